What follows belongs to an exercise in optimizing a design on an open flow for small area, a short achievable clock period and few clock cycles; a production flow would make more cautious choices.
Where RTL was checked, it was by simulation tests only, not by an equivalence proof against the original.
Runs are listed by start time; runs that overlapped did not see each other's results, and the first one shown may already differ from the original design.
Not every run is shown, and edits may drop behaviour that the tests do not exercise.
Only the layout flow was run in runs 2 to 10, 13, 14 and 16; the RTL was not checked for function there.

$ cat design/flow/design.v
package ping_ram_dot_pkg;
  typedef logic [2:0] state_t;
  localparam state_t StIdle = 3'd0;
  localparam state_t StRdIn = 3'd1;
  localparam state_t StWtIn = 3'd2;
  localparam state_t StRdW  = 3'd3;
  localparam state_t StWtW  = 3'd4;
  localparam state_t StMac  = 3'd5;
  localparam state_t StWr   = 3'd6;
  localparam state_t StDone = 3'd7;
  localparam logic [1:0] FMT_I8X4  = 2'd0;
  localparam logic [1:0] FMT_I16X2 = 2'd1;
  localparam int unsigned DONE_B = 31;
  localparam int unsigned BUSY_B = 30;
  localparam int unsigned ERR_B  = 29;
  localparam int unsigned WORD_BYTES = 4;
endpackage
module dot_lane_sum
(
  input  logic [1:0]  fmt_i,
  input  logic [31:0] a_i,
  input  logic [31:0] b_i,
  output logic [33:0] sum_o
);
  logic signed [15:0] p8  [4];
  logic signed [31:0] p16 [2];
  logic        [17:0] s8;
  logic        [32:0] s16;
  always_comb begin
    s8 = '0;
    for (int i = 0; i < 4; i++) begin
      p8[i] = $signed({{8{a_i[8*i+7]}}, a_i[8*i +: 8]}) *
              $signed({{8{b_i[8*i+7]}}, b_i[8*i +: 8]});
      s8 = s8 + {{2{p8[i][15]}}, p8[i]};
    end
    s16 = '0;
    for (int j = 0; j < 2; j++) begin
      p16[j] = $signed({{16{a_i[16*j+15]}}, a_i[16*j +: 16]}) *
               $signed({{16{b_i[16*j+15]}}, b_i[16*j +: 16]});
      s16 = s16 + {p16[j][31], p16[j]};
    end
    case (fmt_i)
      ping_ram_dot_pkg::FMT_I8X4:  sum_o = {{16{s8[17]}}, s8};
      ping_ram_dot_pkg::FMT_I16X2: sum_o = {s16[32], s16};
      default:   sum_o = '0;
    endcase
  end
endmodule
module ping_ram_dot_engine
#(
  parameter int unsigned ACC_W = 40,
  parameter int unsigned LEN_W = 16
) (
  input  logic                         clk,
  input  logic                         reset,
  input  logic [31:0]                  input_addr,
  input  logic [31:0]                  weight_addr,
  input  logic [31:0]                  output_addr,
  input  logic [31:0]                  data_type,
  output logic [31:0]                  finish_signal,
  output logic [26:0]                  avm_address,
  output logic                         avm_read,
  output logic                         avm_write,
  output logic [31:0]                  avm_writedata,
  output logic [3:0]                   avm_byteenable,
  output logic                         avm_burstcount,
  input  logic [31:0]                  avm_readdata,
  input  logic                         avm_readdatavalid,
  input  logic                         avm_waitrequest
);
  ping_ram_dot_pkg::state_t             state_q, state_d;
  logic               go_q;
  logic [LEN_W-1:0]   len_q, len_d;
  logic [1:0]         fmt_q, fmt_d;
  logic [26:0]        in_base_q, in_base_d;
  logic [26:0]        w_base_q, w_base_d;
  logic [26:0]        out_addr_q, out_addr_d;
  logic [26:0]        off_q, off_d;
  logic [31:0]        in_word_q, in_word_d;
  logic [31:0]        w_word_q, w_word_d;
  logic [ACC_W-1:0]   acc_q, acc_d;
  logic [LEN_W-1:0]   count_q, count_d;
  logic               done_q, done_d;
  logic               busy_q, busy_d;
  logic               err_q, err_d;
  logic               go_rise;
  logic [1:0]         start_fmt;
  logic [LEN_W-1:0]   start_len;
  logic               start_bad;
  logic [33:0]        lane_sum;
  logic [ACC_W-1:0]   lane_ext;
  logic [31:0]        result;
  assign go_rise   = data_type[31] & ~go_q;
  assign start_fmt = data_type[25:24];
  assign start_len = data_type[LEN_W-1:0];
  assign start_bad = ((start_fmt != ping_ram_dot_pkg::FMT_I8X4) && (start_fmt != ping_ram_dot_pkg::FMT_I16X2)) ||
                     (|input_addr[1:0]) || (|weight_addr[1:0]) || (|output_addr[1:0]);
  dot_lane_sum u_lane_sum (
    .fmt_i (fmt_q),
    .a_i   (in_word_q),
    .b_i   (w_word_q),
    .sum_o (lane_sum)
  );
  assign lane_ext = ACC_W'($signed(lane_sum));
  logic unused_bits;
  assign result      = acc_q[31:0];
  assign unused_bits = ^{input_addr[31:27], weight_addr[31:27], output_addr[31:27], data_type,
                         acc_q};
  always_comb begin
    state_d    = state_q;
    len_d      = len_q;
    fmt_d      = fmt_q;
    in_base_d  = in_base_q;
    w_base_d   = w_base_q;
    out_addr_d = out_addr_q;
    off_d      = off_q;
    in_word_d  = in_word_q;
    w_word_d   = w_word_q;
    acc_d      = acc_q;
    count_d    = count_q;
    done_d     = done_q;
    busy_d     = busy_q;
    err_d      = err_q;
    unique case (state_q)
      ping_ram_dot_pkg::StIdle: begin
        if (go_rise) begin
          len_d      = start_len;
          fmt_d      = start_fmt;
          in_base_d  = input_addr[26:0];
          w_base_d   = weight_addr[26:0];
          out_addr_d = output_addr[26:0];
          count_d    = '0;
          if (start_bad) begin
            done_d = 1'b1;
            err_d  = 1'b1;
            busy_d = 1'b0;
          end else begin
            done_d  = 1'b0;
            err_d   = 1'b0;
            busy_d  = 1'b1;
            acc_d   = '0;
            off_d   = '0;
            state_d = (start_len == '0) ? ping_ram_dot_pkg::StWr : ping_ram_dot_pkg::StRdIn;
          end
        end
      end
      ping_ram_dot_pkg::StRdIn: if (!avm_waitrequest) state_d = ping_ram_dot_pkg::StWtIn;
      ping_ram_dot_pkg::StWtIn: begin
        if (avm_readdatavalid) begin
          in_word_d = avm_readdata;
          state_d   = ping_ram_dot_pkg::StRdW;
        end
      end
      ping_ram_dot_pkg::StRdW: if (!avm_waitrequest) state_d = ping_ram_dot_pkg::StWtW;
      ping_ram_dot_pkg::StWtW: begin
        if (avm_readdatavalid) begin
          w_word_d = avm_readdata;
          state_d  = ping_ram_dot_pkg::StMac;
        end
      end
      ping_ram_dot_pkg::StMac: begin
        acc_d   = acc_q + lane_ext;
        count_d = count_q + LEN_W'(1);
        off_d   = off_q + 27'(ping_ram_dot_pkg::WORD_BYTES);
        state_d = (count_d < len_q) ? ping_ram_dot_pkg::StRdIn : ping_ram_dot_pkg::StWr;
      end
      ping_ram_dot_pkg::StWr: if (!avm_waitrequest) state_d = ping_ram_dot_pkg::StDone;
      ping_ram_dot_pkg::StDone: begin
        done_d  = 1'b1;
        busy_d  = 1'b0;
        state_d = ping_ram_dot_pkg::StIdle;
      end
      default: state_d = ping_ram_dot_pkg::StIdle;
    endcase
  end
  always_ff @(posedge clk) begin
    if (reset) begin
      state_q    <= ping_ram_dot_pkg::StIdle;
      go_q       <= 1'b0;
      len_q      <= '0;
      fmt_q      <= '0;
      in_base_q  <= '0;
      w_base_q   <= '0;
      out_addr_q <= '0;
      off_q      <= '0;
      in_word_q  <= '0;
      w_word_q   <= '0;
      acc_q      <= '0;
      count_q    <= '0;
      done_q     <= 1'b0;
      busy_q     <= 1'b0;
      err_q      <= 1'b0;
    end else begin
      state_q    <= state_d;
      go_q       <= data_type[31];
      len_q      <= len_d;
      fmt_q      <= fmt_d;
      in_base_q  <= in_base_d;
      w_base_q   <= w_base_d;
      out_addr_q <= out_addr_d;
      off_q      <= off_d;
      in_word_q  <= in_word_d;
      w_word_q   <= w_word_d;
      acc_q      <= acc_d;
      count_q    <= count_d;
      done_q     <= done_d;
      busy_q     <= busy_d;
      err_q      <= err_d;
    end
  end
  always_comb begin
    avm_read      = 1'b0;
    avm_write     = 1'b0;
    avm_address   = '0;
    avm_writedata = '0;
    unique case (state_q)
      ping_ram_dot_pkg::StRdIn: begin
        avm_read    = 1'b1;
        avm_address = in_base_q + off_q;
      end
      ping_ram_dot_pkg::StRdW: begin
        avm_read    = 1'b1;
        avm_address = w_base_q + off_q;
      end
      ping_ram_dot_pkg::StWr: begin
        avm_write     = 1'b1;
        avm_address   = out_addr_q;
        avm_writedata = result;
      end
      default: ;
    endcase
  end
  assign avm_byteenable = 4'hF;
  assign avm_burstcount = 1'b1;
  always_comb begin
    finish_signal               = '0;
    finish_signal[ping_ram_dot_pkg::DONE_B]       = done_q;
    finish_signal[ping_ram_dot_pkg::BUSY_B]       = busy_q;
    finish_signal[ping_ram_dot_pkg::ERR_B]        = err_q;
    finish_signal[LEN_W-1:0]    = count_q;
  end
endmodule
$ cat design/flow/run.sh
#!/bin/bash
# synth_recipe.tcl (not shown) runs the flow's synth.tcl, then flattens the netlist and writes it again
# the make line also repeats each setting of config.mk as NAME=value (left out here)
make -C /OpenROAD-flow-scripts/flow DESIGN_CONFIG=/design/flow/config.mk WORK_HOME=/design/flow/orfs CLKGATE_MAP_FILE= SYNTH_SCRIPT=/design/flow/synth_recipe.tcl finish
$ cat design/flow/config.mk
export PLATFORM = sky130hd
export DESIGN_NAME = ping_ram_dot_engine
export DESIGN_NICKNAME = ping_ram_dot_engine
export VERILOG_FILES = /design/flow/design.v
export SDC_FILE = /design/flow/constraint.sdc
export NUM_CORES = 4
export LEC_CHECK = 0
export CAP_MARGIN = 20
export CORE_MARGIN = 2
export CORE_UTILIZATION = 40
export PLACE_DENSITY = 0.6
export SLEW_MARGIN = 20
$ cat design/flow/constraint.sdc
create_clock -name core_clock -period 12.0 [get_ports {clk}]
set_input_delay 2.4000 -clock core_clock [delete_from_list [all_inputs] [get_ports {clk}]]
set_output_delay 2.4000 -clock core_clock [all_outputs]
set_load 0.01 [all_outputs]
==> results of run 1 <==
-- flip-flops by register name, summed over array words and instances, names as in the netlist --
signal / cells
acc_q: 32
busy_q: 1
count_q: 16
done_q: 1
err_q: 1
fmt_q: 2
go_q: 1
in_base_q: 27
in_word_q: 32
len_q: 16
off_q: 25
out_addr_q: 27
state_q: 3
w_base_q: 27
w_word_q: 32
-- worst max-delay path, delay by kind of cell, from the launching register on --
kind,cells,cell delay [ps]
adder cells (fa/ha/maj),10,4270
AO/OA/AOI/OAI,17,3680
buffers and inverters,8,1150
AND/OR/NAND/NOR,6,830
XOR/XNOR,2,790
flip-flops,1,310
-- metal layers --
layer,track usage [%],part of all wire (%),vias to the layer above
li1,-,-,14700
met1,31.3,45,15600
met2,37.8,48,761
met3,2.23,4.7,143
met4,4.97,2.5,2
met5,0,0.011,-
-- placed cells by master, fill, tap and decap left out, drive strengths merged, types with 71 or more instances in the layout --
master         netlist  routed
nand2              656     656
o21ai               88      88
buf                 26      71
dfxtp              243     243
fa                 822     822
and2               243     243
a21oi              276     276
xnor2              126     126
nor2               163     163
inv               1021    1023
ha                 347     347
clkdlybuf4s50        0     214
-- worst max path at each step --
stage                  from         to  slack [ps]  depth (start not counted)
6_report        w_word_q[8]  acc_q[31]         810                         43
5_1_grt        in_word_q[3]  acc_q[31]          90                         43
4_1_cts        in_word_q[3]  acc_q[31]         720                         44
3_5_place_dp   in_word_q[3]  acc_q[31]         790                         44
3_3_place_gp    w_word_q[8]  acc_q[31]         830                         44
2_1_floorplan  in_word_q[3]  acc_q[31]        1920                         44
-- logic make-up after synthesis --
group / synth area share, %
AOI/OAI and AO/OA: 8.79
DFF: 11.6
muxes: 0.819
adders and majority gates: 49.5
xor gates and xnor gates: 4.08
and+or+nand+nor: 14.1
buffers and inverters: 11.1
other: 0.0179
-- per-stage QoR --
stage          hold slack (ps)  std cells  area [µm²]  setup slack [ps]  util [%]
2_1_floorplan              433       4744       42100              1920         -
3_3_place_gp               440       6214       45700               831      44.0
3_5_place_dp               443       6214       45700               788      44.0
4_1_cts                    453       6270       46800               720      45.0
5_1_grt                    472       6272       46900              87.0      45.1
6_report                   452       6274       46900               811      45.1
-- cell type report --
| class | instances | area [µm²] | area share, % |
|---|---|---|---|
| clock buffers | 40 | 868 | 1.85 |
| well taps | 1380 | 1730 | 3.68 |
| diodes | 4 | 10.0 | 0.0214 |
| repair buffers | 285 | 2680 | 5.72 |
| multi-input cells | 3283 | 32600 | 69.6 |
| flip-flops and latches | 243 | 4870 | 10.4 |
| clock inverters | 16 | 253 | 0.539 |
| inverters | 1023 | 3840 | 8.19 |
==> results.sh, run 1 <==
export IMPL_overflow=0
export IMPL_criticalPathCategory="reg2reg"
export IMPL_rows=118
export IMPL_grt_antenna_before_repair=8
export IMPL_hold_depth=2
export IMPL_grt_pass1_vias=32700
export IMPL_end_kind="register"
export IMPL_relSlewSlack_pct=21.7
export IMPL_worstPathRequired_ps=12490
export IMPL_detailed_place_hpwl_mm=101
export IMPL_drive_gt1_share_pct=3.80
export IMPL_grt_max_degree=100
export IMPL_cts_buffers=30
export IMPL_max_cap_viol_count=0
export IMPL_critPathLaunchType="register"
export IMPL_fp_dieW_um=328
export IMPL_ant_nets=0
export IMPL_globalRouteTotalUtil_pct=22.5
export IMPL_synth_top_cell_by_area="fa_1"
export IMPL_slowest_delay_ps=660
export IMPL_synth_edf_count=0
export IMPL_die_area_um2=108000
export IMPL_routed_wl_mm=118
export IMPL_setup_viol=0
export IMPL_drc=0
export IMPL_viasPerCell=4.97
export IMPL_worstSkewPairLatency_ps=630
export IMPL_rsz0062_at_grt="false"
export IMPL_cts_hold_buf=0
export IMPL_cp_max_fo=17
export IMPL_yosys_top_cells_area="fa_1, dfxtp_1, ha_1, inv_1, nand2_1"
export IMPL_yosys_warnings=4
export IMPL_fin_crit_sh_pct=93.2
export IMPL_syn_to_final_growth_pct=11.5
export IMPL_io_pins=262
export IMPL_core_area_um2=104000
export IMPL_ys_async_sr_fraction_pct=0
export IMPL_nets=6199
export IMPL_tritoncts="built"
export IMPL_syn_cell_area_um2=42000
export IMPL_slowest_stage="xnor2_1"
export IMPL_die_y_um=328
export IMPL_fmax_mhz=89.4
export IMPL_gp_congestion=0.910
export IMPL_ys_ff_latch=243
export IMPL_ctsRootBufferMaster="clkbuf_16"
export IMPL_critical_path_arrival_ps=11680
export IMPL_final_max_slew_viol_count=0
export IMPL_synth_top_area_share_pct=39.2
export IMPL_start_util_pct=40.4
export IMPL_rr_endpoint="acc_q[31]"
export IMPL_cts_sinks=243
export IMPL_synthFlopType="dfxtp_1"
export IMPL_holdPathEnd="w_base_q[15]"
export IMPL_ys_types=82
export IMPL_finClkSkew_ps=38.3
export IMPL_portBuffers=215
export IMPL_worst_slew_pin_slew_ps=1170
export IMPL_n_fill_cell=10200
export IMPL_hp_start="w_base_q[15]"
export IMPL_setup_tns_ps=0
export IMPL_h_tree_depth=1
export IMPL_grt_pass1_wl_mm=188
export IMPL_synth_commonest_cells="inv_1, fa_1, nand2_1"
export IMPL_syn_mean_instance_area_um2=8.89
export IMPL_cts_clk_slew_worst_paths_ps=70
export IMPL_postSynthCellCount=4727
export IMPL_dr_total_vias=31200
export IMPL_r2r_cells=43
export IMPL_hold_violations=0
export IMPL_seq_area_frac_synth_pct=11.6
export IMPL_yosysMostFrequentCell="inv_1"
export IMPL_min_period_ps=11190
export IMPL_post_cts_resize_count=0
export IMPL_min_path_type="reg2reg"
export IMPL_ctsLongestPathBuffers=3
export IMPL_initialDrtViolationCount=2011
export IMPL_outcome="complete, no violations"
export IMPL_cts_setup_buffers=0
export IMPL_dr_pass1_iters=6
export IMPL_r2r_start="w_word_q[8]"
export IMPL_reg2reg_slack_ps=810
export IMPL_wire_per_inst_um=18.8
Testbench counts, summed over its fixed seeds: cycles 125,578.
Power of run 1 is not shown: the default activity estimate is doubtful for this run.
==> inputs of run 2 (changes only) <==
==> design/flow/design.v (replaced) <==
package ping_ram_dot_pkg;
  localparam logic [1:0] FMT_I8X4  = 2'd0;
  localparam logic [1:0] FMT_I16X2 = 2'd1;
  localparam int unsigned DONE_B = 31;
  localparam int unsigned BUSY_B = 30;
  localparam int unsigned ERR_B  = 29;
  localparam int unsigned WORD_BYTES = 4;
endpackage
module dot_lane_sum
(
  input  logic          fmt16_i,
  input  logic [15:0]   x_i,
  input  logic [15:0]   y_i,
  input  logic [39:0]   s_i,
  input  logic [39:0]   c_i,
  output logic [39:0]   s_o,
  output logic [39:0]   c_o
);
  logic [15:0] op_lo, op_hi;    
  assign op_lo = fmt16_i ? x_i : {x_i[7:0], 8'd0};
  assign op_hi = fmt16_i ? x_i : {{8{x_i[15]}}, x_i[15:8]};
  logic one0;
  logic two0;
  logic neg0;
  logic r0_0;
  logic r0_1;
  logic r0_2;
  logic r0_3;
  logic r0_4;
  logic r0_5;
  logic r0_6;
  logic r0_7;
  logic r0_8;
  logic r0_9;
  logic r0_10;
  logic r0_11;
  logic r0_12;
  logic r0_13;
  logic r0_14;
  logic r0_15;
  logic r0_16;
  logic one1;
  logic two1;
  logic neg1;
  logic r1_0;
  logic r1_1;
  logic r1_2;
  logic r1_3;
  logic r1_4;
  logic r1_5;
  logic r1_6;
  logic r1_7;
  logic r1_8;
  logic r1_9;
  logic r1_10;
  logic r1_11;
  logic r1_12;
  logic r1_13;
  logic r1_14;
  logic r1_15;
  logic r1_16;
  logic one2;
  logic two2;
  logic neg2;
  logic r2_0;
  logic r2_1;
  logic r2_2;
  logic r2_3;
  logic r2_4;
  logic r2_5;
  logic r2_6;
  logic r2_7;
  logic r2_8;
  logic r2_9;
  logic r2_10;
  logic r2_11;
  logic r2_12;
  logic r2_13;
  logic r2_14;
  logic r2_15;
  logic r2_16;
  logic one3;
  logic two3;
  logic neg3;
  logic r3_0;
  logic r3_1;
  logic r3_2;
  logic r3_3;
  logic r3_4;
  logic r3_5;
  logic r3_6;
  logic r3_7;
  logic r3_8;
  logic r3_9;
  logic r3_10;
  logic r3_11;
  logic r3_12;
  logic r3_13;
  logic r3_14;
  logic r3_15;
  logic r3_16;
  logic one4;
  logic two4;
  logic neg4;
  logic r4_0;
  logic r4_1;
  logic r4_2;
  logic r4_3;
  logic r4_4;
  logic r4_5;
  logic r4_6;
  logic r4_7;
  logic r4_8;
  logic r4_9;
  logic r4_10;
  logic r4_11;
  logic r4_12;
  logic r4_13;
  logic r4_14;
  logic r4_15;
  logic r4_16;
  logic one5;
  logic two5;
  logic neg5;
  logic r5_0;
  logic r5_1;
  logic r5_2;
  logic r5_3;
  logic r5_4;
  logic r5_5;
  logic r5_6;
  logic r5_7;
  logic r5_8;
  logic r5_9;
  logic r5_10;
  logic r5_11;
  logic r5_12;
  logic r5_13;
  logic r5_14;
  logic r5_15;
  logic r5_16;
  logic one6;
  logic two6;
  logic neg6;
  logic r6_0;
  logic r6_1;
  logic r6_2;
  logic r6_3;
  logic r6_4;
  logic r6_5;
  logic r6_6;
  logic r6_7;
  logic r6_8;
  logic r6_9;
  logic r6_10;
  logic r6_11;
  logic r6_12;
  logic r6_13;
  logic r6_14;
  logic r6_15;
  logic r6_16;
  logic one7;
  logic two7;
  logic neg7;
  logic r7_0;
  logic r7_1;
  logic r7_2;
  logic r7_3;
  logic r7_4;
  logic r7_5;
  logic r7_6;
  logic r7_7;
  logic r7_8;
  logic r7_9;
  logic r7_10;
  logic r7_11;
  logic r7_12;
  logic r7_13;
  logic r7_14;
  logic r7_15;
  logic r7_16;
  logic hs0;
  logic hc0;
  logic hs1;
  logic hc1;
  logic fs2;
  logic fc2;
  logic hs3;
  logic hc3;
  logic fs4;
  logic fc4;
  logic hs5;
  logic hc5;
  logic fs6;
  logic fc6;
  logic fs7;
  logic fc7;
  logic fs8;
  logic fc8;
  logic hs9;
  logic hc9;
  logic fs10;
  logic fc10;
  logic hs11;
  logic hc11;
  logic hs12;
  logic hc12;
  logic hs13;
  logic hc13;
  logic fs14;
  logic fc14;
  logic hs15;
  logic hc15;
  logic fs16;
  logic fc16;
  logic hs17;
  logic hc17;
  logic fs18;
  logic fc18;
  logic fs19;
  logic fc19;
  logic hs20;
  logic hc20;
  logic fs21;
  logic fc21;
  logic fs22;
  logic fc22;
  logic hs23;
  logic hc23;
  logic fs24;
  logic fc24;
  logic fs25;
  logic fc25;
  logic fs26;
  logic fc26;
  logic fs27;
  logic fc27;
  logic fs28;
  logic fc28;
  logic fs29;
  logic fc29;
  logic fs30;
  logic fc30;
  logic fs31;
  logic fc31;
  logic fs32;
  logic fc32;
  logic fs33;
  logic fc33;
  logic fs34;
  logic fc34;
  logic fs35;
  logic fc35;
  logic fs36;
  logic fc36;
  logic fs37;
  logic fc37;
  logic fs38;
  logic fc38;
  logic fs39;
  logic fc39;
  logic fs40;
  logic fc40;
  logic fs41;
  logic fc41;
  logic fs42;
  logic fc42;
  logic fs43;
  logic fc43;
  logic fs44;
  logic fc44;
  logic fs45;
  logic fc45;
  logic fs46;
  logic fc46;
  logic fs47;
  logic fc47;
  logic fs48;
  logic fc48;
  logic fs49;
  logic fc49;
  logic fs50;
  logic fc50;
  logic fs51;
  logic fc51;
  logic fs52;
  logic fc52;
  logic hs53;
  logic hc53;
  logic fs54;
  logic fc54;
  logic fs55;
  logic fc55;
  logic fs56;
  logic fc56;
  logic hs57;
  logic hc57;
  logic fs58;
  logic fc58;
  logic hs59;
  logic hc59;
  logic hs60;
  logic hc60;
  logic hs61;
  logic hc61;
  logic fs62;
  logic fc62;
  logic hs63;
  logic hc63;
  logic fs64;
  logic fc64;
  logic hs65;
  logic hc65;
  logic fs66;
  logic fc66;
  logic fs67;
  logic fc67;
  logic fs68;
  logic fc68;
  logic fs69;
  logic fc69;
  logic fs70;
  logic fc70;
  logic fs71;
  logic fc71;
  logic fs72;
  logic fc72;
  logic fs73;
  logic fc73;
  logic fs74;
  logic fc74;
  logic fs75;
  logic fc75;
  logic fs76;
  logic fc76;
  logic fs77;
  logic fc77;
  logic fs78;
  logic fc78;
  logic fs79;
  logic fc79;
  logic fs80;
  logic fc80;
  logic fs81;
  logic fc81;
  logic fs82;
  logic fc82;
  logic fs83;
  logic fc83;
  logic fs84;
  logic fc84;
  logic fs85;
  logic fc85;
  logic fs86;
  logic fc86;
  logic fs87;
  logic fc87;
  logic fs88;
  logic fc88;
  logic fs89;
  logic fc89;
  logic fs90;
  logic fc90;
  logic fs91;
  logic fc91;
  logic fs92;
  logic fc92;
  logic fs93;
  logic fc93;
  logic fs94;
  logic fc94;
  logic fs95;
  logic fc95;
  logic fs96;
  logic fc96;
  logic fs97;
  logic fc97;
  logic fs98;
  logic fc98;
  logic fs99;
  logic fc99;
  logic fs100;
  logic fc100;
  logic fs101;
  logic fc101;
  logic fs102;
  logic fc102;
  logic fs103;
  logic fc103;
  logic fs104;
  logic fc104;
  logic fs105;
  logic fc105;
  logic fs106;
  logic fc106;
  logic fs107;
  logic fc107;
  logic fs108;
  logic fc108;
  logic hs109;
  logic hc109;
  logic fs110;
  logic fc110;
  logic hs111;
  logic hc111;
  logic hs112;
  logic hc112;
  logic hs113;
  logic hc113;
  logic fs114;
  logic fc114;
  logic fs115;
  logic fc115;
  logic fs116;
  logic fc116;
  logic fs117;
  logic fc117;
  logic fs118;
  logic fc118;
  logic fs119;
  logic fc119;
  logic fs120;
  logic fc120;
  logic fs121;
  logic fc121;
  logic fs122;
  logic fc122;
  logic fs123;
  logic fc123;
  logic fs124;
  logic fc124;
  logic fs125;
  logic fc125;
  logic fs126;
  logic fc126;
  logic fs127;
  logic fc127;
  logic fs128;
  logic fc128;
  logic fs129;
  logic fc129;
  logic fs130;
  logic fc130;
  logic fs131;
  logic fc131;
  logic fs132;
  logic fc132;
  logic fs133;
  logic fc133;
  logic fs134;
  logic fc134;
  logic fs135;
  logic fc135;
  logic fs136;
  logic fc136;
  logic fs137;
  logic fc137;
  logic fs138;
  logic fc138;
  logic fs139;
  logic fc139;
  logic fs140;
  logic fc140;
  logic fs141;
  logic fc141;
  logic fs142;
  logic fc142;
  logic hs143;
  logic hc143;
  logic hs144;
  logic hc144;
  logic hs145;
  logic hc145;
  logic hs146;
  logic hc146;
  logic hs147;
  logic hc147;
  logic hs148;
  logic hc148;
  logic hs149;
  logic hc149;
  logic hs150;
  logic hc150;
  logic hs151;
  logic hc151;
  logic hs152;
  logic hc152;
  logic fs153;
  logic fc153;
  logic fs154;
  logic fc154;
  logic fs155;
  logic fc155;
  logic fs156;
  logic fc156;
  logic fs157;
  logic fc157;
  logic fs158;
  logic fc158;
  logic fs159;
  logic fc159;
  logic fs160;
  logic fc160;
  logic fs161;
  logic fc161;
  logic fs162;
  logic fc162;
  logic fs163;
  logic fc163;
  logic fs164;
  logic fc164;
  logic fs165;
  logic fc165;
  logic fs166;
  logic fc166;
  logic fs167;
  logic fc167;
  logic fs168;
  logic fc168;
  logic fs169;
  logic fc169;
  logic fs170;
  logic fc170;
  logic fs171;
  logic fc171;
  logic fs172;
  logic fc172;
  logic fs173;
  logic fc173;
  logic fs174;
  logic fc174;
  logic fs175;
  logic fc175;
  logic fs176;
  logic fc176;
  logic fs177;
  logic fc177;
  logic fs178;
  logic fc178;
  logic fs179;
  logic fc179;
  logic fs180;
  logic fc180;
  logic fs181;
  logic fc181;
  logic fs182;
  logic fc182;
  logic fs183;
  logic fc183;
  logic fs184;
  logic fc184;
  logic fs185;
  logic fc185;
  logic fs186;
  logic fc186;
  logic fs187;
  logic fc187;
  logic fs188;
  logic fc188;
  logic fs189;
  logic fc189;
  logic fs190;
  logic fc190;
  logic fs191;
  logic fc191;
  assign one0 = y_i[0] ^ 1'b0;
  assign two0 = (y_i[1] & ~y_i[0] & ~1'b0) | (~y_i[1] & y_i[0] & 1'b0);
  assign neg0 = y_i[1];
  assign r0_0 = ((one0 & op_lo[0]) | (two0 & 1'b0)) ^ neg0;
  assign r0_1 = ((one0 & op_lo[1]) | (two0 & op_lo[0])) ^ neg0;
  assign r0_2 = ((one0 & op_lo[2]) | (two0 & op_lo[1])) ^ neg0;
  assign r0_3 = ((one0 & op_lo[3]) | (two0 & op_lo[2])) ^ neg0;
  assign r0_4 = ((one0 & op_lo[4]) | (two0 & op_lo[3])) ^ neg0;
  assign r0_5 = ((one0 & op_lo[5]) | (two0 & op_lo[4])) ^ neg0;
  assign r0_6 = ((one0 & op_lo[6]) | (two0 & op_lo[5])) ^ neg0;
  assign r0_7 = ((one0 & op_lo[7]) | (two0 & op_lo[6])) ^ neg0;
  assign r0_8 = ((one0 & op_lo[8]) | (two0 & op_lo[7])) ^ neg0;
  assign r0_9 = ((one0 & op_lo[9]) | (two0 & op_lo[8])) ^ neg0;
  assign r0_10 = ((one0 & op_lo[10]) | (two0 & op_lo[9])) ^ neg0;
  assign r0_11 = ((one0 & op_lo[11]) | (two0 & op_lo[10])) ^ neg0;
  assign r0_12 = ((one0 & op_lo[12]) | (two0 & op_lo[11])) ^ neg0;
  assign r0_13 = ((one0 & op_lo[13]) | (two0 & op_lo[12])) ^ neg0;
  assign r0_14 = ((one0 & op_lo[14]) | (two0 & op_lo[13])) ^ neg0;
  assign r0_15 = ((one0 & op_lo[15]) | (two0 & op_lo[14])) ^ neg0;
  assign r0_16 = ((one0 & op_lo[15]) | (two0 & op_lo[15])) ^ neg0;
  assign one1 = y_i[2] ^ y_i[1];
  assign two1 = (y_i[3] & ~y_i[2] & ~y_i[1]) | (~y_i[3] & y_i[2] & y_i[1]);
  assign neg1 = y_i[3];
  assign r1_0 = ((one1 & op_lo[0]) | (two1 & 1'b0)) ^ neg1;
  assign r1_1 = ((one1 & op_lo[1]) | (two1 & op_lo[0])) ^ neg1;
  assign r1_2 = ((one1 & op_lo[2]) | (two1 & op_lo[1])) ^ neg1;
  assign r1_3 = ((one1 & op_lo[3]) | (two1 & op_lo[2])) ^ neg1;
  assign r1_4 = ((one1 & op_lo[4]) | (two1 & op_lo[3])) ^ neg1;
  assign r1_5 = ((one1 & op_lo[5]) | (two1 & op_lo[4])) ^ neg1;
  assign r1_6 = ((one1 & op_lo[6]) | (two1 & op_lo[5])) ^ neg1;
  assign r1_7 = ((one1 & op_lo[7]) | (two1 & op_lo[6])) ^ neg1;
  assign r1_8 = ((one1 & op_lo[8]) | (two1 & op_lo[7])) ^ neg1;
  assign r1_9 = ((one1 & op_lo[9]) | (two1 & op_lo[8])) ^ neg1;
  assign r1_10 = ((one1 & op_lo[10]) | (two1 & op_lo[9])) ^ neg1;
  assign r1_11 = ((one1 & op_lo[11]) | (two1 & op_lo[10])) ^ neg1;
  assign r1_12 = ((one1 & op_lo[12]) | (two1 & op_lo[11])) ^ neg1;
  assign r1_13 = ((one1 & op_lo[13]) | (two1 & op_lo[12])) ^ neg1;
  assign r1_14 = ((one1 & op_lo[14]) | (two1 & op_lo[13])) ^ neg1;
  assign r1_15 = ((one1 & op_lo[15]) | (two1 & op_lo[14])) ^ neg1;
  assign r1_16 = ((one1 & op_lo[15]) | (two1 & op_lo[15])) ^ neg1;
  assign one2 = y_i[4] ^ y_i[3];
  assign two2 = (y_i[5] & ~y_i[4] & ~y_i[3]) | (~y_i[5] & y_i[4] & y_i[3]);
  assign neg2 = y_i[5];
  assign r2_0 = ((one2 & op_lo[0]) | (two2 & 1'b0)) ^ neg2;
  assign r2_1 = ((one2 & op_lo[1]) | (two2 & op_lo[0])) ^ neg2;
  assign r2_2 = ((one2 & op_lo[2]) | (two2 & op_lo[1])) ^ neg2;
  assign r2_3 = ((one2 & op_lo[3]) | (two2 & op_lo[2])) ^ neg2;
  assign r2_4 = ((one2 & op_lo[4]) | (two2 & op_lo[3])) ^ neg2;
  assign r2_5 = ((one2 & op_lo[5]) | (two2 & op_lo[4])) ^ neg2;
  assign r2_6 = ((one2 & op_lo[6]) | (two2 & op_lo[5])) ^ neg2;
  assign r2_7 = ((one2 & op_lo[7]) | (two2 & op_lo[6])) ^ neg2;
  assign r2_8 = ((one2 & op_lo[8]) | (two2 & op_lo[7])) ^ neg2;
  assign r2_9 = ((one2 & op_lo[9]) | (two2 & op_lo[8])) ^ neg2;
  assign r2_10 = ((one2 & op_lo[10]) | (two2 & op_lo[9])) ^ neg2;
  assign r2_11 = ((one2 & op_lo[11]) | (two2 & op_lo[10])) ^ neg2;
  assign r2_12 = ((one2 & op_lo[12]) | (two2 & op_lo[11])) ^ neg2;
  assign r2_13 = ((one2 & op_lo[13]) | (two2 & op_lo[12])) ^ neg2;
  assign r2_14 = ((one2 & op_lo[14]) | (two2 & op_lo[13])) ^ neg2;
  assign r2_15 = ((one2 & op_lo[15]) | (two2 & op_lo[14])) ^ neg2;
  assign r2_16 = ((one2 & op_lo[15]) | (two2 & op_lo[15])) ^ neg2;
  assign one3 = y_i[6] ^ y_i[5];
  assign two3 = (y_i[7] & ~y_i[6] & ~y_i[5]) | (~y_i[7] & y_i[6] & y_i[5]);
  assign neg3 = y_i[7];
  assign r3_0 = ((one3 & op_lo[0]) | (two3 & 1'b0)) ^ neg3;
  assign r3_1 = ((one3 & op_lo[1]) | (two3 & op_lo[0])) ^ neg3;
  assign r3_2 = ((one3 & op_lo[2]) | (two3 & op_lo[1])) ^ neg3;
  assign r3_3 = ((one3 & op_lo[3]) | (two3 & op_lo[2])) ^ neg3;
  assign r3_4 = ((one3 & op_lo[4]) | (two3 & op_lo[3])) ^ neg3;
  assign r3_5 = ((one3 & op_lo[5]) | (two3 & op_lo[4])) ^ neg3;
  assign r3_6 = ((one3 & op_lo[6]) | (two3 & op_lo[5])) ^ neg3;
  assign r3_7 = ((one3 & op_lo[7]) | (two3 & op_lo[6])) ^ neg3;
  assign r3_8 = ((one3 & op_lo[8]) | (two3 & op_lo[7])) ^ neg3;
  assign r3_9 = ((one3 & op_lo[9]) | (two3 & op_lo[8])) ^ neg3;
  assign r3_10 = ((one3 & op_lo[10]) | (two3 & op_lo[9])) ^ neg3;
  assign r3_11 = ((one3 & op_lo[11]) | (two3 & op_lo[10])) ^ neg3;
  assign r3_12 = ((one3 & op_lo[12]) | (two3 & op_lo[11])) ^ neg3;
  assign r3_13 = ((one3 & op_lo[13]) | (two3 & op_lo[12])) ^ neg3;
  assign r3_14 = ((one3 & op_lo[14]) | (two3 & op_lo[13])) ^ neg3;
  assign r3_15 = ((one3 & op_lo[15]) | (two3 & op_lo[14])) ^ neg3;
  assign r3_16 = ((one3 & op_lo[15]) | (two3 & op_lo[15])) ^ neg3;
  assign one4 = y_i[8] ^ (y_i[7] & fmt16_i);
  assign two4 = (y_i[9] & ~y_i[8] & ~(y_i[7] & fmt16_i)) | (~y_i[9] & y_i[8] & (y_i[7] & fmt16_i));
  assign neg4 = y_i[9];
  assign r4_0 = ((one4 & op_hi[0]) | (two4 & 1'b0)) ^ neg4;
  assign r4_1 = ((one4 & op_hi[1]) | (two4 & op_hi[0])) ^ neg4;
  assign r4_2 = ((one4 & op_hi[2]) | (two4 & op_hi[1])) ^ neg4;
  assign r4_3 = ((one4 & op_hi[3]) | (two4 & op_hi[2])) ^ neg4;
  assign r4_4 = ((one4 & op_hi[4]) | (two4 & op_hi[3])) ^ neg4;
  assign r4_5 = ((one4 & op_hi[5]) | (two4 & op_hi[4])) ^ neg4;
  assign r4_6 = ((one4 & op_hi[6]) | (two4 & op_hi[5])) ^ neg4;
  assign r4_7 = ((one4 & op_hi[7]) | (two4 & op_hi[6])) ^ neg4;
  assign r4_8 = ((one4 & op_hi[8]) | (two4 & op_hi[7])) ^ neg4;
  assign r4_9 = ((one4 & op_hi[9]) | (two4 & op_hi[8])) ^ neg4;
  assign r4_10 = ((one4 & op_hi[10]) | (two4 & op_hi[9])) ^ neg4;
  assign r4_11 = ((one4 & op_hi[11]) | (two4 & op_hi[10])) ^ neg4;
  assign r4_12 = ((one4 & op_hi[12]) | (two4 & op_hi[11])) ^ neg4;
  assign r4_13 = ((one4 & op_hi[13]) | (two4 & op_hi[12])) ^ neg4;
  assign r4_14 = ((one4 & op_hi[14]) | (two4 & op_hi[13])) ^ neg4;
  assign r4_15 = ((one4 & op_hi[15]) | (two4 & op_hi[14])) ^ neg4;
  assign r4_16 = ((one4 & op_hi[15]) | (two4 & op_hi[15])) ^ neg4;
  assign one5 = y_i[10] ^ y_i[9];
  assign two5 = (y_i[11] & ~y_i[10] & ~y_i[9]) | (~y_i[11] & y_i[10] & y_i[9]);
  assign neg5 = y_i[11];
  assign r5_0 = ((one5 & op_hi[0]) | (two5 & 1'b0)) ^ neg5;
  assign r5_1 = ((one5 & op_hi[1]) | (two5 & op_hi[0])) ^ neg5;
  assign r5_2 = ((one5 & op_hi[2]) | (two5 & op_hi[1])) ^ neg5;
  assign r5_3 = ((one5 & op_hi[3]) | (two5 & op_hi[2])) ^ neg5;
  assign r5_4 = ((one5 & op_hi[4]) | (two5 & op_hi[3])) ^ neg5;
  assign r5_5 = ((one5 & op_hi[5]) | (two5 & op_hi[4])) ^ neg5;
  assign r5_6 = ((one5 & op_hi[6]) | (two5 & op_hi[5])) ^ neg5;
  assign r5_7 = ((one5 & op_hi[7]) | (two5 & op_hi[6])) ^ neg5;
  assign r5_8 = ((one5 & op_hi[8]) | (two5 & op_hi[7])) ^ neg5;
  assign r5_9 = ((one5 & op_hi[9]) | (two5 & op_hi[8])) ^ neg5;
  assign r5_10 = ((one5 & op_hi[10]) | (two5 & op_hi[9])) ^ neg5;
  assign r5_11 = ((one5 & op_hi[11]) | (two5 & op_hi[10])) ^ neg5;
  assign r5_12 = ((one5 & op_hi[12]) | (two5 & op_hi[11])) ^ neg5;
  assign r5_13 = ((one5 & op_hi[13]) | (two5 & op_hi[12])) ^ neg5;
  assign r5_14 = ((one5 & op_hi[14]) | (two5 & op_hi[13])) ^ neg5;
  assign r5_15 = ((one5 & op_hi[15]) | (two5 & op_hi[14])) ^ neg5;
  assign r5_16 = ((one5 & op_hi[15]) | (two5 & op_hi[15])) ^ neg5;
  assign one6 = y_i[12] ^ y_i[11];
  assign two6 = (y_i[13] & ~y_i[12] & ~y_i[11]) | (~y_i[13] & y_i[12] & y_i[11]);
  assign neg6 = y_i[13];
  assign r6_0 = ((one6 & op_hi[0]) | (two6 & 1'b0)) ^ neg6;
  assign r6_1 = ((one6 & op_hi[1]) | (two6 & op_hi[0])) ^ neg6;
  assign r6_2 = ((one6 & op_hi[2]) | (two6 & op_hi[1])) ^ neg6;
  assign r6_3 = ((one6 & op_hi[3]) | (two6 & op_hi[2])) ^ neg6;
  assign r6_4 = ((one6 & op_hi[4]) | (two6 & op_hi[3])) ^ neg6;
  assign r6_5 = ((one6 & op_hi[5]) | (two6 & op_hi[4])) ^ neg6;
  assign r6_6 = ((one6 & op_hi[6]) | (two6 & op_hi[5])) ^ neg6;
  assign r6_7 = ((one6 & op_hi[7]) | (two6 & op_hi[6])) ^ neg6;
  assign r6_8 = ((one6 & op_hi[8]) | (two6 & op_hi[7])) ^ neg6;
  assign r6_9 = ((one6 & op_hi[9]) | (two6 & op_hi[8])) ^ neg6;
  assign r6_10 = ((one6 & op_hi[10]) | (two6 & op_hi[9])) ^ neg6;
  assign r6_11 = ((one6 & op_hi[11]) | (two6 & op_hi[10])) ^ neg6;
  assign r6_12 = ((one6 & op_hi[12]) | (two6 & op_hi[11])) ^ neg6;
  assign r6_13 = ((one6 & op_hi[13]) | (two6 & op_hi[12])) ^ neg6;
  assign r6_14 = ((one6 & op_hi[14]) | (two6 & op_hi[13])) ^ neg6;
  assign r6_15 = ((one6 & op_hi[15]) | (two6 & op_hi[14])) ^ neg6;
  assign r6_16 = ((one6 & op_hi[15]) | (two6 & op_hi[15])) ^ neg6;
  assign one7 = y_i[14] ^ y_i[13];
  assign two7 = (y_i[15] & ~y_i[14] & ~y_i[13]) | (~y_i[15] & y_i[14] & y_i[13]);
  assign neg7 = y_i[15];
  assign r7_0 = ((one7 & op_hi[0]) | (two7 & 1'b0)) ^ neg7;
  assign r7_1 = ((one7 & op_hi[1]) | (two7 & op_hi[0])) ^ neg7;
  assign r7_2 = ((one7 & op_hi[2]) | (two7 & op_hi[1])) ^ neg7;
  assign r7_3 = ((one7 & op_hi[3]) | (two7 & op_hi[2])) ^ neg7;
  assign r7_4 = ((one7 & op_hi[4]) | (two7 & op_hi[3])) ^ neg7;
  assign r7_5 = ((one7 & op_hi[5]) | (two7 & op_hi[4])) ^ neg7;
  assign r7_6 = ((one7 & op_hi[6]) | (two7 & op_hi[5])) ^ neg7;
  assign r7_7 = ((one7 & op_hi[7]) | (two7 & op_hi[6])) ^ neg7;
  assign r7_8 = ((one7 & op_hi[8]) | (two7 & op_hi[7])) ^ neg7;
  assign r7_9 = ((one7 & op_hi[9]) | (two7 & op_hi[8])) ^ neg7;
  assign r7_10 = ((one7 & op_hi[10]) | (two7 & op_hi[9])) ^ neg7;
  assign r7_11 = ((one7 & op_hi[11]) | (two7 & op_hi[10])) ^ neg7;
  assign r7_12 = ((one7 & op_hi[12]) | (two7 & op_hi[11])) ^ neg7;
  assign r7_13 = ((one7 & op_hi[13]) | (two7 & op_hi[12])) ^ neg7;
  assign r7_14 = ((one7 & op_hi[14]) | (two7 & op_hi[13])) ^ neg7;
  assign r7_15 = ((one7 & op_hi[15]) | (two7 & op_hi[14])) ^ neg7;
  assign r7_16 = ((one7 & op_hi[15]) | (two7 & op_hi[15])) ^ neg7;
  assign hs0 = neg6 ^ s_i[12];
  assign hc0 = neg6 & s_i[12];
  assign hs1 = s_i[13] ^ c_i[13];
  assign hc1 = s_i[13] & c_i[13];
  assign fs2 = neg7 ^ s_i[14] ^ c_i[14];
  assign fc2 = (neg7 & s_i[14]) | (neg7 & c_i[14]) | (s_i[14] & c_i[14]);
  assign hs3 = r0_14 ^ r1_12;
  assign hc3 = r0_14 & r1_12;
  assign fs4 = s_i[15] ^ c_i[15] ^ r0_15;
  assign fc4 = (s_i[15] & c_i[15]) | (s_i[15] & r0_15) | (c_i[15] & r0_15);
  assign hs5 = r1_13 ^ r2_11;
  assign hc5 = r1_13 & r2_11;
  assign fs6 = 1'b1 ^ s_i[16] ^ c_i[16];
  assign fc6 = (1'b1 & s_i[16]) | (1'b1 & c_i[16]) | (s_i[16] & c_i[16]);
  assign fs7 = ~r0_16 ^ r1_14 ^ r2_12;
  assign fc7 = (~r0_16 & r1_14) | (~r0_16 & r2_12) | (r1_14 & r2_12);
  assign fs8 = 1'b1 ^ s_i[17] ^ c_i[17];
  assign fc8 = (1'b1 & s_i[17]) | (1'b1 & c_i[17]) | (s_i[17] & c_i[17]);
  assign hs9 = r1_15 ^ r2_13;
  assign hc9 = r1_15 & r2_13;
  assign fs10 = s_i[18] ^ c_i[18] ^ ~r1_16;
  assign fc10 = (s_i[18] & c_i[18]) | (s_i[18] & ~r1_16) | (c_i[18] & ~r1_16);
  assign hs11 = 1'b1 ^ s_i[19];
  assign hc11 = 1'b1 & s_i[19];
  assign hs12 = neg3 ^ s_i[6];
  assign hc12 = neg3 & s_i[6];
  assign hs13 = s_i[7] ^ c_i[7];
  assign hc13 = s_i[7] & c_i[7];
  assign fs14 = neg4 ^ s_i[8] ^ c_i[8];
  assign fc14 = (neg4 & s_i[8]) | (neg4 & c_i[8]) | (s_i[8] & c_i[8]);
  assign hs15 = r0_8 ^ r1_6;
  assign hc15 = r0_8 & r1_6;
  assign fs16 = s_i[9] ^ c_i[9] ^ r0_9;
  assign fc16 = (s_i[9] & c_i[9]) | (s_i[9] & r0_9) | (c_i[9] & r0_9);
  assign hs17 = r1_7 ^ r2_5;
  assign hc17 = r1_7 & r2_5;
  assign fs18 = neg5 ^ s_i[10] ^ c_i[10];
  assign fc18 = (neg5 & s_i[10]) | (neg5 & c_i[10]) | (s_i[10] & c_i[10]);
  assign fs19 = r0_10 ^ r1_8 ^ r2_6;
  assign fc19 = (r0_10 & r1_8) | (r0_10 & r2_6) | (r1_8 & r2_6);
  assign hs20 = r3_4 ^ r4_2;
  assign hc20 = r3_4 & r4_2;
  assign fs21 = s_i[11] ^ c_i[11] ^ r0_11;
  assign fc21 = (s_i[11] & c_i[11]) | (s_i[11] & r0_11) | (c_i[11] & r0_11);
  assign fs22 = r1_9 ^ r2_7 ^ r3_5;
  assign fc22 = (r1_9 & r2_7) | (r1_9 & r3_5) | (r2_7 & r3_5);
  assign hs23 = r4_3 ^ r5_1;
  assign hc23 = r4_3 & r5_1;
  assign fs24 = c_i[12] ^ hs0 ^ r0_12;
  assign fc24 = (c_i[12] & hs0) | (c_i[12] & r0_12) | (hs0 & r0_12);
  assign fs25 = r1_10 ^ r2_8 ^ r3_6;
  assign fc25 = (r1_10 & r2_8) | (r1_10 & r3_6) | (r2_8 & r3_6);
  assign fs26 = r4_4 ^ r5_2 ^ r6_0;
  assign fc26 = (r4_4 & r5_2) | (r4_4 & r6_0) | (r5_2 & r6_0);
  assign fs27 = hc0 ^ hs1 ^ r0_13;
  assign fc27 = (hc0 & hs1) | (hc0 & r0_13) | (hs1 & r0_13);
  assign fs28 = r1_11 ^ r2_9 ^ r3_7;
  assign fc28 = (r1_11 & r2_9) | (r1_11 & r3_7) | (r2_9 & r3_7);
  assign fs29 = r4_5 ^ r5_3 ^ r6_1;
  assign fc29 = (r4_5 & r5_3) | (r4_5 & r6_1) | (r5_3 & r6_1);
  assign fs30 = hc1 ^ fs2 ^ r2_10;
  assign fc30 = (hc1 & fs2) | (hc1 & r2_10) | (fs2 & r2_10);
  assign fs31 = r3_8 ^ r4_6 ^ r5_4;
  assign fc31 = (r3_8 & r4_6) | (r3_8 & r5_4) | (r4_6 & r5_4);
  assign fs32 = r6_2 ^ r7_0 ^ hs3;
  assign fc32 = (r6_2 & r7_0) | (r6_2 & hs3) | (r7_0 & hs3);
  assign fs33 = fc2 ^ r3_9 ^ r4_7;
  assign fc33 = (fc2 & r3_9) | (fc2 & r4_7) | (r3_9 & r4_7);
  assign fs34 = r5_5 ^ r6_3 ^ r7_1;
  assign fc34 = (r5_5 & r6_3) | (r5_5 & r7_1) | (r6_3 & r7_1);
  assign fs35 = hc3 ^ fs4 ^ hs5;
  assign fc35 = (hc3 & fs4) | (hc3 & hs5) | (fs4 & hs5);
  assign fs36 = fs6 ^ r3_10 ^ r4_8;
  assign fc36 = (fs6 & r3_10) | (fs6 & r4_8) | (r3_10 & r4_8);
  assign fs37 = r5_6 ^ r6_4 ^ r7_2;
  assign fc37 = (r5_6 & r6_4) | (r5_6 & r7_2) | (r6_4 & r7_2);
  assign fs38 = fc4 ^ hc5 ^ fs7;
  assign fc38 = (fc4 & hc5) | (fc4 & fs7) | (hc5 & fs7);
  assign fs39 = fc6 ^ fs8 ^ r3_11;
  assign fc39 = (fc6 & fs8) | (fc6 & r3_11) | (fs8 & r3_11);
  assign fs40 = r4_9 ^ r5_7 ^ r6_5;
  assign fc40 = (r4_9 & r5_7) | (r4_9 & r6_5) | (r5_7 & r6_5);
  assign fs41 = r7_3 ^ fc7 ^ hs9;
  assign fc41 = (r7_3 & fc7) | (r7_3 & hs9) | (fc7 & hs9);
  assign fs42 = fc8 ^ r2_14 ^ r3_12;
  assign fc42 = (fc8 & r2_14) | (fc8 & r3_12) | (r2_14 & r3_12);
  assign fs43 = r4_10 ^ r5_8 ^ r6_6;
  assign fc43 = (r4_10 & r5_8) | (r4_10 & r6_6) | (r5_8 & r6_6);
  assign fs44 = r7_4 ^ hc9 ^ fs10;
  assign fc44 = (r7_4 & hc9) | (r7_4 & fs10) | (hc9 & fs10);
  assign fs45 = c_i[19] ^ hs11 ^ r2_15;
  assign fc45 = (c_i[19] & hs11) | (c_i[19] & r2_15) | (hs11 & r2_15);
  assign fs46 = r3_13 ^ r4_11 ^ r5_9;
  assign fc46 = (r3_13 & r4_11) | (r3_13 & r5_9) | (r4_11 & r5_9);
  assign fs47 = r6_7 ^ r7_5 ^ fc10;
  assign fc47 = (r6_7 & r7_5) | (r6_7 & fc10) | (r7_5 & fc10);
  assign fs48 = s_i[20] ^ c_i[20] ^ hc11;
  assign fc48 = (s_i[20] & c_i[20]) | (s_i[20] & hc11) | (c_i[20] & hc11);
  assign fs49 = ~r2_16 ^ r3_14 ^ r4_12;
  assign fc49 = (~r2_16 & r3_14) | (~r2_16 & r4_12) | (r3_14 & r4_12);
  assign fs50 = r5_10 ^ r6_8 ^ r7_6;
  assign fc50 = (r5_10 & r6_8) | (r5_10 & r7_6) | (r6_8 & r7_6);
  assign fs51 = 1'b1 ^ s_i[21] ^ c_i[21];
  assign fc51 = (1'b1 & s_i[21]) | (1'b1 & c_i[21]) | (s_i[21] & c_i[21]);
  assign fs52 = r3_15 ^ r4_13 ^ r5_11;
  assign fc52 = (r3_15 & r4_13) | (r3_15 & r5_11) | (r4_13 & r5_11);
  assign hs53 = r6_9 ^ r7_7;
  assign hc53 = r6_9 & r7_7;
  assign fs54 = s_i[22] ^ c_i[22] ^ ~r3_16;
  assign fc54 = (s_i[22] & c_i[22]) | (s_i[22] & ~r3_16) | (c_i[22] & ~r3_16);
  assign fs55 = r4_14 ^ r5_12 ^ r6_10;
  assign fc55 = (r4_14 & r5_12) | (r4_14 & r6_10) | (r5_12 & r6_10);
  assign fs56 = 1'b1 ^ s_i[23] ^ c_i[23];
  assign fc56 = (1'b1 & s_i[23]) | (1'b1 & c_i[23]) | (s_i[23] & c_i[23]);
  assign hs57 = r4_15 ^ r5_13;
  assign hc57 = r4_15 & r5_13;
  assign fs58 = s_i[24] ^ c_i[24] ^ ~r4_16;
  assign fc58 = (s_i[24] & c_i[24]) | (s_i[24] & ~r4_16) | (c_i[24] & ~r4_16);
  assign hs59 = 1'b1 ^ s_i[25];
  assign hc59 = 1'b1 & s_i[25];
  assign hs60 = neg1 ^ s_i[2];
  assign hc60 = neg1 & s_i[2];
  assign hs61 = s_i[3] ^ c_i[3];
  assign hc61 = s_i[3] & c_i[3];
  assign fs62 = neg2 ^ s_i[4] ^ c_i[4];
  assign fc62 = (neg2 & s_i[4]) | (neg2 & c_i[4]) | (s_i[4] & c_i[4]);
  assign hs63 = r0_4 ^ r1_2;
  assign hc63 = r0_4 & r1_2;
  assign fs64 = s_i[5] ^ c_i[5] ^ r0_5;
  assign fc64 = (s_i[5] & c_i[5]) | (s_i[5] & r0_5) | (c_i[5] & r0_5);
  assign hs65 = r1_3 ^ r2_1;
  assign hc65 = r1_3 & r2_1;
  assign fs66 = c_i[6] ^ hs12 ^ r0_6;
  assign fc66 = (c_i[6] & hs12) | (c_i[6] & r0_6) | (hs12 & r0_6);
  assign fs67 = r1_4 ^ r2_2 ^ r3_0;
  assign fc67 = (r1_4 & r2_2) | (r1_4 & r3_0) | (r2_2 & r3_0);
  assign fs68 = hc12 ^ hs13 ^ r0_7;
  assign fc68 = (hc12 & hs13) | (hc12 & r0_7) | (hs13 & r0_7);
  assign fs69 = r1_5 ^ r2_3 ^ r3_1;
  assign fc69 = (r1_5 & r2_3) | (r1_5 & r3_1) | (r2_3 & r3_1);
  assign fs70 = hc13 ^ fs14 ^ r2_4;
  assign fc70 = (hc13 & fs14) | (hc13 & r2_4) | (fs14 & r2_4);
  assign fs71 = r3_2 ^ r4_0 ^ hs15;
  assign fc71 = (r3_2 & r4_0) | (r3_2 & hs15) | (r4_0 & hs15);
  assign fs72 = fc14 ^ r3_3 ^ r4_1;
  assign fc72 = (fc14 & r3_3) | (fc14 & r4_1) | (r3_3 & r4_1);
  assign fs73 = hc15 ^ fs16 ^ hs17;
  assign fc73 = (hc15 & fs16) | (hc15 & hs17) | (fs16 & hs17);
  assign fs74 = fs18 ^ r5_0 ^ fc16;
  assign fc74 = (fs18 & r5_0) | (fs18 & fc16) | (r5_0 & fc16);
  assign fs75 = hc17 ^ fs19 ^ hs20;
  assign fc75 = (hc17 & fs19) | (hc17 & hs20) | (fs19 & hs20);
  assign fs76 = fc18 ^ fc19 ^ hc20;
  assign fc76 = (fc18 & fc19) | (fc18 & hc20) | (fc19 & hc20);
  assign fs77 = fs21 ^ fs22 ^ hs23;
  assign fc77 = (fs21 & fs22) | (fs21 & hs23) | (fs22 & hs23);
  assign fs78 = fc21 ^ fc22 ^ hc23;
  assign fc78 = (fc21 & fc22) | (fc21 & hc23) | (fc22 & hc23);
  assign fs79 = fs24 ^ fs25 ^ fs26;
  assign fc79 = (fs24 & fs25) | (fs24 & fs26) | (fs25 & fs26);
  assign fs80 = fc24 ^ fc25 ^ fc26;
  assign fc80 = (fc24 & fc25) | (fc24 & fc26) | (fc25 & fc26);
  assign fs81 = fs27 ^ fs28 ^ fs29;
  assign fc81 = (fs27 & fs28) | (fs27 & fs29) | (fs28 & fs29);
  assign fs82 = fc27 ^ fc28 ^ fc29;
  assign fc82 = (fc27 & fc28) | (fc27 & fc29) | (fc28 & fc29);
  assign fs83 = fs30 ^ fs31 ^ fs32;
  assign fc83 = (fs30 & fs31) | (fs30 & fs32) | (fs31 & fs32);
  assign fs84 = fc30 ^ fc31 ^ fs33;
  assign fc84 = (fc30 & fc31) | (fc30 & fs33) | (fc31 & fs33);
  assign fs85 = fs34 ^ fc32 ^ fs35;
  assign fc85 = (fs34 & fc32) | (fs34 & fs35) | (fc32 & fs35);
  assign fs86 = fc33 ^ fc34 ^ fs36;
  assign fc86 = (fc33 & fc34) | (fc33 & fs36) | (fc34 & fs36);
  assign fs87 = fs37 ^ fc35 ^ fs38;
  assign fc87 = (fs37 & fc35) | (fs37 & fs38) | (fc35 & fs38);
  assign fs88 = fc36 ^ fc37 ^ fs39;
  assign fc88 = (fc36 & fc37) | (fc36 & fs39) | (fc37 & fs39);
  assign fs89 = fs40 ^ fc38 ^ fs41;
  assign fc89 = (fs40 & fc38) | (fs40 & fs41) | (fc38 & fs41);
  assign fs90 = fc39 ^ fc40 ^ fs42;
  assign fc90 = (fc39 & fc40) | (fc39 & fs42) | (fc40 & fs42);
  assign fs91 = fs43 ^ fc41 ^ fs44;
  assign fc91 = (fs43 & fc41) | (fs43 & fs44) | (fc41 & fs44);
  assign fs92 = fc42 ^ fc43 ^ fs45;
  assign fc92 = (fc42 & fc43) | (fc42 & fs45) | (fc43 & fs45);
  assign fs93 = fs46 ^ fc44 ^ fs47;
  assign fc93 = (fs46 & fc44) | (fs46 & fs47) | (fc44 & fs47);
  assign fs94 = fc45 ^ fc46 ^ fs48;
  assign fc94 = (fc45 & fc46) | (fc45 & fs48) | (fc46 & fs48);
  assign fs95 = fs49 ^ fs50 ^ fc47;
  assign fc95 = (fs49 & fs50) | (fs49 & fc47) | (fs50 & fc47);
  assign fs96 = fs51 ^ fc48 ^ fc49;
  assign fc96 = (fs51 & fc48) | (fs51 & fc49) | (fc48 & fc49);
  assign fs97 = fc50 ^ fs52 ^ hs53;
  assign fc97 = (fc50 & fs52) | (fc50 & hs53) | (fs52 & hs53);
  assign fs98 = fc51 ^ r7_8 ^ fc52;
  assign fc98 = (fc51 & r7_8) | (fc51 & fc52) | (r7_8 & fc52);
  assign fs99 = hc53 ^ fs54 ^ fs55;
  assign fc99 = (hc53 & fs54) | (hc53 & fs55) | (fs54 & fs55);
  assign fs100 = fs56 ^ r6_11 ^ r7_9;
  assign fc100 = (fs56 & r6_11) | (fs56 & r7_9) | (r6_11 & r7_9);
  assign fs101 = fc54 ^ fc55 ^ hs57;
  assign fc101 = (fc54 & fc55) | (fc54 & hs57) | (fc55 & hs57);
  assign fs102 = fc56 ^ r5_14 ^ r6_12;
  assign fc102 = (fc56 & r5_14) | (fc56 & r6_12) | (r5_14 & r6_12);
  assign fs103 = r7_10 ^ hc57 ^ fs58;
  assign fc103 = (r7_10 & hc57) | (r7_10 & fs58) | (hc57 & fs58);
  assign fs104 = c_i[25] ^ hs59 ^ r5_15;
  assign fc104 = (c_i[25] & hs59) | (c_i[25] & r5_15) | (hs59 & r5_15);
  assign fs105 = r6_13 ^ r7_11 ^ fc58;
  assign fc105 = (r6_13 & r7_11) | (r6_13 & fc58) | (r7_11 & fc58);
  assign fs106 = s_i[26] ^ c_i[26] ^ hc59;
  assign fc106 = (s_i[26] & c_i[26]) | (s_i[26] & hc59) | (c_i[26] & hc59);
  assign fs107 = ~r5_16 ^ r6_14 ^ r7_12;
  assign fc107 = (~r5_16 & r6_14) | (~r5_16 & r7_12) | (r6_14 & r7_12);
  assign fs108 = 1'b1 ^ s_i[27] ^ c_i[27];
  assign fc108 = (1'b1 & s_i[27]) | (1'b1 & c_i[27]) | (s_i[27] & c_i[27]);
  assign hs109 = r6_15 ^ r7_13;
  assign hc109 = r6_15 & r7_13;
  assign fs110 = s_i[28] ^ c_i[28] ^ ~r6_16;
  assign fc110 = (s_i[28] & c_i[28]) | (s_i[28] & ~r6_16) | (c_i[28] & ~r6_16);
  assign hs111 = 1'b1 ^ s_i[29];
  assign hc111 = 1'b1 & s_i[29];
  assign hs112 = neg0 ^ s_i[0];
  assign hc112 = neg0 & s_i[0];
  assign hs113 = s_i[1] ^ c_i[1];
  assign hc113 = s_i[1] & c_i[1];
  assign fs114 = c_i[2] ^ hs60 ^ r0_2;
  assign fc114 = (c_i[2] & hs60) | (c_i[2] & r0_2) | (hs60 & r0_2);
  assign fs115 = hc60 ^ hs61 ^ r0_3;
  assign fc115 = (hc60 & hs61) | (hc60 & r0_3) | (hs61 & r0_3);
  assign fs116 = hc61 ^ fs62 ^ r2_0;
  assign fc116 = (hc61 & fs62) | (hc61 & r2_0) | (fs62 & r2_0);
  assign fs117 = fc62 ^ hc63 ^ fs64;
  assign fc117 = (fc62 & hc63) | (fc62 & fs64) | (hc63 & fs64);
  assign fs118 = fc64 ^ hc65 ^ fs66;
  assign fc118 = (fc64 & hc65) | (fc64 & fs66) | (hc65 & fs66);
  assign fs119 = fc66 ^ fc67 ^ fs68;
  assign fc119 = (fc66 & fc67) | (fc66 & fs68) | (fc67 & fs68);
  assign fs120 = fc68 ^ fc69 ^ fs70;
  assign fc120 = (fc68 & fc69) | (fc68 & fs70) | (fc69 & fs70);
  assign fs121 = fc70 ^ fs72 ^ fc71;
  assign fc121 = (fc70 & fs72) | (fc70 & fc71) | (fs72 & fc71);
  assign fs122 = fc72 ^ fc73 ^ fs74;
  assign fc122 = (fc72 & fc73) | (fc72 & fs74) | (fc73 & fs74);
  assign fs123 = fc74 ^ fc75 ^ fs76;
  assign fc123 = (fc74 & fc75) | (fc74 & fs76) | (fc75 & fs76);
  assign fs124 = fc76 ^ fc77 ^ fs78;
  assign fc124 = (fc76 & fc77) | (fc76 & fs78) | (fc77 & fs78);
  assign fs125 = fc78 ^ fc79 ^ fs80;
  assign fc125 = (fc78 & fc79) | (fc78 & fs80) | (fc79 & fs80);
  assign fs126 = fc80 ^ fc81 ^ fs82;
  assign fc126 = (fc80 & fc81) | (fc80 & fs82) | (fc81 & fs82);
  assign fs127 = fc82 ^ fs84 ^ fc83;
  assign fc127 = (fc82 & fs84) | (fc82 & fc83) | (fs84 & fc83);
  assign fs128 = fc84 ^ fs86 ^ fc85;
  assign fc128 = (fc84 & fs86) | (fc84 & fc85) | (fs86 & fc85);
  assign fs129 = fc86 ^ fs88 ^ fc87;
  assign fc129 = (fc86 & fs88) | (fc86 & fc87) | (fs88 & fc87);
  assign fs130 = fc88 ^ fs90 ^ fc89;
  assign fc130 = (fc88 & fs90) | (fc88 & fc89) | (fs90 & fc89);
  assign fs131 = fc90 ^ fs92 ^ fc91;
  assign fc131 = (fc90 & fs92) | (fc90 & fc91) | (fs92 & fc91);
  assign fs132 = fc92 ^ fs94 ^ fc93;
  assign fc132 = (fc92 & fs94) | (fc92 & fc93) | (fs94 & fc93);
  assign fs133 = fc94 ^ fs96 ^ fs97;
  assign fc133 = (fc94 & fs96) | (fc94 & fs97) | (fs96 & fs97);
  assign fs134 = fc96 ^ fc97 ^ fs98;
  assign fc134 = (fc96 & fc97) | (fc96 & fs98) | (fc97 & fs98);
  assign fs135 = fs100 ^ fc98 ^ fc99;
  assign fc135 = (fs100 & fc98) | (fs100 & fc99) | (fc98 & fc99);
  assign fs136 = fc100 ^ fs102 ^ fc101;
  assign fc136 = (fc100 & fs102) | (fc100 & fc101) | (fs102 & fc101);
  assign fs137 = fc102 ^ fs104 ^ fc103;
  assign fc137 = (fc102 & fs104) | (fc102 & fc103) | (fs104 & fc103);
  assign fs138 = fc104 ^ fs106 ^ fs107;
  assign fc138 = (fc104 & fs106) | (fc104 & fs107) | (fs106 & fs107);
  assign fs139 = fs108 ^ fc106 ^ fc107;
  assign fc139 = (fs108 & fc106) | (fs108 & fc107) | (fc106 & fc107);
  assign fs140 = fc108 ^ r7_14 ^ hc109;
  assign fc140 = (fc108 & r7_14) | (fc108 & hc109) | (r7_14 & hc109);
  assign fs141 = c_i[29] ^ hs111 ^ r7_15;
  assign fc141 = (c_i[29] & hs111) | (c_i[29] & r7_15) | (hs111 & r7_15);
  assign fs142 = s_i[30] ^ c_i[30] ^ hc111;
  assign fc142 = (s_i[30] & c_i[30]) | (s_i[30] & hc111) | (c_i[30] & hc111);
  assign hs143 = 1'b1 ^ s_i[31];
  assign hc143 = 1'b1 & s_i[31];
  assign hs144 = 1'b1 ^ s_i[32];
  assign hc144 = 1'b1 & s_i[32];
  assign hs145 = 1'b1 ^ s_i[33];
  assign hc145 = 1'b1 & s_i[33];
  assign hs146 = 1'b1 ^ s_i[34];
  assign hc146 = 1'b1 & s_i[34];
  assign hs147 = 1'b1 ^ s_i[35];
  assign hc147 = 1'b1 & s_i[35];
  assign hs148 = 1'b1 ^ s_i[36];
  assign hc148 = 1'b1 & s_i[36];
  assign hs149 = 1'b1 ^ s_i[37];
  assign hc149 = 1'b1 & s_i[37];
  assign hs150 = 1'b1 ^ s_i[38];
  assign hc150 = 1'b1 & s_i[38];
  assign hs151 = 1'b1 ^ s_i[39];
  assign hc151 = 1'b1 & s_i[39];
  assign hs152 = c_i[0] ^ hs112;
  assign hc152 = c_i[0] & hs112;
  assign fs153 = hc112 ^ hs113 ^ r0_1;
  assign fc153 = (hc112 & hs113) | (hc112 & r0_1) | (hs113 & r0_1);
  assign fs154 = hc113 ^ r1_0 ^ fs114;
  assign fc154 = (hc113 & r1_0) | (hc113 & fs114) | (r1_0 & fs114);
  assign fs155 = r1_1 ^ fc114 ^ fs115;
  assign fc155 = (r1_1 & fc114) | (r1_1 & fs115) | (fc114 & fs115);
  assign fs156 = fc115 ^ fs116 ^ hs63;
  assign fc156 = (fc115 & fs116) | (fc115 & hs63) | (fs116 & hs63);
  assign fs157 = fc116 ^ hs65 ^ fs117;
  assign fc157 = (fc116 & hs65) | (fc116 & fs117) | (hs65 & fs117);
  assign fs158 = fs67 ^ fc117 ^ fs118;
  assign fc158 = (fs67 & fc117) | (fs67 & fs118) | (fc117 & fs118);
  assign fs159 = fs69 ^ fc118 ^ fs119;
  assign fc159 = (fs69 & fc118) | (fs69 & fs119) | (fc118 & fs119);
  assign fs160 = fc119 ^ fs120 ^ fs71;
  assign fc160 = (fc119 & fs120) | (fc119 & fs71) | (fs120 & fs71);
  assign fs161 = fc120 ^ fs73 ^ fs121;
  assign fc161 = (fc120 & fs73) | (fc120 & fs121) | (fs73 & fs121);
  assign fs162 = fs75 ^ fc121 ^ fs122;
  assign fc162 = (fs75 & fc121) | (fs75 & fs122) | (fc121 & fs122);
  assign fs163 = fs77 ^ fc122 ^ fs123;
  assign fc163 = (fs77 & fc122) | (fs77 & fs123) | (fc122 & fs123);
  assign fs164 = fs79 ^ fc123 ^ fs124;
  assign fc164 = (fs79 & fc123) | (fs79 & fs124) | (fc123 & fs124);
  assign fs165 = fs81 ^ fc124 ^ fs125;
  assign fc165 = (fs81 & fc124) | (fs81 & fs125) | (fc124 & fs125);
  assign fs166 = fc125 ^ fs126 ^ fs83;
  assign fc166 = (fc125 & fs126) | (fc125 & fs83) | (fs126 & fs83);
  assign fs167 = fc126 ^ fs85 ^ fs127;
  assign fc167 = (fc126 & fs85) | (fc126 & fs127) | (fs85 & fs127);
  assign fs168 = fs87 ^ fc127 ^ fs128;
  assign fc168 = (fs87 & fc127) | (fs87 & fs128) | (fc127 & fs128);
  assign fs169 = fs89 ^ fc128 ^ fs129;
  assign fc169 = (fs89 & fc128) | (fs89 & fs129) | (fc128 & fs129);
  assign fs170 = fs91 ^ fc129 ^ fs130;
  assign fc170 = (fs91 & fc129) | (fs91 & fs130) | (fc129 & fs130);
  assign fs171 = fs93 ^ fc130 ^ fs131;
  assign fc171 = (fs93 & fc130) | (fs93 & fs131) | (fc130 & fs131);
  assign fs172 = fs95 ^ fc131 ^ fs132;
  assign fc172 = (fs95 & fc131) | (fs95 & fs132) | (fc131 & fs132);
  assign fs173 = fs133 ^ fc95 ^ fc132;
  assign fc173 = (fs133 & fc95) | (fs133 & fc132) | (fc95 & fc132);
  assign fs174 = fs99 ^ fc133 ^ fs134;
  assign fc174 = (fs99 & fc133) | (fs99 & fs134) | (fc133 & fs134);
  assign fs175 = fs101 ^ fc134 ^ fs135;
  assign fc175 = (fs101 & fc134) | (fs101 & fs135) | (fc134 & fs135);
  assign fs176 = fs103 ^ fc135 ^ fs136;
  assign fc176 = (fs103 & fc135) | (fs103 & fs136) | (fc135 & fs136);
  assign fs177 = fs105 ^ fc136 ^ fs137;
  assign fc177 = (fs105 & fc136) | (fs105 & fs137) | (fc136 & fs137);
  assign fs178 = fs138 ^ fc105 ^ fc137;
  assign fc178 = (fs138 & fc105) | (fs138 & fc137) | (fc105 & fc137);
  assign fs179 = hs109 ^ fc138 ^ fs139;
  assign fc179 = (hs109 & fc138) | (hs109 & fs139) | (fc138 & fs139);
  assign fs180 = fs110 ^ fc139 ^ fs140;
  assign fc180 = (fs110 & fc139) | (fs110 & fs140) | (fc139 & fs140);
  assign fs181 = fs141 ^ fc110 ^ fc140;
  assign fc181 = (fs141 & fc110) | (fs141 & fc140) | (fc110 & fc140);
  assign fs182 = ~r7_16 ^ fc141 ^ fs142;
  assign fc182 = (~r7_16 & fc141) | (~r7_16 & fs142) | (fc141 & fs142);
  assign fs183 = c_i[31] ^ hs143 ^ fc142;
  assign fc183 = (c_i[31] & hs143) | (c_i[31] & fc142) | (hs143 & fc142);
  assign fs184 = c_i[32] ^ hc143 ^ hs144;
  assign fc184 = (c_i[32] & hc143) | (c_i[32] & hs144) | (hc143 & hs144);
  assign fs185 = c_i[33] ^ hc144 ^ hs145;
  assign fc185 = (c_i[33] & hc144) | (c_i[33] & hs145) | (hc144 & hs145);
  assign fs186 = c_i[34] ^ hc145 ^ hs146;
  assign fc186 = (c_i[34] & hc145) | (c_i[34] & hs146) | (hc145 & hs146);
  assign fs187 = c_i[35] ^ hc146 ^ hs147;
  assign fc187 = (c_i[35] & hc146) | (c_i[35] & hs147) | (hc146 & hs147);
  assign fs188 = c_i[36] ^ hc147 ^ hs148;
  assign fc188 = (c_i[36] & hc147) | (c_i[36] & hs148) | (hc147 & hs148);
  assign fs189 = c_i[37] ^ hc148 ^ hs149;
  assign fc189 = (c_i[37] & hc148) | (c_i[37] & hs149) | (hc148 & hs149);
  assign fs190 = c_i[38] ^ hc149 ^ hs150;
  assign fc190 = (c_i[38] & hc149) | (c_i[38] & hs150) | (hc149 & hs150);
  assign fs191 = c_i[39] ^ hc150 ^ hs151;
  assign fc191 = (c_i[39] & hc150) | (c_i[39] & hs151) | (hc150 & hs151);
  assign s_o[0] = hs152;
  assign c_o[0] = r0_0;
  assign s_o[1] = hc152;
  assign c_o[1] = fs153;
  assign s_o[2] = fc153;
  assign c_o[2] = fs154;
  assign s_o[3] = fc154;
  assign c_o[3] = fs155;
  assign s_o[4] = fc155;
  assign c_o[4] = fs156;
  assign s_o[5] = fc156;
  assign c_o[5] = fs157;
  assign s_o[6] = fc157;
  assign c_o[6] = fs158;
  assign s_o[7] = fc158;
  assign c_o[7] = fs159;
  assign s_o[8] = fc159;
  assign c_o[8] = fs160;
  assign s_o[9] = fc160;
  assign c_o[9] = fs161;
  assign s_o[10] = fc161;
  assign c_o[10] = fs162;
  assign s_o[11] = fc162;
  assign c_o[11] = fs163;
  assign s_o[12] = fc163;
  assign c_o[12] = fs164;
  assign s_o[13] = fc164;
  assign c_o[13] = fs165;
  assign s_o[14] = fc165;
  assign c_o[14] = fs166;
  assign s_o[15] = fc166;
  assign c_o[15] = fs167;
  assign s_o[16] = fc167;
  assign c_o[16] = fs168;
  assign s_o[17] = fc168;
  assign c_o[17] = fs169;
  assign s_o[18] = fc169;
  assign c_o[18] = fs170;
  assign s_o[19] = fc170;
  assign c_o[19] = fs171;
  assign s_o[20] = fc171;
  assign c_o[20] = fs172;
  assign s_o[21] = fc172;
  assign c_o[21] = fs173;
  assign s_o[22] = fc173;
  assign c_o[22] = fs174;
  assign s_o[23] = fc174;
  assign c_o[23] = fs175;
  assign s_o[24] = fc175;
  assign c_o[24] = fs176;
  assign s_o[25] = fc176;
  assign c_o[25] = fs177;
  assign s_o[26] = fc177;
  assign c_o[26] = fs178;
  assign s_o[27] = fc178;
  assign c_o[27] = fs179;
  assign s_o[28] = fc179;
  assign c_o[28] = fs180;
  assign s_o[29] = fc180;
  assign c_o[29] = fs181;
  assign s_o[30] = fc181;
  assign c_o[30] = fs182;
  assign s_o[31] = fc182;
  assign c_o[31] = fs183;
  assign s_o[32] = fc183;
  assign c_o[32] = fs184;
  assign s_o[33] = fc184;
  assign c_o[33] = fs185;
  assign s_o[34] = fc185;
  assign c_o[34] = fs186;
  assign s_o[35] = fc186;
  assign c_o[35] = fs187;
  assign s_o[36] = fc187;
  assign c_o[36] = fs188;
  assign s_o[37] = fc188;
  assign c_o[37] = fs189;
  assign s_o[38] = fc189;
  assign c_o[38] = fs190;
  assign s_o[39] = fc190;
  assign c_o[39] = fs191;
endmodule
module ping_ram_dot_engine
#(
  parameter int unsigned ACC_W = 40,
  parameter int unsigned LEN_W = 16
) (
  input  logic                         clk,
  input  logic                         reset,
  input  logic [31:0]                  input_addr,
  input  logic [31:0]                  weight_addr,
  input  logic [31:0]                  output_addr,
  input  logic [31:0]                  data_type,
  output logic [31:0]                  finish_signal,
  output logic [26:0]                  avm_address,
  output logic                         avm_read,
  output logic                         avm_write,
  output logic [31:0]                  avm_writedata,
  output logic [3:0]                   avm_byteenable,
  output logic                         avm_burstcount,
  input  logic [31:0]                  avm_readdata,
  input  logic                         avm_readdatavalid,
  input  logic                         avm_waitrequest
);
  localparam logic [2:0] RD_MAX = 3'd4;
  logic               go_q;
  logic               busy_q, done_q, err_q;
  logic [LEN_W-1:0]   len_q;
  logic               fmt16_q;
  logic               rd_q, wr_q;
  logic [24:0]        cur_q;         
  logic [24:0]        oth_q;         
  logic [24:0]        out_q;         
  logic [LEN_W-1:0]   rem_q;         
  logic               rph_q;         
  logic [2:0]         ocnt_q;        
  logic               dph_q;         
  logic [31:0]        in_q;          
  logic [31:0]        w_q;           
  logic               mac_a_q, mac_b_q;
  logic [39:0]        acc_s_q, acc_c_q;  
  logic               go, start_bad;
  logic               rd_acc, wr_acc, last_rd, more_rd, rd_room, wr_set;
  logic [2:0]         ocnt_d;
  logic [39:0]        mac_s, mac_c, acc_sum;
  logic [31:0]        result;
  assign go        = data_type[31] & ~go_q;
  assign start_bad = data_type[25] | (|input_addr[1:0]) | (|weight_addr[1:0]) |
                     (|output_addr[1:0]);
  assign rd_acc  = rd_q & ~avm_waitrequest;
  assign wr_acc  = wr_q & ~avm_waitrequest;
  assign last_rd = rph_q & (rem_q == LEN_W'(1));
  assign more_rd = (rem_q != '0) & ~(rd_acc & last_rd);
  assign ocnt_d  = ocnt_q + {2'b0, rd_acc} - {2'b0, avm_readdatavalid};
  assign rd_room = avm_readdatavalid ? (~rd_acc | (ocnt_q < RD_MAX)) :
                                       (rd_acc ? (ocnt_q < RD_MAX - 3'd1) : (ocnt_q < RD_MAX));
  assign wr_set  = busy_q & ~rd_q & ~wr_q & (rem_q == '0) & (ocnt_q == '0) & ~mac_a_q &
                   ~mac_b_q;
  always_ff @(posedge clk) begin
    if (reset) begin
      go_q    <= 1'b0;
      busy_q  <= 1'b0;
      done_q  <= 1'b0;
      err_q   <= 1'b0;
      len_q   <= '0;
      rd_q    <= 1'b0;
      wr_q    <= 1'b0;
      ocnt_q  <= '0;
      dph_q   <= 1'b0;
      mac_a_q <= 1'b0;
      mac_b_q <= 1'b0;
    end else begin
      go_q    <= data_type[31];
      ocnt_q  <= ocnt_d;
      mac_a_q <= avm_readdatavalid & dph_q;
      mac_b_q <= mac_a_q;
      if (avm_readdatavalid) dph_q <= ~dph_q;
      if (go) begin
        busy_q <= ~start_bad;
        done_q <= start_bad;
        err_q  <= start_bad;
        len_q  <= start_bad ? '0 : data_type[LEN_W-1:0];
        rd_q   <= ~start_bad & (data_type[LEN_W-1:0] != '0);
        wr_q   <= 1'b0;
      end else begin
        if (rd_q & avm_waitrequest) rd_q <= 1'b1;
        else                        rd_q <= busy_q & more_rd & rd_room;
        if (wr_set) wr_q <= 1'b1;
        else if (wr_acc) begin
          wr_q   <= 1'b0;
          busy_q <= 1'b0;
          done_q <= 1'b1;
        end
      end
    end
  end
  always_ff @(posedge clk) begin
    if (go) begin
      fmt16_q <= data_type[24];
      cur_q   <= input_addr[26:2];
      oth_q   <= weight_addr[26:2];
      out_q   <= output_addr[26:2];
      rem_q   <= data_type[LEN_W-1:0];
      rph_q   <= 1'b0;
    end else if (rd_acc) begin
      cur_q <= oth_q;
      oth_q <= cur_q + 25'd1;
      rph_q <= ~rph_q;
      if (rph_q) rem_q <= rem_q - LEN_W'(1);
    end else if (wr_set) begin
      cur_q <= out_q;
    end
  end
  always_ff @(posedge clk) begin
    if (avm_readdatavalid & ~dph_q) begin
      in_q <= avm_readdata;
    end else if (avm_readdatavalid & dph_q) begin
      in_q[15:0] <= avm_readdata[31:16];
    end else if (wr_set) begin
      in_q <= result;
    end
    if (avm_readdatavalid & dph_q) w_q <= {in_q[15:0], avm_readdata[15:0]};
    else if (mac_a_q)              w_q <= in_q;
  end
  dot_lane_sum u_lane_sum (
    .fmt16_i (fmt16_q),
    .x_i     (w_q[31:16]),
    .y_i     (w_q[15:0]),
    .s_i     (acc_s_q),
    .c_i     (acc_c_q),
    .s_o     (mac_s),
    .c_o     (mac_c)
  );
  always_ff @(posedge clk) begin
    if (go) begin
      acc_s_q <= '0;
      acc_c_q <= '0;
    end else if (mac_a_q | mac_b_q) begin
      acc_s_q <= mac_s;
      acc_c_q <= mac_c;
    end
  end
  assign acc_sum = acc_s_q + acc_c_q;
  assign result  = fmt16_q ? acc_sum[31:0] : acc_sum[39:8];
  assign avm_address    = {cur_q, 2'b00};
  assign avm_read       = rd_q;
  assign avm_write      = wr_q;
  assign avm_writedata  = in_q;
  assign avm_byteenable = 4'hF;
  assign avm_burstcount = 1'b1;
  always_comb begin
    finish_signal                                 = '0;
    finish_signal[ping_ram_dot_pkg::DONE_B]       = done_q;
    finish_signal[ping_ram_dot_pkg::BUSY_B]       = busy_q;
    finish_signal[ping_ram_dot_pkg::ERR_B]        = err_q;
    finish_signal[LEN_W-1:0]                      = len_q;
  end
endmodule
==> results.sh, run 2 <==
export IMPL_outcome="complete, no violations"
export IMPL_cts_setup_buffers=0
export IMPL_setup_tns_ps=0
export IMPL_worstSkewPairLatency_ps=590
export IMPL_overflow=0
export IMPL_post_cts_resize_count=0
export IMPL_grt_antenna_before_repair=6
export IMPL_synth_commonest_cells="nand2_1, a21oi_1, inv_1"
export IMPL_mostFrequentLayoutCell="nand2_1"
export IMPL_tritoncts="built"
export IMPL_criticalPathCategory="reg2reg"
export IMPL_end_kind="register"
export IMPL_critPathLaunchType="register"
export IMPL_ctsLongestPathBuffers=3
export IMPL_reg_top3="acc_c_q: 40 flops, acc_s_q: 40 flops"
export IMPL_portBuffers=213
export IMPL_nets=3390
export IMPL_worst_slew_pin_slew_ps=1120
export IMPL_instances_no_fill=3804
export IMPL_initialDrtViolationCount=2300
export IMPL_post_place_cells=3743
export IMPL_final_cell_mix="nand2_1, a21oi_1, inv_1"
export IMPL_worstPathRequired_ps=12500
export IMPL_finClkSkew_ps=17.1
export IMPL_core_area_um2=60000
export IMPL_drc=0
export IMPL_max_cap_viol_count=0
export IMPL_min_period_ps=5690
export IMPL_hold_violations=0
export IMPL_min_path_type="reg2reg"
export IMPL_grt_max_degree=95
export IMPL_synth_top_area_share_pct=19.4
export IMPL_relSlewSlack_pct=25.2
export IMPL_cts_sinks=265
export IMPL_syn_cell_area_um2=24100
export IMPL_rsz0062_at_grt="false"
export IMPL_die_y_um=250
export IMPL_seq_area_frac_synth_pct=28.4
export IMPL_cp_max_fo=76
export IMPL_ys_async_sr_fraction_pct=0
export IMPL_ant_nets=0
export IMPL_dr_pass1_iters=6
export IMPL_routed_wl_mm=79.6
export IMPL_io_pins=262
export IMPL_synthFlopType="edfxtp_1"
export IMPL_ys_types=87
export IMPL_die_area_um2=62300
export IMPL_grt_pass1_wl_mm=123
export IMPL_drive_gt1_share_pct=5.90
export IMPL_final_max_slew_viol_count=0
export IMPL_gp_congestion=0.941
export IMPL_ys_ff_latch=265
export IMPL_viasPerCell=5.84
export IMPL_n_fill_cell=5862
export IMPL_cts_hold_buf=0
export IMPL_synth_top_cell_by_area="edfxtp_1"
export IMPL_globalRouteTotalUtil_pct=24.8
export IMPL_synth_edf_count=156
export IMPL_yosys_top_cells_area="edfxtp_1, fa_1, dfxtp_1, nand2_1, a21oi_1"
export IMPL_grt_pass1_vias=20700
export IMPL_syn_mean_instance_area_um2=8.17
export IMPL_start_util_pct=40.2
export IMPL_yosysMostFrequentCell="nand2_1"
export IMPL_cts_clk_slew_worst_paths_ps=60
export IMPL_critical_path_arrival_ps=6180
export IMPL_cts_buffers=29
export IMPL_setup_viol=0
export IMPL_yosys_warnings=1
export IMPL_detailed_place_hpwl_mm=58.7
export IMPL_h_tree_depth=1
export IMPL_dr_total_vias=22200
export IMPL_fp_dieW_um=250
export IMPL_syn_to_final_growth_pct=14.3
export IMPL_wire_per_inst_um=20.9
export IMPL_rows=90
export IMPL_fin_crit_sh_pct=47.4
export IMPL_fmax_mhz=176
export IMPL_ctsRootBufferMaster="clkbuf_16"
export IMPL_postSynthCellCount=2955
## run 2: logic make-up after synthesis
| kind of cell | synth area share (%) |
|---|---|
| multiplexers | 3.08 |
| XOR/XNOR | 3.34 |
| AO/OA/AOI/OAI | 22.7 |
| AND/OR/NAND/NOR | 14.8 |
| adder cells (fa/ha/maj) | 19.3 |
| buffers and inverters | 8.34 |
| other | 0.0311 |
| flip-flops | 28.4 |
## run 2: per-stage QoR
| stage | utilization (%) | hold WS (ps) | area (µm²) | setup WS (ps) |
|---|---|---|---|---|
| floorplan | - | 436 | 24200 | 7610 |
| global placement | 44.3 | 443 | 26600 | 5980 |
| detailed placement | 44.3 | 456 | 26600 | 6280 |
| CTS | 45.9 | 464 | 27500 | 6390 |
| global route | 46.0 | 490 | 27600 | 6060 |
| finish | 46.0 | 462 | 27600 | 6310 |
## run 2: final cells by class
type                       count  area (µm²)  share of cell area, %
antenna                        6        15.0                 0.0544
clock buffer                  42         851                   3.08
clock inverter                12         110                  0.399
inverter                     239         902                   3.27
multi-input combinational   2199       15400                   55.7
sequential                   265        6870                   24.9
tap                          782         978                   3.55
timing repair buffer         259        2500                   9.05
## run 2: layer usage
metal | global-route usage [%] | vias to the layer above | part of all wire, %
met5 | 0 | - | 0
met4 | 6.27 | 0 | 2.4
met3 | 3.63 | 103 | 7.7
met2 | 39.7 | 959 | 46
met1 | 35.0 | 10800 | 44
li1 | - | 10300 | -
## run 2: worst paths after layout
path	depth (start not counted)	slack, ps	to	startpoint
max	16	6310	acc_c_q[17]	fmt16_q
max reg2reg	16	6310	acc_c_q[17]	fmt16_q
min	2	460	acc_s_q[3]	acc_s_q[3]
min reg2reg	2	460	acc_s_q[3]	acc_s_q[3]
## run 2: worst max-delay path: stages, from the launching register on
cell	delay, ps
edfxtp_1	320
buf_4	440
buf_4	700
nand2_1	340
o21ai_1	530
maj3_1	310
o221ai_1	140
fa_1	550
inv_1	50
fa_1	480
inv_1	50
fa_1	390
fa_1	490
inv_1	50
fa_1	500
nand2_1	60
a21oi_1	150
Power of run 2 is not shown: the default activity estimate is doubtful for this run.
==> inputs of run 3 (changes only) <==
--- a/design/flow/config.mk
+++ b/design/flow/config.mk
@@ -6,4 +6,5 @@
 export NUM_CORES = 4
 export LEC_CHECK = 0
+export ABC_AREA = 1
 export CAP_MARGIN = 20
 export CORE_MARGIN = 2
==> results.sh, run 3 <==
export IMPL_criticalPathCategory="reg2reg"
export IMPL_grt_antenna_before_repair=2
export IMPL_synth_xor_area_share_pct=6.64
export IMPL_cts_clk_slew_worst_paths_ps=60
export IMPL_placed_area_um2=24500
export IMPL_slowest_delay_ps=720
export IMPL_ctsRootBufferMaster="clkbuf_16"
export IMPL_ant_nets=0
export IMPL_critPathLaunchType="register"
export IMPL_start_util_pct=40.6
export IMPL_portBuffers=213
export IMPL_outcome="complete, no violations"
export IMPL_crit_path_frequent_cell="fa_1"
export IMPL_tritoncts="built"
export IMPL_synth_compound_area_share_pct=12.7
export IMPL_n_antenna_cell=0
export IMPL_ctsLongestPathBuffers=3
export IMPL_cp_max_fo=15
export IMPL_cp_cell_sequence="inv_1 > nor2_1 > o21ai_2 > o22ai_1 > xor2_1 > fa_1 > inv_1 > fa_1 > inv_1 > fa_1 > fa_1 > inv_1 > fa_1 > o21ai_0 > a21oi_1"
export IMPL_post_cts_resize_count=0
export IMPL_yosys_warnings=1
export IMPL_min_period_ps=5300
export IMPL_setup_viol=0
export IMPL_hp_start="len_q[7]"
export IMPL_reg2reg_slack_ps=6700
export IMPL_min_path_type="reg2reg"
export IMPL_crit_family="adder cells"
export IMPL_overflow=0
export IMPL_relSlewSlack_pct=30.4
export IMPL_cts_setup_buffers=0
export IMPL_synth_top_area_share_pct=21.4
export IMPL_place_ws_ps=6830
export IMPL_worstPathRequired_ps=12420
export IMPL_final_max_slew_viol_count=0
export IMPL_seq_area_frac_synth_pct=31.4
export IMPL_fin_crit_sh_pct=44.1
export IMPL_syn_cell_area_um2=21900
export IMPL_synthAdderAreaFrac_pct=18.6
export IMPL_rr_endpoint="acc_c_q[17]"
export IMPL_ys_types=52
export IMPL_synth_comb_area_leader="simple AND/OR/NAND/NOR gates"
export IMPL_finish_utilization_pct=47.5
export IMPL_synth_commonest_cells="nand2_1, inv_1, nor2_1"
export IMPL_postSynthCellCount=2753
export IMPL_cts_hold_buf=0
export IMPL_setup_tns_ps=0
export IMPL_synth_edf_count=156
export IMPL_ys_async_sr_fraction_pct=0
export IMPL_max_cap_viol_count=0
export IMPL_wire_per_inst_um=20.0
export IMPL_worst_slew_pin_slew_ps=1040
export IMPL_mostFrequentLayoutCell="nand2_1"
export IMPL_grt_pass1_vias=18900
export IMPL_synthFlopType="edfxtp_1"
export IMPL_yosys_top_cells_area="edfxtp_1, fa_1, dfxtp_1, nand2_1, inv_1"
export IMPL_r2r_start="w_q[1]"
export IMPL_hold_violations=0
export IMPL_dr_pass1_iters=6
export IMPL_syn_mean_instance_area_um2=7.94
export IMPL_die_y_um=238
export IMPL_gp_congestion=0.954
export IMPL_worstSkewPairLatency_ps=550
export IMPL_cts_buffers=34
export IMPL_grt_pass1_wl_mm=111
export IMPL_synth_top_cell_by_area="edfxtp_1"
export IMPL_end_kind="register"
export IMPL_slowest_stage="edfxtp_1"
export IMPL_finClkSkew_ps=26.2
export IMPL_cts_sinks=265
export IMPL_crit_cells=15
export IMPL_cp_startpoint="w_q[1]"
export IMPL_yosysMostFrequentCell="nand2_1"
export IMPL_r2r_cells=15
export IMPL_io_pins=262
export IMPL_final_cell_mix="nand2_1, inv_1, nor2_1"
export IMPL_routed_wl_mm=72.6
export IMPL_rows=85
export IMPL_core_area_um2=53900
export IMPL_synth_simple_area_share_pct=19.6
export IMPL_drc=0
export IMPL_nets=3308
export IMPL_fin_ws_ps=6700
export IMPL_reg_top3="acc_c_q: 40 flops, acc_s_q: 40 flops"
export IMPL_critical_path_arrival_ps=5710
export IMPL_fp_dieW_um=238
export IMPL_ys_ff_latch=265
export IMPL_globalRouteTotalUtil_pct=25.5
export IMPL_holdPathEnd="len_q[7]"
export IMPL_dr_total_vias=19400
export IMPL_detailed_place_hpwl_mm=57.2
export IMPL_hold_depth=2
export IMPL_finalInstanceArea_um2=25600
export IMPL_synth_mux_area_share_pct=0
export IMPL_syn_to_final_growth_pct=17.1
export IMPL_cp_num_buf_inv=4
export IMPL_fmax_mhz=189
export IMPL_drive_gt1_share_pct=5.89
export IMPL_grt_max_degree=93
export IMPL_viasPerCell=5.33
export IMPL_initialDrtViolationCount=1880
export IMPL_rsz0062_at_grt="false"
export IMPL_die_area_um2=56600
export IMPL_h_tree_depth=2
-- run 3: cell types whose count changed in the layout (fill, tap and decap cells not counted), moves of 39 or more --
| cell | delta |
|---|---|
| xnor2_1 | -39 |
| a21oi_1 | -217 |
| inv_1 | +207 |
| nand2_1 | +114 |
| maj3_1 | -57 |
| mux2_2 | -43 |
| xor2_1 | +111 |
-- run 3: final cells by class --
cell class | instances | area (µm²)
Fill cell | 5325 | 28300
Sequential cell | 265 | 6870
Clock buffer | 46 | 967
Multi-Input combinational cell | 1911 | 12700
Timing Repair Buffer | 234 | 2290
Clock inverter | 15 | 173
Tap cell | 696 | 871
Inverter | 465 | 1750
-- run 3: worst min-delay path: cells and delay by family, from the launching register on --
kind / cells / cell delay (ps)
simple gates: 1 / 50
flops: 1 / 330
compound gates: 1 / 50
-- run 3: how the worst max path moves through the flow --
stage | to | slack (ps)
6_report | acc_c_q[17] | 6700
5_1_grt | acc_c_q[17] | 6480
4_1_cts | acc_c_q[17] | 6830
3_5_place_dp | acc_c_q[17] | 6830
3_3_place_gp | acc_c_q[17] | 6890
2_1_floorplan | rem_q[0] | 7430
-- run 3: kinds of logic (layout without fill, tap and decap cells) --
logic type,Yosys count,in the layout
AND/OR/NAND/NOR,1001,1001
buffers and inverters,595,760
AO/OA/AOI/OAI,492,492
flip-flops,265,265
adder cells (fa/ha/maj),233,233
XOR/XNOR,165,165
other,2,20
-- run 3: per-stage QoR --
step                      hold slack (ps)  std cells
after floorplan                       436       2771
after global placement                439       3571
after detailed placement              453       3571
after CTS                             473       3632
after global routing                  498       3632
final                                 471       3632
-- run 3: metal layers --
metal | GRT usage [%] | wire length, µm
met5 | 0 | 30
met4 | 6.37 | 1670
met3 | 4.01 | 6330
met2 | 38.6 | 31300
met1 | 38.1 | 33300
Power of run 3 is not shown: the default activity estimate is doubtful for this run.
==> inputs of run 4 (changes only) <==
==> design/flow/flow/run.sh (new file) <==
#!/bin/bash
set -euo pipefail
bash standard.sh SETUP_SLACK_MARGIN=8 finish > make.log 2>&1
==> design/flow/standard.sh (new file) <==
#!/bin/bash
# synth_recipe.tcl (not shown) runs the flow's synth.tcl, then flattens the netlist and writes it again
# the make line also repeats each setting of config.mk as NAME=value (left out here)
make -C /OpenROAD-flow-scripts/flow DESIGN_CONFIG=/design/flow/config.mk WORK_HOME=/design/flow/orfs CLKGATE_MAP_FILE= SYNTH_SCRIPT=/design/flow/synth_recipe.tcl "${@:-finish}"
removed: design/flow/run.sh
==> results.sh, run 4 <==
export IMPL_slowest_stage="fa_2"
export IMPL_end_kind="register"
export IMPL_critical_path_arrival_ps=4590
export IMPL_cts_sinks=265
export IMPL_drive_gt1_share_pct=12.2
export IMPL_cp_num_buf_inv=7
export IMPL_yosys_warnings=1
export IMPL_cp_cell_sequence="buf_6 > buf_16 > buf_8 > nand2_4 > inv_4 > or2_4 > nand2_4 > buf_12 > nand2_8 > o22ai_1 > xor2_1 > fa_2 > fa_1 > inv_1 > fa_1 > inv_1 > fa_1 > o21ai_0 > a21oi_1"
export IMPL_synth_commonest_cells="nand2_1, inv_1, nor2_1"
export IMPL_die_area_um2=56600
export IMPL_synth_top_cell_by_area="edfxtp_1"
export IMPL_yosysMostFrequentCell="nand2_1"
export IMPL_final_max_slew_viol_count=0
export IMPL_cp_max_fo=5
export IMPL_fmax_mhz=238
export IMPL_use_met2_pct=42.6
export IMPL_viasPerCell=5.36
export IMPL_slowest_delay_ps=500
export IMPL_outcome="complete, no violations"
export IMPL_core_area_um2=53900
export IMPL_initialDrtViolationCount=1590
export IMPL_reg_top3="acc_c_q: 40 flops, acc_s_q: 40 flops"
export IMPL_criticalPathCategory="reg2reg"
export IMPL_drc=0
export IMPL_fin_crit_sh_pct=35.0
export IMPL_dr_pass1_iters=6
export IMPL_top_usage_layer="met2"
export IMPL_worstSkewPairLatency_ps=560
export IMPL_postSynthCellCount=2753
export IMPL_min_period_ps=4200
export IMPL_h_tree_depth=2
export IMPL_syn_to_final_growth_pct=24.2
export IMPL_synth_edf_count=156
export IMPL_ant_nets=0
export IMPL_detailed_place_hpwl_mm=56.0
export IMPL_syn_mean_instance_area_um2=7.94
export IMPL_cts_clk_slew_worst_paths_ps=60
export IMPL_ctsRootBufferMaster="clkbuf_16"
export IMPL_io_pins=262
export IMPL_dr_total_vias=19900
export IMPL_seq_area_frac_synth_pct=31.4
export IMPL_crit_path_frequent_cell="fa_1"
export IMPL_critPathLaunchType="register"
export IMPL_min_path_type="reg2reg"
export IMPL_relSlewSlack_pct=27.6
export IMPL_grt_pass1_vias=19800
export IMPL_met3_usage_pct=5.36
export IMPL_met1_usage_pct=35.9
export IMPL_wire_per_inst_um=20.3
export IMPL_crit_family="adder cells"
export IMPL_portBuffers=213
export IMPL_overflow=0
export IMPL_hold_violations=0
export IMPL_setup_viol=0
export IMPL_grt_pass1_wl_mm=115
export IMPL_setup_tns_ps=0
export IMPL_synthFlopType="edfxtp_1"
export IMPL_gp_congestion=0.969
export IMPL_cts_hold_buf=0
export IMPL_cts_buffers=34
export IMPL_worst_slew_pin_slew_ps=1090
export IMPL_tritoncts="built"
export IMPL_final_cell_mix="nand2_1, inv_1, nor2_1"
export IMPL_ys_ff_latch=265
export IMPL_start_util_pct=40.6
export IMPL_syn_cell_area_um2=21900
export IMPL_ctsLongestPathBuffers=3
export IMPL_ys_async_sr_fraction_pct=0
export IMPL_synth_top_area_share_pct=21.4
export IMPL_nets=3391
export IMPL_yosys_top_cells_area="edfxtp_1, fa_1, dfxtp_1, nand2_1, inv_1"
export IMPL_routed_wl_mm=75.5
export IMPL_globalRouteTotalUtil_pct=26.5
export IMPL_finClkSkew_ps=23.7
export IMPL_rows=85
export IMPL_ys_types=52
export IMPL_worstPathRequired_ps=12390
export IMPL_grt_max_degree=114
export IMPL_fp_dieW_um=238
export IMPL_grt_antenna_before_repair=3
export IMPL_rsz0062_at_grt="true"
export IMPL_max_cap_viol_count=0
export IMPL_n_antenna_cell=0
export IMPL_die_y_um=238
export IMPL_mostFrequentLayoutCell="nand2_1"
-- run 4: cell counts after synthesis --
No cell type changed its count.
-- run 4: logic make-up (layout without fill, tap and decap cells) --
group / count (synthesis) / in the layout / synth area share (%)
XOR/XNOR: 165 / 165 / 6.64
other: 2 / 20 / 0.0343
AND/OR/NAND/NOR: 1001 / 1004 / 19.6
AO/OA/AOI/OAI: 492 / 493 / 12.7
adder cells (fa/ha/maj): 233 / 233 / 18.6
buffers and inverters: 595 / 840 / 11.0
flip-flops: 265 / 265 / 31.4
-- run 4: path summary, 6_finish.rpt --
path / startpoint / end / slack [ps] / cells after the start
setup / recovery: fmt16_q / acc_c_q[19] / 7800 / 19
hold reg to reg: len_q[8] / len_q[8] / 470 / 2
setup reg to reg: fmt16_q / acc_c_q[19] / 7800 / 19
hold / removal: len_q[8] / len_q[8] / 470 / 2
-- run 4: area by class of cell --
type / count / area (µm²)
fillers: 5192 / 26800
multi-input cells: 1915 / 13500
flip-flops and latches: 265 / 6870
repair buffers: 313 / 3050
inverters: 465 / 1810
clock buffers: 49 / 937
well taps: 696 / 871
clock inverters: 13 / 156
-- run 4: repair_timing --
action	CTS	global route
setup endpoints to repair	274	121
pin swaps	21	47
cloned	6	1
resized for setup	127	111
setup buffers	67	16
-- run 4: per-stage QoR --
stage | area (µm²) | util [%] | hold WS, ps | cells | setup slack (ps)
after global placement | 24400 | 45.3 | 438 | 3564 | 6350
after detailed placement | 24400 | 45.3 | 450 | 3564 | 6280
final | 27200 | 50.4 | 465 | 3716 | 7800
after floorplan | 22000 | - | 451 | 2771 | 8010
after global routing | 27200 | 50.4 | 480 | 3716 | 7720
after CTS | 26600 | 49.4 | 465 | 3699 | 7790
-- run 4: tightest hold or removal path, stage by stage, from the launching register on --
cell and delay [ps]:
dfxtp_1 330, nand2_1 50, o21ai_0 60
-- run 4: metal layers --
metal	share of wire (%)	wire length (µm)
met5	0.060	45
met2	46	34700
met4	3.0	2300
met1	42	31900
met3	8.7	6560
Power of run 4 is not shown: the default activity estimate is doubtful for this run.
==> inputs of run 5 (changes only) <==
--- a/design/flow/design.v
+++ b/design/flow/design.v
@@ -9,4 +9,5 @@
 module dot_lane_sum
 (
+  input  logic          en_i,
   input  logic          fmt16_i,
   input  logic [15:0]   x_i,
@@ -564,7 +565,7 @@
   logic fs191;
   logic fc191;
-  assign one0 = y_i[0] ^ 1'b0;
-  assign two0 = (y_i[1] & ~y_i[0] & ~1'b0) | (~y_i[1] & y_i[0] & 1'b0);
-  assign neg0 = y_i[1];
+  assign one0 = en_i & (y_i[0] ^ 1'b0);
+  assign two0 = en_i & ((y_i[1] & ~y_i[0] & ~1'b0) | (~y_i[1] & y_i[0] & 1'b0));
+  assign neg0 = en_i & y_i[1];
   assign r0_0 = ((one0 & op_lo[0]) | (two0 & 1'b0)) ^ neg0;
   assign r0_1 = ((one0 & op_lo[1]) | (two0 & op_lo[0])) ^ neg0;
@@ -584,7 +585,7 @@
   assign r0_15 = ((one0 & op_lo[15]) | (two0 & op_lo[14])) ^ neg0;
   assign r0_16 = ((one0 & op_lo[15]) | (two0 & op_lo[15])) ^ neg0;
-  assign one1 = y_i[2] ^ y_i[1];
-  assign two1 = (y_i[3] & ~y_i[2] & ~y_i[1]) | (~y_i[3] & y_i[2] & y_i[1]);
-  assign neg1 = y_i[3];
+  assign one1 = en_i & (y_i[2] ^ y_i[1]);
+  assign two1 = en_i & ((y_i[3] & ~y_i[2] & ~y_i[1]) | (~y_i[3] & y_i[2] & y_i[1]));
+  assign neg1 = en_i & y_i[3];
   assign r1_0 = ((one1 & op_lo[0]) | (two1 & 1'b0)) ^ neg1;
   assign r1_1 = ((one1 & op_lo[1]) | (two1 & op_lo[0])) ^ neg1;
@@ -604,7 +605,7 @@
   assign r1_15 = ((one1 & op_lo[15]) | (two1 & op_lo[14])) ^ neg1;
   assign r1_16 = ((one1 & op_lo[15]) | (two1 & op_lo[15])) ^ neg1;
-  assign one2 = y_i[4] ^ y_i[3];
-  assign two2 = (y_i[5] & ~y_i[4] & ~y_i[3]) | (~y_i[5] & y_i[4] & y_i[3]);
-  assign neg2 = y_i[5];
+  assign one2 = en_i & (y_i[4] ^ y_i[3]);
+  assign two2 = en_i & ((y_i[5] & ~y_i[4] & ~y_i[3]) | (~y_i[5] & y_i[4] & y_i[3]));
+  assign neg2 = en_i & y_i[5];
   assign r2_0 = ((one2 & op_lo[0]) | (two2 & 1'b0)) ^ neg2;
   assign r2_1 = ((one2 & op_lo[1]) | (two2 & op_lo[0])) ^ neg2;
@@ -624,7 +625,7 @@
   assign r2_15 = ((one2 & op_lo[15]) | (two2 & op_lo[14])) ^ neg2;
   assign r2_16 = ((one2 & op_lo[15]) | (two2 & op_lo[15])) ^ neg2;
-  assign one3 = y_i[6] ^ y_i[5];
-  assign two3 = (y_i[7] & ~y_i[6] & ~y_i[5]) | (~y_i[7] & y_i[6] & y_i[5]);
-  assign neg3 = y_i[7];
+  assign one3 = en_i & (y_i[6] ^ y_i[5]);
+  assign two3 = en_i & ((y_i[7] & ~y_i[6] & ~y_i[5]) | (~y_i[7] & y_i[6] & y_i[5]));
+  assign neg3 = en_i & y_i[7];
   assign r3_0 = ((one3 & op_lo[0]) | (two3 & 1'b0)) ^ neg3;
   assign r3_1 = ((one3 & op_lo[1]) | (two3 & op_lo[0])) ^ neg3;
@@ -644,7 +645,7 @@
   assign r3_15 = ((one3 & op_lo[15]) | (two3 & op_lo[14])) ^ neg3;
   assign r3_16 = ((one3 & op_lo[15]) | (two3 & op_lo[15])) ^ neg3;
-  assign one4 = y_i[8] ^ (y_i[7] & fmt16_i);
-  assign two4 = (y_i[9] & ~y_i[8] & ~(y_i[7] & fmt16_i)) | (~y_i[9] & y_i[8] & (y_i[7] & fmt16_i));
-  assign neg4 = y_i[9];
+  assign one4 = en_i & (y_i[8] ^ (y_i[7] & fmt16_i));
+  assign two4 = en_i & ((y_i[9] & ~y_i[8] & ~(y_i[7] & fmt16_i)) | (~y_i[9] & y_i[8] & (y_i[7] & fmt16_i)));
+  assign neg4 = en_i & y_i[9];
   assign r4_0 = ((one4 & op_hi[0]) | (two4 & 1'b0)) ^ neg4;
   assign r4_1 = ((one4 & op_hi[1]) | (two4 & op_hi[0])) ^ neg4;
@@ -664,7 +665,7 @@
   assign r4_15 = ((one4 & op_hi[15]) | (two4 & op_hi[14])) ^ neg4;
   assign r4_16 = ((one4 & op_hi[15]) | (two4 & op_hi[15])) ^ neg4;
-  assign one5 = y_i[10] ^ y_i[9];
-  assign two5 = (y_i[11] & ~y_i[10] & ~y_i[9]) | (~y_i[11] & y_i[10] & y_i[9]);
-  assign neg5 = y_i[11];
+  assign one5 = en_i & (y_i[10] ^ y_i[9]);
+  assign two5 = en_i & ((y_i[11] & ~y_i[10] & ~y_i[9]) | (~y_i[11] & y_i[10] & y_i[9]));
+  assign neg5 = en_i & y_i[11];
   assign r5_0 = ((one5 & op_hi[0]) | (two5 & 1'b0)) ^ neg5;
   assign r5_1 = ((one5 & op_hi[1]) | (two5 & op_hi[0])) ^ neg5;
@@ -684,7 +685,7 @@
   assign r5_15 = ((one5 & op_hi[15]) | (two5 & op_hi[14])) ^ neg5;
   assign r5_16 = ((one5 & op_hi[15]) | (two5 & op_hi[15])) ^ neg5;
-  assign one6 = y_i[12] ^ y_i[11];
-  assign two6 = (y_i[13] & ~y_i[12] & ~y_i[11]) | (~y_i[13] & y_i[12] & y_i[11]);
-  assign neg6 = y_i[13];
+  assign one6 = en_i & (y_i[12] ^ y_i[11]);
+  assign two6 = en_i & ((y_i[13] & ~y_i[12] & ~y_i[11]) | (~y_i[13] & y_i[12] & y_i[11]));
+  assign neg6 = en_i & y_i[13];
   assign r6_0 = ((one6 & op_hi[0]) | (two6 & 1'b0)) ^ neg6;
   assign r6_1 = ((one6 & op_hi[1]) | (two6 & op_hi[0])) ^ neg6;
@@ -704,7 +705,7 @@
   assign r6_15 = ((one6 & op_hi[15]) | (two6 & op_hi[14])) ^ neg6;
   assign r6_16 = ((one6 & op_hi[15]) | (two6 & op_hi[15])) ^ neg6;
-  assign one7 = y_i[14] ^ y_i[13];
-  assign two7 = (y_i[15] & ~y_i[14] & ~y_i[13]) | (~y_i[15] & y_i[14] & y_i[13]);
-  assign neg7 = y_i[15];
+  assign one7 = en_i & (y_i[14] ^ y_i[13]);
+  assign two7 = en_i & ((y_i[15] & ~y_i[14] & ~y_i[13]) | (~y_i[15] & y_i[14] & y_i[13]));
+  assign neg7 = en_i & y_i[15];
   assign r7_0 = ((one7 & op_hi[0]) | (two7 & 1'b0)) ^ neg7;
   assign r7_1 = ((one7 & op_hi[1]) | (two7 & op_hi[0])) ^ neg7;
@@ -1284,5 +1285,5 @@
   end
   always_ff @(posedge clk) begin
-    if (go) begin
+    if (~busy_q) begin
       fmt16_q <= data_type[24];
       cur_q   <= input_addr[26:2];
@@ -1312,4 +1313,5 @@
   end
   dot_lane_sum u_lane_sum (
+    .en_i    (mac_a_q | mac_b_q),
     .fmt16_i (fmt16_q),
     .x_i     (w_q[31:16]),
@@ -1321,8 +1323,8 @@
   );
   always_ff @(posedge clk) begin
-    if (go) begin
+    if (reset | wr_set) begin
       acc_s_q <= '0;
       acc_c_q <= '0;
-    end else if (mac_a_q | mac_b_q) begin
+    end else begin
       acc_s_q <= mac_s;
       acc_c_q <= mac_c;
==> design/flow/flow/run.sh (replaced) <==
#!/bin/bash
set -euo pipefail
bash standard.sh SETUP_SLACK_MARGIN=9 finish > make.log 2>&1
==> results.sh, run 5 <==
export IMPL_outcome="complete, but fails checks"
export IMPL_so_violations="max-capacitance violations, max-slew violations"
export IMPL_ant_nets=0
export IMPL_syn_to_final_growth_pct=42.0
export IMPL_grt_max_degree=110
export IMPL_place_ws_ps=6850
export IMPL_wire_per_inst_um=21.4
export IMPL_mostFrequentLayoutCell="nand2_1"
export IMPL_synth_xor_area_share_pct=7.05
export IMPL_detailed_place_hpwl_mm=53.6
export IMPL_io_pins=262
export IMPL_synth_simple_area_share_pct=18.4
export IMPL_start_util_pct=40.4
export IMPL_top_layer_used="met4"
export IMPL_relSlewSlack_pct=-0.540
export IMPL_wl_met1_mm=33.8
export IMPL_synth_commonest_cells="nand2_1, inv_1, nor2_1"
export IMPL_worst_slew_pin_slew_ps=1510
export IMPL_fmax_mhz=243
export IMPL_final_cell_mix="nand2_1, inv_1, nor2_1"
export IMPL_ys_async_sr_fraction_pct=0
export IMPL_setup_viol=0
export IMPL_fin_crit_sh_pct=34.3
export IMPL_viasPerCell=5.35
export IMPL_yosys_top_cells_area="edfxtp_1, fa_1, dfxtp_1, nand2_1, inv_1"
export IMPL_tritoncts="built"
export IMPL_criticalPathCategory="reg2reg"
export IMPL_cts_clk_slew_worst_paths_ps=60
export IMPL_postSynthCellCount=2643
export IMPL_synthFlopType="edfxtp_1"
export IMPL_die_y_um=234
export IMPL_synth_compound_area_share_pct=11.1
export IMPL_yosysMostFrequentCell="nand2_1"
export IMPL_syn_cell_area_um2=21200
export IMPL_cp_max_fo=7
export IMPL_cts_hold_buf=0
export IMPL_die_area_um2=55000
export IMPL_routed_wl_mm=81.5
export IMPL_gp_congestion=0.940
export IMPL_min_period_ps=4120
export IMPL_n_fill_cell=4597
export IMPL_globalRouteTotalUtil_pct=28.3
export IMPL_worstSkewPairLatency_ps=580
export IMPL_min_path_type="reg2reg"
export IMPL_rsz0062_at_grt="true"
export IMPL_fp_dieW_um=234
export IMPL_hold_violations=0
export IMPL_ctsLongestPathBuffers=3
export IMPL_synth_top_area_share_pct=22.1
export IMPL_cts_sinks=265
export IMPL_max_cap_viol_count=1
export IMPL_dr_total_vias=20300
export IMPL_initialDrtViolationCount=1816
export IMPL_wl_met2_mm=37.1
export IMPL_final_max_slew_viol_count=10
export IMPL_cts_buffers=35
export IMPL_fin_ws_ps=7880
export IMPL_reg_top3="acc_c_q: 40 flops, acc_s_q: 40 flops"
export IMPL_grt_pass1_vias=19500
export IMPL_grt_pass1_wl_mm=117
export IMPL_syn_mean_instance_area_um2=8.04
export IMPL_worstPathRequired_ps=12500
export IMPL_critPathLaunchType="register"
export IMPL_ctsRootBufferMaster="clkbuf_16"
export IMPL_finClkSkew_ps=16.2
export IMPL_yosys_warnings=1
export IMPL_critical_path_arrival_ps=4620
export IMPL_grt_antenna_before_repair=1
export IMPL_nets=3484
export IMPL_synth_comb_area_leader="adder cells"
export IMPL_core_area_um2=52600
export IMPL_seq_area_frac_synth_pct=32.3
export IMPL_ys_ff_latch=265
export IMPL_setup_tns_ps=0
export IMPL_drive_gt1_share_pct=26.9
export IMPL_synthAdderAreaFrac_pct=19.2
export IMPL_drc=0
export IMPL_rows=84
export IMPL_h_tree_depth=2
export IMPL_dr_wl_met3_mm=7.33
export IMPL_ys_types=51
export IMPL_overflow=0
export IMPL_synth_mux_area_share_pct=0
export IMPL_synth_top_cell_by_area="edfxtp_1"
export IMPL_synth_edf_count=156
export IMPL_portBuffers=213
export IMPL_end_kind="register"
export IMPL_dr_pass1_iters=6
-- run 5: kinds of logic (layout without fill, tap and decap cells) --
group                      count (synthesis)  in the layout
AOI/OAI and AO/OA                        411            411
xor gates and xnor gates                 171            171
adders and majority gates                233            233
buffers and inverters                    616           1056
DFF                                      265            265
other                                      2             21
and+or+nand+nor                          945            958
-- run 5: layout make-up --
class,instances,area (µm²),share of cell area (%)
repair buffers,475,4890,16.2
multi-input cells,1793,14100,46.7
repair inverters,6,73.8,0.245
clock inverters,17,305,1.01
well taps,688,861,2.85
inverters,511,2060,6.84
flip-flops and latches,265,6900,22.9
diodes,1,2.50,0.00829
clock buffers,47,983,3.26
-- run 5: metrics by stage --
| step | utilization, % | cell area, µm² | hold slack (ps) | instances |
|---|---|---|---|---|
| final | 57.4 | 30200 | 466 | 3803 |
| after global routing | 57.4 | 30200 | 484 | 3802 |
| after CTS | 54.7 | 28700 | 464 | 3728 |
| after detailed placement | 46.6 | 24500 | 444 | 3468 |
| after global placement | 46.6 | 24500 | 437 | 3468 |
| after floorplan | - | 22400 | 456 | 2661 |
-- run 5: timing repair --
item | in CTS | in global routing
setup buffers | 175 | 64
gates cloned | 21 | 10
endpoints found under the setup margin | 403 | 312
resized for setup | 664 | 189
pin swaps | 97 | 81
-- run 5: path summary, 6_finish.rpt --
check             startpoint  slack, ps           to  cells after the start
setup / recovery     fmt16_q       7880  acc_c_q[17]                     17
hold reg to reg     len_q[3]        470     len_q[3]                      2
hold / removal      len_q[3]        470     len_q[3]                      2
setup reg to reg     fmt16_q       7880  acc_c_q[17]                     17
-- run 5: routing by layer --
metal	GRT usage, %	up-vias
met1	39.0	9839
met2	45.2	1043
met5	0	-
met3	4.42	203
met4	10.3	0
li1	-	9262
-- run 5: worst max-delay path, cell delays in order (launching register included) --
cell and delay, ps:
edfxtp_1 440, buf_12 190, buf_4 150, nor2_1 120
nor2_1 80, inv_2 140, o22ai_2 90, xor2_1 180
fa_1 550, inv_1 60, fa_1 490, inv_2 50
fa_2 330, fa_1 480, inv_1 50, fa_2 520
inv_1 40, nor2_1 90
Power of run 5 is not shown: the default activity estimate is doubtful for this run.
==> inputs of run 6 (changes only) <==
--- a/design/flow/design.v
+++ b/design/flow/design.v
@@ -11,4 +11,5 @@
   input  logic          en_i,
   input  logic          fmt16_i,
+  input  logic          fmt8_i,        
   input  logic [15:0]   x_i,
   input  logic [15:0]   y_i,
@@ -19,5 +20,5 @@
 );
   logic [15:0] op_lo, op_hi;    
-  assign op_lo = fmt16_i ? x_i : {x_i[7:0], 8'd0};
+  assign op_lo = fmt8_i ? {x_i[7:0], 8'd0} : x_i;
   assign op_hi = fmt16_i ? x_i : {{8{x_i[15]}}, x_i[15:8]};
   logic one0;
@@ -1217,4 +1218,5 @@
   logic [LEN_W-1:0]   len_q;
   logic               fmt16_q;
+  logic               fmt8_q;        
   logic               rd_q, wr_q;
   logic [24:0]        cur_q;         
@@ -1287,4 +1289,5 @@
     if (~busy_q) begin
       fmt16_q <= data_type[24];
+      fmt8_q  <= ~data_type[24];
       cur_q   <= input_addr[26:2];
       oth_q   <= weight_addr[26:2];
@@ -1315,4 +1318,5 @@
     .en_i    (mac_a_q | mac_b_q),
     .fmt16_i (fmt16_q),
+    .fmt8_i  (fmt8_q),
     .x_i     (w_q[31:16]),
     .y_i     (w_q[15:0]),
@@ -1332,5 +1336,5 @@
   end
   assign acc_sum = acc_s_q + acc_c_q;
-  assign result  = fmt16_q ? acc_sum[31:0] : acc_sum[39:8];
+  assign result  = fmt8_q ? acc_sum[39:8] : acc_sum[31:0];
   assign avm_address    = {cur_q, 2'b00};
   assign avm_read       = rd_q;
==> results.sh, run 6 <==
export IMPL_setup_viol=0
export IMPL_die_area_um2=55400
export IMPL_grt_pass1_vias=20200
export IMPL_nets=3570
export IMPL_instances_no_fill=3890
export IMPL_dr_pass1_iters=8
export IMPL_ant_nets=0
export IMPL_grt_pass1_wl_mm=122
export IMPL_criticalPathCategory="reg2reg"
export IMPL_syn_to_final_growth_pct=41.2
export IMPL_ys_async_sr_fraction_pct=0
export IMPL_ctsLongestPathBuffers=3
export IMPL_ys_ff_latch=266
export IMPL_synth_commonest_cells="nand2_1, inv_1, nor2_1"
export IMPL_syn_mean_instance_area_um2=7.84
export IMPL_gp_congestion=0.976
export IMPL_detailed_place_hpwl_mm=54.4
export IMPL_setup_tns_ps=0
export IMPL_portBuffers=213
export IMPL_min_period_ps=4030
export IMPL_end_kind="register"
export IMPL_fp_dieW_um=235
export IMPL_outcome="complete, no violations"
export IMPL_slowest_delay_ps=540
export IMPL_final_max_slew_viol_count=0
export IMPL_synthFlopType="edfxtp_1"
export IMPL_tritoncts="built"
export IMPL_fin_crit_sh_pct=33.6
export IMPL_cp_max_fo=3
export IMPL_synth_top_area_share_pct=22.0
export IMPL_grt_antenna_before_repair=3
export IMPL_crit_family="adder cells"
export IMPL_final_cell_mix="nand2_1, inv_1, nor2_1"
export IMPL_mostFrequentLayoutCell="nand2_1"
export IMPL_rsz0062_at_grt="true"
export IMPL_holdWs_ps=460
export IMPL_grt_max_degree=91
export IMPL_cts_sinks=266
export IMPL_start_util_pct=40.6
export IMPL_critPathLaunchType="register"
export IMPL_worstSkewPairLatency_ps=570
export IMPL_worst_slew_pin_slew_ps=1470
export IMPL_wire_per_inst_um=21.7
export IMPL_h_tree_depth=2
export IMPL_postSynthCellCount=2731
export IMPL_die_y_um=235
export IMPL_initialDrtViolationCount=2079
export IMPL_ys_types=46
export IMPL_max_cap_viol_count=0
export IMPL_yosysMostFrequentCell="nand2_1"
export IMPL_globalRouteTotalUtil_pct=29.0
export IMPL_yosys_warnings=1
export IMPL_overflow=0
export IMPL_synth_top_cell_by_area="edfxtp_1"
export IMPL_worstPathRequired_ps=12480
export IMPL_cts_hold_buf=0
export IMPL_cp_num_buf_inv=6
export IMPL_crit_path_frequent_cell="fa_2"
export IMPL_slowest_stage="fa_1"
export IMPL_syn_cell_area_um2=21400
export IMPL_ctsRootBufferMaster="clkbuf_16"
export IMPL_min_path_type="reg2reg"
export IMPL_placed_area_um2=24700
export IMPL_drc=0
export IMPL_cts_clk_slew_worst_paths_ps=60
export IMPL_routed_wl_mm=84.5
export IMPL_fmax_mhz=248
export IMPL_post_place_cells=3557
export IMPL_finClkSkew_ps=21.7
export IMPL_cp_cell_sequence="inv_2 > buf_4 > o21ai_4 > o22ai_2 > xor2_1 > fa_1 > inv_1 > fa_2 > inv_2 > fa_2 > fa_2 > inv_2 > fa_2 > inv_1 > nor2_1"
export IMPL_drive_gt1_share_pct=27.2
export IMPL_hold_violations=0
export IMPL_critical_path_arrival_ps=4510
export IMPL_synth_edf_count=157
export IMPL_finalInstanceArea_um2=30300
export IMPL_core_area_um2=52800
export IMPL_reg_top3="acc_c_q: 40 flops, acc_s_q: 40 flops"
export IMPL_seq_area_frac_synth_pct=32.2
export IMPL_yosys_top_cells_area="edfxtp_1, fa_1, dfxtp_1, nand2_1, inv_1"
export IMPL_rows=84
export IMPL_io_pins=262
export IMPL_relSlewSlack_pct=2.17
export IMPL_viasPerCell=5.31
export IMPL_cts_buffers=36
export IMPL_dr_total_vias=20700
## run 6: what timing repair did
action	in CTS	in global routing
setup endpoints to repair	404	356
gates cloned	23	13
setup buffers	157	73
pin swaps	97	72
gates resized for setup	744	190
## run 6: per-layer routing
metal	part of all wire [%]	routed length, µm	vias to the layer above	global-route usage, %
li1	-	-	9464	-
met1	40	34100	9898	37.8
met2	45	37700	1053	46.0
met3	9.2	7740	252	5.63
met4	5.9	4950	4	14.5
met5	0.031	26	-	0
## run 6: worst paths after layout
| kind | startpoint | end | slack (ps) | cells past startpoint |
|---|---|---|---|---|
| worst max-delay path | w_q[3] | acc_c_q[17] | 7970 | 15 |
| worst min-delay path | len_q[4] | len_q[4] | 460 | 2 |
| worst max register to register | w_q[3] | acc_c_q[17] | 7970 | 15 |
| worst min register to register | len_q[4] | len_q[4] | 460 | 2 |
## run 6: worst min-delay path: cells and delay by family, from the launching register on
kind,cells,cell delay [ps]
simple gates,1,50
flops,1,320
compound gates,1,50
## run 6: cell type report
cell class                 instances  area [µm²]
antenna                            1        2.50
clock buffer                      49        1000
clock inverter                    17         145
fill                            4659       22500
inverter                         562        2330
multi-input combinational       1831       14100
sequential                       266        6940
tap                              688         861
timing repair buffer             465        4660
timing repair inverter            11         163
## run 6: cells by family after synthesis
group / share of synthesized area (%)
compound gates: 10.2
xor+xnor: 6.58
fa+ha+maj: 19.0
buf+inv: 12.5
flops: 32.2
other cells: 0.0351
simple gates: 19.4
## run 6: stage by stage
step	utilization [%]	worst slack [ps]
4_1_cts	54.5	8000
3_5_place_dp	46.8	6510
2_1_floorplan	-	8160
5_1_grt	57.3	7880
6_report	57.3	7970
3_3_place_gp	46.8	6540
Power of run 6 is not shown: the default activity estimate is doubtful for this run.
==> inputs of run 7 (changes only) <==
--- a/design/flow/config.mk
+++ b/design/flow/config.mk
@@ -12,2 +12,3 @@
 export PLACE_DENSITY = 0.6
 export SLEW_MARGIN = 20
+export TNS_END_PERCENT = 0
==> results.sh, run 7 <==
export IMPL_worstSkewPairLatency_ps=560
export IMPL_detailed_place_hpwl_mm=53.3
export IMPL_fmax_mhz=250
export IMPL_final_cell_mix="nand2_1, inv_1, nor2_1"
export IMPL_grt_pass1_vias=18500
export IMPL_yosys_top_cells_area="edfxtp_1, fa_1, dfxtp_1, nand2_1, inv_1"
export IMPL_fin_crit_sh_pct=33.3
export IMPL_max_cap_viol_count=0
export IMPL_critical_path_arrival_ps=4460
export IMPL_reg_top3="acc_c_q: 40 flops, acc_s_q: 40 flops"
export IMPL_rows=84
export IMPL_grt_antenna_before_repair=1
export IMPL_yosysMostFrequentCell="nand2_1"
export IMPL_rsz0062_at_grt="true"
export IMPL_h_tree_depth=2
export IMPL_min_period_ps=3990
export IMPL_grt_pass1_wl_mm=108
export IMPL_ys_ff_latch=266
export IMPL_routed_wl_mm=69.8
export IMPL_cts_hold_buf=0
export IMPL_initialDrtViolationCount=1847
export IMPL_min_path_type="reg2reg"
export IMPL_cts_clk_slew_worst_paths_ps=60
export IMPL_gp_congestion=0.988
export IMPL_dr_total_vias=18800
export IMPL_synthFlopType="edfxtp_1"
export IMPL_setup_viol=0
export IMPL_synth_top_cell_by_area="edfxtp_1"
export IMPL_synth_edf_count=157
export IMPL_finClkSkew_ps=31.0
export IMPL_final_max_slew_viol_count=0
export IMPL_syn_mean_instance_area_um2=7.84
export IMPL_n_fill_cell=5153
export IMPL_cp_max_fo=9
export IMPL_ys_types=46
export IMPL_setup_tns_ps=0
export IMPL_n_antenna_cell=0
export IMPL_cts_buffers=34
export IMPL_ys_async_sr_fraction_pct=0
export IMPL_mostFrequentLayoutCell="nand2_1"
export IMPL_ctsLongestPathBuffers=3
export IMPL_postSynthCellCount=2731
export IMPL_core_area_um2=52800
export IMPL_start_util_pct=40.6
export IMPL_tritoncts="built"
export IMPL_post_place_cells=3566
export IMPL_reg2reg_slack_ps=8010
export IMPL_synth_commonest_cells="nand2_1, inv_1, nor2_1"
export IMPL_end_kind="register"
export IMPL_holdWs_ps=470
export IMPL_synth_top_area_share_pct=22.0
export IMPL_wire_per_inst_um=19.0
export IMPL_ctsRootBufferMaster="clkbuf_16"
export IMPL_critPathLaunchType="register"
export IMPL_cts_sinks=266
export IMPL_io_pins=262
export IMPL_ant_nets=0
export IMPL_globalRouteTotalUtil_pct=25.1
export IMPL_nets=3356
export IMPL_portBuffers=213
export IMPL_die_y_um=235
export IMPL_viasPerCell=5.13
export IMPL_worst_slew_pin_slew_ps=886
export IMPL_criticalPathCategory="reg2reg"
export IMPL_drive_gt1_share_pct=7.81
export IMPL_dr_pass1_iters=6
export IMPL_seq_area_frac_synth_pct=32.2
export IMPL_hold_violations=0
export IMPL_die_area_um2=55400
export IMPL_finish_utilization_pct=49.3
export IMPL_outcome="complete, no violations"
export IMPL_syn_to_final_growth_pct=21.3
export IMPL_instances_no_fill=3672
export IMPL_yosys_warnings=1
export IMPL_grt_max_degree=84
export IMPL_relSlewSlack_pct=40.9
export IMPL_worstPathRequired_ps=12470
export IMPL_fp_dieW_um=235
export IMPL_syn_cell_area_um2=21400
export IMPL_drc=0
export IMPL_overflow=0
## run 7: cell counts after synthesis
No cell type changed its count.
## run 7: final timing paths
path	from	to	cells past startpoint
setup / recovery	fmt8_q	acc_c_q[17]	18
hold / removal	len_q[14]	len_q[14]	2
setup reg to reg	fmt8_q	acc_c_q[17]	18
hold reg to reg	len_q[14]	len_q[14]	2
## run 7: kinds of logic after synthesis
kind of cell	synth area share (%)
AOI/OAI and AO/OA	10.2
and+or+nand+nor	19.4
other	0.0351
xor gates and xnor gates	6.58
adders and majority gates	19.0
buffers and inverters	12.5
DFF	32.2
## run 7: what timing repair did
action                                  CTS  global route
endpoints found under the setup margin  402           404
resized for setup                        97            34
pin swaps                                 8            13
gates cloned                              4             1
setup buffers                            29            11
endpoints found under the hold margin     0             0
## run 7: critical path: stages (launching register included)
cell and delay, ps:
edfxtp_1 450, buf_12 170, clkinvlp_4 80, buf_12 120, nand2_1 50, o21ai_1 110, inv_2 80, o22ai_2 150
xor2_1 110, fa_1 540, inv_2 50, fa_1 470, inv_1 50, fa_2 340, fa_1 480, inv_1 50
fa_1 480, inv_1 40, nor2_1 100
## run 7: per-layer routing
metal  vias to the layer above  GRT usage, %  part of all wire (%)
met1                      8930          34.0                    43
met5                         -             0                 0.019
li1                       8990             -                     -
met4                         2          9.82                   4.0
met3                       155          3.49                   6.7
met2                       746          40.7                    46
## run 7: layout make-up
class                   count  area (µm²)  area share, %
repair inverters            1        7.51         0.0289
multi-input cells        1816       12300           47.2
inverters                 562        2160           8.30
flip-flops and latches    266        6900           26.5
clock inverters            18         176          0.679
repair buffers            278        2730           10.5
clock buffers              43         885           3.40
well taps                 688         861           3.31
## run 7: metrics by stage
stage / cell area (µm²) / setup slack (ps)
CTS: 25800 / 8000
detailed placement: 24100 / 5840
global route: 26000 / 7850
global placement: 24100 / 5870
floorplan: 21600 / 8140
finish: 26000 / 8010
Power of run 7 is not shown: the default activity estimate is doubtful for this run.
==> inputs of run 8 (changes only) <==
==> design/flow/flow/run.sh (replaced) <==
#!/bin/bash
set -euo pipefail
bash standard.sh SETUP_SLACK_MARGIN=8.5 finish > make.log 2>&1
--- a/design/flow/config.mk
+++ b/design/flow/config.mk
@@ -9,6 +9,6 @@
 export CAP_MARGIN = 20
 export CORE_MARGIN = 2
-export CORE_UTILIZATION = 40
-export PLACE_DENSITY = 0.6
+export CORE_UTILIZATION = 65
+export PLACE_DENSITY = 0.75
 export SLEW_MARGIN = 20
 export TNS_END_PERCENT = 0
==> results.sh, run 8 <==
export IMPL_wl_met2_mm=33.0
export IMPL_ctsRootBufferMaster="clkbuf_16"
export IMPL_die_area_um2=34400
export IMPL_dr_wl_met3_mm=9.33
export IMPL_gp_congestion=0.988
export IMPL_start_util_pct=65.8
export IMPL_holdWs_ps=468
export IMPL_finClkSkew_ps=40.8
export IMPL_worstSkewPairLatency_ps=610
export IMPL_tritoncts="built"
export IMPL_yosysMostFrequentCell="nand2_1"
export IMPL_synthFlopType="edfxtp_1"
export IMPL_max_cap_viol_count=0
export IMPL_r2r_start="mac_a_q"
export IMPL_fin_crit_sh_pct=34.8
export IMPL_cts_sinks=266
export IMPL_grt_pass1_wl_mm=111
export IMPL_critical_path_arrival_ps=4660
export IMPL_final_max_slew_viol_count=0
export IMPL_ctsLongestPathBuffers=3
export IMPL_dr_total_vias=20300
export IMPL_worst_slew_pin_slew_ps=1100
export IMPL_critPathLaunchType="register"
export IMPL_overflow=0
export IMPL_yosys_top_cells_area="edfxtp_1, fa_1, dfxtp_1, nand2_1, inv_1"
export IMPL_cp_startpoint="mac_a_q"
export IMPL_synth_top_cell_by_area="edfxtp_1"
export IMPL_mostFrequentLayoutCell="nand2_1"
export IMPL_syn_to_final_growth_pct=20.8
export IMPL_portBuffers=213
export IMPL_yosys_warnings=1
export IMPL_synth_edf_count=157
export IMPL_end_kind="register"
export IMPL_seq_area_frac_synth_pct=32.2
export IMPL_viasPerCell=5.89
export IMPL_cts_buffers=30
export IMPL_hold_violations=0
export IMPL_core_area_um2=32500
export IMPL_wl_met1_mm=25.6
export IMPL_fmax_mhz=240
export IMPL_n_antenna_cell=0
export IMPL_initialDrtViolationCount=2406
export IMPL_final_cell_mix="nand2_1, inv_1, nor2_1"
export IMPL_fp_dieW_um=186
export IMPL_synth_commonest_cells="nand2_1, inv_1, nor2_1"
export IMPL_dr_pass1_iters=7
export IMPL_io_pins=262
export IMPL_syn_mean_instance_area_um2=7.84
export IMPL_hp_start="len_q[3]"
export IMPL_grt_pass1_vias=19900
export IMPL_postSynthCellCount=2731
export IMPL_min_period_ps=4170
export IMPL_cts_hold_buf=0
export IMPL_relSlewSlack_pct=26.9
export IMPL_outcome="complete, no violations"
export IMPL_grt_antenna_before_repair=1
export IMPL_globalRouteTotalUtil_pct=43.0
export IMPL_cts_clk_slew_worst_paths_ps=60
export IMPL_grt_max_degree=104
export IMPL_wire_per_inst_um=21.5
export IMPL_seq_area_um2=6900
export IMPL_ys_types=46
export IMPL_routed_wl_mm=73.9
export IMPL_synth_top_area_share_pct=22.0
export IMPL_detailed_place_hpwl_mm=51.9
export IMPL_multi_input_area_um2=12300
export IMPL_reg_top3="acc_c_q: 40 flops, acc_s_q: 40 flops"
export IMPL_nets=3372
export IMPL_rows=66
export IMPL_criticalPathCategory="reg2reg"
export IMPL_setup_tns_ps=0
export IMPL_worstPathRequired_ps=12480
export IMPL_n_fill_cell=2203
export IMPL_cp_max_fo=16
export IMPL_h_tree_depth=1
export IMPL_min_path_type="reg2reg"
export IMPL_rsz0062_at_grt="true"
export IMPL_syn_cell_area_um2=21400
export IMPL_die_y_um=186
export IMPL_ant_nets=0
export IMPL_drive_gt1_share_pct=8.51
export IMPL_drc=0
export IMPL_setup_viol=0
export IMPL_ys_ff_latch=266
export IMPL_top_layer_used="met5"
export IMPL_ys_async_sr_fraction_pct=0
-- run 8: cell counts after synthesis --
Identical to the previous run, type by type.
-- run 8: cell families after synthesis --
family / after synthesis / synth area share (%)
other cells: 2 / 0.0351
simple gates: 1012 / 19.4
compound gates: 390 / 10.2
fa+ha+maj: 233 / 19.0
flops: 266 / 32.2
buf+inv: 667 / 12.5
xor+xnor: 161 / 6.58
-- run 8: critical path, cell delays in order (launching register included) --
cell and delay [ps]:
dfxtp_1 390, nor2_4 90, buf_6 160, nor3_4 270
inv_4 150, o22ai_2 190, xor2_2 120, fa_1 530
inv_1 60, fa_1 480, inv_1 70, fa_2 350
fa_1 490, inv_1 50, fa_1 500, inv_1 50
nor2_1 110
-- run 8: area by class of cell --
class / count / share of cell area (%)
clock inverter: 20 / 0.957
clock buffer: 35 / 2.97
inverter: 562 / 8.31
tap: 442 / 2.14
timing repair buffer: 298 / 11.5
multi-input combinational: 1816 / 47.4
timing repair inverter: 1 / 0.0290
sequential: 266 / 26.7
-- run 8: what timing repair did --
item                       4_1_cts  5_1_grt
setup endpoints to repair      400      371
setup buffers                   55        5
gates cloned                     8        0
gates resized for setup        107       21
pin swaps                        8        9
-- run 8: layer usage --
metal	track usage, %	up-vias
met5	0	-
met4	27.9	2
met3	12.9	402
met2	68.4	1473
met1	51.0	9349
li1	-	9032
-- run 8: per-stage QoR --
stage / area, µm² / cells / setup WS, ps / util (%)
4_1_cts: 25800 / 3435 / 7980 / 79.2
6_report: 25900 / 3440 / 7830 / 79.5
5_1_grt: 25900 / 3440 / 7740 / 79.5
3_5_place_dp: 23800 / 3317 / 6030 / 73.3
2_1_floorplan: 21600 / 2749 / 8140 / -
3_3_place_gp: 23800 / 3316 / 6080 / 73.2
-- run 8: final timing paths --
check | to | slack (ps) | cells past startpoint
max | acc_c_q[17] | 7830 | 16
min | len_q[3] | 470 | 2
max reg2reg | acc_c_q[17] | 7830 | 16
min reg2reg | len_q[3] | 470 | 2
Power of run 8 is not shown: the default activity estimate is doubtful for this run.
==> inputs of run 9 (changes only) <==
--- a/design/flow/design.v
+++ b/design/flow/design.v
@@ -9,9 +9,10 @@
 module dot_lane_sum
 (
-  input  logic          en_i,
   input  logic          fmt16_i,
   input  logic          fmt8_i,        
   input  logic [15:0]   x_i,
-  input  logic [15:0]   y_i,
+  input  logic [7:0]    one_i,
+  input  logic [7:0]    two_i,
+  input  logic [7:0]    neg_i,
   input  logic [39:0]   s_i,
   input  logic [39:0]   c_i,
@@ -22,7 +23,4 @@
   assign op_lo = fmt8_i ? {x_i[7:0], 8'd0} : x_i;
   assign op_hi = fmt16_i ? x_i : {{8{x_i[15]}}, x_i[15:8]};
-  logic one0;
-  logic two0;
-  logic neg0;
   logic r0_0;
   logic r0_1;
@@ -42,7 +40,4 @@
   logic r0_15;
   logic r0_16;
-  logic one1;
-  logic two1;
-  logic neg1;
   logic r1_0;
   logic r1_1;
@@ -62,7 +57,4 @@
   logic r1_15;
   logic r1_16;
-  logic one2;
-  logic two2;
-  logic neg2;
   logic r2_0;
   logic r2_1;
@@ -82,7 +74,4 @@
   logic r2_15;
   logic r2_16;
-  logic one3;
-  logic two3;
-  logic neg3;
   logic r3_0;
   logic r3_1;
@@ -102,7 +91,4 @@
   logic r3_15;
   logic r3_16;
-  logic one4;
-  logic two4;
-  logic neg4;
   logic r4_0;
   logic r4_1;
@@ -122,7 +108,4 @@
   logic r4_15;
   logic r4_16;
-  logic one5;
-  logic two5;
-  logic neg5;
   logic r5_0;
   logic r5_1;
@@ -142,7 +125,4 @@
   logic r5_15;
   logic r5_16;
-  logic one6;
-  logic two6;
-  logic neg6;
   logic r6_0;
   logic r6_1;
@@ -162,7 +142,4 @@
   logic r6_15;
   logic r6_16;
-  logic one7;
-  logic two7;
-  logic neg7;
   logic r7_0;
   logic r7_1;
@@ -566,170 +543,146 @@
   logic fs191;
   logic fc191;
-  assign one0 = en_i & (y_i[0] ^ 1'b0);
-  assign two0 = en_i & ((y_i[1] & ~y_i[0] & ~1'b0) | (~y_i[1] & y_i[0] & 1'b0));
-  assign neg0 = en_i & y_i[1];
-  assign r0_0 = ((one0 & op_lo[0]) | (two0 & 1'b0)) ^ neg0;
-  assign r0_1 = ((one0 & op_lo[1]) | (two0 & op_lo[0])) ^ neg0;
-  assign r0_2 = ((one0 & op_lo[2]) | (two0 & op_lo[1])) ^ neg0;
-  assign r0_3 = ((one0 & op_lo[3]) | (two0 & op_lo[2])) ^ neg0;
-  assign r0_4 = ((one0 & op_lo[4]) | (two0 & op_lo[3])) ^ neg0;
-  assign r0_5 = ((one0 & op_lo[5]) | (two0 & op_lo[4])) ^ neg0;
-  assign r0_6 = ((one0 & op_lo[6]) | (two0 & op_lo[5])) ^ neg0;
-  assign r0_7 = ((one0 & op_lo[7]) | (two0 & op_lo[6])) ^ neg0;
-  assign r0_8 = ((one0 & op_lo[8]) | (two0 & op_lo[7])) ^ neg0;
-  assign r0_9 = ((one0 & op_lo[9]) | (two0 & op_lo[8])) ^ neg0;
-  assign r0_10 = ((one0 & op_lo[10]) | (two0 & op_lo[9])) ^ neg0;
-  assign r0_11 = ((one0 & op_lo[11]) | (two0 & op_lo[10])) ^ neg0;
-  assign r0_12 = ((one0 & op_lo[12]) | (two0 & op_lo[11])) ^ neg0;
-  assign r0_13 = ((one0 & op_lo[13]) | (two0 & op_lo[12])) ^ neg0;
-  assign r0_14 = ((one0 & op_lo[14]) | (two0 & op_lo[13])) ^ neg0;
-  assign r0_15 = ((one0 & op_lo[15]) | (two0 & op_lo[14])) ^ neg0;
-  assign r0_16 = ((one0 & op_lo[15]) | (two0 & op_lo[15])) ^ neg0;
-  assign one1 = en_i & (y_i[2] ^ y_i[1]);
-  assign two1 = en_i & ((y_i[3] & ~y_i[2] & ~y_i[1]) | (~y_i[3] & y_i[2] & y_i[1]));
-  assign neg1 = en_i & y_i[3];
-  assign r1_0 = ((one1 & op_lo[0]) | (two1 & 1'b0)) ^ neg1;
-  assign r1_1 = ((one1 & op_lo[1]) | (two1 & op_lo[0])) ^ neg1;
-  assign r1_2 = ((one1 & op_lo[2]) | (two1 & op_lo[1])) ^ neg1;
-  assign r1_3 = ((one1 & op_lo[3]) | (two1 & op_lo[2])) ^ neg1;
-  assign r1_4 = ((one1 & op_lo[4]) | (two1 & op_lo[3])) ^ neg1;
-  assign r1_5 = ((one1 & op_lo[5]) | (two1 & op_lo[4])) ^ neg1;
-  assign r1_6 = ((one1 & op_lo[6]) | (two1 & op_lo[5])) ^ neg1;
-  assign r1_7 = ((one1 & op_lo[7]) | (two1 & op_lo[6])) ^ neg1;
-  assign r1_8 = ((one1 & op_lo[8]) | (two1 & op_lo[7])) ^ neg1;
-  assign r1_9 = ((one1 & op_lo[9]) | (two1 & op_lo[8])) ^ neg1;
-  assign r1_10 = ((one1 & op_lo[10]) | (two1 & op_lo[9])) ^ neg1;
-  assign r1_11 = ((one1 & op_lo[11]) | (two1 & op_lo[10])) ^ neg1;
-  assign r1_12 = ((one1 & op_lo[12]) | (two1 & op_lo[11])) ^ neg1;
-  assign r1_13 = ((one1 & op_lo[13]) | (two1 & op_lo[12])) ^ neg1;
-  assign r1_14 = ((one1 & op_lo[14]) | (two1 & op_lo[13])) ^ neg1;
-  assign r1_15 = ((one1 & op_lo[15]) | (two1 & op_lo[14])) ^ neg1;
-  assign r1_16 = ((one1 & op_lo[15]) | (two1 & op_lo[15])) ^ neg1;
-  assign one2 = en_i & (y_i[4] ^ y_i[3]);
-  assign two2 = en_i & ((y_i[5] & ~y_i[4] & ~y_i[3]) | (~y_i[5] & y_i[4] & y_i[3]));
-  assign neg2 = en_i & y_i[5];
-  assign r2_0 = ((one2 & op_lo[0]) | (two2 & 1'b0)) ^ neg2;
-  assign r2_1 = ((one2 & op_lo[1]) | (two2 & op_lo[0])) ^ neg2;
-  assign r2_2 = ((one2 & op_lo[2]) | (two2 & op_lo[1])) ^ neg2;
-  assign r2_3 = ((one2 & op_lo[3]) | (two2 & op_lo[2])) ^ neg2;
-  assign r2_4 = ((one2 & op_lo[4]) | (two2 & op_lo[3])) ^ neg2;
-  assign r2_5 = ((one2 & op_lo[5]) | (two2 & op_lo[4])) ^ neg2;
-  assign r2_6 = ((one2 & op_lo[6]) | (two2 & op_lo[5])) ^ neg2;
-  assign r2_7 = ((one2 & op_lo[7]) | (two2 & op_lo[6])) ^ neg2;
-  assign r2_8 = ((one2 & op_lo[8]) | (two2 & op_lo[7])) ^ neg2;
-  assign r2_9 = ((one2 & op_lo[9]) | (two2 & op_lo[8])) ^ neg2;
-  assign r2_10 = ((one2 & op_lo[10]) | (two2 & op_lo[9])) ^ neg2;
-  assign r2_11 = ((one2 & op_lo[11]) | (two2 & op_lo[10])) ^ neg2;
-  assign r2_12 = ((one2 & op_lo[12]) | (two2 & op_lo[11])) ^ neg2;
-  assign r2_13 = ((one2 & op_lo[13]) | (two2 & op_lo[12])) ^ neg2;
-  assign r2_14 = ((one2 & op_lo[14]) | (two2 & op_lo[13])) ^ neg2;
-  assign r2_15 = ((one2 & op_lo[15]) | (two2 & op_lo[14])) ^ neg2;
-  assign r2_16 = ((one2 & op_lo[15]) | (two2 & op_lo[15])) ^ neg2;
-  assign one3 = en_i & (y_i[6] ^ y_i[5]);
-  assign two3 = en_i & ((y_i[7] & ~y_i[6] & ~y_i[5]) | (~y_i[7] & y_i[6] & y_i[5]));
-  assign neg3 = en_i & y_i[7];
-  assign r3_0 = ((one3 & op_lo[0]) | (two3 & 1'b0)) ^ neg3;
-  assign r3_1 = ((one3 & op_lo[1]) | (two3 & op_lo[0])) ^ neg3;
-  assign r3_2 = ((one3 & op_lo[2]) | (two3 & op_lo[1])) ^ neg3;
-  assign r3_3 = ((one3 & op_lo[3]) | (two3 & op_lo[2])) ^ neg3;
-  assign r3_4 = ((one3 & op_lo[4]) | (two3 & op_lo[3])) ^ neg3;
-  assign r3_5 = ((one3 & op_lo[5]) | (two3 & op_lo[4])) ^ neg3;
-  assign r3_6 = ((one3 & op_lo[6]) | (two3 & op_lo[5])) ^ neg3;
-  assign r3_7 = ((one3 & op_lo[7]) | (two3 & op_lo[6])) ^ neg3;
-  assign r3_8 = ((one3 & op_lo[8]) | (two3 & op_lo[7])) ^ neg3;
-  assign r3_9 = ((one3 & op_lo[9]) | (two3 & op_lo[8])) ^ neg3;
-  assign r3_10 = ((one3 & op_lo[10]) | (two3 & op_lo[9])) ^ neg3;
-  assign r3_11 = ((one3 & op_lo[11]) | (two3 & op_lo[10])) ^ neg3;
-  assign r3_12 = ((one3 & op_lo[12]) | (two3 & op_lo[11])) ^ neg3;
-  assign r3_13 = ((one3 & op_lo[13]) | (two3 & op_lo[12])) ^ neg3;
-  assign r3_14 = ((one3 & op_lo[14]) | (two3 & op_lo[13])) ^ neg3;
-  assign r3_15 = ((one3 & op_lo[15]) | (two3 & op_lo[14])) ^ neg3;
-  assign r3_16 = ((one3 & op_lo[15]) | (two3 & op_lo[15])) ^ neg3;
-  assign one4 = en_i & (y_i[8] ^ (y_i[7] & fmt16_i));
-  assign two4 = en_i & ((y_i[9] & ~y_i[8] & ~(y_i[7] & fmt16_i)) | (~y_i[9] & y_i[8] & (y_i[7] & fmt16_i)));
-  assign neg4 = en_i & y_i[9];
-  assign r4_0 = ((one4 & op_hi[0]) | (two4 & 1'b0)) ^ neg4;
-  assign r4_1 = ((one4 & op_hi[1]) | (two4 & op_hi[0])) ^ neg4;
-  assign r4_2 = ((one4 & op_hi[2]) | (two4 & op_hi[1])) ^ neg4;
-  assign r4_3 = ((one4 & op_hi[3]) | (two4 & op_hi[2])) ^ neg4;
-  assign r4_4 = ((one4 & op_hi[4]) | (two4 & op_hi[3])) ^ neg4;
-  assign r4_5 = ((one4 & op_hi[5]) | (two4 & op_hi[4])) ^ neg4;
-  assign r4_6 = ((one4 & op_hi[6]) | (two4 & op_hi[5])) ^ neg4;
-  assign r4_7 = ((one4 & op_hi[7]) | (two4 & op_hi[6])) ^ neg4;
-  assign r4_8 = ((one4 & op_hi[8]) | (two4 & op_hi[7])) ^ neg4;
-  assign r4_9 = ((one4 & op_hi[9]) | (two4 & op_hi[8])) ^ neg4;
-  assign r4_10 = ((one4 & op_hi[10]) | (two4 & op_hi[9])) ^ neg4;
-  assign r4_11 = ((one4 & op_hi[11]) | (two4 & op_hi[10])) ^ neg4;
-  assign r4_12 = ((one4 & op_hi[12]) | (two4 & op_hi[11])) ^ neg4;
-  assign r4_13 = ((one4 & op_hi[13]) | (two4 & op_hi[12])) ^ neg4;
-  assign r4_14 = ((one4 & op_hi[14]) | (two4 & op_hi[13])) ^ neg4;
-  assign r4_15 = ((one4 & op_hi[15]) | (two4 & op_hi[14])) ^ neg4;
-  assign r4_16 = ((one4 & op_hi[15]) | (two4 & op_hi[15])) ^ neg4;
-  assign one5 = en_i & (y_i[10] ^ y_i[9]);
-  assign two5 = en_i & ((y_i[11] & ~y_i[10] & ~y_i[9]) | (~y_i[11] & y_i[10] & y_i[9]));
-  assign neg5 = en_i & y_i[11];
-  assign r5_0 = ((one5 & op_hi[0]) | (two5 & 1'b0)) ^ neg5;
-  assign r5_1 = ((one5 & op_hi[1]) | (two5 & op_hi[0])) ^ neg5;
-  assign r5_2 = ((one5 & op_hi[2]) | (two5 & op_hi[1])) ^ neg5;
-  assign r5_3 = ((one5 & op_hi[3]) | (two5 & op_hi[2])) ^ neg5;
-  assign r5_4 = ((one5 & op_hi[4]) | (two5 & op_hi[3])) ^ neg5;
-  assign r5_5 = ((one5 & op_hi[5]) | (two5 & op_hi[4])) ^ neg5;
-  assign r5_6 = ((one5 & op_hi[6]) | (two5 & op_hi[5])) ^ neg5;
-  assign r5_7 = ((one5 & op_hi[7]) | (two5 & op_hi[6])) ^ neg5;
-  assign r5_8 = ((one5 & op_hi[8]) | (two5 & op_hi[7])) ^ neg5;
-  assign r5_9 = ((one5 & op_hi[9]) | (two5 & op_hi[8])) ^ neg5;
-  assign r5_10 = ((one5 & op_hi[10]) | (two5 & op_hi[9])) ^ neg5;
-  assign r5_11 = ((one5 & op_hi[11]) | (two5 & op_hi[10])) ^ neg5;
-  assign r5_12 = ((one5 & op_hi[12]) | (two5 & op_hi[11])) ^ neg5;
-  assign r5_13 = ((one5 & op_hi[13]) | (two5 & op_hi[12])) ^ neg5;
-  assign r5_14 = ((one5 & op_hi[14]) | (two5 & op_hi[13])) ^ neg5;
-  assign r5_15 = ((one5 & op_hi[15]) | (two5 & op_hi[14])) ^ neg5;
-  assign r5_16 = ((one5 & op_hi[15]) | (two5 & op_hi[15])) ^ neg5;
-  assign one6 = en_i & (y_i[12] ^ y_i[11]);
-  assign two6 = en_i & ((y_i[13] & ~y_i[12] & ~y_i[11]) | (~y_i[13] & y_i[12] & y_i[11]));
-  assign neg6 = en_i & y_i[13];
-  assign r6_0 = ((one6 & op_hi[0]) | (two6 & 1'b0)) ^ neg6;
-  assign r6_1 = ((one6 & op_hi[1]) | (two6 & op_hi[0])) ^ neg6;
-  assign r6_2 = ((one6 & op_hi[2]) | (two6 & op_hi[1])) ^ neg6;
-  assign r6_3 = ((one6 & op_hi[3]) | (two6 & op_hi[2])) ^ neg6;
-  assign r6_4 = ((one6 & op_hi[4]) | (two6 & op_hi[3])) ^ neg6;
-  assign r6_5 = ((one6 & op_hi[5]) | (two6 & op_hi[4])) ^ neg6;
-  assign r6_6 = ((one6 & op_hi[6]) | (two6 & op_hi[5])) ^ neg6;
-  assign r6_7 = ((one6 & op_hi[7]) | (two6 & op_hi[6])) ^ neg6;
-  assign r6_8 = ((one6 & op_hi[8]) | (two6 & op_hi[7])) ^ neg6;
-  assign r6_9 = ((one6 & op_hi[9]) | (two6 & op_hi[8])) ^ neg6;
-  assign r6_10 = ((one6 & op_hi[10]) | (two6 & op_hi[9])) ^ neg6;
-  assign r6_11 = ((one6 & op_hi[11]) | (two6 & op_hi[10])) ^ neg6;
-  assign r6_12 = ((one6 & op_hi[12]) | (two6 & op_hi[11])) ^ neg6;
-  assign r6_13 = ((one6 & op_hi[13]) | (two6 & op_hi[12])) ^ neg6;
-  assign r6_14 = ((one6 & op_hi[14]) | (two6 & op_hi[13])) ^ neg6;
-  assign r6_15 = ((one6 & op_hi[15]) | (two6 & op_hi[14])) ^ neg6;
-  assign r6_16 = ((one6 & op_hi[15]) | (two6 & op_hi[15])) ^ neg6;
-  assign one7 = en_i & (y_i[14] ^ y_i[13]);
-  assign two7 = en_i & ((y_i[15] & ~y_i[14] & ~y_i[13]) | (~y_i[15] & y_i[14] & y_i[13]));
-  assign neg7 = en_i & y_i[15];
-  assign r7_0 = ((one7 & op_hi[0]) | (two7 & 1'b0)) ^ neg7;
-  assign r7_1 = ((one7 & op_hi[1]) | (two7 & op_hi[0])) ^ neg7;
-  assign r7_2 = ((one7 & op_hi[2]) | (two7 & op_hi[1])) ^ neg7;
-  assign r7_3 = ((one7 & op_hi[3]) | (two7 & op_hi[2])) ^ neg7;
-  assign r7_4 = ((one7 & op_hi[4]) | (two7 & op_hi[3])) ^ neg7;
-  assign r7_5 = ((one7 & op_hi[5]) | (two7 & op_hi[4])) ^ neg7;
-  assign r7_6 = ((one7 & op_hi[6]) | (two7 & op_hi[5])) ^ neg7;
-  assign r7_7 = ((one7 & op_hi[7]) | (two7 & op_hi[6])) ^ neg7;
-  assign r7_8 = ((one7 & op_hi[8]) | (two7 & op_hi[7])) ^ neg7;
-  assign r7_9 = ((one7 & op_hi[9]) | (two7 & op_hi[8])) ^ neg7;
-  assign r7_10 = ((one7 & op_hi[10]) | (two7 & op_hi[9])) ^ neg7;
-  assign r7_11 = ((one7 & op_hi[11]) | (two7 & op_hi[10])) ^ neg7;
-  assign r7_12 = ((one7 & op_hi[12]) | (two7 & op_hi[11])) ^ neg7;
-  assign r7_13 = ((one7 & op_hi[13]) | (two7 & op_hi[12])) ^ neg7;
-  assign r7_14 = ((one7 & op_hi[14]) | (two7 & op_hi[13])) ^ neg7;
-  assign r7_15 = ((one7 & op_hi[15]) | (two7 & op_hi[14])) ^ neg7;
-  assign r7_16 = ((one7 & op_hi[15]) | (two7 & op_hi[15])) ^ neg7;
-  assign hs0 = neg6 ^ s_i[12];
-  assign hc0 = neg6 & s_i[12];
+  assign r0_0 = ((one_i[0] & op_lo[0]) | (two_i[0] & 1'b0)) ^ neg_i[0];
+  assign r0_1 = ((one_i[0] & op_lo[1]) | (two_i[0] & op_lo[0])) ^ neg_i[0];
+  assign r0_2 = ((one_i[0] & op_lo[2]) | (two_i[0] & op_lo[1])) ^ neg_i[0];
+  assign r0_3 = ((one_i[0] & op_lo[3]) | (two_i[0] & op_lo[2])) ^ neg_i[0];
+  assign r0_4 = ((one_i[0] & op_lo[4]) | (two_i[0] & op_lo[3])) ^ neg_i[0];
+  assign r0_5 = ((one_i[0] & op_lo[5]) | (two_i[0] & op_lo[4])) ^ neg_i[0];
+  assign r0_6 = ((one_i[0] & op_lo[6]) | (two_i[0] & op_lo[5])) ^ neg_i[0];
+  assign r0_7 = ((one_i[0] & op_lo[7]) | (two_i[0] & op_lo[6])) ^ neg_i[0];
+  assign r0_8 = ((one_i[0] & op_lo[8]) | (two_i[0] & op_lo[7])) ^ neg_i[0];
+  assign r0_9 = ((one_i[0] & op_lo[9]) | (two_i[0] & op_lo[8])) ^ neg_i[0];
+  assign r0_10 = ((one_i[0] & op_lo[10]) | (two_i[0] & op_lo[9])) ^ neg_i[0];
+  assign r0_11 = ((one_i[0] & op_lo[11]) | (two_i[0] & op_lo[10])) ^ neg_i[0];
+  assign r0_12 = ((one_i[0] & op_lo[12]) | (two_i[0] & op_lo[11])) ^ neg_i[0];
+  assign r0_13 = ((one_i[0] & op_lo[13]) | (two_i[0] & op_lo[12])) ^ neg_i[0];
+  assign r0_14 = ((one_i[0] & op_lo[14]) | (two_i[0] & op_lo[13])) ^ neg_i[0];
+  assign r0_15 = ((one_i[0] & op_lo[15]) | (two_i[0] & op_lo[14])) ^ neg_i[0];
+  assign r0_16 = ((one_i[0] & op_lo[15]) | (two_i[0] & op_lo[15])) ^ neg_i[0];
+  assign r1_0 = ((one_i[1] & op_lo[0]) | (two_i[1] & 1'b0)) ^ neg_i[1];
+  assign r1_1 = ((one_i[1] & op_lo[1]) | (two_i[1] & op_lo[0])) ^ neg_i[1];
+  assign r1_2 = ((one_i[1] & op_lo[2]) | (two_i[1] & op_lo[1])) ^ neg_i[1];
+  assign r1_3 = ((one_i[1] & op_lo[3]) | (two_i[1] & op_lo[2])) ^ neg_i[1];
+  assign r1_4 = ((one_i[1] & op_lo[4]) | (two_i[1] & op_lo[3])) ^ neg_i[1];
+  assign r1_5 = ((one_i[1] & op_lo[5]) | (two_i[1] & op_lo[4])) ^ neg_i[1];
+  assign r1_6 = ((one_i[1] & op_lo[6]) | (two_i[1] & op_lo[5])) ^ neg_i[1];
+  assign r1_7 = ((one_i[1] & op_lo[7]) | (two_i[1] & op_lo[6])) ^ neg_i[1];
+  assign r1_8 = ((one_i[1] & op_lo[8]) | (two_i[1] & op_lo[7])) ^ neg_i[1];
+  assign r1_9 = ((one_i[1] & op_lo[9]) | (two_i[1] & op_lo[8])) ^ neg_i[1];
+  assign r1_10 = ((one_i[1] & op_lo[10]) | (two_i[1] & op_lo[9])) ^ neg_i[1];
+  assign r1_11 = ((one_i[1] & op_lo[11]) | (two_i[1] & op_lo[10])) ^ neg_i[1];
+  assign r1_12 = ((one_i[1] & op_lo[12]) | (two_i[1] & op_lo[11])) ^ neg_i[1];
+  assign r1_13 = ((one_i[1] & op_lo[13]) | (two_i[1] & op_lo[12])) ^ neg_i[1];
+  assign r1_14 = ((one_i[1] & op_lo[14]) | (two_i[1] & op_lo[13])) ^ neg_i[1];
+  assign r1_15 = ((one_i[1] & op_lo[15]) | (two_i[1] & op_lo[14])) ^ neg_i[1];
+  assign r1_16 = ((one_i[1] & op_lo[15]) | (two_i[1] & op_lo[15])) ^ neg_i[1];
+  assign r2_0 = ((one_i[2] & op_lo[0]) | (two_i[2] & 1'b0)) ^ neg_i[2];
+  assign r2_1 = ((one_i[2] & op_lo[1]) | (two_i[2] & op_lo[0])) ^ neg_i[2];
+  assign r2_2 = ((one_i[2] & op_lo[2]) | (two_i[2] & op_lo[1])) ^ neg_i[2];
+  assign r2_3 = ((one_i[2] & op_lo[3]) | (two_i[2] & op_lo[2])) ^ neg_i[2];
+  assign r2_4 = ((one_i[2] & op_lo[4]) | (two_i[2] & op_lo[3])) ^ neg_i[2];
+  assign r2_5 = ((one_i[2] & op_lo[5]) | (two_i[2] & op_lo[4])) ^ neg_i[2];
+  assign r2_6 = ((one_i[2] & op_lo[6]) | (two_i[2] & op_lo[5])) ^ neg_i[2];
+  assign r2_7 = ((one_i[2] & op_lo[7]) | (two_i[2] & op_lo[6])) ^ neg_i[2];
+  assign r2_8 = ((one_i[2] & op_lo[8]) | (two_i[2] & op_lo[7])) ^ neg_i[2];
+  assign r2_9 = ((one_i[2] & op_lo[9]) | (two_i[2] & op_lo[8])) ^ neg_i[2];
+  assign r2_10 = ((one_i[2] & op_lo[10]) | (two_i[2] & op_lo[9])) ^ neg_i[2];
+  assign r2_11 = ((one_i[2] & op_lo[11]) | (two_i[2] & op_lo[10])) ^ neg_i[2];
+  assign r2_12 = ((one_i[2] & op_lo[12]) | (two_i[2] & op_lo[11])) ^ neg_i[2];
+  assign r2_13 = ((one_i[2] & op_lo[13]) | (two_i[2] & op_lo[12])) ^ neg_i[2];
+  assign r2_14 = ((one_i[2] & op_lo[14]) | (two_i[2] & op_lo[13])) ^ neg_i[2];
+  assign r2_15 = ((one_i[2] & op_lo[15]) | (two_i[2] & op_lo[14])) ^ neg_i[2];
+  assign r2_16 = ((one_i[2] & op_lo[15]) | (two_i[2] & op_lo[15])) ^ neg_i[2];
+  assign r3_0 = ((one_i[3] & op_lo[0]) | (two_i[3] & 1'b0)) ^ neg_i[3];
+  assign r3_1 = ((one_i[3] & op_lo[1]) | (two_i[3] & op_lo[0])) ^ neg_i[3];
+  assign r3_2 = ((one_i[3] & op_lo[2]) | (two_i[3] & op_lo[1])) ^ neg_i[3];
+  assign r3_3 = ((one_i[3] & op_lo[3]) | (two_i[3] & op_lo[2])) ^ neg_i[3];
+  assign r3_4 = ((one_i[3] & op_lo[4]) | (two_i[3] & op_lo[3])) ^ neg_i[3];
+  assign r3_5 = ((one_i[3] & op_lo[5]) | (two_i[3] & op_lo[4])) ^ neg_i[3];
+  assign r3_6 = ((one_i[3] & op_lo[6]) | (two_i[3] & op_lo[5])) ^ neg_i[3];
+  assign r3_7 = ((one_i[3] & op_lo[7]) | (two_i[3] & op_lo[6])) ^ neg_i[3];
+  assign r3_8 = ((one_i[3] & op_lo[8]) | (two_i[3] & op_lo[7])) ^ neg_i[3];
+  assign r3_9 = ((one_i[3] & op_lo[9]) | (two_i[3] & op_lo[8])) ^ neg_i[3];
+  assign r3_10 = ((one_i[3] & op_lo[10]) | (two_i[3] & op_lo[9])) ^ neg_i[3];
+  assign r3_11 = ((one_i[3] & op_lo[11]) | (two_i[3] & op_lo[10])) ^ neg_i[3];
+  assign r3_12 = ((one_i[3] & op_lo[12]) | (two_i[3] & op_lo[11])) ^ neg_i[3];
+  assign r3_13 = ((one_i[3] & op_lo[13]) | (two_i[3] & op_lo[12])) ^ neg_i[3];
+  assign r3_14 = ((one_i[3] & op_lo[14]) | (two_i[3] & op_lo[13])) ^ neg_i[3];
+  assign r3_15 = ((one_i[3] & op_lo[15]) | (two_i[3] & op_lo[14])) ^ neg_i[3];
+  assign r3_16 = ((one_i[3] & op_lo[15]) | (two_i[3] & op_lo[15])) ^ neg_i[3];
+  assign r4_0 = ((one_i[4] & op_hi[0]) | (two_i[4] & 1'b0)) ^ neg_i[4];
+  assign r4_1 = ((one_i[4] & op_hi[1]) | (two_i[4] & op_hi[0])) ^ neg_i[4];
+  assign r4_2 = ((one_i[4] & op_hi[2]) | (two_i[4] & op_hi[1])) ^ neg_i[4];
+  assign r4_3 = ((one_i[4] & op_hi[3]) | (two_i[4] & op_hi[2])) ^ neg_i[4];
+  assign r4_4 = ((one_i[4] & op_hi[4]) | (two_i[4] & op_hi[3])) ^ neg_i[4];
+  assign r4_5 = ((one_i[4] & op_hi[5]) | (two_i[4] & op_hi[4])) ^ neg_i[4];
+  assign r4_6 = ((one_i[4] & op_hi[6]) | (two_i[4] & op_hi[5])) ^ neg_i[4];
+  assign r4_7 = ((one_i[4] & op_hi[7]) | (two_i[4] & op_hi[6])) ^ neg_i[4];
+  assign r4_8 = ((one_i[4] & op_hi[8]) | (two_i[4] & op_hi[7])) ^ neg_i[4];
+  assign r4_9 = ((one_i[4] & op_hi[9]) | (two_i[4] & op_hi[8])) ^ neg_i[4];
+  assign r4_10 = ((one_i[4] & op_hi[10]) | (two_i[4] & op_hi[9])) ^ neg_i[4];
+  assign r4_11 = ((one_i[4] & op_hi[11]) | (two_i[4] & op_hi[10])) ^ neg_i[4];
+  assign r4_12 = ((one_i[4] & op_hi[12]) | (two_i[4] & op_hi[11])) ^ neg_i[4];
+  assign r4_13 = ((one_i[4] & op_hi[13]) | (two_i[4] & op_hi[12])) ^ neg_i[4];
+  assign r4_14 = ((one_i[4] & op_hi[14]) | (two_i[4] & op_hi[13])) ^ neg_i[4];
+  assign r4_15 = ((one_i[4] & op_hi[15]) | (two_i[4] & op_hi[14])) ^ neg_i[4];
+  assign r4_16 = ((one_i[4] & op_hi[15]) | (two_i[4] & op_hi[15])) ^ neg_i[4];
+  assign r5_0 = ((one_i[5] & op_hi[0]) | (two_i[5] & 1'b0)) ^ neg_i[5];
+  assign r5_1 = ((one_i[5] & op_hi[1]) | (two_i[5] & op_hi[0])) ^ neg_i[5];
+  assign r5_2 = ((one_i[5] & op_hi[2]) | (two_i[5] & op_hi[1])) ^ neg_i[5];
+  assign r5_3 = ((one_i[5] & op_hi[3]) | (two_i[5] & op_hi[2])) ^ neg_i[5];
+  assign r5_4 = ((one_i[5] & op_hi[4]) | (two_i[5] & op_hi[3])) ^ neg_i[5];
+  assign r5_5 = ((one_i[5] & op_hi[5]) | (two_i[5] & op_hi[4])) ^ neg_i[5];
+  assign r5_6 = ((one_i[5] & op_hi[6]) | (two_i[5] & op_hi[5])) ^ neg_i[5];
+  assign r5_7 = ((one_i[5] & op_hi[7]) | (two_i[5] & op_hi[6])) ^ neg_i[5];
+  assign r5_8 = ((one_i[5] & op_hi[8]) | (two_i[5] & op_hi[7])) ^ neg_i[5];
+  assign r5_9 = ((one_i[5] & op_hi[9]) | (two_i[5] & op_hi[8])) ^ neg_i[5];
+  assign r5_10 = ((one_i[5] & op_hi[10]) | (two_i[5] & op_hi[9])) ^ neg_i[5];
+  assign r5_11 = ((one_i[5] & op_hi[11]) | (two_i[5] & op_hi[10])) ^ neg_i[5];
+  assign r5_12 = ((one_i[5] & op_hi[12]) | (two_i[5] & op_hi[11])) ^ neg_i[5];
+  assign r5_13 = ((one_i[5] & op_hi[13]) | (two_i[5] & op_hi[12])) ^ neg_i[5];
+  assign r5_14 = ((one_i[5] & op_hi[14]) | (two_i[5] & op_hi[13])) ^ neg_i[5];
+  assign r5_15 = ((one_i[5] & op_hi[15]) | (two_i[5] & op_hi[14])) ^ neg_i[5];
+  assign r5_16 = ((one_i[5] & op_hi[15]) | (two_i[5] & op_hi[15])) ^ neg_i[5];
+  assign r6_0 = ((one_i[6] & op_hi[0]) | (two_i[6] & 1'b0)) ^ neg_i[6];
+  assign r6_1 = ((one_i[6] & op_hi[1]) | (two_i[6] & op_hi[0])) ^ neg_i[6];
+  assign r6_2 = ((one_i[6] & op_hi[2]) | (two_i[6] & op_hi[1])) ^ neg_i[6];
+  assign r6_3 = ((one_i[6] & op_hi[3]) | (two_i[6] & op_hi[2])) ^ neg_i[6];
+  assign r6_4 = ((one_i[6] & op_hi[4]) | (two_i[6] & op_hi[3])) ^ neg_i[6];
+  assign r6_5 = ((one_i[6] & op_hi[5]) | (two_i[6] & op_hi[4])) ^ neg_i[6];
+  assign r6_6 = ((one_i[6] & op_hi[6]) | (two_i[6] & op_hi[5])) ^ neg_i[6];
+  assign r6_7 = ((one_i[6] & op_hi[7]) | (two_i[6] & op_hi[6])) ^ neg_i[6];
+  assign r6_8 = ((one_i[6] & op_hi[8]) | (two_i[6] & op_hi[7])) ^ neg_i[6];
+  assign r6_9 = ((one_i[6] & op_hi[9]) | (two_i[6] & op_hi[8])) ^ neg_i[6];
+  assign r6_10 = ((one_i[6] & op_hi[10]) | (two_i[6] & op_hi[9])) ^ neg_i[6];
+  assign r6_11 = ((one_i[6] & op_hi[11]) | (two_i[6] & op_hi[10])) ^ neg_i[6];
+  assign r6_12 = ((one_i[6] & op_hi[12]) | (two_i[6] & op_hi[11])) ^ neg_i[6];
+  assign r6_13 = ((one_i[6] & op_hi[13]) | (two_i[6] & op_hi[12])) ^ neg_i[6];
+  assign r6_14 = ((one_i[6] & op_hi[14]) | (two_i[6] & op_hi[13])) ^ neg_i[6];
+  assign r6_15 = ((one_i[6] & op_hi[15]) | (two_i[6] & op_hi[14])) ^ neg_i[6];
+  assign r6_16 = ((one_i[6] & op_hi[15]) | (two_i[6] & op_hi[15])) ^ neg_i[6];
+  assign r7_0 = ((one_i[7] & op_hi[0]) | (two_i[7] & 1'b0)) ^ neg_i[7];
+  assign r7_1 = ((one_i[7] & op_hi[1]) | (two_i[7] & op_hi[0])) ^ neg_i[7];
+  assign r7_2 = ((one_i[7] & op_hi[2]) | (two_i[7] & op_hi[1])) ^ neg_i[7];
+  assign r7_3 = ((one_i[7] & op_hi[3]) | (two_i[7] & op_hi[2])) ^ neg_i[7];
+  assign r7_4 = ((one_i[7] & op_hi[4]) | (two_i[7] & op_hi[3])) ^ neg_i[7];
+  assign r7_5 = ((one_i[7] & op_hi[5]) | (two_i[7] & op_hi[4])) ^ neg_i[7];
+  assign r7_6 = ((one_i[7] & op_hi[6]) | (two_i[7] & op_hi[5])) ^ neg_i[7];
+  assign r7_7 = ((one_i[7] & op_hi[7]) | (two_i[7] & op_hi[6])) ^ neg_i[7];
+  assign r7_8 = ((one_i[7] & op_hi[8]) | (two_i[7] & op_hi[7])) ^ neg_i[7];
+  assign r7_9 = ((one_i[7] & op_hi[9]) | (two_i[7] & op_hi[8])) ^ neg_i[7];
+  assign r7_10 = ((one_i[7] & op_hi[10]) | (two_i[7] & op_hi[9])) ^ neg_i[7];
+  assign r7_11 = ((one_i[7] & op_hi[11]) | (two_i[7] & op_hi[10])) ^ neg_i[7];
+  assign r7_12 = ((one_i[7] & op_hi[12]) | (two_i[7] & op_hi[11])) ^ neg_i[7];
+  assign r7_13 = ((one_i[7] & op_hi[13]) | (two_i[7] & op_hi[12])) ^ neg_i[7];
+  assign r7_14 = ((one_i[7] & op_hi[14]) | (two_i[7] & op_hi[13])) ^ neg_i[7];
+  assign r7_15 = ((one_i[7] & op_hi[15]) | (two_i[7] & op_hi[14])) ^ neg_i[7];
+  assign r7_16 = ((one_i[7] & op_hi[15]) | (two_i[7] & op_hi[15])) ^ neg_i[7];
+  assign hs0 = neg_i[6] ^ s_i[12];
+  assign hc0 = neg_i[6] & s_i[12];
   assign hs1 = s_i[13] ^ c_i[13];
   assign hc1 = s_i[13] & c_i[13];
-  assign fs2 = neg7 ^ s_i[14] ^ c_i[14];
-  assign fc2 = (neg7 & s_i[14]) | (neg7 & c_i[14]) | (s_i[14] & c_i[14]);
+  assign fs2 = neg_i[7] ^ s_i[14] ^ c_i[14];
+  assign fc2 = (neg_i[7] & s_i[14]) | (neg_i[7] & c_i[14]) | (s_i[14] & c_i[14]);
   assign hs3 = r0_14 ^ r1_12;
   assign hc3 = r0_14 & r1_12;
@@ -750,10 +703,10 @@
   assign hs11 = 1'b1 ^ s_i[19];
   assign hc11 = 1'b1 & s_i[19];
-  assign hs12 = neg3 ^ s_i[6];
-  assign hc12 = neg3 & s_i[6];
+  assign hs12 = neg_i[3] ^ s_i[6];
+  assign hc12 = neg_i[3] & s_i[6];
   assign hs13 = s_i[7] ^ c_i[7];
   assign hc13 = s_i[7] & c_i[7];
-  assign fs14 = neg4 ^ s_i[8] ^ c_i[8];
-  assign fc14 = (neg4 & s_i[8]) | (neg4 & c_i[8]) | (s_i[8] & c_i[8]);
+  assign fs14 = neg_i[4] ^ s_i[8] ^ c_i[8];
+  assign fc14 = (neg_i[4] & s_i[8]) | (neg_i[4] & c_i[8]) | (s_i[8] & c_i[8]);
   assign hs15 = r0_8 ^ r1_6;
   assign hc15 = r0_8 & r1_6;
@@ -762,6 +715,6 @@
   assign hs17 = r1_7 ^ r2_5;
   assign hc17 = r1_7 & r2_5;
-  assign fs18 = neg5 ^ s_i[10] ^ c_i[10];
-  assign fc18 = (neg5 & s_i[10]) | (neg5 & c_i[10]) | (s_i[10] & c_i[10]);
+  assign fs18 = neg_i[5] ^ s_i[10] ^ c_i[10];
+  assign fc18 = (neg_i[5] & s_i[10]) | (neg_i[5] & c_i[10]) | (s_i[10] & c_i[10]);
   assign fs19 = r0_10 ^ r1_8 ^ r2_6;
   assign fc19 = (r0_10 & r1_8) | (r0_10 & r2_6) | (r1_8 & r2_6);
@@ -846,10 +799,10 @@
   assign hs59 = 1'b1 ^ s_i[25];
   assign hc59 = 1'b1 & s_i[25];
-  assign hs60 = neg1 ^ s_i[2];
-  assign hc60 = neg1 & s_i[2];
+  assign hs60 = neg_i[1] ^ s_i[2];
+  assign hc60 = neg_i[1] & s_i[2];
   assign hs61 = s_i[3] ^ c_i[3];
   assign hc61 = s_i[3] & c_i[3];
-  assign fs62 = neg2 ^ s_i[4] ^ c_i[4];
-  assign fc62 = (neg2 & s_i[4]) | (neg2 & c_i[4]) | (s_i[4] & c_i[4]);
+  assign fs62 = neg_i[2] ^ s_i[4] ^ c_i[4];
+  assign fc62 = (neg_i[2] & s_i[4]) | (neg_i[2] & c_i[4]) | (s_i[4] & c_i[4]);
   assign hs63 = r0_4 ^ r1_2;
   assign hc63 = r0_4 & r1_2;
@@ -950,6 +903,6 @@
   assign hs111 = 1'b1 ^ s_i[29];
   assign hc111 = 1'b1 & s_i[29];
-  assign hs112 = neg0 ^ s_i[0];
-  assign hc112 = neg0 & s_i[0];
+  assign hs112 = neg_i[0] ^ s_i[0];
+  assign hc112 = neg_i[0] & s_i[0];
   assign hs113 = s_i[1] ^ c_i[1];
   assign hc113 = s_i[1] & c_i[1];
@@ -1228,5 +1181,9 @@
   logic               dph_q;         
   logic [31:0]        in_q;          
-  logic [31:0]        w_q;           
+  logic [15:0]        x_q;           
+  logic [7:0]         one_q, two_q, neg_q;   
+  logic               dig_ld;
+  logic [15:0]        dig_src;
+  logic [7:0]         one_d, two_d, neg_d;
   logic               mac_a_q, mac_b_q;
   logic [39:0]        acc_s_q, acc_c_q;  
@@ -1312,13 +1269,34 @@
       in_q <= result;
     end
-    if (avm_readdatavalid & dph_q) w_q <= {in_q[15:0], avm_readdata[15:0]};
-    else if (mac_a_q)              w_q <= in_q;
+    if (avm_readdatavalid & dph_q) x_q <= in_q[15:0];
+    else if (mac_a_q)              x_q <= in_q[31:16];
+  end
+  assign dig_ld  = ~reset & ((avm_readdatavalid & dph_q) | mac_a_q);
+  assign dig_src = (avm_readdatavalid & dph_q) ? avm_readdata[15:0] : in_q[15:0];
+  always_comb begin
+    for (int k = 0; k < 8; k++) begin
+      logic b2, b1, b0;
+      b2 = dig_src[2*k+1];
+      b1 = dig_src[2*k];
+      if (k == 0)      b0 = 1'b0;
+      else if (k == 4) b0 = dig_src[7] & fmt16_q;
+      else             b0 = dig_src[2*k-1];
+      one_d[k] = dig_ld & (b1 ^ b0);
+      two_d[k] = dig_ld & ((b2 & ~b1 & ~b0) | (~b2 & b1 & b0));
+      neg_d[k] = dig_ld & b2;
+    end
+  end
+  always_ff @(posedge clk) begin
+    one_q <= one_d;
+    two_q <= two_d;
+    neg_q <= neg_d;
   end
   dot_lane_sum u_lane_sum (
-    .en_i    (mac_a_q | mac_b_q),
     .fmt16_i (fmt16_q),
     .fmt8_i  (fmt8_q),
-    .x_i     (w_q[31:16]),
-    .y_i     (w_q[15:0]),
+    .x_i     (x_q),
+    .one_i   (one_q),
+    .two_i   (two_q),
+    .neg_i   (neg_q),
     .s_i     (acc_s_q),
     .c_i     (acc_c_q),
==> design/flow/flow/run.sh (replaced) <==
#!/bin/bash
set -euo pipefail
bash standard.sh SETUP_SLACK_MARGIN=9 finish > make.log 2>&1
--- a/design/flow/config.mk
+++ b/design/flow/config.mk
@@ -9,6 +9,6 @@
 export CAP_MARGIN = 20
 export CORE_MARGIN = 2
-export CORE_UTILIZATION = 65
-export PLACE_DENSITY = 0.75
+export CORE_UTILIZATION = 40
+export PLACE_DENSITY = 0.6
 export SLEW_MARGIN = 20
 export TNS_END_PERCENT = 0
==> results.sh, run 9 <==
export IMPL_end_kind="register"
export IMPL_ctsLongestPathBuffers=3
export IMPL_critPathLaunchType="register"
export IMPL_rsz0062_at_grt="true"
export IMPL_cp_startpoint="fmt8_q"
export IMPL_detailed_place_hpwl_mm=52.3
export IMPL_grt_pass1_wl_mm=108
export IMPL_hp_start="len_q[5]"
export IMPL_dr_total_vias=18800
export IMPL_rows=84
export IMPL_worst_slew_pin_slew_ps=953
export IMPL_mostFrequentLayoutCell="nand2_1"
export IMPL_relSlewSlack_pct=36.3
export IMPL_drive_gt1_share_pct=5.97
export IMPL_yosys_warnings=1
export IMPL_yosys_top_cells_area="edfxtp_1, fa_1, dfxtp_1, nand2_1, inv_1"
export IMPL_hold_depth=2
export IMPL_hold_violations=0
export IMPL_yosysMostFrequentCell="nand2_1"
export IMPL_cts_clk_slew_worst_paths_ps=60
export IMPL_final_max_slew_viol_count=0
export IMPL_grt_antenna_before_repair=3
export IMPL_worstSkewPairLatency_ps=550
export IMPL_grt_max_degree=83
export IMPL_die_area_um2=55200
export IMPL_synth_top_area_share_pct=19.8
export IMPL_globalRouteTotalUtil_pct=25.1
export IMPL_holdPathEnd="len_q[5]"
export IMPL_setup_tns_ps=0
export IMPL_fin_crit_sh_pct=33.7
export IMPL_syn_cell_area_um2=21300
export IMPL_fmax_mhz=248
export IMPL_grt_pass1_vias=18800
export IMPL_ys_async_sr_fraction_pct=0
export IMPL_worstPathRequired_ps=12480
export IMPL_min_period_ps=4040
export IMPL_wire_per_inst_um=19.1
export IMPL_cts_buffers=34
export IMPL_syn_mean_instance_area_um2=7.85
export IMPL_core_area_um2=52700
export IMPL_top_layer_used="met5"
export IMPL_syn_to_final_growth_pct=20.8
export IMPL_cp_max_fo=5
export IMPL_reg_top3="acc_c_q: 40 flops, acc_s_q: 40 flops, in_q: 32 flops"
export IMPL_wl_met2_mm=31.9
export IMPL_drc=0
export IMPL_critical_path_arrival_ps=4520
export IMPL_overflow=0
export IMPL_h_tree_depth=2
export IMPL_initialDrtViolationCount=1646
export IMPL_synth_top_cell_by_area="edfxtp_1"
export IMPL_min_path_type="reg2reg"
export IMPL_fp_dieW_um=235
export IMPL_postSynthCellCount=2718
export IMPL_final_cell_mix="nand2_1, inv_1, nor2_1"
export IMPL_synth_commonest_cells="nand2_1, inv_1, nor2_1"
export IMPL_start_util_pct=40.5
export IMPL_synth_edf_count=141
export IMPL_rr_endpoint="acc_c_q[17]"
export IMPL_viasPerCell=5.15
export IMPL_tritoncts="built"
export IMPL_reg2reg_slack_ps=7960
export IMPL_ys_ff_latch=274
export IMPL_cts_hold_buf=0
export IMPL_synthFlopType="edfxtp_1"
export IMPL_gp_congestion=0.977
export IMPL_portBuffers=213
export IMPL_ctsRootBufferMaster="clkbuf_16"
export IMPL_dr_wl_met3_mm=5.76
export IMPL_criticalPathCategory="reg2reg"
export IMPL_setup_viol=0
export IMPL_ant_nets=0
export IMPL_io_pins=262
export IMPL_ys_types=47
export IMPL_routed_wl_mm=69.6
export IMPL_seq_area_frac_synth_pct=32.3
export IMPL_die_y_um=235
export IMPL_finClkSkew_ps=19.6
export IMPL_r2r_start="fmt8_q"
export IMPL_dr_pass1_iters=5
export IMPL_outcome="complete, no violations"
export IMPL_wl_met1_mm=29.0
export IMPL_r2r_cells=15
export IMPL_max_cap_viol_count=0
export IMPL_cts_sinks=274
export IMPL_nets=3322
## run 9: cell types whose count changed in the layout (fill, tap and decap cells not counted), sizes merged, moves of 18 or more
cell   before  now
o21ai     121  139
a21oi     115   78
inv       551  507
xnor2      34   15
dfxtp     109  133
buf        80   42
nand2     579  603
xor2      127  154
## run 9: worst max-delay path, stage by stage, from the launching register on
cell	delay, ps
edfxtp_1	440
buf_12	180
buf_12	150
o21ai_4	150
o22ai_2	100
xor2_1	210
fa_1	550
inv_1	70
fa_1	500
inv_1	60
fa_2	330
fa_1	490
inv_1	50
fa_1	530
inv_1	60
nor2_1	80
## run 9: kinds of logic (layout without fill, tap and decap cells)
logic type               Yosys count  after routing  synth area share, %
adder cells (fa/ha/maj)          233            233                 19.1
flip-flops                       274            274                 32.3
buffers and inverters            618            831                 11.6
other                              2             22               0.0352
AO/OA/AOI/OAI                    368            368                 9.64
AND/OR/NAND/NOR                 1054           1055                 20.3
XOR/XNOR                         169            169                 6.94
## run 9: final cells by class
type,instances,area (µm²)
timing repair buffer,259,2620
clock buffer,42,952
clock inverter,19,231
inverter,511,1940
tap,688,861
fill,5094,26900
sequential,274,6900
multi-input combinational,1845,12300
antenna,2,5.00
## run 9: layer usage
layer	vias up	global-route usage, %
met5	-	0
met4	4	10.0
met3	163	5.40
met2	776	40.8
met1	8898	32.6
li1	8917	-
## run 9: worst max-delay path by stage
stage / cells after the start / slack [ps] / endpoint
after floorplan: 10 / 8100 / ocnt_q[1]
after global routing: 16 / 7850 / acc_c_q[17]
after global placement: 9 / 6310 / two_q[5]
after detailed placement: 9 / 6290 / two_q[2]
after CTS: 15 / 8030 / acc_c_q[17]
final: 15 / 7960 / acc_c_q[17]
## run 9: metrics by stage
| step | hold slack, ps | cells | util, % | cell area, µm² | setup WS, ps |
|---|---|---|---|---|---|
| 5_1_grt | 479 | 3638 | 49.0 | 25800 | 7850 |
| 2_1_floorplan | 424 | 2736 | - | 21500 | 8100 |
| 3_3_place_gp | 458 | 3539 | 45.5 | 24000 | 6310 |
| 3_5_place_dp | 457 | 3539 | 45.5 | 24000 | 6290 |
| 6_report | 465 | 3640 | 49.0 | 25800 | 7960 |
| 4_1_cts | 468 | 3638 | 49.0 | 25800 | 8030 |
## run 9: timing repair
item,4_1_cts,5_1_grt
endpoints found under the setup margin,398,395
setup buffers,33,0
pin swaps,8,1
gates cloned,5,0
resized for setup,86,0
hold endpoints to repair,0,0
Power of run 9 is not shown: the default activity estimate is doubtful for this run.
==> inputs of run 10 (changes only) <==
--- a/design/flow/config.mk
+++ b/design/flow/config.mk
@@ -9,6 +9,6 @@
 export CAP_MARGIN = 20
 export CORE_MARGIN = 2
-export CORE_UTILIZATION = 40
-export PLACE_DENSITY = 0.6
+export CORE_UTILIZATION = 60
+export PLACE_DENSITY = 0.7
 export SLEW_MARGIN = 20
 export TNS_END_PERCENT = 0
==> results.sh, run 10 <==
export IMPL_reg2reg_slack_ps=8000
export IMPL_mostFrequentLayoutCell="nand2_1"
export IMPL_reg_top3="acc_c_q: 40 flops, acc_s_q: 40 flops, in_q: 32 flops"
export IMPL_cts_clk_slew_worst_paths_ps=70
export IMPL_slowest_delay_ps=500
export IMPL_synth_edf_count=141
export IMPL_grt_pass1_wl_mm=106
export IMPL_die_area_um2=37100
export IMPL_yosys_warnings=1
export IMPL_fmax_mhz=250
export IMPL_r2r_cells=15
export IMPL_final_cell_mix="nand2_1, inv_1, nor2_1"
export IMPL_rows=69
export IMPL_synthFlopType="edfxtp_1"
export IMPL_cts_sinks=274
export IMPL_dr_pass1_iters=9
export IMPL_setup_viol=0
export IMPL_cts_buffers=34
export IMPL_io_pins=262
export IMPL_portBuffers=213
export IMPL_worstPathRequired_ps=12490
export IMPL_grt_max_degree=104
export IMPL_fp_dieW_um=193
export IMPL_slowest_stage="fa_1"
export IMPL_syn_mean_instance_area_um2=7.85
export IMPL_yosys_top_cells_area="edfxtp_1, fa_1, dfxtp_1, nand2_1, inv_1"
export IMPL_relSlewSlack_pct=26.4
export IMPL_n_antenna_cell=0
export IMPL_die_y_um=193
export IMPL_end_kind="register"
export IMPL_criticalPathCategory="reg2reg"
export IMPL_globalRouteTotalUtil_pct=37.7
export IMPL_min_path_type="reg2reg"
export IMPL_critical_path_arrival_ps=4500
export IMPL_n_fill_cell=2833
export IMPL_fin_crit_sh_pct=33.4
export IMPL_cp_num_buf_inv=6
export IMPL_synth_top_cell_by_area="edfxtp_1"
export IMPL_worstSkewPairLatency_ps=570
export IMPL_initialDrtViolationCount=1983
export IMPL_drive_gt1_share_pct=6.75
export IMPL_finClkSkew_ps=23.4
export IMPL_routed_wl_mm=69.0
export IMPL_wire_per_inst_um=20.2
export IMPL_postSynthCellCount=2718
export IMPL_core_area_um2=35300
export IMPL_r2r_start="fmt8_q"
export IMPL_gp_congestion=1.00
export IMPL_rr_endpoint="acc_c_q[17]"
export IMPL_syn_cell_area_um2=21300
export IMPL_final_max_slew_viol_count=0
export IMPL_dr_total_vias=19500
export IMPL_worst_slew_pin_slew_ps=1100
export IMPL_synth_top_area_share_pct=19.8
export IMPL_viasPerCell=5.71
export IMPL_finalInstanceArea_um2=25700
export IMPL_grt_pass1_vias=19200
export IMPL_rsz0062_at_grt="true"
export IMPL_ys_async_sr_fraction_pct=0
export IMPL_max_cap_viol_count=0
export IMPL_ys_types=47
export IMPL_ctsLongestPathBuffers=3
export IMPL_h_tree_depth=2
export IMPL_critPathLaunchType="register"
export IMPL_cts_hold_buf=0
export IMPL_crit_family="adder cells"
export IMPL_outcome="complete, no violations"
export IMPL_overflow=0
export IMPL_yosysMostFrequentCell="nand2_1"
export IMPL_hold_depth=2
export IMPL_min_period_ps=4000
export IMPL_placed_area_um2=23700
export IMPL_grt_antenna_before_repair=3
export IMPL_start_util_pct=60.4
export IMPL_tritoncts="built"
export IMPL_nets=3333
export IMPL_ys_ff_latch=274
export IMPL_hold_violations=0
export IMPL_drc=0
export IMPL_seq_area_frac_synth_pct=32.3
export IMPL_hp_start="len_q[13]"
export IMPL_holdPathEnd="len_q[13]"
export IMPL_setup_tns_ps=0
export IMPL_synth_commonest_cells="nand2_1, inv_1, nor2_1"
export IMPL_cp_max_fo=5
export IMPL_detailed_place_hpwl_mm=50.3
export IMPL_ctsRootBufferMaster="clkbuf_16"
export IMPL_ant_nets=0
export IMPL_syn_to_final_growth_pct=20.5
export IMPL_cp_cell_sequence="buf_12 > buf_8 > o21ai_4 > o22ai_2 > xor2_1 > fa_1 > inv_1 > fa_1 > inv_1 > fa_2 > fa_1 > inv_1 > fa_1 > inv_1 > nor2_1"
==> run 10: layer usage <==
layer | track usage [%] | routed length [µm] | vias to the layer above
met5 | 0 | 39 | -
met4 | 20.6 | 4070 | 6
met3 | 7.49 | 6950 | 265
met2 | 61.9 | 32400 | 1193
met1 | 46.8 | 25600 | 9121
li1 | - | - | 8945
==> run 10: worst max path at each step <==
stage          depth (start not counted)  slack [ps]           to               from
2_1_floorplan                         10        8100    ocnt_q[1]    avm_waitrequest
3_3_place_gp                           7        6430     two_q[5]  avm_readdatavalid
3_5_place_dp                           7        6330     two_q[7]  avm_readdatavalid
4_1_cts                               15        8030  acc_c_q[17]             fmt8_q
5_1_grt                               17        7970  acc_c_q[17]             fmt8_q
6_report                              15        8000  acc_c_q[17]             fmt8_q
==> run 10: repair_timing <==
action	4_1_cts	5_1_grt
pin swaps	8	16
cloned	7	0
gates resized for setup	71	36
setup buffers	32	7
endpoints found under the setup margin	398	395
==> run 10: area by class of cell <==
type / instances / area, µm² / area share (%)
clock buffer: 47 / 982 / 3.82
clock inverter: 15 / 156 / 0.608
inverter: 511 / 1940 / 7.56
multi-input combinational: 1845 / 12400 / 48.1
sequential: 274 / 6900 / 26.9
tap: 461 / 577 / 2.24
timing repair buffer: 270 / 2770 / 10.8
==> run 10: stage by stage <==
stage / hold WS [ps] / cells / utilization (%) / setup WS (ps)
floorplan: 424 / 2736 / - / 8100
global placement: 455 / 3313 / 67.1 / 6430
detailed placement: 458 / 3315 / 67.2 / 6330
CTS: 469 / 3416 / 72.2 / 8030
global route: 482 / 3423 / 72.8 / 7970
finish: 465 / 3423 / 72.8 / 8000
==> run 10: cell families after synthesis <==
| kind of cell | Yosys count | share of synthesized area, % |
|---|---|---|
| xor gates and xnor gates | 169 | 6.94 |
| DFF | 274 | 32.3 |
| adders and majority gates | 233 | 19.1 |
| and+or+nand+nor | 1054 | 20.3 |
| buffers and inverters | 618 | 11.6 |
| AOI/OAI and AO/OA | 368 | 9.64 |
| other | 2 | 0.0352 |
==> run 10: tightest hold or removal path: stages, from the launching register on <==
cell and delay, ps:
dfxtp_1 310, nand2_1 60, a21oi_1 60
Power of run 10 is not shown: the default activity estimate is doubtful for this run.
==> inputs of run 11 (changes only) <==
--- a/design/flow/design.v
+++ b/design/flow/design.v
@@ -9,7 +9,6 @@
 module dot_lane_sum
 (
-  input  logic          fmt16_i,
-  input  logic          fmt8_i,        
-  input  logic [15:0]   x_i,
+  input  logic [15:0]   op_lo_i,
+  input  logic [15:0]   op_hi_i,
   input  logic [7:0]    one_i,
   input  logic [7:0]    two_i,
@@ -20,7 +19,4 @@
   output logic [39:0]   c_o
 );
-  logic [15:0] op_lo, op_hi;    
-  assign op_lo = fmt8_i ? {x_i[7:0], 8'd0} : x_i;
-  assign op_hi = fmt16_i ? x_i : {{8{x_i[15]}}, x_i[15:8]};
   logic r0_0;
   logic r0_1;
@@ -543,140 +539,140 @@
   logic fs191;
   logic fc191;
-  assign r0_0 = ((one_i[0] & op_lo[0]) | (two_i[0] & 1'b0)) ^ neg_i[0];
-  assign r0_1 = ((one_i[0] & op_lo[1]) | (two_i[0] & op_lo[0])) ^ neg_i[0];
-  assign r0_2 = ((one_i[0] & op_lo[2]) | (two_i[0] & op_lo[1])) ^ neg_i[0];
-  assign r0_3 = ((one_i[0] & op_lo[3]) | (two_i[0] & op_lo[2])) ^ neg_i[0];
-  assign r0_4 = ((one_i[0] & op_lo[4]) | (two_i[0] & op_lo[3])) ^ neg_i[0];
-  assign r0_5 = ((one_i[0] & op_lo[5]) | (two_i[0] & op_lo[4])) ^ neg_i[0];
-  assign r0_6 = ((one_i[0] & op_lo[6]) | (two_i[0] & op_lo[5])) ^ neg_i[0];
-  assign r0_7 = ((one_i[0] & op_lo[7]) | (two_i[0] & op_lo[6])) ^ neg_i[0];
-  assign r0_8 = ((one_i[0] & op_lo[8]) | (two_i[0] & op_lo[7])) ^ neg_i[0];
-  assign r0_9 = ((one_i[0] & op_lo[9]) | (two_i[0] & op_lo[8])) ^ neg_i[0];
-  assign r0_10 = ((one_i[0] & op_lo[10]) | (two_i[0] & op_lo[9])) ^ neg_i[0];
-  assign r0_11 = ((one_i[0] & op_lo[11]) | (two_i[0] & op_lo[10])) ^ neg_i[0];
-  assign r0_12 = ((one_i[0] & op_lo[12]) | (two_i[0] & op_lo[11])) ^ neg_i[0];
-  assign r0_13 = ((one_i[0] & op_lo[13]) | (two_i[0] & op_lo[12])) ^ neg_i[0];
-  assign r0_14 = ((one_i[0] & op_lo[14]) | (two_i[0] & op_lo[13])) ^ neg_i[0];
-  assign r0_15 = ((one_i[0] & op_lo[15]) | (two_i[0] & op_lo[14])) ^ neg_i[0];
-  assign r0_16 = ((one_i[0] & op_lo[15]) | (two_i[0] & op_lo[15])) ^ neg_i[0];
-  assign r1_0 = ((one_i[1] & op_lo[0]) | (two_i[1] & 1'b0)) ^ neg_i[1];
-  assign r1_1 = ((one_i[1] & op_lo[1]) | (two_i[1] & op_lo[0])) ^ neg_i[1];
-  assign r1_2 = ((one_i[1] & op_lo[2]) | (two_i[1] & op_lo[1])) ^ neg_i[1];
-  assign r1_3 = ((one_i[1] & op_lo[3]) | (two_i[1] & op_lo[2])) ^ neg_i[1];
-  assign r1_4 = ((one_i[1] & op_lo[4]) | (two_i[1] & op_lo[3])) ^ neg_i[1];
-  assign r1_5 = ((one_i[1] & op_lo[5]) | (two_i[1] & op_lo[4])) ^ neg_i[1];
-  assign r1_6 = ((one_i[1] & op_lo[6]) | (two_i[1] & op_lo[5])) ^ neg_i[1];
-  assign r1_7 = ((one_i[1] & op_lo[7]) | (two_i[1] & op_lo[6])) ^ neg_i[1];
-  assign r1_8 = ((one_i[1] & op_lo[8]) | (two_i[1] & op_lo[7])) ^ neg_i[1];
-  assign r1_9 = ((one_i[1] & op_lo[9]) | (two_i[1] & op_lo[8])) ^ neg_i[1];
-  assign r1_10 = ((one_i[1] & op_lo[10]) | (two_i[1] & op_lo[9])) ^ neg_i[1];
-  assign r1_11 = ((one_i[1] & op_lo[11]) | (two_i[1] & op_lo[10])) ^ neg_i[1];
-  assign r1_12 = ((one_i[1] & op_lo[12]) | (two_i[1] & op_lo[11])) ^ neg_i[1];
-  assign r1_13 = ((one_i[1] & op_lo[13]) | (two_i[1] & op_lo[12])) ^ neg_i[1];
-  assign r1_14 = ((one_i[1] & op_lo[14]) | (two_i[1] & op_lo[13])) ^ neg_i[1];
-  assign r1_15 = ((one_i[1] & op_lo[15]) | (two_i[1] & op_lo[14])) ^ neg_i[1];
-  assign r1_16 = ((one_i[1] & op_lo[15]) | (two_i[1] & op_lo[15])) ^ neg_i[1];
-  assign r2_0 = ((one_i[2] & op_lo[0]) | (two_i[2] & 1'b0)) ^ neg_i[2];
-  assign r2_1 = ((one_i[2] & op_lo[1]) | (two_i[2] & op_lo[0])) ^ neg_i[2];
-  assign r2_2 = ((one_i[2] & op_lo[2]) | (two_i[2] & op_lo[1])) ^ neg_i[2];
-  assign r2_3 = ((one_i[2] & op_lo[3]) | (two_i[2] & op_lo[2])) ^ neg_i[2];
-  assign r2_4 = ((one_i[2] & op_lo[4]) | (two_i[2] & op_lo[3])) ^ neg_i[2];
-  assign r2_5 = ((one_i[2] & op_lo[5]) | (two_i[2] & op_lo[4])) ^ neg_i[2];
-  assign r2_6 = ((one_i[2] & op_lo[6]) | (two_i[2] & op_lo[5])) ^ neg_i[2];
-  assign r2_7 = ((one_i[2] & op_lo[7]) | (two_i[2] & op_lo[6])) ^ neg_i[2];
-  assign r2_8 = ((one_i[2] & op_lo[8]) | (two_i[2] & op_lo[7])) ^ neg_i[2];
-  assign r2_9 = ((one_i[2] & op_lo[9]) | (two_i[2] & op_lo[8])) ^ neg_i[2];
-  assign r2_10 = ((one_i[2] & op_lo[10]) | (two_i[2] & op_lo[9])) ^ neg_i[2];
-  assign r2_11 = ((one_i[2] & op_lo[11]) | (two_i[2] & op_lo[10])) ^ neg_i[2];
-  assign r2_12 = ((one_i[2] & op_lo[12]) | (two_i[2] & op_lo[11])) ^ neg_i[2];
-  assign r2_13 = ((one_i[2] & op_lo[13]) | (two_i[2] & op_lo[12])) ^ neg_i[2];
-  assign r2_14 = ((one_i[2] & op_lo[14]) | (two_i[2] & op_lo[13])) ^ neg_i[2];
-  assign r2_15 = ((one_i[2] & op_lo[15]) | (two_i[2] & op_lo[14])) ^ neg_i[2];
-  assign r2_16 = ((one_i[2] & op_lo[15]) | (two_i[2] & op_lo[15])) ^ neg_i[2];
-  assign r3_0 = ((one_i[3] & op_lo[0]) | (two_i[3] & 1'b0)) ^ neg_i[3];
-  assign r3_1 = ((one_i[3] & op_lo[1]) | (two_i[3] & op_lo[0])) ^ neg_i[3];
-  assign r3_2 = ((one_i[3] & op_lo[2]) | (two_i[3] & op_lo[1])) ^ neg_i[3];
-  assign r3_3 = ((one_i[3] & op_lo[3]) | (two_i[3] & op_lo[2])) ^ neg_i[3];
-  assign r3_4 = ((one_i[3] & op_lo[4]) | (two_i[3] & op_lo[3])) ^ neg_i[3];
-  assign r3_5 = ((one_i[3] & op_lo[5]) | (two_i[3] & op_lo[4])) ^ neg_i[3];
-  assign r3_6 = ((one_i[3] & op_lo[6]) | (two_i[3] & op_lo[5])) ^ neg_i[3];
-  assign r3_7 = ((one_i[3] & op_lo[7]) | (two_i[3] & op_lo[6])) ^ neg_i[3];
-  assign r3_8 = ((one_i[3] & op_lo[8]) | (two_i[3] & op_lo[7])) ^ neg_i[3];
-  assign r3_9 = ((one_i[3] & op_lo[9]) | (two_i[3] & op_lo[8])) ^ neg_i[3];
-  assign r3_10 = ((one_i[3] & op_lo[10]) | (two_i[3] & op_lo[9])) ^ neg_i[3];
-  assign r3_11 = ((one_i[3] & op_lo[11]) | (two_i[3] & op_lo[10])) ^ neg_i[3];
-  assign r3_12 = ((one_i[3] & op_lo[12]) | (two_i[3] & op_lo[11])) ^ neg_i[3];
-  assign r3_13 = ((one_i[3] & op_lo[13]) | (two_i[3] & op_lo[12])) ^ neg_i[3];
-  assign r3_14 = ((one_i[3] & op_lo[14]) | (two_i[3] & op_lo[13])) ^ neg_i[3];
-  assign r3_15 = ((one_i[3] & op_lo[15]) | (two_i[3] & op_lo[14])) ^ neg_i[3];
-  assign r3_16 = ((one_i[3] & op_lo[15]) | (two_i[3] & op_lo[15])) ^ neg_i[3];
-  assign r4_0 = ((one_i[4] & op_hi[0]) | (two_i[4] & 1'b0)) ^ neg_i[4];
-  assign r4_1 = ((one_i[4] & op_hi[1]) | (two_i[4] & op_hi[0])) ^ neg_i[4];
-  assign r4_2 = ((one_i[4] & op_hi[2]) | (two_i[4] & op_hi[1])) ^ neg_i[4];
-  assign r4_3 = ((one_i[4] & op_hi[3]) | (two_i[4] & op_hi[2])) ^ neg_i[4];
-  assign r4_4 = ((one_i[4] & op_hi[4]) | (two_i[4] & op_hi[3])) ^ neg_i[4];
-  assign r4_5 = ((one_i[4] & op_hi[5]) | (two_i[4] & op_hi[4])) ^ neg_i[4];
-  assign r4_6 = ((one_i[4] & op_hi[6]) | (two_i[4] & op_hi[5])) ^ neg_i[4];
-  assign r4_7 = ((one_i[4] & op_hi[7]) | (two_i[4] & op_hi[6])) ^ neg_i[4];
-  assign r4_8 = ((one_i[4] & op_hi[8]) | (two_i[4] & op_hi[7])) ^ neg_i[4];
-  assign r4_9 = ((one_i[4] & op_hi[9]) | (two_i[4] & op_hi[8])) ^ neg_i[4];
-  assign r4_10 = ((one_i[4] & op_hi[10]) | (two_i[4] & op_hi[9])) ^ neg_i[4];
-  assign r4_11 = ((one_i[4] & op_hi[11]) | (two_i[4] & op_hi[10])) ^ neg_i[4];
-  assign r4_12 = ((one_i[4] & op_hi[12]) | (two_i[4] & op_hi[11])) ^ neg_i[4];
-  assign r4_13 = ((one_i[4] & op_hi[13]) | (two_i[4] & op_hi[12])) ^ neg_i[4];
-  assign r4_14 = ((one_i[4] & op_hi[14]) | (two_i[4] & op_hi[13])) ^ neg_i[4];
-  assign r4_15 = ((one_i[4] & op_hi[15]) | (two_i[4] & op_hi[14])) ^ neg_i[4];
-  assign r4_16 = ((one_i[4] & op_hi[15]) | (two_i[4] & op_hi[15])) ^ neg_i[4];
-  assign r5_0 = ((one_i[5] & op_hi[0]) | (two_i[5] & 1'b0)) ^ neg_i[5];
-  assign r5_1 = ((one_i[5] & op_hi[1]) | (two_i[5] & op_hi[0])) ^ neg_i[5];
-  assign r5_2 = ((one_i[5] & op_hi[2]) | (two_i[5] & op_hi[1])) ^ neg_i[5];
-  assign r5_3 = ((one_i[5] & op_hi[3]) | (two_i[5] & op_hi[2])) ^ neg_i[5];
-  assign r5_4 = ((one_i[5] & op_hi[4]) | (two_i[5] & op_hi[3])) ^ neg_i[5];
-  assign r5_5 = ((one_i[5] & op_hi[5]) | (two_i[5] & op_hi[4])) ^ neg_i[5];
-  assign r5_6 = ((one_i[5] & op_hi[6]) | (two_i[5] & op_hi[5])) ^ neg_i[5];
-  assign r5_7 = ((one_i[5] & op_hi[7]) | (two_i[5] & op_hi[6])) ^ neg_i[5];
-  assign r5_8 = ((one_i[5] & op_hi[8]) | (two_i[5] & op_hi[7])) ^ neg_i[5];
-  assign r5_9 = ((one_i[5] & op_hi[9]) | (two_i[5] & op_hi[8])) ^ neg_i[5];
-  assign r5_10 = ((one_i[5] & op_hi[10]) | (two_i[5] & op_hi[9])) ^ neg_i[5];
-  assign r5_11 = ((one_i[5] & op_hi[11]) | (two_i[5] & op_hi[10])) ^ neg_i[5];
-  assign r5_12 = ((one_i[5] & op_hi[12]) | (two_i[5] & op_hi[11])) ^ neg_i[5];
-  assign r5_13 = ((one_i[5] & op_hi[13]) | (two_i[5] & op_hi[12])) ^ neg_i[5];
-  assign r5_14 = ((one_i[5] & op_hi[14]) | (two_i[5] & op_hi[13])) ^ neg_i[5];
-  assign r5_15 = ((one_i[5] & op_hi[15]) | (two_i[5] & op_hi[14])) ^ neg_i[5];
-  assign r5_16 = ((one_i[5] & op_hi[15]) | (two_i[5] & op_hi[15])) ^ neg_i[5];
-  assign r6_0 = ((one_i[6] & op_hi[0]) | (two_i[6] & 1'b0)) ^ neg_i[6];
-  assign r6_1 = ((one_i[6] & op_hi[1]) | (two_i[6] & op_hi[0])) ^ neg_i[6];
-  assign r6_2 = ((one_i[6] & op_hi[2]) | (two_i[6] & op_hi[1])) ^ neg_i[6];
-  assign r6_3 = ((one_i[6] & op_hi[3]) | (two_i[6] & op_hi[2])) ^ neg_i[6];
-  assign r6_4 = ((one_i[6] & op_hi[4]) | (two_i[6] & op_hi[3])) ^ neg_i[6];
-  assign r6_5 = ((one_i[6] & op_hi[5]) | (two_i[6] & op_hi[4])) ^ neg_i[6];
-  assign r6_6 = ((one_i[6] & op_hi[6]) | (two_i[6] & op_hi[5])) ^ neg_i[6];
-  assign r6_7 = ((one_i[6] & op_hi[7]) | (two_i[6] & op_hi[6])) ^ neg_i[6];
-  assign r6_8 = ((one_i[6] & op_hi[8]) | (two_i[6] & op_hi[7])) ^ neg_i[6];
-  assign r6_9 = ((one_i[6] & op_hi[9]) | (two_i[6] & op_hi[8])) ^ neg_i[6];
-  assign r6_10 = ((one_i[6] & op_hi[10]) | (two_i[6] & op_hi[9])) ^ neg_i[6];
-  assign r6_11 = ((one_i[6] & op_hi[11]) | (two_i[6] & op_hi[10])) ^ neg_i[6];
-  assign r6_12 = ((one_i[6] & op_hi[12]) | (two_i[6] & op_hi[11])) ^ neg_i[6];
-  assign r6_13 = ((one_i[6] & op_hi[13]) | (two_i[6] & op_hi[12])) ^ neg_i[6];
-  assign r6_14 = ((one_i[6] & op_hi[14]) | (two_i[6] & op_hi[13])) ^ neg_i[6];
-  assign r6_15 = ((one_i[6] & op_hi[15]) | (two_i[6] & op_hi[14])) ^ neg_i[6];
-  assign r6_16 = ((one_i[6] & op_hi[15]) | (two_i[6] & op_hi[15])) ^ neg_i[6];
-  assign r7_0 = ((one_i[7] & op_hi[0]) | (two_i[7] & 1'b0)) ^ neg_i[7];
-  assign r7_1 = ((one_i[7] & op_hi[1]) | (two_i[7] & op_hi[0])) ^ neg_i[7];
-  assign r7_2 = ((one_i[7] & op_hi[2]) | (two_i[7] & op_hi[1])) ^ neg_i[7];
-  assign r7_3 = ((one_i[7] & op_hi[3]) | (two_i[7] & op_hi[2])) ^ neg_i[7];
-  assign r7_4 = ((one_i[7] & op_hi[4]) | (two_i[7] & op_hi[3])) ^ neg_i[7];
-  assign r7_5 = ((one_i[7] & op_hi[5]) | (two_i[7] & op_hi[4])) ^ neg_i[7];
-  assign r7_6 = ((one_i[7] & op_hi[6]) | (two_i[7] & op_hi[5])) ^ neg_i[7];
-  assign r7_7 = ((one_i[7] & op_hi[7]) | (two_i[7] & op_hi[6])) ^ neg_i[7];
-  assign r7_8 = ((one_i[7] & op_hi[8]) | (two_i[7] & op_hi[7])) ^ neg_i[7];
-  assign r7_9 = ((one_i[7] & op_hi[9]) | (two_i[7] & op_hi[8])) ^ neg_i[7];
-  assign r7_10 = ((one_i[7] & op_hi[10]) | (two_i[7] & op_hi[9])) ^ neg_i[7];
-  assign r7_11 = ((one_i[7] & op_hi[11]) | (two_i[7] & op_hi[10])) ^ neg_i[7];
-  assign r7_12 = ((one_i[7] & op_hi[12]) | (two_i[7] & op_hi[11])) ^ neg_i[7];
-  assign r7_13 = ((one_i[7] & op_hi[13]) | (two_i[7] & op_hi[12])) ^ neg_i[7];
-  assign r7_14 = ((one_i[7] & op_hi[14]) | (two_i[7] & op_hi[13])) ^ neg_i[7];
-  assign r7_15 = ((one_i[7] & op_hi[15]) | (two_i[7] & op_hi[14])) ^ neg_i[7];
-  assign r7_16 = ((one_i[7] & op_hi[15]) | (two_i[7] & op_hi[15])) ^ neg_i[7];
+  assign r0_0 = ((one_i[0] & op_lo_i[0]) | (two_i[0] & 1'b0)) ^ neg_i[0];
+  assign r0_1 = ((one_i[0] & op_lo_i[1]) | (two_i[0] & op_lo_i[0])) ^ neg_i[0];
+  assign r0_2 = ((one_i[0] & op_lo_i[2]) | (two_i[0] & op_lo_i[1])) ^ neg_i[0];
+  assign r0_3 = ((one_i[0] & op_lo_i[3]) | (two_i[0] & op_lo_i[2])) ^ neg_i[0];
+  assign r0_4 = ((one_i[0] & op_lo_i[4]) | (two_i[0] & op_lo_i[3])) ^ neg_i[0];
+  assign r0_5 = ((one_i[0] & op_lo_i[5]) | (two_i[0] & op_lo_i[4])) ^ neg_i[0];
+  assign r0_6 = ((one_i[0] & op_lo_i[6]) | (two_i[0] & op_lo_i[5])) ^ neg_i[0];
+  assign r0_7 = ((one_i[0] & op_lo_i[7]) | (two_i[0] & op_lo_i[6])) ^ neg_i[0];
+  assign r0_8 = ((one_i[0] & op_lo_i[8]) | (two_i[0] & op_lo_i[7])) ^ neg_i[0];
+  assign r0_9 = ((one_i[0] & op_lo_i[9]) | (two_i[0] & op_lo_i[8])) ^ neg_i[0];
+  assign r0_10 = ((one_i[0] & op_lo_i[10]) | (two_i[0] & op_lo_i[9])) ^ neg_i[0];
+  assign r0_11 = ((one_i[0] & op_lo_i[11]) | (two_i[0] & op_lo_i[10])) ^ neg_i[0];
+  assign r0_12 = ((one_i[0] & op_lo_i[12]) | (two_i[0] & op_lo_i[11])) ^ neg_i[0];
+  assign r0_13 = ((one_i[0] & op_lo_i[13]) | (two_i[0] & op_lo_i[12])) ^ neg_i[0];
+  assign r0_14 = ((one_i[0] & op_lo_i[14]) | (two_i[0] & op_lo_i[13])) ^ neg_i[0];
+  assign r0_15 = ((one_i[0] & op_lo_i[15]) | (two_i[0] & op_lo_i[14])) ^ neg_i[0];
+  assign r0_16 = ((one_i[0] & op_lo_i[15]) | (two_i[0] & op_lo_i[15])) ^ neg_i[0];
+  assign r1_0 = ((one_i[1] & op_lo_i[0]) | (two_i[1] & 1'b0)) ^ neg_i[1];
+  assign r1_1 = ((one_i[1] & op_lo_i[1]) | (two_i[1] & op_lo_i[0])) ^ neg_i[1];
+  assign r1_2 = ((one_i[1] & op_lo_i[2]) | (two_i[1] & op_lo_i[1])) ^ neg_i[1];
+  assign r1_3 = ((one_i[1] & op_lo_i[3]) | (two_i[1] & op_lo_i[2])) ^ neg_i[1];
+  assign r1_4 = ((one_i[1] & op_lo_i[4]) | (two_i[1] & op_lo_i[3])) ^ neg_i[1];
+  assign r1_5 = ((one_i[1] & op_lo_i[5]) | (two_i[1] & op_lo_i[4])) ^ neg_i[1];
+  assign r1_6 = ((one_i[1] & op_lo_i[6]) | (two_i[1] & op_lo_i[5])) ^ neg_i[1];
+  assign r1_7 = ((one_i[1] & op_lo_i[7]) | (two_i[1] & op_lo_i[6])) ^ neg_i[1];
+  assign r1_8 = ((one_i[1] & op_lo_i[8]) | (two_i[1] & op_lo_i[7])) ^ neg_i[1];
+  assign r1_9 = ((one_i[1] & op_lo_i[9]) | (two_i[1] & op_lo_i[8])) ^ neg_i[1];
+  assign r1_10 = ((one_i[1] & op_lo_i[10]) | (two_i[1] & op_lo_i[9])) ^ neg_i[1];
+  assign r1_11 = ((one_i[1] & op_lo_i[11]) | (two_i[1] & op_lo_i[10])) ^ neg_i[1];
+  assign r1_12 = ((one_i[1] & op_lo_i[12]) | (two_i[1] & op_lo_i[11])) ^ neg_i[1];
+  assign r1_13 = ((one_i[1] & op_lo_i[13]) | (two_i[1] & op_lo_i[12])) ^ neg_i[1];
+  assign r1_14 = ((one_i[1] & op_lo_i[14]) | (two_i[1] & op_lo_i[13])) ^ neg_i[1];
+  assign r1_15 = ((one_i[1] & op_lo_i[15]) | (two_i[1] & op_lo_i[14])) ^ neg_i[1];
+  assign r1_16 = ((one_i[1] & op_lo_i[15]) | (two_i[1] & op_lo_i[15])) ^ neg_i[1];
+  assign r2_0 = ((one_i[2] & op_lo_i[0]) | (two_i[2] & 1'b0)) ^ neg_i[2];
+  assign r2_1 = ((one_i[2] & op_lo_i[1]) | (two_i[2] & op_lo_i[0])) ^ neg_i[2];
+  assign r2_2 = ((one_i[2] & op_lo_i[2]) | (two_i[2] & op_lo_i[1])) ^ neg_i[2];
+  assign r2_3 = ((one_i[2] & op_lo_i[3]) | (two_i[2] & op_lo_i[2])) ^ neg_i[2];
+  assign r2_4 = ((one_i[2] & op_lo_i[4]) | (two_i[2] & op_lo_i[3])) ^ neg_i[2];
+  assign r2_5 = ((one_i[2] & op_lo_i[5]) | (two_i[2] & op_lo_i[4])) ^ neg_i[2];
+  assign r2_6 = ((one_i[2] & op_lo_i[6]) | (two_i[2] & op_lo_i[5])) ^ neg_i[2];
+  assign r2_7 = ((one_i[2] & op_lo_i[7]) | (two_i[2] & op_lo_i[6])) ^ neg_i[2];
+  assign r2_8 = ((one_i[2] & op_lo_i[8]) | (two_i[2] & op_lo_i[7])) ^ neg_i[2];
+  assign r2_9 = ((one_i[2] & op_lo_i[9]) | (two_i[2] & op_lo_i[8])) ^ neg_i[2];
+  assign r2_10 = ((one_i[2] & op_lo_i[10]) | (two_i[2] & op_lo_i[9])) ^ neg_i[2];
+  assign r2_11 = ((one_i[2] & op_lo_i[11]) | (two_i[2] & op_lo_i[10])) ^ neg_i[2];
+  assign r2_12 = ((one_i[2] & op_lo_i[12]) | (two_i[2] & op_lo_i[11])) ^ neg_i[2];
+  assign r2_13 = ((one_i[2] & op_lo_i[13]) | (two_i[2] & op_lo_i[12])) ^ neg_i[2];
+  assign r2_14 = ((one_i[2] & op_lo_i[14]) | (two_i[2] & op_lo_i[13])) ^ neg_i[2];
+  assign r2_15 = ((one_i[2] & op_lo_i[15]) | (two_i[2] & op_lo_i[14])) ^ neg_i[2];
+  assign r2_16 = ((one_i[2] & op_lo_i[15]) | (two_i[2] & op_lo_i[15])) ^ neg_i[2];
+  assign r3_0 = ((one_i[3] & op_lo_i[0]) | (two_i[3] & 1'b0)) ^ neg_i[3];
+  assign r3_1 = ((one_i[3] & op_lo_i[1]) | (two_i[3] & op_lo_i[0])) ^ neg_i[3];
+  assign r3_2 = ((one_i[3] & op_lo_i[2]) | (two_i[3] & op_lo_i[1])) ^ neg_i[3];
+  assign r3_3 = ((one_i[3] & op_lo_i[3]) | (two_i[3] & op_lo_i[2])) ^ neg_i[3];
+  assign r3_4 = ((one_i[3] & op_lo_i[4]) | (two_i[3] & op_lo_i[3])) ^ neg_i[3];
+  assign r3_5 = ((one_i[3] & op_lo_i[5]) | (two_i[3] & op_lo_i[4])) ^ neg_i[3];
+  assign r3_6 = ((one_i[3] & op_lo_i[6]) | (two_i[3] & op_lo_i[5])) ^ neg_i[3];
+  assign r3_7 = ((one_i[3] & op_lo_i[7]) | (two_i[3] & op_lo_i[6])) ^ neg_i[3];
+  assign r3_8 = ((one_i[3] & op_lo_i[8]) | (two_i[3] & op_lo_i[7])) ^ neg_i[3];
+  assign r3_9 = ((one_i[3] & op_lo_i[9]) | (two_i[3] & op_lo_i[8])) ^ neg_i[3];
+  assign r3_10 = ((one_i[3] & op_lo_i[10]) | (two_i[3] & op_lo_i[9])) ^ neg_i[3];
+  assign r3_11 = ((one_i[3] & op_lo_i[11]) | (two_i[3] & op_lo_i[10])) ^ neg_i[3];
+  assign r3_12 = ((one_i[3] & op_lo_i[12]) | (two_i[3] & op_lo_i[11])) ^ neg_i[3];
+  assign r3_13 = ((one_i[3] & op_lo_i[13]) | (two_i[3] & op_lo_i[12])) ^ neg_i[3];
+  assign r3_14 = ((one_i[3] & op_lo_i[14]) | (two_i[3] & op_lo_i[13])) ^ neg_i[3];
+  assign r3_15 = ((one_i[3] & op_lo_i[15]) | (two_i[3] & op_lo_i[14])) ^ neg_i[3];
+  assign r3_16 = ((one_i[3] & op_lo_i[15]) | (two_i[3] & op_lo_i[15])) ^ neg_i[3];
+  assign r4_0 = ((one_i[4] & op_hi_i[0]) | (two_i[4] & 1'b0)) ^ neg_i[4];
+  assign r4_1 = ((one_i[4] & op_hi_i[1]) | (two_i[4] & op_hi_i[0])) ^ neg_i[4];
+  assign r4_2 = ((one_i[4] & op_hi_i[2]) | (two_i[4] & op_hi_i[1])) ^ neg_i[4];
+  assign r4_3 = ((one_i[4] & op_hi_i[3]) | (two_i[4] & op_hi_i[2])) ^ neg_i[4];
+  assign r4_4 = ((one_i[4] & op_hi_i[4]) | (two_i[4] & op_hi_i[3])) ^ neg_i[4];
+  assign r4_5 = ((one_i[4] & op_hi_i[5]) | (two_i[4] & op_hi_i[4])) ^ neg_i[4];
+  assign r4_6 = ((one_i[4] & op_hi_i[6]) | (two_i[4] & op_hi_i[5])) ^ neg_i[4];
+  assign r4_7 = ((one_i[4] & op_hi_i[7]) | (two_i[4] & op_hi_i[6])) ^ neg_i[4];
+  assign r4_8 = ((one_i[4] & op_hi_i[8]) | (two_i[4] & op_hi_i[7])) ^ neg_i[4];
+  assign r4_9 = ((one_i[4] & op_hi_i[9]) | (two_i[4] & op_hi_i[8])) ^ neg_i[4];
+  assign r4_10 = ((one_i[4] & op_hi_i[10]) | (two_i[4] & op_hi_i[9])) ^ neg_i[4];
+  assign r4_11 = ((one_i[4] & op_hi_i[11]) | (two_i[4] & op_hi_i[10])) ^ neg_i[4];
+  assign r4_12 = ((one_i[4] & op_hi_i[12]) | (two_i[4] & op_hi_i[11])) ^ neg_i[4];
+  assign r4_13 = ((one_i[4] & op_hi_i[13]) | (two_i[4] & op_hi_i[12])) ^ neg_i[4];
+  assign r4_14 = ((one_i[4] & op_hi_i[14]) | (two_i[4] & op_hi_i[13])) ^ neg_i[4];
+  assign r4_15 = ((one_i[4] & op_hi_i[15]) | (two_i[4] & op_hi_i[14])) ^ neg_i[4];
+  assign r4_16 = ((one_i[4] & op_hi_i[15]) | (two_i[4] & op_hi_i[15])) ^ neg_i[4];
+  assign r5_0 = ((one_i[5] & op_hi_i[0]) | (two_i[5] & 1'b0)) ^ neg_i[5];
+  assign r5_1 = ((one_i[5] & op_hi_i[1]) | (two_i[5] & op_hi_i[0])) ^ neg_i[5];
+  assign r5_2 = ((one_i[5] & op_hi_i[2]) | (two_i[5] & op_hi_i[1])) ^ neg_i[5];
+  assign r5_3 = ((one_i[5] & op_hi_i[3]) | (two_i[5] & op_hi_i[2])) ^ neg_i[5];
+  assign r5_4 = ((one_i[5] & op_hi_i[4]) | (two_i[5] & op_hi_i[3])) ^ neg_i[5];
+  assign r5_5 = ((one_i[5] & op_hi_i[5]) | (two_i[5] & op_hi_i[4])) ^ neg_i[5];
+  assign r5_6 = ((one_i[5] & op_hi_i[6]) | (two_i[5] & op_hi_i[5])) ^ neg_i[5];
+  assign r5_7 = ((one_i[5] & op_hi_i[7]) | (two_i[5] & op_hi_i[6])) ^ neg_i[5];
+  assign r5_8 = ((one_i[5] & op_hi_i[8]) | (two_i[5] & op_hi_i[7])) ^ neg_i[5];
+  assign r5_9 = ((one_i[5] & op_hi_i[9]) | (two_i[5] & op_hi_i[8])) ^ neg_i[5];
+  assign r5_10 = ((one_i[5] & op_hi_i[10]) | (two_i[5] & op_hi_i[9])) ^ neg_i[5];
+  assign r5_11 = ((one_i[5] & op_hi_i[11]) | (two_i[5] & op_hi_i[10])) ^ neg_i[5];
+  assign r5_12 = ((one_i[5] & op_hi_i[12]) | (two_i[5] & op_hi_i[11])) ^ neg_i[5];
+  assign r5_13 = ((one_i[5] & op_hi_i[13]) | (two_i[5] & op_hi_i[12])) ^ neg_i[5];
+  assign r5_14 = ((one_i[5] & op_hi_i[14]) | (two_i[5] & op_hi_i[13])) ^ neg_i[5];
+  assign r5_15 = ((one_i[5] & op_hi_i[15]) | (two_i[5] & op_hi_i[14])) ^ neg_i[5];
+  assign r5_16 = ((one_i[5] & op_hi_i[15]) | (two_i[5] & op_hi_i[15])) ^ neg_i[5];
+  assign r6_0 = ((one_i[6] & op_hi_i[0]) | (two_i[6] & 1'b0)) ^ neg_i[6];
+  assign r6_1 = ((one_i[6] & op_hi_i[1]) | (two_i[6] & op_hi_i[0])) ^ neg_i[6];
+  assign r6_2 = ((one_i[6] & op_hi_i[2]) | (two_i[6] & op_hi_i[1])) ^ neg_i[6];
+  assign r6_3 = ((one_i[6] & op_hi_i[3]) | (two_i[6] & op_hi_i[2])) ^ neg_i[6];
+  assign r6_4 = ((one_i[6] & op_hi_i[4]) | (two_i[6] & op_hi_i[3])) ^ neg_i[6];
+  assign r6_5 = ((one_i[6] & op_hi_i[5]) | (two_i[6] & op_hi_i[4])) ^ neg_i[6];
+  assign r6_6 = ((one_i[6] & op_hi_i[6]) | (two_i[6] & op_hi_i[5])) ^ neg_i[6];
+  assign r6_7 = ((one_i[6] & op_hi_i[7]) | (two_i[6] & op_hi_i[6])) ^ neg_i[6];
+  assign r6_8 = ((one_i[6] & op_hi_i[8]) | (two_i[6] & op_hi_i[7])) ^ neg_i[6];
+  assign r6_9 = ((one_i[6] & op_hi_i[9]) | (two_i[6] & op_hi_i[8])) ^ neg_i[6];
+  assign r6_10 = ((one_i[6] & op_hi_i[10]) | (two_i[6] & op_hi_i[9])) ^ neg_i[6];
+  assign r6_11 = ((one_i[6] & op_hi_i[11]) | (two_i[6] & op_hi_i[10])) ^ neg_i[6];
+  assign r6_12 = ((one_i[6] & op_hi_i[12]) | (two_i[6] & op_hi_i[11])) ^ neg_i[6];
+  assign r6_13 = ((one_i[6] & op_hi_i[13]) | (two_i[6] & op_hi_i[12])) ^ neg_i[6];
+  assign r6_14 = ((one_i[6] & op_hi_i[14]) | (two_i[6] & op_hi_i[13])) ^ neg_i[6];
+  assign r6_15 = ((one_i[6] & op_hi_i[15]) | (two_i[6] & op_hi_i[14])) ^ neg_i[6];
+  assign r6_16 = ((one_i[6] & op_hi_i[15]) | (two_i[6] & op_hi_i[15])) ^ neg_i[6];
+  assign r7_0 = ((one_i[7] & op_hi_i[0]) | (two_i[7] & 1'b0)) ^ neg_i[7];
+  assign r7_1 = ((one_i[7] & op_hi_i[1]) | (two_i[7] & op_hi_i[0])) ^ neg_i[7];
+  assign r7_2 = ((one_i[7] & op_hi_i[2]) | (two_i[7] & op_hi_i[1])) ^ neg_i[7];
+  assign r7_3 = ((one_i[7] & op_hi_i[3]) | (two_i[7] & op_hi_i[2])) ^ neg_i[7];
+  assign r7_4 = ((one_i[7] & op_hi_i[4]) | (two_i[7] & op_hi_i[3])) ^ neg_i[7];
+  assign r7_5 = ((one_i[7] & op_hi_i[5]) | (two_i[7] & op_hi_i[4])) ^ neg_i[7];
+  assign r7_6 = ((one_i[7] & op_hi_i[6]) | (two_i[7] & op_hi_i[5])) ^ neg_i[7];
+  assign r7_7 = ((one_i[7] & op_hi_i[7]) | (two_i[7] & op_hi_i[6])) ^ neg_i[7];
+  assign r7_8 = ((one_i[7] & op_hi_i[8]) | (two_i[7] & op_hi_i[7])) ^ neg_i[7];
+  assign r7_9 = ((one_i[7] & op_hi_i[9]) | (two_i[7] & op_hi_i[8])) ^ neg_i[7];
+  assign r7_10 = ((one_i[7] & op_hi_i[10]) | (two_i[7] & op_hi_i[9])) ^ neg_i[7];
+  assign r7_11 = ((one_i[7] & op_hi_i[11]) | (two_i[7] & op_hi_i[10])) ^ neg_i[7];
+  assign r7_12 = ((one_i[7] & op_hi_i[12]) | (two_i[7] & op_hi_i[11])) ^ neg_i[7];
+  assign r7_13 = ((one_i[7] & op_hi_i[13]) | (two_i[7] & op_hi_i[12])) ^ neg_i[7];
+  assign r7_14 = ((one_i[7] & op_hi_i[14]) | (two_i[7] & op_hi_i[13])) ^ neg_i[7];
+  assign r7_15 = ((one_i[7] & op_hi_i[15]) | (two_i[7] & op_hi_i[14])) ^ neg_i[7];
+  assign r7_16 = ((one_i[7] & op_hi_i[15]) | (two_i[7] & op_hi_i[15])) ^ neg_i[7];
   assign hs0 = neg_i[6] ^ s_i[12];
   assign hc0 = neg_i[6] & s_i[12];
@@ -1171,5 +1167,4 @@
   logic [LEN_W-1:0]   len_q;
   logic               fmt16_q;
-  logic               fmt8_q;        
   logic               rd_q, wr_q;
   logic [24:0]        cur_q;         
@@ -1181,5 +1176,6 @@
   logic               dph_q;         
   logic [31:0]        in_q;          
-  logic [15:0]        x_q;           
+  logic [15:0]        op_lo_q, op_hi_q;  
+  logic [15:0]        x_src;
   logic [7:0]         one_q, two_q, neg_q;   
   logic               dig_ld;
@@ -1246,5 +1242,4 @@
     if (~busy_q) begin
       fmt16_q <= data_type[24];
-      fmt8_q  <= ~data_type[24];
       cur_q   <= input_addr[26:2];
       oth_q   <= weight_addr[26:2];
@@ -1269,7 +1264,10 @@
       in_q <= result;
     end
-    if (avm_readdatavalid & dph_q) x_q <= in_q[15:0];
-    else if (mac_a_q)              x_q <= in_q[31:16];
+    if ((avm_readdatavalid & dph_q) | mac_a_q) begin
+      op_lo_q <= fmt16_q ? x_src : {x_src[7:0], 8'd0};
+      op_hi_q <= fmt16_q ? x_src : {{8{x_src[15]}}, x_src[15:8]};
+    end
   end
+  assign x_src = mac_a_q ? in_q[31:16] : in_q[15:0];
   assign dig_ld  = ~reset & ((avm_readdatavalid & dph_q) | mac_a_q);
   assign dig_src = (avm_readdatavalid & dph_q) ? avm_readdata[15:0] : in_q[15:0];
@@ -1293,7 +1291,6 @@
   end
   dot_lane_sum u_lane_sum (
-    .fmt16_i (fmt16_q),
-    .fmt8_i  (fmt8_q),
-    .x_i     (x_q),
+    .op_lo_i (op_lo_q),
+    .op_hi_i (op_hi_q),
     .one_i   (one_q),
     .two_i   (two_q),
@@ -1314,5 +1311,5 @@
   end
   assign acc_sum = acc_s_q + acc_c_q;
-  assign result  = fmt8_q ? acc_sum[39:8] : acc_sum[31:0];
+  assign result  = fmt16_q ? acc_sum[31:0] : acc_sum[39:8];
   assign avm_address    = {cur_q, 2'b00};
   assign avm_read       = rd_q;
==> design/flow/flow/run.sh (replaced) <==
#!/bin/bash
set -euo pipefail
bash standard.sh SETUP_SLACK_MARGIN=9 "BUFFER_PORTS_ARGS=-buffer_cell sky130_fd_sc_hd__buf_1" finish > make.log 2>&1
--- a/design/flow/config.mk
+++ b/design/flow/config.mk
@@ -9,6 +9,6 @@
 export CAP_MARGIN = 20
 export CORE_MARGIN = 2
-export CORE_UTILIZATION = 60
-export PLACE_DENSITY = 0.7
+export CORE_UTILIZATION = 40
+export PLACE_DENSITY = 0.6
 export SLEW_MARGIN = 20
 export TNS_END_PERCENT = 0
==> results.sh, run 11 <==
export IMPL_synthFlopType="edfxtp_1"
export IMPL_die_y_um=237
export IMPL_synth_edf_count=156
export IMPL_n_fill_cell=5319
export IMPL_overflow=0
export IMPL_seq_area_frac_synth_pct=33.9
export IMPL_initialDrtViolationCount=1795
export IMPL_finClkSkew_ps=25.6
export IMPL_worst_slew_pin_slew_ps=937
export IMPL_io_pins=262
export IMPL_crit_family="flip-flops"
export IMPL_grt_pass1_wl_mm=106
export IMPL_slowest_delay_ps=550
export IMPL_final_max_slew_viol_count=0
export IMPL_hp_start="len_q[5]"
export IMPL_nets=3295
export IMPL_synth_top_cell_by_area="edfxtp_1"
export IMPL_synth_simple_area_share_pct=17.9
export IMPL_fin_crit_sh_pct=31.4
export IMPL_cp_max_fo=3
export IMPL_viasPerCell=5.19
export IMPL_reg2reg_slack_ps=8350
export IMPL_final_cell_mix="inv_1, nand2_1, nor2_1"
export IMPL_min_period_ps=3770
export IMPL_yosysMostFrequentCell="inv_1"
export IMPL_criticalPathCategory="reg2out"
export IMPL_rows=85
export IMPL_synth_top_area_share_pct=21.6
export IMPL_ctsRootBufferMaster="clkbuf_16"
export IMPL_ant_nets=0
export IMPL_reg_top3="acc_c_q: 40 flops, acc_s_q: 40 flops, in_q: 32 flops"
export IMPL_mostFrequentLayoutCell="inv_1"
export IMPL_syn_mean_instance_area_um2=8.11
export IMPL_yosys_warnings=1
export IMPL_start_util_pct=40.3
export IMPL_worstPathRequired_ps=9600
export IMPL_fp_dieW_um=237
export IMPL_setup_tns_ps=0
export IMPL_core_area_um2=53700
export IMPL_ys_async_sr_fraction_pct=0
export IMPL_h_tree_depth=2
export IMPL_slowest_stage="edfxtp_1"
export IMPL_syn_to_final_growth_pct=14.7
export IMPL_crit_cells=1
export IMPL_dr_pass1_iters=6
export IMPL_wl_met1_mm=30.0
export IMPL_dr_wl_met3_mm=6.44
export IMPL_end_kind="output port"
export IMPL_syn_cell_area_um2=21700
export IMPL_cp_num_buf_inv=1
export IMPL_rr_endpoint="acc_c_q[19]"
export IMPL_critical_path_arrival_ps=1370
export IMPL_outcome="complete, no violations"
export IMPL_die_area_um2=56000
export IMPL_min_path_type="reg2reg"
export IMPL_tritoncts="built"
export IMPL_drive_gt1_share_pct=6.80
export IMPL_synthAdderAreaFrac_pct=18.8
export IMPL_gp_congestion=0.958
export IMPL_max_cap_viol_count=0
export IMPL_routed_wl_mm=70.0
export IMPL_cts_clk_slew_worst_paths_ps=60
export IMPL_yosys_top_cells_area="edfxtp_1, fa_1, dfxtp_1, inv_1, nand2_1"
export IMPL_synth_xor_area_share_pct=7.04
export IMPL_synth_compound_area_share_pct=10.1
export IMPL_ys_ff_latch=289
export IMPL_globalRouteTotalUtil_pct=24.6
export IMPL_grt_pass1_vias=18200
export IMPL_hold_depth=2
export IMPL_wl_met2_mm=30.5
export IMPL_wire_per_inst_um=19.3
export IMPL_cts_buffers=38
export IMPL_holdPathEnd="len_q[5]"
export IMPL_n_antenna_cell=0
export IMPL_synth_commonest_cells="inv_1, nand2_1, nor2_1"
export IMPL_grt_antenna_before_repair=1
export IMPL_portBuffers=213
export IMPL_postSynthCellCount=2672
export IMPL_detailed_place_hpwl_mm=54.0
export IMPL_ctsLongestPathBuffers=3
export IMPL_grt_max_degree=109
export IMPL_top_layer_used="met4"
export IMPL_critPathLaunchType="register"
export IMPL_dr_total_vias=18800
export IMPL_synth_comb_area_leader="adder cells"
export IMPL_r2r_start="two_q[2]"
export IMPL_drc=0
export IMPL_setup_viol=0
export IMPL_fmax_mhz=265
export IMPL_cts_sinks=289
export IMPL_relSlewSlack_pct=37.5
export IMPL_ys_types=46
export IMPL_cp_cell_sequence="buf_2"
export IMPL_rsz0062_at_grt="true"
export IMPL_synth_mux_area_share_pct=0.416
export IMPL_worstSkewPairLatency_ps=590
export IMPL_hold_violations=0
export IMPL_r2r_cells=15
==> run 11: changes by cell type in the layout (fill, tap and decap cells not counted), sizes merged, moves of 21 or more <==
cell	change
buf	+219
clkdlybuf4s50	-196
nand2	-103
a21oi	+29
o21ai	-21
==> run 11: kinds of logic after synthesis <==
family / count (synthesis)
xor gates and xnor gates: 174
other: 2
buffers and inverters: 636
AOI/OAI and AO/OA: 385
DFF: 289
adders and majority gates: 233
muxes: 9
and+or+nand+nor: 944
==> run 11: per-stage QoR <==
stage / instances / setup slack (ps) / hold slack (ps) / util (%) / instance area, µm²
4_1_cts: 3587 / 8240 / 466 / 45.5 / 24500
6_report: 3624 / 8230 / 463 / 46.3 / 24900
5_1_grt: 3624 / 8180 / 487 / 46.3 / 24900
2_1_floorplan: 2690 / 8130 / 447 / - / 21800
3_5_place_dp: 3508 / 6620 / 452 / 42.9 / 23000
3_3_place_gp: 3507 / 6640 / 442 / 42.8 / 23000
==> run 11: worst max-delay path by stage <==
stage                        end  slack (ps)            start
6_report       avm_writedata[11]        8230         in_q[11]
5_1_grt              acc_c_q[17]        8180         two_q[2]
4_1_cts        avm_writedata[11]        8240         in_q[11]
3_5_place_dp            oth_q[3]        6620  avm_waitrequest
3_3_place_gp            oth_q[2]        6640  avm_waitrequest
2_1_floorplan          ocnt_q[1]        8130  avm_waitrequest
==> run 11: cell type report <==
cell class	instances	area, µm²	share of cell area [%]
inverter	532	2050	8.23
timing repair inverter	1	7.51	0.0302
tap	696	871	3.50
clock buffer	41	972	3.91
multi-input combinational	1765	12000	48.3
clock inverter	29	287	1.15
timing repair buffer	271	1290	5.19
sequential	289	7370	29.7
==> run 11: metal layers <==
metal	GRT usage [%]	vias up
li1	-	8826
met1	34.3	8862
met2	38.2	945
met3	4.36	178
met4	9.53	0
met5	0	-
==> run 11: timing repair <==
action                                  in CTS  in global routing
resized for setup                           30                 27
hold buffers                                 0                  0
endpoints found under the setup margin     393                392
pin swaps                                    0                  3
cloned                                       1                  1
setup buffers                                8                 36
hold endpoints to repair                     0                  0
Testbench counts for the RTL of run 11, summed over its fixed seeds: cycles 47,048.
Power of run 11 is not shown: the default activity estimate is doubtful for this run.
==> inputs of run 12 (changes only) <==
==> design/flow/flow/run.sh (replaced) <==
#!/bin/bash
set -euo pipefail
bash standard.sh SETUP_SLACK_MARGIN=9 "BUFFER_PORTS_ARGS=-buffer_cell sky130_fd_sc_hd__buf_2" finish > make.log 2>&1
==> results.sh, run 12 <==
export IMPL_outcome="complete, no violations"
export IMPL_fin_ws_ps=8250
export IMPL_slowest_stage="edfxtp_1"
export IMPL_die_y_um=237
export IMPL_ant_nets=0
export IMPL_viasPerCell=5.19
export IMPL_place_ws_ps=6540
export IMPL_cp_cell_sequence="buf_2"
export IMPL_postSynthCellCount=2672
export IMPL_end_kind="output port"
export IMPL_multi_input_area_um2=12000
export IMPL_min_period_ps=3750
export IMPL_worstPathRequired_ps=9600
export IMPL_reg2reg_slack_ps=8330
export IMPL_rsz0062_at_grt="true"
export IMPL_seq_area_frac_synth_pct=33.9
export IMPL_cts_clk_slew_worst_paths_ps=60
export IMPL_r2r_start="neg_q[3]"
export IMPL_start_util_pct=40.3
export IMPL_grt_antenna_before_repair=2
export IMPL_overflow=0
export IMPL_globalRouteTotalUtil_pct=24.8
export IMPL_io_pins=262
export IMPL_hold_depth=2
export IMPL_synth_top_cell_by_area="edfxtp_1"
export IMPL_routed_wl_mm=70.2
export IMPL_seq_area_um2=7370
export IMPL_fmax_mhz=267
export IMPL_min_path_type="reg2reg"
export IMPL_cts_hold_buf=0
export IMPL_syn_to_final_growth_pct=15.6
export IMPL_ys_async_sr_fraction_pct=0
export IMPL_final_cell_mix="inv_1, nand2_1, nor2_1"
export IMPL_fin_crit_sh_pct=31.2
export IMPL_slowest_delay_ps=560
export IMPL_die_area_um2=56000
export IMPL_wire_per_inst_um=19.4
export IMPL_gp_congestion=0.960
export IMPL_nets=3284
export IMPL_ctsRootBufferMaster="clkbuf_16"
export IMPL_rr_endpoint="acc_c_q[21]"
export IMPL_cp_max_fo=2
export IMPL_cp_num_buf_inv=1
export IMPL_synth_xor_area_share_pct=7.04
export IMPL_synth_simple_area_share_pct=17.9
export IMPL_dr_total_vias=18800
export IMPL_dr_pass1_iters=6
export IMPL_rows=85
export IMPL_drive_gt1_share_pct=13.6
export IMPL_worst_slew_pin_slew_ps=911
export IMPL_hold_violations=0
export IMPL_portBuffers=213
export IMPL_syn_mean_instance_area_um2=8.11
export IMPL_ctsLongestPathBuffers=3
export IMPL_synth_edf_count=156
export IMPL_synth_mux_area_share_pct=0.416
export IMPL_ys_ff_latch=289
export IMPL_reg_top3="acc_c_q: 40 flops, acc_s_q: 40 flops, in_q: 32 flops"
export IMPL_crit_family="flip-flops"
export IMPL_synthAdderAreaFrac_pct=18.8
export IMPL_synth_compound_area_share_pct=10.1
export IMPL_core_area_um2=53700
export IMPL_holdPathEnd="len_q[10]"
export IMPL_detailed_place_hpwl_mm=54.2
export IMPL_r2r_cells=9
export IMPL_max_cap_viol_count=0
export IMPL_n_fill_cell=5266
export IMPL_relSlewSlack_pct=38.6
export IMPL_grt_pass1_vias=18200
export IMPL_syn_cell_area_um2=21700
export IMPL_final_max_slew_viol_count=0
export IMPL_hp_start="len_q[10]"
export IMPL_grt_pass1_wl_mm=107
export IMPL_worstSkewPairLatency_ps=590
export IMPL_ys_types=46
export IMPL_yosys_top_cells_area="edfxtp_1, fa_1, dfxtp_1, inv_1, nand2_1"
export IMPL_mostFrequentLayoutCell="inv_1"
export IMPL_grt_max_degree=109
export IMPL_h_tree_depth=2
export IMPL_drc=0
export IMPL_critPathLaunchType="register"
export IMPL_cts_buffers=37
export IMPL_synthFlopType="edfxtp_1"
export IMPL_synth_commonest_cells="inv_1, nand2_1, nor2_1"
export IMPL_finClkSkew_ps=18.4
export IMPL_tritoncts="built"
export IMPL_initialDrtViolationCount=1748
export IMPL_synth_top_area_share_pct=21.6
export IMPL_yosysMostFrequentCell="inv_1"
export IMPL_setup_tns_ps=0
export IMPL_synth_comb_area_leader="adder cells"
export IMPL_setup_viol=0
export IMPL_yosys_warnings=1
export IMPL_criticalPathCategory="reg2out"
export IMPL_critical_path_arrival_ps=1350
export IMPL_fp_dieW_um=237
export IMPL_cts_sinks=289
export IMPL_n_antenna_cell=0
-- run 12: cell counts after synthesis --
Identical to the previous run, type by type.
-- run 12: how the worst max path moves through the flow --
stage / start / slack (ps) / cells past startpoint / to
floorplan: avm_waitrequest / 8130 / 10 / ocnt_q[1]
global placement: avm_readdatavalid / 6600 / 8 / two_q[7]
detailed placement: avm_readdatavalid / 6540 / 8 / two_q[5]
CTS: in_q[9] / 8270 / 1 / avm_writedata[9]
global route: two_q[2] / 8240 / 13 / acc_c_q[17]
finish: in_q[25] / 8250 / 1 / avm_writedata[25]
-- run 12: stage by stage --
step           instances  instance area (µm²)  utilization, %  hold slack (ps)
6_report            3612                25000            46.6              464
5_1_grt             3612                25000            46.6              479
4_1_cts             3588                24800            46.1              463
3_5_place_dp        3506                23300            43.3              445
3_3_place_gp        3506                23300            43.3              440
2_1_floorplan       2690                21800               -              447
-- run 12: layout make-up --
cell class	count	share of cell area, %
sequential	289	29.4
multi-input combinational	1765	47.9
clock inverter	18	0.934
timing repair inverter	1	0.0300
tap	696	3.48
timing repair buffer	261	5.74
clock buffer	50	4.23
inverter	532	8.21
-- run 12: per-layer routing --
layer  vias up  share of wire (%)  global-route usage [%]
li1       8809                  -                       -
met1      8954                 43                    34.5
met2       839                 45                    39.4
met3       149                8.2                    4.06
met4         4                3.6                    8.48
met5         -              0.034                       0
-- run 12: cell families (layout without fill, tap and decap cells) --
group,Yosys count,in the layout
adder cells (fa/ha/maj),233,233
XOR/XNOR,174,174
other,2,20
buffers and inverters,636,862
AO/OA/AOI/OAI,385,385
multiplexers,9,9
flip-flops,289,289
AND/OR/NAND/NOR,944,944
-- run 12: timing repair --
item / CTS / global route
gates cloned: 1 / 0
pin swaps: 0 / 3
endpoints found under the setup margin: 393 / 392
resized for setup: 34 / 23
setup buffers: 13 / 24
Power of run 12 is not shown: the default activity estimate is doubtful for this run.
==> inputs of run 13 (changes only) <==
--- a/design/flow/design.v
+++ b/design/flow/design.v
@@ -159,20 +159,26 @@
   logic hs1;
   logic hc1;
+  logic fx2;
   logic fs2;
   logic fc2;
   logic hs3;
   logic hc3;
+  logic fx4;
   logic fs4;
   logic fc4;
   logic hs5;
   logic hc5;
+  logic fx6;
   logic fs6;
   logic fc6;
+  logic fx7;
   logic fs7;
   logic fc7;
+  logic fx8;
   logic fs8;
   logic fc8;
   logic hs9;
   logic hc9;
+  logic fx10;
   logic fs10;
   logic fc10;
@@ -183,92 +189,131 @@
   logic hs13;
   logic hc13;
+  logic fx14;
   logic fs14;
   logic fc14;
   logic hs15;
   logic hc15;
+  logic fx16;
   logic fs16;
   logic fc16;
   logic hs17;
   logic hc17;
+  logic fx18;
   logic fs18;
   logic fc18;
+  logic fx19;
   logic fs19;
   logic fc19;
   logic hs20;
   logic hc20;
+  logic fx21;
   logic fs21;
   logic fc21;
+  logic fx22;
   logic fs22;
   logic fc22;
   logic hs23;
   logic hc23;
+  logic fx24;
   logic fs24;
   logic fc24;
+  logic fx25;
   logic fs25;
   logic fc25;
+  logic fx26;
   logic fs26;
   logic fc26;
+  logic fx27;
   logic fs27;
   logic fc27;
+  logic fx28;
   logic fs28;
   logic fc28;
+  logic fx29;
   logic fs29;
   logic fc29;
+  logic fx30;
   logic fs30;
   logic fc30;
+  logic fx31;
   logic fs31;
   logic fc31;
+  logic fx32;
   logic fs32;
   logic fc32;
+  logic fx33;
   logic fs33;
   logic fc33;
+  logic fx34;
   logic fs34;
   logic fc34;
+  logic fx35;
   logic fs35;
   logic fc35;
+  logic fx36;
   logic fs36;
   logic fc36;
+  logic fx37;
   logic fs37;
   logic fc37;
+  logic fx38;
   logic fs38;
   logic fc38;
+  logic fx39;
   logic fs39;
   logic fc39;
+  logic fx40;
   logic fs40;
   logic fc40;
+  logic fx41;
   logic fs41;
   logic fc41;
+  logic fx42;
   logic fs42;
   logic fc42;
+  logic fx43;
   logic fs43;
   logic fc43;
+  logic fx44;
   logic fs44;
   logic fc44;
+  logic fx45;
   logic fs45;
   logic fc45;
+  logic fx46;
   logic fs46;
   logic fc46;
+  logic fx47;
   logic fs47;
   logic fc47;
+  logic fx48;
   logic fs48;
   logic fc48;
+  logic fx49;
   logic fs49;
   logic fc49;
+  logic fx50;
   logic fs50;
   logic fc50;
+  logic fx51;
   logic fs51;
   logic fc51;
+  logic fx52;
   logic fs52;
   logic fc52;
   logic hs53;
   logic hc53;
+  logic fx54;
   logic fs54;
   logic fc54;
+  logic fx55;
   logic fs55;
   logic fc55;
+  logic fx56;
   logic fs56;
   logic fc56;
   logic hs57;
   logic hc57;
+  logic fx58;
   logic fs58;
   logic fc58;
@@ -279,100 +324,146 @@
   logic hs61;
   logic hc61;
+  logic fx62;
   logic fs62;
   logic fc62;
   logic hs63;
   logic hc63;
+  logic fx64;
   logic fs64;
   logic fc64;
   logic hs65;
   logic hc65;
+  logic fx66;
   logic fs66;
   logic fc66;
+  logic fx67;
   logic fs67;
   logic fc67;
+  logic fx68;
   logic fs68;
   logic fc68;
+  logic fx69;
   logic fs69;
   logic fc69;
+  logic fx70;
   logic fs70;
   logic fc70;
+  logic fx71;
   logic fs71;
   logic fc71;
+  logic fx72;
   logic fs72;
   logic fc72;
+  logic fx73;
   logic fs73;
   logic fc73;
+  logic fx74;
   logic fs74;
   logic fc74;
+  logic fx75;
   logic fs75;
   logic fc75;
+  logic fx76;
   logic fs76;
   logic fc76;
+  logic fx77;
   logic fs77;
   logic fc77;
+  logic fx78;
   logic fs78;
   logic fc78;
+  logic fx79;
   logic fs79;
   logic fc79;
+  logic fx80;
   logic fs80;
   logic fc80;
+  logic fx81;
   logic fs81;
   logic fc81;
+  logic fx82;
   logic fs82;
   logic fc82;
+  logic fx83;
   logic fs83;
   logic fc83;
+  logic fx84;
   logic fs84;
   logic fc84;
+  logic fx85;
   logic fs85;
   logic fc85;
+  logic fx86;
   logic fs86;
   logic fc86;
+  logic fx87;
   logic fs87;
   logic fc87;
+  logic fx88;
   logic fs88;
   logic fc88;
+  logic fx89;
   logic fs89;
   logic fc89;
+  logic fx90;
   logic fs90;
   logic fc90;
+  logic fx91;
   logic fs91;
   logic fc91;
+  logic fx92;
   logic fs92;
   logic fc92;
+  logic fx93;
   logic fs93;
   logic fc93;
+  logic fx94;
   logic fs94;
   logic fc94;
+  logic fx95;
   logic fs95;
   logic fc95;
+  logic fx96;
   logic fs96;
   logic fc96;
+  logic fx97;
   logic fs97;
   logic fc97;
+  logic fx98;
   logic fs98;
   logic fc98;
+  logic fx99;
   logic fs99;
   logic fc99;
+  logic fx100;
   logic fs100;
   logic fc100;
+  logic fx101;
   logic fs101;
   logic fc101;
+  logic fx102;
   logic fs102;
   logic fc102;
+  logic fx103;
   logic fs103;
   logic fc103;
+  logic fx104;
   logic fs104;
   logic fc104;
+  logic fx105;
   logic fs105;
   logic fc105;
+  logic fx106;
   logic fs106;
   logic fc106;
+  logic fx107;
   logic fs107;
   logic fc107;
+  logic fx108;
   logic fs108;
   logic fc108;
   logic hs109;
   logic hc109;
+  logic fx110;
   logic fs110;
   logic fc110;
@@ -383,60 +474,89 @@
   logic hs113;
   logic hc113;
+  logic fx114;
   logic fs114;
   logic fc114;
+  logic fx115;
   logic fs115;
   logic fc115;
+  logic fx116;
   logic fs116;
   logic fc116;
+  logic fx117;
   logic fs117;
   logic fc117;
+  logic fx118;
   logic fs118;
   logic fc118;
+  logic fx119;
   logic fs119;
   logic fc119;
+  logic fx120;
   logic fs120;
   logic fc120;
+  logic fx121;
   logic fs121;
   logic fc121;
+  logic fx122;
   logic fs122;
   logic fc122;
+  logic fx123;
   logic fs123;
   logic fc123;
+  logic fx124;
   logic fs124;
   logic fc124;
+  logic fx125;
   logic fs125;
   logic fc125;
+  logic fx126;
   logic fs126;
   logic fc126;
+  logic fx127;
   logic fs127;
   logic fc127;
+  logic fx128;
   logic fs128;
   logic fc128;
+  logic fx129;
   logic fs129;
   logic fc129;
+  logic fx130;
   logic fs130;
   logic fc130;
+  logic fx131;
   logic fs131;
   logic fc131;
+  logic fx132;
   logic fs132;
   logic fc132;
+  logic fx133;
   logic fs133;
   logic fc133;
+  logic fx134;
   logic fs134;
   logic fc134;
+  logic fx135;
   logic fs135;
   logic fc135;
+  logic fx136;
   logic fs136;
   logic fc136;
+  logic fx137;
   logic fs137;
   logic fc137;
+  logic fx138;
   logic fs138;
   logic fc138;
+  logic fx139;
   logic fs139;
   logic fc139;
+  logic fx140;
   logic fs140;
   logic fc140;
+  logic fx141;
   logic fs141;
   logic fc141;
+  logic fx142;
   logic fs142;
   logic fc142;
@@ -461,80 +581,119 @@
   logic hs152;
   logic hc152;
+  logic fx153;
   logic fs153;
   logic fc153;
+  logic fx154;
   logic fs154;
   logic fc154;
+  logic fx155;
   logic fs155;
   logic fc155;
+  logic fx156;
   logic fs156;
   logic fc156;
+  logic fx157;
   logic fs157;
   logic fc157;
+  logic fx158;
   logic fs158;
   logic fc158;
+  logic fx159;
   logic fs159;
   logic fc159;
+  logic fx160;
   logic fs160;
   logic fc160;
+  logic fx161;
   logic fs161;
   logic fc161;
+  logic fx162;
   logic fs162;
   logic fc162;
+  logic fx163;
   logic fs163;
   logic fc163;
+  logic fx164;
   logic fs164;
   logic fc164;
+  logic fx165;
   logic fs165;
   logic fc165;
+  logic fx166;
   logic fs166;
   logic fc166;
+  logic fx167;
   logic fs167;
   logic fc167;
+  logic fx168;
   logic fs168;
   logic fc168;
+  logic fx169;
   logic fs169;
   logic fc169;
+  logic fx170;
   logic fs170;
   logic fc170;
+  logic fx171;
   logic fs171;
   logic fc171;
+  logic fx172;
   logic fs172;
   logic fc172;
+  logic fx173;
   logic fs173;
   logic fc173;
+  logic fx174;
   logic fs174;
   logic fc174;
+  logic fx175;
   logic fs175;
   logic fc175;
+  logic fx176;
   logic fs176;
   logic fc176;
+  logic fx177;
   logic fs177;
   logic fc177;
+  logic fx178;
   logic fs178;
   logic fc178;
+  logic fx179;
   logic fs179;
   logic fc179;
+  logic fx180;
   logic fs180;
   logic fc180;
+  logic fx181;
   logic fs181;
   logic fc181;
+  logic fx182;
   logic fs182;
   logic fc182;
+  logic fx183;
   logic fs183;
   logic fc183;
+  logic fx184;
   logic fs184;
   logic fc184;
+  logic fx185;
   logic fs185;
   logic fc185;
+  logic fx186;
   logic fs186;
   logic fc186;
+  logic fx187;
   logic fs187;
   logic fc187;
+  logic fx188;
   logic fs188;
   logic fc188;
+  logic fx189;
   logic fs189;
   logic fc189;
+  logic fx190;
   logic fs190;
   logic fc190;
+  logic fx191;
   logic fs191;
   logic fc191;
@@ -679,22 +838,28 @@
   assign hs1 = s_i[13] ^ c_i[13];
   assign hc1 = s_i[13] & c_i[13];
-  assign fs2 = neg_i[7] ^ s_i[14] ^ c_i[14];
-  assign fc2 = (neg_i[7] & s_i[14]) | (neg_i[7] & c_i[14]) | (s_i[14] & c_i[14]);
+  assign fx2 = neg_i[7] ^ s_i[14];
+  assign fs2 = fx2 ^ c_i[14];
+  assign fc2 = (neg_i[7] & s_i[14]) | (fx2 & c_i[14]);
   assign hs3 = r0_14 ^ r1_12;
   assign hc3 = r0_14 & r1_12;
-  assign fs4 = s_i[15] ^ c_i[15] ^ r0_15;
-  assign fc4 = (s_i[15] & c_i[15]) | (s_i[15] & r0_15) | (c_i[15] & r0_15);
+  assign fx4 = s_i[15] ^ c_i[15];
+  assign fs4 = fx4 ^ r0_15;
+  assign fc4 = (s_i[15] & c_i[15]) | (fx4 & r0_15);
   assign hs5 = r1_13 ^ r2_11;
   assign hc5 = r1_13 & r2_11;
-  assign fs6 = 1'b1 ^ s_i[16] ^ c_i[16];
-  assign fc6 = (1'b1 & s_i[16]) | (1'b1 & c_i[16]) | (s_i[16] & c_i[16]);
-  assign fs7 = ~r0_16 ^ r1_14 ^ r2_12;
-  assign fc7 = (~r0_16 & r1_14) | (~r0_16 & r2_12) | (r1_14 & r2_12);
-  assign fs8 = 1'b1 ^ s_i[17] ^ c_i[17];
-  assign fc8 = (1'b1 & s_i[17]) | (1'b1 & c_i[17]) | (s_i[17] & c_i[17]);
+  assign fx6 = 1'b1 ^ s_i[16];
+  assign fs6 = fx6 ^ c_i[16];
+  assign fc6 = (1'b1 & s_i[16]) | (fx6 & c_i[16]);
+  assign fx7 = ~r0_16 ^ r1_14;
+  assign fs7 = fx7 ^ r2_12;
+  assign fc7 = (~r0_16 & r1_14) | (fx7 & r2_12);
+  assign fx8 = 1'b1 ^ s_i[17];
+  assign fs8 = fx8 ^ c_i[17];
+  assign fc8 = (1'b1 & s_i[17]) | (fx8 & c_i[17]);
   assign hs9 = r1_15 ^ r2_13;
   assign hc9 = r1_15 & r2_13;
-  assign fs10 = s_i[18] ^ c_i[18] ^ ~r1_16;
-  assign fc10 = (s_i[18] & c_i[18]) | (s_i[18] & ~r1_16) | (c_i[18] & ~r1_16);
+  assign fx10 = s_i[18] ^ c_i[18];
+  assign fs10 = fx10 ^ ~r1_16;
+  assign fc10 = (s_i[18] & c_i[18]) | (fx10 & ~r1_16);
   assign hs11 = 1'b1 ^ s_i[19];
   assign hc11 = 1'b1 & s_i[19];
@@ -703,94 +868,133 @@
   assign hs13 = s_i[7] ^ c_i[7];
   assign hc13 = s_i[7] & c_i[7];
-  assign fs14 = neg_i[4] ^ s_i[8] ^ c_i[8];
-  assign fc14 = (neg_i[4] & s_i[8]) | (neg_i[4] & c_i[8]) | (s_i[8] & c_i[8]);
+  assign fx14 = neg_i[4] ^ s_i[8];
+  assign fs14 = fx14 ^ c_i[8];
+  assign fc14 = (neg_i[4] & s_i[8]) | (fx14 & c_i[8]);
   assign hs15 = r0_8 ^ r1_6;
   assign hc15 = r0_8 & r1_6;
-  assign fs16 = s_i[9] ^ c_i[9] ^ r0_9;
-  assign fc16 = (s_i[9] & c_i[9]) | (s_i[9] & r0_9) | (c_i[9] & r0_9);
+  assign fx16 = s_i[9] ^ c_i[9];
+  assign fs16 = fx16 ^ r0_9;
+  assign fc16 = (s_i[9] & c_i[9]) | (fx16 & r0_9);
   assign hs17 = r1_7 ^ r2_5;
   assign hc17 = r1_7 & r2_5;
-  assign fs18 = neg_i[5] ^ s_i[10] ^ c_i[10];
-  assign fc18 = (neg_i[5] & s_i[10]) | (neg_i[5] & c_i[10]) | (s_i[10] & c_i[10]);
-  assign fs19 = r0_10 ^ r1_8 ^ r2_6;
-  assign fc19 = (r0_10 & r1_8) | (r0_10 & r2_6) | (r1_8 & r2_6);
+  assign fx18 = neg_i[5] ^ s_i[10];
+  assign fs18 = fx18 ^ c_i[10];
+  assign fc18 = (neg_i[5] & s_i[10]) | (fx18 & c_i[10]);
+  assign fx19 = r0_10 ^ r1_8;
+  assign fs19 = fx19 ^ r2_6;
+  assign fc19 = (r0_10 & r1_8) | (fx19 & r2_6);
   assign hs20 = r3_4 ^ r4_2;
   assign hc20 = r3_4 & r4_2;
-  assign fs21 = s_i[11] ^ c_i[11] ^ r0_11;
-  assign fc21 = (s_i[11] & c_i[11]) | (s_i[11] & r0_11) | (c_i[11] & r0_11);
-  assign fs22 = r1_9 ^ r2_7 ^ r3_5;
-  assign fc22 = (r1_9 & r2_7) | (r1_9 & r3_5) | (r2_7 & r3_5);
+  assign fx21 = s_i[11] ^ c_i[11];
+  assign fs21 = fx21 ^ r0_11;
+  assign fc21 = (s_i[11] & c_i[11]) | (fx21 & r0_11);
+  assign fx22 = r1_9 ^ r2_7;
+  assign fs22 = fx22 ^ r3_5;
+  assign fc22 = (r1_9 & r2_7) | (fx22 & r3_5);
   assign hs23 = r4_3 ^ r5_1;
   assign hc23 = r4_3 & r5_1;
-  assign fs24 = c_i[12] ^ hs0 ^ r0_12;
-  assign fc24 = (c_i[12] & hs0) | (c_i[12] & r0_12) | (hs0 & r0_12);
-  assign fs25 = r1_10 ^ r2_8 ^ r3_6;
-  assign fc25 = (r1_10 & r2_8) | (r1_10 & r3_6) | (r2_8 & r3_6);
-  assign fs26 = r4_4 ^ r5_2 ^ r6_0;
-  assign fc26 = (r4_4 & r5_2) | (r4_4 & r6_0) | (r5_2 & r6_0);
-  assign fs27 = hc0 ^ hs1 ^ r0_13;
-  assign fc27 = (hc0 & hs1) | (hc0 & r0_13) | (hs1 & r0_13);
-  assign fs28 = r1_11 ^ r2_9 ^ r3_7;
-  assign fc28 = (r1_11 & r2_9) | (r1_11 & r3_7) | (r2_9 & r3_7);
-  assign fs29 = r4_5 ^ r5_3 ^ r6_1;
-  assign fc29 = (r4_5 & r5_3) | (r4_5 & r6_1) | (r5_3 & r6_1);
-  assign fs30 = hc1 ^ fs2 ^ r2_10;
-  assign fc30 = (hc1 & fs2) | (hc1 & r2_10) | (fs2 & r2_10);
-  assign fs31 = r3_8 ^ r4_6 ^ r5_4;
-  assign fc31 = (r3_8 & r4_6) | (r3_8 & r5_4) | (r4_6 & r5_4);
-  assign fs32 = r6_2 ^ r7_0 ^ hs3;
-  assign fc32 = (r6_2 & r7_0) | (r6_2 & hs3) | (r7_0 & hs3);
-  assign fs33 = fc2 ^ r3_9 ^ r4_7;
-  assign fc33 = (fc2 & r3_9) | (fc2 & r4_7) | (r3_9 & r4_7);
-  assign fs34 = r5_5 ^ r6_3 ^ r7_1;
-  assign fc34 = (r5_5 & r6_3) | (r5_5 & r7_1) | (r6_3 & r7_1);
-  assign fs35 = hc3 ^ fs4 ^ hs5;
-  assign fc35 = (hc3 & fs4) | (hc3 & hs5) | (fs4 & hs5);
-  assign fs36 = fs6 ^ r3_10 ^ r4_8;
-  assign fc36 = (fs6 & r3_10) | (fs6 & r4_8) | (r3_10 & r4_8);
-  assign fs37 = r5_6 ^ r6_4 ^ r7_2;
-  assign fc37 = (r5_6 & r6_4) | (r5_6 & r7_2) | (r6_4 & r7_2);
-  assign fs38 = fc4 ^ hc5 ^ fs7;
-  assign fc38 = (fc4 & hc5) | (fc4 & fs7) | (hc5 & fs7);
-  assign fs39 = fc6 ^ fs8 ^ r3_11;
-  assign fc39 = (fc6 & fs8) | (fc6 & r3_11) | (fs8 & r3_11);
-  assign fs40 = r4_9 ^ r5_7 ^ r6_5;
-  assign fc40 = (r4_9 & r5_7) | (r4_9 & r6_5) | (r5_7 & r6_5);
-  assign fs41 = r7_3 ^ fc7 ^ hs9;
-  assign fc41 = (r7_3 & fc7) | (r7_3 & hs9) | (fc7 & hs9);
-  assign fs42 = fc8 ^ r2_14 ^ r3_12;
-  assign fc42 = (fc8 & r2_14) | (fc8 & r3_12) | (r2_14 & r3_12);
-  assign fs43 = r4_10 ^ r5_8 ^ r6_6;
-  assign fc43 = (r4_10 & r5_8) | (r4_10 & r6_6) | (r5_8 & r6_6);
-  assign fs44 = r7_4 ^ hc9 ^ fs10;
-  assign fc44 = (r7_4 & hc9) | (r7_4 & fs10) | (hc9 & fs10);
-  assign fs45 = c_i[19] ^ hs11 ^ r2_15;
-  assign fc45 = (c_i[19] & hs11) | (c_i[19] & r2_15) | (hs11 & r2_15);
-  assign fs46 = r3_13 ^ r4_11 ^ r5_9;
-  assign fc46 = (r3_13 & r4_11) | (r3_13 & r5_9) | (r4_11 & r5_9);
-  assign fs47 = r6_7 ^ r7_5 ^ fc10;
-  assign fc47 = (r6_7 & r7_5) | (r6_7 & fc10) | (r7_5 & fc10);
-  assign fs48 = s_i[20] ^ c_i[20] ^ hc11;
-  assign fc48 = (s_i[20] & c_i[20]) | (s_i[20] & hc11) | (c_i[20] & hc11);
-  assign fs49 = ~r2_16 ^ r3_14 ^ r4_12;
-  assign fc49 = (~r2_16 & r3_14) | (~r2_16 & r4_12) | (r3_14 & r4_12);
-  assign fs50 = r5_10 ^ r6_8 ^ r7_6;
-  assign fc50 = (r5_10 & r6_8) | (r5_10 & r7_6) | (r6_8 & r7_6);
-  assign fs51 = 1'b1 ^ s_i[21] ^ c_i[21];
-  assign fc51 = (1'b1 & s_i[21]) | (1'b1 & c_i[21]) | (s_i[21] & c_i[21]);
-  assign fs52 = r3_15 ^ r4_13 ^ r5_11;
-  assign fc52 = (r3_15 & r4_13) | (r3_15 & r5_11) | (r4_13 & r5_11);
+  assign fx24 = c_i[12] ^ hs0;
+  assign fs24 = fx24 ^ r0_12;
+  assign fc24 = (c_i[12] & hs0) | (fx24 & r0_12);
+  assign fx25 = r1_10 ^ r2_8;
+  assign fs25 = fx25 ^ r3_6;
+  assign fc25 = (r1_10 & r2_8) | (fx25 & r3_6);
+  assign fx26 = r4_4 ^ r5_2;
+  assign fs26 = fx26 ^ r6_0;
+  assign fc26 = (r4_4 & r5_2) | (fx26 & r6_0);
+  assign fx27 = hc0 ^ hs1;
+  assign fs27 = fx27 ^ r0_13;
+  assign fc27 = (hc0 & hs1) | (fx27 & r0_13);
+  assign fx28 = r1_11 ^ r2_9;
+  assign fs28 = fx28 ^ r3_7;
+  assign fc28 = (r1_11 & r2_9) | (fx28 & r3_7);
+  assign fx29 = r4_5 ^ r5_3;
+  assign fs29 = fx29 ^ r6_1;
+  assign fc29 = (r4_5 & r5_3) | (fx29 & r6_1);
+  assign fx30 = hc1 ^ fs2;
+  assign fs30 = fx30 ^ r2_10;
+  assign fc30 = (hc1 & fs2) | (fx30 & r2_10);
+  assign fx31 = r3_8 ^ r4_6;
+  assign fs31 = fx31 ^ r5_4;
+  assign fc31 = (r3_8 & r4_6) | (fx31 & r5_4);
+  assign fx32 = r6_2 ^ r7_0;
+  assign fs32 = fx32 ^ hs3;
+  assign fc32 = (r6_2 & r7_0) | (fx32 & hs3);
+  assign fx33 = fc2 ^ r3_9;
+  assign fs33 = fx33 ^ r4_7;
+  assign fc33 = (fc2 & r3_9) | (fx33 & r4_7);
+  assign fx34 = r5_5 ^ r6_3;
+  assign fs34 = fx34 ^ r7_1;
+  assign fc34 = (r5_5 & r6_3) | (fx34 & r7_1);
+  assign fx35 = hc3 ^ fs4;
+  assign fs35 = fx35 ^ hs5;
+  assign fc35 = (hc3 & fs4) | (fx35 & hs5);
+  assign fx36 = fs6 ^ r3_10;
+  assign fs36 = fx36 ^ r4_8;
+  assign fc36 = (fs6 & r3_10) | (fx36 & r4_8);
+  assign fx37 = r5_6 ^ r6_4;
+  assign fs37 = fx37 ^ r7_2;
+  assign fc37 = (r5_6 & r6_4) | (fx37 & r7_2);
+  assign fx38 = fc4 ^ hc5;
+  assign fs38 = fx38 ^ fs7;
+  assign fc38 = (fc4 & hc5) | (fx38 & fs7);
+  assign fx39 = fc6 ^ fs8;
+  assign fs39 = fx39 ^ r3_11;
+  assign fc39 = (fc6 & fs8) | (fx39 & r3_11);
+  assign fx40 = r4_9 ^ r5_7;
+  assign fs40 = fx40 ^ r6_5;
+  assign fc40 = (r4_9 & r5_7) | (fx40 & r6_5);
+  assign fx41 = r7_3 ^ fc7;
+  assign fs41 = fx41 ^ hs9;
+  assign fc41 = (r7_3 & fc7) | (fx41 & hs9);
+  assign fx42 = fc8 ^ r2_14;
+  assign fs42 = fx42 ^ r3_12;
+  assign fc42 = (fc8 & r2_14) | (fx42 & r3_12);
+  assign fx43 = r4_10 ^ r5_8;
+  assign fs43 = fx43 ^ r6_6;
+  assign fc43 = (r4_10 & r5_8) | (fx43 & r6_6);
+  assign fx44 = r7_4 ^ hc9;
+  assign fs44 = fx44 ^ fs10;
+  assign fc44 = (r7_4 & hc9) | (fx44 & fs10);
+  assign fx45 = c_i[19] ^ hs11;
+  assign fs45 = fx45 ^ r2_15;
+  assign fc45 = (c_i[19] & hs11) | (fx45 & r2_15);
+  assign fx46 = r3_13 ^ r4_11;
+  assign fs46 = fx46 ^ r5_9;
+  assign fc46 = (r3_13 & r4_11) | (fx46 & r5_9);
+  assign fx47 = r6_7 ^ r7_5;
+  assign fs47 = fx47 ^ fc10;
+  assign fc47 = (r6_7 & r7_5) | (fx47 & fc10);
+  assign fx48 = s_i[20] ^ c_i[20];
+  assign fs48 = fx48 ^ hc11;
+  assign fc48 = (s_i[20] & c_i[20]) | (fx48 & hc11);
+  assign fx49 = ~r2_16 ^ r3_14;
+  assign fs49 = fx49 ^ r4_12;
+  assign fc49 = (~r2_16 & r3_14) | (fx49 & r4_12);
+  assign fx50 = r5_10 ^ r6_8;
+  assign fs50 = fx50 ^ r7_6;
+  assign fc50 = (r5_10 & r6_8) | (fx50 & r7_6);
+  assign fx51 = 1'b1 ^ s_i[21];
+  assign fs51 = fx51 ^ c_i[21];
+  assign fc51 = (1'b1 & s_i[21]) | (fx51 & c_i[21]);
+  assign fx52 = r3_15 ^ r4_13;
+  assign fs52 = fx52 ^ r5_11;
+  assign fc52 = (r3_15 & r4_13) | (fx52 & r5_11);
   assign hs53 = r6_9 ^ r7_7;
   assign hc53 = r6_9 & r7_7;
-  assign fs54 = s_i[22] ^ c_i[22] ^ ~r3_16;
-  assign fc54 = (s_i[22] & c_i[22]) | (s_i[22] & ~r3_16) | (c_i[22] & ~r3_16);
-  assign fs55 = r4_14 ^ r5_12 ^ r6_10;
-  assign fc55 = (r4_14 & r5_12) | (r4_14 & r6_10) | (r5_12 & r6_10);
-  assign fs56 = 1'b1 ^ s_i[23] ^ c_i[23];
-  assign fc56 = (1'b1 & s_i[23]) | (1'b1 & c_i[23]) | (s_i[23] & c_i[23]);
+  assign fx54 = s_i[22] ^ c_i[22];
+  assign fs54 = fx54 ^ ~r3_16;
+  assign fc54 = (s_i[22] & c_i[22]) | (fx54 & ~r3_16);
+  assign fx55 = r4_14 ^ r5_12;
+  assign fs55 = fx55 ^ r6_10;
+  assign fc55 = (r4_14 & r5_12) | (fx55 & r6_10);
+  assign fx56 = 1'b1 ^ s_i[23];
+  assign fs56 = fx56 ^ c_i[23];
+  assign fc56 = (1'b1 & s_i[23]) | (fx56 & c_i[23]);
   assign hs57 = r4_15 ^ r5_13;
   assign hc57 = r4_15 & r5_13;
-  assign fs58 = s_i[24] ^ c_i[24] ^ ~r4_16;
-  assign fc58 = (s_i[24] & c_i[24]) | (s_i[24] & ~r4_16) | (c_i[24] & ~r4_16);
+  assign fx58 = s_i[24] ^ c_i[24];
+  assign fs58 = fx58 ^ ~r4_16;
+  assign fc58 = (s_i[24] & c_i[24]) | (fx58 & ~r4_16);
   assign hs59 = 1'b1 ^ s_i[25];
   assign hc59 = 1'b1 & s_i[25];
@@ -799,102 +1003,148 @@
   assign hs61 = s_i[3] ^ c_i[3];
   assign hc61 = s_i[3] & c_i[3];
-  assign fs62 = neg_i[2] ^ s_i[4] ^ c_i[4];
-  assign fc62 = (neg_i[2] & s_i[4]) | (neg_i[2] & c_i[4]) | (s_i[4] & c_i[4]);
+  assign fx62 = neg_i[2] ^ s_i[4];
+  assign fs62 = fx62 ^ c_i[4];
+  assign fc62 = (neg_i[2] & s_i[4]) | (fx62 & c_i[4]);
   assign hs63 = r0_4 ^ r1_2;
   assign hc63 = r0_4 & r1_2;
-  assign fs64 = s_i[5] ^ c_i[5] ^ r0_5;
-  assign fc64 = (s_i[5] & c_i[5]) | (s_i[5] & r0_5) | (c_i[5] & r0_5);
+  assign fx64 = s_i[5] ^ c_i[5];
+  assign fs64 = fx64 ^ r0_5;
+  assign fc64 = (s_i[5] & c_i[5]) | (fx64 & r0_5);
   assign hs65 = r1_3 ^ r2_1;
   assign hc65 = r1_3 & r2_1;
-  assign fs66 = c_i[6] ^ hs12 ^ r0_6;
-  assign fc66 = (c_i[6] & hs12) | (c_i[6] & r0_6) | (hs12 & r0_6);
-  assign fs67 = r1_4 ^ r2_2 ^ r3_0;
-  assign fc67 = (r1_4 & r2_2) | (r1_4 & r3_0) | (r2_2 & r3_0);
-  assign fs68 = hc12 ^ hs13 ^ r0_7;
-  assign fc68 = (hc12 & hs13) | (hc12 & r0_7) | (hs13 & r0_7);
-  assign fs69 = r1_5 ^ r2_3 ^ r3_1;
-  assign fc69 = (r1_5 & r2_3) | (r1_5 & r3_1) | (r2_3 & r3_1);
-  assign fs70 = hc13 ^ fs14 ^ r2_4;
-  assign fc70 = (hc13 & fs14) | (hc13 & r2_4) | (fs14 & r2_4);
-  assign fs71 = r3_2 ^ r4_0 ^ hs15;
-  assign fc71 = (r3_2 & r4_0) | (r3_2 & hs15) | (r4_0 & hs15);
-  assign fs72 = fc14 ^ r3_3 ^ r4_1;
-  assign fc72 = (fc14 & r3_3) | (fc14 & r4_1) | (r3_3 & r4_1);
-  assign fs73 = hc15 ^ fs16 ^ hs17;
-  assign fc73 = (hc15 & fs16) | (hc15 & hs17) | (fs16 & hs17);
-  assign fs74 = fs18 ^ r5_0 ^ fc16;
-  assign fc74 = (fs18 & r5_0) | (fs18 & fc16) | (r5_0 & fc16);
-  assign fs75 = hc17 ^ fs19 ^ hs20;
-  assign fc75 = (hc17 & fs19) | (hc17 & hs20) | (fs19 & hs20);
-  assign fs76 = fc18 ^ fc19 ^ hc20;
-  assign fc76 = (fc18 & fc19) | (fc18 & hc20) | (fc19 & hc20);
-  assign fs77 = fs21 ^ fs22 ^ hs23;
-  assign fc77 = (fs21 & fs22) | (fs21 & hs23) | (fs22 & hs23);
-  assign fs78 = fc21 ^ fc22 ^ hc23;
-  assign fc78 = (fc21 & fc22) | (fc21 & hc23) | (fc22 & hc23);
-  assign fs79 = fs24 ^ fs25 ^ fs26;
-  assign fc79 = (fs24 & fs25) | (fs24 & fs26) | (fs25 & fs26);
-  assign fs80 = fc24 ^ fc25 ^ fc26;
-  assign fc80 = (fc24 & fc25) | (fc24 & fc26) | (fc25 & fc26);
-  assign fs81 = fs27 ^ fs28 ^ fs29;
-  assign fc81 = (fs27 & fs28) | (fs27 & fs29) | (fs28 & fs29);
-  assign fs82 = fc27 ^ fc28 ^ fc29;
-  assign fc82 = (fc27 & fc28) | (fc27 & fc29) | (fc28 & fc29);
-  assign fs83 = fs30 ^ fs31 ^ fs32;
-  assign fc83 = (fs30 & fs31) | (fs30 & fs32) | (fs31 & fs32);
-  assign fs84 = fc30 ^ fc31 ^ fs33;
-  assign fc84 = (fc30 & fc31) | (fc30 & fs33) | (fc31 & fs33);
-  assign fs85 = fs34 ^ fc32 ^ fs35;
-  assign fc85 = (fs34 & fc32) | (fs34 & fs35) | (fc32 & fs35);
-  assign fs86 = fc33 ^ fc34 ^ fs36;
-  assign fc86 = (fc33 & fc34) | (fc33 & fs36) | (fc34 & fs36);
-  assign fs87 = fs37 ^ fc35 ^ fs38;
-  assign fc87 = (fs37 & fc35) | (fs37 & fs38) | (fc35 & fs38);
-  assign fs88 = fc36 ^ fc37 ^ fs39;
-  assign fc88 = (fc36 & fc37) | (fc36 & fs39) | (fc37 & fs39);
-  assign fs89 = fs40 ^ fc38 ^ fs41;
-  assign fc89 = (fs40 & fc38) | (fs40 & fs41) | (fc38 & fs41);
-  assign fs90 = fc39 ^ fc40 ^ fs42;
-  assign fc90 = (fc39 & fc40) | (fc39 & fs42) | (fc40 & fs42);
-  assign fs91 = fs43 ^ fc41 ^ fs44;
-  assign fc91 = (fs43 & fc41) | (fs43 & fs44) | (fc41 & fs44);
-  assign fs92 = fc42 ^ fc43 ^ fs45;
-  assign fc92 = (fc42 & fc43) | (fc42 & fs45) | (fc43 & fs45);
-  assign fs93 = fs46 ^ fc44 ^ fs47;
-  assign fc93 = (fs46 & fc44) | (fs46 & fs47) | (fc44 & fs47);
-  assign fs94 = fc45 ^ fc46 ^ fs48;
-  assign fc94 = (fc45 & fc46) | (fc45 & fs48) | (fc46 & fs48);
-  assign fs95 = fs49 ^ fs50 ^ fc47;
-  assign fc95 = (fs49 & fs50) | (fs49 & fc47) | (fs50 & fc47);
-  assign fs96 = fs51 ^ fc48 ^ fc49;
-  assign fc96 = (fs51 & fc48) | (fs51 & fc49) | (fc48 & fc49);
-  assign fs97 = fc50 ^ fs52 ^ hs53;
-  assign fc97 = (fc50 & fs52) | (fc50 & hs53) | (fs52 & hs53);
-  assign fs98 = fc51 ^ r7_8 ^ fc52;
-  assign fc98 = (fc51 & r7_8) | (fc51 & fc52) | (r7_8 & fc52);
-  assign fs99 = hc53 ^ fs54 ^ fs55;
-  assign fc99 = (hc53 & fs54) | (hc53 & fs55) | (fs54 & fs55);
-  assign fs100 = fs56 ^ r6_11 ^ r7_9;
-  assign fc100 = (fs56 & r6_11) | (fs56 & r7_9) | (r6_11 & r7_9);
-  assign fs101 = fc54 ^ fc55 ^ hs57;
-  assign fc101 = (fc54 & fc55) | (fc54 & hs57) | (fc55 & hs57);
-  assign fs102 = fc56 ^ r5_14 ^ r6_12;
-  assign fc102 = (fc56 & r5_14) | (fc56 & r6_12) | (r5_14 & r6_12);
-  assign fs103 = r7_10 ^ hc57 ^ fs58;
-  assign fc103 = (r7_10 & hc57) | (r7_10 & fs58) | (hc57 & fs58);
-  assign fs104 = c_i[25] ^ hs59 ^ r5_15;
-  assign fc104 = (c_i[25] & hs59) | (c_i[25] & r5_15) | (hs59 & r5_15);
-  assign fs105 = r6_13 ^ r7_11 ^ fc58;
-  assign fc105 = (r6_13 & r7_11) | (r6_13 & fc58) | (r7_11 & fc58);
-  assign fs106 = s_i[26] ^ c_i[26] ^ hc59;
-  assign fc106 = (s_i[26] & c_i[26]) | (s_i[26] & hc59) | (c_i[26] & hc59);
-  assign fs107 = ~r5_16 ^ r6_14 ^ r7_12;
-  assign fc107 = (~r5_16 & r6_14) | (~r5_16 & r7_12) | (r6_14 & r7_12);
-  assign fs108 = 1'b1 ^ s_i[27] ^ c_i[27];
-  assign fc108 = (1'b1 & s_i[27]) | (1'b1 & c_i[27]) | (s_i[27] & c_i[27]);
+  assign fx66 = c_i[6] ^ hs12;
+  assign fs66 = fx66 ^ r0_6;
+  assign fc66 = (c_i[6] & hs12) | (fx66 & r0_6);
+  assign fx67 = r1_4 ^ r2_2;
+  assign fs67 = fx67 ^ r3_0;
+  assign fc67 = (r1_4 & r2_2) | (fx67 & r3_0);
+  assign fx68 = hc12 ^ hs13;
+  assign fs68 = fx68 ^ r0_7;
+  assign fc68 = (hc12 & hs13) | (fx68 & r0_7);
+  assign fx69 = r1_5 ^ r2_3;
+  assign fs69 = fx69 ^ r3_1;
+  assign fc69 = (r1_5 & r2_3) | (fx69 & r3_1);
+  assign fx70 = hc13 ^ fs14;
+  assign fs70 = fx70 ^ r2_4;
+  assign fc70 = (hc13 & fs14) | (fx70 & r2_4);
+  assign fx71 = r3_2 ^ r4_0;
+  assign fs71 = fx71 ^ hs15;
+  assign fc71 = (r3_2 & r4_0) | (fx71 & hs15);
+  assign fx72 = fc14 ^ r3_3;
+  assign fs72 = fx72 ^ r4_1;
+  assign fc72 = (fc14 & r3_3) | (fx72 & r4_1);
+  assign fx73 = hc15 ^ fs16;
+  assign fs73 = fx73 ^ hs17;
+  assign fc73 = (hc15 & fs16) | (fx73 & hs17);
+  assign fx74 = fs18 ^ r5_0;
+  assign fs74 = fx74 ^ fc16;
+  assign fc74 = (fs18 & r5_0) | (fx74 & fc16);
+  assign fx75 = hc17 ^ fs19;
+  assign fs75 = fx75 ^ hs20;
+  assign fc75 = (hc17 & fs19) | (fx75 & hs20);
+  assign fx76 = fc18 ^ fc19;
+  assign fs76 = fx76 ^ hc20;
+  assign fc76 = (fc18 & fc19) | (fx76 & hc20);
+  assign fx77 = fs21 ^ fs22;
+  assign fs77 = fx77 ^ hs23;
+  assign fc77 = (fs21 & fs22) | (fx77 & hs23);
+  assign fx78 = fc21 ^ fc22;
+  assign fs78 = fx78 ^ hc23;
+  assign fc78 = (fc21 & fc22) | (fx78 & hc23);
+  assign fx79 = fs24 ^ fs25;
+  assign fs79 = fx79 ^ fs26;
+  assign fc79 = (fs24 & fs25) | (fx79 & fs26);
+  assign fx80 = fc24 ^ fc25;
+  assign fs80 = fx80 ^ fc26;
+  assign fc80 = (fc24 & fc25) | (fx80 & fc26);
+  assign fx81 = fs27 ^ fs28;
+  assign fs81 = fx81 ^ fs29;
+  assign fc81 = (fs27 & fs28) | (fx81 & fs29);
+  assign fx82 = fc27 ^ fc28;
+  assign fs82 = fx82 ^ fc29;
+  assign fc82 = (fc27 & fc28) | (fx82 & fc29);
+  assign fx83 = fs30 ^ fs31;
+  assign fs83 = fx83 ^ fs32;
+  assign fc83 = (fs30 & fs31) | (fx83 & fs32);
+  assign fx84 = fc30 ^ fc31;
+  assign fs84 = fx84 ^ fs33;
+  assign fc84 = (fc30 & fc31) | (fx84 & fs33);
+  assign fx85 = fs34 ^ fc32;
+  assign fs85 = fx85 ^ fs35;
+  assign fc85 = (fs34 & fc32) | (fx85 & fs35);
+  assign fx86 = fc33 ^ fc34;
+  assign fs86 = fx86 ^ fs36;
+  assign fc86 = (fc33 & fc34) | (fx86 & fs36);
+  assign fx87 = fs37 ^ fc35;
+  assign fs87 = fx87 ^ fs38;
+  assign fc87 = (fs37 & fc35) | (fx87 & fs38);
+  assign fx88 = fc36 ^ fc37;
+  assign fs88 = fx88 ^ fs39;
+  assign fc88 = (fc36 & fc37) | (fx88 & fs39);
+  assign fx89 = fs40 ^ fc38;
+  assign fs89 = fx89 ^ fs41;
+  assign fc89 = (fs40 & fc38) | (fx89 & fs41);
+  assign fx90 = fc39 ^ fc40;
+  assign fs90 = fx90 ^ fs42;
+  assign fc90 = (fc39 & fc40) | (fx90 & fs42);
+  assign fx91 = fs43 ^ fc41;
+  assign fs91 = fx91 ^ fs44;
+  assign fc91 = (fs43 & fc41) | (fx91 & fs44);
+  assign fx92 = fc42 ^ fc43;
+  assign fs92 = fx92 ^ fs45;
+  assign fc92 = (fc42 & fc43) | (fx92 & fs45);
+  assign fx93 = fs46 ^ fc44;
+  assign fs93 = fx93 ^ fs47;
+  assign fc93 = (fs46 & fc44) | (fx93 & fs47);
+  assign fx94 = fc45 ^ fc46;
+  assign fs94 = fx94 ^ fs48;
+  assign fc94 = (fc45 & fc46) | (fx94 & fs48);
+  assign fx95 = fs49 ^ fs50;
+  assign fs95 = fx95 ^ fc47;
+  assign fc95 = (fs49 & fs50) | (fx95 & fc47);
+  assign fx96 = fs51 ^ fc48;
+  assign fs96 = fx96 ^ fc49;
+  assign fc96 = (fs51 & fc48) | (fx96 & fc49);
+  assign fx97 = fc50 ^ fs52;
+  assign fs97 = fx97 ^ hs53;
+  assign fc97 = (fc50 & fs52) | (fx97 & hs53);
+  assign fx98 = fc51 ^ r7_8;
+  assign fs98 = fx98 ^ fc52;
+  assign fc98 = (fc51 & r7_8) | (fx98 & fc52);
+  assign fx99 = hc53 ^ fs54;
+  assign fs99 = fx99 ^ fs55;
+  assign fc99 = (hc53 & fs54) | (fx99 & fs55);
+  assign fx100 = fs56 ^ r6_11;
+  assign fs100 = fx100 ^ r7_9;
+  assign fc100 = (fs56 & r6_11) | (fx100 & r7_9);
+  assign fx101 = fc54 ^ fc55;
+  assign fs101 = fx101 ^ hs57;
+  assign fc101 = (fc54 & fc55) | (fx101 & hs57);
+  assign fx102 = fc56 ^ r5_14;
+  assign fs102 = fx102 ^ r6_12;
+  assign fc102 = (fc56 & r5_14) | (fx102 & r6_12);
+  assign fx103 = r7_10 ^ hc57;
+  assign fs103 = fx103 ^ fs58;
+  assign fc103 = (r7_10 & hc57) | (fx103 & fs58);
+  assign fx104 = c_i[25] ^ hs59;
+  assign fs104 = fx104 ^ r5_15;
+  assign fc104 = (c_i[25] & hs59) | (fx104 & r5_15);
+  assign fx105 = r6_13 ^ r7_11;
+  assign fs105 = fx105 ^ fc58;
+  assign fc105 = (r6_13 & r7_11) | (fx105 & fc58);
+  assign fx106 = s_i[26] ^ c_i[26];
+  assign fs106 = fx106 ^ hc59;
+  assign fc106 = (s_i[26] & c_i[26]) | (fx106 & hc59);
+  assign fx107 = ~r5_16 ^ r6_14;
+  assign fs107 = fx107 ^ r7_12;
+  assign fc107 = (~r5_16 & r6_14) | (fx107 & r7_12);
+  assign fx108 = 1'b1 ^ s_i[27];
+  assign fs108 = fx108 ^ c_i[27];
+  assign fc108 = (1'b1 & s_i[27]) | (fx108 & c_i[27]);
   assign hs109 = r6_15 ^ r7_13;
   assign hc109 = r6_15 & r7_13;
-  assign fs110 = s_i[28] ^ c_i[28] ^ ~r6_16;
-  assign fc110 = (s_i[28] & c_i[28]) | (s_i[28] & ~r6_16) | (c_i[28] & ~r6_16);
+  assign fx110 = s_i[28] ^ c_i[28];
+  assign fs110 = fx110 ^ ~r6_16;
+  assign fc110 = (s_i[28] & c_i[28]) | (fx110 & ~r6_16);
   assign hs111 = 1'b1 ^ s_i[29];
   assign hc111 = 1'b1 & s_i[29];
@@ -903,62 +1153,91 @@
   assign hs113 = s_i[1] ^ c_i[1];
   assign hc113 = s_i[1] & c_i[1];
-  assign fs114 = c_i[2] ^ hs60 ^ r0_2;
-  assign fc114 = (c_i[2] & hs60) | (c_i[2] & r0_2) | (hs60 & r0_2);
-  assign fs115 = hc60 ^ hs61 ^ r0_3;
-  assign fc115 = (hc60 & hs61) | (hc60 & r0_3) | (hs61 & r0_3);
-  assign fs116 = hc61 ^ fs62 ^ r2_0;
-  assign fc116 = (hc61 & fs62) | (hc61 & r2_0) | (fs62 & r2_0);
-  assign fs117 = fc62 ^ hc63 ^ fs64;
-  assign fc117 = (fc62 & hc63) | (fc62 & fs64) | (hc63 & fs64);
-  assign fs118 = fc64 ^ hc65 ^ fs66;
-  assign fc118 = (fc64 & hc65) | (fc64 & fs66) | (hc65 & fs66);
-  assign fs119 = fc66 ^ fc67 ^ fs68;
-  assign fc119 = (fc66 & fc67) | (fc66 & fs68) | (fc67 & fs68);
-  assign fs120 = fc68 ^ fc69 ^ fs70;
-  assign fc120 = (fc68 & fc69) | (fc68 & fs70) | (fc69 & fs70);
-  assign fs121 = fc70 ^ fs72 ^ fc71;
-  assign fc121 = (fc70 & fs72) | (fc70 & fc71) | (fs72 & fc71);
-  assign fs122 = fc72 ^ fc73 ^ fs74;
-  assign fc122 = (fc72 & fc73) | (fc72 & fs74) | (fc73 & fs74);
-  assign fs123 = fc74 ^ fc75 ^ fs76;
-  assign fc123 = (fc74 & fc75) | (fc74 & fs76) | (fc75 & fs76);
-  assign fs124 = fc76 ^ fc77 ^ fs78;
-  assign fc124 = (fc76 & fc77) | (fc76 & fs78) | (fc77 & fs78);
-  assign fs125 = fc78 ^ fc79 ^ fs80;
-  assign fc125 = (fc78 & fc79) | (fc78 & fs80) | (fc79 & fs80);
-  assign fs126 = fc80 ^ fc81 ^ fs82;
-  assign fc126 = (fc80 & fc81) | (fc80 & fs82) | (fc81 & fs82);
-  assign fs127 = fc82 ^ fs84 ^ fc83;
-  assign fc127 = (fc82 & fs84) | (fc82 & fc83) | (fs84 & fc83);
-  assign fs128 = fc84 ^ fs86 ^ fc85;
-  assign fc128 = (fc84 & fs86) | (fc84 & fc85) | (fs86 & fc85);
-  assign fs129 = fc86 ^ fs88 ^ fc87;
-  assign fc129 = (fc86 & fs88) | (fc86 & fc87) | (fs88 & fc87);
-  assign fs130 = fc88 ^ fs90 ^ fc89;
-  assign fc130 = (fc88 & fs90) | (fc88 & fc89) | (fs90 & fc89);
-  assign fs131 = fc90 ^ fs92 ^ fc91;
-  assign fc131 = (fc90 & fs92) | (fc90 & fc91) | (fs92 & fc91);
-  assign fs132 = fc92 ^ fs94 ^ fc93;
-  assign fc132 = (fc92 & fs94) | (fc92 & fc93) | (fs94 & fc93);
-  assign fs133 = fc94 ^ fs96 ^ fs97;
-  assign fc133 = (fc94 & fs96) | (fc94 & fs97) | (fs96 & fs97);
-  assign fs134 = fc96 ^ fc97 ^ fs98;
-  assign fc134 = (fc96 & fc97) | (fc96 & fs98) | (fc97 & fs98);
-  assign fs135 = fs100 ^ fc98 ^ fc99;
-  assign fc135 = (fs100 & fc98) | (fs100 & fc99) | (fc98 & fc99);
-  assign fs136 = fc100 ^ fs102 ^ fc101;
-  assign fc136 = (fc100 & fs102) | (fc100 & fc101) | (fs102 & fc101);
-  assign fs137 = fc102 ^ fs104 ^ fc103;
-  assign fc137 = (fc102 & fs104) | (fc102 & fc103) | (fs104 & fc103);
-  assign fs138 = fc104 ^ fs106 ^ fs107;
-  assign fc138 = (fc104 & fs106) | (fc104 & fs107) | (fs106 & fs107);
-  assign fs139 = fs108 ^ fc106 ^ fc107;
-  assign fc139 = (fs108 & fc106) | (fs108 & fc107) | (fc106 & fc107);
-  assign fs140 = fc108 ^ r7_14 ^ hc109;
-  assign fc140 = (fc108 & r7_14) | (fc108 & hc109) | (r7_14 & hc109);
-  assign fs141 = c_i[29] ^ hs111 ^ r7_15;
-  assign fc141 = (c_i[29] & hs111) | (c_i[29] & r7_15) | (hs111 & r7_15);
-  assign fs142 = s_i[30] ^ c_i[30] ^ hc111;
-  assign fc142 = (s_i[30] & c_i[30]) | (s_i[30] & hc111) | (c_i[30] & hc111);
+  assign fx114 = c_i[2] ^ hs60;
+  assign fs114 = fx114 ^ r0_2;
+  assign fc114 = (c_i[2] & hs60) | (fx114 & r0_2);
+  assign fx115 = hc60 ^ hs61;
+  assign fs115 = fx115 ^ r0_3;
+  assign fc115 = (hc60 & hs61) | (fx115 & r0_3);
+  assign fx116 = hc61 ^ fs62;
+  assign fs116 = fx116 ^ r2_0;
+  assign fc116 = (hc61 & fs62) | (fx116 & r2_0);
+  assign fx117 = fc62 ^ hc63;
+  assign fs117 = fx117 ^ fs64;
+  assign fc117 = (fc62 & hc63) | (fx117 & fs64);
+  assign fx118 = fc64 ^ hc65;
+  assign fs118 = fx118 ^ fs66;
+  assign fc118 = (fc64 & hc65) | (fx118 & fs66);
+  assign fx119 = fc66 ^ fc67;
+  assign fs119 = fx119 ^ fs68;
+  assign fc119 = (fc66 & fc67) | (fx119 & fs68);
+  assign fx120 = fc68 ^ fc69;
+  assign fs120 = fx120 ^ fs70;
+  assign fc120 = (fc68 & fc69) | (fx120 & fs70);
+  assign fx121 = fc70 ^ fs72;
+  assign fs121 = fx121 ^ fc71;
+  assign fc121 = (fc70 & fs72) | (fx121 & fc71);
+  assign fx122 = fc72 ^ fc73;
+  assign fs122 = fx122 ^ fs74;
+  assign fc122 = (fc72 & fc73) | (fx122 & fs74);
+  assign fx123 = fc74 ^ fc75;
+  assign fs123 = fx123 ^ fs76;
+  assign fc123 = (fc74 & fc75) | (fx123 & fs76);
+  assign fx124 = fc76 ^ fc77;
+  assign fs124 = fx124 ^ fs78;
+  assign fc124 = (fc76 & fc77) | (fx124 & fs78);
+  assign fx125 = fc78 ^ fc79;
+  assign fs125 = fx125 ^ fs80;
+  assign fc125 = (fc78 & fc79) | (fx125 & fs80);
+  assign fx126 = fc80 ^ fc81;
+  assign fs126 = fx126 ^ fs82;
+  assign fc126 = (fc80 & fc81) | (fx126 & fs82);
+  assign fx127 = fc82 ^ fs84;
+  assign fs127 = fx127 ^ fc83;
+  assign fc127 = (fc82 & fs84) | (fx127 & fc83);
+  assign fx128 = fc84 ^ fs86;
+  assign fs128 = fx128 ^ fc85;
+  assign fc128 = (fc84 & fs86) | (fx128 & fc85);
+  assign fx129 = fc86 ^ fs88;
+  assign fs129 = fx129 ^ fc87;
+  assign fc129 = (fc86 & fs88) | (fx129 & fc87);
+  assign fx130 = fc88 ^ fs90;
+  assign fs130 = fx130 ^ fc89;
+  assign fc130 = (fc88 & fs90) | (fx130 & fc89);
+  assign fx131 = fc90 ^ fs92;
+  assign fs131 = fx131 ^ fc91;
+  assign fc131 = (fc90 & fs92) | (fx131 & fc91);
+  assign fx132 = fc92 ^ fs94;
+  assign fs132 = fx132 ^ fc93;
+  assign fc132 = (fc92 & fs94) | (fx132 & fc93);
+  assign fx133 = fc94 ^ fs96;
+  assign fs133 = fx133 ^ fs97;
+  assign fc133 = (fc94 & fs96) | (fx133 & fs97);
+  assign fx134 = fc96 ^ fc97;
+  assign fs134 = fx134 ^ fs98;
+  assign fc134 = (fc96 & fc97) | (fx134 & fs98);
+  assign fx135 = fs100 ^ fc98;
+  assign fs135 = fx135 ^ fc99;
+  assign fc135 = (fs100 & fc98) | (fx135 & fc99);
+  assign fx136 = fc100 ^ fs102;
+  assign fs136 = fx136 ^ fc101;
+  assign fc136 = (fc100 & fs102) | (fx136 & fc101);
+  assign fx137 = fc102 ^ fs104;
+  assign fs137 = fx137 ^ fc103;
+  assign fc137 = (fc102 & fs104) | (fx137 & fc103);
+  assign fx138 = fc104 ^ fs106;
+  assign fs138 = fx138 ^ fs107;
+  assign fc138 = (fc104 & fs106) | (fx138 & fs107);
+  assign fx139 = fs108 ^ fc106;
+  assign fs139 = fx139 ^ fc107;
+  assign fc139 = (fs108 & fc106) | (fx139 & fc107);
+  assign fx140 = fc108 ^ r7_14;
+  assign fs140 = fx140 ^ hc109;
+  assign fc140 = (fc108 & r7_14) | (fx140 & hc109);
+  assign fx141 = c_i[29] ^ hs111;
+  assign fs141 = fx141 ^ r7_15;
+  assign fc141 = (c_i[29] & hs111) | (fx141 & r7_15);
+  assign fx142 = s_i[30] ^ c_i[30];
+  assign fs142 = fx142 ^ hc111;
+  assign fc142 = (s_i[30] & c_i[30]) | (fx142 & hc111);
   assign hs143 = 1'b1 ^ s_i[31];
   assign hc143 = 1'b1 & s_i[31];
@@ -981,82 +1260,121 @@
   assign hs152 = c_i[0] ^ hs112;
   assign hc152 = c_i[0] & hs112;
-  assign fs153 = hc112 ^ hs113 ^ r0_1;
-  assign fc153 = (hc112 & hs113) | (hc112 & r0_1) | (hs113 & r0_1);
-  assign fs154 = hc113 ^ r1_0 ^ fs114;
-  assign fc154 = (hc113 & r1_0) | (hc113 & fs114) | (r1_0 & fs114);
-  assign fs155 = r1_1 ^ fc114 ^ fs115;
-  assign fc155 = (r1_1 & fc114) | (r1_1 & fs115) | (fc114 & fs115);
-  assign fs156 = fc115 ^ fs116 ^ hs63;
-  assign fc156 = (fc115 & fs116) | (fc115 & hs63) | (fs116 & hs63);
-  assign fs157 = fc116 ^ hs65 ^ fs117;
-  assign fc157 = (fc116 & hs65) | (fc116 & fs117) | (hs65 & fs117);
-  assign fs158 = fs67 ^ fc117 ^ fs118;
-  assign fc158 = (fs67 & fc117) | (fs67 & fs118) | (fc117 & fs118);
-  assign fs159 = fs69 ^ fc118 ^ fs119;
-  assign fc159 = (fs69 & fc118) | (fs69 & fs119) | (fc118 & fs119);
-  assign fs160 = fc119 ^ fs120 ^ fs71;
-  assign fc160 = (fc119 & fs120) | (fc119 & fs71) | (fs120 & fs71);
-  assign fs161 = fc120 ^ fs73 ^ fs121;
-  assign fc161 = (fc120 & fs73) | (fc120 & fs121) | (fs73 & fs121);
-  assign fs162 = fs75 ^ fc121 ^ fs122;
-  assign fc162 = (fs75 & fc121) | (fs75 & fs122) | (fc121 & fs122);
-  assign fs163 = fs77 ^ fc122 ^ fs123;
-  assign fc163 = (fs77 & fc122) | (fs77 & fs123) | (fc122 & fs123);
-  assign fs164 = fs79 ^ fc123 ^ fs124;
-  assign fc164 = (fs79 & fc123) | (fs79 & fs124) | (fc123 & fs124);
-  assign fs165 = fs81 ^ fc124 ^ fs125;
-  assign fc165 = (fs81 & fc124) | (fs81 & fs125) | (fc124 & fs125);
-  assign fs166 = fc125 ^ fs126 ^ fs83;
-  assign fc166 = (fc125 & fs126) | (fc125 & fs83) | (fs126 & fs83);
-  assign fs167 = fc126 ^ fs85 ^ fs127;
-  assign fc167 = (fc126 & fs85) | (fc126 & fs127) | (fs85 & fs127);
-  assign fs168 = fs87 ^ fc127 ^ fs128;
-  assign fc168 = (fs87 & fc127) | (fs87 & fs128) | (fc127 & fs128);
-  assign fs169 = fs89 ^ fc128 ^ fs129;
-  assign fc169 = (fs89 & fc128) | (fs89 & fs129) | (fc128 & fs129);
-  assign fs170 = fs91 ^ fc129 ^ fs130;
-  assign fc170 = (fs91 & fc129) | (fs91 & fs130) | (fc129 & fs130);
-  assign fs171 = fs93 ^ fc130 ^ fs131;
-  assign fc171 = (fs93 & fc130) | (fs93 & fs131) | (fc130 & fs131);
-  assign fs172 = fs95 ^ fc131 ^ fs132;
-  assign fc172 = (fs95 & fc131) | (fs95 & fs132) | (fc131 & fs132);
-  assign fs173 = fs133 ^ fc95 ^ fc132;
-  assign fc173 = (fs133 & fc95) | (fs133 & fc132) | (fc95 & fc132);
-  assign fs174 = fs99 ^ fc133 ^ fs134;
-  assign fc174 = (fs99 & fc133) | (fs99 & fs134) | (fc133 & fs134);
-  assign fs175 = fs101 ^ fc134 ^ fs135;
-  assign fc175 = (fs101 & fc134) | (fs101 & fs135) | (fc134 & fs135);
-  assign fs176 = fs103 ^ fc135 ^ fs136;
-  assign fc176 = (fs103 & fc135) | (fs103 & fs136) | (fc135 & fs136);
-  assign fs177 = fs105 ^ fc136 ^ fs137;
-  assign fc177 = (fs105 & fc136) | (fs105 & fs137) | (fc136 & fs137);
-  assign fs178 = fs138 ^ fc105 ^ fc137;
-  assign fc178 = (fs138 & fc105) | (fs138 & fc137) | (fc105 & fc137);
-  assign fs179 = hs109 ^ fc138 ^ fs139;
-  assign fc179 = (hs109 & fc138) | (hs109 & fs139) | (fc138 & fs139);
-  assign fs180 = fs110 ^ fc139 ^ fs140;
-  assign fc180 = (fs110 & fc139) | (fs110 & fs140) | (fc139 & fs140);
-  assign fs181 = fs141 ^ fc110 ^ fc140;
-  assign fc181 = (fs141 & fc110) | (fs141 & fc140) | (fc110 & fc140);
-  assign fs182 = ~r7_16 ^ fc141 ^ fs142;
-  assign fc182 = (~r7_16 & fc141) | (~r7_16 & fs142) | (fc141 & fs142);
-  assign fs183 = c_i[31] ^ hs143 ^ fc142;
-  assign fc183 = (c_i[31] & hs143) | (c_i[31] & fc142) | (hs143 & fc142);
-  assign fs184 = c_i[32] ^ hc143 ^ hs144;
-  assign fc184 = (c_i[32] & hc143) | (c_i[32] & hs144) | (hc143 & hs144);
-  assign fs185 = c_i[33] ^ hc144 ^ hs145;
-  assign fc185 = (c_i[33] & hc144) | (c_i[33] & hs145) | (hc144 & hs145);
-  assign fs186 = c_i[34] ^ hc145 ^ hs146;
-  assign fc186 = (c_i[34] & hc145) | (c_i[34] & hs146) | (hc145 & hs146);
-  assign fs187 = c_i[35] ^ hc146 ^ hs147;
-  assign fc187 = (c_i[35] & hc146) | (c_i[35] & hs147) | (hc146 & hs147);
-  assign fs188 = c_i[36] ^ hc147 ^ hs148;
-  assign fc188 = (c_i[36] & hc147) | (c_i[36] & hs148) | (hc147 & hs148);
-  assign fs189 = c_i[37] ^ hc148 ^ hs149;
-  assign fc189 = (c_i[37] & hc148) | (c_i[37] & hs149) | (hc148 & hs149);
-  assign fs190 = c_i[38] ^ hc149 ^ hs150;
-  assign fc190 = (c_i[38] & hc149) | (c_i[38] & hs150) | (hc149 & hs150);
-  assign fs191 = c_i[39] ^ hc150 ^ hs151;
-  assign fc191 = (c_i[39] & hc150) | (c_i[39] & hs151) | (hc150 & hs151);
+  assign fx153 = hc112 ^ hs113;
+  assign fs153 = fx153 ^ r0_1;
+  assign fc153 = (hc112 & hs113) | (fx153 & r0_1);
+  assign fx154 = hc113 ^ r1_0;
+  assign fs154 = fx154 ^ fs114;
+  assign fc154 = (hc113 & r1_0) | (fx154 & fs114);
+  assign fx155 = r1_1 ^ fc114;
+  assign fs155 = fx155 ^ fs115;
+  assign fc155 = (r1_1 & fc114) | (fx155 & fs115);
+  assign fx156 = fc115 ^ fs116;
+  assign fs156 = fx156 ^ hs63;
+  assign fc156 = (fc115 & fs116) | (fx156 & hs63);
+  assign fx157 = fc116 ^ hs65;
+  assign fs157 = fx157 ^ fs117;
+  assign fc157 = (fc116 & hs65) | (fx157 & fs117);
+  assign fx158 = fs67 ^ fc117;
+  assign fs158 = fx158 ^ fs118;
+  assign fc158 = (fs67 & fc117) | (fx158 & fs118);
+  assign fx159 = fs69 ^ fc118;
+  assign fs159 = fx159 ^ fs119;
+  assign fc159 = (fs69 & fc118) | (fx159 & fs119);
+  assign fx160 = fc119 ^ fs120;
+  assign fs160 = fx160 ^ fs71;
+  assign fc160 = (fc119 & fs120) | (fx160 & fs71);
+  assign fx161 = fc120 ^ fs73;
+  assign fs161 = fx161 ^ fs121;
+  assign fc161 = (fc120 & fs73) | (fx161 & fs121);
+  assign fx162 = fs75 ^ fc121;
+  assign fs162 = fx162 ^ fs122;
+  assign fc162 = (fs75 & fc121) | (fx162 & fs122);
+  assign fx163 = fs77 ^ fc122;
+  assign fs163 = fx163 ^ fs123;
+  assign fc163 = (fs77 & fc122) | (fx163 & fs123);
+  assign fx164 = fs79 ^ fc123;
+  assign fs164 = fx164 ^ fs124;
+  assign fc164 = (fs79 & fc123) | (fx164 & fs124);
+  assign fx165 = fs81 ^ fc124;
+  assign fs165 = fx165 ^ fs125;
+  assign fc165 = (fs81 & fc124) | (fx165 & fs125);
+  assign fx166 = fc125 ^ fs126;
+  assign fs166 = fx166 ^ fs83;
+  assign fc166 = (fc125 & fs126) | (fx166 & fs83);
+  assign fx167 = fc126 ^ fs85;
+  assign fs167 = fx167 ^ fs127;
+  assign fc167 = (fc126 & fs85) | (fx167 & fs127);
+  assign fx168 = fs87 ^ fc127;
+  assign fs168 = fx168 ^ fs128;
+  assign fc168 = (fs87 & fc127) | (fx168 & fs128);
+  assign fx169 = fs89 ^ fc128;
+  assign fs169 = fx169 ^ fs129;
+  assign fc169 = (fs89 & fc128) | (fx169 & fs129);
+  assign fx170 = fs91 ^ fc129;
+  assign fs170 = fx170 ^ fs130;
+  assign fc170 = (fs91 & fc129) | (fx170 & fs130);
+  assign fx171 = fs93 ^ fc130;
+  assign fs171 = fx171 ^ fs131;
+  assign fc171 = (fs93 & fc130) | (fx171 & fs131);
+  assign fx172 = fs95 ^ fc131;
+  assign fs172 = fx172 ^ fs132;
+  assign fc172 = (fs95 & fc131) | (fx172 & fs132);
+  assign fx173 = fs133 ^ fc95;
+  assign fs173 = fx173 ^ fc132;
+  assign fc173 = (fs133 & fc95) | (fx173 & fc132);
+  assign fx174 = fs99 ^ fc133;
+  assign fs174 = fx174 ^ fs134;
+  assign fc174 = (fs99 & fc133) | (fx174 & fs134);
+  assign fx175 = fs101 ^ fc134;
+  assign fs175 = fx175 ^ fs135;
+  assign fc175 = (fs101 & fc134) | (fx175 & fs135);
+  assign fx176 = fs103 ^ fc135;
+  assign fs176 = fx176 ^ fs136;
+  assign fc176 = (fs103 & fc135) | (fx176 & fs136);
+  assign fx177 = fs105 ^ fc136;
+  assign fs177 = fx177 ^ fs137;
+  assign fc177 = (fs105 & fc136) | (fx177 & fs137);
+  assign fx178 = fs138 ^ fc105;
+  assign fs178 = fx178 ^ fc137;
+  assign fc178 = (fs138 & fc105) | (fx178 & fc137);
+  assign fx179 = hs109 ^ fc138;
+  assign fs179 = fx179 ^ fs139;
+  assign fc179 = (hs109 & fc138) | (fx179 & fs139);
+  assign fx180 = fs110 ^ fc139;
+  assign fs180 = fx180 ^ fs140;
+  assign fc180 = (fs110 & fc139) | (fx180 & fs140);
+  assign fx181 = fs141 ^ fc110;
+  assign fs181 = fx181 ^ fc140;
+  assign fc181 = (fs141 & fc110) | (fx181 & fc140);
+  assign fx182 = ~r7_16 ^ fc141;
+  assign fs182 = fx182 ^ fs142;
+  assign fc182 = (~r7_16 & fc141) | (fx182 & fs142);
+  assign fx183 = c_i[31] ^ hs143;
+  assign fs183 = fx183 ^ fc142;
+  assign fc183 = (c_i[31] & hs143) | (fx183 & fc142);
+  assign fx184 = c_i[32] ^ hc143;
+  assign fs184 = fx184 ^ hs144;
+  assign fc184 = (c_i[32] & hc143) | (fx184 & hs144);
+  assign fx185 = c_i[33] ^ hc144;
+  assign fs185 = fx185 ^ hs145;
+  assign fc185 = (c_i[33] & hc144) | (fx185 & hs145);
+  assign fx186 = c_i[34] ^ hc145;
+  assign fs186 = fx186 ^ hs146;
+  assign fc186 = (c_i[34] & hc145) | (fx186 & hs146);
+  assign fx187 = c_i[35] ^ hc146;
+  assign fs187 = fx187 ^ hs147;
+  assign fc187 = (c_i[35] & hc146) | (fx187 & hs147);
+  assign fx188 = c_i[36] ^ hc147;
+  assign fs188 = fx188 ^ hs148;
+  assign fc188 = (c_i[36] & hc147) | (fx188 & hs148);
+  assign fx189 = c_i[37] ^ hc148;
+  assign fs189 = fx189 ^ hs149;
+  assign fc189 = (c_i[37] & hc148) | (fx189 & hs149);
+  assign fx190 = c_i[38] ^ hc149;
+  assign fs190 = fx190 ^ hs150;
+  assign fc190 = (c_i[38] & hc149) | (fx190 & hs150);
+  assign fx191 = c_i[39] ^ hc150;
+  assign fs191 = fx191 ^ hs151;
+  assign fc191 = (c_i[39] & hc150) | (fx191 & hs151);
   assign s_o[0] = hs152;
   assign c_o[0] = r0_0;
==> results.sh, run 13 <==
export IMPL_yosys_top_cells_area="edfxtp_1, fa_1, dfxtp_1, nand2_1, inv_1"
export IMPL_setup_viol=0
export IMPL_cts_buffers=36
export IMPL_seq_area_frac_synth_pct=34.6
export IMPL_gp_congestion=0.978
export IMPL_yosysMostFrequentCell="nand2_1"
export IMPL_r2r_start="op_lo_q[15]"
export IMPL_yosys_warnings=1
export IMPL_wire_per_inst_um=19.2
export IMPL_critical_path_arrival_ps=1300
export IMPL_worst_slew_pin_slew_ps=1030
export IMPL_synth_comb_area_leader="simple AND/OR/NAND/NOR gates"
export IMPL_drc=0
export IMPL_synthFlopType="edfxtp_1"
export IMPL_max_cap_viol_count=0
export IMPL_syn_cell_area_um2=21200
export IMPL_initialDrtViolationCount=1566
export IMPL_synth_simple_area_share_pct=19.1
export IMPL_criticalPathCategory="reg2out"
export IMPL_slowest_delay_ps=530
export IMPL_fp_dieW_um=234
export IMPL_die_y_um=234
export IMPL_hold_depth=2
export IMPL_slowest_stage="edfxtp_1"
export IMPL_start_util_pct=40.4
export IMPL_ctsLongestPathBuffers=3
export IMPL_ys_async_sr_fraction_pct=0
export IMPL_min_period_ps=3700
export IMPL_final_max_slew_viol_count=0
export IMPL_globalRouteTotalUtil_pct=24.6
export IMPL_h_tree_depth=2
export IMPL_critPathLaunchType="register"
export IMPL_worstSkewPairLatency_ps=570
export IMPL_ctsRootBufferMaster="clkbuf_16"
export IMPL_core_area_um2=52600
export IMPL_synth_mux_area_share_pct=0.424
export IMPL_routed_wl_mm=67.5
export IMPL_finClkSkew_ps=34.7
export IMPL_synth_top_cell_by_area="edfxtp_1"
export IMPL_synthAdderAreaFrac_pct=18.8
export IMPL_reg2reg_slack_ps=8340
export IMPL_detailed_place_hpwl_mm=51.9
export IMPL_r2r_cells=9
export IMPL_die_area_um2=55000
export IMPL_portBuffers=213
export IMPL_grt_max_degree=81
export IMPL_dr_pass1_iters=5
export IMPL_mostFrequentLayoutCell="nand2_1"
export IMPL_dr_total_vias=18300
export IMPL_min_path_type="reg2reg"
export IMPL_rows=84
export IMPL_ant_nets=0
export IMPL_rr_endpoint="acc_c_q[19]"
export IMPL_holdPathEnd="len_q[2]"
export IMPL_io_pins=262
export IMPL_grt_antenna_before_repair=1
export IMPL_cts_clk_slew_worst_paths_ps=60
export IMPL_end_kind="output port"
export IMPL_grt_pass1_vias=17800
export IMPL_tritoncts="built"
export IMPL_synth_commonest_cells="nand2_1, inv_1, nor2_1"
export IMPL_grt_pass1_wl_mm=103
export IMPL_final_cell_mix="nand2_1, inv_1, nor2_1"
export IMPL_cp_max_fo=5
export IMPL_crit_family="flip-flops"
export IMPL_syn_to_final_growth_pct=16.2
export IMPL_fin_crit_sh_pct=30.9
export IMPL_postSynthCellCount=2574
export IMPL_synth_edf_count=156
export IMPL_setup_tns_ps=0
export IMPL_syn_mean_instance_area_um2=8.25
export IMPL_cts_sinks=289
export IMPL_fmax_mhz=270
export IMPL_reg_top3="acc_c_q: 40 flops, acc_s_q: 40 flops, in_q: 32 flops"
export IMPL_cp_num_buf_inv=1
export IMPL_relSlewSlack_pct=30.6
export IMPL_viasPerCell=5.20
export IMPL_ys_ff_latch=289
export IMPL_nets=3186
export IMPL_outcome="complete, no violations"
export IMPL_hold_violations=0
export IMPL_n_antenna_cell=0
export IMPL_drive_gt1_share_pct=14.6
export IMPL_cp_cell_sequence="buf_2"
export IMPL_synth_top_area_share_pct=22.0
export IMPL_rsz0062_at_grt="true"
export IMPL_synth_compound_area_share_pct=9.77
export IMPL_worstPathRequired_ps=9600
export IMPL_synth_xor_area_share_pct=7.21
export IMPL_overflow=0
export IMPL_hp_start="len_q[2]"
export IMPL_ys_types=46
-- run 13: cell types whose count changed in the layout (fill, tap and decap cells not counted), sizes merged, moves of 5 or more --
cell,delta
clkinv,+5
o21ai,-15
nand2,+13
buf,+8
ha,-7
nor2,-11
nand3,+22
o21bai,-5
inv,-104
clkbuf,-7
-- run 13: worst max path at each step --
stage                     slack [ps]       startpoint  cells after the start               to
after detailed placement        6680  avm_waitrequest                      6         oth_q[6]
after global placement          6680  avm_waitrequest                      6         oth_q[8]
final                           8300        cur_q[14]                      1  avm_address[16]
after CTS                       8270        cur_q[14]                      1  avm_address[16]
after global routing            8270        cur_q[14]                      1  avm_address[16]
after floorplan                 8130  avm_waitrequest                     10        ocnt_q[1]
-- run 13: area by class of cell --
cell class / count / area (µm²)
fillers: 5221 / 27900
multi-input cells: 1768 / 12000
flip-flops and latches: 289 / 7360
inverters: 431 / 1690
repair buffers: 269 / 1580
clock buffers: 45 / 986
well taps: 688 / 861
clock inverters: 21 / 249
repair inverters: 1 / 7.51
-- run 13: cells by family after synthesis --
group                    Yosys count
flip-flops                       289
other                              2
buffers and inverters            536
adder cells (fa/ha/maj)          226
multiplexers                       9
AND/OR/NAND/NOR                  970
XOR/XNOR                         175
AO/OA/AOI/OAI                    367
-- run 13: repair_timing --
action	CTS	global route
hold buffers	0	0
gates resized for setup	33	21
pin swaps	0	1
setup buffers	17	28
setup endpoints to repair	391	393
cloned	3	1
hold endpoints to repair	0	0
-- run 13: metal layers --
| layer | track usage, % | vias to the layer above | share of wire [%] | routed length, µm |
|---|---|---|---|---|
| li1 | - | 8668 | - | - |
| met1 | 34.1 | 8655 | 43 | 29300 |
| met2 | 39.1 | 781 | 46 | 30700 |
| met3 | 3.92 | 149 | 7.3 | 4910 |
| met4 | 8.61 | 2 | 3.7 | 2480 |
| met5 | 0 | - | 0.021 | 14 |
-- run 13: metrics by stage --
stage	setup WS, ps	hold slack, ps	util, %	instances	instance area, µm²
after floorplan	8130	447	-	2592	21400
after global placement	6680	467	43.5	3397	22900
after detailed placement	6680	466	43.5	3397	22900
after CTS	8270	491	46.5	3483	24400
after global routing	8270	514	47.0	3512	24700
final	8300	488	47.0	3512	24700
Power of run 13 is not shown: the default activity estimate is doubtful for this run.
==> inputs of run 14 (changes only) <==
--- a/design/flow/config.mk
+++ b/design/flow/config.mk
@@ -10,4 +10,5 @@
 export CORE_MARGIN = 2
 export CORE_UTILIZATION = 40
+export CTS_BUF_LIST = sky130_fd_sc_hd__clkbuf_4 sky130_fd_sc_hd__clkbuf_8 sky130_fd_sc_hd__clkbuf_16
 export PLACE_DENSITY = 0.6
 export SLEW_MARGIN = 20
==> results.sh, run 14 <==
export IMPL_synthAdderAreaFrac_pct=18.8
export IMPL_fin_crit_sh_pct=30.8
export IMPL_postSynthCellCount=2574
export IMPL_max_cap_viol_count=0
export IMPL_outcome="complete, no violations"
export IMPL_min_period_ps=3700
export IMPL_finClkSkew_ps=32.5
export IMPL_synth_xor_area_share_pct=7.21
export IMPL_grt_max_degree=81
export IMPL_yosysMostFrequentCell="nand2_1"
export IMPL_cp_max_fo=5
export IMPL_drc=0
export IMPL_mostFrequentLayoutCell="nand2_1"
export IMPL_routed_wl_mm=67.5
export IMPL_min_path_type="reg2reg"
export IMPL_ys_types=46
export IMPL_reg_top3="acc_c_q: 40 flops, acc_s_q: 40 flops, in_q: 32 flops"
export IMPL_n_antenna_cell=0
export IMPL_die_y_um=234
export IMPL_synth_commonest_cells="nand2_1, inv_1, nor2_1"
export IMPL_synth_edf_count=156
export IMPL_synthFlopType="edfxtp_1"
export IMPL_syn_to_final_growth_pct=16.3
export IMPL_wire_per_inst_um=19.2
export IMPL_cts_buffers=36
export IMPL_slowest_delay_ps=520
export IMPL_end_kind="output port"
export IMPL_critical_path_arrival_ps=1300
export IMPL_cp_num_buf_inv=1
export IMPL_drive_gt1_share_pct=14.7
export IMPL_yosys_top_cells_area="edfxtp_1, fa_1, dfxtp_1, nand2_1, inv_1"
export IMPL_portBuffers=213
export IMPL_instances_no_fill=3511
export IMPL_ant_nets=0
export IMPL_grt_pass1_vias=17800
export IMPL_seq_area_frac_synth_pct=34.6
export IMPL_syn_cell_area_um2=21200
export IMPL_post_place_cells=3397
export IMPL_start_util_pct=40.4
export IMPL_h_tree_depth=2
export IMPL_cp_cell_sequence="buf_2"
export IMPL_nets=3185
export IMPL_die_area_um2=55000
export IMPL_initialDrtViolationCount=1682
export IMPL_tritoncts="built"
export IMPL_grt_antenna_before_repair=1
export IMPL_setup_tns_ps=0
export IMPL_synth_comb_area_leader="simple AND/OR/NAND/NOR gates"
export IMPL_worstSkewPairLatency_ps=570
export IMPL_holdWs_ps=486
export IMPL_hold_violations=0
export IMPL_critPathLaunchType="register"
export IMPL_synth_top_cell_by_area="edfxtp_1"
export IMPL_ys_async_sr_fraction_pct=0
export IMPL_fmax_mhz=271
export IMPL_setup_viol=0
export IMPL_cts_sinks=289
export IMPL_detailed_place_hpwl_mm=51.9
export IMPL_relSlewSlack_pct=40.1
export IMPL_worst_slew_pin_slew_ps=890
export IMPL_gp_congestion=0.978
export IMPL_globalRouteTotalUtil_pct=24.6
export IMPL_syn_mean_instance_area_um2=8.25
export IMPL_synth_compound_area_share_pct=9.77
export IMPL_synth_top_area_share_pct=22.0
export IMPL_cts_clk_slew_worst_paths_ps=60
export IMPL_ctsRootBufferMaster="clkbuf_16"
export IMPL_rsz0062_at_grt="true"
export IMPL_worstPathRequired_ps=9600
export IMPL_viasPerCell=5.21
export IMPL_rows=84
export IMPL_final_max_slew_viol_count=0
export IMPL_finish_utilization_pct=47.0
export IMPL_dr_pass1_iters=6
export IMPL_grt_pass1_wl_mm=103
export IMPL_ctsLongestPathBuffers=3
export IMPL_overflow=0
export IMPL_synth_simple_area_share_pct=19.1
export IMPL_io_pins=262
export IMPL_final_cell_mix="nand2_1, inv_1, nor2_1"
export IMPL_crit_family="flip-flops"
export IMPL_fp_dieW_um=234
export IMPL_ys_ff_latch=289
export IMPL_criticalPathCategory="reg2out"
export IMPL_synth_mux_area_share_pct=0.424
export IMPL_yosys_warnings=1
export IMPL_dr_total_vias=18300
export IMPL_slowest_stage="edfxtp_1"
export IMPL_core_area_um2=52600
==> run 14: kinds of logic (layout without fill, tap and decap cells) <==
kind of cell,count (synthesis),in the layout
AO/OA/AOI/OAI,367,367
XOR/XNOR,175,175
adder cells (fa/ha/maj),226,226
buffers and inverters,536,766
flip-flops,289,289
multiplexers,9,9
other,2,20
AND/OR/NAND/NOR,970,971
==> run 14: final timing paths <==
check	from	to	slack, ps	depth (start not counted)
worst min register to register	rph_q	rph_q	490	2
worst min-delay path	rph_q	rph_q	490	2
worst max-delay path	cur_q[14]	avm_address[16]	8300	1
worst max register to register	op_lo_q[15]	acc_c_q[17]	8360	9
==> run 14: what timing repair did <==
action | in CTS | in global routing
gates resized for setup | 32 | 21
setup buffers | 17 | 27
setup endpoints to repair | 391 | 393
hold buffers | 0 | 0
cloned | 3 | 1
pin swaps | 0 | 1
endpoints found under the hold margin | 0 | 0
==> run 14: final cells by class <==
cell class | count | area, µm²
fillers | 5214 | 27800
clock buffers | 45 | 1000
well taps | 688 | 861
repair inverters | 1 | 7.51
repair buffers | 268 | 1570
multi-input cells | 1768 | 12000
flip-flops and latches | 289 | 7360
inverters | 431 | 1690
clock inverters | 21 | 249
==> run 14: through the flow <==
stage          instance area, µm²  setup WS (ps)
2_1_floorplan               21400           8130
3_3_place_gp                22900           6680
3_5_place_dp                22900           6680
4_1_cts                     24400           8270
5_1_grt                     24700           8270
6_report                    24700           8300
==> run 14: layer usage <==
metal	vias up	track usage (%)	part of all wire [%]
li1	8659	-	-
met1	8725	34.1	43
met2	775	39.0	46
met3	140	3.92	7.2
met4	2	8.75	3.5
met5	-	0	0.021
Power of run 14 is not shown: the default activity estimate is doubtful for this run.
==> inputs of run 15 (changes only) <==
--- a/design/flow/design.v
+++ b/design/flow/design.v
@@ -1560,26 +1560,17 @@
     if (~busy_q) begin
       fmt16_q <= data_type[24];
-      cur_q   <= input_addr[26:2];
-      oth_q   <= weight_addr[26:2];
       out_q   <= output_addr[26:2];
-      rem_q   <= data_type[LEN_W-1:0];
-      rph_q   <= 1'b0;
-    end else if (rd_acc) begin
-      cur_q <= oth_q;
-      oth_q <= cur_q + 25'd1;
-      rph_q <= ~rph_q;
-      if (rph_q) rem_q <= rem_q - LEN_W'(1);
-    end else if (wr_set) begin
-      cur_q <= out_q;
     end
+    if (~busy_q | rd_acc | wr_set) cur_q <= ~busy_q ? input_addr[26:2] : (rd_q ? oth_q : out_q);
+    if (~busy_q | rd_acc)          oth_q <= ~busy_q ? weight_addr[26:2] : cur_q + 25'd1;
+    if (~busy_q | rd_acc)          rph_q <= busy_q & ~rph_q;
+    if (~busy_q | (rd_acc & rph_q)) rem_q <= ~busy_q ? data_type[LEN_W-1:0] : rem_q - LEN_W'(1);
   end
   always_ff @(posedge clk) begin
-    if (avm_readdatavalid & ~dph_q) begin
-      in_q <= avm_readdata;
-    end else if (avm_readdatavalid & dph_q) begin
-      in_q[15:0] <= avm_readdata[31:16];
-    end else if (wr_set) begin
-      in_q <= result;
-    end
+    if ((avm_readdatavalid & ~dph_q) | wr_set)
+      in_q[31:16] <= wr_set ? result[31:16] : avm_readdata[31:16];
+    if (avm_readdatavalid | wr_set)
+      in_q[15:0]  <= wr_set ? result[15:0] :
+                     (dph_q ? avm_readdata[31:16] : avm_readdata[15:0]);
     if ((avm_readdatavalid & dph_q) | mac_a_q) begin
       op_lo_q <= fmt16_q ? x_src : {x_src[7:0], 8'd0};
@@ -1589,5 +1580,5 @@
   assign x_src = mac_a_q ? in_q[31:16] : in_q[15:0];
   assign dig_ld  = ~reset & ((avm_readdatavalid & dph_q) | mac_a_q);
-  assign dig_src = (avm_readdatavalid & dph_q) ? avm_readdata[15:0] : in_q[15:0];
+  assign dig_src = mac_a_q ? in_q[15:0] : avm_readdata[15:0];
   always_comb begin
     for (int k = 0; k < 8; k++) begin
--- a/design/flow/config.mk
+++ b/design/flow/config.mk
@@ -10,5 +10,4 @@
 export CORE_MARGIN = 2
 export CORE_UTILIZATION = 40
-export CTS_BUF_LIST = sky130_fd_sc_hd__clkbuf_4 sky130_fd_sc_hd__clkbuf_8 sky130_fd_sc_hd__clkbuf_16
 export PLACE_DENSITY = 0.6
 export SLEW_MARGIN = 20
==> results.sh, run 15 <==
export IMPL_finalInstanceArea_um2=24600
export IMPL_detailed_place_hpwl_mm=53.2
export IMPL_reg2reg_slack_ps=8370
export IMPL_cp_max_fo=2
export IMPL_worstPathRequired_ps=9600
export IMPL_ant_nets=0
export IMPL_slowest_delay_ps=520
export IMPL_dr_total_vias=18400
export IMPL_syn_cell_area_um2=21400
export IMPL_mostFrequentLayoutCell="nand2_1"
export IMPL_initialDrtViolationCount=1690
export IMPL_h_tree_depth=2
export IMPL_drc=0
export IMPL_fin_crit_sh_pct=31.0
export IMPL_dr_pass1_iters=5
export IMPL_tritoncts="built"
export IMPL_final_max_slew_viol_count=0
export IMPL_hold_violations=0
export IMPL_grt_max_degree=105
export IMPL_cts_hold_buf=0
export IMPL_die_area_um2=55300
export IMPL_overflow=0
export IMPL_rows=84
export IMPL_ys_ff_latch=289
export IMPL_viasPerCell=5.25
export IMPL_cp_cell_sequence="buf_2"
export IMPL_outcome="complete, no violations"
export IMPL_synth_top_cell_by_area="edfxtp_1"
export IMPL_ys_types=46
export IMPL_globalRouteTotalUtil_pct=24.7
export IMPL_die_y_um=235
export IMPL_synth_commonest_cells="nand2_1, inv_1, nor2_1"
export IMPL_relSlewSlack_pct=26.7
export IMPL_io_pins=262
export IMPL_syn_to_final_growth_pct=15.1
export IMPL_rr_endpoint="acc_c_q[18]"
export IMPL_fp_dieW_um=235
export IMPL_start_util_pct=40.6
export IMPL_worst_slew_pin_slew_ps=1100
export IMPL_instances_no_fill=3504
export IMPL_min_path_type="reg2reg"
export IMPL_ctsLongestPathBuffers=3
export IMPL_wire_per_inst_um=20.0
export IMPL_drive_gt1_share_pct=14.8
export IMPL_post_place_cells=3399
export IMPL_synth_top_area_share_pct=22.1
export IMPL_yosys_warnings=1
export IMPL_ys_async_sr_fraction_pct=0
export IMPL_min_period_ps=3720
export IMPL_placed_area_um2=22900
export IMPL_finClkSkew_ps=37.9
export IMPL_portBuffers=213
export IMPL_setup_viol=0
export IMPL_routed_wl_mm=70.2
export IMPL_worstSkewPairLatency_ps=590
export IMPL_seq_area_frac_synth_pct=34.4
export IMPL_final_cell_mix="nand2_1, inv_1, nor2_1"
export IMPL_ctsRootBufferMaster="clkbuf_16"
export IMPL_synth_edf_count=157
export IMPL_fmax_mhz=269
export IMPL_setup_tns_ps=0
export IMPL_grt_antenna_before_repair=10
export IMPL_yosys_top_cells_area="edfxtp_1, fa_1, dfxtp_1, nand2_1, inv_1"
export IMPL_holdPathEnd="len_q[8]"
export IMPL_slowest_stage="edfxtp_1"
export IMPL_cts_clk_slew_worst_paths_ps=60
export IMPL_cp_num_buf_inv=1
export IMPL_criticalPathCategory="reg2out"
export IMPL_critical_path_arrival_ps=1320
export IMPL_crit_family="flip-flops"
export IMPL_reg_top3="acc_c_q: 40 flops, acc_s_q: 40 flops, in_q: 32 flops"
export IMPL_postSynthCellCount=2576
export IMPL_core_area_um2=52700
export IMPL_r2r_cells=13
export IMPL_yosysMostFrequentCell="nand2_1"
export IMPL_cts_buffers=36
export IMPL_gp_congestion=0.952
export IMPL_grt_pass1_vias=18300
export IMPL_synthFlopType="edfxtp_1"
export IMPL_end_kind="output port"
export IMPL_max_cap_viol_count=0
export IMPL_nets=3176
export IMPL_hp_start="len_q[8]"
export IMPL_cts_sinks=289
export IMPL_r2r_start="one_q[1]"
export IMPL_rsz0062_at_grt="true"
export IMPL_hold_depth=2
export IMPL_critPathLaunchType="register"
export IMPL_grt_pass1_wl_mm=106
export IMPL_holdWs_ps=458
export IMPL_syn_mean_instance_area_um2=8.30
==> run 15: cell count changes after synthesis, moves of 7 or more <==
cell / previous run / this run
a21oi_1: 108 / 39
clkbuf_1: 55 / 48
inv_1: 418 / 411
mux2i_1: 9 / 18
nand2_1: 510 / 491
nand3_1: 126 / 91
nor2_1: 243 / 286
nor3_1: 24 / 16
o21ai_0: 100 / 154
or2_2: 14 / 33
==> run 15: cell families after synthesis <==
| kind of cell | synth area share [%] |
|---|---|
| DFF | 34.4 |
| xor gates and xnor gates | 7.17 |
| and+or+nand+nor | 18.8 |
| other | 0.0351 |
| AOI/OAI and AO/OA | 9.90 |
| muxes | 0.843 |
| buffers and inverters | 10.1 |
| adders and majority gates | 18.7 |
==> run 15: metal layers <==
metal  share of wire, %  GRT usage (%)
met5               0.11              0
met4                4.4           10.1
met3                8.1           4.90
met2                 46           39.5
met1                 42           32.9
==> run 15: layout make-up <==
cell class                 count  area [µm²]
timing repair buffer         255        1450
fill                        5153       28000
inverter                     428        1650
clock buffer                  47         952
tap                          688         861
clock inverter                18         249
multi-input combinational   1772       12000
antenna                        3        7.51
timing repair inverter         4        20.0
sequential                   289        7380
==> run 15: stage by stage <==
step | worst slack (ps) | utilization, %
floorplan | 8410 | -
global placement | 7640 | 43.6
detailed placement | 7580 | 43.6
CTS | 8280 | 46.2
global route | 8260 | 46.7
finish | 8280 | 46.7
==> run 15: worst max-delay path by stage <==
| stage | endpoint | depth (start not counted) | start | slack [ps] |
|---|---|---|---|---|
| after floorplan | rd_q | 8 | avm_waitrequest | 8410 |
| after global placement | two_q[5] | 7 | avm_readdatavalid | 7640 |
| after detailed placement | two_q[6] | 7 | avm_readdatavalid | 7580 |
| after CTS | avm_writedata[31] | 1 | in_q[31] | 8280 |
| after global routing | acc_c_q[16] | 9 | two_q[0] | 8260 |
| final | avm_writedata[15] | 1 | in_q[15] | 8280 |
==> run 15: timing repair <==
action | CTS | global route
cloned | 2 | 5
hold endpoints to repair | 0 | 0
pin swaps | 0 | 1
setup endpoints to repair | 327 | 321
gates resized for setup | 18 | 22
setup buffers | 6 | 24
==> run 15: worst register-to-register path, stage by stage, from the launching register on <==
cell        delay, ps
dfxtp_1           400
clkinvlp_4        170
buf_4             230
o22ai_1           220
xor2_1            200
ha_1              250
inv_1             100
fa_1              440
fa_1              390
fa_1              490
inv_1              50
fa_1              470
inv_1              40
nor2_1             80
Testbench counts for the RTL of run 15, summed over its fixed seeds: cycles 47,048.
Power of run 15 is not shown: the default activity estimate is doubtful for this run.
==> inputs of run 16 (changes only) <==
--- a/design/flow/design.v
+++ b/design/flow/design.v
@@ -9,6 +9,7 @@
 module dot_lane_sum
 (
-  input  logic [15:0]   op_lo_i,
-  input  logic [15:0]   op_hi_i,
+  input  logic          fmt16_i,
+  input  logic          fmt8_i,        
+  input  logic [15:0]   x_i,
   input  logic [7:0]    one_i,
   input  logic [7:0]    two_i,
@@ -19,4 +20,7 @@
   output logic [39:0]   c_o
 );
+  logic [15:0] op_lo, op_hi;    
+  assign op_lo = fmt8_i ? {x_i[7:0], 8'd0} : x_i;
+  assign op_hi = fmt16_i ? x_i : {{8{x_i[15]}}, x_i[15:8]};
   logic r0_0;
   logic r0_1;
@@ -698,140 +702,140 @@
   logic fs191;
   logic fc191;
-  assign r0_0 = ((one_i[0] & op_lo_i[0]) | (two_i[0] & 1'b0)) ^ neg_i[0];
-  assign r0_1 = ((one_i[0] & op_lo_i[1]) | (two_i[0] & op_lo_i[0])) ^ neg_i[0];
-  assign r0_2 = ((one_i[0] & op_lo_i[2]) | (two_i[0] & op_lo_i[1])) ^ neg_i[0];
-  assign r0_3 = ((one_i[0] & op_lo_i[3]) | (two_i[0] & op_lo_i[2])) ^ neg_i[0];
-  assign r0_4 = ((one_i[0] & op_lo_i[4]) | (two_i[0] & op_lo_i[3])) ^ neg_i[0];
-  assign r0_5 = ((one_i[0] & op_lo_i[5]) | (two_i[0] & op_lo_i[4])) ^ neg_i[0];
-  assign r0_6 = ((one_i[0] & op_lo_i[6]) | (two_i[0] & op_lo_i[5])) ^ neg_i[0];
-  assign r0_7 = ((one_i[0] & op_lo_i[7]) | (two_i[0] & op_lo_i[6])) ^ neg_i[0];
-  assign r0_8 = ((one_i[0] & op_lo_i[8]) | (two_i[0] & op_lo_i[7])) ^ neg_i[0];
-  assign r0_9 = ((one_i[0] & op_lo_i[9]) | (two_i[0] & op_lo_i[8])) ^ neg_i[0];
-  assign r0_10 = ((one_i[0] & op_lo_i[10]) | (two_i[0] & op_lo_i[9])) ^ neg_i[0];
-  assign r0_11 = ((one_i[0] & op_lo_i[11]) | (two_i[0] & op_lo_i[10])) ^ neg_i[0];
-  assign r0_12 = ((one_i[0] & op_lo_i[12]) | (two_i[0] & op_lo_i[11])) ^ neg_i[0];
-  assign r0_13 = ((one_i[0] & op_lo_i[13]) | (two_i[0] & op_lo_i[12])) ^ neg_i[0];
-  assign r0_14 = ((one_i[0] & op_lo_i[14]) | (two_i[0] & op_lo_i[13])) ^ neg_i[0];
-  assign r0_15 = ((one_i[0] & op_lo_i[15]) | (two_i[0] & op_lo_i[14])) ^ neg_i[0];
-  assign r0_16 = ((one_i[0] & op_lo_i[15]) | (two_i[0] & op_lo_i[15])) ^ neg_i[0];
-  assign r1_0 = ((one_i[1] & op_lo_i[0]) | (two_i[1] & 1'b0)) ^ neg_i[1];
-  assign r1_1 = ((one_i[1] & op_lo_i[1]) | (two_i[1] & op_lo_i[0])) ^ neg_i[1];
-  assign r1_2 = ((one_i[1] & op_lo_i[2]) | (two_i[1] & op_lo_i[1])) ^ neg_i[1];
-  assign r1_3 = ((one_i[1] & op_lo_i[3]) | (two_i[1] & op_lo_i[2])) ^ neg_i[1];
-  assign r1_4 = ((one_i[1] & op_lo_i[4]) | (two_i[1] & op_lo_i[3])) ^ neg_i[1];
-  assign r1_5 = ((one_i[1] & op_lo_i[5]) | (two_i[1] & op_lo_i[4])) ^ neg_i[1];
-  assign r1_6 = ((one_i[1] & op_lo_i[6]) | (two_i[1] & op_lo_i[5])) ^ neg_i[1];
-  assign r1_7 = ((one_i[1] & op_lo_i[7]) | (two_i[1] & op_lo_i[6])) ^ neg_i[1];
-  assign r1_8 = ((one_i[1] & op_lo_i[8]) | (two_i[1] & op_lo_i[7])) ^ neg_i[1];
-  assign r1_9 = ((one_i[1] & op_lo_i[9]) | (two_i[1] & op_lo_i[8])) ^ neg_i[1];
-  assign r1_10 = ((one_i[1] & op_lo_i[10]) | (two_i[1] & op_lo_i[9])) ^ neg_i[1];
-  assign r1_11 = ((one_i[1] & op_lo_i[11]) | (two_i[1] & op_lo_i[10])) ^ neg_i[1];
-  assign r1_12 = ((one_i[1] & op_lo_i[12]) | (two_i[1] & op_lo_i[11])) ^ neg_i[1];
-  assign r1_13 = ((one_i[1] & op_lo_i[13]) | (two_i[1] & op_lo_i[12])) ^ neg_i[1];
-  assign r1_14 = ((one_i[1] & op_lo_i[14]) | (two_i[1] & op_lo_i[13])) ^ neg_i[1];
-  assign r1_15 = ((one_i[1] & op_lo_i[15]) | (two_i[1] & op_lo_i[14])) ^ neg_i[1];
-  assign r1_16 = ((one_i[1] & op_lo_i[15]) | (two_i[1] & op_lo_i[15])) ^ neg_i[1];
-  assign r2_0 = ((one_i[2] & op_lo_i[0]) | (two_i[2] & 1'b0)) ^ neg_i[2];
-  assign r2_1 = ((one_i[2] & op_lo_i[1]) | (two_i[2] & op_lo_i[0])) ^ neg_i[2];
-  assign r2_2 = ((one_i[2] & op_lo_i[2]) | (two_i[2] & op_lo_i[1])) ^ neg_i[2];
-  assign r2_3 = ((one_i[2] & op_lo_i[3]) | (two_i[2] & op_lo_i[2])) ^ neg_i[2];
-  assign r2_4 = ((one_i[2] & op_lo_i[4]) | (two_i[2] & op_lo_i[3])) ^ neg_i[2];
-  assign r2_5 = ((one_i[2] & op_lo_i[5]) | (two_i[2] & op_lo_i[4])) ^ neg_i[2];
-  assign r2_6 = ((one_i[2] & op_lo_i[6]) | (two_i[2] & op_lo_i[5])) ^ neg_i[2];
-  assign r2_7 = ((one_i[2] & op_lo_i[7]) | (two_i[2] & op_lo_i[6])) ^ neg_i[2];
-  assign r2_8 = ((one_i[2] & op_lo_i[8]) | (two_i[2] & op_lo_i[7])) ^ neg_i[2];
-  assign r2_9 = ((one_i[2] & op_lo_i[9]) | (two_i[2] & op_lo_i[8])) ^ neg_i[2];
-  assign r2_10 = ((one_i[2] & op_lo_i[10]) | (two_i[2] & op_lo_i[9])) ^ neg_i[2];
-  assign r2_11 = ((one_i[2] & op_lo_i[11]) | (two_i[2] & op_lo_i[10])) ^ neg_i[2];
-  assign r2_12 = ((one_i[2] & op_lo_i[12]) | (two_i[2] & op_lo_i[11])) ^ neg_i[2];
-  assign r2_13 = ((one_i[2] & op_lo_i[13]) | (two_i[2] & op_lo_i[12])) ^ neg_i[2];
-  assign r2_14 = ((one_i[2] & op_lo_i[14]) | (two_i[2] & op_lo_i[13])) ^ neg_i[2];
-  assign r2_15 = ((one_i[2] & op_lo_i[15]) | (two_i[2] & op_lo_i[14])) ^ neg_i[2];
-  assign r2_16 = ((one_i[2] & op_lo_i[15]) | (two_i[2] & op_lo_i[15])) ^ neg_i[2];
-  assign r3_0 = ((one_i[3] & op_lo_i[0]) | (two_i[3] & 1'b0)) ^ neg_i[3];
-  assign r3_1 = ((one_i[3] & op_lo_i[1]) | (two_i[3] & op_lo_i[0])) ^ neg_i[3];
-  assign r3_2 = ((one_i[3] & op_lo_i[2]) | (two_i[3] & op_lo_i[1])) ^ neg_i[3];
-  assign r3_3 = ((one_i[3] & op_lo_i[3]) | (two_i[3] & op_lo_i[2])) ^ neg_i[3];
-  assign r3_4 = ((one_i[3] & op_lo_i[4]) | (two_i[3] & op_lo_i[3])) ^ neg_i[3];
-  assign r3_5 = ((one_i[3] & op_lo_i[5]) | (two_i[3] & op_lo_i[4])) ^ neg_i[3];
-  assign r3_6 = ((one_i[3] & op_lo_i[6]) | (two_i[3] & op_lo_i[5])) ^ neg_i[3];
-  assign r3_7 = ((one_i[3] & op_lo_i[7]) | (two_i[3] & op_lo_i[6])) ^ neg_i[3];
-  assign r3_8 = ((one_i[3] & op_lo_i[8]) | (two_i[3] & op_lo_i[7])) ^ neg_i[3];
-  assign r3_9 = ((one_i[3] & op_lo_i[9]) | (two_i[3] & op_lo_i[8])) ^ neg_i[3];
-  assign r3_10 = ((one_i[3] & op_lo_i[10]) | (two_i[3] & op_lo_i[9])) ^ neg_i[3];
-  assign r3_11 = ((one_i[3] & op_lo_i[11]) | (two_i[3] & op_lo_i[10])) ^ neg_i[3];
-  assign r3_12 = ((one_i[3] & op_lo_i[12]) | (two_i[3] & op_lo_i[11])) ^ neg_i[3];
-  assign r3_13 = ((one_i[3] & op_lo_i[13]) | (two_i[3] & op_lo_i[12])) ^ neg_i[3];
-  assign r3_14 = ((one_i[3] & op_lo_i[14]) | (two_i[3] & op_lo_i[13])) ^ neg_i[3];
-  assign r3_15 = ((one_i[3] & op_lo_i[15]) | (two_i[3] & op_lo_i[14])) ^ neg_i[3];
-  assign r3_16 = ((one_i[3] & op_lo_i[15]) | (two_i[3] & op_lo_i[15])) ^ neg_i[3];
-  assign r4_0 = ((one_i[4] & op_hi_i[0]) | (two_i[4] & 1'b0)) ^ neg_i[4];
-  assign r4_1 = ((one_i[4] & op_hi_i[1]) | (two_i[4] & op_hi_i[0])) ^ neg_i[4];
-  assign r4_2 = ((one_i[4] & op_hi_i[2]) | (two_i[4] & op_hi_i[1])) ^ neg_i[4];
-  assign r4_3 = ((one_i[4] & op_hi_i[3]) | (two_i[4] & op_hi_i[2])) ^ neg_i[4];
-  assign r4_4 = ((one_i[4] & op_hi_i[4]) | (two_i[4] & op_hi_i[3])) ^ neg_i[4];
-  assign r4_5 = ((one_i[4] & op_hi_i[5]) | (two_i[4] & op_hi_i[4])) ^ neg_i[4];
-  assign r4_6 = ((one_i[4] & op_hi_i[6]) | (two_i[4] & op_hi_i[5])) ^ neg_i[4];
-  assign r4_7 = ((one_i[4] & op_hi_i[7]) | (two_i[4] & op_hi_i[6])) ^ neg_i[4];
-  assign r4_8 = ((one_i[4] & op_hi_i[8]) | (two_i[4] & op_hi_i[7])) ^ neg_i[4];
-  assign r4_9 = ((one_i[4] & op_hi_i[9]) | (two_i[4] & op_hi_i[8])) ^ neg_i[4];
-  assign r4_10 = ((one_i[4] & op_hi_i[10]) | (two_i[4] & op_hi_i[9])) ^ neg_i[4];
-  assign r4_11 = ((one_i[4] & op_hi_i[11]) | (two_i[4] & op_hi_i[10])) ^ neg_i[4];
-  assign r4_12 = ((one_i[4] & op_hi_i[12]) | (two_i[4] & op_hi_i[11])) ^ neg_i[4];
-  assign r4_13 = ((one_i[4] & op_hi_i[13]) | (two_i[4] & op_hi_i[12])) ^ neg_i[4];
-  assign r4_14 = ((one_i[4] & op_hi_i[14]) | (two_i[4] & op_hi_i[13])) ^ neg_i[4];
-  assign r4_15 = ((one_i[4] & op_hi_i[15]) | (two_i[4] & op_hi_i[14])) ^ neg_i[4];
-  assign r4_16 = ((one_i[4] & op_hi_i[15]) | (two_i[4] & op_hi_i[15])) ^ neg_i[4];
-  assign r5_0 = ((one_i[5] & op_hi_i[0]) | (two_i[5] & 1'b0)) ^ neg_i[5];
-  assign r5_1 = ((one_i[5] & op_hi_i[1]) | (two_i[5] & op_hi_i[0])) ^ neg_i[5];
-  assign r5_2 = ((one_i[5] & op_hi_i[2]) | (two_i[5] & op_hi_i[1])) ^ neg_i[5];
-  assign r5_3 = ((one_i[5] & op_hi_i[3]) | (two_i[5] & op_hi_i[2])) ^ neg_i[5];
-  assign r5_4 = ((one_i[5] & op_hi_i[4]) | (two_i[5] & op_hi_i[3])) ^ neg_i[5];
-  assign r5_5 = ((one_i[5] & op_hi_i[5]) | (two_i[5] & op_hi_i[4])) ^ neg_i[5];
-  assign r5_6 = ((one_i[5] & op_hi_i[6]) | (two_i[5] & op_hi_i[5])) ^ neg_i[5];
-  assign r5_7 = ((one_i[5] & op_hi_i[7]) | (two_i[5] & op_hi_i[6])) ^ neg_i[5];
-  assign r5_8 = ((one_i[5] & op_hi_i[8]) | (two_i[5] & op_hi_i[7])) ^ neg_i[5];
-  assign r5_9 = ((one_i[5] & op_hi_i[9]) | (two_i[5] & op_hi_i[8])) ^ neg_i[5];
-  assign r5_10 = ((one_i[5] & op_hi_i[10]) | (two_i[5] & op_hi_i[9])) ^ neg_i[5];
-  assign r5_11 = ((one_i[5] & op_hi_i[11]) | (two_i[5] & op_hi_i[10])) ^ neg_i[5];
-  assign r5_12 = ((one_i[5] & op_hi_i[12]) | (two_i[5] & op_hi_i[11])) ^ neg_i[5];
-  assign r5_13 = ((one_i[5] & op_hi_i[13]) | (two_i[5] & op_hi_i[12])) ^ neg_i[5];
-  assign r5_14 = ((one_i[5] & op_hi_i[14]) | (two_i[5] & op_hi_i[13])) ^ neg_i[5];
-  assign r5_15 = ((one_i[5] & op_hi_i[15]) | (two_i[5] & op_hi_i[14])) ^ neg_i[5];
-  assign r5_16 = ((one_i[5] & op_hi_i[15]) | (two_i[5] & op_hi_i[15])) ^ neg_i[5];
-  assign r6_0 = ((one_i[6] & op_hi_i[0]) | (two_i[6] & 1'b0)) ^ neg_i[6];
-  assign r6_1 = ((one_i[6] & op_hi_i[1]) | (two_i[6] & op_hi_i[0])) ^ neg_i[6];
-  assign r6_2 = ((one_i[6] & op_hi_i[2]) | (two_i[6] & op_hi_i[1])) ^ neg_i[6];
-  assign r6_3 = ((one_i[6] & op_hi_i[3]) | (two_i[6] & op_hi_i[2])) ^ neg_i[6];
-  assign r6_4 = ((one_i[6] & op_hi_i[4]) | (two_i[6] & op_hi_i[3])) ^ neg_i[6];
-  assign r6_5 = ((one_i[6] & op_hi_i[5]) | (two_i[6] & op_hi_i[4])) ^ neg_i[6];
-  assign r6_6 = ((one_i[6] & op_hi_i[6]) | (two_i[6] & op_hi_i[5])) ^ neg_i[6];
-  assign r6_7 = ((one_i[6] & op_hi_i[7]) | (two_i[6] & op_hi_i[6])) ^ neg_i[6];
-  assign r6_8 = ((one_i[6] & op_hi_i[8]) | (two_i[6] & op_hi_i[7])) ^ neg_i[6];
-  assign r6_9 = ((one_i[6] & op_hi_i[9]) | (two_i[6] & op_hi_i[8])) ^ neg_i[6];
-  assign r6_10 = ((one_i[6] & op_hi_i[10]) | (two_i[6] & op_hi_i[9])) ^ neg_i[6];
-  assign r6_11 = ((one_i[6] & op_hi_i[11]) | (two_i[6] & op_hi_i[10])) ^ neg_i[6];
-  assign r6_12 = ((one_i[6] & op_hi_i[12]) | (two_i[6] & op_hi_i[11])) ^ neg_i[6];
-  assign r6_13 = ((one_i[6] & op_hi_i[13]) | (two_i[6] & op_hi_i[12])) ^ neg_i[6];
-  assign r6_14 = ((one_i[6] & op_hi_i[14]) | (two_i[6] & op_hi_i[13])) ^ neg_i[6];
-  assign r6_15 = ((one_i[6] & op_hi_i[15]) | (two_i[6] & op_hi_i[14])) ^ neg_i[6];
-  assign r6_16 = ((one_i[6] & op_hi_i[15]) | (two_i[6] & op_hi_i[15])) ^ neg_i[6];
-  assign r7_0 = ((one_i[7] & op_hi_i[0]) | (two_i[7] & 1'b0)) ^ neg_i[7];
-  assign r7_1 = ((one_i[7] & op_hi_i[1]) | (two_i[7] & op_hi_i[0])) ^ neg_i[7];
-  assign r7_2 = ((one_i[7] & op_hi_i[2]) | (two_i[7] & op_hi_i[1])) ^ neg_i[7];
-  assign r7_3 = ((one_i[7] & op_hi_i[3]) | (two_i[7] & op_hi_i[2])) ^ neg_i[7];
-  assign r7_4 = ((one_i[7] & op_hi_i[4]) | (two_i[7] & op_hi_i[3])) ^ neg_i[7];
-  assign r7_5 = ((one_i[7] & op_hi_i[5]) | (two_i[7] & op_hi_i[4])) ^ neg_i[7];
-  assign r7_6 = ((one_i[7] & op_hi_i[6]) | (two_i[7] & op_hi_i[5])) ^ neg_i[7];
-  assign r7_7 = ((one_i[7] & op_hi_i[7]) | (two_i[7] & op_hi_i[6])) ^ neg_i[7];
-  assign r7_8 = ((one_i[7] & op_hi_i[8]) | (two_i[7] & op_hi_i[7])) ^ neg_i[7];
-  assign r7_9 = ((one_i[7] & op_hi_i[9]) | (two_i[7] & op_hi_i[8])) ^ neg_i[7];
-  assign r7_10 = ((one_i[7] & op_hi_i[10]) | (two_i[7] & op_hi_i[9])) ^ neg_i[7];
-  assign r7_11 = ((one_i[7] & op_hi_i[11]) | (two_i[7] & op_hi_i[10])) ^ neg_i[7];
-  assign r7_12 = ((one_i[7] & op_hi_i[12]) | (two_i[7] & op_hi_i[11])) ^ neg_i[7];
-  assign r7_13 = ((one_i[7] & op_hi_i[13]) | (two_i[7] & op_hi_i[12])) ^ neg_i[7];
-  assign r7_14 = ((one_i[7] & op_hi_i[14]) | (two_i[7] & op_hi_i[13])) ^ neg_i[7];
-  assign r7_15 = ((one_i[7] & op_hi_i[15]) | (two_i[7] & op_hi_i[14])) ^ neg_i[7];
-  assign r7_16 = ((one_i[7] & op_hi_i[15]) | (two_i[7] & op_hi_i[15])) ^ neg_i[7];
+  assign r0_0 = ((one_i[0] & op_lo[0]) | (two_i[0] & 1'b0)) ^ neg_i[0];
+  assign r0_1 = ((one_i[0] & op_lo[1]) | (two_i[0] & op_lo[0])) ^ neg_i[0];
+  assign r0_2 = ((one_i[0] & op_lo[2]) | (two_i[0] & op_lo[1])) ^ neg_i[0];
+  assign r0_3 = ((one_i[0] & op_lo[3]) | (two_i[0] & op_lo[2])) ^ neg_i[0];
+  assign r0_4 = ((one_i[0] & op_lo[4]) | (two_i[0] & op_lo[3])) ^ neg_i[0];
+  assign r0_5 = ((one_i[0] & op_lo[5]) | (two_i[0] & op_lo[4])) ^ neg_i[0];
+  assign r0_6 = ((one_i[0] & op_lo[6]) | (two_i[0] & op_lo[5])) ^ neg_i[0];
+  assign r0_7 = ((one_i[0] & op_lo[7]) | (two_i[0] & op_lo[6])) ^ neg_i[0];
+  assign r0_8 = ((one_i[0] & op_lo[8]) | (two_i[0] & op_lo[7])) ^ neg_i[0];
+  assign r0_9 = ((one_i[0] & op_lo[9]) | (two_i[0] & op_lo[8])) ^ neg_i[0];
+  assign r0_10 = ((one_i[0] & op_lo[10]) | (two_i[0] & op_lo[9])) ^ neg_i[0];
+  assign r0_11 = ((one_i[0] & op_lo[11]) | (two_i[0] & op_lo[10])) ^ neg_i[0];
+  assign r0_12 = ((one_i[0] & op_lo[12]) | (two_i[0] & op_lo[11])) ^ neg_i[0];
+  assign r0_13 = ((one_i[0] & op_lo[13]) | (two_i[0] & op_lo[12])) ^ neg_i[0];
+  assign r0_14 = ((one_i[0] & op_lo[14]) | (two_i[0] & op_lo[13])) ^ neg_i[0];
+  assign r0_15 = ((one_i[0] & op_lo[15]) | (two_i[0] & op_lo[14])) ^ neg_i[0];
+  assign r0_16 = ((one_i[0] & op_lo[15]) | (two_i[0] & op_lo[15])) ^ neg_i[0];
+  assign r1_0 = ((one_i[1] & op_lo[0]) | (two_i[1] & 1'b0)) ^ neg_i[1];
+  assign r1_1 = ((one_i[1] & op_lo[1]) | (two_i[1] & op_lo[0])) ^ neg_i[1];
+  assign r1_2 = ((one_i[1] & op_lo[2]) | (two_i[1] & op_lo[1])) ^ neg_i[1];
+  assign r1_3 = ((one_i[1] & op_lo[3]) | (two_i[1] & op_lo[2])) ^ neg_i[1];
+  assign r1_4 = ((one_i[1] & op_lo[4]) | (two_i[1] & op_lo[3])) ^ neg_i[1];
+  assign r1_5 = ((one_i[1] & op_lo[5]) | (two_i[1] & op_lo[4])) ^ neg_i[1];
+  assign r1_6 = ((one_i[1] & op_lo[6]) | (two_i[1] & op_lo[5])) ^ neg_i[1];
+  assign r1_7 = ((one_i[1] & op_lo[7]) | (two_i[1] & op_lo[6])) ^ neg_i[1];
+  assign r1_8 = ((one_i[1] & op_lo[8]) | (two_i[1] & op_lo[7])) ^ neg_i[1];
+  assign r1_9 = ((one_i[1] & op_lo[9]) | (two_i[1] & op_lo[8])) ^ neg_i[1];
+  assign r1_10 = ((one_i[1] & op_lo[10]) | (two_i[1] & op_lo[9])) ^ neg_i[1];
+  assign r1_11 = ((one_i[1] & op_lo[11]) | (two_i[1] & op_lo[10])) ^ neg_i[1];
+  assign r1_12 = ((one_i[1] & op_lo[12]) | (two_i[1] & op_lo[11])) ^ neg_i[1];
+  assign r1_13 = ((one_i[1] & op_lo[13]) | (two_i[1] & op_lo[12])) ^ neg_i[1];
+  assign r1_14 = ((one_i[1] & op_lo[14]) | (two_i[1] & op_lo[13])) ^ neg_i[1];
+  assign r1_15 = ((one_i[1] & op_lo[15]) | (two_i[1] & op_lo[14])) ^ neg_i[1];
+  assign r1_16 = ((one_i[1] & op_lo[15]) | (two_i[1] & op_lo[15])) ^ neg_i[1];
+  assign r2_0 = ((one_i[2] & op_lo[0]) | (two_i[2] & 1'b0)) ^ neg_i[2];
+  assign r2_1 = ((one_i[2] & op_lo[1]) | (two_i[2] & op_lo[0])) ^ neg_i[2];
+  assign r2_2 = ((one_i[2] & op_lo[2]) | (two_i[2] & op_lo[1])) ^ neg_i[2];
+  assign r2_3 = ((one_i[2] & op_lo[3]) | (two_i[2] & op_lo[2])) ^ neg_i[2];
+  assign r2_4 = ((one_i[2] & op_lo[4]) | (two_i[2] & op_lo[3])) ^ neg_i[2];
+  assign r2_5 = ((one_i[2] & op_lo[5]) | (two_i[2] & op_lo[4])) ^ neg_i[2];
+  assign r2_6 = ((one_i[2] & op_lo[6]) | (two_i[2] & op_lo[5])) ^ neg_i[2];
+  assign r2_7 = ((one_i[2] & op_lo[7]) | (two_i[2] & op_lo[6])) ^ neg_i[2];
+  assign r2_8 = ((one_i[2] & op_lo[8]) | (two_i[2] & op_lo[7])) ^ neg_i[2];
+  assign r2_9 = ((one_i[2] & op_lo[9]) | (two_i[2] & op_lo[8])) ^ neg_i[2];
+  assign r2_10 = ((one_i[2] & op_lo[10]) | (two_i[2] & op_lo[9])) ^ neg_i[2];
+  assign r2_11 = ((one_i[2] & op_lo[11]) | (two_i[2] & op_lo[10])) ^ neg_i[2];
+  assign r2_12 = ((one_i[2] & op_lo[12]) | (two_i[2] & op_lo[11])) ^ neg_i[2];
+  assign r2_13 = ((one_i[2] & op_lo[13]) | (two_i[2] & op_lo[12])) ^ neg_i[2];
+  assign r2_14 = ((one_i[2] & op_lo[14]) | (two_i[2] & op_lo[13])) ^ neg_i[2];
+  assign r2_15 = ((one_i[2] & op_lo[15]) | (two_i[2] & op_lo[14])) ^ neg_i[2];
+  assign r2_16 = ((one_i[2] & op_lo[15]) | (two_i[2] & op_lo[15])) ^ neg_i[2];
+  assign r3_0 = ((one_i[3] & op_lo[0]) | (two_i[3] & 1'b0)) ^ neg_i[3];
+  assign r3_1 = ((one_i[3] & op_lo[1]) | (two_i[3] & op_lo[0])) ^ neg_i[3];
+  assign r3_2 = ((one_i[3] & op_lo[2]) | (two_i[3] & op_lo[1])) ^ neg_i[3];
+  assign r3_3 = ((one_i[3] & op_lo[3]) | (two_i[3] & op_lo[2])) ^ neg_i[3];
+  assign r3_4 = ((one_i[3] & op_lo[4]) | (two_i[3] & op_lo[3])) ^ neg_i[3];
+  assign r3_5 = ((one_i[3] & op_lo[5]) | (two_i[3] & op_lo[4])) ^ neg_i[3];
+  assign r3_6 = ((one_i[3] & op_lo[6]) | (two_i[3] & op_lo[5])) ^ neg_i[3];
+  assign r3_7 = ((one_i[3] & op_lo[7]) | (two_i[3] & op_lo[6])) ^ neg_i[3];
+  assign r3_8 = ((one_i[3] & op_lo[8]) | (two_i[3] & op_lo[7])) ^ neg_i[3];
+  assign r3_9 = ((one_i[3] & op_lo[9]) | (two_i[3] & op_lo[8])) ^ neg_i[3];
+  assign r3_10 = ((one_i[3] & op_lo[10]) | (two_i[3] & op_lo[9])) ^ neg_i[3];
+  assign r3_11 = ((one_i[3] & op_lo[11]) | (two_i[3] & op_lo[10])) ^ neg_i[3];
+  assign r3_12 = ((one_i[3] & op_lo[12]) | (two_i[3] & op_lo[11])) ^ neg_i[3];
+  assign r3_13 = ((one_i[3] & op_lo[13]) | (two_i[3] & op_lo[12])) ^ neg_i[3];
+  assign r3_14 = ((one_i[3] & op_lo[14]) | (two_i[3] & op_lo[13])) ^ neg_i[3];
+  assign r3_15 = ((one_i[3] & op_lo[15]) | (two_i[3] & op_lo[14])) ^ neg_i[3];
+  assign r3_16 = ((one_i[3] & op_lo[15]) | (two_i[3] & op_lo[15])) ^ neg_i[3];
+  assign r4_0 = ((one_i[4] & op_hi[0]) | (two_i[4] & 1'b0)) ^ neg_i[4];
+  assign r4_1 = ((one_i[4] & op_hi[1]) | (two_i[4] & op_hi[0])) ^ neg_i[4];
+  assign r4_2 = ((one_i[4] & op_hi[2]) | (two_i[4] & op_hi[1])) ^ neg_i[4];
+  assign r4_3 = ((one_i[4] & op_hi[3]) | (two_i[4] & op_hi[2])) ^ neg_i[4];
+  assign r4_4 = ((one_i[4] & op_hi[4]) | (two_i[4] & op_hi[3])) ^ neg_i[4];
+  assign r4_5 = ((one_i[4] & op_hi[5]) | (two_i[4] & op_hi[4])) ^ neg_i[4];
+  assign r4_6 = ((one_i[4] & op_hi[6]) | (two_i[4] & op_hi[5])) ^ neg_i[4];
+  assign r4_7 = ((one_i[4] & op_hi[7]) | (two_i[4] & op_hi[6])) ^ neg_i[4];
+  assign r4_8 = ((one_i[4] & op_hi[8]) | (two_i[4] & op_hi[7])) ^ neg_i[4];
+  assign r4_9 = ((one_i[4] & op_hi[9]) | (two_i[4] & op_hi[8])) ^ neg_i[4];
+  assign r4_10 = ((one_i[4] & op_hi[10]) | (two_i[4] & op_hi[9])) ^ neg_i[4];
+  assign r4_11 = ((one_i[4] & op_hi[11]) | (two_i[4] & op_hi[10])) ^ neg_i[4];
+  assign r4_12 = ((one_i[4] & op_hi[12]) | (two_i[4] & op_hi[11])) ^ neg_i[4];
+  assign r4_13 = ((one_i[4] & op_hi[13]) | (two_i[4] & op_hi[12])) ^ neg_i[4];
+  assign r4_14 = ((one_i[4] & op_hi[14]) | (two_i[4] & op_hi[13])) ^ neg_i[4];
+  assign r4_15 = ((one_i[4] & op_hi[15]) | (two_i[4] & op_hi[14])) ^ neg_i[4];
+  assign r4_16 = ((one_i[4] & op_hi[15]) | (two_i[4] & op_hi[15])) ^ neg_i[4];
+  assign r5_0 = ((one_i[5] & op_hi[0]) | (two_i[5] & 1'b0)) ^ neg_i[5];
+  assign r5_1 = ((one_i[5] & op_hi[1]) | (two_i[5] & op_hi[0])) ^ neg_i[5];
+  assign r5_2 = ((one_i[5] & op_hi[2]) | (two_i[5] & op_hi[1])) ^ neg_i[5];
+  assign r5_3 = ((one_i[5] & op_hi[3]) | (two_i[5] & op_hi[2])) ^ neg_i[5];
+  assign r5_4 = ((one_i[5] & op_hi[4]) | (two_i[5] & op_hi[3])) ^ neg_i[5];
+  assign r5_5 = ((one_i[5] & op_hi[5]) | (two_i[5] & op_hi[4])) ^ neg_i[5];
+  assign r5_6 = ((one_i[5] & op_hi[6]) | (two_i[5] & op_hi[5])) ^ neg_i[5];
+  assign r5_7 = ((one_i[5] & op_hi[7]) | (two_i[5] & op_hi[6])) ^ neg_i[5];
+  assign r5_8 = ((one_i[5] & op_hi[8]) | (two_i[5] & op_hi[7])) ^ neg_i[5];
+  assign r5_9 = ((one_i[5] & op_hi[9]) | (two_i[5] & op_hi[8])) ^ neg_i[5];
+  assign r5_10 = ((one_i[5] & op_hi[10]) | (two_i[5] & op_hi[9])) ^ neg_i[5];
+  assign r5_11 = ((one_i[5] & op_hi[11]) | (two_i[5] & op_hi[10])) ^ neg_i[5];
+  assign r5_12 = ((one_i[5] & op_hi[12]) | (two_i[5] & op_hi[11])) ^ neg_i[5];
+  assign r5_13 = ((one_i[5] & op_hi[13]) | (two_i[5] & op_hi[12])) ^ neg_i[5];
+  assign r5_14 = ((one_i[5] & op_hi[14]) | (two_i[5] & op_hi[13])) ^ neg_i[5];
+  assign r5_15 = ((one_i[5] & op_hi[15]) | (two_i[5] & op_hi[14])) ^ neg_i[5];
+  assign r5_16 = ((one_i[5] & op_hi[15]) | (two_i[5] & op_hi[15])) ^ neg_i[5];
+  assign r6_0 = ((one_i[6] & op_hi[0]) | (two_i[6] & 1'b0)) ^ neg_i[6];
+  assign r6_1 = ((one_i[6] & op_hi[1]) | (two_i[6] & op_hi[0])) ^ neg_i[6];
+  assign r6_2 = ((one_i[6] & op_hi[2]) | (two_i[6] & op_hi[1])) ^ neg_i[6];
+  assign r6_3 = ((one_i[6] & op_hi[3]) | (two_i[6] & op_hi[2])) ^ neg_i[6];
+  assign r6_4 = ((one_i[6] & op_hi[4]) | (two_i[6] & op_hi[3])) ^ neg_i[6];
+  assign r6_5 = ((one_i[6] & op_hi[5]) | (two_i[6] & op_hi[4])) ^ neg_i[6];
+  assign r6_6 = ((one_i[6] & op_hi[6]) | (two_i[6] & op_hi[5])) ^ neg_i[6];
+  assign r6_7 = ((one_i[6] & op_hi[7]) | (two_i[6] & op_hi[6])) ^ neg_i[6];
+  assign r6_8 = ((one_i[6] & op_hi[8]) | (two_i[6] & op_hi[7])) ^ neg_i[6];
+  assign r6_9 = ((one_i[6] & op_hi[9]) | (two_i[6] & op_hi[8])) ^ neg_i[6];
+  assign r6_10 = ((one_i[6] & op_hi[10]) | (two_i[6] & op_hi[9])) ^ neg_i[6];
+  assign r6_11 = ((one_i[6] & op_hi[11]) | (two_i[6] & op_hi[10])) ^ neg_i[6];
+  assign r6_12 = ((one_i[6] & op_hi[12]) | (two_i[6] & op_hi[11])) ^ neg_i[6];
+  assign r6_13 = ((one_i[6] & op_hi[13]) | (two_i[6] & op_hi[12])) ^ neg_i[6];
+  assign r6_14 = ((one_i[6] & op_hi[14]) | (two_i[6] & op_hi[13])) ^ neg_i[6];
+  assign r6_15 = ((one_i[6] & op_hi[15]) | (two_i[6] & op_hi[14])) ^ neg_i[6];
+  assign r6_16 = ((one_i[6] & op_hi[15]) | (two_i[6] & op_hi[15])) ^ neg_i[6];
+  assign r7_0 = ((one_i[7] & op_hi[0]) | (two_i[7] & 1'b0)) ^ neg_i[7];
+  assign r7_1 = ((one_i[7] & op_hi[1]) | (two_i[7] & op_hi[0])) ^ neg_i[7];
+  assign r7_2 = ((one_i[7] & op_hi[2]) | (two_i[7] & op_hi[1])) ^ neg_i[7];
+  assign r7_3 = ((one_i[7] & op_hi[3]) | (two_i[7] & op_hi[2])) ^ neg_i[7];
+  assign r7_4 = ((one_i[7] & op_hi[4]) | (two_i[7] & op_hi[3])) ^ neg_i[7];
+  assign r7_5 = ((one_i[7] & op_hi[5]) | (two_i[7] & op_hi[4])) ^ neg_i[7];
+  assign r7_6 = ((one_i[7] & op_hi[6]) | (two_i[7] & op_hi[5])) ^ neg_i[7];
+  assign r7_7 = ((one_i[7] & op_hi[7]) | (two_i[7] & op_hi[6])) ^ neg_i[7];
+  assign r7_8 = ((one_i[7] & op_hi[8]) | (two_i[7] & op_hi[7])) ^ neg_i[7];
+  assign r7_9 = ((one_i[7] & op_hi[9]) | (two_i[7] & op_hi[8])) ^ neg_i[7];
+  assign r7_10 = ((one_i[7] & op_hi[10]) | (two_i[7] & op_hi[9])) ^ neg_i[7];
+  assign r7_11 = ((one_i[7] & op_hi[11]) | (two_i[7] & op_hi[10])) ^ neg_i[7];
+  assign r7_12 = ((one_i[7] & op_hi[12]) | (two_i[7] & op_hi[11])) ^ neg_i[7];
+  assign r7_13 = ((one_i[7] & op_hi[13]) | (two_i[7] & op_hi[12])) ^ neg_i[7];
+  assign r7_14 = ((one_i[7] & op_hi[14]) | (two_i[7] & op_hi[13])) ^ neg_i[7];
+  assign r7_15 = ((one_i[7] & op_hi[15]) | (two_i[7] & op_hi[14])) ^ neg_i[7];
+  assign r7_16 = ((one_i[7] & op_hi[15]) | (two_i[7] & op_hi[15])) ^ neg_i[7];
   assign hs0 = neg_i[6] ^ s_i[12];
   assign hc0 = neg_i[6] & s_i[12];
@@ -1485,4 +1489,5 @@
   logic [LEN_W-1:0]   len_q;
   logic               fmt16_q;
+  logic               fmt8_q;        
   logic               rd_q, wr_q;
   logic [24:0]        cur_q;         
@@ -1494,6 +1499,5 @@
   logic               dph_q;         
   logic [31:0]        in_q;          
-  logic [15:0]        op_lo_q, op_hi_q;  
-  logic [15:0]        x_src;
+  logic [15:0]        x_q;           
   logic [7:0]         one_q, two_q, neg_q;   
   logic               dig_ld;
@@ -1560,4 +1564,5 @@
     if (~busy_q) begin
       fmt16_q <= data_type[24];
+      fmt8_q  <= ~data_type[24];
       out_q   <= output_addr[26:2];
     end
@@ -1573,10 +1578,6 @@
       in_q[15:0]  <= wr_set ? result[15:0] :
                      (dph_q ? avm_readdata[31:16] : avm_readdata[15:0]);
-    if ((avm_readdatavalid & dph_q) | mac_a_q) begin
-      op_lo_q <= fmt16_q ? x_src : {x_src[7:0], 8'd0};
-      op_hi_q <= fmt16_q ? x_src : {{8{x_src[15]}}, x_src[15:8]};
-    end
+    if ((avm_readdatavalid & dph_q) | mac_a_q) x_q <= mac_a_q ? in_q[31:16] : in_q[15:0];
   end
-  assign x_src = mac_a_q ? in_q[31:16] : in_q[15:0];
   assign dig_ld  = ~reset & ((avm_readdatavalid & dph_q) | mac_a_q);
   assign dig_src = mac_a_q ? in_q[15:0] : avm_readdata[15:0];
@@ -1600,6 +1601,7 @@
   end
   dot_lane_sum u_lane_sum (
-    .op_lo_i (op_lo_q),
-    .op_hi_i (op_hi_q),
+    .fmt16_i (fmt16_q),
+    .fmt8_i  (fmt8_q),
+    .x_i     (x_q),
     .one_i   (one_q),
     .two_i   (two_q),
==> results.sh, run 16 <==
export IMPL_outcome="complete, no violations"
export IMPL_syn_to_final_growth_pct=14.7
export IMPL_cts_hold_buf=0
export IMPL_portBuffers=213
export IMPL_drive_gt1_share_pct=13.7
export IMPL_worstSkewPairLatency_ps=570
export IMPL_yosysMostFrequentCell="nand2_1"
export IMPL_final_max_slew_viol_count=0
export IMPL_overflow=0
export IMPL_critical_path_arrival_ps=4330
export IMPL_synthFlopType="edfxtp_1"
export IMPL_h_tree_depth=2
export IMPL_fin_crit_sh_pct=32.7
export IMPL_cts_buffers=35
export IMPL_rsz0062_at_grt="true"
export IMPL_reg_top3="acc_c_q: 40 flops, acc_s_q: 40 flops, in_q: 32 flops"
export IMPL_cts_sinks=274
export IMPL_synth_top_area_share_pct=20.6
export IMPL_grt_max_degree=100
export IMPL_slowest_delay_ps=620
export IMPL_grt_antenna_before_repair=7
export IMPL_synth_top_cell_by_area="edfxtp_1"
export IMPL_rows=83
export IMPL_grt_pass1_wl_mm=102
export IMPL_dr_pass1_iters=5
export IMPL_wire_per_inst_um=19.3
export IMPL_cp_cell_sequence="buf_12 > o21ai_4 > o22ai_2 > xor2_1 > fa_2 > fa_2 > fa_2 > fa_1 > fa_1 > nor2_1"
export IMPL_synth_commonest_cells="nand2_1, inv_1, nor2_1"
export IMPL_setup_viol=0
export IMPL_mostFrequentLayoutCell="nand2_1"
export IMPL_synth_edf_count=142
export IMPL_start_util_pct=40.4
export IMPL_die_area_um2=53600
export IMPL_worst_slew_pin_slew_ps=1010
export IMPL_drc=0
export IMPL_min_path_type="reg2reg"
export IMPL_gp_congestion=0.957
export IMPL_min_period_ps=3930
export IMPL_fp_dieW_um=232
export IMPL_syn_mean_instance_area_um2=8.22
export IMPL_syn_cell_area_um2=20700
export IMPL_postSynthCellCount=2520
export IMPL_n_fill_cell=5095
export IMPL_worstPathRequired_ps=12410
export IMPL_tritoncts="built"
export IMPL_slowest_stage="fa_2"
export IMPL_final_cell_mix="nand2_1, inv_1, nor2_1"
export IMPL_globalRouteTotalUtil_pct=24.6
export IMPL_core_area_um2=51300
export IMPL_seq_area_frac_synth_pct=33.3
export IMPL_ys_types=49
export IMPL_ctsRootBufferMaster="clkbuf_16"
export IMPL_routed_wl_mm=65.8
export IMPL_criticalPathCategory="reg2reg"
export IMPL_io_pins=262
export IMPL_critPathLaunchType="register"
export IMPL_die_y_um=232
export IMPL_grt_pass1_vias=17900
export IMPL_cts_clk_slew_worst_paths_ps=60
export IMPL_relSlewSlack_pct=32.6
export IMPL_ctsLongestPathBuffers=3
export IMPL_crit_path_frequent_cell="fa_2"
export IMPL_fmax_mhz=255
export IMPL_ys_async_sr_fraction_pct=0
export IMPL_yosys_top_cells_area="edfxtp_1, fa_1, dfxtp_1, nand2_1, inv_1"
export IMPL_max_cap_viol_count=0
export IMPL_initialDrtViolationCount=1441
export IMPL_finClkSkew_ps=34.5
export IMPL_yosys_warnings=1
export IMPL_dr_total_vias=17900
export IMPL_detailed_place_hpwl_mm=51.2
export IMPL_ys_ff_latch=274
export IMPL_hold_violations=0
export IMPL_nets=3096
export IMPL_cp_max_fo=8
export IMPL_end_kind="register"
export IMPL_setup_tns_ps=0
export IMPL_viasPerCell=5.24
export IMPL_ant_nets=0
==> run 16: cell types whose count changed after synthesis, sizes merged, moves of 11 or more <==
cell,before,now
mux2i,18,0
a21oi,39,51
edfxtp,157,142
or2,36,10
o21ai,156,167
inv,421,386
a32o,0,13
==> run 16: metal layers <==
| layer | GRT usage, % | vias up | part of all wire [%] |
|---|---|---|---|
| li1 | - | 8450 | - |
| met1 | 33.2 | 8516 | 43 |
| met2 | 39.4 | 780 | 45 |
| met3 | 5.40 | 120 | 8.5 |
| met4 | 8.05 | 10 | 3.1 |
| met5 | 0 | - | 0.093 |
==> run 16: area by class of cell <==
type	instances	area (µm²)	area share (%)
antenna	1	2.50	0.0105
clock buffer	45	947	3.99
clock inverter	18	181	0.764
inverter	392	1490	6.26
multi-input combinational	1766	12100	50.9
sequential	274	6910	29.1
tap	680	851	3.58
timing repair buffer	237	1290	5.42
==> run 16: cell families after synthesis <==
| family | share of synthesized area (%) |
|---|---|
| adder cells (fa/ha/maj) | 19.3 |
| AND/OR/NAND/NOR | 19.1 |
| flip-flops | 33.3 |
| other | 0.0363 |
| AO/OA/AOI/OAI | 10.9 |
| buffers and inverters | 9.69 |
| XOR/XNOR | 7.70 |
==> run 16: critical path: cells and delay by family, from the launching register on <==
family,cells,cell delay [ps]
and+or+nand+nor,1,40
DFF,1,510
adders and majority gates,5,2370
buffers and inverters,1,210
AOI/OAI and AO/OA,2,420
xor gates and xnor gates,1,200
==> run 16: worst paths after layout <==
check                                from          end  slack [ps]  cells past startpoint
worst max-delay path               fmt8_q  acc_c_q[17]        8070                     10
worst min register to register  len_q[10]    len_q[10]         460                      1
worst max register to register     fmt8_q  acc_c_q[17]        8070                     10
worst min-delay path            len_q[10]    len_q[10]         460                      1
==> run 16: through the flow <==
stage	utilization [%]	cells	setup slack [ps]	hold slack (ps)	instance area, µm²
2_1_floorplan	-	2538	8330	456	20800
3_3_place_gp	43.4	3339	7500	442	22300
3_5_place_dp	43.4	3339	7450	453	22300
4_1_cts	46.2	3411	8130	466	23700
5_1_grt	46.3	3413	7980	477	23700
6_report	46.3	3413	8070	463	23700
==> run 16: timing repair <==
item | 4_1_cts | 5_1_grt
endpoints found under the setup margin | 282 | 289
endpoints found under the hold margin | 0 | 0
gates resized for setup | 50 | 8
pin swaps | 10 | 4
setup buffers | 9 | 1
Power of run 16 is not shown: the default activity estimate is doubtful for this run.
==> inputs of run 17 (changes only) <==
==> design/flow/design.v: back to that of run 15 <==
--- a/design/flow/config.mk
+++ b/design/flow/config.mk
@@ -10,4 +10,6 @@
 export CORE_MARGIN = 2
 export CORE_UTILIZATION = 40
+export CTS_CLUSTER_DIAMETER = 80
+export CTS_CLUSTER_SIZE = 40
 export PLACE_DENSITY = 0.6
 export SLEW_MARGIN = 20
==> results.sh, run 17 <==
export IMPL_outcome="complete, no violations"
export IMPL_wire_per_inst_um=20.0
export IMPL_placed_area_um2=22900
export IMPL_globalRouteTotalUtil_pct=24.4
export IMPL_core_area_um2=52700
export IMPL_synth_edf_count=157
export IMPL_io_pins=262
export IMPL_max_cap_viol_count=0
export IMPL_worst_slew_pin_slew_ps=1090
export IMPL_ctsRootBufferMaster="clkbuf_16"
export IMPL_end_kind="output port"
export IMPL_dr_total_vias=18200
export IMPL_criticalPathCategory="reg2out"
export IMPL_worstSkewPairLatency_ps=600
export IMPL_rsz0062_at_grt="true"
export IMPL_finClkSkew_ps=63.6
export IMPL_reg_top3="acc_c_q: 40 flops, acc_s_q: 40 flops, in_q: 32 flops"
export IMPL_hold_violations=0
export IMPL_tritoncts="built"
export IMPL_syn_to_final_growth_pct=13.4
export IMPL_yosys_warnings=1
export IMPL_mostFrequentLayoutCell="nand2_1"
export IMPL_rows=84
export IMPL_detailed_place_hpwl_mm=53.2
export IMPL_cp_num_buf_inv=1
export IMPL_gp_congestion=0.952
export IMPL_portBuffers=213
export IMPL_yosysMostFrequentCell="nand2_1"
export IMPL_syn_mean_instance_area_um2=8.30
export IMPL_ys_types=46
export IMPL_ctsLongestPathBuffers=3
export IMPL_yosys_top_cells_area="edfxtp_1, fa_1, dfxtp_1, nand2_1, inv_1"
export IMPL_cp_startpoint="in_q[15]"
export IMPL_synthFlopType="edfxtp_1"
export IMPL_synth_commonest_cells="nand2_1, inv_1, nor2_1"
export IMPL_cts_sinks=289
export IMPL_start_util_pct=40.6
export IMPL_synth_top_area_share_pct=22.1
export IMPL_fmax_mhz=269
export IMPL_min_path_type="reg2reg"
export IMPL_reg2reg_slack_ps=8360
export IMPL_viasPerCell=5.24
export IMPL_die_area_um2=55300
export IMPL_cts_buffers=22
export IMPL_postSynthCellCount=2576
export IMPL_seq_area_frac_synth_pct=34.4
export IMPL_fp_dieW_um=235
export IMPL_die_y_um=235
export IMPL_crit_family="flip-flops"
export IMPL_setup_tns_ps=0
export IMPL_ys_async_sr_fraction_pct=0
export IMPL_grt_pass1_wl_mm=105
export IMPL_r2r_start="op_lo_q[13]"
export IMPL_cts_clk_slew_worst_paths_ps=100
export IMPL_cts_hold_buf=0
export IMPL_cp_max_fo=2
export IMPL_grt_pass1_vias=18000
export IMPL_cp_cell_sequence="buf_2"
export IMPL_routed_wl_mm=69.3
export IMPL_slowest_delay_ps=540
export IMPL_fin_crit_sh_pct=31.0
export IMPL_grt_max_degree=105
export IMPL_nets=3158
export IMPL_r2r_cells=11
export IMPL_drc=0
export IMPL_setup_viol=0
export IMPL_grt_antenna_before_repair=9
export IMPL_ys_ff_latch=289
export IMPL_final_cell_mix="nand2_1, inv_1, nor2_1"
export IMPL_crit_cells=1
export IMPL_ant_nets=0
export IMPL_critPathLaunchType="register"
export IMPL_hold_depth=2
export IMPL_dr_pass1_iters=7
export IMPL_slowest_stage="edfxtp_1"
export IMPL_final_max_slew_viol_count=0
export IMPL_h_tree_depth=1
export IMPL_drive_gt1_share_pct=14.4
export IMPL_initialDrtViolationCount=1694
export IMPL_hp_start="len_q[8]"
export IMPL_critical_path_arrival_ps=1320
export IMPL_finalInstanceArea_um2=24200
export IMPL_relSlewSlack_pct=27.1
export IMPL_syn_cell_area_um2=21400
export IMPL_min_period_ps=3720
export IMPL_overflow=0
export IMPL_synth_top_cell_by_area="edfxtp_1"
export IMPL_worstPathRequired_ps=9600
## run 17: final cells by class
| type | instances | area [µm²] |
|---|---|---|
| Antenna cell | 2 | 5.00 |
| Clock buffer | 23 | 576 |
| Clock inverter | 17 | 274 |
| Fill cell | 5177 | 28400 |
| Inverter | 428 | 1650 |
| Multi-Input combinational cell | 1772 | 12000 |
| Sequential cell | 289 | 7380 |
| Tap cell | 688 | 861 |
| Timing Repair Buffer | 252 | 1420 |
| Timing Repair inverter | 3 | 15.0 |
## run 17: worst paths after layout
kind	to
worst max-delay path	avm_writedata[15]
worst min-delay path	len_q[8]
worst max register to register	acc_c_q[18]
worst min register to register	len_q[8]
## run 17: logic make-up after synthesis
logic type                 count (synthesis)  synth area share [%]
and+or+nand+nor                          964                  18.8
buffers and inverters                    534                  10.1
AOI/OAI and AO/OA                        368                  9.90
DFF                                      289                  34.4
adders and majority gates                226                  18.7
xor gates and xnor gates                 175                  7.17
muxes                                     18                 0.843
other                                      2                0.0351
## run 17: stage by stage
stage,setup slack [ps],std cells,utilization [%],hold slack [ps]
after floorplan,8410,2594,-,456
after global placement,7640,3399,43.6,436
after detailed placement,7580,3399,43.6,445
after CTS,8270,3448,45.5,470
after global routing,8270,3472,46.0,501
final,8280,3474,46.0,467
## run 17: metal layers
metal  share of wire [%]  GRT usage (%)  vias up
li1                    -              -     8546
met3                 7.8           3.95      121
met2                  46           39.5      771
met1                  43           33.4     8749
met4                 3.5           8.11       12
met5                0.12              0        -
## run 17: what timing repair did
| action | in CTS | in global routing |
|---|---|---|
| hold endpoints to repair | 0 | 0 |
| setup endpoints to repair | 329 | 321 |
| gates resized for setup | 19 | 23 |
| setup buffers | 7 | 20 |
| cloned | 2 | 4 |
| pin swaps | 0 | 1 |
Testbench counts for the RTL of run 17, summed over its fixed seeds: cycles 47,048.
Power of run 17 is not shown: the default activity estimate is doubtful for this run.
==> inputs of run 18 (changes only) <==
--- a/design/flow/config.mk
+++ b/design/flow/config.mk
@@ -9,8 +9,6 @@
 export CAP_MARGIN = 20
 export CORE_MARGIN = 2
-export CORE_UTILIZATION = 40
-export CTS_CLUSTER_DIAMETER = 80
-export CTS_CLUSTER_SIZE = 40
-export PLACE_DENSITY = 0.6
+export CORE_UTILIZATION = 70
+export PLACE_DENSITY = 0.8
 export SLEW_MARGIN = 20
 export TNS_END_PERCENT = 0
==> results.sh, run 18 <==
export IMPL_detailed_place_hpwl_mm=50.2
export IMPL_critical_path_arrival_ps=4140
export IMPL_met3_usage_pct=11.7
export IMPL_initialDrtViolationCount=2337
export IMPL_yosys_top_cells_area="edfxtp_1, fa_1, dfxtp_1, nand2_1, inv_1"
export IMPL_criticalPathCategory="reg2reg"
export IMPL_wire_per_inst_um=21.6
export IMPL_multi_input_area_um2=12000
export IMPL_n_fill_cell=1993
export IMPL_grt_max_degree=105
export IMPL_hold_violations=0
export IMPL_ant_nets=0
export IMPL_core_area_um2=29900
export IMPL_postSynthCellCount=2576
export IMPL_synthAdderAreaFrac_pct=18.7
export IMPL_grt_antenna_before_repair=5
export IMPL_final_cell_mix="nand2_1, inv_1, nor2_1"
export IMPL_drc=0
export IMPL_top_usage_layer="met2"
export IMPL_final_max_slew_viol_count=0
export IMPL_syn_cell_area_um2=21400
export IMPL_cts_hold_buf=0
export IMPL_finish_utilization_pct=80.4
export IMPL_synth_compound_area_share_pct=9.90
export IMPL_seq_area_frac_synth_pct=34.4
export IMPL_synthFlopType="edfxtp_1"
export IMPL_synth_xor_area_share_pct=7.17
export IMPL_hp_start="len_q[8]"
export IMPL_min_period_ps=3710
export IMPL_use_met2_pct=69.3
export IMPL_drive_gt1_share_pct=14.8
export IMPL_fp_dieW_um=179
export IMPL_ys_async_sr_fraction_pct=0
export IMPL_r2r_cells=9
export IMPL_worstSkewPairLatency_ps=590
export IMPL_synth_edf_count=157
export IMPL_worstPathRequired_ps=12430
export IMPL_synth_simple_area_share_pct=18.8
export IMPL_setup_tns_ps=0
export IMPL_fin_crit_sh_pct=31.0
export IMPL_synth_top_cell_by_area="edfxtp_1"
export IMPL_relSlewSlack_pct=28.6
export IMPL_nets=3173
export IMPL_cts_clk_slew_worst_paths_ps=70
export IMPL_ys_ff_latch=289
export IMPL_setup_viol=0
export IMPL_ys_types=46
export IMPL_cts_sinks=289
export IMPL_max_cap_viol_count=0
export IMPL_dr_total_vias=19400
export IMPL_r2r_start="op_lo_q[15]"
export IMPL_end_kind="register"
export IMPL_rsz0062_at_grt="true"
export IMPL_synth_mux_area_share_pct=0.843
export IMPL_portBuffers=213
export IMPL_grt_pass1_vias=19000
export IMPL_reg2reg_slack_ps=8290
export IMPL_h_tree_depth=1
export IMPL_rows=63
export IMPL_gp_congestion=0.997
export IMPL_start_util_pct=71.6
export IMPL_holdPathEnd="len_q[8]"
export IMPL_die_y_um=179
export IMPL_mostFrequentLayoutCell="nand2_1"
export IMPL_rr_endpoint="acc_c_q[19]"
export IMPL_overflow=0
export IMPL_critPathLaunchType="register"
export IMPL_synth_comb_area_leader="simple AND/OR/NAND/NOR gates"
export IMPL_cts_buffers=30
export IMPL_synth_top_area_share_pct=22.1
export IMPL_routed_wl_mm=69.1
export IMPL_outcome="complete, no violations"
export IMPL_min_path_type="reg2reg"
export IMPL_dr_pass1_iters=8
export IMPL_syn_mean_instance_area_um2=8.30
export IMPL_tritoncts="built"
export IMPL_yosysMostFrequentCell="nand2_1"
export IMPL_cp_max_fo=5
export IMPL_ctsRootBufferMaster="clkbuf_16"
export IMPL_hold_depth=2
export IMPL_io_pins=262
export IMPL_grt_pass1_wl_mm=103
export IMPL_yosys_warnings=1
export IMPL_met1_usage_pct=51.8
export IMPL_die_area_um2=31900
export IMPL_finClkSkew_ps=14.4
export IMPL_syn_to_final_growth_pct=12.3
export IMPL_seq_area_um2=7380
export IMPL_worst_slew_pin_slew_ps=1070
export IMPL_viasPerCell=6.07
export IMPL_synth_commonest_cells="nand2_1, inv_1, nor2_1"
export IMPL_globalRouteTotalUtil_pct=43.0
export IMPL_fmax_mhz=269
export IMPL_reg_top3="acc_c_q: 40 flops, acc_s_q: 40 flops, in_q: 32 flops"
export IMPL_ctsLongestPathBuffers=3
run 18: final cells by class:
type	count	area share, %
Timing Repair inverter	3	0.0625
Clock buffer	41	3.42
Tap cell	390	2.03
Timing Repair Buffer	260	6.11
Sequential cell	289	30.7
Clock inverter	15	0.604
Antenna cell	2	0.0208
Multi-Input combinational cell	1771	50.1
Inverter	428	6.90
run 18: cell families after synthesis:
kind of cell / after synthesis
flops: 289
simple gates: 964
buf+inv: 534
compound gates: 368
fa+ha+maj: 226
other cells: 2
xor+xnor: 175
mux: 18
run 18: repair_timing:
action	4_1_cts	5_1_grt
resized for setup	18	23
setup endpoints to repair	296	296
setup buffers	10	27
gates cloned	1	3
run 18: metal layers:
layer	part of all wire [%]	routed length [µm]	up-vias
met5	0.055	38	-
met4	7.6	5240	6
met3	12	8610	351
met2	45	31300	1449
met1	35	23900	9029
li1	-	-	8594
run 18: how the worst max path moves through the flow:
stage	cells after the start	slack [ps]	endpoint	from
final	9	8290	acc_c_q[19]	op_lo_q[15]
after floorplan	8	8410	rd_q	avm_waitrequest
after detailed placement	7	7550	one_q[7]	avm_readdatavalid
after global placement	7	7630	two_q[6]	avm_readdatavalid
after global routing	13	8280	acc_c_q[18]	one_q[2]
after CTS	1	8320	avm_writedata[31]	in_q[31]
run 18: worst max-delay path, cell delays in order (launching register included):
cell	delay (ps)
edfxtp_1	510
o21ai_0	260
xor2_1	360
fa_1	510
fa_1	470
fa_1	370
inv_1	90
fa_1	430
fa_1	510
nor2_1	50
run 18: metrics by stage:
| stage | hold WS [ps] | worst slack, ps | cell area [µm²] | cells |
|---|---|---|---|---|
| floorplan | 456 | 8410 | 21500 | 2594 |
| global placement | 437 | 7630 | 22600 | 3100 |
| detailed placement | 442 | 7550 | 22600 | 3100 |
| CTS | 457 | 8320 | 23700 | 3167 |
| global route | 481 | 8280 | 24000 | 3198 |
| finish | 457 | 8290 | 24000 | 3199 |
Power of run 18 is not shown: the default activity estimate is doubtful for this run.
==> inputs of run 19 (changes only) <==
--- a/design/flow/config.mk
+++ b/design/flow/config.mk
@@ -9,6 +9,8 @@
 export CAP_MARGIN = 20
 export CORE_MARGIN = 2
-export CORE_UTILIZATION = 70
-export PLACE_DENSITY = 0.8
+export CORE_UTILIZATION = 40
+export CTS_CLUSTER_DIAMETER = 60
+export CTS_CLUSTER_SIZE = 30
+export PLACE_DENSITY = 0.6
 export SLEW_MARGIN = 20
 export TNS_END_PERCENT = 0
==> results.sh, run 19 <==
export IMPL_fp_dieW_um=235
export IMPL_ys_async_sr_fraction_pct=0
export IMPL_worst_slew_pin_slew_ps=1100
export IMPL_grt_pass1_wl_mm=105
export IMPL_cp_num_buf_inv=1
export IMPL_cts_sinks=289
export IMPL_setup_tns_ps=0
export IMPL_reg_top3="acc_c_q: 40 flops, acc_s_q: 40 flops, in_q: 32 flops"
export IMPL_fin_crit_sh_pct=31.1
export IMPL_mostFrequentLayoutCell="nand2_1"
export IMPL_setup_viol=0
export IMPL_ys_ff_latch=289
export IMPL_end_kind="output port"
export IMPL_detailed_place_hpwl_mm=53.2
export IMPL_cp_max_fo=2
export IMPL_drc=0
export IMPL_final_max_slew_viol_count=0
export IMPL_syn_mean_instance_area_um2=8.30
export IMPL_fmax_mhz=268
export IMPL_nets=3179
export IMPL_grt_max_degree=105
export IMPL_finClkSkew_ps=26.8
export IMPL_grt_antenna_before_repair=9
export IMPL_die_area_um2=55300
export IMPL_cts_clk_slew_worst_paths_ps=80
export IMPL_seq_area_frac_synth_pct=34.4
export IMPL_globalRouteTotalUtil_pct=24.4
export IMPL_postSynthCellCount=2576
export IMPL_cts_hold_buf=0
export IMPL_max_cap_viol_count=0
export IMPL_h_tree_depth=1
export IMPL_syn_to_final_growth_pct=14.5
export IMPL_start_util_pct=40.6
export IMPL_ctsRootBufferMaster="clkbuf_16"
export IMPL_worstSkewPairLatency_ps=610
export IMPL_synthFlopType="edfxtp_1"
export IMPL_overflow=0
export IMPL_yosys_warnings=1
export IMPL_min_period_ps=3730
export IMPL_critical_path_arrival_ps=1330
export IMPL_crit_family="flip-flops"
export IMPL_cp_cell_sequence="buf_2"
export IMPL_initialDrtViolationCount=1586
export IMPL_viasPerCell=5.23
export IMPL_ys_types=46
export IMPL_synth_edf_count=157
export IMPL_drive_gt1_share_pct=15.0
export IMPL_yosysMostFrequentCell="nand2_1"
export IMPL_tritoncts="built"
export IMPL_synth_top_cell_by_area="edfxtp_1"
export IMPL_synth_top_area_share_pct=22.1
export IMPL_ant_nets=0
export IMPL_core_area_um2=52700
export IMPL_cts_buffers=29
export IMPL_dr_total_vias=18300
export IMPL_grt_pass1_vias=18200
export IMPL_routed_wl_mm=69.6
export IMPL_critPathLaunchType="register"
export IMPL_relSlewSlack_pct=26.4
export IMPL_reg2reg_slack_ps=8360
export IMPL_outcome="complete, no violations"
export IMPL_wire_per_inst_um=19.9
export IMPL_slowest_stage="edfxtp_1"
export IMPL_slowest_delay_ps=530
export IMPL_rsz0062_at_grt="true"
export IMPL_yosys_top_cells_area="edfxtp_1, fa_1, dfxtp_1, nand2_1, inv_1"
export IMPL_synth_commonest_cells="nand2_1, inv_1, nor2_1"
export IMPL_gp_congestion=0.952
export IMPL_min_path_type="reg2reg"
export IMPL_hold_violations=0
export IMPL_syn_cell_area_um2=21400
export IMPL_dr_pass1_iters=6
export IMPL_io_pins=262
export IMPL_rows=84
export IMPL_worstPathRequired_ps=9600
export IMPL_portBuffers=213
export IMPL_final_cell_mix="nand2_1, inv_1, nor2_1"
export IMPL_die_y_um=235
export IMPL_criticalPathCategory="reg2out"
export IMPL_ctsLongestPathBuffers=3
run 19: cell count changes in the layout (fill, tap and decap cells not counted), moves of 3 or more:
cell / change
buf_4: +7
inv_1: +3
clkinv_2: -4
clkinv_8: +3
clkbuf_1: -6
run 19: kinds of logic after synthesis:
| logic type | synth area share [%] |
|---|---|
| compound gates | 9.90 |
| xor+xnor | 7.17 |
| fa+ha+maj | 18.7 |
| buf+inv | 10.1 |
| flops | 34.4 |
| mux | 0.843 |
| other cells | 0.0351 |
| simple gates | 18.8 |
run 19: timing repair:
| item | CTS | global route |
|---|---|---|
| pin swaps | 0 | 1 |
| cloned | 2 | 5 |
| setup endpoints to repair | 329 | 320 |
| gates resized for setup | 16 | 19 |
| setup buffers | 6 | 34 |
run 19: worst paths after layout:
path	end	start	depth (start not counted)
max	avm_writedata[15]	in_q[15]	1
min	len_q[7]	len_q[7]	2
max reg2reg	acc_c_q[18]	one_q[1]	11
min reg2reg	len_q[7]	len_q[7]	2
run 19: area by class of cell:
class | count | area [µm²]
Tap cell | 688 | 861
Clock buffer | 32 | 747
Clock inverter | 22 | 267
Inverter | 428 | 1650
Timing Repair inverter | 4 | 20.0
Multi-Input combinational cell | 1772 | 12000
Antenna cell | 2 | 5.00
Sequential cell | 289 | 7380
Timing Repair Buffer | 265 | 1520
Fill cell | 5164 | 28200
run 19: metal layers:
layer / up-vias / share of wire, % / GRT usage, %
met3: 156 / 7.2 / 4.26
met2: 725 / 45 / 39.1
li1: 8599 / - / -
met4: 12 / 4.2 / 8.65
met1: 8814 / 43 / 33.2
met5: - / 0.12 / 0
run 19: per-stage QoR:
| stage | area, µm² | hold WS (ps) | cells | worst slack, ps | util [%] |
|---|---|---|---|---|---|
| global route | 24500 | 496 | 3500 | 8270 | 46.5 |
| detailed placement | 22900 | 445 | 3399 | 7580 | 43.6 |
| floorplan | 21500 | 456 | 2594 | 8410 | - |
| finish | 24500 | 464 | 3502 | 8270 | 46.5 |
| global placement | 22900 | 436 | 3399 | 7640 | 43.6 |
| CTS | 24100 | 467 | 3461 | 8260 | 45.8 |
Power of run 19 is not shown: the default activity estimate is doubtful for this run.
==> inputs of run 20 (changes only) <==
==> design/flow/flow/run.sh (replaced) <==
#!/bin/bash
set -euo pipefail
bash standard.sh SETUP_SLACK_MARGIN=9 "BUFFER_PORTS_ARGS=-buffer_cell sky130_fd_sc_hd__buf_1" finish > make.log 2>&1
--- a/design/flow/config.mk
+++ b/design/flow/config.mk
@@ -10,6 +10,6 @@
 export CORE_MARGIN = 2
 export CORE_UTILIZATION = 40
-export CTS_CLUSTER_DIAMETER = 60
-export CTS_CLUSTER_SIZE = 30
+export CTS_CLUSTER_DIAMETER = 70
+export CTS_CLUSTER_SIZE = 35
 export PLACE_DENSITY = 0.6
 export SLEW_MARGIN = 20
==> results.sh, run 20 <==
export IMPL_start_util_pct=40.6
export IMPL_max_cap_viol_count=0
export IMPL_dr_wl_met3_mm=5.47
export IMPL_syn_cell_area_um2=21400
export IMPL_setup_tns_ps=0
export IMPL_die_y_um=235
export IMPL_worstSkewPairLatency_ps=600
export IMPL_drive_gt1_share_pct=8.25
export IMPL_grt_pass1_wl_mm=104
export IMPL_final_cell_mix="nand2_1, inv_1, nor2_1"
export IMPL_yosysMostFrequentCell="nand2_1"
export IMPL_min_period_ps=3700
export IMPL_ctsRootBufferMaster="clkbuf_16"
export IMPL_gp_congestion=0.976
export IMPL_cts_buffers=25
export IMPL_critPathLaunchType="register"
export IMPL_cp_startpoint="in_q[27]"
export IMPL_min_path_type="reg2reg"
export IMPL_fp_dieW_um=235
export IMPL_synth_commonest_cells="nand2_1, inv_1, nor2_1"
export IMPL_grt_max_degree=105
export IMPL_overflow=0
export IMPL_fin_ws_ps=8300
export IMPL_ys_types=46
export IMPL_synth_top_cell_by_area="edfxtp_1"
export IMPL_routed_wl_mm=69.0
export IMPL_place_ws_ps=7630
export IMPL_syn_mean_instance_area_um2=8.30
export IMPL_drc=0
export IMPL_yosys_warnings=1
export IMPL_worst_slew_pin_slew_ps=1090
export IMPL_rows=84
export IMPL_criticalPathCategory="reg2out"
export IMPL_cts_hold_buf=0
export IMPL_wl_met2_mm=31.6
export IMPL_globalRouteTotalUtil_pct=24.2
export IMPL_ys_ff_latch=289
export IMPL_cts_sinks=289
export IMPL_instances_no_fill=3515
export IMPL_r2r_start="one_q[3]"
export IMPL_hold_violations=0
export IMPL_tritoncts="built"
export IMPL_die_area_um2=55300
export IMPL_r2r_cells=10
export IMPL_yosys_top_cells_area="edfxtp_1, fa_1, dfxtp_1, nand2_1, inv_1"
export IMPL_crit_cells=1
export IMPL_detailed_place_hpwl_mm=52.8
export IMPL_crit_family="flip-flops"
export IMPL_cp_max_fo=2
export IMPL_reg2reg_slack_ps=8390
export IMPL_post_place_cells=3401
export IMPL_grt_pass1_vias=17900
export IMPL_fin_crit_sh_pct=30.8
export IMPL_dr_pass1_iters=5
export IMPL_rsz0062_at_grt="true"
export IMPL_mostFrequentLayoutCell="nand2_1"
export IMPL_reg_top3="acc_c_q: 40 flops, acc_s_q: 40 flops, in_q: 32 flops"
export IMPL_outcome="complete, no violations"
export IMPL_worstPathRequired_ps=9600
export IMPL_final_max_slew_viol_count=0
export IMPL_fmax_mhz=270
export IMPL_cp_endpoint="avm_writedata[27]"
export IMPL_initialDrtViolationCount=1569
export IMPL_viasPerCell=5.24
export IMPL_slowest_delay_ps=520
export IMPL_top_layer_used="met5"
export IMPL_end_kind="output port"
export IMPL_cts_clk_slew_worst_paths_ps=80
export IMPL_finish_utilization_pct=46.1
export IMPL_cp_cell_sequence="buf_1"
export IMPL_setup_viol=0
export IMPL_portBuffers=213
export IMPL_ctsLongestPathBuffers=3
export IMPL_seq_area_frac_synth_pct=34.4
export IMPL_io_pins=262
export IMPL_critical_path_arrival_ps=1300
export IMPL_grt_antenna_before_repair=3
export IMPL_synth_top_area_share_pct=22.1
export IMPL_slowest_stage="edfxtp_1"
export IMPL_rr_endpoint="acc_c_q[21]"
export IMPL_relSlewSlack_pct=27.4
export IMPL_dr_total_vias=18400
export IMPL_ant_nets=0
export IMPL_wire_per_inst_um=19.6
export IMPL_cp_num_buf_inv=1
export IMPL_syn_to_final_growth_pct=13.5
export IMPL_postSynthCellCount=2576
export IMPL_h_tree_depth=1
export IMPL_wl_met1_mm=29.4
export IMPL_synthFlopType="edfxtp_1"
export IMPL_finClkSkew_ps=27.7
export IMPL_nets=3196
export IMPL_core_area_um2=52700
export IMPL_synth_edf_count=157
export IMPL_ys_async_sr_fraction_pct=0
run 20: cell counts after synthesis:
Identical to the previous run, type by type.
run 20: through the flow:
step | area [µm²] | hold slack, ps
6_report | 24300 | 473
2_1_floorplan | 21500 | 456
3_5_place_dp | 22700 | 449
4_1_cts | 23800 | 471
3_3_place_gp | 22700 | 443
5_1_grt | 24300 | 493
run 20: cells by family (layout without fill, tap and decap cells):
| logic type | count (synthesis) | in the layout | synth area share [%] |
|---|---|---|---|
| flip-flops | 289 | 289 | 34.4 |
| multiplexers | 18 | 18 | 0.843 |
| other | 2 | 22 | 0.0351 |
| adder cells (fa/ha/maj) | 226 | 226 | 18.7 |
| buffers and inverters | 534 | 764 | 10.1 |
| AO/OA/AOI/OAI | 368 | 368 | 9.90 |
| AND/OR/NAND/NOR | 964 | 965 | 18.8 |
| XOR/XNOR | 175 | 175 | 7.17 |
run 20: per-layer routing:
layer	vias up	global-route usage, %
met1	8817	32.9
met5	-	0
met4	2	8.11
li1	8625	-
met2	846	39.2
met3	140	4.00
run 20: worst min-delay path by stage:
stage / startpoint / to / cells past startpoint / slack, ps
2_1_floorplan: done_q / done_q / 2 / 460
3_3_place_gp: len_q[6] / len_q[6] / 2 / 440
3_5_place_dp: len_q[4] / len_q[4] / 2 / 450
4_1_cts: len_q[13] / len_q[13] / 2 / 470
5_1_grt: len_q[13] / len_q[13] / 2 / 490
6_report: len_q[13] / len_q[13] / 2 / 470
run 20: layout make-up:
type	instances	area, µm²
inverters	428	1650
multi-input cells	1772	12000
well taps	688	861
repair buffers	286	1440
flip-flops and latches	289	7380
diodes	2	5.00
repair inverters	4	20.0
clock inverters	20	253
fillers	5202	28400
clock buffers	26	629
run 20: repair_timing:
item | in CTS | in global routing
setup endpoints to repair | 331 | 352
setup buffers | 10 | 48
gates cloned | 3 | 4
gates resized for setup | 17 | 31
pin swaps | 0 | 1
Power of run 20 is not shown: the default activity estimate is doubtful for this run.
==> inputs of run 21 (changes only) <==
==> design/flow/flow/run.sh (replaced) <==
#!/bin/bash
set -euo pipefail
bash standard.sh SETUP_SLACK_MARGIN=10 "BUFFER_PORTS_ARGS=-buffer_cell sky130_fd_sc_hd__buf_1" finish > make.log 2>&1
==> results.sh, run 21 <==
export IMPL_crit_family="flip-flops"
export IMPL_detailed_place_hpwl_mm=52.8
export IMPL_synth_top_cell_by_area="edfxtp_1"
export IMPL_dr_total_vias=18400
export IMPL_slowest_stage="edfxtp_1"
export IMPL_ys_types=46
export IMPL_ctsLongestPathBuffers=3
export IMPL_end_kind="output port"
export IMPL_met3_usage_pct=4.00
export IMPL_cts_sinks=289
export IMPL_synth_top_area_share_pct=22.1
export IMPL_yosys_top_cells_area="edfxtp_1, fa_1, dfxtp_1, nand2_1, inv_1"
export IMPL_ant_nets=0
export IMPL_relSlewSlack_pct=27.4
export IMPL_critPathLaunchType="register"
export IMPL_routed_wl_mm=69.0
export IMPL_mostFrequentLayoutCell="nand2_1"
export IMPL_cp_max_fo=2
export IMPL_synth_edf_count=157
export IMPL_max_cap_viol_count=0
export IMPL_rows=84
export IMPL_yosys_warnings=1
export IMPL_drc=0
export IMPL_grt_max_degree=105
export IMPL_rsz0062_at_grt="true"
export IMPL_final_max_slew_viol_count=0
export IMPL_met1_usage_pct=32.9
export IMPL_die_area_um2=55300
export IMPL_globalRouteTotalUtil_pct=24.2
export IMPL_top_usage_layer="met2"
export IMPL_initialDrtViolationCount=1569
export IMPL_worstSkewPairLatency_ps=600
export IMPL_syn_cell_area_um2=21400
export IMPL_drive_gt1_share_pct=8.25
export IMPL_n_fill_cell=5202
export IMPL_overflow=0
export IMPL_syn_to_final_growth_pct=13.5
export IMPL_final_cell_mix="nand2_1, inv_1, nor2_1"
export IMPL_gp_congestion=0.976
export IMPL_finClkSkew_ps=27.7
export IMPL_setup_tns_ps=0
export IMPL_tritoncts="built"
export IMPL_wire_per_inst_um=19.6
export IMPL_h_tree_depth=1
export IMPL_cp_num_buf_inv=1
export IMPL_grt_pass1_wl_mm=104
export IMPL_viasPerCell=5.24
export IMPL_cts_buffers=25
export IMPL_ys_async_sr_fraction_pct=0
export IMPL_synthFlopType="edfxtp_1"
export IMPL_use_met2_pct=39.2
export IMPL_grt_antenna_before_repair=3
export IMPL_synth_commonest_cells="nand2_1, inv_1, nor2_1"
export IMPL_ctsRootBufferMaster="clkbuf_16"
export IMPL_setup_viol=0
export IMPL_syn_mean_instance_area_um2=8.30
export IMPL_cts_hold_buf=0
export IMPL_postSynthCellCount=2576
export IMPL_core_area_um2=52700
export IMPL_die_y_um=235
export IMPL_finish_utilization_pct=46.1
export IMPL_io_pins=262
export IMPL_reg_top3="acc_c_q: 40 flops, acc_s_q: 40 flops, in_q: 32 flops"
export IMPL_cp_cell_sequence="buf_1"
export IMPL_ys_ff_latch=289
export IMPL_fin_crit_sh_pct=30.8
export IMPL_fp_dieW_um=235
export IMPL_worst_slew_pin_slew_ps=1090
export IMPL_worstPathRequired_ps=9600
export IMPL_start_util_pct=40.6
export IMPL_fmax_mhz=270
export IMPL_min_path_type="reg2reg"
export IMPL_min_period_ps=3700
export IMPL_outcome="complete, no violations"
export IMPL_grt_pass1_vias=17900
export IMPL_dr_pass1_iters=5
export IMPL_portBuffers=213
export IMPL_criticalPathCategory="reg2out"
export IMPL_yosysMostFrequentCell="nand2_1"
export IMPL_nets=3196
export IMPL_slowest_delay_ps=520
export IMPL_cts_clk_slew_worst_paths_ps=80
export IMPL_critical_path_arrival_ps=1300
export IMPL_seq_area_frac_synth_pct=34.4
export IMPL_reg2reg_slack_ps=8390
export IMPL_hold_violations=0
## run 21: final timing paths
kind,startpoint,to,cells past startpoint
setup / recovery,in_q[27],avm_writedata[27],1
hold / removal,len_q[13],len_q[13],2
setup reg to reg,one_q[3],acc_c_q[21],10
hold reg to reg,len_q[13],len_q[13],2
## run 21: cell type report
class                   count  area (µm²)  share of cell area (%)
flip-flops and latches    289        7380                    30.4
inverters                 428        1650                    6.81
clock inverters            20         253                    1.04
repair buffers            286        1440                    5.93
clock buffers              26         629                    2.59
diodes                      2        5.00                  0.0206
well taps                 688         861                    3.55
multi-input cells        1772       12000                    49.6
repair inverters            4        20.0                  0.0825
## run 21: routing by layer
| metal | vias to the layer above | part of all wire (%) |
|---|---|---|
| met5 | - | 0.017 |
| met4 | 2 | 3.7 |
| met3 | 140 | 7.9 |
| met2 | 846 | 46 |
| met1 | 8817 | 43 |
| li1 | 8625 | - |
## run 21: through the flow
stage	setup WS (ps)	area, µm²	cells	hold WS (ps)
floorplan	8410	21500	2594	456
global placement	7650	22700	3401	443
detailed placement	7630	22700	3401	449
CTS	8300	23800	3460	471
global route	8280	24300	3513	493
finish	8300	24300	3515	473
## run 21: repair_timing
action                                  in CTS  in global routing
pin swaps                                    0                  1
gates resized for setup                     17                 31
endpoints found under the setup margin     496                522
setup buffers                               10                 48
gates cloned                                 3                  4
## run 21: kinds of logic (layout without fill, tap and decap cells)
logic type | after synthesis | in the layout | synth area share, %
xor gates and xnor gates | 175 | 175 | 7.17
buffers and inverters | 534 | 764 | 10.1
and+or+nand+nor | 964 | 965 | 18.8
DFF | 289 | 289 | 34.4
adders and majority gates | 226 | 226 | 18.7
AOI/OAI and AO/OA | 368 | 368 | 9.90
other | 2 | 22 | 0.0351
muxes | 18 | 18 | 0.843
Power of run 21 is not shown: the default activity estimate is doubtful for this run.
==> inputs of run 22 (changes only) <==
==> design/flow/flow/run.sh (replaced) <==
#!/bin/bash
set -euo pipefail
bash standard.sh SETUP_SLACK_MARGIN=9 "BUFFER_PORTS_ARGS=-buffer_cell sky130_fd_sc_hd__buf_1" finish > make.log 2>&1
--- a/design/flow/config.mk
+++ b/design/flow/config.mk
@@ -9,8 +9,8 @@
 export CAP_MARGIN = 20
 export CORE_MARGIN = 2
-export CORE_UTILIZATION = 40
+export CORE_UTILIZATION = 50
 export CTS_CLUSTER_DIAMETER = 70
 export CTS_CLUSTER_SIZE = 35
-export PLACE_DENSITY = 0.6
+export PLACE_DENSITY = 0.65
 export SLEW_MARGIN = 20
 export TNS_END_PERCENT = 0
==> results.sh, run 22 <==
export IMPL_outcome="complete, no violations"
export IMPL_final_cell_mix="nand2_1, inv_1, nor2_1"
export IMPL_crit_family="flip-flops"
export IMPL_initialDrtViolationCount=1745
export IMPL_detailed_place_hpwl_mm=50.8
export IMPL_setup_viol=0
export IMPL_dr_total_vias=18400
export IMPL_mostFrequentLayoutCell="nand2_1"
export IMPL_io_pins=262
export IMPL_h_tree_depth=1
export IMPL_syn_cell_area_um2=21400
export IMPL_die_area_um2=44400
export IMPL_min_path_type="reg2reg"
export IMPL_hold_violations=0
export IMPL_die_y_um=211
export IMPL_fp_dieW_um=211
export IMPL_worst_slew_pin_slew_ps=1090
export IMPL_ys_ff_latch=289
export IMPL_drc=0
export IMPL_cp_max_fo=2
export IMPL_criticalPathCategory="reg2out"
export IMPL_cp_num_buf_inv=1
export IMPL_min_period_ps=3640
export IMPL_cts_hold_buf=0
export IMPL_rows=75
export IMPL_portBuffers=213
export IMPL_grt_antenna_before_repair=1
export IMPL_n_fill_cell=3939
export IMPL_max_cap_viol_count=0
export IMPL_fmax_mhz=275
export IMPL_grt_max_degree=105
export IMPL_yosys_warnings=1
export IMPL_synth_commonest_cells="nand2_1, inv_1, nor2_1"
export IMPL_worstPathRequired_ps=9600
export IMPL_ys_types=46
export IMPL_final_max_slew_viol_count=0
export IMPL_grt_pass1_vias=18100
export IMPL_postSynthCellCount=2576
export IMPL_end_kind="output port"
export IMPL_synthFlopType="edfxtp_1"
export IMPL_cts_clk_slew_worst_paths_ps=90
export IMPL_routed_wl_mm=67.8
export IMPL_gp_congestion=0.954
export IMPL_n_antenna_cell=0
export IMPL_dr_pass1_iters=6
export IMPL_syn_to_final_growth_pct=11.8
export IMPL_rsz0062_at_grt="true"
export IMPL_fin_crit_sh_pct=30.3
export IMPL_wire_per_inst_um=20.3
export IMPL_met3_usage_pct=5.16
export IMPL_drive_gt1_share_pct=7.56
export IMPL_relSlewSlack_pct=26.5
export IMPL_viasPerCell=5.50
export IMPL_met1_usage_pct=41.4
export IMPL_worstSkewPairLatency_ps=580
export IMPL_cts_buffers=25
export IMPL_ant_nets=0
export IMPL_ys_async_sr_fraction_pct=0
export IMPL_ctsRootBufferMaster="clkbuf_16"
export IMPL_cp_cell_sequence="clkbuf_2"
export IMPL_ctsLongestPathBuffers=3
export IMPL_cts_sinks=289
export IMPL_synth_top_cell_by_area="edfxtp_1"
export IMPL_top_usage_layer="met2"
export IMPL_globalRouteTotalUtil_pct=30.5
export IMPL_yosys_top_cells_area="edfxtp_1, fa_1, dfxtp_1, nand2_1, inv_1"
export IMPL_critPathLaunchType="register"
export IMPL_seq_area_frac_synth_pct=34.4
export IMPL_finClkSkew_ps=22.5
export IMPL_nets=3175
export IMPL_grt_pass1_wl_mm=103
export IMPL_slowest_delay_ps=490
export IMPL_yosysMostFrequentCell="nand2_1"
export IMPL_overflow=0
export IMPL_tritoncts="built"
export IMPL_syn_mean_instance_area_um2=8.30
export IMPL_use_met2_pct=49.8
export IMPL_synth_edf_count=157
export IMPL_start_util_pct=50.8
export IMPL_slowest_stage="edfxtp_1"
export IMPL_setup_tns_ps=0
export IMPL_critical_path_arrival_ps=1240
export IMPL_core_area_um2=42000
export IMPL_reg_top3="acc_c_q: 40 flops, acc_s_q: 40 flops, in_q: 32 flops"
export IMPL_synth_top_area_share_pct=22.1
## run 22: changes by cell type in the layout (fill, tap and decap cells not counted), moves of 3 or more
| cell | before | now |
|---|---|---|
| buf_2 | 3 | 6 |
| buf_4 | 67 | 50 |
| clkinv_8 | 6 | 2 |
| clkinvlp_2 | 4 | 0 |
| inv_12 | 0 | 4 |
## run 22: area by class of cell
class / instances / area, µm² / share of cell area, %
Clock buffer: 26 / 629 / 2.63
Timing Repair inverter: 1 / 7.51 / 0.0314
Sequential cell: 289 / 7380 / 30.9
Timing Repair Buffer: 268 / 1290 / 5.41
Clock inverter: 19 / 249 / 1.04
Multi-Input combinational cell: 1772 / 12000 / 50.3
Tap cell: 539 / 674 / 2.82
Inverter: 428 / 1650 / 6.91
## run 22: routing by layer
layer / up-vias / part of all wire (%)
met2: 874 / 46
li1: 8599 / -
met4: 2 / 3.6
met1: 8783 / 41
met5: - / 0.019
met3: 138 / 9.1
## run 22: logic make-up after synthesis
| family | Yosys count | synth area share, % |
|---|---|---|
| AOI/OAI and AO/OA | 368 | 9.90 |
| buffers and inverters | 534 | 10.1 |
| xor gates and xnor gates | 175 | 7.17 |
| DFF | 289 | 34.4 |
| muxes | 18 | 0.843 |
| other | 2 | 0.0351 |
| and+or+nand+nor | 964 | 18.8 |
| adders and majority gates | 226 | 18.7 |
## run 22: path summary, 6_finish.rpt
kind / startpoint / endpoint / slack (ps) / cells past startpoint
worst max-delay path: in_q[8] / avm_writedata[8] / 8360 / 1
worst min-delay path: len_q[13] / len_q[13] / 470 / 2
worst max register to register: op_lo_q[15] / acc_c_q[19] / 8430 / 10
worst min register to register: len_q[13] / len_q[13] / 470 / 2
## run 22: metrics by stage
stage | setup WS [ps] | hold WS [ps] | utilization [%] | std cells | cell area (µm²)
2_1_floorplan | 8410 | 456 | - | 2594 | 21500
3_3_place_gp | 7710 | 441 | 53.5 | 3251 | 22500
3_5_place_dp | 7700 | 452 | 53.5 | 3251 | 22500
4_1_cts | 8360 | 470 | 56.4 | 3326 | 23700
5_1_grt | 8340 | 491 | 56.9 | 3342 | 23900
6_report | 8360 | 467 | 56.9 | 3342 | 23900
## run 22: what timing repair did
action	in CTS	in global routing
setup buffers	27	15
gates resized for setup	26	22
setup endpoints to repair	333	339
pin swaps	0	1
cloned	3	1
Power of run 22 is not shown: the default activity estimate is doubtful for this run.
==> inputs of run 23 (changes only) <==
--- a/design/flow/config.mk
+++ b/design/flow/config.mk
@@ -9,8 +9,8 @@
 export CAP_MARGIN = 20
 export CORE_MARGIN = 2
-export CORE_UTILIZATION = 50
+export CORE_UTILIZATION = 58
 export CTS_CLUSTER_DIAMETER = 70
 export CTS_CLUSTER_SIZE = 35
-export PLACE_DENSITY = 0.65
+export PLACE_DENSITY = 0.7
 export SLEW_MARGIN = 20
 export TNS_END_PERCENT = 0
==> results.sh, run 23 <==
export IMPL_worstSkewPairLatency_ps=610
export IMPL_rows=70
export IMPL_drc=0
export IMPL_place_ws_ps=7600
export IMPL_ctsLongestPathBuffers=3
export IMPL_critPathLaunchType="register"
export IMPL_fmax_mhz=272
export IMPL_detailed_place_hpwl_mm=49.8
export IMPL_syn_to_final_growth_pct=12.3
export IMPL_n_fill_cell=3118
export IMPL_portBuffers=213
export IMPL_viasPerCell=5.63
export IMPL_crit_family="flip-flops"
export IMPL_die_area_um2=38400
export IMPL_reg_top3="acc_c_q: 40 flops, acc_s_q: 40 flops, in_q: 32 flops"
export IMPL_worstPathRequired_ps=9600
export IMPL_grt_antenna_before_repair=0
export IMPL_cp_num_buf_inv=1
export IMPL_gp_congestion=1.06
export IMPL_min_path_type="reg2reg"
export IMPL_end_kind="output port"
export IMPL_mostFrequentLayoutCell="nand2_1"
export IMPL_fp_dieW_um=196
export IMPL_setup_tns_ps=0
export IMPL_fin_ws_ps=8320
export IMPL_yosys_warnings=1
export IMPL_slowest_stage="edfxtp_1"
export IMPL_rsz0062_at_grt="true"
export IMPL_drive_gt1_share_pct=7.82
export IMPL_synth_commonest_cells="nand2_1, inv_1, nor2_1"
export IMPL_overflow=0
export IMPL_synth_top_area_share_pct=22.1
export IMPL_critical_path_arrival_ps=1280
export IMPL_grt_pass1_wl_mm=100
export IMPL_syn_mean_instance_area_um2=8.30
export IMPL_synth_edf_count=157
export IMPL_n_antenna_cell=0
export IMPL_instances_no_fill=3281
export IMPL_io_pins=262
export IMPL_grt_max_degree=106
export IMPL_cp_cell_sequence="buf_1"
export IMPL_slowest_delay_ps=530
export IMPL_core_area_um2=36400
export IMPL_min_period_ps=3680
export IMPL_initialDrtViolationCount=1837
export IMPL_final_cell_mix="nand2_1, inv_1, nor2_1"
export IMPL_dr_total_vias=18500
export IMPL_die_y_um=196
export IMPL_syn_cell_area_um2=21400
export IMPL_seq_area_frac_synth_pct=34.4
export IMPL_final_max_slew_viol_count=0
export IMPL_ctsRootBufferMaster="clkbuf_16"
export IMPL_start_util_pct=58.7
export IMPL_globalRouteTotalUtil_pct=34.0
export IMPL_finish_utilization_pct=65.9
export IMPL_outcome="complete, no violations"
export IMPL_setup_viol=0
export IMPL_ant_nets=0
export IMPL_relSlewSlack_pct=27.7
export IMPL_cts_buffers=26
export IMPL_cts_sinks=289
export IMPL_ys_types=46
export IMPL_ys_ff_latch=289
export IMPL_finClkSkew_ps=55.1
export IMPL_dr_pass1_iters=8
export IMPL_post_place_cells=3181
export IMPL_max_cap_viol_count=0
export IMPL_yosysMostFrequentCell="nand2_1"
export IMPL_cp_max_fo=2
export IMPL_synth_top_cell_by_area="edfxtp_1"
export IMPL_grt_pass1_vias=17700
export IMPL_postSynthCellCount=2576
export IMPL_nets=3183
export IMPL_h_tree_depth=1
export IMPL_routed_wl_mm=65.9
export IMPL_worst_slew_pin_slew_ps=1080
export IMPL_yosys_top_cells_area="edfxtp_1, fa_1, dfxtp_1, nand2_1, inv_1"
export IMPL_synthFlopType="edfxtp_1"
export IMPL_cts_clk_slew_worst_paths_ps=70
export IMPL_fin_crit_sh_pct=30.7
export IMPL_ys_async_sr_fraction_pct=0
export IMPL_criticalPathCategory="reg2out"
export IMPL_hold_violations=0
export IMPL_wire_per_inst_um=20.1
export IMPL_tritoncts="built"
export IMPL_cts_hold_buf=0
==> run 23: routing by layer <==
metal / share of wire, % / vias to the layer above / global-route usage [%]
met5: 0 / - / 0
met4: 4.2 / 0 / 12.0
met3: 9.0 / 160 / 5.02
met2: 47 / 948 / 57.7
met1: 40 / 8752 / 44.8
li1: - / 8611 / -
==> run 23: cells by family after synthesis <==
kind of cell,after synthesis,share of synthesized area [%]
AOI/OAI and AO/OA,368,9.90
xor gates and xnor gates,175,7.17
buffers and inverters,534,10.1
DFF,289,34.4
muxes,18,0.843
other,2,0.0351
adders and majority gates,226,18.7
and+or+nand+nor,964,18.8
==> run 23: final timing paths <==
kind	end	startpoint	slack [ps]	depth (start not counted)
min reg2reg	len_q[1]	len_q[1]	470	2
min	len_q[1]	len_q[1]	470	2
max	avm_writedata[15]	in_q[15]	8320	1
max reg2reg	acc_c_q[18]	two_q[2]	8380	11
==> run 23: per-stage QoR <==
stage                     hold slack [ps]  instance area (µm²)
after floorplan                       456                21500
after global placement                442                22400
after detailed placement              449                22400
after CTS                             468                23600
after global routing                  482                24000
final                                 471                24000
==> run 23: layout make-up <==
type | instances | area, µm² | share of cell area, %
timing repair inverter | 3 | 15.0 | 0.0626
clock buffer | 28 | 658 | 2.74
timing repair buffer | 274 | 1360 | 5.66
clock inverter | 20 | 309 | 1.29
inverter | 428 | 1650 | 6.88
tap | 468 | 586 | 2.44
multi-input combinational | 1771 | 12000 | 50.2
sequential | 289 | 7380 | 30.8
==> run 23: timing repair <==
item,CTS,global route
setup endpoints to repair,320,321
setup buffers,10,36
gates resized for setup,26,21
cloned,4,2
pin swaps,0,1
Power of run 23 is not shown: the default activity estimate is doubtful for this run.
==> inputs of run 24 (changes only) <==
--- a/design/flow/config.mk
+++ b/design/flow/config.mk
@@ -9,8 +9,8 @@
 export CAP_MARGIN = 20
 export CORE_MARGIN = 2
-export CORE_UTILIZATION = 58
+export CORE_UTILIZATION = 50
 export CTS_CLUSTER_DIAMETER = 70
 export CTS_CLUSTER_SIZE = 35
-export PLACE_DENSITY = 0.7
+export PLACE_DENSITY = 0.75
 export SLEW_MARGIN = 20
 export TNS_END_PERCENT = 0
==> results.sh, run 24 <==
export IMPL_outcome="complete, no violations"
export IMPL_yosys_top_cells_area="edfxtp_1, fa_1, dfxtp_1, nand2_1, inv_1"
export IMPL_worstPathRequired_ps=9600
export IMPL_io_pins=262
export IMPL_cts_buffers=25
export IMPL_synth_top_cell_by_area="edfxtp_1"
export IMPL_fp_dieW_um=211
export IMPL_initialDrtViolationCount=1984
export IMPL_final_max_slew_viol_count=0
export IMPL_grt_pass1_vias=18100
export IMPL_postSynthCellCount=2576
export IMPL_drive_gt1_share_pct=8.28
export IMPL_gp_congestion=0.999
export IMPL_cp_cell_sequence="clkbuf_2"
export IMPL_yosys_warnings=1
export IMPL_worstSkewPairLatency_ps=600
export IMPL_synthFlopType="edfxtp_1"
export IMPL_drc=0
export IMPL_synth_top_area_share_pct=22.1
export IMPL_nets=3185
export IMPL_cts_sinks=289
export IMPL_synth_edf_count=157
export IMPL_ctsLongestPathBuffers=3
export IMPL_min_path_type="reg2reg"
export IMPL_ys_async_sr_fraction_pct=0
export IMPL_grt_max_degree=105
export IMPL_cp_num_buf_inv=1
export IMPL_overflow=0
export IMPL_max_cap_viol_count=0
export IMPL_globalRouteTotalUtil_pct=29.6
export IMPL_ys_types=46
export IMPL_syn_mean_instance_area_um2=8.30
export IMPL_detailed_place_hpwl_mm=49.9
export IMPL_hold_depth=2
export IMPL_wire_per_inst_um=19.9
export IMPL_ctsRootBufferMaster="clkbuf_16"
export IMPL_rows=75
export IMPL_end_kind="output port"
export IMPL_fin_crit_sh_pct=30.5
export IMPL_crit_family="flip-flops"
export IMPL_h_tree_depth=1
export IMPL_final_cell_mix="nand2_1, inv_1, nor2_1"
export IMPL_die_area_um2=44400
export IMPL_finClkSkew_ps=35.8
export IMPL_critPathLaunchType="register"
export IMPL_yosysMostFrequentCell="nand2_1"
export IMPL_min_period_ps=3660
export IMPL_tritoncts="built"
export IMPL_setup_viol=0
export IMPL_syn_cell_area_um2=21400
export IMPL_routed_wl_mm=66.8
export IMPL_criticalPathCategory="reg2out"
export IMPL_synth_commonest_cells="nand2_1, inv_1, nor2_1"
export IMPL_cts_clk_slew_worst_paths_ps=100
export IMPL_finalInstanceArea_um2=24100
export IMPL_dr_total_vias=18800
export IMPL_relSlewSlack_pct=30.7
export IMPL_cp_max_fo=5
export IMPL_dr_pass1_iters=8
export IMPL_r2r_cells=9
export IMPL_cts_hold_buf=0
export IMPL_mostFrequentLayoutCell="nand2_1"
export IMPL_fmax_mhz=273
export IMPL_reg_top3="acc_c_q: 40 flops, acc_s_q: 40 flops, in_q: 32 flops"
export IMPL_n_fill_cell=3788
export IMPL_seq_area_frac_synth_pct=34.4
export IMPL_grt_pass1_wl_mm=101
export IMPL_start_util_pct=50.8
export IMPL_slowest_delay_ps=490
export IMPL_setup_tns_ps=0
export IMPL_core_area_um2=42000
export IMPL_crit_cells=1
export IMPL_syn_to_final_growth_pct=12.7
export IMPL_ys_ff_latch=289
export IMPL_ant_nets=0
export IMPL_placed_area_um2=22500
export IMPL_die_y_um=211
export IMPL_viasPerCell=5.61
export IMPL_portBuffers=213
export IMPL_rsz0062_at_grt="true"
export IMPL_grt_antenna_before_repair=4
export IMPL_critical_path_arrival_ps=1260
export IMPL_hold_violations=0
export IMPL_worst_slew_pin_slew_ps=1040
export IMPL_slowest_stage="edfxtp_1"
-- run 24: final cells by class --
class / count / area, µm² / area share, %
Timing Repair Buffer: 275 / 1340 / 5.57
Antenna cell: 3 / 7.51 / 0.0312
Sequential cell: 289 / 7380 / 30.7
Multi-Input combinational cell: 1772 / 12100 / 50.0
Inverter: 428 / 1660 / 6.87
Clock buffer: 26 / 629 / 2.61
Clock inverter: 20 / 319 / 1.32
Tap cell: 539 / 674 / 2.80
Timing Repair inverter: 4 / 20.0 / 0.0831
-- run 24: cells by family (layout without fill, tap and decap cells) --
family,after synthesis,count (layout),share of synthesized area [%]
simple gates,964,965,18.8
buf+inv,534,753,10.1
compound gates,368,368,9.90
flops,289,289,34.4
fa+ha+maj,226,226,18.7
xor+xnor,175,175,7.17
mux,18,18,0.843
other cells,2,23,0.0351
-- run 24: per-layer routing --
metal  wire length [µm]  global-route usage [%]  up-vias
li1                   -                       -     8611
met1              25800                    38.1     8959
met2              30700                    48.3     1060
met3               6890                    5.90      198
met4               3410                    13.3        4
met5                 33                       0        -
-- run 24: per-stage QoR --
stage               hold WS (ps)  setup WS [ps]  instances  utilization [%]
finish                       466           8340       3356             57.3
CTS                          468           8330       3322             56.5
global route                 498           8310       3353             57.3
floorplan                    456           8410       2594                -
global placement             442           7630       3250             53.5
detailed placement           447           7640       3250             53.5
-- run 24: final timing paths --
kind	from	to	slack [ps]
setup reg to reg	op_lo_q[15]	acc_c_q[19]	8420
setup / recovery	cur_q[5]	avm_address[7]	8340
hold reg to reg	len_q[3]	len_q[3]	470
hold / removal	len_q[3]	len_q[3]	470
-- run 24: repair_timing --
item                                    CTS  global route
endpoints found under the setup margin  322           320
setup buffers                            23            27
hold endpoints to repair                  0             0
pin swaps                                 0             4
cloned                                    3             4
gates resized for setup                  26            33
Power of run 24 is not shown: the default activity estimate is doubtful for this run.
==> inputs of run 25 (changes only) <==
--- a/design/flow/config.mk
+++ b/design/flow/config.mk
@@ -6,5 +6,5 @@
 export NUM_CORES = 4
 export LEC_CHECK = 0
-export ABC_AREA = 1
+export ABC_AREA = 0
 export CAP_MARGIN = 20
 export CORE_MARGIN = 2
@@ -12,5 +12,5 @@
 export CTS_CLUSTER_DIAMETER = 70
 export CTS_CLUSTER_SIZE = 35
-export PLACE_DENSITY = 0.75
+export PLACE_DENSITY = 0.65
 export SLEW_MARGIN = 20
 export TNS_END_PERCENT = 0
==> results.sh, run 25 <==
export IMPL_reg_top3="acc_c_q: 40 flops, acc_s_q: 40 flops, in_q: 32 flops"
export IMPL_drc=0
export IMPL_worstSkewPairLatency_ps=610
export IMPL_min_path_type="reg2reg"
export IMPL_ant_nets=0
export IMPL_end_kind="output port"
export IMPL_grt_max_degree=87
export IMPL_cp_num_buf_inv=1
export IMPL_drive_gt1_share_pct=6.58
export IMPL_mostFrequentLayoutCell="nor2_1"
export IMPL_die_y_um=207
export IMPL_syn_cell_area_um2=20600
export IMPL_seq_area_frac_synth_pct=35.7
export IMPL_relSlewSlack_pct=37.2
export IMPL_cts_sinks=289
export IMPL_fmax_mhz=271
export IMPL_syn_to_final_growth_pct=10.8
export IMPL_postSynthCellCount=2056
export IMPL_rows=74
export IMPL_cp_cell_sequence="buf_1"
export IMPL_setup_tns_ps=0
export IMPL_multi_input_area_um2=12000
export IMPL_dr_total_vias=15900
export IMPL_yosys_warnings=1
export IMPL_dr_pass1_iters=5
export IMPL_rsz0062_at_grt="true"
export IMPL_r2r_start="two_q[5]"
export IMPL_hold_violations=0
export IMPL_portBuffers=213
export IMPL_n_fill_cell=3625
export IMPL_viasPerCell=5.81
export IMPL_synth_top_area_share_pct=22.9
export IMPL_max_cap_viol_count=0
export IMPL_grt_pass1_vias=15800
export IMPL_min_period_ps=3690
export IMPL_worst_slew_pin_slew_ps=943
export IMPL_h_tree_depth=1
export IMPL_slowest_delay_ps=380
export IMPL_fp_dieW_um=207
export IMPL_core_area_um2=40700
export IMPL_ys_ff_latch=289
export IMPL_yosysMostFrequentCell="nor2_1"
export IMPL_placed_area_um2=21600
export IMPL_final_cell_mix="nor2_1, buf_1, edfxtp_1"
export IMPL_start_util_pct=50.6
export IMPL_synth_top_cell_by_area="edfxtp_1"
export IMPL_critical_path_arrival_ps=1290
export IMPL_overflow=0
export IMPL_critPathLaunchType="register"
export IMPL_finalInstanceArea_um2=22800
export IMPL_globalRouteTotalUtil_pct=26.4
export IMPL_ys_types=77
export IMPL_cts_buffers=26
export IMPL_synth_commonest_cells="nor2_1, edfxtp_1, fa_1"
export IMPL_setup_viol=0
export IMPL_cp_startpoint="in_q[22]"
export IMPL_cp_max_fo=2
export IMPL_ctsLongestPathBuffers=3
export IMPL_outcome="complete, no violations"
export IMPL_slowest_stage="edfxtp_1"
export IMPL_io_pins=262
export IMPL_grt_antenna_before_repair=3
export IMPL_cts_clk_slew_worst_paths_ps=80
export IMPL_hp_start="done_q"
export IMPL_crit_family="flip-flops"
export IMPL_fin_crit_sh_pct=30.8
export IMPL_worstPathRequired_ps=9600
export IMPL_synthFlopType="edfxtp_1"
export IMPL_ys_async_sr_fraction_pct=0
export IMPL_gp_congestion=0.917
export IMPL_final_max_slew_viol_count=0
export IMPL_yosys_top_cells_area="edfxtp_1, fa_1, dfxtp_1, xor2_1, a22oi_1"
export IMPL_grt_pass1_wl_mm=89.6
export IMPL_syn_mean_instance_area_um2=10.0
export IMPL_routed_wl_mm=57.2
export IMPL_ctsRootBufferMaster="clkbuf_16"
export IMPL_finClkSkew_ps=37.2
export IMPL_die_area_um2=42900
export IMPL_detailed_place_hpwl_mm=43.2
export IMPL_nets=2575
export IMPL_tritoncts="built"
export IMPL_seq_area_um2=7370
export IMPL_synth_edf_count=157
export IMPL_criticalPathCategory="reg2out"
export IMPL_initialDrtViolationCount=1566
export IMPL_wire_per_inst_um=20.9
-- run 25: cell types whose count changed after synthesis, moves of 71 or more --
| cell | delta |
|---|---|
| o21ai_0 | -118 |
| o22ai_1 | -118 |
| a21oi_1 | +82 |
| nand2_1 | -403 |
| xnor2_1 | +71 |
| a22oi_1 | +119 |
| inv_1 | -269 |
-- run 25: stage by stage --
stage / hold slack [ps] / std cells / util, % / setup slack (ps)
finish: 470 / 2741 / 56.1 / 8310
global route: 510 / 2740 / 56.1 / 8280
CTS: 472 / 2732 / 55.9 / 8310
detailed placement: 452 / 2663 / 52.9 / 7540
global placement: 453 / 2663 / 52.9 / 7550
floorplan: 442 / 2074 / - / 8360
-- run 25: worst register-to-register path, cell delays in order (launching register included) --
cell     delay (ps)
dfxtp_1         890
a22oi_1         250
xor2_1          210
fa_1            460
fa_1            540
inv_1            50
fa_1            480
fa_1            470
and2_1          140
-- run 25: repair_timing --
| item | 4_1_cts | 5_1_grt |
|---|---|---|
| setup endpoints to repair | 337 | 353 |
| setup buffers | 20 | 5 |
| gates resized for setup | 15 | 5 |
| gates cloned | 1 | 0 |
| pin swaps | 0 | 0 |
| hold buffers | 0 | 0 |
-- run 25: final cells by class --
class / instances / area share, %
inverters: 144 / 2.37
clock buffers: 26 / 2.85
multi-input cells: 1463 / 52.7
repair buffers: 261 / 5.33
well taps: 532 / 2.91
diodes: 4 / 0.0438
flip-flops and latches: 289 / 32.3
clock inverters: 22 / 1.50
-- run 25: worst paths after layout --
check                                         end  slack (ps)  cells past startpoint
worst max-delay path            avm_writedata[22]        8310                      1
worst min-delay path                       done_q         470                      1
worst max register to register        acc_c_q[21]        8380                      8
worst min register to register             done_q         470                      1
-- run 25: cell families (layout without fill, tap and decap cells) --
family / Yosys count / count (layout) / share of synthesized area (%)
flops: 289 / 289 / 35.7
buf+inv: 322 / 453 / 6.45
mux: 83 / 83 / 4.08
fa+ha+maj: 226 / 226 / 19.4
other cells: 2 / 24 / 0.0364
compound gates: 440 / 440 / 14.5
xor+xnor: 217 / 217 / 9.22
simple gates: 477 / 477 / 10.7
-- run 25: layer usage --
layer  up-vias  global-route usage, %  part of all wire, %
met5         -                      0                    0
met4         0                   9.56                  4.3
met3       143                   4.31                  7.0
met2       691                   42.9                   46
met1      7801                   35.8                   42
li1       7293                      -                    -
Power of run 25 is not shown: the default activity estimate is doubtful for this run.
==> inputs of run 26 (changes only) <==
--- a/design/flow/config.mk
+++ b/design/flow/config.mk
@@ -9,8 +9,8 @@
 export CAP_MARGIN = 20
 export CORE_MARGIN = 2
-export CORE_UTILIZATION = 50
+export CORE_UTILIZATION = 40
 export CTS_CLUSTER_DIAMETER = 70
 export CTS_CLUSTER_SIZE = 35
-export PLACE_DENSITY = 0.65
+export PLACE_DENSITY = 0.6
 export SLEW_MARGIN = 20
 export TNS_END_PERCENT = 0
==> results.sh, run 26 <==
export IMPL_min_path_type="reg2reg"
export IMPL_routed_wl_mm=59.8
export IMPL_die_y_um=231
export IMPL_start_util_pct=40.3
export IMPL_end_kind="output port"
export IMPL_rows=83
export IMPL_drive_gt1_share_pct=6.61
export IMPL_cts_clk_slew_worst_paths_ps=90
export IMPL_critical_path_arrival_ps=1330
export IMPL_slowest_stage="edfxtp_1"
export IMPL_gp_congestion=0.910
export IMPL_rsz0062_at_grt="true"
export IMPL_cts_buffers=27
export IMPL_cts_sinks=289
export IMPL_crit_family="flip-flops"
export IMPL_hold_depth=1
export IMPL_yosysMostFrequentCell="nor2_1"
export IMPL_synthFlopType="edfxtp_1"
export IMPL_dr_total_vias=15700
export IMPL_ys_async_sr_fraction_pct=0
export IMPL_seq_area_um2=7370
export IMPL_cp_cell_sequence="clkbuf_2"
export IMPL_initialDrtViolationCount=1276
export IMPL_reg_top3="acc_c_q: 40 flops, acc_s_q: 40 flops, in_q: 32 flops"
export IMPL_dr_pass1_iters=8
export IMPL_postSynthCellCount=2056
export IMPL_grt_pass1_wl_mm=92.2
export IMPL_min_period_ps=3730
export IMPL_ctsLongestPathBuffers=3
export IMPL_h_tree_depth=1
export IMPL_r2r_cells=9
export IMPL_syn_to_final_growth_pct=12.0
export IMPL_synth_top_area_share_pct=22.9
export IMPL_portBuffers=213
export IMPL_setup_viol=0
export IMPL_ys_types=77
export IMPL_syn_cell_area_um2=20600
export IMPL_max_cap_viol_count=0
export IMPL_synth_edf_count=157
export IMPL_outcome="complete, no violations"
export IMPL_grt_antenna_before_repair=10
export IMPL_ctsRootBufferMaster="clkbuf_16"
export IMPL_hold_violations=0
export IMPL_nets=2577
export IMPL_relSlewSlack_pct=35.8
export IMPL_cp_num_buf_inv=1
export IMPL_ant_nets=0
export IMPL_overflow=0
export IMPL_multi_input_area_um2=12000
export IMPL_fmax_mhz=268
export IMPL_cp_max_fo=5
export IMPL_worst_slew_pin_slew_ps=963
export IMPL_ys_ff_latch=289
export IMPL_detailed_place_hpwl_mm=44.6
export IMPL_finClkSkew_ps=18.8
export IMPL_fp_dieW_um=231
export IMPL_mostFrequentLayoutCell="nor2_1"
export IMPL_grt_pass1_vias=15800
export IMPL_yosys_top_cells_area="edfxtp_1, fa_1, dfxtp_1, xor2_1, a22oi_1"
export IMPL_viasPerCell=5.44
export IMPL_worstPathRequired_ps=9600
export IMPL_crit_cells=1
export IMPL_final_cell_mix="nor2_1, buf_1, edfxtp_1"
export IMPL_worstSkewPairLatency_ps=600
export IMPL_grt_max_degree=55
export IMPL_seq_area_frac_synth_pct=35.7
export IMPL_syn_mean_instance_area_um2=10.0
export IMPL_slowest_delay_ps=540
export IMPL_criticalPathCategory="reg2out"
export IMPL_core_area_um2=51100
export IMPL_die_area_um2=53400
export IMPL_synth_top_cell_by_area="edfxtp_1"
export IMPL_globalRouteTotalUtil_pct=22.4
export IMPL_wire_per_inst_um=20.6
export IMPL_fin_crit_sh_pct=31.1
export IMPL_final_max_slew_viol_count=0
export IMPL_critPathLaunchType="register"
export IMPL_drc=0
export IMPL_io_pins=262
export IMPL_setup_tns_ps=0
export IMPL_n_fill_cell=4928
export IMPL_synth_commonest_cells="nor2_1, edfxtp_1, fa_1"
export IMPL_yosys_warnings=1
export IMPL_tritoncts="built"
## run 26: path summary, 6_finish.rpt
kind / start / endpoint / slack [ps]
min reg2reg: len_q[14] / len_q[14] / 490
min: len_q[14] / len_q[14] / 490
max reg2reg: op_lo_q[12] / acc_c_q[18] / 8440
max: in_q[8] / avm_writedata[8] / 8270
## run 26: per-layer routing
metal	global-route usage, %	vias up	wire length, µm
met1	30.4	7708	25500
met5	0	-	55
met3	3.52	114	4290
met4	7.94	8	2060
li1	-	7306	-
met2	36.3	613	27900
## run 26: cell families (layout without fill, tap and decap cells)
family                     Yosys count  count (layout)  share of synthesized area (%)
and+or+nand+nor                    477             477                           10.7
AOI/OAI and AO/OA                  440             440                           14.5
buffers and inverters              322             456                           6.45
DFF                                289             289                           35.7
adders and majority gates          226             226                           19.4
xor gates and xnor gates           217             217                           9.22
muxes                               83              83                           4.08
other                                2              28                         0.0364
## run 26: through the flow
stage	std cells	worst slack, ps	util, %	hold slack [ps]	cell area, µm²
after detailed placement	2810	7580	42.6	463	21700
after floorplan	2074	8360	-	442	20700
after global placement	2810	7650	42.6	464	21700
after global routing	2894	8260	45.2	508	23100
after CTS	2872	8230	44.9	487	22900
final	2896	8270	45.2	487	23100
## run 26: area by class of cell
type	instances	area share, %
diodes	8	0.0867
repair buffers	262	5.62
well taps	680	3.68
multi-input cells	1463	52.2
clock buffers	28	2.94
flip-flops and latches	289	31.9
inverters	144	2.34
clock inverters	22	1.26
## run 26: repair_timing
item	in CTS	in global routing
hold buffers	0	0
setup buffers	9	16
gates resized for setup	13	9
gates cloned	3	0
setup endpoints to repair	345	350
Power of run 26 is not shown: the default activity estimate is doubtful for this run.

re-timing with driven ports:
No port has a modelled driver above. Below, the same layouts with a new extraction and two added sets of constraints.
Step 1, drivers: a clkbuf_16 drives clk and a buf_2 each remaining input, both assumed.
Step 2, shift: input delay + t, output delay - t, t = (earliest + latest rising clock arrival at the registers) / 2. This alone moves slack from input paths to output paths.
Three values: ideal ports, drivers, drivers and shift; two values: the first two.
run	t (ns)	slack for setup (ns)	clock arrival spread, ns	worst slew at a driven data input, ns
run 1	0.685	0.811 / 0.811 / 0.811	0.039 / 0.038	0.15
run 2	0.633	6.315 / 6.315 / 6.299	0.017 / 0.017	0.09
run 3	0.601	6.702 / 6.702 / 6.702	0.027 / 0.027	0.11
run 4	0.613	7.804 / 7.804 / 7.510	0.024 / 0.024	0.11
run 5	0.633	7.880 / 7.880 / 7.880	0.018 / 0.019	0.08
run 6	0.627	7.969 / 7.969 / 7.969	0.022 / 0.022	0.09
run 7	0.605	8.007 / 7.950 / 7.487	0.031 / 0.031	0.08
run 8	0.645	7.827 / 7.827 / 7.356	0.041 / 0.041	0.07
run 9	0.603	7.961 / 7.961 / 7.370	0.021 / 0.021	0.08
run 10	0.615	7.997 / 7.973 / 7.444	0.024 / 0.024	0.14
run 11	0.645	8.232 / 8.167 / 7.691	0.025 / 0.026	0.06
run 12	0.641	8.253 / 8.187 / 7.766	0.020 / 0.021	0.07
run 13	0.619	8.295 / 8.231 / 7.773	0.035 / 0.035	0.07
run 14	0.619	8.304 / 8.241 / 7.766	0.032 / 0.033	0.07
run 15	0.625	8.283 / 8.226 / 7.854	0.038 / 0.038	0.08
run 16	0.611	8.071 / 8.071 / 7.762	0.035 / 0.034	0.10
run 17	0.631	8.278 / 8.218 / 7.828	0.064 / 0.064	0.07
run 18	0.635	8.285 / 8.234 / 7.751	0.016 / 0.016	0.10
run 19	0.653	8.270 / 8.213 / 7.758	0.031 / 0.032	0.08
run 20	0.640	8.300 / 8.242 / 7.748	0.028 / 0.028	0.08
run 21	0.640	8.300 / 8.242 / 7.748	0.028 / 0.028	0.08
run 22	0.625	8.361 / 8.301 / 7.819	0.025 / 0.025	0.06
run 23	0.638	8.318 / 8.262 / 7.811	0.055 / 0.056	0.06
run 24	0.638	8.336 / 8.280 / 7.836	0.036 / 0.036	0.09
run 25	0.647	8.305 / 8.252 / 7.768	0.037 / 0.037	0.10
run 26	0.648	8.268 / 8.212 / 7.805	0.025 / 0.024	0.10
For run 9, which loses most, drivers alone change the setup slack by 0.000 ns; drivers and shift together by -0.591 ns.
